Background: an optimization exercise with open tools, aiming at small area and few clock cycles. Do not read the settings as production practice.
At most, simulation tests tie the RTL to the original design; equivalence was not proved.
Order is by start time. A run may have started before the one above it ended, and the first run may already hold edits.
Some runs may be left out. An edit can pass the tests and still lose a function that they never use.
No functional check of the RTL was part of runs 4, 5, 7, 12, 18, 21 and 26.

--- flow/config.mk ---
export PLATFORM = sky130hd
export DESIGN_NAME = bracket_quote_value_checker_core
export DESIGN_NICKNAME = bracket_quote_value_checker_core
export VERILOG_FILES = /design/flow/design.v
export SDC_FILE = /design/flow/constraint.sdc
export NUM_CORES = 4
export LEC_CHECK = 0
export CAP_MARGIN = 20
export CORE_MARGIN = 2
export CORE_UTILIZATION = 40
export PLACE_DENSITY = 0.6
export SLEW_MARGIN = 20
--- flow/constraint.sdc ---
create_clock -name core_clock -period 6.0 [get_ports {clock}]
set_input_delay 1.2000 -clock core_clock [delete_from_list [all_inputs] [get_ports {clock}]]
set_output_delay 1.2000 -clock core_clock [all_outputs]
set_load 0.01 [all_outputs]
--- flow/design.v ---
package bqvc_pkg;
   localparam logic [7:0] CH_TAB     = 8'h09;
   localparam logic [7:0] CH_LF      = 8'h0A;
   localparam logic [7:0] CH_VT      = 8'h0B;
   localparam logic [7:0] CH_FF      = 8'h0C;
   localparam logic [7:0] CH_CR      = 8'h0D;
   localparam logic [7:0] CH_SPACE   = 8'h20;
   localparam logic [7:0] CH_DQUOTE  = 8'h22;
   localparam logic [7:0] CH_SQUOTE  = 8'h27;
   localparam logic [7:0] CH_LPAREN  = 8'h28;
   localparam logic [7:0] CH_RPAREN  = 8'h29;
   localparam logic [7:0] CH_STAR    = 8'h2A;
   localparam logic [7:0] CH_SLASH   = 8'h2F;
   localparam logic [7:0] CH_SEMI    = 8'h3B;
   localparam logic [7:0] CH_LBRACK  = 8'h5B;
   localparam logic [7:0] CH_BSLASH  = 8'h5C;
   localparam logic [7:0] CH_RBRACK  = 8'h5D;
   localparam logic [7:0] CH_LBRACE  = 8'h7B;
   localparam logic [7:0] CH_RBRACE  = 8'h7D;
   localparam logic [2:0] LA_NONE  = 3'd0;
   localparam logic [2:0] LA_SLASH = 3'd1;
   localparam logic [2:0] LA_LINE  = 3'd2;
   localparam logic [2:0] LA_BLOCK = 3'd3;
   localparam logic [2:0] LA_STAR  = 3'd4;
   localparam logic [2:0] LA_QUOTE = 3'd5;
   localparam logic [2:0] LA_ESC   = 3'd6;
   localparam logic [1:0] QM_NONE   = 2'd0;
   localparam logic [1:0] QM_DOUBLE = 2'd1;
   localparam logic [1:0] QM_SINGLE = 2'd2;
endpackage
module bracket_quote_value_checker_core (
   input  logic        clock,
   input  logic        reset,
   input  logic        req_valid,
   output logic        req_ready,
   input  logic [7:0]  req_text_byte,
   input  logic        req_end_of_text,
   output logic        rsp_valid,
   input  logic        rsp_ready,
   output logic        rsp_has_byte,
   output logic [7:0]  rsp_value_byte,
   output logic        rsp_terminated,
   output logic [3:0]  rsp_error_code,
   output logic [15:0] rsp_error_pos,
   output logic [15:0] rsp_error_len,
   output logic        rsp_last_result,
   input  logic        csr_valid,
   output logic        csr_ready,
   input  logic        csr_at_mode
);
   logic        bv_ff;
   logic [7:0]  bb_ff;
   logic        be_ff;
   logic        at_mode_ff;
   logic [15:0] off_ff, off_in;
   logic [15:0] qstart_ff, qstart_in;
   logic [4:0]  depth_ff, depth_in;
   logic [1:0]  quote_ff, quote_in;
   logic [2:0]  la_ff, la_in;
   logic [17:0] stk_ff [16];
   logic [3:0]  top_idx;
   logic [1:0]  top_kind;
   logic [15:0] top_pos;
   logic        push;
   logic [7:0]  b;
   logic        is_blank, is_open, is_close, kind_match;
   logic [1:0]  b_kind;
   logic        depth_zero, depth_full;
   logic [15:0] off_inc;
   logic        res, last;
   logic        o_has, o_term;
   logic [7:0]  o_byte;
   logic [3:0]  o_code;
   logic [1:0]  pos_sel;        
   logic        len_diff;       
   logic [15:0] o_pos;
   logic        take, consume, step;
   assign b          = bb_ff;
   assign depth_zero = (depth_ff == 5'd0);
   assign depth_full = depth_ff[4];
   assign off_inc    = off_ff + 16'd1;
   assign is_blank   = (b == bqvc_pkg::CH_SPACE) || (b == bqvc_pkg::CH_TAB) || (b == bqvc_pkg::CH_LF) ||
                       (b == bqvc_pkg::CH_VT) || (b == bqvc_pkg::CH_FF) || (b == bqvc_pkg::CH_CR);
   assign is_open    = (b == bqvc_pkg::CH_LPAREN) || (b == bqvc_pkg::CH_LBRACK) || (b == bqvc_pkg::CH_LBRACE);
   assign is_close   = (b == bqvc_pkg::CH_RPAREN) || (b == bqvc_pkg::CH_RBRACK) || (b == bqvc_pkg::CH_RBRACE);
   assign b_kind     = (b == bqvc_pkg::CH_LPAREN || b == bqvc_pkg::CH_RPAREN) ? 2'd0 :
                       (b == bqvc_pkg::CH_LBRACK || b == bqvc_pkg::CH_RBRACK) ? 2'd1 : 2'd2;
   assign top_idx    = depth_ff[3:0] - 4'd1;
   assign top_kind   = stk_ff[top_idx][17:16];
   assign top_pos    = stk_ff[top_idx][15:0];
   assign kind_match = (top_kind == b_kind);
   always_comb begin
      off_in    = off_ff;
      qstart_in = qstart_ff;
      depth_in  = depth_ff;
      quote_in  = quote_ff;
      la_in     = la_ff;
      push      = 1'b0;
      res       = 1'b0;
      last      = 1'b1;
      o_has     = 1'b0;
      o_byte    = 8'd0;
      o_term    = 1'b0;
      o_code    = 4'd0;
      pos_sel   = 2'd0;
      len_diff  = 1'b0;
      if (be_ff) begin
         if (la_ff == bqvc_pkg::LA_SLASH) begin
            res    = 1'b1;
            o_has  = 1'b1;
            o_byte = bqvc_pkg::CH_SLASH;
            last   = depth_zero;
            la_in  = bqvc_pkg::LA_NONE;
         end else if (la_ff == bqvc_pkg::LA_BLOCK || la_ff == bqvc_pkg::LA_STAR) begin
            res     = 1'b1;
            o_code  = 4'd8;
            pos_sel = 2'd1;
            last    = depth_zero;
            la_in   = bqvc_pkg::LA_NONE;
         end else if (quote_ff != bqvc_pkg::QM_NONE && la_ff != bqvc_pkg::LA_QUOTE) begin
            res      = 1'b1;
            o_code   = 4'd7;
            pos_sel  = 2'd2;
            len_diff = 1'b1;
         end else if (!depth_zero) begin
            res      = 1'b1;
            o_code   = 4'd4 + {2'd0, top_kind};
            pos_sel  = 2'd3;
            len_diff = 1'b1;
         end
         if (last) begin
            off_in    = 16'd0;
            qstart_in = 16'd0;
            depth_in  = 5'd0;
            quote_in  = bqvc_pkg::QM_NONE;
            la_in     = bqvc_pkg::LA_NONE;
         end
      end else if (la_ff == bqvc_pkg::LA_SLASH && (b == bqvc_pkg::CH_SLASH || b == bqvc_pkg::CH_STAR)) begin
         la_in  = (b == bqvc_pkg::CH_SLASH) ? bqvc_pkg::LA_LINE : bqvc_pkg::LA_BLOCK;
         off_in = off_inc;
      end else if (la_ff == bqvc_pkg::LA_SLASH) begin
         res    = 1'b1;
         o_has  = 1'b1;
         o_byte = bqvc_pkg::CH_SLASH;
         last   = 1'b0;
         la_in  = bqvc_pkg::LA_NONE;
      end else if ((la_ff == bqvc_pkg::LA_LINE && b != bqvc_pkg::CH_LF && b != bqvc_pkg::CH_CR) ||
                   la_ff == bqvc_pkg::LA_BLOCK || la_ff == bqvc_pkg::LA_STAR) begin
         off_in = off_inc;
         if (la_ff != bqvc_pkg::LA_LINE) begin
            if (b == bqvc_pkg::CH_STAR)
               la_in = bqvc_pkg::LA_STAR;
            else if (la_ff == bqvc_pkg::LA_STAR && b == bqvc_pkg::CH_SLASH)
               la_in = bqvc_pkg::LA_NONE;
            else
               la_in = bqvc_pkg::LA_BLOCK;
         end
      end else if (la_ff == bqvc_pkg::LA_ESC || (la_ff == bqvc_pkg::LA_QUOTE && b == bqvc_pkg::CH_DQUOTE)) begin
         res    = 1'b1;
         o_has  = 1'b1;
         o_byte = b;
         off_in = off_inc;
         la_in  = bqvc_pkg::LA_NONE;
      end else begin
         la_in = bqvc_pkg::LA_NONE;
         if (quote_ff == bqvc_pkg::QM_NONE || la_ff == bqvc_pkg::LA_QUOTE) begin
            quote_in = bqvc_pkg::QM_NONE;
            if (depth_zero && (is_blank || (b == bqvc_pkg::CH_RBRACK && !at_mode_ff))) begin
               res       = 1'b1;
               o_term    = 1'b1;
               off_in    = 16'd0;
               qstart_in = 16'd0;
               depth_in  = 5'd0;
            end else if (b == bqvc_pkg::CH_SLASH) begin
               la_in  = bqvc_pkg::LA_SLASH;
               off_in = off_inc;
            end else begin
               res    = 1'b1;
               o_has  = 1'b1;
               o_byte = b;
               off_in = off_inc;
               if (b == bqvc_pkg::CH_DQUOTE || b == bqvc_pkg::CH_SQUOTE) begin
                  quote_in  = (b == bqvc_pkg::CH_DQUOTE) ? bqvc_pkg::QM_DOUBLE : bqvc_pkg::QM_SINGLE;
                  qstart_in = off_ff;
               end else if (is_open) begin
                  if (depth_full) begin
                     o_code = 4'd9;
                  end else begin
                     push     = 1'b1;
                     depth_in = depth_ff + 5'd1;
                  end
               end else if (is_close) begin
                  if (depth_zero) begin
                     o_code = 4'd1 + {2'd0, b_kind};
                  end else if (kind_match) begin
                     depth_in = depth_ff - 5'd1;
                  end else begin
                     o_code = 4'd4 + {2'd0, top_kind};
                  end
               end else if (b == bqvc_pkg::CH_SEMI && !depth_zero) begin
                  o_code   = 4'd4 + {2'd0, top_kind};
                  depth_in = 5'd0;
               end
            end
         end else begin
            res    = 1'b1;
            o_has  = 1'b1;
            o_byte = b;
            off_in = off_inc;
            if (quote_ff == bqvc_pkg::QM_SINGLE) begin
               if (b == bqvc_pkg::CH_BSLASH)
                  la_in = bqvc_pkg::LA_ESC;
               else if (b == bqvc_pkg::CH_SQUOTE)
                  quote_in = bqvc_pkg::QM_NONE;
            end else if (b == bqvc_pkg::CH_DQUOTE) begin
               la_in = bqvc_pkg::LA_QUOTE;
            end
         end
      end
   end
   always_comb begin
      case (pos_sel)
         2'd0:    o_pos = off_ff;
         2'd1:    o_pos = off_ff - 16'd2;
         2'd2:    o_pos = qstart_ff;
         default: o_pos = top_pos;
      endcase
   end
   assign rsp_valid       = bv_ff && res;
   assign rsp_has_byte    = o_has;
   assign rsp_value_byte  = o_byte;
   assign rsp_terminated  = o_term;
   assign rsp_error_code  = o_code;
   assign rsp_error_pos   = (o_code != 4'd0) ? o_pos : 16'd0;
   assign rsp_error_len   = len_diff ? (off_ff - o_pos) : {15'd0, o_code != 4'd0};
   assign rsp_last_result = last;
   assign take      = res && rsp_ready;
   assign step      = bv_ff && (!res || rsp_ready);
   assign consume   = step && last;
   assign req_ready = !bv_ff || consume;
   assign csr_ready = req_ready;
   always_ff @(posedge clock) begin
      if (reset) begin
         bv_ff      <= 1'b0;
         at_mode_ff <= 1'b0;
         off_ff     <= 16'd0;
         qstart_ff  <= 16'd0;
         depth_ff   <= 5'd0;
         quote_ff   <= bqvc_pkg::QM_NONE;
         la_ff      <= bqvc_pkg::LA_NONE;
      end else begin
         if (req_ready) begin
            bv_ff <= req_valid;
         end
         if (csr_valid && csr_ready) begin
            at_mode_ff <= csr_at_mode;
         end
         if (step) begin
            off_ff    <= off_in;
            qstart_ff <= qstart_in;
            depth_ff  <= depth_in;
            quote_ff  <= quote_in;
            la_ff     <= la_in;
         end
      end
   end
   always_ff @(posedge clock) begin
      if (req_ready && req_valid) begin
         bb_ff <= req_text_byte;
         be_ff <= req_end_of_text;
      end
   end
   always_ff @(posedge clock) begin
      if (step && push) begin
         stk_ff[depth_ff[3:0]] <= {b_kind, off_ff};
      end
   end
endmodule
--- flow/run.sh ---
#!/bin/bash
# synth_recipe.tcl (not shown) runs the flow's synth.tcl, then flattens the netlist and writes it again
# the make line also repeats each setting of config.mk as NAME=value (left out here)
make -C /OpenROAD-flow-scripts/flow DESIGN_CONFIG=/design/flow/config.mk WORK_HOME=/design/flow/orfs CLKGATE_MAP_FILE= SYNTH_SCRIPT=/design/flow/synth_recipe.tcl finish
==> load_flow_metrics.sql, run 1 <==
INSERT INTO impl_metrics (metric_group, metric, value, unit) VALUES
('place', 'post-dp-hpwl', '26470', 'um'),
('sta', 'rsz0062_at_grt', 'true', ''),
('logic_synthesis', 'ys.flop_type', 'sky130_fd_sc_hd__edfxtp_1', ''),
('outcome', 'status', 'finished clean', ''),
('worst_setup_path', 'critical-path-top-delay-family', 'compound AO/OA/AOI/OAI gates', ''),
('sta', 'final.setup_skew', '0.01255', 'ns'),
('layout', 'filler_cells', '3386', ''),
('place', 'placed_area', '17770', 'um2'),
('clock_network', 'cts_hold_buffers', '0', ''),
('worst_setup_path', 'critical-path-slowest-cell', 'sky130_fd_sc_hd__mux4_2', ''),
('clock_network', 'clock_root_buffer', 'sky130_fd_sc_hd__clkbuf_16', ''),
('sta', 'setup_total_negative_slack', '0', 'ns'),
('worst_setup_path', 'required', '4.80', 'ns'),
('global_routing', 'global_route.usage.met2', '32.00', '%'),
('routing', 'ant_nets', '0', ''),
('layout', 'multiInputGateArea', '5995', 'um2'),
('global_routing', 'grt_max_degree', '31', ''),
('die', 'fp.dieArea', '41670', 'um2'),
('global_routing', 'grt_use_total', '19.76', '%'),
('worst_setup_path', 'critical_path_arrival', '4.71', 'ns'),
('routing', 'firstDrtPassIters', '5', ''),
('die', 'start_util', '40.42', '%'),
('routing', 'drt_first_iter_violations', '770', ''),
('global_routing', 'grt_first_pass_wirelength', '62050', 'um'),
('die', 'dieWidth', '204.1', 'um'),
('logic_synthesis', 'yosysSeqAreaShare', '61.16', '%'),
('sta', 'finalSetupViolCount', '0', ''),
('logic_synthesis', 'ys_warn_count', '1', ''),
('clock_network', 'cts-buffers-inserted', '36', ''),
('clock_network', 'cts_tree', 'built', ''),
('sta', 'period_share', '98.52', '%'),
('worst_setup_path', 'cp_cell_instances', 'inv_8 > ha_4 > buf_12 > buf_4 > buf_12 > mux4_2 > mux4_2 > o22ai_1 > nand2_1 > o21ai_2 > ha_1 > a21oi_2 > o21bai_1 > a21o_1 > a21o_1 > a21o_1 > a221oi_2 > mux2i_1 > clkbuf_2', ''),
('place', 'portBuffers', '64', ''),
('logic_synthesis', 'largest_cells_by_area_after_synthesis', 'sky130_fd_sc_hd__edfxtp_1 (56%), sky130_fd_sc_hd__mux4_2 (11%), sky130_fd_sc_hd__dfxtp_1 (5.5%)', ''),
('layout', 'fraction_of_the_core_area_covered_by_cells_at_the_end_of_the_flow', '48.68', '%'),
('sta', 'final_max_slew_viol_count', '0', ''),
('logic_synthesis', 'cells_after_synth', '1121', ''),
('global_routing', 'grt_util_met3', '2.663', '%'),
('global_routing', 'antenna_found_initial', '0', ''),
('layout', 'finish.instance_area', '19300', 'um2'),
('logic_synthesis', 'async_reset_ff_share', '0', '%'),
('layout', 'layout.area.seq', '9803', 'um2'),
('die', 'core_region_area', '39640', 'um2'),
('routing', 'via_count', '10220', ''),
('worst_setup_path', 'timing.critical_path.to_type', 'output port', ''),
('run', 'cap_viol_max_count', '0', ''),
('logic_synthesis', 'list_of_most_frequent_post_synthesis_cells', 'sky130_fd_sc_hd__edfxtp_1 (297), sky130_fd_sc_hd__nor2_1 (88), sky130_fd_sc_hd__mux4_2 (80), sky130_fd_sc_hd__nand2_1 (80), sky130_fd_sc_hd__a21oi_1 (62)', ''),
('sta', 'timing_worst_slew_pin_value', '0.9972', 'ns'),
('logic_synthesis', 'post_synth_instance_area', '16020', 'um2'),
('routing', 'drc_errors', '0', ''),
('sta', 'post-route-min-period', '5.911', 'ns'),
('logic_synthesis', 'post_synth.cell_area_avg', '14.29', 'um2'),
('global_routing', 'global_route.peak_usage_layer', 'met2', ''),
('die', 'floorplan.die.height', '204.1', 'um'),
('worst_setup_path', 'crit_top_cell', 'sky130_fd_sc_hd__a21o_1', ''),
('routing', 'vias_per_cell', '5.644', ''),
('global_routing', 'grt_remaining_overflow', '0', ''),
('clock_network', 'max-clock-path-buffers', '3', ''),
('global_routing', 'grt_pass1_vias', '10030', ''),
('worst_setup_path', 'criticalPathCategory', 'flip-flop to output port', ''),
('logic_synthesis', 'synth_top_area_share', '55.67', '%'),
('logic_synthesis', 'synth.distinct_cells', '93', ''),
('clock_network', 'cts.reportedPaths.clkPinSlew', '0.06', 'ns'),
('clock_network', 'insertion_delay', '0.53', 'ns'),
('worst_setup_path', 'max_stage_delay', '0.55', 'ns'),
('layout', 'synthToLayoutAreaGrowth', '20.45', '%'),
('logic_synthesis', 'yosysTopAreaCell', 'sky130_fd_sc_hd__edfxtp_1', ''),
('hold_path', 'worst_min_delay_path_class', 'flip-flop to flip-flop', ''),
('routing', 'routed_wl', '41350', 'um'),
('logic_synthesis', 'synth.net_count', '1155', ''),
('die', 'pin_count', '65', '');
worst min-delay path: stages (launching register included):
cell	delay, ns
sky130_fd_sc_hd__dfxtp_1	0.31
sky130_fd_sc_hd__nand2_1	0.05
sky130_fd_sc_hd__a21oi_1	0.05
layout by cell type, fill, tap and decap left out, types with 11 or more instances in the layout:
| cell | count |
|---|---|
| sky130_fd_sc_hd__clkbuf_16 | 38 |
| sky130_fd_sc_hd__nor3_1 | 15 |
| sky130_fd_sc_hd__o21ai_0 | 32 |
| sky130_fd_sc_hd__edfxtp_1 | 297 |
| sky130_fd_sc_hd__ha_1 | 15 |
| sky130_fd_sc_hd__a21oi_1 | 56 |
| sky130_fd_sc_hd__nand3_1 | 41 |
| sky130_fd_sc_hd__clkdlybuf4s50_1 | 37 |
| sky130_fd_sc_hd__nor2_2 | 13 |
| sky130_fd_sc_hd__or3_1 | 16 |
| sky130_fd_sc_hd__nand2_1 | 80 |
| sky130_fd_sc_hd__xnor2_1 | 20 |
| sky130_fd_sc_hd__dfxtp_1 | 43 |
| sky130_fd_sc_hd__a31oi_1 | 11 |
| sky130_fd_sc_hd__dlymetal6s2s_1 | 18 |
| sky130_fd_sc_hd__mux4_2 | 80 |
| sky130_fd_sc_hd__nor2_1 | 75 |
| sky130_fd_sc_hd__xor2_1 | 15 |
| sky130_fd_sc_hd__mux2i_1 | 16 |
| sky130_fd_sc_hd__buf_4 | 90 |
| sky130_fd_sc_hd__inv_1 | 23 |
| sky130_fd_sc_hd__nand2b_1 | 12 |
timing repair:
action	CTS	global route
resized for setup	21	47
setup endpoints to repair	11	27
setup buffers	12	10
pin swaps	5	13
cloned	1	2
layer usage:
| metal | share of wire, % | up-vias |
|---|---|---|
| met5 | 0 | - |
| li1 | - | 4661 |
| met1 | 44 | 5150 |
| met2 | 48 | 339 |
| met4 | 2.5 | 0 |
| met3 | 5.6 | 66 |
cell families (layout without fill, tap and decap cells):
group                    Yosys count  after routing  synth area share [%]
adder cells (fa/ha/maj)           22             22                 1.726
buffers and inverters             94            258                 2.710
multiplexers                     108            108                 13.64
XOR/XNOR                          38             38                 2.194
flip-flops                       341            341                 61.16
AO/OA/AOI/OAI                    197            197                 8.520
AND/OR/NAND/NOR                  321            321                 10.05
sequential cells by signal (all words and copies together) (netlist names):
signal / cells
la_ff: 3
bb_ff: 8
stk_ff: 288
at_mode_ff: 1
qstart_ff: 16
be_ff: 1
depth_ff: 5
quote_ff: 2
bv_ff: 1
off_ff: 16
worst paths after layout:
path                 startpoint                 to  slack [ns]  depth (start not counted)
setup / recovery    depth_ff[0]  rsp_error_len[15]        0.09                         19
hold / removal    qstart_ff[15]      qstart_ff[15]        0.45                          2
setup reg to reg       bb_ff[3]       stk_ff[9][3]        1.49                         10
hold reg to reg   qstart_ff[15]      qstart_ff[15]        0.45                          2
metrics by stage:
| step | std cells | setup slack, ns |
|---|---|---|
| 2_1_floorplan | 1121 | -0.3321 |
| 4_1_cts | 1798 | -0.06044 |
| 3_3_place_gp | 1721 | 0.1638 |
| 3_5_place_dp | 1721 | 0.1207 |
| 6_report | 1810 | 0.08887 |
| 5_1_grt | 1810 | -0.09011 |
cell type report:
cell class / instances / share of cell area, %
tap: 525 / 3.404
clock inverter: 18 / 0.7650
clock buffer: 46 / 5.025
multi-input combinational: 686 / 31.06
sequential: 341 / 50.80
timing repair buffer: 169 / 8.422
inverter: 25 / 0.5252
Testbench counts, summed over its fixed seeds: cycles 43,956.
Power of run 1 is not shown: the default activity estimate is doubtful for this run.
==> run 2, diff against run 1 <==
--- a/flow/config.mk
+++ b/flow/config.mk
@@ -8,5 +8,7 @@
 export CAP_MARGIN = 20
 export CORE_MARGIN = 2
 export CORE_UTILIZATION = 40
+export CTS_BUF_LIST = sky130_fd_sc_hd__clkbuf_4
+export CTS_CLUSTER_SIZE = 30
 export PLACE_DENSITY = 0.6
 export SLEW_MARGIN = 20
==> run 2 against run 1 <==
Against the previous run:
- now fails the layout checks on setup timing
- maximum frequency fell by 2.3%
- worst hold slack improved by 0.0019 ns
- synthesized cell count unchanged
- clock skew grew 0.053 ns
- critical endpoint unchanged
- worst setup slack got worse by 0.14 ns
==> load_flow_metrics.sql, run 2 <==
INSERT INTO impl_metrics (metric_group, metric, value, unit) VALUES
('die', 'rows', '73', ''),
('die', 'core_region_area', '39640', 'um2'),
('worst_setup_path', 'max_stage_delay', '0.57', 'ns'),
('sta', 'timing_worst_slew_pin_value', '1.024', 'ns'),
('logic_synthesis', 'cells_after_synth', '1121', ''),
('worst_setup_path', 'required', '4.80', 'ns'),
('sta', 'hold_viol', '0', ''),
('die', 'dieWidth', '204.1', 'um'),
('sta', 'final_max_slew_viol_count', '0', ''),
('logic_synthesis', 'async_reset_ff_share', '0', '%'),
('routing', 'drt_first_iter_violations', '778', ''),
('outcome', 'check_fault_list', 'setup timing', ''),
('clock_network', 'cts-buffers-inserted', '86', ''),
('sta', 'final.setup_skew', '0.06571', 'ns'),
('sta', 'period_share', '100.8', '%'),
('global_routing', 'grt_remaining_overflow', '0', ''),
('layout', 'largest_register_ff_count', '288', ''),
('logic_synthesis', 'largest_cells_by_area_after_synthesis', 'sky130_fd_sc_hd__edfxtp_1 (56%), sky130_fd_sc_hd__mux4_2 (11%), sky130_fd_sc_hd__dfxtp_1 (5.5%)', ''),
('hold_path', 'worst_min_delay_path_class', 'flip-flop to flip-flop', ''),
('logic_synthesis', 'count_of_flip_flops_with_a_built_in_enable_after_synthesis', '297', ''),
('logic_synthesis', 'ys_warn_count', '1', ''),
('run', 'cap_viol_max_count', '0', ''),
('place', 'portBuffers', '64', ''),
('logic_synthesis', 'ys.flop_type', 'sky130_fd_sc_hd__edfxtp_1', ''),
('logic_synthesis', 'post_synth_instance_area', '16020', 'um2'),
('worst_setup_path', 'crit_top_cell', 'sky130_fd_sc_hd__a21o_1', ''),
('layout', 'num-nets-final', '1362', ''),
('sta', 'timing.max_slew.rel_slack', '31.49', '%'),
('logic_synthesis', 'synth_top_area_share', '55.67', '%'),
('sta', 'finalSetupViolCount', '1', ''),
('clock_network', 'max-clock-path-buffers', '3', ''),
('logic_synthesis', 'synth.net_count', '1155', ''),
('place', 'dp_slack', '0.1207', 'ns'),
('layout', 'layout_cell_share_with_drive_strength_beyond_1', '32.20', '%'),
('routing', 'firstDrtPassIters', '5', ''),
('worst_setup_path', 'critical_path_arrival', '4.85', 'ns'),
('layout', 'filler_cells', '3418', ''),
('place', 'post-dp-hpwl', '26470', 'um'),
('worst_setup_path', 'timing.critical_path.from_type', 'flip-flop', ''),
('worst_setup_path', 'cp_cell_instances', 'inv_8 > ha_4 > nor4b_4 > o311ai_2 > buf_4 > o21ai_4 > or4_4 > or4_4 > a21oi_4 > nor2_4 > ha_4 > inv_4 > o21bai_4 > a21o_1 > a21o_1 > a21o_1 > a221oi_2 > mux2i_1 > buf_2', ''),
('global_routing', 'grt_max_degree', '31', ''),
('worst_setup_path', 'timing.critical_path.to_type', 'output port', ''),
('clock_network', 'cts.htree.levels', '3', ''),
('logic_synthesis', 'synth.distinct_cells', '93', ''),
('clock_network', 'clock_sinks', '341', ''),
('routing', 'vias_per_cell', '5.575', ''),
('sta', 'post-route-min-period', '6.048', 'ns'),
('die', 'floorplan.die.height', '204.1', 'um'),
('clock_network', 'clock_root_buffer', 'sky130_fd_sc_hd__clkbuf_4', ''),
('worst_setup_path', 'criticalPathCategory', 'flip-flop to output port', ''),
('place', 'routabilityCongestion', '0.8823', ''),
('routing', 'via_count', '10640', ''),
('layout', 'most-common-layout-cells', 'sky130_fd_sc_hd__edfxtp_1 (297), sky130_fd_sc_hd__clkbuf_4 (125), sky130_fd_sc_hd__buf_4 (109)', ''),
('die', 'pin_count', '65', ''),
('worst_setup_path', 'critical-path-slowest-cell', 'sky130_fd_sc_hd__or4_4', ''),
('routing', 'drc_errors', '0', ''),
('global_routing', 'grt_use_total', '19.99', '%'),
('layout', 'synthToLayoutAreaGrowth', '21.23', '%'),
('routing', 'avg_wl_per_cell', '21.76', 'um'),
('logic_synthesis', 'synth-seq-cells', '341', ''),
('global_routing', 'antenna_found_initial', '1', ''),
('logic_synthesis', 'yosysSeqAreaShare', '61.16', '%'),
('clock_network', 'insertion_delay', '0.72', 'ns'),
('clock_network', 'cts.reportedPaths.clkPinSlew', '0.07', 'ns'),
('sta', 'achievable-frequency', '0.1653', 'GHz'),
('routing', 'ant_nets', '0', ''),
('global_routing', 'grt_pass1_vias', '10530', ''),
('routing', 'routed_wl', '41510', 'um'),
('logic_synthesis', 'synthMostInstantiatedCell', 'sky130_fd_sc_hd__edfxtp_1', ''),
('sta', 'final.setup.worst_slack', '-0.04827', 'ns'),
('logic_synthesis', 'yosysTopAreaCell', 'sky130_fd_sc_hd__edfxtp_1', ''),
('worst_setup_path', 'crit_fanout', '4', ''),
('layout', 'mostFrequentLayoutCell', 'sky130_fd_sc_hd__edfxtp_1', ''),
('global_routing', 'grt_first_pass_wirelength', '62670', 'um'),
('logic_synthesis', 'post_synth.cell_area_avg', '14.29', 'um2'),
('outcome', 'status', 'finished with violations', ''),
('clock_network', 'cts_tree', 'built', ''),
('die', 'start_util', '40.42', '%'),
('die', 'fp.dieArea', '41670', 'um2'),
('logic_synthesis', 'list_of_most_frequent_post_synthesis_cells', 'sky130_fd_sc_hd__edfxtp_1 (297), sky130_fd_sc_hd__nor2_1 (88), sky130_fd_sc_hd__mux4_2 (80), sky130_fd_sc_hd__nand2_1 (80), sky130_fd_sc_hd__a21oi_1 (62)', ''),
('sta', 'rsz0062_at_grt', 'true', '');
==> run 2: changes by cell type in the layout (fill, tap and decap cells not counted), sizes merged <==
cell and delta:
buf +28, bufinv -1, clkbuf +76, clkdlybuf4s15 -1, clkdlybuf4s50 -1, clkinv -2
diode +1, dlygate4sd2 -1, dlymetal6s2s -3, inv +2
==> run 2: logic make-up (layout without fill, tap and decap cells) <==
logic type	after synthesis	in the layout	share of synthesized area, %
DFF	341	341	61.16
and+or+nand+nor	321	321	10.05
AOI/OAI and AO/OA	197	197	8.520
muxes	108	108	13.64
buffers and inverters	94	355	2.710
xor gates and xnor gates	38	38	2.194
adders and majority gates	22	22	1.726
other	0	1	0
==> run 2: final cells by class <==
cell class	instances	area (um2)	area share, %
timing repair buffer	188	1693	8.716
sequential	341	9803	50.47
inverter	25	103.9	0.5347
antenna	1	2.502	0.01288
tap	525	656.9	3.382
clock buffer	125	938.4	4.831
clock inverter	17	105.1	0.5411
multi-input combinational	686	6121	31.51
==> run 2: path summary, 6_finish.rpt <==
kind,startpoint,end,slack [ns],cells after the start
setup reg to reg,bb_ff[3],stk_ff[8][3],1.39,10
setup / recovery,depth_ff[0],rsp_error_len[15],-0.05,19
hold / removal,qstart_ff[15],qstart_ff[15],0.46,2
hold reg to reg,qstart_ff[15],qstart_ff[15],0.46,2
==> run 2: metal layers <==
metal	wire, um	vias up	global-route usage, %	share of wire [%]
met2	19900	395	31.90	48
met1	18010	5335	27.36	43
met5	0	-	0	0
met3	2710	60	3.747	6.5
met4	896	0	7.298	2.2
li1	-	4848	-	-
==> run 2: per-stage QoR <==
| stage | cells | util [%] | TNS (ns) | hold slack [ns] | area (um2) |
|---|---|---|---|---|---|
| after floorplan | 1121 | - | -1.591 | 0.4313 | 16180 |
| after CTS | 1889 | 48.27 | -0.1107 | 0.4527 | 19130 |
| after detailed placement | 1721 | 44.84 | 0 | 0.4452 | 17770 |
| after global placement | 1721 | 44.84 | 0 | 0.4398 | 17770 |
| final | 1908 | 49.00 | -0.04827 | 0.4565 | 19420 |
| after global routing | 1908 | 49.00 | -1.235 | 0.4710 | 19420 |
==> run 2: critical path: cells and delay by family (launching register included) <==
family	cells	cell delay (ns)
flops	1	0.39
compound gates	8	1.42
buf+inv	4	0.43
simple gates	4	1.28
mux	1	0.21
fa+ha+maj	2	0.40
==> run 2: what timing repair did <==
action | CTS | global route
pin swaps | 17 | 35
endpoints found under the setup margin | 29 | 29
gates cloned | 2 | 0
setup buffers | 24 | 19
hold buffers | 0 | 0
resized for setup | 57 | 59
Power of run 2 is not shown: the default activity estimate is doubtful for this run.
==> run 3, diff against run 2 <==
==> flow/config.mk (replaced) <==
export PLATFORM = sky130hd
export DESIGN_NAME = bracket_quote_value_checker_core
export DESIGN_NICKNAME = bracket_quote_value_checker_core
export VERILOG_FILES = /design/flow/design.v
export SDC_FILE = /design/flow/constraint.sdc
export NUM_CORES = 4
export LEC_CHECK = 0
export CAP_MARGIN = 0
export CORE_MARGIN = 2
export CORE_UTILIZATION = 40
export PLACE_DENSITY = 0.6
export SLEW_MARGIN = 0
==> run 3 against run 2 <==
Against the previous run:
- the run now finishes clean
- final cell count is 5.1% lower
- critical path depth stayed put
- sequential cell count stayed put
- core utilization is 0.32 points lower
- first-iteration DRC count is 1.0% lower
- register-to-register slack better by 0.10 ns
- count of clock-buffer cells in the layout is 79 lower
- via count is 4.0% lower
- clock skew is 0.053 ns lower
- synthesized cell count stayed put
- area after synthesis stayed put
- sequential share of layout area is 0.33 points higher
- critical endpoint unchanged
- largest cell class unchanged
- highest routed layer unchanged
==> load_flow_metrics.sql, run 3 <==
INSERT INTO impl_metrics (metric_group, metric, value, unit) VALUES
('logic_synthesis', 'count_of_flip_flops_with_a_built_in_enable_after_synthesis', '297', ''),
('die', 'dieWidth', '204.1', 'um'),
('die', 'start_util', '40.42', '%'),
('layout', 'layout_cell_share_with_drive_strength_beyond_1', '24.59', '%'),
('clock_network', 'cts.reportedPaths.clkPinSlew', '0.06', 'ns'),
('place', 'portBuffers', '64', ''),
('sta', 'achievable-frequency', '0.1692', 'GHz'),
('worst_setup_path', 'r2r-start', 'bb_ff[3]', ''),
('logic_synthesis', 'post_synth.cell_area_avg', '14.29', 'um2'),
('logic_synthesis', 'async_reset_ff_share', '0', '%'),
('sta', 'final.setup_skew', '0.01255', 'ns'),
('run', 'cap_viol_max_count', '0', ''),
('hold_path', 'worst_min_delay_path_class', 'flip-flop to flip-flop', ''),
('worst_setup_path', 'worstRegToRegCells', '10', ''),
('routing', 'firstDrtPassIters', '5', ''),
('global_routing', 'grt_use_total', '19.76', '%'),
('clock_network', 'cts_hold_buffers', '0', ''),
('logic_synthesis', 'ys.flop_type', 'sky130_fd_sc_hd__edfxtp_1', ''),
('routing', 'vias_per_cell', '5.644', ''),
('logic_synthesis', 'ys_warn_count', '1', ''),
('hold_path', 'hold_path.startpoint', 'qstart_ff[15]', ''),
('place', 'routabilityCongestion', '0.8823', ''),
('worst_setup_path', 'criticalPathCategory', 'flip-flop to output port', ''),
('clock_network', 'insertion_delay', '0.53', 'ns'),
('routing', 'avg_wl_per_cell', '22.84', 'um'),
('layout', 'largest_register_ff_count', '288', ''),
('die', 'pin_count', '65', ''),
('global_routing', 'grt_remaining_overflow', '0', ''),
('logic_synthesis', 'synth.distinct_cells', '93', ''),
('sta', 'timing_worst_slew_pin_value', '0.9972', 'ns'),
('logic_synthesis', 'post_synth_instance_area', '16020', 'um2'),
('place', 'placed_area', '17770', 'um2'),
('routing', 'routed_wl', '41350', 'um'),
('clock_network', 'max-clock-path-buffers', '3', ''),
('layout', 'filler_cells', '3386', ''),
('worst_setup_path', 'rrSetupSlack', '1.49', 'ns'),
('sta', 'post-route-min-period', '5.911', 'ns'),
('clock_network', 'clock_sinks', '341', ''),
('worst_setup_path', 'timing.critical_path.from', 'depth_ff[0]', ''),
('die', 'floorplan.die.height', '204.1', 'um'),
('worst_setup_path', 'timing.critical_path.to_type', 'output port', ''),
('logic_synthesis', 'synth_top_area_share', '55.67', '%'),
('logic_synthesis', 'yosysSeqAreaShare', '61.16', '%'),
('layout', 'finish.instance_area', '19300', 'um2'),
('layout', 'synthToLayoutAreaGrowth', '20.45', '%'),
('global_routing', 'antenna_found_initial', '0', ''),
('layout', 'most-common-layout-cells', 'sky130_fd_sc_hd__edfxtp_1 (297), sky130_fd_sc_hd__buf_4 (90), sky130_fd_sc_hd__nand2_1 (80), sky130_fd_sc_hd__mux4_2 (80), sky130_fd_sc_hd__nor2_1 (75)', ''),
('sta', 'final_max_slew_viol_count', '0', ''),
('routing', 'ant_nets', '0', ''),
('clock_network', 'clock_root_buffer', 'sky130_fd_sc_hd__clkbuf_16', ''),
('routing', 'via_count', '10220', ''),
('sta', 'setup_total_negative_slack', '0', 'ns'),
('sta', 'final.hold.worst_slack', '0.4547', 'ns'),
('sta', 'period_share', '98.52', '%'),
('die', 'rows', '73', ''),
('clock_network', 'cts-buffers-inserted', '36', ''),
('global_routing', 'grt_max_degree', '31', ''),
('logic_synthesis', 'synthMostInstantiatedCell', 'sky130_fd_sc_hd__edfxtp_1', ''),
('die', 'fp.dieArea', '41670', 'um2'),
('worst_setup_path', 'required', '4.80', 'ns'),
('routing', 'drc_errors', '0', ''),
('clock_network', 'cts_tree', 'built', ''),
('sta', 'hold_viol', '0', ''),
('layout', 'mostFrequentLayoutCell', 'sky130_fd_sc_hd__edfxtp_1', ''),
('hold_path', 'min_delay_path_depth', '2', ''),
('logic_synthesis', 'synth-seq-cells', '341', ''),
('global_routing', 'grt_first_pass_wirelength', '62050', 'um'),
('routing', 'drt_first_iter_violations', '770', ''),
('clock_network', 'cts.htree.levels', '2', ''),
('logic_synthesis', 'yosysTopAreaCell', 'sky130_fd_sc_hd__edfxtp_1', ''),
('logic_synthesis', 'synth.net_count', '1155', ''),
('outcome', 'status', 'finished clean', ''),
('sta', 'finalSetupViolCount', '0', ''),
('logic_synthesis', 'list_of_most_frequent_post_synthesis_cells', 'sky130_fd_sc_hd__edfxtp_1 (297), sky130_fd_sc_hd__nor2_1 (88), sky130_fd_sc_hd__mux4_2 (80), sky130_fd_sc_hd__nand2_1 (80), sky130_fd_sc_hd__a21oi_1 (62)', ''),
('worst_setup_path', 'timing.critical_path.from_type', 'flip-flop', ''),
('worst_setup_path', 'critical_path_arrival', '4.71', 'ns'),
('logic_synthesis', 'cells_after_synth', '1121', ''),
('sta', 'rsz0062_at_grt', 'true', ''),
('die', 'core_region_area', '39640', 'um2'),
('place', 'post-dp-hpwl', '26470', 'um'),
('logic_synthesis', 'largest_cells_by_area_after_synthesis', 'sky130_fd_sc_hd__edfxtp_1 (56%), sky130_fd_sc_hd__mux4_2 (11%), sky130_fd_sc_hd__dfxtp_1 (5.5%)', ''),
('sta', 'timing.max_slew.rel_slack', '33.27', '%'),
('worst_setup_path', 'crit_fanout', '19', ''),
('layout', 'num-nets-final', '1293', ''),
('global_routing', 'grt_pass1_vias', '10030', ''),
('layout', 'n_antenna_cell', '0', '');
run 3: repair_timing:
| action | CTS | global route |
|---|---|---|
| resized for setup | 21 | 47 |
| setup buffers | 12 | 10 |
| endpoints found under the setup margin | 11 | 27 |
| hold endpoints to repair | 0 | 0 |
| pin swaps | 5 | 13 |
| gates cloned | 1 | 2 |
run 3: cell families after synthesis:
kind of cell / Yosys count / synth area share [%]
buf+inv: 94 / 2.710
flops: 341 / 61.16
fa+ha+maj: 22 / 1.726
xor+xnor: 38 / 2.194
mux: 108 / 13.64
simple gates: 321 / 10.05
compound gates: 197 / 8.520
run 3: per-stage QoR:
stage	util (%)	setup slack (ns)	cells
CTS	48.11	-0.06044	1798
detailed placement	44.84	0.1207	1721
global route	48.68	-0.09011	1810
floorplan	-	-0.3321	1121
finish	48.68	0.08887	1810
global placement	44.84	0.1638	1721
run 3: final cells by class:
| cell class | instances | area [um2] | share of cell area (%) |
|---|---|---|---|
| clock buffer | 46 | 969.7 | 5.025 |
| inverter | 25 | 101.3 | 0.5252 |
| clock inverter | 18 | 147.6 | 0.7650 |
| timing repair buffer | 169 | 1625 | 8.422 |
| tap | 525 | 656.9 | 3.404 |
| sequential | 341 | 9803 | 50.80 |
| multi-input combinational | 686 | 5995 | 31.06 |
run 3: worst max-delay path: stages, from the launching register on:
cell and delay [ns]:
sky130_fd_sc_hd__dfxtp_4 0.40, sky130_fd_sc_hd__inv_8 0.05, sky130_fd_sc_hd__ha_4 0.28, sky130_fd_sc_hd__buf_12 0.12
sky130_fd_sc_hd__buf_4 0.12, sky130_fd_sc_hd__buf_12 0.18, sky130_fd_sc_hd__mux4_2 0.32, sky130_fd_sc_hd__mux4_2 0.55
sky130_fd_sc_hd__o22ai_1 0.15, sky130_fd_sc_hd__nand2_1 0.10, sky130_fd_sc_hd__o21ai_2 0.09, sky130_fd_sc_hd__ha_1 0.28
sky130_fd_sc_hd__a21oi_2 0.16, sky130_fd_sc_hd__o21bai_1 0.11, sky130_fd_sc_hd__a21o_1 0.21, sky130_fd_sc_hd__a21o_1 0.19
sky130_fd_sc_hd__a21o_1 0.20, sky130_fd_sc_hd__a221oi_2 0.31, sky130_fd_sc_hd__mux2i_1 0.22, sky130_fd_sc_hd__clkbuf_2 0.15
run 3: layer usage:
metal,part of all wire (%),GRT usage [%]
met1,44,27.93
met2,48,32.00
met3,5.6,2.663
met4,2.5,5.797
met5,0,0
run 3: worst paths after layout:
path                             to
setup / recovery  rsp_error_len[15]
hold / removal        qstart_ff[15]
setup reg to reg       stk_ff[9][3]
hold reg to reg       qstart_ff[15]
Power of run 3 is not shown: the default activity estimate is doubtful for this run.
==> run 4, diff against run 3 <==
--- a/flow/design.v
+++ b/flow/design.v
@@ -53,12 +53,12 @@
    logic        be_ff;
    logic        at_mode_ff;
    logic [15:0] off_ff, off_in;
-   logic [15:0] qstart_ff, qstart_in;
-   logic [4:0]  depth_ff, depth_in;
+   logic [15:0] qstart_ff;
+   logic [4:0]  top_ff, top_in;
    logic [1:0]  quote_ff, quote_in;
    logic [2:0]  la_ff, la_in;
+   logic        qopen;
    logic [17:0] stk_ff [16];
-   logic [3:0]  top_idx;
    logic [1:0]  top_kind;
    logic [15:0] top_pos;
    logic        push;
@@ -71,13 +71,12 @@
    logic        o_has, o_term;
    logic [7:0]  o_byte;
    logic [3:0]  o_code;
-   logic [1:0]  pos_sel;        
-   logic        len_diff;       
-   logic [15:0] o_pos;
+   logic        sel_off, sel_q, sel_t, sel_d;
+   logic [15:0] sub_x, diff;
    logic        take, consume, step;
    assign b          = bb_ff;
-   assign depth_zero = (depth_ff == 5'd0);
-   assign depth_full = depth_ff[4];
+   assign depth_zero = top_ff[4];
+   assign depth_full = (top_ff == 5'd15);
    assign off_inc    = off_ff + 16'd1;
    assign is_blank   = (b == bqvc_pkg::CH_SPACE) || (b == bqvc_pkg::CH_TAB) || (b == bqvc_pkg::CH_LF) ||
                        (b == bqvc_pkg::CH_VT) || (b == bqvc_pkg::CH_FF) || (b == bqvc_pkg::CH_CR);
@@ -85,25 +84,26 @@
    assign is_close   = (b == bqvc_pkg::CH_RPAREN) || (b == bqvc_pkg::CH_RBRACK) || (b == bqvc_pkg::CH_RBRACE);
    assign b_kind     = (b == bqvc_pkg::CH_LPAREN || b == bqvc_pkg::CH_RPAREN) ? 2'd0 :
                        (b == bqvc_pkg::CH_LBRACK || b == bqvc_pkg::CH_RBRACK) ? 2'd1 : 2'd2;
-   assign top_idx    = depth_ff[3:0] - 4'd1;
-   assign top_kind   = stk_ff[top_idx][17:16];
-   assign top_pos    = stk_ff[top_idx][15:0];
+   assign top_kind   = stk_ff[top_ff[3:0]][17:16];
+   assign top_pos    = stk_ff[top_ff[3:0]][15:0];
    assign kind_match = (top_kind == b_kind);
    always_comb begin
-      off_in    = off_ff;
-      qstart_in = qstart_ff;
-      depth_in  = depth_ff;
-      quote_in  = quote_ff;
-      la_in     = la_ff;
-      push      = 1'b0;
-      res       = 1'b0;
-      last      = 1'b1;
-      o_has     = 1'b0;
-      o_byte    = 8'd0;
-      o_term    = 1'b0;
-      o_code    = 4'd0;
-      pos_sel   = 2'd0;
-      len_diff  = 1'b0;
+      off_in   = off_ff;
+      top_in   = top_ff;
+      quote_in = quote_ff;
+      la_in    = la_ff;
+      qopen    = 1'b0;
+      push     = 1'b0;
+      res      = 1'b0;
+      last     = 1'b1;
+      o_has    = 1'b0;
+      o_byte   = 8'd0;
+      o_term   = 1'b0;
+      o_code   = 4'd0;
+      sel_off  = 1'b0;
+      sel_q    = 1'b0;
+      sel_t    = 1'b0;
+      sel_d    = 1'b0;
       if (be_ff) begin
          if (la_ff == bqvc_pkg::LA_SLASH) begin
             res    = 1'b1;
@@ -112,28 +112,25 @@
             last   = depth_zero;
             la_in  = bqvc_pkg::LA_NONE;
          end else if (la_ff == bqvc_pkg::LA_BLOCK || la_ff == bqvc_pkg::LA_STAR) begin
-            res     = 1'b1;
-            o_code  = 4'd8;
-            pos_sel = 2'd1;
-            last    = depth_zero;
-            la_in   = bqvc_pkg::LA_NONE;
+            res    = 1'b1;
+            o_code = 4'd8;
+            sel_d  = 1'b1;
+            last   = depth_zero;
+            la_in  = bqvc_pkg::LA_NONE;
          end else if (quote_ff != bqvc_pkg::QM_NONE && la_ff != bqvc_pkg::LA_QUOTE) begin
-            res      = 1'b1;
-            o_code   = 4'd7;
-            pos_sel  = 2'd2;
-            len_diff = 1'b1;
+            res    = 1'b1;
+            o_code = 4'd7;
+            sel_q  = 1'b1;
          end else if (!depth_zero) begin
-            res      = 1'b1;
-            o_code   = 4'd4 + {2'd0, top_kind};
-            pos_sel  = 2'd3;
-            len_diff = 1'b1;
+            res    = 1'b1;
+            o_code = 4'd4 + {2'd0, top_kind};
+            sel_t  = 1'b1;
          end
          if (last) begin
-            off_in    = 16'd0;
-            qstart_in = 16'd0;
-            depth_in  = 5'd0;
-            quote_in  = bqvc_pkg::QM_NONE;
-            la_in     = bqvc_pkg::LA_NONE;
+            off_in   = 16'd0;
+            top_in   = 5'h1f;
+            quote_in = bqvc_pkg::QM_NONE;
+            la_in    = bqvc_pkg::LA_NONE;
          end
       end else if (la_ff == bqvc_pkg::LA_SLASH && (b == bqvc_pkg::CH_SLASH || b == bqvc_pkg::CH_STAR)) begin
          la_in  = (b == bqvc_pkg::CH_SLASH) ? bqvc_pkg::LA_LINE : bqvc_pkg::LA_BLOCK;
@@ -166,11 +163,9 @@
          if (quote_ff == bqvc_pkg::QM_NONE || la_ff == bqvc_pkg::LA_QUOTE) begin
             quote_in = bqvc_pkg::QM_NONE;
             if (depth_zero && (is_blank || (b == bqvc_pkg::CH_RBRACK && !at_mode_ff))) begin
-               res       = 1'b1;
-               o_term    = 1'b1;
-               off_in    = 16'd0;
-               qstart_in = 16'd0;
-               depth_in  = 5'd0;
+               res    = 1'b1;
+               o_term = 1'b1;
+               off_in = 16'd0;
             end else if (b == bqvc_pkg::CH_SLASH) begin
                la_in  = bqvc_pkg::LA_SLASH;
                off_in = off_inc;
@@ -180,26 +175,30 @@
                o_byte = b;
                off_in = off_inc;
                if (b == bqvc_pkg::CH_DQUOTE || b == bqvc_pkg::CH_SQUOTE) begin
-                  quote_in  = (b == bqvc_pkg::CH_DQUOTE) ? bqvc_pkg::QM_DOUBLE : bqvc_pkg::QM_SINGLE;
-                  qstart_in = off_ff;
+                  quote_in = (b == bqvc_pkg::CH_DQUOTE) ? bqvc_pkg::QM_DOUBLE : bqvc_pkg::QM_SINGLE;
+                  qopen    = 1'b1;
                end else if (is_open) begin
                   if (depth_full) begin
-                     o_code = 4'd9;
+                     o_code  = 4'd9;
+                     sel_off = 1'b1;
                   end else begin
-                     push     = 1'b1;
-                     depth_in = depth_ff + 5'd1;
+                     push   = 1'b1;
+                     top_in = top_ff + 5'd1;
                   end
                end else if (is_close) begin
                   if (depth_zero) begin
-                     o_code = 4'd1 + {2'd0, b_kind};
+                     o_code  = 4'd1 + {2'd0, b_kind};
+                     sel_off = 1'b1;
                   end else if (kind_match) begin
-                     depth_in = depth_ff - 5'd1;
+                     top_in = top_ff - 5'd1;
                   end else begin
-                     o_code = 4'd4 + {2'd0, top_kind};
+                     o_code  = 4'd4 + {2'd0, top_kind};
+                     sel_off = 1'b1;
                   end
                end else if (b == bqvc_pkg::CH_SEMI && !depth_zero) begin
-                  o_code   = 4'd4 + {2'd0, top_kind};
-                  depth_in = 5'd0;
+                  o_code  = 4'd4 + {2'd0, top_kind};
+                  sel_off = 1'b1;
+                  top_in  = 5'h1f;
                end
             end
          end else begin
@@ -218,21 +217,16 @@
          end
       end
    end
-   always_comb begin
-      case (pos_sel)
-         2'd0:    o_pos = off_ff;
-         2'd1:    o_pos = off_ff - 16'd2;
-         2'd2:    o_pos = qstart_ff;
-         default: o_pos = top_pos;
-      endcase
-   end
+   assign sub_x = sel_q ? qstart_ff : sel_t ? top_pos : 16'd2;
+   assign diff  = off_ff - sub_x;
    assign rsp_valid       = bv_ff && res;
    assign rsp_has_byte    = o_has;
    assign rsp_value_byte  = o_byte;
    assign rsp_terminated  = o_term;
    assign rsp_error_code  = o_code;
-   assign rsp_error_pos   = (o_code != 4'd0) ? o_pos : 16'd0;
-   assign rsp_error_len   = len_diff ? (off_ff - o_pos) : {15'd0, o_code != 4'd0};
+   assign rsp_error_pos   = ({16{sel_off}} & off_ff) | ({16{sel_q}} & qstart_ff) |
+                            ({16{sel_t}} & top_pos) | ({16{sel_d}} & diff);
+   assign rsp_error_len   = (sel_q || sel_t) ? diff : {15'd0, sel_off || sel_d};
    assign rsp_last_result = last;
    assign take      = res && rsp_ready;
    assign step      = bv_ff && (!res || rsp_ready);
@@ -244,8 +238,7 @@
          bv_ff      <= 1'b0;
          at_mode_ff <= 1'b0;
          off_ff     <= 16'd0;
-         qstart_ff  <= 16'd0;
-         depth_ff   <= 5'd0;
+         top_ff     <= 5'h1f;
          quote_ff   <= bqvc_pkg::QM_NONE;
          la_ff      <= bqvc_pkg::LA_NONE;
       end else begin
@@ -256,23 +249,25 @@
             at_mode_ff <= csr_at_mode;
          end
          if (step) begin
-            off_ff    <= off_in;
-            qstart_ff <= qstart_in;
-            depth_ff  <= depth_in;
-            quote_ff  <= quote_in;
-            la_ff     <= la_in;
+            off_ff   <= off_in;
+            top_ff   <= top_in;
+            quote_ff <= quote_in;
+            la_ff    <= la_in;
          end
       end
    end
    always_ff @(posedge clock) begin
-      if (req_ready && req_valid) begin
+      if (req_ready) begin
          bb_ff <= req_text_byte;
          be_ff <= req_end_of_text;
       end
+      if (step && qopen) begin
+         qstart_ff <= off_ff;
+      end
    end
    always_ff @(posedge clock) begin
       if (step && push) begin
-         stk_ff[depth_ff[3:0]] <= {b_kind, off_ff};
+         stk_ff[top_ff[3:0] + 4'd1] <= {b_kind, off_ff};
       end
    end
 endmodule
--- a/flow/config.mk
+++ b/flow/config.mk
@@ -5,8 +5,8 @@
 export SDC_FILE = /design/flow/constraint.sdc
 export NUM_CORES = 4
 export LEC_CHECK = 0
-export CAP_MARGIN = 0
+export CAP_MARGIN = 20
 export CORE_MARGIN = 2
 export CORE_UTILIZATION = 40
 export PLACE_DENSITY = 0.6
-export SLEW_MARGIN = 0
+export SLEW_MARGIN = 20
==> run 4 against run 3 <==
Against the previous run:
- still clean on timing, DRC and antenna
- register-to-register slack improved by 0.04 ns
- via count decreased by 8.1%
- cell area decreased by 3.7%
- first-iteration DRC count increased by 3.1%
- synthesized cell count decreased by 9.9%
- clock skew increased by 0.0020 ns
- sequential share of layout area increased by 3.3 points
- count of clock-buffer cells in the layout decreased by 1
- non-clock buffer count decreased by 53
- core utilization decreased by 0.59 points
- final cell count decreased by 8.2%
- global-route usage decreased by 0.81 points
- critical endpoint is now rsp_error_len[14]
- highest routed layer unchanged
==> load_flow_metrics.sql, run 4 <==
INSERT INTO impl_metrics (metric_group, metric, value, unit) VALUES
('global_routing', 'grt_max_degree', '39', ''),
('worst_setup_path', 'cp_cell_instances', 'buf_12 > mux4_2 > mux4_2 > a22o_1 > ha_1 > fa_2 > nor2b_4 > o31ai_4 > a21oi_2 > nand4_1 > o211ai_1 > o41a_1 > xnor2_1 > nor2_1 > clkdlybuf4s50_1', ''),
('routing', 'routed_wl', '39050', 'um'),
('sta', 'post-route-min-period', '5.835', 'ns'),
('worst_setup_path', 'timing.critical_path.to_type', 'output port', ''),
('logic_synthesis', 'synth-seq-cells', '345', ''),
('clock_network', 'clock_root_buffer', 'sky130_fd_sc_hd__clkbuf_16', ''),
('place', 'routabilityCongestion', '0.8456', ''),
('die', 'fp.dieArea', '40690', 'um2'),
('sta', 'setup_total_negative_slack', '0', 'ns'),
('place', 'portBuffers', '64', ''),
('layout', 'layout_cell_share_with_drive_strength_beyond_1', '22.75', '%'),
('logic_synthesis', 'async_reset_ff_share', '0', '%'),
('sta', 'period_share', '97.25', '%'),
('sta', 'timing_worst_slew_pin_value', '0.8966', 'ns'),
('global_routing', 'antenna_found_initial', '0', ''),
('worst_setup_path', 'max_stage_delay', '0.56', 'ns'),
('layout', 'n_antenna_cell', '0', ''),
('routing', 'avg_wl_per_cell', '23.51', 'um'),
('layout', 'most-common-layout-cells', 'sky130_fd_sc_hd__edfxtp_1 (313), sky130_fd_sc_hd__mux4_2 (88), sky130_fd_sc_hd__nor2_1 (69)', ''),
('clock_network', 'cts_tree', 'built', ''),
('logic_synthesis', 'post_synth_and_or_nand_nor_area_fraction', '9.025', '%'),
('logic_synthesis', 'yosysTopAreaCell', 'sky130_fd_sc_hd__edfxtp_1', ''),
('global_routing', 'grt_pass1_vias', '9384', ''),
('sta', 'timing.max_slew.rel_slack', '40.09', '%'),
('logic_synthesis', 'count_of_flip_flops_with_a_built_in_enable_after_synthesis', '313', ''),
('routing', 'ant_nets', '0', ''),
('die', 'rows', '72', ''),
('logic_synthesis', 'largest_cells_by_area_after_synthesis', 'sky130_fd_sc_hd__edfxtp_1 (60%), sky130_fd_sc_hd__mux4_2 (13%), sky130_fd_sc_hd__dfxtp_1 (4.1%)', ''),
('sta', 'final_max_slew_viol_count', '0', ''),
('logic_synthesis', 'ys_warn_count', '1', ''),
('clock_network', 'max-clock-path-buffers', '3', ''),
('global_routing', 'grt_first_pass_wirelength', '58040', 'um'),
('die', 'core_region_area', '38650', 'um2'),
('logic_synthesis', 'synth_compound_gate_area_share', '7.913', '%'),
('clock_network', 'cts_hold_buffers', '0', ''),
('worst_setup_path', 'required', '4.80', 'ns'),
('outcome', 'status', 'finished clean', ''),
('clock_network', 'clock_sinks', '345', ''),
('logic_synthesis', 'post_synth_mux_area_share', '13.32', '%'),
('clock_network', 'cts.reportedPaths.clkPinSlew', '0.06', 'ns'),
('routing', 'firstDrtPassIters', '5', ''),
('logic_synthesis', 'yosys.area_share.xor_xnor', '1.680', '%'),
('run', 'cap_viol_max_count', '0', ''),
('logic_synthesis', 'synth.net_count', '1050', ''),
('global_routing', 'grt_remaining_overflow', '0', ''),
('worst_setup_path', 'critical-path-slowest-cell', 'sky130_fd_sc_hd__mux4_2', ''),
('logic_synthesis', 'post_synth_instance_area', '15640', 'um2'),
('sta', 'hold_viol', '0', ''),
('die', 'floorplan.die.height', '201.7', 'um'),
('logic_synthesis', 'post_synth.cell_area_avg', '15.48', 'um2'),
('hold_path', 'worst_min_delay_path_class', 'flip-flop to flip-flop', ''),
('routing', 'vias_per_cell', '5.650', ''),
('logic_synthesis', 'ys.flop_type', 'sky130_fd_sc_hd__edfxtp_1', ''),
('die', 'dieWidth', '201.7', 'um'),
('die', 'pin_count', '65', ''),
('layout', 'filler_cells', '3274', ''),
('logic_synthesis', 'synth_comb_area_leader', 'multiplexers', ''),
('worst_setup_path', 'criticalPathCategory', 'flip-flop to output port', ''),
('logic_synthesis', 'list_of_most_frequent_post_synthesis_cells', 'sky130_fd_sc_hd__edfxtp_1 (313), sky130_fd_sc_hd__mux4_2 (88), sky130_fd_sc_hd__nor2_1 (86)', ''),
('clock_network', 'cts-buffers-inserted', '35', ''),
('layout', 'layout.area.seq', '10050', 'um2'),
('sta', 'rsz0062_at_grt', 'false', ''),
('logic_synthesis', 'synth.distinct_cells', '88', ''),
('die', 'start_util', '40.46', '%'),
('logic_synthesis', 'cells_after_synth', '1010', ''),
('sta', 'achievable-frequency', '0.1714', 'GHz'),
('global_routing', 'grt_use_total', '18.95', '%'),
('logic_synthesis', 'yosysSeqAreaShare', '64.20', '%'),
('sta', 'final.setup_skew', '0.01455', 'ns'),
('layout', 'largest_register_ff_count', '288', ''),
('worst_setup_path', 'timing.critical_path.from_type', 'flip-flop', ''),
('worst_setup_path', 'crit_top_cell', 'sky130_fd_sc_hd__mux4_2', ''),
('layout', 'synthToLayoutAreaGrowth', '18.87', '%'),
('layout', 'multiInputGateArea', '5569', 'um2'),
('logic_synthesis', 'yosys.area_share.adder', '2.048', '%'),
('routing', 'via_count', '9385', ''),
('layout', 'mostFrequentLayoutCell', 'sky130_fd_sc_hd__edfxtp_1', ''),
('routing', 'drc_errors', '0', ''),
('worst_setup_path', 'crit_fanout', '7', ''),
('logic_synthesis', 'synthMostInstantiatedCell', 'sky130_fd_sc_hd__edfxtp_1', ''),
('logic_synthesis', 'synth_top_area_share', '60.11', '%'),
('clock_network', 'insertion_delay', '0.53', 'ns'),
('worst_setup_path', 'critical_path_arrival', '4.63', 'ns'),
('place', 'post-dp-hpwl', '24090', 'um'),
('sta', 'finalSetupViolCount', '0', ''),
('layout', 'num-nets-final', '1157', ''),
('clock_network', 'cts.htree.levels', '2', ''),
('routing', 'drt_first_iter_violations', '794', '');
[run 4: changes by cell type in the layout (fill, tap and decap cells not counted), sizes merged, moves of 17 or more]
cell / before / now
a21oi: 64 / 32
a22oi: 0 / 17
buf: 103 / 50
nand3: 41 / 19
clkdlybuf4s50: 37 / 57
[run 4: path summary, 6_finish.rpt]
path         startpoint                end  slack [ns]  depth (start not counted)
max reg2reg    bb_ff[2]      stk_ff[8][11]        1.53                          9
max           flip-flop  rsp_error_len[14]        0.17                         15
min reg2reg    la_ff[2]           la_ff[2]        0.53                          2
min            la_ff[2]           la_ff[2]        0.53                          2
[run 4: cells by family (layout without fill, tap and decap cells)]
| family | Yosys count | count (layout) |
|---|---|---|
| flip-flops | 345 | 345 |
| AND/OR/NAND/NOR | 280 | 281 |
| AO/OA/AOI/OAI | 164 | 164 |
| multiplexers | 98 | 98 |
| buffers and inverters | 68 | 200 |
| XOR/XNOR | 30 | 30 |
| adder cells (fa/ha/maj) | 25 | 25 |
[run 4: worst max-delay path, delay by kind of cell (launching register included)]
kind            cells  cell delay, ns
mux                 2            1.05
xor+xnor            1            0.11
simple gates        3            0.37
buf+inv             2            0.68
fa+ha+maj           2            0.60
flops               1            0.41
compound gates      5            0.87
[run 4: repair_timing]
item                                    CTS  global route
gates cloned                              0             3
pin swaps                                 2             8
setup buffers                             6            11
gates resized for setup                  12            33
endpoints found under the setup margin   14            13
[run 4: final cells by class]
type,count,area share [%]
clock buffer,45,5.022
clock inverter,18,0.8414
inverter,21,0.4241
multi-input combinational,598,29.96
sequential,345,54.06
tap,518,3.487
timing repair buffer,116,6.206
[run 4: per-stage QoR]
stage | hold slack, ns | utilization [%] | instance area [um2] | setup WS (ns) | std cells
final | 0.5256 | 48.10 | 18590 | 0.1650 | 1661
after detailed placement | 0.5084 | 44.25 | 17100 | 0.2286 | 1578
after global placement | 0.4852 | 44.25 | 17100 | 0.2313 | 1578
after global routing | 0.5517 | 48.10 | 18590 | 0.01146 | 1661
after floorplan | 0.5154 | - | 15640 | 0.4697 | 1010
after CTS | 0.5187 | 47.33 | 18290 | 0.002167 | 1647
[run 4: per-layer routing]
metal	track usage, %	vias to the layer above	wire length, um
met2	30.01	339	18300
met3	2.656	52	2109
li1	-	4232	-
met4	5.410	0	877
met5	0	-	0
met1	27.45	4762	17770
Power of run 4 is not shown: the default activity estimate is doubtful for this run.
==> run 5, diff against run 4 <==
--- a/flow/design.v
+++ b/flow/design.v
@@ -59,6 +59,7 @@
    logic [2:0]  la_ff, la_in;
    logic        qopen;
    logic [17:0] stk_ff [16];
+   logic [17:0] top_ent;
    logic [1:0]  top_kind;
    logic [15:0] top_pos;
    logic        push;
@@ -84,8 +85,14 @@
    assign is_close   = (b == bqvc_pkg::CH_RPAREN) || (b == bqvc_pkg::CH_RBRACK) || (b == bqvc_pkg::CH_RBRACE);
    assign b_kind     = (b == bqvc_pkg::CH_LPAREN || b == bqvc_pkg::CH_RPAREN) ? 2'd0 :
                        (b == bqvc_pkg::CH_LBRACK || b == bqvc_pkg::CH_RBRACK) ? 2'd1 : 2'd2;
-   assign top_kind   = stk_ff[top_ff[3:0]][17:16];
-   assign top_pos    = stk_ff[top_ff[3:0]][15:0];
+   always_comb begin
+      top_ent = 18'd0;
+      for (int i = 0; i < 16; i++) begin
+         top_ent = top_ent | (stk_ff[i] & {18{top_ff[3:0] == 4'(i)}});
+      end
+   end
+   assign top_kind   = top_ent[17:16];
+   assign top_pos    = top_ent[15:0];
    assign kind_match = (top_kind == b_kind);
    always_comb begin
       off_in   = off_ff;
--- a/flow/config.mk
+++ b/flow/config.mk
@@ -8,5 +8,7 @@
 export CAP_MARGIN = 20
 export CORE_MARGIN = 2
 export CORE_UTILIZATION = 40
+export CTS_CLUSTER_DIAMETER = 100
+export CTS_CLUSTER_SIZE = 30
 export PLACE_DENSITY = 0.6
 export SLEW_MARGIN = 20
==> run 5 against run 4 <==
Against the previous run:
- the layout now fails its checks (setup timing)
- maximum frequency down 3.9%
- register-to-register slack improved by 0.23 ns
- cell area down 3.7%
- core utilization down 0.49 points
- highest routed layer unchanged
- worst setup slack got worse by 0.23 ns
- critical path type unchanged
- first-iteration DRC count grew 44%
==> load_flow_metrics.sql, run 5 <==
INSERT INTO impl_metrics (metric_group, metric, value, unit) VALUES
('worst_setup_path', 'timing.critical_path.buf_inv', '4', ''),
('clock_network', 'insertion_delay', '0.52', 'ns'),
('die', 'floorplan.die.height', '199.0', 'um'),
('worst_setup_path', 'timing.critical_path.from_type', 'flip-flop', ''),
('clock_network', 'cts_tree', 'built', ''),
('sta', 'final_max_slew_viol_count', '0', ''),
('global_routing', 'grt_remaining_overflow', '0', ''),
('logic_synthesis', 'post_synth_instance_area', '15210', 'um2'),
('logic_synthesis', 'synth_top_area_share', '61.80', '%'),
('worst_setup_path', 'crit_fanout', '3', ''),
('worst_setup_path', 'timing.critical_path.to_type', 'output port', ''),
('routing', 'dr_wl_met3', '3495', 'um'),
('logic_synthesis', 'yosysSeqAreaShare', '65.48', '%'),
('sta', 'rsz0062_at_grt', 'true', ''),
('hold_path', 'hold_path.startpoint', 'quote_ff[1]', ''),
('outcome', 'check_fault_list', 'setup timing', ''),
('routing', 'vias_per_cell', '5.903', ''),
('logic_synthesis', 'synth-seq-cells', '341', ''),
('routing', 'avg_wl_per_cell', '24.64', 'um'),
('worst_setup_path', 'required', '4.80', 'ns'),
('layout', 'mostFrequentLayoutCell', 'sky130_fd_sc_hd__edfxtp_1', ''),
('global_routing', 'antenna_found_initial', '0', ''),
('routing', 'ant_nets', '0', ''),
('clock_network', 'cts.htree.levels', '1', ''),
('sta', 'achievable-frequency', '0.1648', 'GHz'),
('layout', 'n_antenna_cell', '0', ''),
('logic_synthesis', 'yosysTopAreaCell', 'sky130_fd_sc_hd__edfxtp_1', ''),
('worst_setup_path', 'critical-path-top-delay-family', 'compound AO/OA/AOI/OAI gates', ''),
('worst_setup_path', 'timing.critical_path.from', 'top_ff[1]', ''),
('clock_network', 'max-clock-path-buffers', '3', ''),
('logic_synthesis', 'largest_cells_by_area_after_synthesis', 'sky130_fd_sc_hd__edfxtp_1 (62%), sky130_fd_sc_hd__dfxtp_1 (3.7%), sky130_fd_sc_hd__a22oi_1 (3.2%)', ''),
('layout', 'largest_register_ff_count', '288', ''),
('routing', 'met1Wirelength', '18540', 'um'),
('die', 'rows', '71', ''),
('logic_synthesis', 'list_of_most_frequent_post_synthesis_cells', 'sky130_fd_sc_hd__edfxtp_1 (313), sky130_fd_sc_hd__nor2_1 (77), sky130_fd_sc_hd__a22oi_1 (65)', ''),
('die', 'fp.dieArea', '39600', 'um2'),
('place', 'post-dp-hpwl', '28900', 'um'),
('logic_synthesis', 'cells_after_synth', '1136', ''),
('routing', 'firstDrtPassIters', '5', ''),
('clock_network', 'cts.reportedPaths.clkPinSlew', '0.12', 'ns'),
('worst_setup_path', 'worstRegToRegCells', '8', ''),
('routing', 'drc_errors', '0', ''),
('logic_synthesis', 'count_of_flip_flops_with_a_built_in_enable_after_synthesis', '313', ''),
('routing', 'routed_wl', '44250', 'um'),
('global_routing', 'grt_pass1_vias', '10450', ''),
('worst_setup_path', 'cp_cell_instances', 'inv_2 > ha_2 > and3_4 > a22o_1 > a221o_1 > a221oi_2 > nand4_1 > o22a_1 > inv_2 > ha_4 > nor2b_4 > o31a_1 > o221a_4 > o41ai_4 > buf_4 > o311ai_2 > a21oi_1 > xnor2_1 > a221o_1 > buf_6', ''),
('clock_network', 'cts-buffers-inserted', '15', ''),
('worst_setup_path', 'max_stage_delay', '0.39', 'ns'),
('layout', 'layout_cell_share_with_drive_strength_beyond_1', '18.68', '%'),
('sta', 'finalSetupViolCount', '3', ''),
('clock_network', 'cts_hold_buffers', '0', ''),
('die', 'dieWidth', '199.0', 'um'),
('worst_setup_path', 'criticalPathCategory', 'flip-flop to output port', ''),
('global_routing', 'grt_first_pass_wirelength', '65270', 'um'),
('layout', 'num-nets-final', '1316', ''),
('hold_path', 'min_delay_path_depth', '2', ''),
('logic_synthesis', 'synthMostInstantiatedCell', 'sky130_fd_sc_hd__edfxtp_1', ''),
('logic_synthesis', 'synth.net_count', '1176', ''),
('routing', 'top_layer', 'met4', ''),
('place', 'routabilityCongestion', '0.8654', ''),
('logic_synthesis', 'synth.distinct_cells', '90', ''),
('global_routing', 'grt_max_degree', '32', ''),
('logic_synthesis', 'async_reset_ff_share', '0', '%'),
('sta', 'timing.max_slew.rel_slack', '37.69', '%'),
('routing', 'sum_of_met2_wire_segment_lengths_after_detailed_routing', '21420', 'um'),
('routing', 'drt_first_iter_violations', '1146', ''),
('routing', 'via_count', '10600', ''),
('sta', 'final.setup_skew', '0.02868', 'ns'),
('worst_setup_path', 'crit_cells', '20', ''),
('die', 'core_region_area', '37580', 'um2'),
('run', 'cap_viol_max_count', '0', ''),
('outcome', 'status', 'finished with violations', ''),
('die', 'pin_count', '65', ''),
('logic_synthesis', 'post_synth.cell_area_avg', '13.39', 'um2'),
('layout', 'most-common-layout-cells', 'sky130_fd_sc_hd__edfxtp_1 (313), sky130_fd_sc_hd__buf_4 (116), sky130_fd_sc_hd__nor2_1 (68)', ''),
('die', 'start_util', '40.48', '%'),
('layout', 'synthToLayoutAreaGrowth', '17.63', '%'),
('place', 'portBuffers', '64', ''),
('global_routing', 'grt_use_total', '22.17', '%'),
('hold_path', 'worst_min_delay_path_class', 'flip-flop to flip-flop', ''),
('logic_synthesis', 'ys_warn_count', '1', ''),
('place', 'dp_slack', '-0.1309', 'ns'),
('sta', 'post-route-min-period', '6.069', 'ns'),
('sta', 'hold_viol', '0', ''),
('sta', 'timing_worst_slew_pin_value', '0.9334', 'ns'),
('clock_network', 'clock_root_buffer', 'sky130_fd_sc_hd__clkbuf_16', ''),
('clock_network', 'clock_sinks', '341', ''),
('worst_setup_path', 'r2r-start', 'bb_ff[0]', ''),
('sta', 'period_share', '101.1', '%'),
('sta', 'final.setup.worst_slack', '-0.06899', 'ns'),
('logic_synthesis', 'ys.flop_type', 'sky130_fd_sc_hd__edfxtp_1', ''),
('worst_setup_path', 'critical_path_arrival', '4.87', 'ns'),
('worst_setup_path', 'critical-path-slowest-cell', 'sky130_fd_sc_hd__o41ai_4', '');
run 5: cell count changes after synthesis, sizes merged, moves of 14 or more:
| cell | change |
|---|---|
| and3 | +15 |
| a22o | +34 |
| mux4 | -87 |
| a221oi | +32 |
| clkbuf | +16 |
| and2 | +14 |
| a22oi | +48 |
| nand3 | +17 |
run 5: logic make-up after synthesis:
group	after synthesis	share of synthesized area [%]
DFF	341	65.48
and+or+nand+nor	324	11.30
AOI/OAI and AO/OA	313	15.89
buffers and inverters	92	2.616
xor gates and xnor gates	30	1.777
adders and majority gates	25	2.106
muxes	11	0.8309
run 5: timing repair:
action,CTS,global route
cloned,0,0
setup buffers,10,11
endpoints found under the setup margin,17,19
resized for setup,65,63
pin swaps,20,28
run 5: worst min-delay path: cells and delay by family (launching register included):
family        cells  cell delay (ns)
flops             1             0.38
mux               1             0.09
simple gates      1             0.08
run 5: cell type report:
type                    instances  area (um2)
fillers                      3324       19690
clock inverters                 3       33.78
flip-flops and latches        341        9967
repair buffers                188        1578
clock buffers                  23       405.4
well taps                     511       639.4
inverters                      27       101.3
multi-input cells             703        5166
run 5: per-stage QoR:
| step | util (%) | cell area [um2] | cells | setup TNS (ns) | hold WS [ns] |
|---|---|---|---|---|---|
| floorplan | - | 15210 | 1136 | 0 | 0.4509 |
| global placement | 45.23 | 17000 | 1749 | -0.04184 | 0.5372 |
| detailed placement | 45.23 | 17000 | 1749 | -0.2769 | 0.5506 |
| CTS | 47.02 | 17670 | 1785 | -0.04280 | 0.5755 |
| global route | 47.61 | 17890 | 1796 | -0.9614 | 0.5925 |
| finish | 47.61 | 17890 | 1796 | -0.1608 | 0.5808 |
run 5: routing by layer:
metal,global-route usage (%),vias to the layer above
met1,29.77,5344
met5,0,-
met4,5.196,0
met2,37.84,464
li1,-,4739
met3,3.442,54
run 5: worst paths after layout:
kind / to / slack (ns)
setup / recovery: rsp_error_pos[13] / -0.07
hold / removal: quote_ff[1] / 0.58
setup reg to reg: stk_ff[14][10] / 1.76
hold reg to reg: quote_ff[1] / 0.58
Power of run 5 is not shown: the default activity estimate is doubtful for this run.
==> run 6, diff against run 5 <==
--- a/flow/design.v
+++ b/flow/design.v
@@ -17,13 +17,20 @@
    localparam logic [7:0] CH_RBRACK  = 8'h5D;
    localparam logic [7:0] CH_LBRACE  = 8'h7B;
    localparam logic [7:0] CH_RBRACE  = 8'h7D;
-   localparam logic [2:0] LA_NONE  = 3'd0;
-   localparam logic [2:0] LA_SLASH = 3'd1;
-   localparam logic [2:0] LA_LINE  = 3'd2;
-   localparam logic [2:0] LA_BLOCK = 3'd3;
-   localparam logic [2:0] LA_STAR  = 3'd4;
-   localparam logic [2:0] LA_QUOTE = 3'd5;
-   localparam logic [2:0] LA_ESC   = 3'd6;
+   localparam logic [6:0] LA_NONE  = 7'd1;
+   localparam logic [6:0] LA_SLASH = 7'd2;
+   localparam logic [6:0] LA_LINE  = 7'd4;
+   localparam logic [6:0] LA_BLOCK = 7'd8;
+   localparam logic [6:0] LA_STAR  = 7'd16;
+   localparam logic [6:0] LA_QUOTE = 7'd32;
+   localparam logic [6:0] LA_ESC   = 7'd64;
+   localparam int LB_NONE  = 0;
+   localparam int LB_SLASH = 1;
+   localparam int LB_LINE  = 2;
+   localparam int LB_BLOCK = 3;
+   localparam int LB_STAR  = 4;
+   localparam int LB_QUOTE = 5;
+   localparam int LB_ESC   = 6;
    localparam logic [1:0] QM_NONE   = 2'd0;
    localparam logic [1:0] QM_DOUBLE = 2'd1;
    localparam logic [1:0] QM_SINGLE = 2'd2;
@@ -56,7 +63,7 @@
    logic [15:0] qstart_ff;
    logic [4:0]  top_ff, top_in;
    logic [1:0]  quote_ff, quote_in;
-   logic [2:0]  la_ff, la_in;
+   logic [6:0]  la_ff, la_in;
    logic        qopen;
    logic [17:0] stk_ff [16];
    logic [17:0] top_ent;
@@ -112,19 +119,19 @@
       sel_t    = 1'b0;
       sel_d    = 1'b0;
       if (be_ff) begin
-         if (la_ff == bqvc_pkg::LA_SLASH) begin
+         if (la_ff[bqvc_pkg::LB_SLASH]) begin
             res    = 1'b1;
             o_has  = 1'b1;
             o_byte = bqvc_pkg::CH_SLASH;
             last   = depth_zero;
             la_in  = bqvc_pkg::LA_NONE;
-         end else if (la_ff == bqvc_pkg::LA_BLOCK || la_ff == bqvc_pkg::LA_STAR) begin
+         end else if (la_ff[bqvc_pkg::LB_BLOCK] || la_ff[bqvc_pkg::LB_STAR]) begin
             res    = 1'b1;
             o_code = 4'd8;
             sel_d  = 1'b1;
             last   = depth_zero;
             la_in  = bqvc_pkg::LA_NONE;
-         end else if (quote_ff != bqvc_pkg::QM_NONE && la_ff != bqvc_pkg::LA_QUOTE) begin
+         end else if (quote_ff != bqvc_pkg::QM_NONE && !la_ff[bqvc_pkg::LB_QUOTE]) begin
             res    = 1'b1;
             o_code = 4'd7;
             sel_q  = 1'b1;
@@ -139,27 +146,27 @@
             quote_in = bqvc_pkg::QM_NONE;
             la_in    = bqvc_pkg::LA_NONE;
          end
-      end else if (la_ff == bqvc_pkg::LA_SLASH && (b == bqvc_pkg::CH_SLASH || b == bqvc_pkg::CH_STAR)) begin
+      end else if (la_ff[bqvc_pkg::LB_SLASH] && (b == bqvc_pkg::CH_SLASH || b == bqvc_pkg::CH_STAR)) begin
          la_in  = (b == bqvc_pkg::CH_SLASH) ? bqvc_pkg::LA_LINE : bqvc_pkg::LA_BLOCK;
          off_in = off_inc;
-      end else if (la_ff == bqvc_pkg::LA_SLASH) begin
+      end else if (la_ff[bqvc_pkg::LB_SLASH]) begin
          res    = 1'b1;
          o_has  = 1'b1;
          o_byte = bqvc_pkg::CH_SLASH;
          last   = 1'b0;
          la_in  = bqvc_pkg::LA_NONE;
-      end else if ((la_ff == bqvc_pkg::LA_LINE && b != bqvc_pkg::CH_LF && b != bqvc_pkg::CH_CR) ||
-                   la_ff == bqvc_pkg::LA_BLOCK || la_ff == bqvc_pkg::LA_STAR) begin
+      end else if ((la_ff[bqvc_pkg::LB_LINE] && b != bqvc_pkg::CH_LF && b != bqvc_pkg::CH_CR) ||
+                   la_ff[bqvc_pkg::LB_BLOCK] || la_ff[bqvc_pkg::LB_STAR]) begin
          off_in = off_inc;
-         if (la_ff != bqvc_pkg::LA_LINE) begin
+         if (!la_ff[bqvc_pkg::LB_LINE]) begin
             if (b == bqvc_pkg::CH_STAR)
                la_in = bqvc_pkg::LA_STAR;
-            else if (la_ff == bqvc_pkg::LA_STAR && b == bqvc_pkg::CH_SLASH)
+            else if (la_ff[bqvc_pkg::LB_STAR] && b == bqvc_pkg::CH_SLASH)
                la_in = bqvc_pkg::LA_NONE;
             else
                la_in = bqvc_pkg::LA_BLOCK;
          end
-      end else if (la_ff == bqvc_pkg::LA_ESC || (la_ff == bqvc_pkg::LA_QUOTE && b == bqvc_pkg::CH_DQUOTE)) begin
+      end else if (la_ff[bqvc_pkg::LB_ESC] || (la_ff[bqvc_pkg::LB_QUOTE] && b == bqvc_pkg::CH_DQUOTE)) begin
          res    = 1'b1;
          o_has  = 1'b1;
          o_byte = b;
@@ -167,7 +174,7 @@
          la_in  = bqvc_pkg::LA_NONE;
       end else begin
          la_in = bqvc_pkg::LA_NONE;
-         if (quote_ff == bqvc_pkg::QM_NONE || la_ff == bqvc_pkg::LA_QUOTE) begin
+         if (quote_ff == bqvc_pkg::QM_NONE || la_ff[bqvc_pkg::LB_QUOTE]) begin
             quote_in = bqvc_pkg::QM_NONE;
             if (depth_zero && (is_blank || (b == bqvc_pkg::CH_RBRACK && !at_mode_ff))) begin
                res    = 1'b1;
--- a/flow/config.mk
+++ b/flow/config.mk
@@ -8,7 +8,5 @@
 export CAP_MARGIN = 20
 export CORE_MARGIN = 2
 export CORE_UTILIZATION = 40
-export CTS_CLUSTER_DIAMETER = 100
-export CTS_CLUSTER_SIZE = 30
 export PLACE_DENSITY = 0.6
 export SLEW_MARGIN = 20
==> run 6 against run 5 <==
Against the previous run:
- the run now finishes clean
- synthesized cell count is 3.8% lower
- clock skew is 0.016 ns lower
- first-iteration DRC count is 3.2% lower
- maximum frequency rose by 4.7%
- sequential cell count is 3 higher
- cell area grew 2.2%
- final cell count shrank 3.3%
- sequential share of layout area shrank 0.87 points
- worst setup slack better by 0.27 ns
- non-clock buffer count shrank 19
- global-route usage rose by 0.90 points
- core utilization up 2.2 points
- critical endpoint is now rsp_error_pos[5]
==> load_flow_metrics.sql, run 6 <==
INSERT INTO impl_metrics (metric_group, metric, value, unit) VALUES
('outcome', 'status', 'finished clean', ''),
('place', 'post-dp-hpwl', '29570', 'um'),
('logic_synthesis', 'synth_top_area_share', '63.04', '%'),
('die', 'floorplan.die.height', '197.1', 'um'),
('worst_setup_path', 'r2r-start', 'bb_ff[2]', ''),
('worst_setup_path', 'critical_path_arrival', '4.60', 'ns'),
('logic_synthesis', 'synth.net_count', '1133', ''),
('worst_setup_path', 'worstRegToRegCells', '9', ''),
('die', 'rows', '70', ''),
('logic_synthesis', 'yosysSeqAreaShare', '67.20', '%'),
('worst_setup_path', 'timing.critical_path.to_type', 'output port', ''),
('global_routing', 'grt_first_pass_wirelength', '66070', 'um'),
('sta', 'hold_viol', '0', ''),
('layout', 'largest_register_ff_count', '288', ''),
('logic_synthesis', 'count_of_flip_flops_with_a_built_in_enable_after_synthesis', '313', ''),
('sta', 'timing.max_slew.rel_slack', '39.85', '%'),
('logic_synthesis', 'yosysTopAreaCell', 'sky130_fd_sc_hd__edfxtp_1', ''),
('run', 'cap_viol_max_count', '0', ''),
('logic_synthesis', 'largest_cells_by_area_after_synthesis', 'sky130_fd_sc_hd__edfxtp_1 (63%), sky130_fd_sc_hd__dfxtp_1 (4.2%), sky130_fd_sc_hd__a22o_1 (2.6%)', ''),
('clock_network', 'cts.htree.levels', '2', ''),
('logic_synthesis', 'synthMostInstantiatedCell', 'sky130_fd_sc_hd__edfxtp_1', ''),
('place', 'routabilityCongestion', '0.9020', ''),
('logic_synthesis', 'async_reset_ff_share', '0', '%'),
('place', 'placed_area', '16750', 'um2'),
('routing', 'avg_wl_per_cell', '25.78', 'um'),
('global_routing', 'antenna_found_initial', '1', ''),
('hold_path', 'worst_min_delay_path_class', 'flip-flop to flip-flop', ''),
('die', 'start_util', '40.63', '%'),
('sta', 'finalSetupViolCount', '0', ''),
('routing', 'drt_first_iter_violations', '1109', ''),
('clock_network', 'cts-buffers-inserted', '38', ''),
('logic_synthesis', 'post_synth.cell_area_avg', '13.64', 'um2'),
('logic_synthesis', 'ys_warn_count', '1', ''),
('routing', 'ant_nets', '0', ''),
('global_routing', 'grt_use_total', '23.06', '%'),
('sta', 'rsz0062_at_grt', 'true', ''),
('die', 'dieWidth', '197.1', 'um'),
('clock_network', 'clock_root_buffer', 'sky130_fd_sc_hd__clkbuf_16', ''),
('die', 'pin_count', '65', ''),
('hold_path', 'min_delay_path_depth', '2', ''),
('layout', 'n_antenna_cell', '0', ''),
('sta', 'achievable-frequency', '0.1725', 'GHz'),
('sta', 'period_share', '96.63', '%'),
('worst_setup_path', 'timing.critical_path.from', 'top_ff[0]', ''),
('logic_synthesis', 'post_synth_instance_area', '14910', 'um2'),
('global_routing', 'grt_pass1_vias', '10240', ''),
('global_routing', 'grt_max_degree', '24', ''),
('layout', 'mostFrequentLayoutCell', 'sky130_fd_sc_hd__edfxtp_1', ''),
('routing', 'drc_errors', '0', ''),
('worst_setup_path', 'timing.critical_path.from_type', 'flip-flop', ''),
('layout', 'finish.instance_area', '18280', 'um2'),
('sta', 'final.hold.worst_slack', '0.4983', 'ns'),
('clock_network', 'cts_tree', 'built', ''),
('hold_path', 'hold_path.startpoint', 'la_ff[4]', ''),
('sta', 'final.setup_skew', '0.01314', 'ns'),
('die', 'core_region_area', '36700', 'um2'),
('layout', 'filler_cells', '3051', ''),
('clock_network', 'max-clock-path-buffers', '3', ''),
('clock_network', 'cts.reportedPaths.clkPinSlew', '0.06', 'ns'),
('die', 'fp.dieArea', '38840', 'um2'),
('sta', 'setup_total_negative_slack', '0', 'ns'),
('logic_synthesis', 'list_of_most_frequent_post_synthesis_cells', 'sky130_fd_sc_hd__edfxtp_1 (313), sky130_fd_sc_hd__nor2_1 (64), sky130_fd_sc_hd__a21oi_1 (55)', ''),
('routing', 'via_count', '10500', ''),
('sta', 'timing_worst_slew_pin_value', '0.9011', 'ns'),
('layout', 'fraction_of_the_core_area_covered_by_cells_at_the_end_of_the_flow', '49.81', '%'),
('sta', 'post-route-min-period', '5.798', 'ns'),
('sta', 'final_max_slew_viol_count', '0', ''),
('layout', 'most-common-layout-cells', 'sky130_fd_sc_hd__edfxtp_1 (313), sky130_fd_sc_hd__buf_4 (103), sky130_fd_sc_hd__nor2_1 (54)', ''),
('worst_setup_path', 'crit_fanout', '6', ''),
('logic_synthesis', 'ys.flop_type', 'sky130_fd_sc_hd__edfxtp_1', ''),
('routing', 'firstDrtPassIters', '5', ''),
('worst_setup_path', 'required', '4.80', 'ns'),
('worst_setup_path', 'criticalPathCategory', 'flip-flop to output port', ''),
('place', 'portBuffers', '64', ''),
('logic_synthesis', 'synth-seq-cells', '344', ''),
('clock_network', 'clock_sinks', '344', ''),
('routing', 'vias_per_cell', '6.044', ''),
('global_routing', 'grt_remaining_overflow', '0', ''),
('logic_synthesis', 'synth.distinct_cells', '81', ''),
('layout', 'num-nets-final', '1281', ''),
('layout', 'layout_cell_share_with_drive_strength_beyond_1', '18.99', '%'),
('layout', 'synthToLayoutAreaGrowth', '22.58', '%'),
('clock_network', 'insertion_delay', '0.54', 'ns'),
('logic_synthesis', 'cells_after_synth', '1093', ''),
('routing', 'routed_wl', '44790', 'um');
==> run 6: changes by cell type after synthesis, sizes merged, moves of 10 or more <==
| cell | before | now |
|---|---|---|
| a221o | 11 | 0 |
| nand2 | 60 | 46 |
| and2 | 21 | 11 |
| nor2 | 78 | 64 |
| a31oi | 7 | 20 |
| a21oi | 36 | 56 |
| a22oi | 65 | 51 |
| buf | 21 | 9 |
==> run 6: final cells by class <==
| class | count | area (um2) | share of cell area [%] |
|---|---|---|---|
| timing repair buffer | 169 | 1470 | 8.044 |
| clock buffer | 44 | 973.4 | 5.326 |
| inverter | 19 | 71.32 | 0.3902 |
| sequential | 344 | 10020 | 54.84 |
| clock inverter | 24 | 305.3 | 1.670 |
| multi-input combinational | 669 | 4848 | 26.53 |
| tap | 468 | 585.6 | 3.204 |
==> run 6: per-stage QoR <==
stage	setup WS, ns	cells
floorplan	0.6208	1093
global placement	0.1432	1664
detailed placement	-0.04579	1664
CTS	-0.06804	1732
global route	-0.02835	1737
finish	0.2021	1737
==> run 6: worst paths after layout <==
path                       to  slack [ns]
max          rsp_error_pos[5]        0.20
min                  la_ff[4]        0.50
max reg2reg     stk_ff[5][14]        1.45
min reg2reg          la_ff[4]        0.50
==> run 6: repair_timing <==
action	CTS	global route
hold buffers	0	0
pin swaps	5	11
setup buffers	0	5
resized for setup	30	36
setup endpoints to repair	21	21
hold endpoints to repair	0	0
==> run 6: cell families (layout without fill, tap and decap cells) <==
logic type | after synthesis | count (layout) | synth area share [%]
compound gates | 311 | 311 | 15.27
mux | 4 | 4 | 0.2853
xor+xnor | 32 | 32 | 1.880
buf+inv | 80 | 256 | 2.140
simple gates | 297 | 297 | 11.08
flops | 344 | 344 | 67.20
fa+ha+maj | 25 | 25 | 2.148
==> run 6: routing by layer <==
metal	track usage, %	wire length, um
met5	0	0
met4	5.987	929
met3	3.517	3756
met2	37.31	20800
met1	32.69	19300
==> run 6: critical path, cell delays in order, from the launching register on <==
cell                              delay [ns]
sky130_fd_sc_hd__dfxtp_2                0.37
sky130_fd_sc_hd__inv_1                  0.09
sky130_fd_sc_hd__ha_2                   0.23
sky130_fd_sc_hd__and3b_2                0.26
sky130_fd_sc_hd__a22o_1                 0.24
sky130_fd_sc_hd__a221oi_1               0.21
sky130_fd_sc_hd__and3_1                 0.23
sky130_fd_sc_hd__a31oi_1                0.08
sky130_fd_sc_hd__buf_4                  0.16
sky130_fd_sc_hd__a21oi_2                0.13
sky130_fd_sc_hd__ha_2                   0.29
sky130_fd_sc_hd__buf_4                  0.14
sky130_fd_sc_hd__o21a_1                 0.20
sky130_fd_sc_hd__o31a_1                 0.13
sky130_fd_sc_hd__o21ai_1                0.18
sky130_fd_sc_hd__nand2b_1               0.13
sky130_fd_sc_hd__xnor2_2                0.16
sky130_fd_sc_hd__o21ai_1                0.19
sky130_fd_sc_hd__a21o_1                 0.11
sky130_fd_sc_hd__clkdlybuf4s50_1        0.54
Testbench counts for the RTL of run 6, summed over its fixed seeds: cycles 43,956.
Power of run 6 is not shown: the default activity estimate is doubtful for this run.
==> run 7, diff against run 6 <==
--- a/flow/design.v
+++ b/flow/design.v
@@ -231,7 +231,8 @@
          end
       end
    end
-   assign sub_x = sel_q ? qstart_ff : sel_t ? top_pos : 16'd2;
+   assign sub_x = (la_ff[bqvc_pkg::LB_BLOCK] || la_ff[bqvc_pkg::LB_STAR]) ? 16'd2 :
+                  (quote_ff != bqvc_pkg::QM_NONE && !la_ff[bqvc_pkg::LB_QUOTE]) ? qstart_ff : top_pos;
    assign diff  = off_ff - sub_x;
    assign rsp_valid       = bv_ff && res;
    assign rsp_has_byte    = o_has;
--- a/flow/config.mk
+++ b/flow/config.mk
@@ -8,5 +8,7 @@
 export CAP_MARGIN = 20
 export CORE_MARGIN = 2
 export CORE_UTILIZATION = 40
+export CTS_CLUSTER_DIAMETER = 100
+export CTS_CLUSTER_SIZE = 30
 export PLACE_DENSITY = 0.6
 export SLEW_MARGIN = 20
==> run 7 against run 6 <==
Against the previous run:
- sequential cell count unchanged
- synthesized cell count increased by 6.5%
- clock skew increased by 0.026 ns
- via count increased by 3.4%
- die area increased by 2.5%
- maximum frequency decreased by 1.6%
- cell area decreased by 0.40%
- final cell count increased by 5.8%
- non-clock buffer count increased by 36
- critical path depth unchanged
- sequential share of layout area increased by 0.24 points
- critical endpoint is now rsp_error_len[9]
- highest routed layer unchanged
==> load_flow_metrics.sql, run 7 <==
INSERT INTO impl_metrics (metric_group, metric, value, unit) VALUES
('outcome', 'status', 'finished clean', ''),
('routing', 'drt_first_iter_violations', '1244', ''),
('logic_synthesis', 'yosysSeqAreaShare', '65.54', '%'),
('place', 'routabilityCongestion', '0.9403', ''),
('sta', 'final.setup.worst_slack', '0.1102', 'ns'),
('global_routing', 'antenna_found_initial', '0', ''),
('sta', 'achievable-frequency', '0.1698', 'GHz'),
('logic_synthesis', 'ys.flop_type', 'sky130_fd_sc_hd__edfxtp_1', ''),
('routing', 'routed_wl', '46080', 'um'),
('clock_network', 'insertion_delay', '0.54', 'ns'),
('global_routing', 'grt_use_met1', '32.41', '%'),
('worst_setup_path', 'worstRegToRegCells', '10', ''),
('logic_synthesis', 'synth-seq-cells', '344', ''),
('hold_path', 'min_delay_path_depth', '2', ''),
('place', 'portBuffers', '64', ''),
('global_routing', 'global_route.usage.met2', '36.90', '%'),
('routing', 'drc_errors', '0', ''),
('place', 'post-dp-hpwl', '30140', 'um'),
('global_routing', 'grt_use_total', '22.92', '%'),
('clock_network', 'clock_root_buffer', 'sky130_fd_sc_hd__clkbuf_16', ''),
('sta', 'timing.max_slew.rel_slack', '21.46', '%'),
('global_routing', 'grt_first_pass_wirelength', '66970', 'um'),
('layout', 'n_antenna_cell', '0', ''),
('layout', 'largest_register_ff_count', '288', ''),
('routing', 'firstDrtPassIters', '6', ''),
('routing', 'ant_nets', '0', ''),
('sta', 'final.setup_skew', '0.03952', 'ns'),
('worst_setup_path', 'timing.critical_path.buf_inv', '3', ''),
('logic_synthesis', 'async_reset_ff_share', '0', '%'),
('layout', 'layout_cell_share_with_drive_strength_beyond_1', '19.16', '%'),
('worst_setup_path', 'max_stage_delay', '0.54', 'ns'),
('layout', 'filler_cells', '3376', ''),
('sta', 'period_share', '98.16', '%'),
('worst_setup_path', 'timing.critical_path.to_type', 'output port', ''),
('logic_synthesis', 'largest_cells_by_area_after_synthesis', 'sky130_fd_sc_hd__edfxtp_1 (61%), sky130_fd_sc_hd__a22oi_1 (4.2%), sky130_fd_sc_hd__dfxtp_1 (4.1%)', ''),
('worst_setup_path', 'required', '4.80', 'ns'),
('global_routing', 'grt_max_degree', '32', ''),
('global_routing', 'global_route.peak_usage_layer', 'met2', ''),
('hold_path', 'hold_path.startpoint', 'at_mode_ff', ''),
('clock_network', 'clock_sinks', '344', ''),
('logic_synthesis', 'count_of_flip_flops_with_a_built_in_enable_after_synthesis', '313', ''),
('clock_network', 'cts_hold_buffers', '0', ''),
('routing', 'vias_per_cell', '5.911', ''),
('worst_setup_path', 'r2r-start', 'bb_ff[2]', ''),
('layout', 'multiInputGateArea', '5243', 'um2'),
('sta', 'timing_worst_slew_pin_value', '1.178', 'ns'),
('place', 'placed_area', '17050', 'um2'),
('worst_setup_path', 'criticalPathCategory', 'flip-flop to output port', ''),
('logic_synthesis', 'synth.net_count', '1204', ''),
('hold_path', 'worst_min_delay_path_class', 'flip-flop to flip-flop', ''),
('worst_setup_path', 'crit_fanout', '5', ''),
('sta', 'rsz0062_at_grt', 'true', ''),
('clock_network', 'cts-buffers-inserted', '16', ''),
('sta', 'finalSetupViolCount', '0', ''),
('layout', 'synthToLayoutAreaGrowth', '19.07', '%'),
('layout', 'num-nets-final', '1356', ''),
('worst_setup_path', 'timing.critical_path.from_type', 'flip-flop', ''),
('global_routing', 'grt_remaining_overflow', '0', ''),
('layout', 'layout.area.seq', '10030', 'um2'),
('layout', 'most-common-layout-cells', 'sky130_fd_sc_hd__edfxtp_1 (313), sky130_fd_sc_hd__buf_4 (128), sky130_fd_sc_hd__nor2_1 (84)', ''),
('logic_synthesis', 'ys_warn_count', '1', ''),
('die', 'core_region_area', '37670', 'um2'),
('routing', 'via_count', '10860', ''),
('worst_setup_path', 'crit_cells', '19', ''),
('worst_setup_path', 'critical-path-slowest-cell', 'sky130_fd_sc_hd__clkdlybuf4s50_1', ''),
('die', 'dieWidth', '199.5', 'um'),
('logic_synthesis', 'synth_top_area_share', '61.48', '%'),
('worst_setup_path', 'critical_path_arrival', '4.69', 'ns'),
('worst_setup_path', 'cp_cell_instances', 'buf_6 > ha_4 > buf_6 > and2_1 > a222oi_1 > nand3_1 > a21oi_2 > nand4_1 > mux2_4 > nor2_1 > ha_1 > nor2b_1 > o31a_1 > or4_4 > a21oi_2 > o21bai_1 > xnor2_1 > nor2_1 > clkdlybuf4s50_1', ''),
('place', 'dp_slack', '0.03413', 'ns'),
('layout', 'finish.instance_area', '18200', 'um2'),
('sta', 'post-route-min-period', '5.890', 'ns'),
('logic_synthesis', 'yosysTopAreaCell', 'sky130_fd_sc_hd__edfxtp_1', ''),
('routing', 'avg_wl_per_cell', '25.08', 'um'),
('layout', 'mostFrequentLayoutCell', 'sky130_fd_sc_hd__edfxtp_1', ''),
('die', 'pin_count', '65', ''),
('logic_synthesis', 'synth.distinct_cells', '79', ''),
('global_routing', 'grt_util_met3', '3.494', '%'),
('die', 'rows', '71', ''),
('sta', 'final_max_slew_viol_count', '0', ''),
('logic_synthesis', 'list_of_most_frequent_post_synthesis_cells', 'sky130_fd_sc_hd__edfxtp_1 (313), sky130_fd_sc_hd__nor2_1 (91), sky130_fd_sc_hd__a22oi_1 (86)', ''),
('clock_network', 'cts.htree.levels', '1', ''),
('clock_network', 'cts.reportedPaths.clkPinSlew', '0.12', 'ns'),
('logic_synthesis', 'post_synth.cell_area_avg', '13.13', 'um2'),
('clock_network', 'max-clock-path-buffers', '3', ''),
('clock_network', 'cts_tree', 'built', ''),
('logic_synthesis', 'synthMostInstantiatedCell', 'sky130_fd_sc_hd__edfxtp_1', ''),
('global_routing', 'grt_pass1_vias', '10250', ''),
('die', 'floorplan.die.height', '199.5', 'um'),
('logic_synthesis', 'post_synth_instance_area', '15290', 'um2'),
('run', 'cap_viol_max_count', '0', ''),
('die', 'start_util', '40.59', '%'),
('worst_setup_path', 'critical-path-top-delay-family', 'simple AND/OR/NAND/NOR gates', ''),
('worst_setup_path', 'timing.critical_path.from', 'top_ff[0]', ''),
('die', 'fp.dieArea', '39800', 'um2'),
('sta', 'hold_viol', '0', ''),
('logic_synthesis', 'cells_after_synth', '1164', '');
==> run 7: cell count changes after synthesis, moves of 9 or more <==
cell,change
sky130_fd_sc_hd__a21oi_1,-19
sky130_fd_sc_hd__a31oi_1,-11
sky130_fd_sc_hd__a22o_1,-26
sky130_fd_sc_hd__nand3_1,+10
sky130_fd_sc_hd__a221oi_1,-29
sky130_fd_sc_hd__and2_1,+13
sky130_fd_sc_hd__a22oi_1,+35
sky130_fd_sc_hd__a222oi_1,+14
sky130_fd_sc_hd__nor2_1,+27
sky130_fd_sc_hd__nand2_1,+27
sky130_fd_sc_hd__nand4_1,+21
sky130_fd_sc_hd__inv_1,-9
==> run 7: path summary, 6_finish.rpt <==
check                                   endpoint  slack (ns)
worst max-delay path            rsp_error_len[9]        0.11
worst min register to register        at_mode_ff        0.48
worst min-delay path                  at_mode_ff        0.48
worst max register to register    stk_ff[10][14]        1.82
==> run 7: timing repair <==
action | CTS | global route
pin swaps | 16 | 38
resized for setup | 49 | 66
setup endpoints to repair | 21 | 22
setup buffers | 28 | 16
==> run 7: worst min-delay path: stages, from the launching register on <==
cell	delay (ns)
sky130_fd_sc_hd__dfxtp_1	0.33
sky130_fd_sc_hd__nand2_1	0.05
sky130_fd_sc_hd__a21oi_1	0.06
==> run 7: cells by family (layout without fill, tap and decap cells) <==
family                   Yosys count  count (layout)  synth area share [%]
AND/OR/NAND/NOR                  368             368                 12.48
flip-flops                       344             344                 65.54
AO/OA/AOI/OAI                    296             296                 14.46
buffers and inverters             81             243                 2.414
XOR/XNOR                          37              37                 2.120
adder cells (fa/ha/maj)           25              25                 2.095
multiplexers                      13              13                0.8920
==> run 7: layout make-up <==
| cell class | count | area share (%) |
|---|---|---|
| Timing Repair Buffer | 205 | 9.630 |
| Clock buffer | 24 | 2.419 |
| Clock inverter | 4 | 0.3505 |
| Multi-Input combinational cell | 739 | 28.80 |
| Sequential cell | 344 | 55.08 |
| Tap cell | 511 | 3.512 |
| Inverter | 10 | 0.2062 |
==> run 7: metal layers <==
layer / vias to the layer above / routed length, um
met2: 492 / 21370
met1: 5421 / 19600
met5: - / 0
met4: 0 / 1349
li1: 4871 / -
met3: 74 / 3760
==> run 7: stage by stage <==
stage,TNS [ns],std cells,hold slack (ns),util (%)
final,0,1837,0.4789,48.33
after CTS,-0.05153,1825,0.4850,47.49
after detailed placement,0,1769,0.4693,45.28
after global placement,0,1769,0.4530,45.27
after global routing,-0.07479,1837,0.5119,48.33
after floorplan,0,1164,0.4365,-
Power of run 7 is not shown: the default activity estimate is doubtful for this run.
==> run 8, diff against run 7 <==
--- a/flow/design.v
+++ b/flow/design.v
@@ -231,8 +231,7 @@
          end
       end
    end
-   assign sub_x = (la_ff[bqvc_pkg::LB_BLOCK] || la_ff[bqvc_pkg::LB_STAR]) ? 16'd2 :
-                  (quote_ff != bqvc_pkg::QM_NONE && !la_ff[bqvc_pkg::LB_QUOTE]) ? qstart_ff : top_pos;
+   assign sub_x = sel_q ? qstart_ff : sel_t ? top_pos : 16'd2;
    assign diff  = off_ff - sub_x;
    assign rsp_valid       = bv_ff && res;
    assign rsp_has_byte    = o_has;
==> run 8 against run 7 <==
Against the previous run:
- count of clock-buffer cells in the layout did not move
- final cell count fell by 7.6%
- critical path depth rose by 1
- sequential share of layout area rose by 2.2 points
- still clean on timing, DRC and antenna
- non-clock buffer count fell by 35
- maximum frequency rose by 0.92%
- core utilization fell by 0.60 points
- area after synthesis fell by 2.5%
- first-iteration DRC count fell by 18%
- global-route usage fell by 0.36 points
- routed wire length fell by 4.4%
- clock skew fell by 0.0088 ns
==> load_flow_metrics.sql, run 8 <==
INSERT INTO impl_metrics (metric_group, metric, value, unit) VALUES
('worst_setup_path', 'crit_fanout', '13', ''),
('place', 'post-dp-hpwl', '29570', 'um'),
('clock_network', 'clock_root_buffer', 'sky130_fd_sc_hd__clkbuf_16', ''),
('sta', 'hold_viol', '0', ''),
('global_routing', 'antenna_found_initial', '0', ''),
('routing', 'avg_wl_per_cell', '25.94', 'um'),
('hold_path', 'min_delay_path_depth', '2', ''),
('place', 'portBuffers', '64', ''),
('clock_network', 'clock_sinks', '344', ''),
('clock_network', 'cts-buffers-inserted', '16', ''),
('worst_setup_path', 'timing.critical_path.buf_inv', '5', ''),
('routing', 'vias_per_cell', '6.087', ''),
('logic_synthesis', 'synth-seq-cells', '344', ''),
('sta', 'post-route-min-period', '5.836', 'ns'),
('sta', 'timing.max_slew.rel_slack', '40.72', '%'),
('logic_synthesis', 'yosysTopAreaCell', 'sky130_fd_sc_hd__edfxtp_1', ''),
('logic_synthesis', 'synthMostInstantiatedCell', 'sky130_fd_sc_hd__edfxtp_1', ''),
('outcome', 'status', 'finished clean', ''),
('run', 'cap_viol_max_count', '0', ''),
('worst_setup_path', 'crit_cells', '20', ''),
('sta', 'setup_total_negative_slack', '0', 'ns'),
('clock_network', 'cts.htree.levels', '1', ''),
('logic_synthesis', 'cells_after_synth', '1093', ''),
('worst_setup_path', 'max_stage_delay', '0.38', 'ns'),
('worst_setup_path', 'critical-path-slowest-cell', 'sky130_fd_sc_hd__dfxtp_4', ''),
('worst_setup_path', 'worstRegToRegCells', '9', ''),
('sta', 'timing_worst_slew_pin_value', '0.8871', 'ns'),
('routing', 'via_count', '10340', ''),
('place', 'routabilityCongestion', '0.9020', ''),
('sta', 'finalSetupViolCount', '0', ''),
('clock_network', 'cts_tree', 'built', ''),
('global_routing', 'grt_max_degree', '32', ''),
('worst_setup_path', 'cp_cell_instances', 'inv_1 > ha_1 > nor3b_2 > buf_4 > buf_4 > a22oi_1 > and4_1 > a31oi_2 > a21oi_2 > ha_1 > o21a_1 > o21ai_4 > a211oi_2 > o211ai_1 > a31oi_1 > buf_4 > and2_1 > a21oi_2 > o21ai_2 > dlygate4sd2_1', ''),
('logic_synthesis', 'list_of_most_frequent_post_synthesis_cells', 'sky130_fd_sc_hd__edfxtp_1 (313), sky130_fd_sc_hd__nor2_1 (64), sky130_fd_sc_hd__a21oi_1 (55)', ''),
('routing', 'ant_nets', '0', ''),
('hold_path', 'worst_min_delay_path_class', 'flip-flop to flip-flop', ''),
('layout', 'most-common-layout-cells', 'sky130_fd_sc_hd__edfxtp_1 (313), sky130_fd_sc_hd__buf_4 (105), sky130_fd_sc_hd__nor2_1 (53)', ''),
('sta', 'period_share', '97.27', '%'),
('sta', 'rsz0062_at_grt', 'true', ''),
('logic_synthesis', 'synth.net_count', '1133', ''),
('global_routing', 'grt_remaining_overflow', '0', ''),
('layout', 'n_antenna_cell', '0', ''),
('layout', 'fraction_of_the_core_area_covered_by_cells_at_the_end_of_the_flow', '47.73', '%'),
('worst_setup_path', 'critical_path_arrival', '4.64', 'ns'),
('worst_setup_path', 'crit_top_cell', 'sky130_fd_sc_hd__buf_4', ''),
('routing', 'drt_first_iter_violations', '1023', ''),
('logic_synthesis', 'ys.flop_type', 'sky130_fd_sc_hd__edfxtp_1', ''),
('global_routing', 'grt_pass1_vias', '9983', ''),
('layout', 'num-nets-final', '1260', ''),
('logic_synthesis', 'post_synth_instance_area', '14910', 'um2'),
('worst_setup_path', 'timing.critical_path.to_type', 'output port', ''),
('place', 'dp_slack', '-0.04579', 'ns'),
('logic_synthesis', 'yosysSeqAreaShare', '67.20', '%'),
('global_routing', 'grt_first_pass_wirelength', '64910', 'um'),
('sta', 'achievable-frequency', '0.1713', 'GHz'),
('die', 'start_util', '40.63', '%'),
('layout', 'synthToLayoutAreaGrowth', '17.46', '%'),
('logic_synthesis', 'async_reset_ff_share', '0', '%'),
('worst_setup_path', 'criticalPathCategory', 'flip-flop to output port', ''),
('logic_synthesis', 'synth_top_area_share', '63.04', '%'),
('layout', 'layout_cell_share_with_drive_strength_beyond_1', '17.48', '%'),
('sta', 'final.setup.worst_slack', '0.1639', 'ns'),
('routing', 'firstDrtPassIters', '5', ''),
('die', 'core_region_area', '36700', 'um2'),
('logic_synthesis', 'ys_warn_count', '1', ''),
('die', 'pin_count', '65', ''),
('logic_synthesis', 'count_of_flip_flops_with_a_built_in_enable_after_synthesis', '313', ''),
('worst_setup_path', 'required', '4.80', 'ns'),
('die', 'dieWidth', '197.1', 'um'),
('place', 'placed_area', '16750', 'um2'),
('worst_setup_path', 'timing.critical_path.from_type', 'flip-flop', ''),
('logic_synthesis', 'post_synth.cell_area_avg', '13.64', 'um2'),
('worst_setup_path', 'critical-path-top-delay-family', 'compound AO/OA/AOI/OAI gates', ''),
('layout', 'mostFrequentLayoutCell', 'sky130_fd_sc_hd__edfxtp_1', ''),
('sta', 'final_max_slew_viol_count', '0', ''),
('layout', 'finish.instance_area', '17510', 'um2'),
('die', 'rows', '70', ''),
('logic_synthesis', 'synth.distinct_cells', '81', ''),
('routing', 'drc_errors', '0', ''),
('routing', 'routed_wl', '44050', 'um'),
('layout', 'largest_register_ff_count', '288', ''),
('clock_network', 'cts.reportedPaths.clkPinSlew', '0.11', 'ns'),
('clock_network', 'cts_hold_buffers', '0', ''),
('die', 'floorplan.die.height', '197.1', 'um'),
('clock_network', 'insertion_delay', '0.53', 'ns'),
('sta', 'final.setup_skew', '0.03067', 'ns'),
('clock_network', 'max-clock-path-buffers', '3', ''),
('die', 'fp.dieArea', '38840', 'um2'),
('global_routing', 'grt_use_total', '22.57', '%'),
('logic_synthesis', 'largest_cells_by_area_after_synthesis', 'sky130_fd_sc_hd__edfxtp_1 (63%), sky130_fd_sc_hd__dfxtp_1 (4.2%), sky130_fd_sc_hd__a22o_1 (2.6%)', '');
-- run 8: cell count changes after synthesis, moves of 21 or more --
| cell | change |
|---|---|
| sky130_fd_sc_hd__nand2_1 | -27 |
| sky130_fd_sc_hd__a22oi_1 | -35 |
| sky130_fd_sc_hd__a221oi_1 | +29 |
| sky130_fd_sc_hd__a22o_1 | +26 |
| sky130_fd_sc_hd__nor2_1 | -27 |
| sky130_fd_sc_hd__nand4_1 | -21 |
-- run 8: cells by family after synthesis --
group                    Yosys count  share of synthesized area, %
AO/OA/AOI/OAI                    311                         15.27
XOR/XNOR                          32                         1.880
adder cells (fa/ha/maj)           25                         2.148
buffers and inverters             80                         2.140
flip-flops                       344                         67.20
multiplexers                       4                        0.2853
AND/OR/NAND/NOR                  297                         11.08
-- run 8: timing repair --
| action | 4_1_cts | 5_1_grt |
|---|---|---|
| pin swaps | 7 | 13 |
| setup endpoints to repair | 22 | 23 |
| gates resized for setup | 37 | 35 |
| cloned | 0 | 0 |
| setup buffers | 0 | 6 |
-- run 8: final cells by class --
type                    instances  area [um2]
clock inverters                 4       53.80
flip-flops and latches        344       10030
inverters                      19       71.32
clock buffers                  24       451.7
well taps                     468       585.6
multi-input cells             669        4872
repair buffers                170        1454
fillers                      3140       19180
-- run 8: per-stage QoR --
stage / cells / hold WS (ns)
2_1_floorplan: 1093 / 0.4365
3_3_place_gp: 1664 / 0.4710
3_5_place_dp: 1664 / 0.4880
4_1_cts: 1692 / 0.5033
5_1_grt: 1698 / 0.5271
6_report: 1698 / 0.5008
-- run 8: routing by layer --
metal	track usage (%)	share of wire (%)	vias to the layer above
met5	0	0	-
met4	4.038	1.6	0
met3	3.073	8.6	48
met2	36.96	46	481
met1	32.59	44	5198
li1	-	-	4608
-- run 8: path summary, 6_finish.rpt --
path,startpoint,end,slack [ns]
worst max-delay path,top_ff[0],rsp_error_pos[15],0.16
worst min-delay path,la_ff[4],la_ff[4],0.50
worst min register to register,la_ff[4],la_ff[4],0.50
worst max register to register,bb_ff[2],stk_ff[5][14],1.45
-- run 8: worst register-to-register path, stage by stage, from the launching register on --
cell and delay (ns):
sky130_fd_sc_hd__edfxtp_1 0.59, sky130_fd_sc_hd__or3b_1 0.44, sky130_fd_sc_hd__a211o_4 0.37, sky130_fd_sc_hd__a2111oi_4 0.50
sky130_fd_sc_hd__nand2_2 0.18, sky130_fd_sc_hd__nor4b_2 0.49, sky130_fd_sc_hd__and3_1 0.40, sky130_fd_sc_hd__nand3_1 0.25
sky130_fd_sc_hd__nor2_2 0.65, sky130_fd_sc_hd__buf_4 0.38
Testbench counts for the RTL of run 8, summed over its fixed seeds: cycles 43,956.
Power of run 8 is not shown: the default activity estimate is doubtful for this run.
==> run 9, diff against run 8 <==
==> flow/flow/run.sh (new file) <==
#!/bin/bash
# The standard layout, with two changes: the port buffers are the smallest plain buffer
# (buffer_ports otherwise picks a delay cell), and clock tree synthesis adds no dummy loads.
# The make output goes to standard.log; each ORFS step keeps its own log under orfs/logs/.
set -euo pipefail
bash standard.sh \
  BUFFER_PORTS_ARGS="-buffer_cell sky130_fd_sc_hd__buf_1" \
  CTS_ARGS="-sink_clustering_enable -repair_clock_nets -sink_clustering_size 30 -sink_clustering_max_diameter 100 -dont_use_dummy_load" \
  finish > standard.log 2>&1
==> flow/standard.sh (new file) <==
#!/bin/bash
# synth_recipe.tcl (not shown) runs the flow's synth.tcl, then flattens the netlist and writes it again
# the make line also repeats each setting of config.mk as NAME=value (left out here)
make -C /OpenROAD-flow-scripts/flow DESIGN_CONFIG=/design/flow/config.mk WORK_HOME=/design/flow/orfs CLKGATE_MAP_FILE= SYNTH_SCRIPT=/design/flow/synth_recipe.tcl "${@:-finish}"
removed: flow/run.sh
==> run 9 against run 8 <==
Against the previous run:
- first-iteration DRC count rose by 5.6%
- clock skew rose by 0.022 ns
- register-to-register slack improved by 0.19 ns
- maximum frequency rose by 1.3%
- critical path depth did not move
- cell area fell by 4.7%
- via count fell by 0.42%
==> load_flow_metrics.sql, run 9 <==
INSERT INTO impl_metrics (metric_group, metric, value, unit) VALUES
('sta', 'final.setup_skew', '0.05312', 'ns'),
('clock_network', 'cts_post_setup_buffers_inserted', '0', ''),
('global_routing', 'grt_first_pass_wirelength', '64670', 'um'),
('logic_synthesis', 'ys_warn_count', '1', ''),
('die', 'dieWidth', '197.1', 'um'),
('routing', 'routed_wl', '43730', 'um'),
('worst_setup_path', 'max_stage_delay', '0.43', 'ns'),
('clock_network', 'clock_root_buffer', 'sky130_fd_sc_hd__clkbuf_16', ''),
('global_routing', 'antenna_found_initial', '1', ''),
('place', 'placed_area', '16160', 'um2'),
('logic_synthesis', 'synth.distinct_cells', '81', ''),
('sta', 'timing_worst_slew_pin_value', '1.023', 'ns'),
('worst_setup_path', 'required', '4.80', 'ns'),
('clock_network', 'insertion_delay', '0.52', 'ns'),
('routing', 'firstDrtPassIters', '6', ''),
('layout', 'largest_register_ff_count', '288', ''),
('hold_path', 'hold_path.startpoint', 'la_ff[4]', ''),
('clock_network', 'cts_tree', 'built', ''),
('die', 'pin_count', '65', ''),
('routing', 'avg_wl_per_cell', '26.47', 'um'),
('worst_setup_path', 'worstRegToRegCells', '9', ''),
('worst_setup_path', 'timing.critical_path.buf_inv', '4', ''),
('worst_setup_path', 'worst_r2r_endpoint', 'stk_ff[0][11]', ''),
('worst_setup_path', 'criticalPathCategory', 'flip-flop to output port', ''),
('sta', 'post-route-min-period', '5.761', 'ns'),
('clock_network', 'cts.reportedPaths.clkPinSlew', '0.10', 'ns'),
('logic_synthesis', 'list_of_most_frequent_post_synthesis_cells', 'sky130_fd_sc_hd__edfxtp_1 (313), sky130_fd_sc_hd__nor2_1 (64), sky130_fd_sc_hd__a21oi_1 (55)', ''),
('layout', 'fraction_of_the_core_area_covered_by_cells_at_the_end_of_the_flow', '45.47', '%'),
('logic_synthesis', 'count_of_flip_flops_with_a_built_in_enable_after_synthesis', '313', ''),
('worst_setup_path', 'rrSetupSlack', '1.64', 'ns'),
('sta', 'timing.max_slew.rel_slack', '31.69', '%'),
('logic_synthesis', 'yosysTopAreaCell', 'sky130_fd_sc_hd__edfxtp_1', ''),
('die', 'start_util', '40.63', '%'),
('sta', 'rsz0062_at_grt', 'true', ''),
('worst_setup_path', 'crit_fanout', '11', ''),
('place', 'portBuffers', '64', ''),
('worst_setup_path', 'r2r-start', 'bb_ff[0]', ''),
('routing', 'drc_errors', '0', ''),
('run', 'cap_viol_max_count', '0', ''),
('logic_synthesis', 'yosysSeqAreaShare', '67.20', '%'),
('layout', 'n_antenna_cell', '0', ''),
('hold_path', 'worstHoldEndpoint', 'la_ff[4]', ''),
('die', 'fp.dieArea', '38840', 'um2'),
('die', 'rows', '70', ''),
('die', 'floorplan.die.height', '197.1', 'um'),
('worst_setup_path', 'critical_path_arrival', '4.56', 'ns'),
('global_routing', 'grt_use_total', '22.51', '%'),
('layout', 'finish.instance_area', '16680', 'um2'),
('worst_setup_path', 'crit_top_cell', 'sky130_fd_sc_hd__o21ai_1', ''),
('sta', 'period_share', '96.02', '%'),
('layout', 'synthToLayoutAreaGrowth', '11.90', '%'),
('place', 'numPlacedInstances', '1636', ''),
('clock_network', 'cts.htree.levels', '1', ''),
('worst_setup_path', 'crit_cells', '20', ''),
('clock_network', 'cts-buffers-inserted', '16', ''),
('layout', 'filler_cells', '3206', ''),
('layout', 'most-common-layout-cells', 'sky130_fd_sc_hd__edfxtp_1 (313), sky130_fd_sc_hd__buf_4 (68), sky130_fd_sc_hd__buf_1 (63)', ''),
('logic_synthesis', 'post_synth.cell_area_avg', '13.64', 'um2'),
('worst_setup_path', 'timing.critical_path.to_type', 'output port', ''),
('logic_synthesis', 'synth_top_area_share', '63.04', '%'),
('sta', 'final_max_slew_viol_count', '0', ''),
('global_routing', 'grt_pass1_vias', '9961', ''),
('logic_synthesis', 'synth-seq-cells', '344', ''),
('die', 'core_region_area', '36700', 'um2'),
('logic_synthesis', 'async_reset_ff_share', '0', '%'),
('place', 'routabilityCongestion', '0.9159', ''),
('sta', 'hold_viol', '0', ''),
('global_routing', 'grt_remaining_overflow', '0', ''),
('worst_setup_path', 'timing.critical_path.from_type', 'flip-flop', ''),
('layout', 'layout_cell_share_with_drive_strength_beyond_1', '13.60', '%'),
('worst_setup_path', 'critical-path-slowest-cell', 'sky130_fd_sc_hd__fa_1', ''),
('clock_network', 'clock_sinks', '344', ''),
('routing', 'vias_per_cell', '6.230', ''),
('logic_synthesis', 'ys.flop_type', 'sky130_fd_sc_hd__edfxtp_1', ''),
('global_routing', 'grt_max_degree', '31', ''),
('outcome', 'status', 'finished clean', ''),
('layout', 'fin_cells', '1652', ''),
('hold_path', 'min_delay_path_depth', '2', ''),
('routing', 'ant_nets', '0', ''),
('sta', 'achievable-frequency', '0.1736', 'GHz'),
('layout', 'num-nets-final', '1226', ''),
('logic_synthesis', 'synthMostInstantiatedCell', 'sky130_fd_sc_hd__edfxtp_1', ''),
('logic_synthesis', 'post_synth_instance_area', '14910', 'um2'),
('sta', 'finalSetupViolCount', '0', ''),
('worst_setup_path', 'cp_cell_instances', 'inv_1 > ha_1 > buf_4 > and3_1 > buf_6 > a22oi_1 > nand3_1 > nor2_2 > o21ai_1 > ha_2 > fa_1 > nor2b_1 > o21a_1 > o21ai_2 > a211oi_2 > o31ai_2 > o21ai_1 > xnor2_1 > o221ai_1 > buf_2', ''),
('routing', 'via_count', '10290', ''),
('logic_synthesis', 'cells_after_synth', '1093', ''),
('hold_path', 'worst_min_delay_path_class', 'flip-flop to flip-flop', ''),
('routing', 'drt_first_iter_violations', '1080', ''),
('clock_network', 'max-clock-path-buffers', '3', ''),
('logic_synthesis', 'synth.net_count', '1133', ''),
('logic_synthesis', 'largest_cells_by_area_after_synthesis', 'sky130_fd_sc_hd__edfxtp_1 (63%), sky130_fd_sc_hd__dfxtp_1 (4.2%), sky130_fd_sc_hd__a22o_1 (2.6%)', ''),
('worst_setup_path', 'critical-path-top-delay-family', 'compound AO/OA/AOI/OAI gates', ''),
('layout', 'mostFrequentLayoutCell', 'sky130_fd_sc_hd__edfxtp_1', ''),
('place', 'post-dp-hpwl', '28890', 'um');
## run 9: layout make-up
class / count / area [um2] / share of cell area [%]
Sequential cell: 344 / 10020 / 60.08
Multi-Input combinational cell: 669 / 4780 / 28.65
Timing Repair Buffer: 136 / 823.3 / 4.934
Tap cell: 468 / 585.6 / 3.510
Clock buffer: 16 / 400.4 / 2.400
Inverter: 19 / 71.32 / 0.4274
## run 9: kinds of logic (layout without fill, tap and decap cells)
logic type	after synthesis	in the layout	share of synthesized area [%]
xor gates and xnor gates	32	32	1.880
adders and majority gates	25	25	2.148
buffers and inverters	80	171	2.140
muxes	4	4	0.2853
AOI/OAI and AO/OA	311	311	15.27
and+or+nand+nor	297	297	11.08
DFF	344	344	67.20
## run 9: worst max path at each step
stage	from	endpoint	slack [ns]
4_1_cts	top_ff[1]	rsp_error_pos[14]	0.08
2_1_floorplan	top_ff[3]	rsp_error_pos[14]	0.62
6_report	top_ff[1]	rsp_error_pos[14]	0.24
5_1_grt	top_ff[1]	rsp_error_pos[14]	-0.06
3_5_place_dp	top_ff[0]	rsp_error_pos[14]	0.26
3_3_place_gp	top_ff[1]	rsp_error_pos[14]	0.40
## run 9: per-stage QoR
step | TNS, ns | setup WS, ns | hold WS (ns)
after floorplan | 0 | 0.6208 | 0.4365
after global placement | 0 | 0.3956 | 0.4712
after detailed placement | 0 | 0.2618 | 0.4843
after CTS | 0 | 0.07752 | 0.4983
after global routing | -0.08511 | -0.06289 | 0.5148
final | 0 | 0.2389 | 0.5005
## run 9: metal layers
layer | global-route usage, % | part of all wire, % | vias to the layer above | wire length (um)
met3 | 3.961 | 8.9 | 61 | 3877
met1 | 31.11 | 42 | 5202 | 18230
met2 | 36.85 | 47 | 505 | 20500
met4 | 6.043 | 2.6 | 0 | 1125
met5 | 0 | 0 | - | 0
li1 | - | - | 4524 | -
## run 9: timing repair
action	in CTS	in global routing
gates resized for setup	16	22
pin swaps	0	4
hold buffers	0	0
setup endpoints to repair	7	13
## run 9: worst register-to-register path, stage by stage (launching register included)
cell                        delay (ns)
sky130_fd_sc_hd__edfxtp_1         0.59
sky130_fd_sc_hd__or3b_1           0.47
sky130_fd_sc_hd__a211o_4          0.37
sky130_fd_sc_hd__a2111oi_4        0.49
sky130_fd_sc_hd__nand2_2          0.17
sky130_fd_sc_hd__nor4b_2          0.48
sky130_fd_sc_hd__and3_1           0.39
sky130_fd_sc_hd__nand2_1          0.11
sky130_fd_sc_hd__nor2_2           0.64
sky130_fd_sc_hd__buf_4            0.37
Power of run 9 is not shown: the default activity estimate is doubtful for this run.
==> run 10, diff against run 9 <==
--- a/flow/config.mk
+++ b/flow/config.mk
@@ -10,5 +10,6 @@
 export CORE_UTILIZATION = 40
 export CTS_CLUSTER_DIAMETER = 100
 export CTS_CLUSTER_SIZE = 30
+export GPL_TIMING_DRIVEN = 0
 export PLACE_DENSITY = 0.6
 export SLEW_MARGIN = 20
==> run 10 against run 9 <==
Against the previous run:
- critical path type unchanged
- worst hold slack got worse by 0.0054 ns
- area after synthesis did not move
- critical endpoint is now rsp_error_pos[15]
- final cell count rose by 2.7%
- maximum frequency fell by 1.9%
- cell area rose by 3.6%
- first-iteration DRC count rose by 20%
- largest cell class unchanged
- count of clock-buffer cells in the layout fell by 1
- still clean
- via count rose by 0.95%
==> load_flow_metrics.sql, run 10 <==
INSERT INTO impl_metrics (metric_group, metric, value, unit) VALUES
('routing', 'ant_nets', '0', ''),
('logic_synthesis', 'post_synth_and_or_nand_nor_area_fraction', '11.08', '%'),
('sta', 'finalSetupViolCount', '0', ''),
('hold_path', 'min_delay_path_depth', '2', ''),
('routing', 'firstDrtPassIters', '5', ''),
('outcome', 'status', 'finished clean', ''),
('routing', 'avg_wl_per_cell', '26.25', 'um'),
('layout', 'filler_cells', '3211', ''),
('logic_synthesis', 'post_synth_mux_area_share', '0.2853', '%'),
('worst_setup_path', 'cp_cell_instances', 'buf_4 > buf_4 > ha_2 > and3b_2 > buf_4 > a22o_1 > a221oi_1 > nand3_1 > nor2_4 > a2bb2oi_2 > ha_1 > o21a_1 > o31ai_4 > a211oi_4 > o211ai_1 > buf_4 > a31oi_4 > and2_4 > a21oi_2 > o21ai_2 > clkbuf_2', ''),
('layout', 'num-nets-final', '1271', ''),
('logic_synthesis', 'post_synth.cell_area_avg', '13.64', 'um2'),
('worst_setup_path', 'timing.critical_path.from', 'top_ff[0]', ''),
('logic_synthesis', 'synthMostInstantiatedCell', 'sky130_fd_sc_hd__edfxtp_1', ''),
('logic_synthesis', 'ys.flop_type', 'sky130_fd_sc_hd__edfxtp_1', ''),
('logic_synthesis', 'post_synth_instance_area', '14910', 'um2'),
('layout', 'finish.instance_area', '17290', 'um2'),
('run', 'cap_viol_max_count', '0', ''),
('worst_setup_path', 'critical_path_arrival', '4.67', 'ns'),
('worst_setup_path', 'timing.critical_path.to_type', 'output port', ''),
('die', 'floorplan.die.height', '197.1', 'um'),
('worst_setup_path', 'criticalPathCategory', 'flip-flop to output port', ''),
('clock_network', 'clock_root_buffer', 'sky130_fd_sc_hd__clkbuf_16', ''),
('logic_synthesis', 'synth_comb_area_leader', 'compound AO/OA/AOI/OAI gates', ''),
('layout', 'n_antenna_cell', '0', ''),
('clock_network', 'cts_hold_buffers', '0', ''),
('worst_setup_path', 'rrSetupSlack', '1.38', 'ns'),
('global_routing', 'antenna_found_initial', '0', ''),
('routing', 'via_count', '10390', ''),
('logic_synthesis', 'largest_cells_by_area_after_synthesis', 'sky130_fd_sc_hd__edfxtp_1 (63%), sky130_fd_sc_hd__dfxtp_1 (4.2%), sky130_fd_sc_hd__a22o_1 (2.6%)', ''),
('logic_synthesis', 'synth_top_area_share', '63.04', '%'),
('worst_setup_path', 'critical-path-top-delay-family', 'compound AO/OA/AOI/OAI gates', ''),
('sta', 'final_max_slew_viol_count', '0', ''),
('sta', 'post-route-min-period', '5.872', 'ns'),
('global_routing', 'grt_pass1_vias', '9850', ''),
('hold_path', 'worst_min_delay_path_class', 'flip-flop to flip-flop', ''),
('global_routing', 'grt_first_pass_wirelength', '64900', 'um'),
('routing', 'drc_errors', '0', ''),
('layout', 'layout_cell_share_with_drive_strength_beyond_1', '18.71', '%'),
('global_routing', 'grt_use_total', '22.83', '%'),
('place', 'post-dp-hpwl', '29660', 'um'),
('logic_synthesis', 'async_reset_ff_share', '0', '%'),
('die', 'pin_count', '65', ''),
('clock_network', 'max-clock-path-buffers', '3', ''),
('sta', 'timing_worst_slew_pin_value', '1.073', 'ns'),
('routing', 'routed_wl', '44540', 'um'),
('worst_setup_path', 'max_stage_delay', '0.37', 'ns'),
('logic_synthesis', 'yosys.area_share.adder', '2.148', '%'),
('worst_setup_path', 'worstRegToRegCells', '9', ''),
('global_routing', 'grt_remaining_overflow', '0', ''),
('logic_synthesis', 'yosysSeqAreaShare', '67.20', '%'),
('logic_synthesis', 'synth-seq-cells', '344', ''),
('place', 'placed_area', '16190', 'um2'),
('clock_network', 'cts.htree.levels', '1', ''),
('logic_synthesis', 'synth_compound_gate_area_share', '15.27', '%'),
('global_routing', 'grt_max_degree', '31', ''),
('layout', 'largest_register_ff_count', '288', ''),
('place', 'routabilityCongestion', '0.8715', ''),
('worst_setup_path', 'required', '4.80', 'ns'),
('routing', 'drt_first_iter_violations', '1296', ''),
('clock_network', 'cts_tree', 'built', ''),
('sta', 'achievable-frequency', '0.1703', 'GHz'),
('layout', 'mostFrequentLayoutCell', 'sky130_fd_sc_hd__edfxtp_1', ''),
('sta', 'final.hold.worst_slack', '0.4951', 'ns'),
('clock_network', 'insertion_delay', '0.53', 'ns'),
('die', 'fp.dieArea', '38840', 'um2'),
('worst_setup_path', 'crit_fanout', '7', ''),
('sta', 'timing.max_slew.rel_slack', '28.38', '%'),
('logic_synthesis', 'count_of_flip_flops_with_a_built_in_enable_after_synthesis', '313', ''),
('hold_path', 'hold_path.startpoint', 'la_ff[4]', ''),
('logic_synthesis', 'list_of_most_frequent_post_synthesis_cells', 'sky130_fd_sc_hd__edfxtp_1 (313), sky130_fd_sc_hd__nor2_1 (64), sky130_fd_sc_hd__a21oi_1 (55)', ''),
('hold_path', 'worstHoldEndpoint', 'la_ff[4]', ''),
('die', 'rows', '70', ''),
('logic_synthesis', 'synth.distinct_cells', '81', ''),
('sta', 'hold_viol', '0', ''),
('clock_network', 'clock_sinks', '344', ''),
('logic_synthesis', 'ys_warn_count', '1', ''),
('layout', 'synthToLayoutAreaGrowth', '15.94', '%'),
('worst_setup_path', 'timing.critical_path.buf_inv', '5', ''),
('die', 'dieWidth', '197.1', 'um'),
('layout', 'most-common-layout-cells', 'sky130_fd_sc_hd__edfxtp_1 (313), sky130_fd_sc_hd__buf_1 (60), sky130_fd_sc_hd__nor2_1 (52)', ''),
('worst_setup_path', 'crit_top_cell', 'sky130_fd_sc_hd__buf_4', ''),
('worst_setup_path', 'timing.critical_path.from_type', 'flip-flop', ''),
('worst_setup_path', 'r2r-start', 'bb_ff[7]', ''),
('worst_setup_path', 'worst_r2r_endpoint', 'stk_ff[14][12]', ''),
('logic_synthesis', 'synth.net_count', '1133', ''),
('logic_synthesis', 'yosys.area_share.xor_xnor', '1.880', '%'),
('worst_setup_path', 'critical-path-slowest-cell', 'sky130_fd_sc_hd__dfxtp_4', ''),
('clock_network', 'cts-buffers-inserted', '15', ''),
('place', 'numPlacedInstances', '1664', ''),
('place', 'portBuffers', '64', ''),
('layout', 'fin_cells', '1697', ''),
('logic_synthesis', 'cells_after_synth', '1093', ''),
('routing', 'vias_per_cell', '6.123', ''),
('logic_synthesis', 'yosysTopAreaCell', 'sky130_fd_sc_hd__edfxtp_1', ''),
('die', 'start_util', '40.63', '%'),
('sta', 'period_share', '97.86', '%'),
('die', 'core_region_area', '36700', 'um2'),
('clock_network', 'cts.reportedPaths.clkPinSlew', '0.11', 'ns'),
('sta', 'final.setup_skew', '0.06538', 'ns');
run 10: cell count changes in the layout (fill, tap and decap cells not counted), moves of 5 or more:
| cell | before | now |
|---|---|---|
| sky130_fd_sc_hd__and3b_1 | 7 | 0 |
| sky130_fd_sc_hd__clkbuf_4 | 0 | 7 |
| sky130_fd_sc_hd__buf_4 | 68 | 50 |
| sky130_fd_sc_hd__buf_2 | 1 | 31 |
| sky130_fd_sc_hd__clkbuf_1 | 0 | 13 |
| sky130_fd_sc_hd__nor2_2 | 10 | 3 |
| sky130_fd_sc_hd__nor2_4 | 0 | 9 |
| sky130_fd_sc_hd__and3b_2 | 0 | 5 |
| sky130_fd_sc_hd__buf_6 | 1 | 6 |
run 10: worst max path at each step:
stage	to	slack, ns	cells after the start
3_3_place_gp	stk_ff[9][14]	-1.88	8
5_1_grt	rsp_error_pos[10]	-0.03	23
4_1_cts	rsp_error_pos[10]	0.02	21
3_5_place_dp	rsp_error_pos[15]	-1.38	19
6_report	rsp_error_pos[15]	0.13	21
2_1_floorplan	rsp_error_pos[14]	0.62	20
run 10: logic make-up after synthesis:
group / count (synthesis)
AO/OA/AOI/OAI: 311
multiplexers: 4
XOR/XNOR: 32
flip-flops: 344
buffers and inverters: 80
adder cells (fa/ha/maj): 25
AND/OR/NAND/NOR: 297
run 10: metal layers:
| layer | track usage [%] | vias up | wire length (um) |
|---|---|---|---|
| li1 | - | 4622 | - |
| met1 | 32.13 | 5202 | 18650 |
| met2 | 37.14 | 503 | 20800 |
| met3 | 3.620 | 63 | 3867 |
| met4 | 5.848 | 0 | 1231 |
| met5 | 0 | - | 0 |
run 10: what timing repair did:
action,4_1_cts,5_1_grt
gates resized for setup,104,65
setup buffers,13,20
setup endpoints to repair,32,14
endpoints found under the hold margin,0,0
pin swaps,10,27
run 10: final cells by class:
class                   count  area (um2)  share of cell area, %
well taps                 468       585.6                  3.387
multi-input cells         669        5051                  29.22
plain buffers              47       354.1                  2.048
flip-flops and latches    344       10030                  58.02
repair buffers            135       817.0                  4.726
clock buffers              15       375.4                  2.171
inverters                  19       73.82                 0.4270
run 10: tightest hold or removal path, stage by stage, from the launching register on:
cell and delay, ns:
sky130_fd_sc_hd__dfxtp_1 0.34, sky130_fd_sc_hd__nand2_1 0.06, sky130_fd_sc_hd__a21oi_1 0.05
run 10: through the flow:
stage	worst slack (ns)	utilization [%]	TNS [ns]
after CTS	0.02022	46.02	0
after global routing	-0.03311	47.11	-0.07726
after global placement	-1.879	42.88	-220.55
after detailed placement	-1.378	44.13	-19.93
after floorplan	0.6208	-	0
final	0.1284	47.11	0
Power of run 10 is not shown: the default activity estimate is doubtful for this run.
==> run 11, diff against run 10 <==
--- a/flow/config.mk
+++ b/flow/config.mk
@@ -10,6 +10,7 @@
 export CORE_UTILIZATION = 40
 export CTS_CLUSTER_DIAMETER = 100
 export CTS_CLUSTER_SIZE = 30
+export GPL_ROUTABILITY_DRIVEN = 0
 export GPL_TIMING_DRIVEN = 0
 export PLACE_DENSITY = 0.6
 export SLEW_MARGIN = 20
==> run 11 against run 10 <==
Against the previous run:
- sequential share of layout area did not move
- register-to-register slack barely moved
- worst setup slack did not move
- critical path depth did not move
- core utilization did not move
- area after synthesis did not move
- final cell count did not move
- routed wire length did not move
- maximum frequency did not move
- cell area did not move
- count of clock-buffer cells in the layout did not move
==> load_flow_metrics.sql, run 11 <==
INSERT INTO impl_metrics (metric_group, metric, value, unit) VALUES
('sta', 'hold_viol', '0', ''),
('routing', 'avg_wl_per_cell', '26.25', 'um'),
('worst_setup_path', 'timing.critical_path.to_type', 'output port', ''),
('logic_synthesis', 'ys.flop_type', 'sky130_fd_sc_hd__edfxtp_1', ''),
('logic_synthesis', 'post_synth.cell_area_avg', '13.64', 'um2'),
('sta', 'final.setup_skew', '0.06538', 'ns'),
('worst_setup_path', 'required', '4.80', 'ns'),
('routing', 'via_count', '10390', ''),
('global_routing', 'grt_first_pass_wirelength', '64900', 'um'),
('routing', 'routed_wl', '44540', 'um'),
('logic_synthesis', 'count_of_flip_flops_with_a_built_in_enable_after_synthesis', '313', ''),
('clock_network', 'max-clock-path-buffers', '3', ''),
('logic_synthesis', 'async_reset_ff_share', '0', '%'),
('layout', 'most-common-layout-cells', 'sky130_fd_sc_hd__edfxtp_1 (313), sky130_fd_sc_hd__buf_1 (60), sky130_fd_sc_hd__nor2_1 (52)', ''),
('logic_synthesis', 'synth_top_area_share', '63.04', '%'),
('logic_synthesis', 'synth.distinct_cells', '81', ''),
('worst_setup_path', 'timing.critical_path.from_type', 'flip-flop', ''),
('die', 'floorplan.die.height', '197.1', 'um'),
('worst_setup_path', 'criticalPathCategory', 'flip-flop to output port', ''),
('place', 'dp_slack', '-1.378', 'ns'),
('worst_setup_path', 'critical-path-slowest-cell', 'sky130_fd_sc_hd__dfxtp_4', ''),
('clock_network', 'cts.htree.levels', '1', ''),
('worst_setup_path', 'timing.critical_path.from', 'top_ff[0]', ''),
('logic_synthesis', 'largest_cells_by_area_after_synthesis', 'sky130_fd_sc_hd__edfxtp_1 (63%), sky130_fd_sc_hd__dfxtp_1 (4.2%), sky130_fd_sc_hd__a22o_1 (2.6%)', ''),
('sta', 'timing_worst_slew_pin_value', '1.073', 'ns'),
('global_routing', 'grt_use_total', '22.83', '%'),
('layout', 'num-nets-final', '1271', ''),
('layout', 'fin_cells', '1697', ''),
('layout', 'n_antenna_cell', '0', ''),
('routing', 'drt_first_iter_violations', '1296', ''),
('global_routing', 'grt_max_degree', '31', ''),
('routing', 'drc_errors', '0', ''),
('layout', 'mostFrequentLayoutCell', 'sky130_fd_sc_hd__edfxtp_1', ''),
('worst_setup_path', 'r2r-start', 'bb_ff[7]', ''),
('clock_network', 'cts_hold_buffers', '0', ''),
('logic_synthesis', 'post_synth_instance_area', '14910', 'um2'),
('sta', 'final_max_slew_viol_count', '0', ''),
('sta', 'final.setup.worst_slack', '0.1284', 'ns'),
('clock_network', 'clock_root_buffer', 'sky130_fd_sc_hd__clkbuf_16', ''),
('die', 'start_util', '40.63', '%'),
('global_routing', 'antenna_found_initial', '0', ''),
('sta', 'achievable-frequency', '0.1703', 'GHz'),
('clock_network', 'cts.reportedPaths.clkPinSlew', '0.11', 'ns'),
('routing', 'vias_per_cell', '6.123', ''),
('global_routing', 'grt_remaining_overflow', '0', ''),
('logic_synthesis', 'synth-seq-cells', '344', ''),
('logic_synthesis', 'yosysTopAreaCell', 'sky130_fd_sc_hd__edfxtp_1', ''),
('place', 'post-dp-hpwl', '29660', 'um'),
('global_routing', 'grt_pass1_vias', '9850', ''),
('die', 'fp.dieArea', '38840', 'um2'),
('sta', 'timing.max_slew.rel_slack', '28.38', '%'),
('place', 'portBuffers', '64', ''),
('logic_synthesis', 'synth.net_count', '1133', ''),
('clock_network', 'cts-buffers-inserted', '15', ''),
('outcome', 'status', 'finished clean', ''),
('worst_setup_path', 'crit_top_cell', 'sky130_fd_sc_hd__buf_4', ''),
('sta', 'period_share', '97.86', '%'),
('layout', 'synthToLayoutAreaGrowth', '15.94', '%'),
('sta', 'post-route-min-period', '5.872', 'ns'),
('place', 'numPlacedInstances', '1664', ''),
('worst_setup_path', 'timing.critical_path.buf_inv', '5', ''),
('worst_setup_path', 'critical-path-top-delay-family', 'compound AO/OA/AOI/OAI gates', ''),
('clock_network', 'cts_tree', 'built', ''),
('run', 'cap_viol_max_count', '0', ''),
('clock_network', 'insertion_delay', '0.53', 'ns'),
('die', 'dieWidth', '197.1', 'um'),
('worst_setup_path', 'max_stage_delay', '0.37', 'ns'),
('layout', 'largest_register_ff_count', '288', ''),
('sta', 'final.hold.worst_slack', '0.4951', 'ns'),
('logic_synthesis', 'list_of_most_frequent_post_synthesis_cells', 'sky130_fd_sc_hd__edfxtp_1 (313), sky130_fd_sc_hd__nor2_1 (64), sky130_fd_sc_hd__a21oi_1 (55)', ''),
('routing', 'firstDrtPassIters', '5', ''),
('logic_synthesis', 'synthMostInstantiatedCell', 'sky130_fd_sc_hd__edfxtp_1', ''),
('die', 'core_region_area', '36700', 'um2'),
('hold_path', 'worst_min_delay_path_class', 'flip-flop to flip-flop', ''),
('clock_network', 'clock_sinks', '344', ''),
('die', 'pin_count', '65', ''),
('routing', 'ant_nets', '0', ''),
('worst_setup_path', 'cp_cell_instances', 'buf_4 > buf_4 > ha_2 > and3b_2 > buf_4 > a22o_1 > a221oi_1 > nand3_1 > nor2_4 > a2bb2oi_2 > ha_1 > o21a_1 > o31ai_4 > a211oi_4 > o211ai_1 > buf_4 > a31oi_4 > and2_4 > a21oi_2 > o21ai_2 > clkbuf_2', ''),
('logic_synthesis', 'yosysSeqAreaShare', '67.20', '%'),
('logic_synthesis', 'cells_after_synth', '1093', ''),
('worst_setup_path', 'critical_path_arrival', '4.67', 'ns'),
('layout', 'layout_cell_share_with_drive_strength_beyond_1', '18.71', '%'),
('logic_synthesis', 'ys_warn_count', '1', ''),
('worst_setup_path', 'crit_fanout', '7', ''),
('hold_path', 'hold_path.startpoint', 'la_ff[4]', ''),
('die', 'rows', '70', ''),
('sta', 'finalSetupViolCount', '0', '');
==> run 11: final timing paths <==
path | to | slack (ns) | cells after the start
worst max register to register | stk_ff[14][12] | 1.38 | 9
worst max-delay path | rsp_error_pos[15] | 0.13 | 21
worst min register to register | la_ff[4] | 0.50 | 2
worst min-delay path | la_ff[4] | 0.50 | 2
==> run 11: routing by layer <==
metal	vias up	GRT usage, %	wire [um]
li1	4622	-	-
met1	5202	32.13	18650
met2	503	37.14	20800
met3	63	3.620	3867
met4	0	5.848	1231
met5	-	0	0
==> run 11: timing repair <==
action / in CTS / in global routing
pin swaps: 10 / 27
resized for setup: 104 / 65
endpoints found under the setup margin: 32 / 14
setup buffers: 13 / 20
==> run 11: kinds of logic after synthesis <==
kind of cell / Yosys count / share of synthesized area (%)
buf+inv: 80 / 2.140
compound gates: 311 / 15.27
mux: 4 / 0.2853
fa+ha+maj: 25 / 2.148
flops: 344 / 67.20
simple gates: 297 / 11.08
xor+xnor: 32 / 1.880
==> run 11: area by class of cell <==
class	count	area [um2]
plain buffers	47	354.1
clock buffers	15	375.4
fillers	3211	19410
inverters	19	73.82
multi-input cells	669	5051
flip-flops and latches	344	10030
well taps	468	585.6
repair buffers	135	817.0
==> run 11: per-stage QoR <==
stage                     utilization (%)  cell area [um2]  setup TNS [ns]
after floorplan                         -            14910               0
final                               47.11            17290               0
after global placement              42.88            15740         -220.55
after detailed placement            44.13            16190          -19.93
after global routing                47.11            17290        -0.07726
after CTS                           46.02            16890               0
==> run 11: tightest hold or removal path: cells and delay by family, from the launching register on <==
family             cells  cell delay [ns]
AOI/OAI and AO/OA      1             0.05
and+or+nand+nor        1             0.06
DFF                    1             0.34
Power of run 11 is not shown: the default activity estimate is doubtful for this run.
==> run 12, diff against run 11 <==
--- a/flow/design.v
+++ b/flow/design.v
@@ -85,7 +85,7 @@
    assign b          = bb_ff;
    assign depth_zero = top_ff[4];
    assign depth_full = (top_ff == 5'd15);
-   assign off_inc    = off_ff + 16'd1;
+   assign off_inc    = diff;
    assign is_blank   = (b == bqvc_pkg::CH_SPACE) || (b == bqvc_pkg::CH_TAB) || (b == bqvc_pkg::CH_LF) ||
                        (b == bqvc_pkg::CH_VT) || (b == bqvc_pkg::CH_FF) || (b == bqvc_pkg::CH_CR);
    assign is_open    = (b == bqvc_pkg::CH_LPAREN) || (b == bqvc_pkg::CH_LBRACK) || (b == bqvc_pkg::CH_LBRACE);
@@ -231,7 +231,7 @@
          end
       end
    end
-   assign sub_x = sel_q ? qstart_ff : sel_t ? top_pos : 16'd2;
+   assign sub_x = !be_ff ? 16'hffff : sel_q ? qstart_ff : sel_t ? top_pos : 16'd2;
    assign diff  = off_ff - sub_x;
    assign rsp_valid       = bv_ff && res;
    assign rsp_has_byte    = o_has;
--- a/flow/config.mk
+++ b/flow/config.mk
@@ -7,10 +7,8 @@
 export LEC_CHECK = 0
 export CAP_MARGIN = 20
 export CORE_MARGIN = 2
-export CORE_UTILIZATION = 40
+export CORE_UTILIZATION = 55
 export CTS_CLUSTER_DIAMETER = 100
 export CTS_CLUSTER_SIZE = 30
-export GPL_ROUTABILITY_DRIVEN = 0
-export GPL_TIMING_DRIVEN = 0
-export PLACE_DENSITY = 0.6
+export PLACE_DENSITY = 0.75
 export SLEW_MARGIN = 20
==> run 12 against run 11 <==
Against the previous run:
- the layout now fails its checks (setup timing)
- critical path depth down 2
- clock skew down 0.014 ns
- area after synthesis up 0.55%
- sequential cell count unchanged
- routed wire length down 9.4%
- non-clock buffer count down 42
- core utilization up 15 points
- maximum frequency down 2.2%
- global-route usage up 4.8 points
==> load_flow_metrics.sql, run 12 <==
INSERT INTO impl_metrics (metric_group, metric, value, unit) VALUES
('outcome', 'status', 'finished with violations', ''),
('outcome', 'check_fault_list', 'setup timing', ''),
('sta', 'final_max_slew_viol_count', '0', ''),
('die', 'core_region_area', '26880', 'um2'),
('global_routing', 'grt_remaining_overflow', '0', ''),
('worst_setup_path', 'worst_r2r_endpoint', 'stk_ff[9][3]', ''),
('logic_synthesis', 'ys_warn_count', '1', ''),
('routing', 'via_count', '10350', ''),
('layout', 'n_antenna_cell', '0', ''),
('run', 'cap_viol_max_count', '0', ''),
('worst_setup_path', 'crit_fanout', '15', ''),
('worst_setup_path', 'critical-path-slowest-cell', 'sky130_fd_sc_hd__dfxtp_4', ''),
('logic_synthesis', 'list_of_most_frequent_post_synthesis_cells', 'sky130_fd_sc_hd__edfxtp_1 (313), sky130_fd_sc_hd__nor2_1 (76), sky130_fd_sc_hd__a22o_1 (72)', ''),
('die', 'dieWidth', '169.1', 'um'),
('worst_setup_path', 'max_stage_delay', '0.41', 'ns'),
('sta', 'timing.max_slew.rel_slack', '23.20', '%'),
('clock_network', 'clock_root_buffer', 'sky130_fd_sc_hd__clkbuf_16', ''),
('logic_synthesis', 'synth_top_area_share', '62.69', '%'),
('worst_setup_path', 'crit_cells', '19', ''),
('clock_network', 'insertion_delay', '0.52', 'ns'),
('worst_setup_path', 'r2r-start', 'bb_ff[1]', ''),
('worst_setup_path', 'timing.critical_path.to', 'rsp_error_pos[9]', ''),
('worst_setup_path', 'criticalPathCategory', 'flip-flop to output port', ''),
('sta', 'hold_viol', '0', ''),
('die', 'fp.dieArea', '28600', 'um2'),
('routing', 'routed_wl', '40340', 'um'),
('global_routing', 'grt_max_degree', '36', ''),
('layout', 'largest_register_ff_count', '288', ''),
('layout', 'mostFrequentLayoutCell', 'sky130_fd_sc_hd__edfxtp_1', ''),
('place', 'routabilityCongestion', '0.9214', ''),
('logic_synthesis', 'post_synth_instance_area', '14990', 'um2'),
('clock_network', 'cts_hold_buffers', '0', ''),
('clock_network', 'cts_tree', 'built', ''),
('sta', 'post-route-min-period', '6.003', 'ns'),
('global_routing', 'grt_use_total', '27.64', '%'),
('sta', 'achievable-frequency', '0.1666', 'GHz'),
('logic_synthesis', 'post_synth.cell_area_avg', '14.01', 'um2'),
('routing', 'vias_per_cell', '6.900', ''),
('routing', 'avg_wl_per_cell', '26.89', 'um'),
('die', 'rows', '60', ''),
('die', 'floorplan.die.height', '169.1', 'um'),
('worst_setup_path', 'timing.critical_path.from', 'top_ff[0]', ''),
('worst_setup_path', 'cp_cell_instances', 'clkinvlp_4 > ha_4 > and3b_1 > buf_4 > a22o_1 > a221oi_1 > nand4_1 > a22o_1 > nor2_1 > ha_1 > o21a_1 > o31a_1 > o32ai_2 > buf_4 > o21bai_4 > a21oi_2 > xnor2_2 > a221o_1 > buf_6', ''),
('layout', 'multiInputGateArea', '4946', 'um2'),
('routing', 'firstDrtPassIters', '5', ''),
('clock_network', 'cts-buffers-inserted', '15', ''),
('worst_setup_path', 'critical-path-top-delay-family', 'compound AO/OA/AOI/OAI gates', ''),
('global_routing', 'antenna_found_initial', '0', ''),
('layout', 'most-common-layout-cells', 'sky130_fd_sc_hd__edfxtp_1 (313), sky130_fd_sc_hd__nor2_1 (72), sky130_fd_sc_hd__a22o_1 (72), sky130_fd_sc_hd__buf_4 (72), sky130_fd_sc_hd__buf_1 (59)', ''),
('worst_setup_path', 'rrSetupSlack', '1.62', 'ns'),
('logic_synthesis', 'async_reset_ff_share', '0', '%'),
('sta', 'final.setup.worst_slack', '-0.002875', 'ns'),
('layout', 'num-nets-final', '1201', ''),
('worst_setup_path', 'timing.critical_path.to_type', 'output port', ''),
('logic_synthesis', 'yosysSeqAreaShare', '66.83', '%'),
('die', 'pin_count', '65', ''),
('clock_network', 'clock_sinks', '344', ''),
('worst_setup_path', 'timing.critical_path.buf_inv', '4', ''),
('layout', 'layout_cell_share_with_drive_strength_beyond_1', '15.44', '%'),
('logic_synthesis', 'cells_after_synth', '1070', ''),
('sta', 'finalSetupViolCount', '1', ''),
('logic_synthesis', 'largest_cells_by_area_after_synthesis', 'sky130_fd_sc_hd__edfxtp_1 (63%), sky130_fd_sc_hd__a22o_1 (4.2%), sky130_fd_sc_hd__dfxtp_1 (4.1%)', ''),
('global_routing', 'grt_first_pass_wirelength', '58990', 'um'),
('layout', 'layout.area.seq', '10030', 'um2'),
('worst_setup_path', 'required', '4.80', 'ns'),
('logic_synthesis', 'synth.distinct_cells', '81', ''),
('worst_setup_path', 'critical_path_arrival', '4.80', 'ns'),
('hold_path', 'worst_min_delay_path_class', 'flip-flop to flip-flop', ''),
('routing', 'ant_nets', '0', ''),
('routing', 'drc_errors', '0', ''),
('worst_setup_path', 'timing.critical_path.from_type', 'flip-flop', ''),
('die', 'start_util', '55.79', '%'),
('logic_synthesis', 'synth-seq-cells', '344', ''),
('logic_synthesis', 'synth.net_count', '1110', ''),
('worst_setup_path', 'worstRegToRegCells', '9', ''),
('logic_synthesis', 'ys.flop_type', 'sky130_fd_sc_hd__edfxtp_1', ''),
('clock_network', 'cts.reportedPaths.clkPinSlew', '0.11', 'ns'),
('sta', 'timing_worst_slew_pin_value', '1.146', 'ns'),
('logic_synthesis', 'yosysTopAreaCell', 'sky130_fd_sc_hd__edfxtp_1', ''),
('place', 'dp_slack', '0.2017', 'ns'),
('clock_network', 'cts.htree.levels', '1', ''),
('clock_network', 'max-clock-path-buffers', '3', ''),
('layout', 'synthToLayoutAreaGrowth', '11.41', '%'),
('hold_path', 'min_delay_path_depth', '2', ''),
('sta', 'rsz0062_at_grt', 'true', ''),
('logic_synthesis', 'count_of_flip_flops_with_a_built_in_enable_after_synthesis', '313', ''),
('place', 'portBuffers', '64', ''),
('routing', 'drt_first_iter_violations', '1507', ''),
('layout', 'filler_cells', '2003', ''),
('logic_synthesis', 'synthMostInstantiatedCell', 'sky130_fd_sc_hd__edfxtp_1', ''),
('place', 'post-dp-hpwl', '25110', 'um'),
('sta', 'period_share', '100.0', '%'),
('global_routing', 'grt_pass1_vias', '9528', ''),
('sta', 'final.setup_skew', '0.05184', 'ns');
run 12: cell count changes after synthesis, sizes merged, moves of 14 or more:
cell   change
a22oi     -20
a31oi     -16
a21oi     -27
nand4     +14
nand3     -15
o21ai     -16
a22o      +27
run 12: final cells by class:
cell class                      count  area share, %
Inverter                           21         0.4944
Timing Repair Buffer              140          5.041
Sequential cell                   344          60.05
Multi-Input combinational cell    639          29.61
Clock buffer                       15          2.247
Tap cell                          341          2.554
run 12: worst min-delay path: cells and delay by family (launching register included):
kind / cells / cell delay (ns)
AO/OA/AOI/OAI: 1 / 0.05
AND/OR/NAND/NOR: 1 / 0.06
flip-flops: 1 / 0.33
run 12: stage by stage:
stage,cell area [um2],utilization (%),hold slack [ns],TNS (ns),std cells
floorplan,14990,-,0.4365,0,1070
global placement,15860,59.00,0.4787,0,1467
CTS,16280,60.59,0.4985,0,1483
finish,16700,62.15,0.4894,-0.002875,1500
global route,16700,62.15,0.5385,-1.512,1500
detailed placement,15860,59.01,0.4876,0,1467
run 12: kinds of logic (layout without fill, tap and decap cells):
family | Yosys count | count (layout) | synth area share (%)
flops | 344 | 344 | 66.83
simple gates | 285 | 285 | 10.47
buf+inv | 87 | 176 | 2.403
xor+xnor | 15 | 15 | 0.8762
mux | 16 | 16 | 1.110
compound gates | 298 | 298 | 16.17
fa+ha+maj | 25 | 25 | 2.136
run 12: worst min path at each step:
stage / start / end / slack [ns]
after floorplan: at_mode_ff / at_mode_ff / 0.44
after global routing: at_mode_ff / at_mode_ff / 0.54
final: at_mode_ff / at_mode_ff / 0.49
after CTS: at_mode_ff / at_mode_ff / 0.50
after detailed placement: at_mode_ff / at_mode_ff / 0.49
after global placement: at_mode_ff / at_mode_ff / 0.48
run 12: timing repair:
item	4_1_cts	5_1_grt
endpoints found under the setup margin	15	17
pin swaps	2	31
gates resized for setup	13	65
setup buffers	1	17
run 12: metal layers:
layer  vias up  GRT usage, %  wire length (um)
met5         -             0                 0
met4         0         9.959              1470
met1      5144         39.07             16140
li1       4477             -                 -
met3        92         4.746              3757
met2       637         43.69             18970
Power of run 12 is not shown: the default activity estimate is doubtful for this run.
==> run 13, diff against run 12 <==
--- a/flow/design.v
+++ b/flow/design.v
@@ -85,7 +85,7 @@
    assign b          = bb_ff;
    assign depth_zero = top_ff[4];
    assign depth_full = (top_ff == 5'd15);
-   assign off_inc    = diff;
+   assign off_inc    = off_ff + 16'd1;
    assign is_blank   = (b == bqvc_pkg::CH_SPACE) || (b == bqvc_pkg::CH_TAB) || (b == bqvc_pkg::CH_LF) ||
                        (b == bqvc_pkg::CH_VT) || (b == bqvc_pkg::CH_FF) || (b == bqvc_pkg::CH_CR);
    assign is_open    = (b == bqvc_pkg::CH_LPAREN) || (b == bqvc_pkg::CH_LBRACK) || (b == bqvc_pkg::CH_LBRACE);
@@ -231,7 +231,7 @@
          end
       end
    end
-   assign sub_x = !be_ff ? 16'hffff : sel_q ? qstart_ff : sel_t ? top_pos : 16'd2;
+   assign sub_x = sel_q ? qstart_ff : sel_t ? top_pos : 16'd2;
    assign diff  = off_ff - sub_x;
    assign rsp_valid       = bv_ff && res;
    assign rsp_has_byte    = o_has;
==> run 13 against run 12 <==
Against the previous run:
- the run now finishes clean
- maximum frequency increased by 4.0%
- cell area decreased by 1.9%
- sequential cell count unchanged
- synthesized cell count increased by 2.1%
- sequential share of layout area increased by 1.2 points
- via count decreased by 0.69%
- critical path type unchanged
- largest cell class unchanged
==> load_flow_metrics.sql, run 13 <==
INSERT INTO impl_metrics (metric_group, metric, value, unit) VALUES
('place', 'post-dp-hpwl', '26530', 'um'),
('worst_setup_path', 'timing.critical_path.from_type', 'flip-flop', ''),
('clock_network', 'cts.reportedPaths.clkPinSlew', '0.11', 'ns'),
('logic_synthesis', 'count_of_flip_flops_with_a_built_in_enable_after_synthesis', '313', ''),
('sta', 'post-route-min-period', '5.771', 'ns'),
('logic_synthesis', 'largest_cells_by_area_after_synthesis', 'sky130_fd_sc_hd__edfxtp_1 (63%), sky130_fd_sc_hd__dfxtp_1 (4.2%), sky130_fd_sc_hd__a22o_1 (2.6%)', ''),
('global_routing', 'grt_util_met3', '5.284', '%'),
('global_routing', 'grt_pass1_vias', '9806', ''),
('die', 'core_region_area', '26800', 'um2'),
('logic_synthesis', 'synthMostInstantiatedCell', 'sky130_fd_sc_hd__edfxtp_1', ''),
('hold_path', 'hold_path.startpoint', 'quote_ff[1]', ''),
('logic_synthesis', 'async_reset_ff_share', '0', '%'),
('clock_network', 'cts_hold_buffers', '0', ''),
('hold_path', 'min_delay_path_depth', '2', ''),
('sta', 'timing_worst_slew_pin_value', '0.9994', 'ns'),
('layout', 'n_antenna_cell', '0', ''),
('worst_setup_path', 'required', '4.80', 'ns'),
('logic_synthesis', 'post_synth.cell_area_avg', '13.64', 'um2'),
('worst_setup_path', 'rrSetupSlack', '1.50', 'ns'),
('worst_setup_path', 'max_stage_delay', '0.43', 'ns'),
('clock_network', 'clock_sinks', '344', ''),
('global_routing', 'grt_max_degree', '31', ''),
('global_routing', 'global_route.usage.met2', '45.20', '%'),
('sta', 'achievable-frequency', '0.1733', 'GHz'),
('place', 'portBuffers', '64', ''),
('logic_synthesis', 'list_of_most_frequent_post_synthesis_cells', 'sky130_fd_sc_hd__edfxtp_1 (313), sky130_fd_sc_hd__nor2_1 (64), sky130_fd_sc_hd__a21oi_1 (55)', ''),
('layout', 'mostFrequentLayoutCell', 'sky130_fd_sc_hd__edfxtp_1', ''),
('clock_network', 'cts-buffers-inserted', '15', ''),
('die', 'start_util', '55.63', '%'),
('worst_setup_path', 'crit_top_cell', 'sky130_fd_sc_hd__o21ai_1', ''),
('clock_network', 'insertion_delay', '0.52', 'ns'),
('routing', 'drc_errors', '0', ''),
('logic_synthesis', 'synth_top_area_share', '63.04', '%'),
('global_routing', 'grt_first_pass_wirelength', '59220', 'um'),
('die', 'pin_count', '65', ''),
('layout', 'layout_cell_share_with_drive_strength_beyond_1', '12.92', '%'),
('sta', 'final_max_slew_viol_count', '0', ''),
('logic_synthesis', 'yosysSeqAreaShare', '67.20', '%'),
('die', 'floorplan.die.height', '168.7', 'um'),
('worst_setup_path', 'crit_fanout', '8', ''),
('outcome', 'status', 'finished clean', ''),
('sta', 'setup_total_negative_slack', '0', 'ns'),
('global_routing', 'global_route.peak_usage_layer', 'met2', ''),
('routing', 'via_count', '10280', ''),
('logic_synthesis', 'yosysTopAreaCell', 'sky130_fd_sc_hd__edfxtp_1', ''),
('routing', 'drt_first_iter_violations', '1208', ''),
('global_routing', 'grt_use_total', '27.88', '%'),
('logic_synthesis', 'post_synth_instance_area', '14910', 'um2'),
('routing', 'vias_per_cell', '6.807', ''),
('layout', 'most-common-layout-cells', 'sky130_fd_sc_hd__edfxtp_1 (313), sky130_fd_sc_hd__buf_1 (63), sky130_fd_sc_hd__buf_4 (57)', ''),
('global_routing', 'grt_remaining_overflow', '0', ''),
('layout', 'fin_cells', '1510', ''),
('layout', 'synthToLayoutAreaGrowth', '9.893', '%'),
('layout', 'filler_cells', '2004', ''),
('hold_path', 'worstHoldEndpoint', 'quote_ff[1]', ''),
('sta', 'timing.max_slew.rel_slack', '33.28', '%'),
('global_routing', 'antenna_found_initial', '0', ''),
('clock_network', 'cts.htree.levels', '1', ''),
('global_routing', 'grt_use_met1', '38.30', '%'),
('worst_setup_path', 'criticalPathCategory', 'flip-flop to output port', ''),
('routing', 'routed_wl', '39970', 'um'),
('die', 'dieWidth', '168.7', 'um'),
('logic_synthesis', 'synth.distinct_cells', '81', ''),
('logic_synthesis', 'ys.flop_type', 'sky130_fd_sc_hd__edfxtp_1', ''),
('worst_setup_path', 'critical_path_arrival', '4.57', 'ns'),
('hold_path', 'worst_min_delay_path_class', 'flip-flop to flip-flop', ''),
('sta', 'hold_viol', '0', ''),
('layout', 'num-nets-final', '1211', ''),
('logic_synthesis', 'synth.net_count', '1133', ''),
('sta', 'final.setup_skew', '0.04236', 'ns'),
('clock_network', 'max-clock-path-buffers', '3', ''),
('logic_synthesis', 'ys_warn_count', '1', ''),
('routing', 'firstDrtPassIters', '6', ''),
('logic_synthesis', 'synth-seq-cells', '344', ''),
('routing', 'ant_nets', '0', ''),
('routing', 'avg_wl_per_cell', '26.47', 'um'),
('sta', 'final.setup.worst_slack', '0.2293', 'ns'),
('worst_setup_path', 'worstRegToRegCells', '9', ''),
('sta', 'period_share', '96.18', '%'),
('place', 'routabilityCongestion', '0.9272', ''),
('run', 'cap_viol_max_count', '0', ''),
('clock_network', 'cts_tree', 'built', ''),
('worst_setup_path', 'critical-path-slowest-cell', 'sky130_fd_sc_hd__fa_1', ''),
('place', 'dp_slack', '0.2386', 'ns'),
('sta', 'finalSetupViolCount', '0', ''),
('die', 'fp.dieArea', '28440', 'um2'),
('worst_setup_path', 'cp_cell_instances', 'inv_1 > ha_2 > and3b_1 > buf_4 > a22oi_1 > nand4_1 > nor2_2 > o21ai_1 > ha_1 > fa_1 > nor2b_1 > o21a_1 > o21ai_2 > a211oi_2 > o31ai_2 > o21ai_1 > xnor2_1 > o221ai_1 > clkbuf_2', ''),
('worst_setup_path', 'timing.critical_path.to_type', 'output port', ''),
('die', 'rows', '60', ''),
('worst_setup_path', 'worst_r2r_endpoint', 'stk_ff[6][1]', ''),
('logic_synthesis', 'cells_after_synth', '1093', ''),
('worst_setup_path', 'r2r-start', 'bb_ff[0]', ''),
('clock_network', 'clock_root_buffer', 'sky130_fd_sc_hd__clkbuf_16', ''),
('place', 'numPlacedInstances', '1494', ''),
('layout', 'largest_register_ff_count', '288', '');
==> run 13: changes by cell type after synthesis, moves of 16 or more <==
cell / delta
sky130_fd_sc_hd__a22o_1: -27
sky130_fd_sc_hd__a21oi_1: +26
sky130_fd_sc_hd__a22oi_1: +20
sky130_fd_sc_hd__a31oi_1: +16
sky130_fd_sc_hd__nand3_1: +16
==> run 13: cell families (layout without fill, tap and decap cells) <==
group	after synthesis	count (layout)	share of synthesized area (%)
compound gates	311	311	15.27
fa+ha+maj	25	25	2.148
mux	4	4	0.2853
buf+inv	80	156	2.140
flops	344	344	67.20
simple gates	297	297	11.08
xor+xnor	32	32	1.880
==> run 13: layer usage <==
layer	wire, um	vias to the layer above
li1	-	4494
met1	15630	5066
met2	18850	623
met3	4151	96
met4	1337	0
met5	0	-
==> run 13: worst max-delay path by stage <==
stage                         to  slack (ns)       from  depth (start not counted)
2_1_floorplan  rsp_error_pos[14]        0.62  top_ff[3]                         20
6_report       rsp_error_pos[14]        0.23  top_ff[0]                         19
4_1_cts        rsp_error_pos[15]        0.01  top_ff[1]                         19
3_3_place_gp   rsp_error_pos[14]        0.33  top_ff[0]                         19
5_1_grt        rsp_error_pos[14]       -0.02  top_ff[0]                         18
3_5_place_dp   rsp_error_pos[14]        0.24  top_ff[0]                         16
==> run 13: stage by stage <==
step	area, um2	utilization [%]	hold WS [ns]
2_1_floorplan	14910	-	0.4365
3_3_place_gp	15860	59.18	0.4693
3_5_place_dp	15870	59.20	0.4828
4_1_cts	16270	60.71	0.4956
5_1_grt	16390	61.14	0.5242
6_report	16390	61.14	0.4974
==> run 13: final cells by class <==
class	count	area [um2]	area share [%]
inverters	19	71.32	0.4352
repair buffers	122	689.4	4.207
multi-input cells	669	4793	29.25
clock buffers	15	375.4	2.291
flip-flops and latches	344	10030	61.21
well taps	341	426.7	2.604
==> run 13: what timing repair did <==
| item | CTS | global route |
|---|---|---|
| setup buffers | 0 | 1 |
| pin swaps | 1 | 2 |
| setup endpoints to repair | 11 | 15 |
| resized for setup | 15 | 31 |
| hold endpoints to repair | 0 | 0 |
==> run 13: worst max-delay path, delay by kind of cell, from the launching register on <==
family	cells	cell delay, ns
adder cells (fa/ha/maj)	3	0.92
AO/OA/AOI/OAI	8	1.35
AND/OR/NAND/NOR	4	0.75
flip-flops	1	0.40
buffers and inverters	3	0.48
XOR/XNOR	1	0.17
Testbench counts for the RTL of run 13, summed over its fixed seeds: cycles 43,956.
Power of run 13 is not shown: the default activity estimate is doubtful for this run.
==> run 14, diff against run 13 <==
--- a/flow/config.mk
+++ b/flow/config.mk
@@ -5,6 +5,7 @@
 export SDC_FILE = /design/flow/constraint.sdc
 export NUM_CORES = 4
 export LEC_CHECK = 0
+export ABC_AREA = 1
 export CAP_MARGIN = 20
 export CORE_MARGIN = 2
 export CORE_UTILIZATION = 55
==> run 14 against run 13 <==
Against the previous run:
- still clean on timing, DRC and antenna
- first-iteration DRC count grew 31%
- clock skew increased by 0.016 ns
- area after synthesis rose by 4.5%
- critical path depth up 1
- global-route usage is 1.7 points higher
- critical path type unchanged
==> load_flow_metrics.sql, run 14 <==
INSERT INTO impl_metrics (metric_group, metric, value, unit) VALUES
('layout', 'layout_cell_share_with_drive_strength_beyond_1', '10.68', '%'),
('clock_network', 'clock_root_buffer', 'sky130_fd_sc_hd__clkbuf_16', ''),
('sta', 'final_max_slew_viol_count', '0', ''),
('sta', 'post-route-min-period', '5.763', 'ns'),
('worst_setup_path', 'crit_fanout', '16', ''),
('die', 'pin_count', '65', ''),
('worst_setup_path', 'cp_cell_instances', 'inv_1 > ha_1 > buf_4 > nand3_1 > inv_2 > a22oi_2 > nand4_1 > o21ai_0 > nand2_1 > ha_1 > fa_1 > nand3b_1 > nand2_1 > a21oi_1 > inv_1 > a21oi_1 > or2_2 > nand3_1 > nand3_1 > buf_1', ''),
('logic_synthesis', 'synth-seq-cells', '344', ''),
('routing', 'routed_wl', '43720', 'um'),
('worst_setup_path', 'required', '4.80', 'ns'),
('worst_setup_path', 'timing.critical_path.from_type', 'flip-flop', ''),
('global_routing', 'grt_remaining_overflow', '0', ''),
('clock_network', 'cts_tree', 'built', ''),
('routing', 'vias_per_cell', '6.031', ''),
('routing', 'drc_errors', '0', ''),
('clock_network', 'cts.htree.levels', '1', ''),
('clock_network', 'cts.reportedPaths.clkPinSlew', '0.12', 'ns'),
('layout', 'layout.area.seq', '10020', 'um2'),
('worst_setup_path', 'crit_top_cell', 'sky130_fd_sc_hd__nand3_1', ''),
('worst_setup_path', 'critical_path_arrival', '4.56', 'ns'),
('logic_synthesis', 'synth_top_area_share', '60.33', '%'),
('clock_network', 'clock_sinks', '344', ''),
('logic_synthesis', 'ys_warn_count', '1', ''),
('worst_setup_path', 'max_stage_delay', '0.43', 'ns'),
('logic_synthesis', 'synth.net_count', '1494', ''),
('logic_synthesis', 'post_synth_instance_area', '15580', 'um2'),
('clock_network', 'cts_hold_buffers', '0', ''),
('worst_setup_path', 'critical-path-slowest-cell', 'sky130_fd_sc_hd__fa_1', ''),
('logic_synthesis', 'list_of_most_frequent_post_synthesis_cells', 'sky130_fd_sc_hd__nand2_1 (353), sky130_fd_sc_hd__edfxtp_1 (313), sky130_fd_sc_hd__nor2_1 (128)', ''),
('logic_synthesis', 'cells_after_synth', '1454', ''),
('sta', 'timing_worst_slew_pin_value', '1.053', 'ns'),
('worst_setup_path', 'critical-path-top-delay-family', 'simple AND/OR/NAND/NOR gates', ''),
('die', 'floorplan.die.height', '172.3', 'um'),
('die', 'rows', '61', ''),
('die', 'start_util', '55.93', '%'),
('global_routing', 'grt_first_pass_wirelength', '64270', 'um'),
('layout', 'num-nets-final', '1587', ''),
('logic_synthesis', 'ys.flop_type', 'sky130_fd_sc_hd__edfxtp_1', ''),
('routing', 'via_count', '11600', ''),
('sta', 'final.hold.worst_slack', '0.4852', 'ns'),
('layout', 'mostFrequentLayoutCell', 'sky130_fd_sc_hd__nand2_1', ''),
('logic_synthesis', 'yosysSeqAreaShare', '64.31', '%'),
('layout', 'filler_cells', '2248', ''),
('logic_synthesis', 'post_synth.cell_area_avg', '10.72', 'um2'),
('global_routing', 'grt_max_degree', '31', ''),
('logic_synthesis', 'largest_cells_by_area_after_synthesis', 'sky130_fd_sc_hd__edfxtp_1 (60%), sky130_fd_sc_hd__nand2_1 (8.5%), sky130_fd_sc_hd__dfxtp_1 (4.0%)', ''),
('die', 'dieWidth', '172.3', 'um'),
('sta', 'hold_viol', '0', ''),
('routing', 'drt_first_iter_violations', '1578', ''),
('worst_setup_path', 'timing.critical_path.buf_inv', '5', ''),
('worst_setup_path', 'criticalPathCategory', 'flip-flop to output port', ''),
('place', 'routabilityCongestion', '0.9137', ''),
('sta', 'period_share', '96.06', '%'),
('global_routing', 'grt_pass1_vias', '10950', ''),
('logic_synthesis', 'count_of_flip_flops_with_a_built_in_enable_after_synthesis', '313', ''),
('outcome', 'status', 'finished clean', ''),
('routing', 'avg_wl_per_cell', '22.72', 'um'),
('place', 'portBuffers', '64', ''),
('layout', 'largest_register_ff_count', '288', ''),
('sta', 'achievable-frequency', '0.1735', 'GHz'),
('global_routing', 'grt_use_total', '29.60', '%'),
('clock_network', 'cts-buffers-inserted', '15', ''),
('sta', 'timing.max_slew.rel_slack', '29.73', '%'),
('layout', 'synthToLayoutAreaGrowth', '9.034', '%'),
('routing', 'firstDrtPassIters', '7', ''),
('die', 'core_region_area', '27860', 'um2'),
('run', 'cap_viol_max_count', '0', ''),
('logic_synthesis', 'synth.distinct_cells', '52', ''),
('logic_synthesis', 'yosysTopAreaCell', 'sky130_fd_sc_hd__edfxtp_1', ''),
('logic_synthesis', 'async_reset_ff_share', '0', '%'),
('place', 'post-dp-hpwl', '29170', 'um'),
('clock_network', 'insertion_delay', '0.53', 'ns'),
('sta', 'finalSetupViolCount', '0', ''),
('layout', 'multiInputGateArea', '4913', 'um2'),
('worst_setup_path', 'timing.critical_path.to_type', 'output port', ''),
('layout', 'most-common-layout-cells', 'sky130_fd_sc_hd__nand2_1 (352), sky130_fd_sc_hd__edfxtp_1 (313), sky130_fd_sc_hd__inv_1 (122)', ''),
('hold_path', 'worst_min_delay_path_class', 'flip-flop to flip-flop', ''),
('sta', 'final.setup_skew', '0.05844', 'ns'),
('global_routing', 'antenna_found_initial', '2', ''),
('clock_network', 'max-clock-path-buffers', '3', ''),
('die', 'fp.dieArea', '29690', 'um2'),
('logic_synthesis', 'synthMostInstantiatedCell', 'sky130_fd_sc_hd__nand2_1', ''),
('routing', 'ant_nets', '0', '');
## run 14: area by class of cell
cell class | count | area share, %
multi-input combinational | 928 | 28.92
clock buffer | 15 | 2.210
timing repair buffer | 117 | 3.830
tap | 378 | 2.784
sequential | 344 | 59.01
antenna | 1 | 0.01473
inverter | 141 | 3.226
## run 14: metal layers
| metal | wire, um | vias up | track usage (%) |
|---|---|---|---|
| met2 | 20330 | 700 | 48.02 |
| met5 | 12 | - | 0 |
| met1 | 16540 | 5550 | 40.30 |
| li1 | - | 5249 | - |
| met4 | 1695 | 2 | 11.00 |
| met3 | 5135 | 102 | 5.287 |
## run 14: worst reg2reg max path, cell delays in order (launching register included)
cell,delay [ns]
sky130_fd_sc_hd__edfxtp_1,0.46
sky130_fd_sc_hd__inv_1,0.10
sky130_fd_sc_hd__nand2_2,0.07
sky130_fd_sc_hd__nor2_4,0.21
sky130_fd_sc_hd__nand3_1,0.13
sky130_fd_sc_hd__nand2_1,0.31
sky130_fd_sc_hd__inv_1,0.18
sky130_fd_sc_hd__or2_1,0.29
sky130_fd_sc_hd__nor3_2,0.43
sky130_fd_sc_hd__nand2_1,0.31
sky130_fd_sc_hd__nor2_2,0.61
sky130_fd_sc_hd__buf_4,0.36
## run 14: final timing paths
kind,end,cells past startpoint,start,slack [ns]
max reg2reg,stk_ff[1][13],11,bb_ff[4],2.26
max,rsp_error_pos[10],20,top_ff[1],0.24
min reg2reg,la_ff[4],2,la_ff[4],0.49
min,la_ff[4],2,la_ff[4],0.49
## run 14: per-stage QoR
step                util, %  setup slack [ns]  cells  setup TNS (ns)  cell area [um2]
global route          60.97         -0.005003   1923       -0.005003            16990
detailed placement    58.95            0.4889   1895               0            16420
CTS                   60.47           0.05674   1914               0            16840
global placement      58.92            0.5267   1895               0            16410
floorplan                 -             1.509   1454               0            15580
finish                60.98            0.2366   1924               0            16990
## run 14: what timing repair did
action                     4_1_cts  5_1_grt
setup buffers                    4        9
pin swaps                        0        2
resized for setup                1       23
setup endpoints to repair        2       18
## run 14: cells by family after synthesis
logic type	share of synthesized area, %
AOI/OAI and AO/OA	8.304
buffers and inverters	4.867
adders and majority gates	2.056
DFF	64.31
and+or+nand+nor	19.56
xor gates and xnor gates	0.8995
Power of run 14 is not shown: the default activity estimate is doubtful for this run.
==> run 15, diff against run 14 <==
--- a/flow/config.mk
+++ b/flow/config.mk
@@ -5,7 +5,7 @@
 export SDC_FILE = /design/flow/constraint.sdc
 export NUM_CORES = 4
 export LEC_CHECK = 0
-export ABC_AREA = 1
+export ABC_CLOCK_PERIOD_IN_PS = 12000
 export CAP_MARGIN = 20
 export CORE_MARGIN = 2
 export CORE_UTILIZATION = 55
==> run 15 against run 14 <==
Against the previous run:
- sequential cell count did not move
- first-iteration DRC count fell by 23%
- die area fell by 4.2%
- still clean
- clock skew fell by 0.016 ns
- final cell count fell by 22%
- non-clock buffer count rose by 5
- critical endpoint is now rsp_error_pos[14]
- register-to-register slack got worse by 0.76 ns
==> load_flow_metrics.sql, run 15 <==
INSERT INTO impl_metrics (metric_group, metric, value, unit) VALUES
('outcome', 'status', 'finished clean', ''),
('sta', 'achievable-frequency', '0.1733', 'GHz'),
('logic_synthesis', 'post_synth_instance_area', '14910', 'um2'),
('layout', 'n_antenna_cell', '0', ''),
('die', 'dieWidth', '168.7', 'um'),
('sta', 'timing.max_slew.rel_slack', '33.28', '%'),
('routing', 'routed_wl', '39970', 'um'),
('worst_setup_path', 'worstRegToRegCells', '9', ''),
('die', 'rows', '60', ''),
('clock_network', 'cts-buffers-inserted', '15', ''),
('hold_path', 'hold_path.startpoint', 'quote_ff[1]', ''),
('clock_network', 'max-clock-path-buffers', '3', ''),
('sta', 'finalSetupViolCount', '0', ''),
('sta', 'hold_viol', '0', ''),
('logic_synthesis', 'list_of_most_frequent_post_synthesis_cells', 'sky130_fd_sc_hd__edfxtp_1 (313), sky130_fd_sc_hd__nor2_1 (64), sky130_fd_sc_hd__a21oi_1 (55)', ''),
('routing', 'via_count', '10280', ''),
('place', 'portBuffers', '64', ''),
('global_routing', 'grt_max_degree', '31', ''),
('global_routing', 'antenna_found_initial', '0', ''),
('sta', 'post-route-min-period', '5.771', 'ns'),
('hold_path', 'min_delay_path_depth', '2', ''),
('routing', 'avg_wl_per_cell', '26.47', 'um'),
('die', 'start_util', '55.63', '%'),
('die', 'core_region_area', '26800', 'um2'),
('logic_synthesis', 'synth.net_count', '1133', ''),
('clock_network', 'cts_hold_buffers', '0', ''),
('worst_setup_path', 'crit_fanout', '8', ''),
('layout', 'fraction_of_the_core_area_covered_by_cells_at_the_end_of_the_flow', '61.14', '%'),
('logic_synthesis', 'synth.distinct_cells', '81', ''),
('routing', 'ant_nets', '0', ''),
('worst_setup_path', 'crit_top_cell', 'sky130_fd_sc_hd__o21ai_1', ''),
('worst_setup_path', 'timing.critical_path.from_type', 'flip-flop', ''),
('logic_synthesis', 'cells_after_synth', '1093', ''),
('clock_network', 'cts_tree', 'built', ''),
('run', 'cap_viol_max_count', '0', ''),
('worst_setup_path', 'worst_r2r_endpoint', 'stk_ff[6][1]', ''),
('place', 'post-dp-hpwl', '26530', 'um'),
('logic_synthesis', 'largest_cells_by_area_after_synthesis', 'sky130_fd_sc_hd__edfxtp_1 (63%), sky130_fd_sc_hd__dfxtp_1 (4.2%), sky130_fd_sc_hd__a22o_1 (2.6%)', ''),
('sta', 'timing_worst_slew_pin_value', '0.9994', 'ns'),
('die', 'pin_count', '65', ''),
('layout', 'num-nets-final', '1211', ''),
('routing', 'vias_per_cell', '6.807', ''),
('sta', 'period_share', '96.18', '%'),
('global_routing', 'grt_remaining_overflow', '0', ''),
('logic_synthesis', 'yosysSeqAreaShare', '67.20', '%'),
('global_routing', 'grt_pass1_vias', '9806', ''),
('layout', 'most-common-layout-cells', 'sky130_fd_sc_hd__edfxtp_1 (313), sky130_fd_sc_hd__buf_1 (63), sky130_fd_sc_hd__buf_4 (57)', ''),
('worst_setup_path', 'criticalPathCategory', 'flip-flop to output port', ''),
('place', 'routabilityCongestion', '0.9272', ''),
('routing', 'firstDrtPassIters', '6', ''),
('worst_setup_path', 'critical-path-slowest-cell', 'sky130_fd_sc_hd__fa_1', ''),
('logic_synthesis', 'async_reset_ff_share', '0', '%'),
('sta', 'final.setup_skew', '0.04236', 'ns'),
('worst_setup_path', 'required', '4.80', 'ns'),
('logic_synthesis', 'yosysTopAreaCell', 'sky130_fd_sc_hd__edfxtp_1', ''),
('clock_network', 'insertion_delay', '0.52', 'ns'),
('layout', 'synthToLayoutAreaGrowth', '9.893', '%'),
('sta', 'setup_total_negative_slack', '0', 'ns'),
('layout', 'mostFrequentLayoutCell', 'sky130_fd_sc_hd__edfxtp_1', ''),
('worst_setup_path', 'timing.critical_path.to_type', 'output port', ''),
('layout', 'largest_register_ff_count', '288', ''),
('hold_path', 'worst_min_delay_path_class', 'flip-flop to flip-flop', ''),
('worst_setup_path', 'cp_cell_instances', 'inv_1 > ha_2 > and3b_1 > buf_4 > a22oi_1 > nand4_1 > nor2_2 > o21ai_1 > ha_1 > fa_1 > nor2b_1 > o21a_1 > o21ai_2 > a211oi_2 > o31ai_2 > o21ai_1 > xnor2_1 > o221ai_1 > clkbuf_2', ''),
('clock_network', 'clock_root_buffer', 'sky130_fd_sc_hd__clkbuf_16', ''),
('clock_network', 'cts.reportedPaths.clkPinSlew', '0.11', 'ns'),
('logic_synthesis', 'synth-seq-cells', '344', ''),
('global_routing', 'grt_first_pass_wirelength', '59220', 'um'),
('worst_setup_path', 'rrSetupSlack', '1.50', 'ns'),
('global_routing', 'grt_use_total', '27.88', '%'),
('worst_setup_path', 'r2r-start', 'bb_ff[0]', ''),
('hold_path', 'worstHoldEndpoint', 'quote_ff[1]', ''),
('logic_synthesis', 'post_synth.cell_area_avg', '13.64', 'um2'),
('clock_network', 'cts.htree.levels', '1', ''),
('die', 'floorplan.die.height', '168.7', 'um'),
('routing', 'drt_first_iter_violations', '1208', ''),
('sta', 'final_max_slew_viol_count', '0', ''),
('logic_synthesis', 'synthMostInstantiatedCell', 'sky130_fd_sc_hd__edfxtp_1', ''),
('logic_synthesis', 'ys.flop_type', 'sky130_fd_sc_hd__edfxtp_1', ''),
('routing', 'drc_errors', '0', ''),
('worst_setup_path', 'critical_path_arrival', '4.57', 'ns'),
('clock_network', 'clock_sinks', '344', ''),
('logic_synthesis', 'synth_top_area_share', '63.04', '%'),
('worst_setup_path', 'max_stage_delay', '0.43', 'ns'),
('layout', 'layout_cell_share_with_drive_strength_beyond_1', '12.92', '%'),
('logic_synthesis', 'count_of_flip_flops_with_a_built_in_enable_after_synthesis', '313', ''),
('logic_synthesis', 'ys_warn_count', '1', ''),
('die', 'fp.dieArea', '28440', 'um2');
[run 15: per-layer routing]
| metal | vias to the layer above | GRT usage, % | share of wire (%) | routed length [um] |
|---|---|---|---|---|
| li1 | 4494 | - | - | - |
| met1 | 5066 | 38.30 | 39 | 15630 |
| met2 | 623 | 45.20 | 47 | 18850 |
| met3 | 96 | 5.284 | 10 | 4151 |
| met4 | 0 | 9.595 | 3.3 | 1337 |
| met5 | - | 0 | 0 | 0 |
[run 15: how the worst max path moves through the flow]
stage,startpoint,to,slack (ns)
after floorplan,top_ff[3],rsp_error_pos[14],0.62
after global placement,top_ff[0],rsp_error_pos[14],0.33
after detailed placement,top_ff[0],rsp_error_pos[14],0.24
after CTS,top_ff[1],rsp_error_pos[15],0.01
after global routing,top_ff[0],rsp_error_pos[14],-0.02
final,top_ff[0],rsp_error_pos[14],0.23
[run 15: cell type report]
class | count | area, um2
Sequential cell | 344 | 10030
Clock buffer | 15 | 375.4
Fill cell | 2004 | 10420
Multi-Input combinational cell | 669 | 4793
Timing Repair Buffer | 122 | 689.4
Tap cell | 341 | 426.7
Inverter | 19 | 71.32
[run 15: cell families (layout without fill, tap and decap cells)]
kind of cell / Yosys count / in the layout / share of synthesized area, %
flops: 344 / 344 / 67.20
compound gates: 311 / 311 / 15.27
simple gates: 297 / 297 / 11.08
buf+inv: 80 / 156 / 2.140
xor+xnor: 32 / 32 / 1.880
fa+ha+maj: 25 / 25 / 2.148
mux: 4 / 4 / 0.2853
[run 15: worst max-delay path: cells and delay by family, from the launching register on]
kind,cells,cell delay (ns)
buffers and inverters,3,0.48
AOI/OAI and AO/OA,8,1.35
and+or+nand+nor,4,0.75
adders and majority gates,3,0.92
xor gates and xnor gates,1,0.17
DFF,1,0.40
[run 15: repair_timing]
item,4_1_cts,5_1_grt
gates resized for setup,15,31
pin swaps,1,2
setup buffers,0,1
endpoints found under the setup margin,11,15
[run 15: per-stage QoR]
stage / setup WS (ns) / instance area [um2] / hold WS (ns) / std cells
floorplan: 0.6208 / 14910 / 0.4365 / 1093
global route: -0.01597 / 16390 / 0.5242 / 1510
finish: 0.2293 / 16390 / 0.4974 / 1510
global placement: 0.3265 / 15860 / 0.4693 / 1494
detailed placement: 0.2386 / 15870 / 0.4828 / 1494
CTS: 0.01470 / 16270 / 0.4956 / 1509
Power of run 15 is not shown: the default activity estimate is doubtful for this run.
==> run 16, diff against run 15 <==
--- a/flow/design.v
+++ b/flow/design.v
@@ -69,7 +69,9 @@
    logic [17:0] top_ent;
    logic [1:0]  top_kind;
    logic [15:0] top_pos;
-   logic        push;
+   logic        push, pop;
+   logic        sh_push, sh_pop, sh_hold;
+   logic [17:0] stk_in [16];
    logic [7:0]  b;
    logic        is_blank, is_open, is_close, kind_match;
    logic [1:0]  b_kind;
@@ -92,12 +94,7 @@
    assign is_close   = (b == bqvc_pkg::CH_RPAREN) || (b == bqvc_pkg::CH_RBRACK) || (b == bqvc_pkg::CH_RBRACE);
    assign b_kind     = (b == bqvc_pkg::CH_LPAREN || b == bqvc_pkg::CH_RPAREN) ? 2'd0 :
                        (b == bqvc_pkg::CH_LBRACK || b == bqvc_pkg::CH_RBRACK) ? 2'd1 : 2'd2;
-   always_comb begin
-      top_ent = 18'd0;
-      for (int i = 0; i < 16; i++) begin
-         top_ent = top_ent | (stk_ff[i] & {18{top_ff[3:0] == 4'(i)}});
-      end
-   end
+   assign top_ent = stk_ff[0];
    assign top_kind   = top_ent[17:16];
    assign top_pos    = top_ent[15:0];
    assign kind_match = (top_kind == b_kind);
@@ -108,6 +105,7 @@
       la_in    = la_ff;
       qopen    = 1'b0;
       push     = 1'b0;
+      pop      = 1'b0;
       res      = 1'b0;
       last     = 1'b1;
       o_has    = 1'b0;
@@ -204,6 +202,7 @@
                      o_code  = 4'd1 + {2'd0, b_kind};
                      sel_off = 1'b1;
                   end else if (kind_match) begin
+                     pop    = 1'b1;
                      top_in = top_ff - 5'd1;
                   end else begin
                      o_code  = 4'd4 + {2'd0, top_kind};
@@ -279,9 +278,19 @@
          qstart_ff <= off_ff;
       end
    end
+   assign sh_push = step && push;
+   assign sh_pop  = step && pop;
+   assign sh_hold = !sh_push && !sh_pop;
+   always_comb begin
+      for (int i = 0; i < 16; i++) begin
+         stk_in[i] = ({18{sh_hold}} & stk_ff[i]) |
+                     ({18{sh_push}} & ((i == 0) ? {b_kind, off_ff} : stk_ff[(i + 15) % 16])) |
+                     ({18{sh_pop}} & ((i == 15) ? 18'd0 : stk_ff[(i + 1) % 16]));
+      end
+   end
    always_ff @(posedge clock) begin
-      if (step && push) begin
-         stk_ff[top_ff[3:0] + 4'd1] <= {b_kind, off_ff};
+      for (int i = 0; i < 16; i++) begin
+         stk_ff[i] <= stk_in[i];
       end
    end
 endmodule
--- a/flow/config.mk
+++ b/flow/config.mk
@@ -5,7 +5,6 @@
 export SDC_FILE = /design/flow/constraint.sdc
 export NUM_CORES = 4
 export LEC_CHECK = 0
-export ABC_CLOCK_PERIOD_IN_PS = 12000
 export CAP_MARGIN = 20
 export CORE_MARGIN = 2
 export CORE_UTILIZATION = 55
==> run 16 against run 15 <==
Against the previous run:
- die area increased by 1.6%
- worst setup slack improved by 0.38 ns
- core utilization decreased by 3.0 points
- global-route usage decreased by 5.8 points
- routed wire length decreased by 18%
- synthesized cell count increased by 60%
==> load_flow_metrics.sql, run 16 <==
INSERT INTO impl_metrics (metric_group, metric, value, unit) VALUES
('place', 'portBuffers', '64', ''),
('clock_network', 'insertion_delay', '0.52', 'ns'),
('layout', 'n_antenna_cell', '0', ''),
('global_routing', 'grt_remaining_overflow', '0', ''),
('die', 'floorplan.die.height', '170.0', 'um'),
('logic_synthesis', 'ys_warn_count', '3', ''),
('global_routing', 'grt_max_degree', '153', ''),
('sta', 'achievable-frequency', '0.1855', 'GHz'),
('clock_network', 'cts_hold_buffers', '0', ''),
('logic_synthesis', 'synthMostInstantiatedCell', 'sky130_fd_sc_hd__nand2_1', ''),
('logic_synthesis', 'largest_cells_by_area_after_synthesis', 'sky130_fd_sc_hd__dfxtp_1 (42%), sky130_fd_sc_hd__a22oi_1 (14%), sky130_fd_sc_hd__nand2_1 (14%)', ''),
('outcome', 'status', 'finished clean', ''),
('place', 'post-dp-hpwl', '21640', 'um'),
('place', 'routabilityCongestion', '0.8988', ''),
('sta', 'final.setup.worst_slack', '0.6099', 'ns'),
('global_routing', 'grt_use_total', '22.06', '%'),
('die', 'core_region_area', '27030', 'um2'),
('sta', 'hold_viol', '0', ''),
('sta', 'final_max_slew_viol_count', '0', ''),
('sta', 'rsz0062_at_grt', 'false', ''),
('clock_network', 'max-clock-path-buffers', '3', ''),
('clock_network', 'cts.reportedPaths.clkPinSlew', '0.11', 'ns'),
('worst_setup_path', 'timing.critical_path.to_type', 'output port', ''),
('clock_network', 'cts.htree.levels', '1', ''),
('layout', 'synthToLayoutAreaGrowth', '3.733', '%'),
('worst_setup_path', 'crit_fanout', '9', ''),
('worst_setup_path', 'timing.critical_path.from_type', 'flip-flop', ''),
('logic_synthesis', 'synth.net_count', '1790', ''),
('worst_setup_path', 'max_stage_delay', '0.56', 'ns'),
('logic_synthesis', 'synth.distinct_cells', '84', ''),
('layout', 'filler_cells', '2389', ''),
('sta', 'final.setup_skew', '0.05329', 'ns'),
('worst_setup_path', 'worstRegToRegCells', '8', ''),
('routing', 'ant_nets', '0', ''),
('hold_path', 'min_delay_path_depth', '2', ''),
('routing', 'vias_per_cell', '5.966', ''),
('routing', 'avg_wl_per_cell', '15.76', 'um'),
('layout', 'layout_cell_share_with_drive_strength_beyond_1', '4.102', '%'),
('sta', 'period_share', '89.84', '%'),
('worst_setup_path', 'criticalPathCategory', 'flip-flop to output port', ''),
('logic_synthesis', 'yosysSeqAreaShare', '47.11', '%'),
('die', 'pin_count', '65', ''),
('clock_network', 'clock_sinks', '344', ''),
('logic_synthesis', 'list_of_most_frequent_post_synthesis_cells', 'sky130_fd_sc_hd__nand2_1 (563), sky130_fd_sc_hd__dfxtp_1 (319), sky130_fd_sc_hd__a22oi_1 (284)', ''),
('worst_setup_path', 'timing.critical_path.buf_inv', '2', ''),
('die', 'dieWidth', '170.0', 'um'),
('clock_network', 'cts_resized', '0', ''),
('layout', 'num-nets-final', '1769', ''),
('routing', 'drc_errors', '0', ''),
('logic_synthesis', 'count_of_flip_flops_with_a_built_in_enable_after_synthesis', '25', ''),
('routing', 'drt_first_iter_violations', '1058', ''),
('sta', 'finalSetupViolCount', '0', ''),
('layout', 'mostFrequentLayoutCell', 'sky130_fd_sc_hd__nand2_1', ''),
('routing', 'via_count', '12360', ''),
('run', 'cap_viol_max_count', '0', ''),
('clock_network', 'cts_post_setup_buffers_inserted', '0', ''),
('layout', 'most-common-layout-cells', 'sky130_fd_sc_hd__nand2_1 (563), sky130_fd_sc_hd__dfxtp_1 (319), sky130_fd_sc_hd__a22oi_1 (284)', ''),
('sta', 'timing_worst_slew_pin_value', '0.9768', 'ns'),
('die', 'start_util', '56.06', '%'),
('worst_setup_path', 'critical-path-slowest-cell', 'sky130_fd_sc_hd__nor4b_1', ''),
('worst_setup_path', 'crit_cells', '13', ''),
('worst_setup_path', 'cp_cell_instances', 'nor4b_1 > nand3_1 > o22a_1 > inv_1 > ha_1 > nor2b_1 > o31a_1 > o32a_1 > a211o_1 > a21o_1 > xnor2_1 > o211ai_1 > buf_1', ''),
('clock_network', 'cts-buffers-inserted', '15', ''),
('sta', 'post-route-min-period', '5.390', 'ns'),
('logic_synthesis', 'cells_after_synth', '1754', ''),
('global_routing', 'antenna_found_initial', '0', ''),
('layout', 'largest_register_ff_count', '288', ''),
('routing', 'firstDrtPassIters', '5', ''),
('global_routing', 'grt_first_pass_wirelength', '54410', 'um'),
('sta', 'setup_total_negative_slack', '0', 'ns'),
('logic_synthesis', 'ys.flop_type', 'sky130_fd_sc_hd__dfxtp_1', ''),
('die', 'fp.dieArea', '28890', 'um2'),
('clock_network', 'cts_tree', 'built', ''),
('layout', 'fraction_of_the_core_area_covered_by_cells_at_the_end_of_the_flow', '58.15', '%'),
('sta', 'timing.max_slew.rel_slack', '34.88', '%'),
('logic_synthesis', 'post_synth.cell_area_avg', '8.638', 'um2'),
('logic_synthesis', 'async_reset_ff_share', '0', '%'),
('die', 'rows', '60', ''),
('hold_path', 'worst_min_delay_path_class', 'flip-flop to flip-flop', ''),
('clock_network', 'clock_root_buffer', 'sky130_fd_sc_hd__clkbuf_16', ''),
('worst_setup_path', 'required', '4.80', 'ns'),
('worst_setup_path', 'critical-path-top-delay-family', 'compound AO/OA/AOI/OAI gates', ''),
('routing', 'routed_wl', '32650', 'um'),
('global_routing', 'grt_pass1_vias', '10900', ''),
('logic_synthesis', 'yosysTopAreaCell', 'sky130_fd_sc_hd__dfxtp_1', ''),
('logic_synthesis', 'post_synth_instance_area', '15150', 'um2'),
('logic_synthesis', 'synth_top_area_share', '42.15', '%'),
('logic_synthesis', 'synth-seq-cells', '344', ''),
('place', 'dp_slack', '1.179', 'ns'),
('worst_setup_path', 'critical_path_arrival', '4.19', 'ns');
-- run 16: worst paths after layout --
kind                  from                 to  slack (ns)
min reg2reg  stk_ff[15][4]      stk_ff[14][4]        0.45
max                  be_ff  rsp_error_pos[13]        0.61
max reg2reg       bb_ff[2]      stk_ff[6][15]        1.91
min          stk_ff[15][4]      stk_ff[14][4]        0.45
-- run 16: stage by stage --
stage / cell area (um2) / hold slack, ns / std cells
after floorplan: 15150 / 0.4302 / 1754
after global placement: 15340 / 0.4394 / 2057
after detailed placement: 15340 / 0.4462 / 2057
after CTS: 15720 / 0.4440 / 2072
after global routing: 15720 / 0.4743 / 2072
final: 15720 / 0.4459 / 2072
-- run 16: layout make-up --
| cell class | instances | area [um2] | share of cell area, % |
|---|---|---|---|
| clock buffer | 15 | 375.4 | 2.388 |
| inverter | 15 | 56.30 | 0.3583 |
| multi-input combinational | 1272 | 7273 | 46.28 |
| sequential | 344 | 7137 | 45.41 |
| tap | 341 | 426.7 | 2.715 |
| timing repair buffer | 85 | 447.9 | 2.850 |
-- run 16: kinds of logic (layout without fill, tap and decap cells) --
kind of cell / after synthesis / count (layout) / synth area share (%)
AO/OA/AOI/OAI: 456 / 456 / 22.63
flip-flops: 344 / 344 / 47.11
AND/OR/NAND/NOR: 761 / 761 / 21.52
buffers and inverters: 138 / 115 / 4.930
adder cells (fa/ha/maj): 21 / 21 / 1.784
multiplexers: 6 / 6 / 0.4129
XOR/XNOR: 28 / 28 / 1.619
-- run 16: routing by layer --
metal	track usage [%]	part of all wire, %
met1	31.76	49
met4	4.571	1.4
met2	36.33	46
met3	2.023	3.4
met5	0	0
-- run 16: tightest hold or removal path: stages, from the launching register on --
cell and delay (ns):
sky130_fd_sc_hd__dfxtp_1 0.34, sky130_fd_sc_hd__a22oi_1 0.07, sky130_fd_sc_hd__nand2_1 0.07
Testbench counts for the RTL of run 16, summed over its fixed seeds: cycles 43,956.
Power of run 16 is not shown: the default activity estimate is doubtful for this run.
==> run 17, diff against run 16 <==
--- a/flow/config.mk
+++ b/flow/config.mk
@@ -7,8 +7,8 @@
 export LEC_CHECK = 0
 export CAP_MARGIN = 20
 export CORE_MARGIN = 2
-export CORE_UTILIZATION = 55
+export CORE_UTILIZATION = 65
 export CTS_CLUSTER_DIAMETER = 100
 export CTS_CLUSTER_SIZE = 30
-export PLACE_DENSITY = 0.75
+export PLACE_DENSITY = 0.85
 export SLEW_MARGIN = 20
==> run 17 against run 16 <==
Against the previous run:
- sequential share of layout area grew 0.19 points
- critical endpoint unchanged
- first-iteration DRC count rose by 13%
- non-clock buffer count fell by 6
==> load_flow_metrics.sql, run 17 <==
INSERT INTO impl_metrics (metric_group, metric, value, unit) VALUES
('outcome', 'status', 'finished clean', ''),
('sta', 'rsz0062_at_grt', 'false', ''),
('logic_synthesis', 'synthMostInstantiatedCell', 'sky130_fd_sc_hd__nand2_1', ''),
('logic_synthesis', 'post_synth.cell_area_avg', '8.638', 'um2'),
('global_routing', 'grt_first_pass_wirelength', '54240', 'um'),
('hold_path', 'hold_path.startpoint', 'stk_ff[14][3]', ''),
('routing', 'drc_errors', '0', ''),
('die', 'dieWidth', '156.7', 'um'),
('logic_synthesis', 'yosysTopAreaCell', 'sky130_fd_sc_hd__dfxtp_1', ''),
('logic_synthesis', 'list_of_most_frequent_post_synthesis_cells', 'sky130_fd_sc_hd__nand2_1 (563), sky130_fd_sc_hd__dfxtp_1 (319), sky130_fd_sc_hd__a22oi_1 (284)', ''),
('layout', 'most-common-layout-cells', 'sky130_fd_sc_hd__nand2_1 (563), sky130_fd_sc_hd__dfxtp_1 (319), sky130_fd_sc_hd__a22oi_1 (284)', ''),
('global_routing', 'global_route.peak_usage_layer', 'met2', ''),
('clock_network', 'cts_resized', '0', ''),
('logic_synthesis', 'synth-seq-cells', '344', ''),
('worst_setup_path', 'critical_path_arrival', '4.15', 'ns'),
('sta', 'achievable-frequency', '0.1868', 'GHz'),
('logic_synthesis', 'ys_warn_count', '3', ''),
('logic_synthesis', 'post_synth_instance_area', '15150', 'um2'),
('logic_synthesis', 'yosysSeqAreaShare', '47.11', '%'),
('layout', 'n_antenna_cell', '0', ''),
('global_routing', 'grt_remaining_overflow', '0', ''),
('clock_network', 'cts_tree', 'built', ''),
('hold_path', 'worst_min_delay_path_class', 'flip-flop to flip-flop', ''),
('sta', 'hold_viol', '0', ''),
('die', 'floorplan.die.height', '156.7', 'um'),
('logic_synthesis', 'async_reset_ff_share', '0', '%'),
('clock_network', 'max-clock-path-buffers', '3', ''),
('place', 'placed_area', '15240', 'um2'),
('die', 'pin_count', '65', ''),
('sta', 'setup_total_negative_slack', '0', 'ns'),
('sta', 'finalSetupViolCount', '0', ''),
('worst_setup_path', 'crit_fanout', '13', ''),
('sta', 'period_share', '89.20', '%'),
('worst_setup_path', 'timing.critical_path.from_type', 'flip-flop', ''),
('layout', 'largest_register_ff_count', '288', ''),
('logic_synthesis', 'synth_top_area_share', '42.15', '%'),
('sta', 'final_max_slew_viol_count', '0', ''),
('clock_network', 'clock_root_buffer', 'sky130_fd_sc_hd__clkbuf_16', ''),
('logic_synthesis', 'synth.distinct_cells', '84', ''),
('logic_synthesis', 'largest_cells_by_area_after_synthesis', 'sky130_fd_sc_hd__dfxtp_1 (42%), sky130_fd_sc_hd__a22oi_1 (14%), sky130_fd_sc_hd__nand2_1 (14%)', ''),
('clock_network', 'clock_sinks', '344', ''),
('global_routing', 'grt_util_met3', '2.243', '%'),
('worst_setup_path', 'criticalPathCategory', 'flip-flop to output port', ''),
('layout', 'synthToLayoutAreaGrowth', '3.295', '%'),
('worst_setup_path', 'required', '4.80', 'ns'),
('global_routing', 'grt_pass1_vias', '11110', ''),
('clock_network', 'cts.reportedPaths.clkPinSlew', '0.10', 'ns'),
('die', 'fp.dieArea', '24550', 'um2'),
('global_routing', 'grt_use_total', '25.99', '%'),
('logic_synthesis', 'synth.net_count', '1790', ''),
('clock_network', 'cts.htree.levels', '1', ''),
('worst_setup_path', 'timing.critical_path.from', 'be_ff', ''),
('layout', 'layout_cell_share_with_drive_strength_beyond_1', '3.768', '%'),
('place', 'portBuffers', '64', ''),
('clock_network', 'cts_post_setup_buffers_inserted', '0', ''),
('layout', 'finish.instance_area', '15650', 'um2'),
('sta', 'timing.max_slew.rel_slack', '22.84', '%'),
('clock_network', 'cts_hold_buffers', '0', ''),
('clock_network', 'insertion_delay', '0.50', 'ns'),
('layout', 'mostFrequentLayoutCell', 'sky130_fd_sc_hd__nand2_1', ''),
('place', 'routabilityCongestion', '0.9059', ''),
('die', 'rows', '55', ''),
('routing', 'vias_per_cell', '6.103', ''),
('place', 'post-dp-hpwl', '21000', 'um'),
('clock_network', 'cts-buffers-inserted', '15', ''),
('logic_synthesis', 'count_of_flip_flops_with_a_built_in_enable_after_synthesis', '25', ''),
('global_routing', 'global_route.usage.met2', '41.91', '%'),
('die', 'core_region_area', '22780', 'um2'),
('worst_setup_path', 'timing.critical_path.to_type', 'output port', ''),
('routing', 'drt_first_iter_violations', '1191', ''),
('routing', 'via_count', '12440', ''),
('routing', 'routed_wl', '32720', 'um'),
('die', 'start_util', '66.51', '%'),
('routing', 'ant_nets', '0', ''),
('layout', 'filler_cells', '1833', ''),
('logic_synthesis', 'cells_after_synth', '1754', ''),
('sta', 'final.setup_skew', '0.02115', 'ns'),
('global_routing', 'grt_use_met1', '37.99', '%'),
('sta', 'post-route-min-period', '5.352', 'ns'),
('sta', 'timing_worst_slew_pin_value', '1.157', 'ns'),
('routing', 'avg_wl_per_cell', '16.05', 'um'),
('global_routing', 'antenna_found_initial', '0', ''),
('logic_synthesis', 'ys.flop_type', 'sky130_fd_sc_hd__dfxtp_1', ''),
('layout', 'num-nets-final', '1763', ''),
('run', 'cap_viol_max_count', '0', ''),
('global_routing', 'grt_max_degree', '289', ''),
('routing', 'firstDrtPassIters', '6', ''),
('worst_setup_path', 'r2r-start', 'bb_ff[2]', '');
## run 17: logic make-up after synthesis
kind of cell,Yosys count,share of synthesized area [%]
flip-flops,344,47.11
multiplexers,6,0.4129
adder cells (fa/ha/maj),21,1.784
buffers and inverters,138,4.930
XOR/XNOR,28,1.619
AO/OA/AOI/OAI,456,22.63
AND/OR/NAND/NOR,761,21.52
## run 17: area by class of cell
class / instances / area, um2 / area share (%)
clock buffer: 15 / 375.4 / 2.398
inverter: 15 / 56.30 / 0.3598
multi-input combinational: 1272 / 7279 / 46.51
sequential: 344 / 7137 / 45.60
tap: 313 / 391.6 / 2.502
timing repair buffer: 79 / 410.4 / 2.622
## run 17: metrics by stage
| step | hold WS [ns] | util [%] | std cells | worst slack [ns] |
|---|---|---|---|---|
| floorplan | 0.4302 | - | 1754 | 1.205 |
| global placement | 0.4386 | 66.91 | 2022 | 1.286 |
| detailed placement | 0.4466 | 66.91 | 2022 | 1.171 |
| CTS | 0.4611 | 68.56 | 2037 | 0.6446 |
| global route | 0.4709 | 68.71 | 2038 | 0.3462 |
| finish | 0.4588 | 68.71 | 2038 | 0.6479 |
## run 17: metal layers
layer	up-vias	part of all wire, %
li1	6183	-
met1	5929	48
met2	277	46
met3	49	3.8
met4	0	1.9
met5	-	0
## run 17: path summary, 6_finish.rpt
path / cells past startpoint / endpoint / slack [ns]
setup reg to reg: 9 / stk_ff[3][7] / 1.82
setup / recovery: 13 / rsp_error_pos[13] / 0.65
hold / removal: 2 / stk_ff[14][3] / 0.46
hold reg to reg: 2 / stk_ff[14][3] / 0.46
## run 17: worst max-delay path: stages, from the launching register on
cell,delay [ns]
sky130_fd_sc_hd__edfxtp_1,0.60
sky130_fd_sc_hd__nor4b_1,0.52
sky130_fd_sc_hd__nand3_1,0.14
sky130_fd_sc_hd__o22a_1,0.26
sky130_fd_sc_hd__inv_1,0.07
sky130_fd_sc_hd__ha_1,0.22
sky130_fd_sc_hd__nor2b_1,0.14
sky130_fd_sc_hd__o31a_1,0.29
sky130_fd_sc_hd__o32a_1,0.45
sky130_fd_sc_hd__a211o_1,0.32
sky130_fd_sc_hd__a21o_1,0.19
sky130_fd_sc_hd__xnor2_1,0.14
sky130_fd_sc_hd__o211ai_1,0.18
sky130_fd_sc_hd__buf_1,0.17
Power of run 17 is not shown: the default activity estimate is doubtful for this run.
==> run 18, diff against run 17 <==
--- a/flow/design.v
+++ b/flow/design.v
@@ -230,15 +230,14 @@
          end
       end
    end
-   assign sub_x = sel_q ? qstart_ff : sel_t ? top_pos : 16'd2;
+   assign sub_x = sel_q ? qstart_ff : sel_t ? top_pos : {14'd0, sel_d, 1'b0};
    assign diff  = off_ff - sub_x;
    assign rsp_valid       = bv_ff && res;
    assign rsp_has_byte    = o_has;
    assign rsp_value_byte  = o_byte;
    assign rsp_terminated  = o_term;
    assign rsp_error_code  = o_code;
-   assign rsp_error_pos   = ({16{sel_off}} & off_ff) | ({16{sel_q}} & qstart_ff) |
-                            ({16{sel_t}} & top_pos) | ({16{sel_d}} & diff);
+   assign rsp_error_pos   = (sel_q || sel_t) ? sub_x : ({16{sel_off || sel_d}} & diff);
    assign rsp_error_len   = (sel_q || sel_t) ? diff : {15'd0, sel_off || sel_d};
    assign rsp_last_result = last;
    assign take      = res && rsp_ready;
==> run 18 against run 17 <==
Against the previous run:
- first-iteration DRC count fell by 26%
- synthesized cell count fell by 14%
- non-clock buffer count rose by 1
- register-to-register slack improved by 0.14 ns
- critical path type unchanged
- worst hold slack got worse by 0.0015 ns
- global-route usage fell by 1.8 points
- routed wire length fell by 4.7%
- via count fell by 6.7%
- area after synthesis rose by 0.94%
- core utilization fell by 0.66 points
- cell area rose by 1.2%
- clock skew rose by 0.0076 ns
==> load_flow_metrics.sql, run 18 <==
INSERT INTO impl_metrics (metric_group, metric, value, unit) VALUES
('layout', 'most-common-layout-cells', 'sky130_fd_sc_hd__dfxtp_1 (319), sky130_fd_sc_hd__a21o_1 (272), sky130_fd_sc_hd__a22o_1 (266)', ''),
('layout', 'mostFrequentLayoutCell', 'sky130_fd_sc_hd__dfxtp_1', ''),
('logic_synthesis', 'synthMostInstantiatedCell', 'sky130_fd_sc_hd__dfxtp_1', ''),
('worst_setup_path', 'critical-path-slowest-cell', 'sky130_fd_sc_hd__edfxtp_1', ''),
('routing', 'avg_wl_per_cell', '17.35', 'um'),
('worst_setup_path', 'timing.critical_path.from', 'be_ff', ''),
('sta', 'post-route-min-period', '5.569', 'ns'),
('routing', 'via_count', '11600', ''),
('logic_synthesis', 'ys_warn_count', '3', ''),
('clock_network', 'cts_tree', 'built', ''),
('die', 'floorplan.die.height', '157.4', 'um'),
('worst_setup_path', 'r2r-start', 'bb_ff[0]', ''),
('sta', 'final.setup_skew', '0.02873', 'ns'),
('sta', 'finalSetupViolCount', '0', ''),
('worst_setup_path', 'worst_r2r_endpoint', 'stk_ff[8][15]', ''),
('die', 'rows', '56', ''),
('clock_network', 'cts-buffers-inserted', '15', ''),
('place', 'portBuffers', '64', ''),
('die', 'fp.dieArea', '24770', 'um2'),
('worst_setup_path', 'worstRegToRegCells', '8', ''),
('sta', 'timing_worst_slew_pin_value', '1.072', 'ns'),
('worst_setup_path', 'required', '4.80', 'ns'),
('logic_synthesis', 'largest_cells_by_area_after_synthesis', 'sky130_fd_sc_hd__dfxtp_1 (42%), sky130_fd_sc_hd__a22o_1 (15%), sky130_fd_sc_hd__a21o_1 (13%)', ''),
('hold_path', 'min_delay_path_depth', '2', ''),
('clock_network', 'cts_post_setup_buffers_inserted', '0', ''),
('logic_synthesis', 'synth-seq-cells', '344', ''),
('worst_setup_path', 'timing.critical_path.to_type', 'output port', ''),
('worst_setup_path', 'rrSetupSlack', '1.96', 'ns'),
('routing', 'routed_wl', '31170', 'um'),
('logic_synthesis', 'async_reset_ff_share', '0', '%'),
('logic_synthesis', 'post_synth_instance_area', '15290', 'um2'),
('die', 'start_util', '65.74', '%'),
('die', 'dieWidth', '157.4', 'um'),
('sta', 'timing.max_slew.rel_slack', '28.56', '%'),
('logic_synthesis', 'yosysTopAreaCell', 'sky130_fd_sc_hd__dfxtp_1', ''),
('routing', 'vias_per_cell', '6.456', ''),
('clock_network', 'insertion_delay', '0.51', 'ns'),
('layout', 'layout_cell_share_with_drive_strength_beyond_1', '3.721', '%'),
('worst_setup_path', 'crit_fanout', '16', ''),
('sta', 'setup_total_negative_slack', '0', 'ns'),
('logic_synthesis', 'post_synth.cell_area_avg', '10.16', 'um2'),
('hold_path', 'worst_min_delay_path_class', 'flip-flop to flip-flop', ''),
('routing', 'firstDrtPassIters', '5', ''),
('global_routing', 'antenna_found_initial', '0', ''),
('sta', 'hold_viol', '0', ''),
('sta', 'final_max_slew_viol_count', '0', ''),
('hold_path', 'hold_path.startpoint', 'stk_ff[15][1]', ''),
('clock_network', 'clock_sinks', '344', ''),
('sta', 'period_share', '92.82', '%'),
('worst_setup_path', 'criticalPathCategory', 'flip-flop to output port', ''),
('layout', 'num-nets-final', '1516', ''),
('routing', 'ant_nets', '0', ''),
('logic_synthesis', 'synth.distinct_cells', '72', ''),
('routing', 'drc_errors', '0', ''),
('hold_path', 'worstHoldEndpoint', 'stk_ff[15][1]', ''),
('layout', 'largest_register_ff_count', '288', ''),
('layout', 'n_antenna_cell', '0', ''),
('outcome', 'status', 'finished clean', ''),
('clock_network', 'cts.htree.levels', '1', ''),
('routing', 'drt_first_iter_violations', '878', ''),
('clock_network', 'max-clock-path-buffers', '3', ''),
('worst_setup_path', 'timing.critical_path.from_type', 'flip-flop', ''),
('place', 'post-dp-hpwl', '19840', 'um'),
('layout', 'filler_cells', '1882', ''),
('die', 'core_region_area', '23260', 'um2'),
('run', 'cap_viol_max_count', '0', ''),
('global_routing', 'grt_remaining_overflow', '0', ''),
('global_routing', 'grt_max_degree', '271', ''),
('clock_network', 'clock_root_buffer', 'sky130_fd_sc_hd__clkbuf_16', ''),
('global_routing', 'grt_pass1_vias', '10710', ''),
('worst_setup_path', 'critical_path_arrival', '4.37', 'ns'),
('layout', 'fraction_of_the_core_area_covered_by_cells_at_the_end_of_the_flow', '68.05', '%'),
('sta', 'achievable-frequency', '0.1796', 'GHz'),
('worst_setup_path', 'max_stage_delay', '0.63', 'ns'),
('logic_synthesis', 'list_of_most_frequent_post_synthesis_cells', 'sky130_fd_sc_hd__dfxtp_1 (319), sky130_fd_sc_hd__a21o_1 (272), sky130_fd_sc_hd__a22o_1 (266)', ''),
('logic_synthesis', 'yosysSeqAreaShare', '46.67', '%'),
('logic_synthesis', 'synth.net_count', '1541', ''),
('clock_network', 'cts.reportedPaths.clkPinSlew', '0.10', 'ns'),
('logic_synthesis', 'count_of_flip_flops_with_a_built_in_enable_after_synthesis', '25', ''),
('clock_network', 'cts_resized', '0', ''),
('clock_network', 'cts_hold_buffers', '0', ''),
('layout', 'synthToLayoutAreaGrowth', '3.510', '%'),
('global_routing', 'grt_use_total', '24.23', '%'),
('logic_synthesis', 'cells_after_synth', '1505', ''),
('die', 'pin_count', '65', ''),
('logic_synthesis', 'ys.flop_type', 'sky130_fd_sc_hd__dfxtp_1', ''),
('worst_setup_path', 'cp_cell_instances', 'nor4b_1 > buf_4 > and3_1 > buf_4 > a22o_1 > ha_1 > inv_1 > fa_1 > a211oi_1 > o21ai_0 > and2_1 > a221o_1 > a31oi_1 > xor2_1 > o21ai_0 > buf_1', ''),
('place', 'routabilityCongestion', '0.9026', ''),
('logic_synthesis', 'synth_top_area_share', '41.76', '%'),
('sta', 'rsz0062_at_grt', 'false', ''),
('global_routing', 'grt_first_pass_wirelength', '50850', 'um');
run 18: critical path: cells and delay by family, from the launching register on:
family                   cells  cell delay (ns)
flip-flops                   1             0.63
adder cells (fa/ha/maj)      2             0.59
XOR/XNOR                     1             0.20
buffers and inverters        4             0.60
AND/OR/NAND/NOR              3             0.65
AO/OA/AOI/OAI                6             1.23
run 18: layout make-up:
type	count	area, um2	share of cell area [%]
Sequential cell	344	7137	45.08
Timing Repair Buffer	80	430.4	2.719
Multi-Input combinational cell	1019	7413	46.83
Inverter	20	75.07	0.4742
Clock buffer	15	375.4	2.371
Tap cell	319	399.1	2.521
run 18: stage by stage:
| stage | std cells | setup slack (ns) | instance area (um2) | hold WS, ns |
|---|---|---|---|---|
| global route | 1797 | 0.1277 | 15830 | 0.4729 |
| finish | 1797 | 0.4308 | 15830 | 0.4574 |
| detailed placement | 1781 | 0.9740 | 15420 | 0.4427 |
| CTS | 1796 | 0.4353 | 15800 | 0.4573 |
| global placement | 1781 | 1.078 | 15420 | 0.4365 |
| floorplan | 1505 | 1.281 | 15290 | 0.4287 |
run 18: cell families after synthesis:
family,synth area share (%)
compound gates,35.76
fa+ha+maj,1.767
xor+xnor,1.718
mux,0.5236
flops,46.67
buf+inv,5.040
simple gates,8.525
run 18: how the worst max path moves through the flow:
stage,endpoint,depth (start not counted)
after floorplan,rsp_error_pos[14],12
after CTS,rsp_error_pos[14],16
final,rsp_error_pos[14],16
after detailed placement,rsp_error_pos[14],16
after global routing,rsp_error_pos[14],16
after global placement,rsp_error_pos[14],16
run 18: metal layers:
metal	share of wire [%]	vias up	GRT usage (%)
met3	3.1	29	2.781
li1	-	5632	-
met4	1.3	0	3.939
met1	46	5731	32.65
met5	0	-	0
met2	50	210	42.65
Power of run 18 is not shown: the default activity estimate is doubtful for this run.
==> run 19, diff against run 18 <==
--- a/flow/design.v
+++ b/flow/design.v
@@ -230,14 +230,15 @@
          end
       end
    end
-   assign sub_x = sel_q ? qstart_ff : sel_t ? top_pos : {14'd0, sel_d, 1'b0};
+   assign sub_x = sel_q ? qstart_ff : sel_t ? top_pos : 16'd2;
    assign diff  = off_ff - sub_x;
    assign rsp_valid       = bv_ff && res;
    assign rsp_has_byte    = o_has;
    assign rsp_value_byte  = o_byte;
    assign rsp_terminated  = o_term;
    assign rsp_error_code  = o_code;
-   assign rsp_error_pos   = (sel_q || sel_t) ? sub_x : ({16{sel_off || sel_d}} & diff);
+   assign rsp_error_pos   = ({16{sel_off}} & off_ff) | ({16{sel_q}} & qstart_ff) |
+                            ({16{sel_t}} & top_pos) | ({16{sel_d}} & diff);
    assign rsp_error_len   = (sel_q || sel_t) ? diff : {15'd0, sel_off || sel_d};
    assign rsp_last_result = last;
    assign take      = res && rsp_ready;
--- a/flow/config.mk
+++ b/flow/config.mk
@@ -5,6 +5,7 @@
 export SDC_FILE = /design/flow/constraint.sdc
 export NUM_CORES = 4
 export LEC_CHECK = 0
+export ABC_AREA = 1
 export CAP_MARGIN = 20
 export CORE_MARGIN = 2
 export CORE_UTILIZATION = 65
==> run 19 against run 18 <==
Against the previous run:
- first-iteration DRC count grew 120%
- global-route usage grew 3.1 points
- synthesized cell count grew 55%
- worst hold slack gained 0.013 ns
- area after synthesis grew 11%
- non-clock buffer count grew 1
- largest cell class unchanged
==> load_flow_metrics.sql, run 19 <==
INSERT INTO impl_metrics (metric_group, metric, value, unit) VALUES
('outcome', 'status', 'finished clean', ''),
('logic_synthesis', 'post_synth_instance_area', '16920', 'um2'),
('global_routing', 'grt_pass1_vias', '13240', ''),
('sta', 'timing.max_slew.rel_slack', '19.48', '%'),
('clock_network', 'cts_hold_buffers', '0', ''),
('global_routing', 'grt_use_total', '27.34', '%'),
('die', 'dieWidth', '165.4', 'um'),
('sta', 'final_max_slew_viol_count', '0', ''),
('global_routing', 'grt_remaining_overflow', '0', ''),
('routing', 'avg_wl_per_cell', '15.43', 'um'),
('logic_synthesis', 'synth-seq-cells', '344', ''),
('worst_setup_path', 'timing.critical_path.from_type', 'flip-flop', ''),
('clock_network', 'clock_root_buffer', 'sky130_fd_sc_hd__clkbuf_16', ''),
('logic_synthesis', 'ys.flop_type', 'sky130_fd_sc_hd__dfxtp_1', ''),
('place', 'routabilityCongestion', '0.9220', ''),
('logic_synthesis', 'synthMostInstantiatedCell', 'sky130_fd_sc_hd__nand3_1', ''),
('die', 'pin_count', '65', ''),
('die', 'floorplan.die.height', '165.4', 'um'),
('logic_synthesis', 'cells_after_synth', '2334', ''),
('layout', 'n_antenna_cell', '0', ''),
('clock_network', 'cts.htree.levels', '1', ''),
('routing', 'drc_errors', '0', ''),
('sta', 'timing_worst_slew_pin_value', '1.208', 'ns'),
('routing', 'drt_first_iter_violations', '1897', ''),
('logic_synthesis', 'yosysSeqAreaShare', '42.17', '%'),
('routing', 'vias_per_cell', '6.264', ''),
('worst_setup_path', 'timing.critical_path.to_type', 'output port', ''),
('routing', 'firstDrtPassIters', '5', ''),
('die', 'start_util', '65.50', '%'),
('run', 'cap_viol_max_count', '0', ''),
('logic_synthesis', 'list_of_most_frequent_post_synthesis_cells', 'sky130_fd_sc_hd__nand3_1 (621), sky130_fd_sc_hd__nand2_1 (462), sky130_fd_sc_hd__dfxtp_1 (319)', ''),
('routing', 'via_count', '16080', ''),
('logic_synthesis', 'synth.net_count', '2370', ''),
('place', 'post-dp-hpwl', '22990', 'um'),
('layout', 'layout.area.seq', '7137', 'um2'),
('worst_setup_path', 'required', '4.80', 'ns'),
('worst_setup_path', 'rrSetupSlack', '1.56', 'ns'),
('layout', 'synthToLayoutAreaGrowth', '2.277', '%'),
('die', 'core_region_area', '25840', 'um2'),
('sta', 'achievable-frequency', '0.1783', 'GHz'),
('layout', 'mostFrequentLayoutCell', 'sky130_fd_sc_hd__nand3_1', ''),
('logic_synthesis', 'largest_cells_by_area_after_synthesis', 'sky130_fd_sc_hd__dfxtp_1 (38%), sky130_fd_sc_hd__nand3_1 (18%), sky130_fd_sc_hd__nand4_1 (11%)', ''),
('worst_setup_path', 'criticalPathCategory', 'flip-flop to output port', ''),
('sta', 'period_share', '93.47', '%'),
('place', 'portBuffers', '64', ''),
('sta', 'setup_total_negative_slack', '0', 'ns'),
('layout', 'fraction_of_the_core_area_covered_by_cells_at_the_end_of_the_flow', '66.99', '%'),
('global_routing', 'grt_max_degree', '271', ''),
('die', 'fp.dieArea', '27340', 'um2'),
('clock_network', 'cts_tree', 'built', ''),
('sta', 'finalSetupViolCount', '0', ''),
('worst_setup_path', 'crit_fanout', '11', ''),
('sta', 'post-route-min-period', '5.608', 'ns'),
('logic_synthesis', 'ys_warn_count', '3', ''),
('logic_synthesis', 'synth_top_area_share', '37.73', '%'),
('global_routing', 'antenna_found_initial', '0', ''),
('layout', 'multiInputGateArea', '8501', 'um2'),
('sta', 'final.setup_skew', '0.02975', 'ns'),
('layout', 'most-common-layout-cells', 'sky130_fd_sc_hd__nand3_1 (621), sky130_fd_sc_hd__nand2_1 (462), sky130_fd_sc_hd__dfxtp_1 (319)', ''),
('logic_synthesis', 'async_reset_ff_share', '0', '%'),
('sta', 'hold_viol', '0', ''),
('routing', 'ant_nets', '0', ''),
('logic_synthesis', 'count_of_flip_flops_with_a_built_in_enable_after_synthesis', '25', ''),
('worst_setup_path', 'critical_path_arrival', '4.41', 'ns'),
('clock_network', 'cts.reportedPaths.clkPinSlew', '0.11', 'ns'),
('layout', 'num-nets-final', '2270', ''),
('layout', 'largest_register_ff_count', '288', ''),
('layout', 'filler_cells', '2311', ''),
('hold_path', 'worst_min_delay_path_class', 'flip-flop to flip-flop', ''),
('logic_synthesis', 'yosysTopAreaCell', 'sky130_fd_sc_hd__dfxtp_1', ''),
('logic_synthesis', 'synth.distinct_cells', '44', ''),
('routing', 'routed_wl', '39600', 'um'),
('die', 'rows', '59', ''),
('global_routing', 'grt_first_pass_wirelength', '64600', 'um'),
('clock_network', 'clock_sinks', '344', ''),
('clock_network', 'cts-buffers-inserted', '15', ''),
('layout', 'layout_cell_share_with_drive_strength_beyond_1', '2.643', '%'),
('clock_network', 'max-clock-path-buffers', '3', ''),
('clock_network', 'insertion_delay', '0.51', 'ns'),
('sta', 'rsz0062_at_grt', 'false', ''),
('sta', 'final.hold.worst_slack', '0.4699', 'ns'),
('logic_synthesis', 'post_synth.cell_area_avg', '7.251', 'um2');
## run 19: cell count changes after synthesis, moves of 11 or more
cell	before	now
sky130_fd_sc_hd__inv_1	19	105
sky130_fd_sc_hd__nand2_1	81	462
sky130_fd_sc_hd__nand3_1	22	621
sky130_fd_sc_hd__a21oi_1	25	50
sky130_fd_sc_hd__a22o_1	266	11
sky130_fd_sc_hd__clkbuf_1	58	88
sky130_fd_sc_hd__buf_2	37	91
sky130_fd_sc_hd__nand4_1	13	286
sky130_fd_sc_hd__a21o_1	272	3
sky130_fd_sc_hd__buf_6	24	1
sky130_fd_sc_hd__and2_1	13	2
sky130_fd_sc_hd__buf_1	0	16
sky130_fd_sc_hd__a22oi_1	20	1
sky130_fd_sc_hd__nor2_1	60	103
## run 19: cell type report
| cell class | instances | area share (%) |
|---|---|---|
| flip-flops and latches | 344 | 41.23 |
| repair buffers | 81 | 2.530 |
| well taps | 335 | 2.422 |
| clock buffers | 15 | 2.169 |
| inverters | 114 | 2.537 |
| multi-input cells | 1678 | 49.11 |
## run 19: final timing paths
kind                                    start                end  cells after the start
worst min register to register  stk_ff[15][9]      stk_ff[15][9]                      2
worst max-delay path                    be_ff  rsp_error_pos[10]                     16
worst max register to register       bb_ff[2]       stk_ff[7][1]                     15
worst min-delay path            stk_ff[15][9]      stk_ff[15][9]                      2
## run 19: what timing repair did
item                                    CTS  global route
endpoints found under the setup margin    0             3
gates resized for setup                   0             1
setup buffers                             0             3
## run 19: cells by family after synthesis
logic type / count (synthesis) / share of synthesized area (%)
buffers and inverters: 312 / 7.682
DFF: 344 / 42.17
and+or+nand+nor: 1514 / 43.31
xor gates and xnor gates: 18 / 0.9315
adders and majority gates: 21 / 1.597
AOI/OAI and AO/OA: 125 / 4.310
## run 19: metrics by stage
| step | setup slack, ns | instance area [um2] | cells |
|---|---|---|---|
| 6_report | 0.3919 | 17310 | 2567 |
| 5_1_grt | 0.04210 | 17310 | 2567 |
| 4_1_cts | 0.3765 | 17260 | 2563 |
| 3_5_place_dp | 0.9343 | 16880 | 2548 |
| 3_3_place_gp | 1.075 | 16880 | 2548 |
| 2_1_floorplan | 1.518 | 16920 | 2334 |
## run 19: worst max-delay path, stage by stage (launching register included)
cell	delay, ns
sky130_fd_sc_hd__edfxtp_1	0.59
sky130_fd_sc_hd__nand2_1	0.19
sky130_fd_sc_hd__nor2_1	0.11
sky130_fd_sc_hd__nand3_1	0.30
sky130_fd_sc_hd__clkinvlp_4	0.30
sky130_fd_sc_hd__a22o_1	0.26
sky130_fd_sc_hd__ha_1	0.22
sky130_fd_sc_hd__fa_1	0.41
sky130_fd_sc_hd__nand3b_1	0.17
sky130_fd_sc_hd__nand2_1	0.12
sky130_fd_sc_hd__a21boi_0	0.20
sky130_fd_sc_hd__o21ai_0	0.33
sky130_fd_sc_hd__a21oi_1	0.13
sky130_fd_sc_hd__or2_2	0.30
sky130_fd_sc_hd__nand3_1	0.07
sky130_fd_sc_hd__nand3_1	0.07
sky130_fd_sc_hd__buf_1	0.13
## run 19: per-layer routing
| layer | part of all wire (%) | track usage (%) | vias to the layer above |
|---|---|---|---|
| met5 | 0 | 0 | - |
| met2 | 45 | 40.17 | 474 |
| met3 | 5.8 | 2.922 | 35 |
| li1 | - | - | 7966 |
| met1 | 49 | 43.83 | 7605 |
| met4 | 0.87 | 3.997 | 0 |
Testbench counts for the RTL of run 19, summed over its fixed seeds: cycles 43,956.
Power of run 19 is not shown: the default activity estimate is doubtful for this run.
==> run 20, diff against run 19 <==
--- a/flow/config.mk
+++ b/flow/config.mk
@@ -5,11 +5,10 @@
 export SDC_FILE = /design/flow/constraint.sdc
 export NUM_CORES = 4
 export LEC_CHECK = 0
-export ABC_AREA = 1
 export CAP_MARGIN = 20
 export CORE_MARGIN = 2
-export CORE_UTILIZATION = 65
+export CORE_UTILIZATION = 75
 export CTS_CLUSTER_DIAMETER = 100
 export CTS_CLUSTER_SIZE = 30
-export PLACE_DENSITY = 0.85
+export PLACE_DENSITY = 0.92
 export SLEW_MARGIN = 20
==> run 20 against run 19 <==
Against the previous run:
- first-iteration DRC count decreased by 36%
- worst setup slack improved by 0.33 ns
- area after synthesis shrank 10%
- count of clock-buffer cells in the layout unchanged
- sequential cell count unchanged
- largest cell class unchanged
==> load_flow_metrics.sql, run 20 <==
INSERT INTO impl_metrics (metric_group, metric, value, unit) VALUES
('logic_synthesis', 'list_of_most_frequent_post_synthesis_cells', 'sky130_fd_sc_hd__nand2_1 (563), sky130_fd_sc_hd__dfxtp_1 (319), sky130_fd_sc_hd__a22oi_1 (284)', ''),
('clock_network', 'clock_sinks', '344', ''),
('logic_synthesis', 'synth-seq-cells', '344', ''),
('logic_synthesis', 'synth_comb_area_leader', 'compound AO/OA/AOI/OAI gates', ''),
('logic_synthesis', 'ys.flop_type', 'sky130_fd_sc_hd__dfxtp_1', ''),
('clock_network', 'cts_tree', 'built', ''),
('worst_setup_path', 'cp_cell_instances', 'o21bai_1 > nor2_1 > buf_4 > a22oi_1 > ha_1 > o21a_1 > o31a_1 > o32a_1 > a211o_1 > a21o_1 > xnor2_1 > o211ai_1 > buf_1', ''),
('worst_setup_path', 'timing.critical_path.buf_inv', '2', ''),
('routing', 'drc_errors', '0', ''),
('routing', 'via_count', '12690', ''),
('sta', 'setup_total_negative_slack', '0', 'ns'),
('global_routing', 'grt_max_degree', '289', ''),
('layout', 'largest_register_ff_count', '288', ''),
('worst_setup_path', 'r2r-start', 'bb_ff[2]', ''),
('routing', 'sum_of_met2_wire_segment_lengths_after_detailed_routing', '15650', 'um'),
('routing', 'dr_wl_met3', '1855', 'um'),
('routing', 'vias_per_cell', '6.378', ''),
('die', 'dieWidth', '146.1', 'um'),
('routing', 'avg_wl_per_cell', '16.37', 'um'),
('sta', 'achievable-frequency', '0.1895', 'GHz'),
('logic_synthesis', 'count_of_flip_flops_with_a_built_in_enable_after_synthesis', '25', ''),
('place', 'routabilityCongestion', '0.9578', ''),
('routing', 'ant_nets', '0', ''),
('logic_synthesis', 'cells_after_synth', '1754', ''),
('die', 'rows', '51', ''),
('place', 'numPlacedInstances', '1973', ''),
('clock_network', 'max-clock-path-buffers', '3', ''),
('layout', 'layout.area.seq', '7137', 'um2'),
('sta', 'final.hold.worst_slack', '0.4578', 'ns'),
('worst_setup_path', 'criticalPathCategory', 'flip-flop to output port', ''),
('clock_network', 'cts-buffers-inserted', '15', ''),
('worst_setup_path', 'crit_fanout', '16', ''),
('layout', 'mostFrequentLayoutCell', 'sky130_fd_sc_hd__nand2_1', ''),
('clock_network', 'cts.htree.levels', '1', ''),
('routing', 'drt_first_iter_violations', '1207', ''),
('place', 'dp_slack', '1.236', 'ns'),
('logic_synthesis', 'post_synth_instance_area', '15150', 'um2'),
('sta', 'post-route-min-period', '5.278', 'ns'),
('logic_synthesis', 'synthMostInstantiatedCell', 'sky130_fd_sc_hd__nand2_1', ''),
('worst_setup_path', 'crit_cells', '13', ''),
('logic_synthesis', 'yosys.area_share.xor_xnor', '1.619', '%'),
('place', 'portBuffers', '64', ''),
('logic_synthesis', 'post_synth_and_or_nand_nor_area_fraction', '21.52', '%'),
('sta', 'timing_worst_slew_pin_value', '1.117', 'ns'),
('logic_synthesis', 'synth.net_count', '1790', ''),
('sta', 'final.setup_skew', '0.04299', 'ns'),
('global_routing', 'antenna_found_initial', '0', ''),
('layout', 'layout_cell_share_with_drive_strength_beyond_1', '3.712', '%'),
('die', 'pin_count', '65', ''),
('logic_synthesis', 'largest_cells_by_area_after_synthesis', 'sky130_fd_sc_hd__dfxtp_1 (42%), sky130_fd_sc_hd__a22oi_1 (14%), sky130_fd_sc_hd__nand2_1 (14%)', ''),
('place', 'post-dp-hpwl', '20840', 'um'),
('logic_synthesis', 'yosysTopAreaCell', 'sky130_fd_sc_hd__dfxtp_1', ''),
('sta', 'timing.max_slew.rel_slack', '25.42', '%'),
('routing', 'routed_wl', '32560', 'um'),
('worst_setup_path', 'max_stage_delay', '0.62', 'ns'),
('layout', 'synthToLayoutAreaGrowth', '2.890', '%'),
('sta', 'final_max_slew_viol_count', '0', ''),
('logic_synthesis', 'yosys.area_share.adder', '1.784', '%'),
('clock_network', 'cts_resized', '0', ''),
('sta', 'final.setup.worst_slack', '0.7224', 'ns'),
('layout', 'num-nets-final', '1762', ''),
('logic_synthesis', 'post_synth_mux_area_share', '0.4129', '%'),
('routing', 'top_layer', 'met4', ''),
('sta', 'finalSetupViolCount', '0', ''),
('die', 'start_util', '77.09', '%'),
('worst_setup_path', 'critical-path-slowest-cell', 'sky130_fd_sc_hd__o21bai_1', ''),
('outcome', 'status', 'finished clean', ''),
('hold_path', 'worstHoldEndpoint', 'stk_ff[14][0]', ''),
('logic_synthesis', 'synth_compound_gate_area_share', '22.63', '%'),
('global_routing', 'grt_pass1_vias', '11430', ''),
('sta', 'rsz0062_at_grt', 'false', ''),
('die', 'floorplan.die.height', '146.1', 'um'),
('worst_setup_path', 'timing.critical_path.from_type', 'flip-flop', ''),
('logic_synthesis', 'synth.distinct_cells', '84', ''),
('layout', 'most-common-layout-cells', 'sky130_fd_sc_hd__nand2_1 (563), sky130_fd_sc_hd__dfxtp_1 (319), sky130_fd_sc_hd__a22oi_1 (284)', ''),
('worst_setup_path', 'critical-path-top-delay-family', 'compound AO/OA/AOI/OAI gates', ''),
('global_routing', 'grt_first_pass_wirelength', '54680', 'um'),
('clock_network', 'cts_post_setup_buffers_inserted', '0', ''),
('layout', 'filler_cells', '1380', ''),
('routing', 'firstDrtPassIters', '6', ''),
('worst_setup_path', 'worstRegToRegCells', '9', ''),
('routing', 'met1Wirelength', '14330', 'um'),
('layout', 'multiInputGateArea', '7273', 'um2'),
('worst_setup_path', 'required', '4.80', 'ns'),
('sta', 'hold_viol', '0', ''),
('sta', 'period_share', '87.96', '%'),
('clock_network', 'insertion_delay', '0.50', 'ns'),
('die', 'fp.dieArea', '21350', 'um2'),
('worst_setup_path', 'critical_path_arrival', '4.08', 'ns'),
('logic_synthesis', 'ys_warn_count', '3', ''),
('layout', 'fin_cells', '1989', ''),
('die', 'core_region_area', '19650', 'um2'),
('worst_setup_path', 'worst_r2r_endpoint', 'stk_ff[10][6]', ''),
('hold_path', 'hold_path.startpoint', 'stk_ff[14][0]', ''),
('layout', 'n_antenna_cell', '0', ''),
('logic_synthesis', 'async_reset_ff_share', '0', '%'),
('hold_path', 'worst_min_delay_path_class', 'flip-flop to flip-flop', ''),
('logic_synthesis', 'yosysSeqAreaShare', '47.11', '%'),
('worst_setup_path', 'timing.critical_path.to_type', 'output port', ''),
('hold_path', 'min_delay_path_depth', '2', ''),
('clock_network', 'cts_hold_buffers', '0', ''),
('global_routing', 'grt_remaining_overflow', '0', ''),
('clock_network', 'cts.reportedPaths.clkPinSlew', '0.10', 'ns'),
('logic_synthesis', 'post_synth.cell_area_avg', '8.638', 'um2'),
('clock_network', 'clock_root_buffer', 'sky130_fd_sc_hd__clkbuf_16', ''),
('global_routing', 'grt_use_total', '29.42', '%'),
('worst_setup_path', 'rrSetupSlack', '1.99', 'ns'),
('logic_synthesis', 'synth_top_area_share', '42.15', '%'),
('run', 'cap_viol_max_count', '0', '');
run 20: cell types whose count changed after synthesis, sizes merged, moves of 10 or more:
cell / previous run / this run
clkbuf: 88 / 48
inv: 112 / 15
nand4: 286 / 13
nand2: 465 / 563
and3: 2 / 18
buf: 110 / 75
nand3: 625 / 15
nor2: 108 / 69
o211ai: 2 / 12
a32o: 0 / 18
a21oi: 50 / 30
a22oi: 1 / 284
run 20: layout make-up:
| type | count | share of cell area (%) |
|---|---|---|
| multi-input cells | 1272 | 46.66 |
| inverters | 15 | 0.3612 |
| well taps | 265 | 2.127 |
| clock buffers | 15 | 2.408 |
| repair buffers | 78 | 2.665 |
| flip-flops and latches | 344 | 45.78 |
run 20: worst max path at each step:
stage	to	slack, ns	start
2_1_floorplan	rsp_error_pos[13]	1.20	be_ff
5_1_grt	rsp_error_pos[13]	0.51	quote_ff[1]
3_3_place_gp	rsp_error_pos[13]	1.35	be_ff
3_5_place_dp	rsp_error_pos[13]	1.24	be_ff
6_report	rsp_error_pos[13]	0.72	quote_ff[0]
4_1_cts	rsp_error_pos[13]	0.73	be_ff
run 20: through the flow:
step	cell area (um2)	utilization, %
2_1_floorplan	15150	-
3_3_place_gp	15180	77.23
3_5_place_dp	15190	77.27
4_1_cts	15560	79.18
5_1_grt	15590	79.32
6_report	15590	79.32
run 20: kinds of logic after synthesis:
kind of cell | count (synthesis)
and+or+nand+nor | 761
AOI/OAI and AO/OA | 456
DFF | 344
buffers and inverters | 138
xor gates and xnor gates | 28
adders and majority gates | 21
muxes | 6
run 20: worst min-delay path: stages (launching register included):
cell and delay [ns]:
sky130_fd_sc_hd__dfxtp_1 0.33, sky130_fd_sc_hd__nand2_1 0.05, sky130_fd_sc_hd__nand2_1 0.04
run 20: routing by layer:
metal / track usage (%) / vias to the layer above
li1: - / 6175
met1: 41.00 / 6065
met2: 49.08 / 384
met3: 3.406 / 62
met4: 7.913 / 0
met5: 0 / -
Power of run 20 is not shown: the default activity estimate is doubtful for this run.
==> run 21, diff against run 20 <==
--- a/flow/design.v
+++ b/flow/design.v
@@ -55,9 +55,11 @@
    output logic        csr_ready,
    input  logic        csr_at_mode
 );
-   logic        bv_ff;
-   logic [7:0]  bb_ff;
-   logic        be_ff;
+   logic        bv_ff, sv_ff;
+   logic [7:0]  bb_ff, sb_ff;
+   logic        be_ff, se_ff;
+   logic        pair, y_nr;
+   logic [6:0]  la2;
    logic        at_mode_ff;
    logic [15:0] off_ff, off_in;
    logic [15:0] qstart_ff;
@@ -83,11 +85,11 @@
    logic [3:0]  o_code;
    logic        sel_off, sel_q, sel_t, sel_d;
    logic [15:0] sub_x, diff;
-   logic        take, consume, step;
+   logic        consume, step;
    assign b          = bb_ff;
    assign depth_zero = top_ff[4];
    assign depth_full = (top_ff == 5'd15);
-   assign off_inc    = off_ff + 16'd1;
+   assign off_inc    = off_ff + {14'd0, pair, !pair};
    assign is_blank   = (b == bqvc_pkg::CH_SPACE) || (b == bqvc_pkg::CH_TAB) || (b == bqvc_pkg::CH_LF) ||
                        (b == bqvc_pkg::CH_VT) || (b == bqvc_pkg::CH_FF) || (b == bqvc_pkg::CH_CR);
    assign is_open    = (b == bqvc_pkg::CH_LPAREN) || (b == bqvc_pkg::CH_LBRACK) || (b == bqvc_pkg::CH_LBRACE);
@@ -139,7 +141,7 @@
             sel_t  = 1'b1;
          end
          if (last) begin
-            off_in   = 16'd0;
+            off_in   = {15'd0, pair};
             top_in   = 5'h1f;
             quote_in = bqvc_pkg::QM_NONE;
             la_in    = bqvc_pkg::LA_NONE;
@@ -177,7 +179,7 @@
             if (depth_zero && (is_blank || (b == bqvc_pkg::CH_RBRACK && !at_mode_ff))) begin
                res    = 1'b1;
                o_term = 1'b1;
-               off_in = 16'd0;
+               off_in = {15'd0, pair};
             end else if (b == bqvc_pkg::CH_SLASH) begin
                la_in  = bqvc_pkg::LA_SLASH;
                off_in = off_inc;
@@ -241,22 +243,47 @@
                             ({16{sel_t}} & top_pos) | ({16{sel_d}} & diff);
    assign rsp_error_len   = (sel_q || sel_t) ? diff : {15'd0, sel_off || sel_d};
    assign rsp_last_result = last;
-   assign take      = res && rsp_ready;
+   always_comb begin
+      y_nr = 1'b0;
+      la2  = la_in;
+      if (la_in[bqvc_pkg::LB_SLASH]) begin
+         y_nr = (sb_ff == bqvc_pkg::CH_SLASH) || (sb_ff == bqvc_pkg::CH_STAR);
+         la2  = (sb_ff == bqvc_pkg::CH_SLASH) ? bqvc_pkg::LA_LINE : bqvc_pkg::LA_BLOCK;
+      end else if (la_in[bqvc_pkg::LB_LINE]) begin
+         y_nr = (sb_ff != bqvc_pkg::CH_LF) && (sb_ff != bqvc_pkg::CH_CR);
+      end else if (la_in[bqvc_pkg::LB_BLOCK] || la_in[bqvc_pkg::LB_STAR]) begin
+         y_nr = 1'b1;
+         if (sb_ff == bqvc_pkg::CH_STAR)
+            la2 = bqvc_pkg::LA_STAR;
+         else if (la_in[bqvc_pkg::LB_STAR] && sb_ff == bqvc_pkg::CH_SLASH)
+            la2 = bqvc_pkg::LA_NONE;
+         else
+            la2 = bqvc_pkg::LA_BLOCK;
+      end else if (la_in[bqvc_pkg::LB_NONE]) begin
+         y_nr = (quote_in == bqvc_pkg::QM_NONE) && (sb_ff == bqvc_pkg::CH_SLASH);
+         la2  = bqvc_pkg::LA_SLASH;
+      end
+   end
    assign step      = bv_ff && (!res || rsp_ready);
    assign consume   = step && last;
-   assign req_ready = !bv_ff || consume;
-   assign csr_ready = req_ready;
+   assign pair      = consume && sv_ff && !se_ff && y_nr;
+   assign req_ready = !sv_ff || consume;
+   assign csr_ready = !bv_ff || (consume && (!sv_ff || pair));
    always_ff @(posedge clock) begin
       if (reset) begin
          bv_ff      <= 1'b0;
+         sv_ff      <= 1'b0;
          at_mode_ff <= 1'b0;
          off_ff     <= 16'd0;
          top_ff     <= 5'h1f;
          quote_ff   <= bqvc_pkg::QM_NONE;
          la_ff      <= bqvc_pkg::LA_NONE;
       end else begin
-         if (req_ready) begin
-            bv_ff <= req_valid;
+         if (!bv_ff || consume) begin
+            bv_ff <= (sv_ff && !pair) || (req_valid && req_ready);
+            sv_ff <= sv_ff && !pair && req_valid && req_ready;
+         end else if (!sv_ff) begin
+            sv_ff <= req_valid;
          end
          if (csr_valid && csr_ready) begin
             at_mode_ff <= csr_at_mode;
@@ -265,14 +292,23 @@
             off_ff   <= off_in;
             top_ff   <= top_in;
             quote_ff <= quote_in;
-            la_ff    <= la_in;
+            la_ff    <= pair ? la2 : la_in;
          end
       end
    end
    always_ff @(posedge clock) begin
+      if (!bv_ff || consume) begin
+         if (sv_ff && !pair) begin
+            bb_ff <= sb_ff;
+            be_ff <= se_ff;
+         end else begin
+            bb_ff <= req_text_byte;
+            be_ff <= req_end_of_text;
+         end
+      end
       if (req_ready) begin
-         bb_ff <= req_text_byte;
-         be_ff <= req_end_of_text;
+         sb_ff <= req_text_byte;
+         se_ff <= req_end_of_text;
       end
       if (step && qopen) begin
          qstart_ff <= off_ff;
--- a/flow/config.mk
+++ b/flow/config.mk
@@ -7,8 +7,8 @@
 export LEC_CHECK = 0
 export CAP_MARGIN = 20
 export CORE_MARGIN = 2
-export CORE_UTILIZATION = 75
+export CORE_UTILIZATION = 65
 export CTS_CLUSTER_DIAMETER = 100
 export CTS_CLUSTER_SIZE = 30
-export PLACE_DENSITY = 0.92
+export PLACE_DENSITY = 0.85
 export SLEW_MARGIN = 20
==> run 21 against run 20 <==
Against the previous run:
- final cell count up 9.1%
- worst hold slack worse by 0.040 ns
- register-to-register slack got worse by 0.72 ns
- area after synthesis up 4.1%
- critical endpoint is now rsp_error_len[14]
- highest routed layer unchanged
==> load_flow_metrics.sql, run 21 <==
INSERT INTO impl_metrics (metric_group, metric, value, unit) VALUES
('global_routing', 'grt_first_pass_wirelength', '59520', 'um'),
('logic_synthesis', 'largest_cells_by_area_after_synthesis', 'sky130_fd_sc_hd__dfxtp_1 (41%), sky130_fd_sc_hd__nand2_1 (14%), sky130_fd_sc_hd__a22oi_1 (14%)', ''),
('global_routing', 'global_route.peak_usage_layer', 'met2', ''),
('clock_network', 'clock_root_buffer', 'sky130_fd_sc_hd__clkbuf_16', ''),
('worst_setup_path', 'criticalPathCategory', 'flip-flop to output port', ''),
('place', 'portBuffers', '64', ''),
('sta', 'timing_worst_slew_pin_value', '1.038', 'ns'),
('sta', 'period_share', '92.68', '%'),
('sta', 'final.setup_skew', '0.06064', 'ns'),
('clock_network', 'insertion_delay', '0.50', 'ns'),
('logic_synthesis', 'async_reset_ff_share', '0', '%'),
('global_routing', 'grt_use_met1', '38.72', '%'),
('worst_setup_path', 'crit_fanout', '7', ''),
('worst_setup_path', 'timing.critical_path.to_type', 'output port', ''),
('logic_synthesis', 'ys_warn_count', '3', ''),
('sta', 'final_max_slew_viol_count', '0', ''),
('logic_synthesis', 'synth_top_area_share', '40.75', '%'),
('clock_network', 'max-clock-path-buffers', '3', ''),
('routing', 'ant_nets', '0', ''),
('global_routing', 'grt_util_met3', '2.753', '%'),
('sta', 'achievable-frequency', '0.1798', 'GHz'),
('logic_synthesis', 'cells_after_synth', '1875', ''),
('run', 'cap_viol_max_count', '0', ''),
('global_routing', 'grt_max_degree', '270', ''),
('clock_network', 'cts_tree', 'built', ''),
('sta', 'finalSetupViolCount', '0', ''),
('logic_synthesis', 'post_synth.cell_area_avg', '8.411', 'um2'),
('die', 'start_util', '65.62', '%'),
('layout', 'largest_register_ff_count', '288', ''),
('die', 'core_region_area', '24030', 'um2'),
('sta', 'setup_total_negative_slack', '0', 'ns'),
('global_routing', 'global_route.usage.met2', '44.02', '%'),
('clock_network', 'clock_sinks', '355', ''),
('global_routing', 'grt_remaining_overflow', '0', ''),
('outcome', 'status', 'finished clean', ''),
('clock_network', 'cts_hold_buffers', '0', ''),
('sta', 'timing.max_slew.rel_slack', '30.80', '%'),
('worst_setup_path', 'required', '4.80', 'ns'),
('logic_synthesis', 'synth-seq-cells', '355', ''),
('routing', 'vias_per_cell', '6.265', ''),
('routing', 'drt_first_iter_violations', '1351', ''),
('logic_synthesis', 'count_of_flip_flops_with_a_built_in_enable_after_synthesis', '34', ''),
('die', 'dieWidth', '159.8', 'um'),
('logic_synthesis', 'synthMostInstantiatedCell', 'sky130_fd_sc_hd__nand2_1', ''),
('place', 'post-dp-hpwl', '23880', 'um'),
('routing', 'drc_errors', '0', ''),
('routing', 'via_count', '13600', ''),
('global_routing', 'grt_pass1_vias', '12150', ''),
('worst_setup_path', 'critical-path-slowest-cell', 'sky130_fd_sc_hd__fa_1', ''),
('place', 'routabilityCongestion', '0.9072', ''),
('die', 'pin_count', '65', ''),
('clock_network', 'cts.htree.levels', '1', ''),
('die', 'floorplan.die.height', '159.8', 'um'),
('sta', 'hold_viol', '0', ''),
('layout', 'layout_cell_share_with_drive_strength_beyond_1', '3.629', '%'),
('worst_setup_path', 'cp_cell_instances', 'nor3_2 > nand2_1 > a21oi_1 > nand3_1 > fa_1 > nor2b_1 > o21ai_0 > a21boi_0 > o21ai_0 > a211oi_1 > o21ai_0 > a211oi_1 > nor3_1 > nor3_1 > buf_1', ''),
('clock_network', 'cts.reportedPaths.clkPinSlew', '0.10', 'ns'),
('logic_synthesis', 'synth.net_count', '1912', ''),
('clock_network', 'cts-buffers-inserted', '16', ''),
('logic_synthesis', 'list_of_most_frequent_post_synthesis_cells', 'sky130_fd_sc_hd__nand2_1 (606), sky130_fd_sc_hd__dfxtp_1 (321), sky130_fd_sc_hd__a22oi_1 (285)', ''),
('sta', 'post-route-min-period', '5.561', 'ns'),
('die', 'rows', '57', ''),
('clock_network', 'cts_post_setup_buffers_inserted', '0', ''),
('die', 'fp.dieArea', '25520', 'um2'),
('logic_synthesis', 'synth.distinct_cells', '75', ''),
('layout', 'num-nets-final', '1885', ''),
('global_routing', 'grt_use_total', '27.11', '%'),
('worst_setup_path', 'crit_top_cell', 'sky130_fd_sc_hd__o21ai_0', ''),
('layout', 'mostFrequentLayoutCell', 'sky130_fd_sc_hd__nand2_1', ''),
('layout', 'n_antenna_cell', '0', ''),
('routing', 'firstDrtPassIters', '6', ''),
('layout', 'most-common-layout-cells', 'sky130_fd_sc_hd__nand2_1 (606), sky130_fd_sc_hd__dfxtp_1 (321), sky130_fd_sc_hd__a22oi_1 (285)', ''),
('worst_setup_path', 'worstRegToRegCells', '11', ''),
('worst_setup_path', 'max_stage_delay', '0.47', 'ns'),
('layout', 'synthToLayoutAreaGrowth', '4.967', '%'),
('hold_path', 'worst_min_delay_path_class', 'flip-flop to flip-flop', ''),
('routing', 'routed_wl', '36050', 'um'),
('hold_path', 'min_delay_path_depth', '2', ''),
('global_routing', 'antenna_found_initial', '0', ''),
('routing', 'avg_wl_per_cell', '16.61', 'um'),
('logic_synthesis', 'yosysTopAreaCell', 'sky130_fd_sc_hd__dfxtp_1', ''),
('logic_synthesis', 'post_synth_instance_area', '15770', 'um2'),
('logic_synthesis', 'yosysSeqAreaShare', '47.22', '%'),
('logic_synthesis', 'ys.flop_type', 'sky130_fd_sc_hd__dfxtp_1', ''),
('worst_setup_path', 'critical_path_arrival', '4.36', 'ns'),
('worst_setup_path', 'timing.critical_path.from_type', 'flip-flop', ''),
('sta', 'rsz0062_at_grt', 'false', '');
==> run 21: cells by family after synthesis <==
| logic type | share of synthesized area, % |
|---|---|
| and+or+nand+nor | 22.25 |
| AOI/OAI and AO/OA | 23.02 |
| DFF | 47.22 |
| buffers and inverters | 3.745 |
| adders and majority gates | 1.793 |
| xor gates and xnor gates | 0.9997 |
| muxes | 0.9600 |
==> run 21: metal layers <==
metal / part of all wire [%] / routed length, um
met1: 45 / 16390
met2: 47 / 16850
met3: 5.7 / 2053
met4: 2.1 / 753
met5: 0 / 0
==> run 21: cell type report <==
| cell class | count | area (um2) |
|---|---|---|
| Timing Repair Buffer | 88 | 457.9 |
| Inverter | 18 | 67.56 |
| Fill cell | 1942 | 7481 |
| Sequential cell | 355 | 7447 |
| Tap cell | 324 | 405.4 |
| Multi-Input combinational cell | 1369 | 7775 |
| Clock buffer | 16 | 400.4 |
==> run 21: path summary, 6_finish.rpt <==
check / from / endpoint / slack (ns)
setup / recovery: la_ff[3] / rsp_error_len[14] / 0.44
hold / removal: stk_ff[15][2] / stk_ff[14][2] / 0.42
setup reg to reg: bb_ff[1] / off_ff[12] / 1.27
hold reg to reg: stk_ff[15][2] / stk_ff[14][2] / 0.42
==> run 21: per-stage QoR <==
step / hold WS, ns / setup WS (ns) / utilization [%] / cells / cell area (um2)
floorplan: 0.4311 / 1.137 / - / 1875 / 15770
global placement: 0.4381 / 0.9626 / 67.14 / 2154 / 16140
detailed placement: 0.4464 / 0.7914 / 67.14 / 2154 / 16140
CTS: 0.4255 / 0.2659 / 68.81 / 2170 / 16540
global route: 0.4291 / 0.03892 / 68.87 / 2170 / 16550
finish: 0.4177 / 0.4389 / 68.87 / 2170 / 16550
==> run 21: repair_timing <==
action,in CTS,in global routing
resized for setup,0,1
setup endpoints to repair,0,3
endpoints found under the hold margin,0,0
==> run 21: critical path, delay by kind of cell, from the launching register on <==
family	cells	cell delay [ns]
compound gates	7	1.66
simple gates	6	1.20
fa+ha+maj	1	0.47
flops	1	0.37
buf+inv	1	0.18
Power of run 21 is not shown: the default activity estimate is doubtful for this run.
==> run 22, diff against run 21 <==
==> flow/design.v: back to that of run 16 <==
--- a/flow/flow/run.sh
+++ b/flow/flow/run.sh
@@ -5,5 +5,5 @@
 set -euo pipefail
 bash standard.sh \
   BUFFER_PORTS_ARGS="-buffer_cell sky130_fd_sc_hd__buf_1" \
-  CTS_ARGS="-sink_clustering_enable -repair_clock_nets -sink_clustering_size 30 -sink_clustering_max_diameter 100 -dont_use_dummy_load" \
+  CTS_ARGS="-sink_clustering_enable -repair_clock_nets -sink_clustering_size 20 -sink_clustering_max_diameter 60 -dont_use_dummy_load -buf_list sky130_fd_sc_hd__clkbuf_8" \
   finish > standard.log 2>&1
==> run 22 against run 21 <==
Against the previous run:
- first-iteration DRC count shrank 13%
- worst setup slack better by 0.11 ns
- highest routed layer unchanged
- sequential share of layout area up 0.75 points
- clock skew rose by 0.013 ns
- global-route usage fell by 1.3 points
- worst hold slack better by 0.037 ns
- synthesized cell count is 6.5% lower
- critical path type unchanged
- largest cell class unchanged
==> load_flow_metrics.sql, run 22 <==
INSERT INTO impl_metrics (metric_group, metric, value, unit) VALUES
('outcome', 'status', 'finished clean', ''),
('logic_synthesis', 'synth.distinct_cells', '84', ''),
('global_routing', 'grt_max_degree', '289', ''),
('clock_network', 'insertion_delay', '0.57', 'ns'),
('clock_network', 'clock_root_buffer', 'sky130_fd_sc_hd__clkbuf_8', ''),
('place', 'post-dp-hpwl', '21000', 'um'),
('sta', 'achievable-frequency', '0.1835', 'GHz'),
('global_routing', 'grt_remaining_overflow', '0', ''),
('clock_network', 'cts_post_setup_buffers_inserted', '0', ''),
('routing', 'ant_nets', '0', ''),
('sta', 'final_max_slew_viol_count', '0', ''),
('logic_synthesis', 'yosysTopAreaCell', 'sky130_fd_sc_hd__dfxtp_1', ''),
('routing', 'via_count', '12510', ''),
('hold_path', 'hold_path.startpoint', 'stk_ff[15][7]', ''),
('routing', 'avg_wl_per_cell', '15.99', 'um'),
('worst_setup_path', 'timing.critical_path.buf_inv', '2', ''),
('worst_setup_path', 'crit_cells', '13', ''),
('hold_path', 'worst_min_delay_path_class', 'flip-flop to flip-flop', ''),
('worst_setup_path', 'crit_fanout', '13', ''),
('sta', 'hold_viol', '0', ''),
('logic_synthesis', 'async_reset_ff_share', '0', '%'),
('global_routing', 'grt_pass1_vias', '11110', ''),
('routing', 'drt_first_iter_violations', '1178', ''),
('logic_synthesis', 'post_synth.cell_area_avg', '8.638', 'um2'),
('worst_setup_path', 'timing.critical_path.to_type', 'output port', ''),
('die', 'dieWidth', '156.7', 'um'),
('routing', 'routed_wl', '32720', 'um'),
('sta', 'period_share', '90.82', '%'),
('clock_network', 'cts.htree.levels', '1', ''),
('global_routing', 'grt_first_pass_wirelength', '53970', 'um'),
('layout', 'n_antenna_cell', '0', ''),
('clock_network', 'cts.reportedPaths.clkPinSlew', '0.11', 'ns'),
('clock_network', 'cts_tree', 'built', ''),
('logic_synthesis', 'post_synth_instance_area', '15150', 'um2'),
('logic_synthesis', 'synth_top_area_share', '42.15', '%'),
('die', 'pin_count', '65', ''),
('logic_synthesis', 'synth.net_count', '1790', ''),
('die', 'start_util', '66.51', '%'),
('clock_network', 'cts_hold_buffers', '0', ''),
('sta', 'timing.max_slew.rel_slack', '23.07', '%'),
('layout', 'most-common-layout-cells', 'sky130_fd_sc_hd__nand2_1 (563), sky130_fd_sc_hd__dfxtp_1 (319), sky130_fd_sc_hd__a22oi_1 (284)', ''),
('worst_setup_path', 'rrSetupSlack', '1.82', 'ns'),
('logic_synthesis', 'synthMostInstantiatedCell', 'sky130_fd_sc_hd__nand2_1', ''),
('worst_setup_path', 'critical-path-top-delay-family', 'compound AO/OA/AOI/OAI gates', ''),
('hold_path', 'worstHoldEndpoint', 'stk_ff[14][7]', ''),
('worst_setup_path', 'critical-path-slowest-cell', 'sky130_fd_sc_hd__edfxtp_1', ''),
('global_routing', 'antenna_found_initial', '0', ''),
('die', 'floorplan.die.height', '156.7', 'um'),
('routing', 'drc_errors', '0', ''),
('die', 'rows', '55', ''),
('worst_setup_path', 'criticalPathCategory', 'flip-flop to output port', ''),
('sta', 'post-route-min-period', '5.449', 'ns'),
('sta', 'final.setup_skew', '0.07324', 'ns'),
('sta', 'rsz0062_at_grt', 'false', ''),
('sta', 'timing_worst_slew_pin_value', '1.154', 'ns'),
('routing', 'vias_per_cell', '6.113', ''),
('worst_setup_path', 'worst_r2r_endpoint', 'stk_ff[1][5]', ''),
('worst_setup_path', 'timing.critical_path.from_type', 'flip-flop', ''),
('run', 'cap_viol_max_count', '0', ''),
('logic_synthesis', 'list_of_most_frequent_post_synthesis_cells', 'sky130_fd_sc_hd__nand2_1 (563), sky130_fd_sc_hd__dfxtp_1 (319), sky130_fd_sc_hd__a22oi_1 (284)', ''),
('hold_path', 'min_delay_path_depth', '2', ''),
('die', 'fp.dieArea', '24550', 'um2'),
('worst_setup_path', 'r2r-start', 'bb_ff[2]', ''),
('worst_setup_path', 'worstRegToRegCells', '9', ''),
('routing', 'firstDrtPassIters', '5', ''),
('logic_synthesis', 'largest_cells_by_area_after_synthesis', 'sky130_fd_sc_hd__dfxtp_1 (42%), sky130_fd_sc_hd__a22oi_1 (14%), sky130_fd_sc_hd__nand2_1 (14%)', ''),
('logic_synthesis', 'ys_warn_count', '3', ''),
('global_routing', 'grt_use_total', '25.81', '%'),
('logic_synthesis', 'ys.flop_type', 'sky130_fd_sc_hd__dfxtp_1', ''),
('worst_setup_path', 'critical_path_arrival', '4.25', 'ns'),
('worst_setup_path', 'max_stage_delay', '0.59', 'ns'),
('place', 'portBuffers', '64', ''),
('sta', 'setup_total_negative_slack', '0', 'ns'),
('logic_synthesis', 'yosysSeqAreaShare', '47.11', '%'),
('layout', 'fraction_of_the_core_area_covered_by_cells_at_the_end_of_the_flow', '68.51', '%'),
('clock_network', 'cts-buffers-inserted', '24', ''),
('clock_network', 'max-clock-path-buffers', '3', ''),
('logic_synthesis', 'synth-seq-cells', '344', ''),
('layout', 'fin_cells', '2047', ''),
('layout', 'layout_cell_share_with_drive_strength_beyond_1', '4.268', '%'),
('clock_network', 'clock_sinks', '344', ''),
('die', 'core_region_area', '22780', 'um2'),
('layout', 'num-nets-final', '1772', ''),
('place', 'routabilityCongestion', '0.9059', ''),
('layout', 'mostFrequentLayoutCell', 'sky130_fd_sc_hd__nand2_1', ''),
('place', 'numPlacedInstances', '2022', ''),
('logic_synthesis', 'count_of_flip_flops_with_a_built_in_enable_after_synthesis', '25', ''),
('layout', 'largest_register_ff_count', '288', ''),
('worst_setup_path', 'cp_cell_instances', 'nor4b_1 > nand3_1 > o22a_1 > inv_1 > ha_1 > nor2b_1 > o31a_1 > o32a_1 > a211o_1 > a21o_1 > xnor2_1 > o211ai_1 > buf_1', ''),
('worst_setup_path', 'required', '4.80', 'ns'),
('sta', 'finalSetupViolCount', '0', ''),
('layout', 'synthToLayoutAreaGrowth', '2.998', '%'),
('clock_network', 'cts_resized', '0', ''),
('logic_synthesis', 'cells_after_synth', '1754', '');
## run 22: per-stage QoR
stage	hold WS, ns	cell area [um2]	setup slack [ns]
4_1_cts	0.4590	15570	0.6075
5_1_grt	0.4719	15610	0.3871
6_report	0.4548	15610	0.5509
2_1_floorplan	0.4302	15150	1.205
3_3_place_gp	0.4386	15240	1.286
3_5_place_dp	0.4466	15240	1.171
## run 22: kinds of logic after synthesis
logic type | synth area share [%]
multiplexers | 0.4129
adder cells (fa/ha/maj) | 1.784
buffers and inverters | 4.930
AO/OA/AOI/OAI | 22.63
AND/OR/NAND/NOR | 21.52
flip-flops | 47.11
XOR/XNOR | 1.619
## run 22: worst max path at each step
stage          start                end  slack, ns
3_5_place_dp   be_ff  rsp_error_pos[13]       1.17
2_1_floorplan  be_ff  rsp_error_pos[13]       1.20
5_1_grt        be_ff  rsp_error_pos[13]       0.39
4_1_cts        be_ff  rsp_error_pos[13]       0.61
6_report       be_ff  rsp_error_pos[13]       0.55
3_3_place_gp   be_ff  rsp_error_pos[13]       1.29
## run 22: final cells by class
class,count,area (um2)
Clock buffer,24,330.3
Multi-Input combinational cell,1272,7279
Tap cell,313,391.6
Fill cell,1839,7173
Inverter,15,56.30
Timing Repair Buffer,79,410.4
Sequential cell,344,7137
## run 22: worst min-delay path, delay by kind of cell, from the launching register on
family,cells,cell delay (ns)
flops,1,0.33
compound gates,1,0.06
simple gates,1,0.06
## run 22: routing by layer
layer	global-route usage, %	wire length [um]	vias to the layer above	part of all wire, %
met5	0	0	-	0
met4	6.640	573	0	1.8
met3	2.825	1495	47	4.6
met2	41.18	15160	309	46
met1	37.51	15500	5955	47
li1	-	-	6203	-
Testbench counts for the RTL of run 22, summed over its fixed seeds: cycles 43,956.
Power of run 22 is not shown: the default activity estimate is doubtful for this run.
==> run 23, diff against run 22 <==
--- a/flow/flow/run.sh
+++ b/flow/flow/run.sh
@@ -5,5 +5,5 @@
 set -euo pipefail
 bash standard.sh \
   BUFFER_PORTS_ARGS="-buffer_cell sky130_fd_sc_hd__buf_1" \
-  CTS_ARGS="-sink_clustering_enable -repair_clock_nets -sink_clustering_size 20 -sink_clustering_max_diameter 60 -dont_use_dummy_load -buf_list sky130_fd_sc_hd__clkbuf_8" \
+  CTS_ARGS="-sink_clustering_enable -repair_clock_nets -sink_clustering_size 12 -sink_clustering_max_diameter 40 -dont_use_dummy_load -buf_list sky130_fd_sc_hd__clkbuf_4" \
   finish > standard.log 2>&1
==> run 23 against run 22 <==
Against the previous run:
- sequential share of layout area up 0.081 points
- die area unchanged
- area after synthesis unchanged
- routed wire length is 0.31% lower
- highest routed layer unchanged
- via count rose by 0.41%
- still clean on timing, DRC and antenna
- critical endpoint unchanged
==> load_flow_metrics.sql, run 23 <==
INSERT INTO impl_metrics (metric_group, metric, value, unit) VALUES
('clock_network', 'cts_resized', '0', ''),
('global_routing', 'grt_remaining_overflow', '0', ''),
('worst_setup_path', 'crit_cells', '13', ''),
('global_routing', 'grt_pass1_vias', '11250', ''),
('logic_synthesis', 'cells_after_synth', '1754', ''),
('worst_setup_path', 'timing.critical_path.buf_inv', '2', ''),
('sta', 'achievable-frequency', '0.1819', 'GHz'),
('logic_synthesis', 'synth.net_count', '1790', ''),
('clock_network', 'clock_sinks', '344', ''),
('die', 'fp.dieArea', '24550', 'um2'),
('worst_setup_path', 'r2r-start', 'bb_ff[2]', ''),
('routing', 'avg_wl_per_cell', '15.81', 'um'),
('sta', 'finalSetupViolCount', '0', ''),
('worst_setup_path', 'timing.critical_path.from_type', 'flip-flop', ''),
('logic_synthesis', 'synth_compound_gate_area_share', '22.63', '%'),
('worst_setup_path', 'cp_cell_instances', 'nor4b_1 > nand3_1 > o22a_1 > inv_1 > ha_1 > nor2b_1 > o31a_1 > o32a_1 > a211o_1 > a21o_1 > xnor2_1 > o211ai_1 > buf_1', ''),
('place', 'placed_area', '15240', 'um2'),
('sta', 'final.setup_skew', '0.07292', 'ns'),
('worst_setup_path', 'required', '4.80', 'ns'),
('logic_synthesis', 'synth.distinct_cells', '84', ''),
('worst_setup_path', 'timing.critical_path.to_type', 'output port', ''),
('sta', 'timing.max_slew.rel_slack', '24.76', '%'),
('logic_synthesis', 'synth-seq-cells', '344', ''),
('worst_setup_path', 'critical-path-top-delay-family', 'compound AO/OA/AOI/OAI gates', ''),
('run', 'cap_viol_max_count', '0', ''),
('outcome', 'status', 'finished clean', ''),
('logic_synthesis', 'yosysSeqAreaShare', '47.11', '%'),
('die', 'rows', '55', ''),
('layout', 'most-common-layout-cells', 'sky130_fd_sc_hd__nand2_1 (563), sky130_fd_sc_hd__dfxtp_1 (319), sky130_fd_sc_hd__a22oi_1 (284)', ''),
('routing', 'vias_per_cell', '6.088', ''),
('clock_network', 'cts_tree', 'built', ''),
('worst_setup_path', 'rrSetupSlack', '1.91', 'ns'),
('logic_synthesis', 'list_of_most_frequent_post_synthesis_cells', 'sky130_fd_sc_hd__nand2_1 (563), sky130_fd_sc_hd__dfxtp_1 (319), sky130_fd_sc_hd__a22oi_1 (284)', ''),
('logic_synthesis', 'synth_comb_area_leader', 'compound AO/OA/AOI/OAI gates', ''),
('clock_network', 'clock_root_buffer', 'sky130_fd_sc_hd__clkbuf_4', ''),
('logic_synthesis', 'ys.flop_type', 'sky130_fd_sc_hd__dfxtp_1', ''),
('place', 'post-dp-hpwl', '21000', 'um'),
('place', 'routabilityCongestion', '0.9059', ''),
('layout', 'fraction_of_the_core_area_covered_by_cells_at_the_end_of_the_flow', '68.39', '%'),
('die', 'pin_count', '65', ''),
('clock_network', 'max-clock-path-buffers', '3', ''),
('clock_network', 'cts-buffers-inserted', '40', ''),
('logic_synthesis', 'post_synth.cell_area_avg', '8.638', 'um2'),
('logic_synthesis', 'synth_top_area_share', '42.15', '%'),
('worst_setup_path', 'criticalPathCategory', 'flip-flop to output port', ''),
('worst_setup_path', 'timing.critical_path.to', 'rsp_error_pos[13]', ''),
('routing', 'ant_nets', '0', ''),
('clock_network', 'cts_post_setup_buffers_inserted', '0', ''),
('logic_synthesis', 'largest_cells_by_area_after_synthesis', 'sky130_fd_sc_hd__dfxtp_1 (42%), sky130_fd_sc_hd__a22oi_1 (14%), sky130_fd_sc_hd__nand2_1 (14%)', ''),
('die', 'start_util', '66.51', '%'),
('logic_synthesis', 'async_reset_ff_share', '0', '%'),
('logic_synthesis', 'post_synth_and_or_nand_nor_area_fraction', '21.52', '%'),
('layout', 'largest_register_ff_count', '288', ''),
('clock_network', 'cts.reportedPaths.clkPinSlew', '0.11', 'ns'),
('routing', 'firstDrtPassIters', '6', ''),
('worst_setup_path', 'critical_path_arrival', '4.30', 'ns'),
('worst_setup_path', 'worstRegToRegCells', '9', ''),
('routing', 'routed_wl', '32620', 'um'),
('global_routing', 'antenna_found_initial', '1', ''),
('worst_setup_path', 'critical-path-slowest-cell', 'sky130_fd_sc_hd__edfxtp_1', ''),
('worst_setup_path', 'max_stage_delay', '0.57', 'ns'),
('global_routing', 'grt_first_pass_wirelength', '54310', 'um'),
('sta', 'rsz0062_at_grt', 'false', ''),
('layout', 'synthToLayoutAreaGrowth', '2.816', '%'),
('global_routing', 'grt_use_total', '26.22', '%'),
('place', 'numPlacedInstances', '2022', ''),
('worst_setup_path', 'worst_r2r_endpoint', 'stk_ff[6][14]', ''),
('logic_synthesis', 'yosys.area_share.xor_xnor', '1.619', '%'),
('clock_network', 'insertion_delay', '0.69', 'ns'),
('sta', 'period_share', '91.61', '%'),
('layout', 'num-nets-final', '1788', ''),
('clock_network', 'cts.htree.levels', '2', ''),
('clock_network', 'cts_hold_buffers', '0', ''),
('sta', 'hold_viol', '0', ''),
('routing', 'drc_errors', '0', ''),
('layout', 'filler_cells', '1856', ''),
('logic_synthesis', 'post_synth_instance_area', '15150', 'um2'),
('worst_setup_path', 'crit_fanout', '13', ''),
('layout', 'fin_cells', '2064', ''),
('die', 'dieWidth', '156.7', 'um'),
('sta', 'final_max_slew_viol_count', '0', ''),
('logic_synthesis', 'yosysTopAreaCell', 'sky130_fd_sc_hd__dfxtp_1', ''),
('routing', 'drt_first_iter_violations', '1182', ''),
('sta', 'post-route-min-period', '5.497', 'ns'),
('logic_synthesis', 'ys_warn_count', '3', ''),
('place', 'portBuffers', '64', ''),
('die', 'floorplan.die.height', '156.7', 'um'),
('die', 'core_region_area', '22780', 'um2'),
('sta', 'timing_worst_slew_pin_value', '1.129', 'ns'),
('logic_synthesis', 'yosys.area_share.adder', '1.784', '%'),
('logic_synthesis', 'post_synth_mux_area_share', '0.4129', '%'),
('layout', 'mostFrequentLayoutCell', 'sky130_fd_sc_hd__nand2_1', ''),
('logic_synthesis', 'count_of_flip_flops_with_a_built_in_enable_after_synthesis', '25', ''),
('worst_setup_path', 'timing.critical_path.from', 'be_ff', ''),
('layout', 'layout_cell_share_with_drive_strength_beyond_1', '5.143', '%'),
('hold_path', 'worst_min_delay_path_class', 'flip-flop to flip-flop', ''),
('layout', 'finish.instance_area', '15580', 'um2'),
('routing', 'via_count', '12570', ''),
('global_routing', 'grt_max_degree', '289', ''),
('sta', 'setup_total_negative_slack', '0', 'ns'),
('logic_synthesis', 'synthMostInstantiatedCell', 'sky130_fd_sc_hd__nand2_1', '');
==> run 23: how the worst min path moves through the flow <==
stage,from,end,slack [ns],depth (start not counted)
2_1_floorplan,stk_ff[14][17],stk_ff[14][17],0.43,2
3_3_place_gp,stk_ff[14][7],stk_ff[14][7],0.44,2
3_5_place_dp,stk_ff[6][9],stk_ff[6][9],0.45,2
4_1_cts,stk_ff[15][9],stk_ff[14][9],0.45,2
5_1_grt,stk_ff[15][9],stk_ff[14][9],0.46,2
6_report,stk_ff[15][9],stk_ff[14][9],0.44,2
==> run 23: stage by stage <==
| step | setup WS, ns | hold WS, ns |
|---|---|---|
| final | 0.5033 | 0.4436 |
| after global routing | 0.2323 | 0.4559 |
| after CTS | 0.4973 | 0.4503 |
| after detailed placement | 1.171 | 0.4466 |
| after global placement | 1.286 | 0.4386 |
| after floorplan | 1.205 | 0.4302 |
==> run 23: kinds of logic after synthesis <==
logic type	after synthesis
adders and majority gates	21
and+or+nand+nor	761
AOI/OAI and AO/OA	456
xor gates and xnor gates	28
buffers and inverters	138
DFF	344
muxes	6
==> run 23: cell type report <==
cell class,instances,area (um2),share of cell area [%]
diodes,1,2.502,0.01606
clock buffers,40,300.3,1.928
inverters,15,56.30,0.3614
multi-input cells,1272,7279,46.73
flip-flops and latches,344,7137,45.82
well taps,313,391.6,2.514
repair buffers,79,410.4,2.635
==> run 23: worst register-to-register path: cells and delay by family, from the launching register on <==
kind / cells / cell delay, ns
XOR/XNOR: 1 / 0.45
AO/OA/AOI/OAI: 4 / 1.60
flip-flops: 1 / 0.67
AND/OR/NAND/NOR: 2 / 0.41
buffers and inverters: 2 / 0.93
==> run 23: layer usage <==
| layer | global-route usage (%) | up-vias | part of all wire [%] |
|---|---|---|---|
| met2 | 41.28 | 285 | 46 |
| met3 | 3.545 | 66 | 4.3 |
| met1 | 37.38 | 5958 | 48 |
| met4 | 8.650 | 0 | 2.4 |
| li1 | - | 6256 | - |
| met5 | 0 | - | 0 |
Power of run 23 is not shown: the default activity estimate is doubtful for this run.
==> run 24, diff against run 23 <==
==> flow/flow/run.sh (replaced) <==
#!/bin/bash
# The standard layout, with three changes:
#  - synthesis maps the logic with an area-oriented ABC script (flow/abc_map.script) in
#    place of ORFS's abc_speed.script; everything else in synthesis, and every register,
#    is as in the standard synthesis (the scripts folder is an unchanged copy otherwise);
#  - the port buffers are the smallest plain buffer (buffer_ports otherwise picks a delay cell);
#  - clock tree synthesis adds no dummy loads.
# The make output goes to standard.log; each ORFS step keeps its own log under orfs/logs/.
set -euo pipefail
rm -rf scripts_abc
cp -r "$FLOW_HOME/scripts" scripts_abc
cp flow/abc_map.script scripts_abc/abc_speed.script
bash standard.sh \
  SCRIPTS_DIR="$PWD/scripts_abc" \
  BUFFER_PORTS_ARGS="-buffer_cell sky130_fd_sc_hd__buf_1" \
  CTS_ARGS="-sink_clustering_enable -repair_clock_nets -sink_clustering_size 30 -sink_clustering_max_diameter 100 -dont_use_dummy_load" \
  finish > standard.log 2>&1
==> flow/flow/abc_map.script (new file) <==
&get -n
&st
&dch
&nf -a
&st
&syn2
&synch2
&nf -a
&st
&dch
&nf -a
&put
topo
stime -c
==> run 24 against run 23 <==
Against the previous run:
- critical path depth increased by 9
- sequential share of layout area up 1.2 points
- sequential cell count did not move
- routed wire length fell by 7.9%
- first-iteration DRC count fell by 25%
- maximum frequency fell by 4.5%
- count of clock-buffer cells in the layout is 25 lower
- die area shrank 8.8%
- clock skew fell by 0.049 ns
- worst setup slack lost 0.26 ns
- global-route usage fell by 0.19 points
==> load_flow_metrics.sql, run 24 <==
INSERT INTO impl_metrics (metric_group, metric, value, unit) VALUES
('outcome', 'status', 'finished clean', ''),
('worst_setup_path', 'crit_fanout', '4', ''),
('worst_setup_path', 'worstRegToRegCells', '12', ''),
('hold_path', 'hold_path.startpoint', 'stk_ff[14][2]', ''),
('sta', 'period_share', '95.94', '%'),
('logic_synthesis', 'post_synth.cell_area_avg', '8.746', 'um2'),
('worst_setup_path', 'crit_top_cell', 'sky130_fd_sc_hd__a21o_1', ''),
('logic_synthesis', 'ys_warn_count', '3', ''),
('die', 'rows', '53', ''),
('sta', 'final_max_slew_viol_count', '0', ''),
('routing', 'firstDrtPassIters', '6', ''),
('logic_synthesis', 'cells_after_synth', '1576', ''),
('global_routing', 'grt_max_degree', '271', ''),
('layout', 'num-nets-final', '1724', ''),
('layout', 'filler_cells', '1612', ''),
('routing', 'avg_wl_per_cell', '15.32', 'um'),
('place', 'portBuffers', '64', ''),
('hold_path', 'worst_min_delay_path_class', 'flip-flop to flip-flop', ''),
('layout', 'layout.area.seq', '7142', 'um2'),
('die', 'pin_count', '65', ''),
('logic_synthesis', 'ys.flop_type', 'sky130_fd_sc_hd__dfxtp_1', ''),
('routing', 'via_count', '11780', ''),
('place', 'routabilityCongestion', '0.9299', ''),
('sta', 'post-route-min-period', '5.757', 'ns'),
('global_routing', 'grt_use_total', '26.03', '%'),
('die', 'floorplan.die.height', '149.6', 'um'),
('layout', 'synthToLayoutAreaGrowth', '10.20', '%'),
('layout', 'most-common-layout-cells', 'sky130_fd_sc_hd__nand2_1 (587), sky130_fd_sc_hd__dfxtp_1 (317), sky130_fd_sc_hd__a22oi_1 (283)', ''),
('logic_synthesis', 'synthMostInstantiatedCell', 'sky130_fd_sc_hd__nand2_1', ''),
('logic_synthesis', 'synth-seq-cells', '344', ''),
('global_routing', 'grt_pass1_vias', '10490', ''),
('logic_synthesis', 'post_synth_and_or_nand_nor_area_fraction', '21.56', '%'),
('logic_synthesis', 'synth.distinct_cells', '49', ''),
('hold_path', 'min_delay_path_depth', '2', ''),
('sta', 'timing_worst_slew_pin_value', '1.079', 'ns'),
('logic_synthesis', 'post_synth_instance_area', '13780', 'um2'),
('worst_setup_path', 'critical_path_arrival', '4.56', 'ns'),
('run', 'cap_viol_max_count', '0', ''),
('layout', 'mostFrequentLayoutCell', 'sky130_fd_sc_hd__nand2_1', ''),
('layout', 'multiInputGateArea', '6695', 'um2'),
('clock_network', 'cts.reportedPaths.clkPinSlew', '0.11', 'ns'),
('routing', 'drt_first_iter_violations', '888', ''),
('worst_setup_path', 'required', '4.80', 'ns'),
('hold_path', 'worstHoldEndpoint', 'stk_ff[14][2]', ''),
('place', 'post-dp-hpwl', '19360', 'um'),
('worst_setup_path', 'r2r-start', 'bb_ff[7]', ''),
('sta', 'achievable-frequency', '0.1737', 'GHz'),
('layout', 'n_antenna_cell', '0', ''),
('logic_synthesis', 'yosysSeqAreaShare', '51.78', '%'),
('die', 'start_util', '65.98', '%'),
('clock_network', 'clock_root_buffer', 'sky130_fd_sc_hd__clkbuf_16', ''),
('worst_setup_path', 'timing.critical_path.to_type', 'output port', ''),
('sta', 'final.setup_skew', '0.02355', 'ns'),
('routing', 'vias_per_cell', '6.007', ''),
('layout', 'largest_register_ff_count', '288', ''),
('worst_setup_path', 'cp_cell_instances', 'nor3_4 > nand2_1 > or3_1 > o22a_1 > clkinv_1 > ha_1 > nor2b_1 > o21ai_1 > nand2b_1 > a21o_1 > a21o_1 > a21o_1 > a21o_1 > a21oi_2 > o21bai_2 > a21o_1 > a21o_1 > a221o_1 > a21oi_2 > xnor2_2 > o21ai_1 > buf_2', ''),
('global_routing', 'grt_remaining_overflow', '0', ''),
('layout', 'fraction_of_the_core_area_covered_by_cells_at_the_end_of_the_flow', '72.72', '%'),
('global_routing', 'antenna_found_initial', '0', ''),
('sta', 'hold_viol', '0', ''),
('logic_synthesis', 'synth_top_area_share', '46.33', '%'),
('logic_synthesis', 'synth_comb_area_leader', 'compound AO/OA/AOI/OAI gates', ''),
('worst_setup_path', 'worst_r2r_endpoint', 'stk_ff[11][13]', ''),
('sta', 'finalSetupViolCount', '0', ''),
('logic_synthesis', 'yosys.area_share.adder', '1.961', '%'),
('clock_network', 'insertion_delay', '0.51', 'ns'),
('clock_network', 'cts.htree.levels', '1', ''),
('logic_synthesis', 'yosys.area_share.xor_xnor', '1.589', '%'),
('routing', 'ant_nets', '0', ''),
('routing', 'routed_wl', '30040', 'um'),
('logic_synthesis', 'synth.net_count', '1612', ''),
('die', 'dieWidth', '149.6', 'um'),
('layout', 'layout_cell_share_with_drive_strength_beyond_1', '3.915', '%'),
('logic_synthesis', 'count_of_flip_flops_with_a_built_in_enable_after_synthesis', '25', ''),
('clock_network', 'cts_tree', 'built', ''),
('die', 'core_region_area', '20890', 'um2'),
('routing', 'drc_errors', '0', ''),
('die', 'fp.dieArea', '22390', 'um2'),
('worst_setup_path', 'critical-path-slowest-cell', 'sky130_fd_sc_hd__dfxtp_4', ''),
('logic_synthesis', 'post_synth_mux_area_share', '0.08170', '%'),
('logic_synthesis', 'async_reset_ff_share', '0', '%'),
('worst_setup_path', 'timing.critical_path.from_type', 'flip-flop', ''),
('clock_network', 'max-clock-path-buffers', '3', ''),
('logic_synthesis', 'largest_cells_by_area_after_synthesis', 'sky130_fd_sc_hd__dfxtp_1 (46%), sky130_fd_sc_hd__nand2_1 (16%), sky130_fd_sc_hd__a22oi_1 (15%)', ''),
('layout', 'finish.instance_area', '15190', 'um2'),
('logic_synthesis', 'yosysTopAreaCell', 'sky130_fd_sc_hd__dfxtp_1', ''),
('logic_synthesis', 'synth_compound_gate_area_share', '22.54', '%'),
('place', 'placed_area', '14670', 'um2'),
('global_routing', 'grt_first_pass_wirelength', '49410', 'um'),
('worst_setup_path', 'rrSetupSlack', '1.50', 'ns'),
('clock_network', 'cts-buffers-inserted', '15', ''),
('worst_setup_path', 'criticalPathCategory', 'flip-flop to output port', ''),
('logic_synthesis', 'list_of_most_frequent_post_synthesis_cells', 'sky130_fd_sc_hd__nand2_1 (587), sky130_fd_sc_hd__dfxtp_1 (319), sky130_fd_sc_hd__a22oi_1 (283)', ''),
('worst_setup_path', 'max_stage_delay', '0.38', 'ns'),
('sta', 'timing.max_slew.rel_slack', '28.07', '%'),
('clock_network', 'clock_sinks', '344', '');
==> run 24: cell count changes in the layout (fill, tap and decap cells not counted), sizes merged, moves of 15 or more <==
cell / before / now
buf: 79 / 96
a32o: 18 / 1
inv: 15 / 0
clkbuf: 40 / 15
clkinv: 0 / 16
a22o: 4 / 20
nand2: 563 / 587
==> run 24: worst max path at each step <==
stage | endpoint | startpoint | slack (ns)
2_1_floorplan | stk_ff[15][0] | bb_ff[4] | -20.47
3_3_place_gp | rsp_error_pos[15] | la_ff[4] | 0.30
3_5_place_dp | rsp_error_pos[15] | la_ff[3] | 0.29
4_1_cts | rsp_error_pos[15] | la_ff[4] | 0.01
5_1_grt | rsp_error_pos[15] | la_ff[3] | -0.05
6_report | rsp_error_pos[15] | la_ff[3] | 0.24
==> run 24: worst max-delay path: cells and delay by family, from the launching register on <==
family	cells	cell delay, ns
xor gates and xnor gates	1	0.15
and+or+nand+nor	5	0.91
adders and majority gates	1	0.21
buffers and inverters	2	0.20
AOI/OAI and AO/OA	13	2.22
DFF	1	0.38
==> run 24: kinds of logic (layout without fill, tap and decap cells) <==
family	count (synthesis)	in the layout
and+or+nand+nor	740	740
xor gates and xnor gates	25	25
adders and majority gates	21	21
AOI/OAI and AO/OA	428	428
DFF	344	344
buffers and inverters	17	127
muxes	1	1
==> run 24: per-stage QoR <==
stage                     hold slack, ns  setup slack [ns]  std cells   TNS, ns
after floorplan                   0.4311            -20.47       1576  -5757.11
after global placement            0.4381            0.3042       1940         0
after detailed placement          0.4456            0.2891       1940         0
after CTS                         0.4621           0.01235       1955         0
after global routing              0.4757          -0.05402       1961  -0.07668
final                             0.4601            0.2434       1961         0
==> run 24: timing repair <==
action | CTS | global route
setup endpoints to repair | 4 | 7
hold buffers | 0 | 0
pin swaps | 2 | 21
setup buffers | 0 | 4
resized for setup | 5 | 19
==> run 24: per-layer routing <==
layer | global-route usage, % | vias up | share of wire [%]
met5 | 0 | - | 0
li1 | - | 5919 | -
met3 | 2.561 | 48 | 4.6
met4 | 8.286 | 0 | 2.4
met2 | 42.78 | 285 | 48
met1 | 36.39 | 5528 | 45
==> run 24: area by class of cell <==
| class | instances | area share [%] |
|---|---|---|
| tap | 275 | 2.265 |
| timing repair buffer | 96 | 3.773 |
| clock buffer | 15 | 2.471 |
| inverter | 16 | 0.3954 |
| sequential | 344 | 47.02 |
| multi-input combinational | 1215 | 44.08 |
Power of run 24 is not shown: the default activity estimate is doubtful for this run.
==> run 25, diff against run 24 <==
==> flow/flow/run.sh (replaced) <==
#!/bin/bash
# The standard layout, with three changes:
#  - synthesis maps the logic with an area-oriented ABC script (flow/abc_map.script) in
#    place of ORFS's abc_speed.script; everything else in synthesis, and every register,
#    is as in the standard synthesis (the scripts folder is an unchanged copy otherwise);
#  - the port buffers are the smallest plain buffer (buffer_ports otherwise picks a delay cell);
#  - clock tree synthesis adds no dummy loads and uses clkbuf_4 for small sink clusters.
# The make output goes to standard.log; each ORFS step keeps its own log under orfs/logs/.
set -euo pipefail
rm -rf scripts_abc
cp -r "$FLOW_HOME/scripts" scripts_abc
cp flow/abc_map.script scripts_abc/abc_speed.script
bash standard.sh \
  SCRIPTS_DIR="$PWD/scripts_abc" \
  BUFFER_PORTS_ARGS="-buffer_cell sky130_fd_sc_hd__buf_1" \
  CTS_ARGS="-sink_clustering_enable -repair_clock_nets -sink_clustering_size 12 -sink_clustering_max_diameter 40 -dont_use_dummy_load -buf_list sky130_fd_sc_hd__clkbuf_4" \
  finish > standard.log 2>&1
==> run 25 against run 24 <==
Against the previous run:
- still clean
- routed wire length increased by 1.4%
- final cell count increased by 1.6%
- core utilization decreased by 0.096 points
- via count increased by 0.84%
- area after synthesis unchanged
- register-to-register slack improved by 0.03 ns
- critical endpoint unchanged
- highest routed layer unchanged
==> load_flow_metrics.sql, run 25 <==
INSERT INTO impl_metrics (metric_group, metric, value, unit) VALUES
('sta', 'timing.max_slew.rel_slack', '19.07', '%'),
('layout', 'most-common-layout-cells', 'sky130_fd_sc_hd__nand2_1 (587), sky130_fd_sc_hd__dfxtp_1 (317), sky130_fd_sc_hd__a22oi_1 (283)', ''),
('run', 'cap_viol_max_count', '0', ''),
('outcome', 'status', 'finished clean', ''),
('place', 'routabilityCongestion', '0.9299', ''),
('sta', 'timing_worst_slew_pin_value', '1.214', 'ns'),
('global_routing', 'antenna_found_initial', '1', ''),
('sta', 'rsz0062_at_grt', 'true', ''),
('place', 'portBuffers', '64', ''),
('routing', 'firstDrtPassIters', '5', ''),
('clock_network', 'max-clock-path-buffers', '3', ''),
('logic_synthesis', 'post_synth_instance_area', '13780', 'um2'),
('hold_path', 'worst_min_delay_path_class', 'flip-flop to flip-flop', ''),
('routing', 'avg_wl_per_cell', '15.29', 'um'),
('place', 'numPlacedInstances', '1940', ''),
('worst_setup_path', 'crit_top_cell', 'sky130_fd_sc_hd__a21o_1', ''),
('logic_synthesis', 'post_synth.cell_area_avg', '8.746', 'um2'),
('die', 'floorplan.die.height', '149.6', 'um'),
('sta', 'hold_viol', '0', ''),
('logic_synthesis', 'synthMostInstantiatedCell', 'sky130_fd_sc_hd__nand2_1', ''),
('sta', 'final.setup_skew', '0.1063', 'ns'),
('layout', 'mostFrequentLayoutCell', 'sky130_fd_sc_hd__nand2_1', ''),
('logic_synthesis', 'ys.flop_type', 'sky130_fd_sc_hd__dfxtp_1', ''),
('logic_synthesis', 'ys_warn_count', '3', ''),
('routing', 'drc_errors', '0', ''),
('sta', 'period_share', '98.72', '%'),
('layout', 'fin_cells', '1992', ''),
('routing', 'via_count', '11880', ''),
('worst_setup_path', 'cp_cell_instances', 'nor3_4 > nand2_1 > or3_1 > o22a_1 > inv_2 > ha_4 > nor2b_4 > o21ai_2 > nand2b_1 > a21o_1 > a21o_1 > a21o_1 > a21o_1 > a21oi_2 > o21bai_1 > a21o_1 > a21o_1 > a221o_1 > a21oi_2 > xnor2_2 > o21ai_1 > buf_2', ''),
('logic_synthesis', 'cells_after_synth', '1576', ''),
('place', 'post-dp-hpwl', '19360', 'um'),
('routing', 'vias_per_cell', '5.963', ''),
('worst_setup_path', 'critical-path-top-delay-family', 'compound AO/OA/AOI/OAI gates', ''),
('worst_setup_path', 'timing.critical_path.buf_inv', '2', ''),
('clock_network', 'insertion_delay', '0.69', 'ns'),
('clock_network', 'clock_sinks', '344', ''),
('worst_setup_path', 'timing.critical_path.to_type', 'output port', ''),
('clock_network', 'clock_root_buffer', 'sky130_fd_sc_hd__clkbuf_4', ''),
('logic_synthesis', 'synth.net_count', '1612', ''),
('layout', 'largest_register_ff_count', '288', ''),
('logic_synthesis', 'synth_top_area_share', '46.33', '%'),
('sta', 'finalSetupViolCount', '0', ''),
('sta', 'achievable-frequency', '0.1688', 'GHz'),
('place', 'dp_slack', '0.2891', 'ns'),
('layout', 'num-nets-final', '1754', ''),
('logic_synthesis', 'async_reset_ff_share', '0', '%'),
('global_routing', 'grt_use_total', '26.64', '%'),
('global_routing', 'grt_max_degree', '271', ''),
('logic_synthesis', 'list_of_most_frequent_post_synthesis_cells', 'sky130_fd_sc_hd__nand2_1 (587), sky130_fd_sc_hd__dfxtp_1 (319), sky130_fd_sc_hd__a22oi_1 (283)', ''),
('logic_synthesis', 'synth.distinct_cells', '49', ''),
('logic_synthesis', 'synth-seq-cells', '344', ''),
('clock_network', 'cts-buffers-inserted', '42', ''),
('sta', 'final_max_slew_viol_count', '0', ''),
('worst_setup_path', 'crit_fanout', '3', ''),
('routing', 'routed_wl', '30450', 'um'),
('clock_network', 'cts_hold_buffers', '0', ''),
('routing', 'drt_first_iter_violations', '963', ''),
('layout', 'layout_cell_share_with_drive_strength_beyond_1', '6.235', '%'),
('die', 'rows', '53', ''),
('routing', 'ant_nets', '0', ''),
('worst_setup_path', 'critical-path-slowest-cell', 'sky130_fd_sc_hd__or3_1', ''),
('sta', 'final.setup.worst_slack', '0.07669', 'ns'),
('worst_setup_path', 'required', '4.80', 'ns'),
('global_routing', 'grt_first_pass_wirelength', '50290', 'um'),
('die', 'start_util', '65.98', '%'),
('global_routing', 'grt_remaining_overflow', '0', ''),
('logic_synthesis', 'yosysSeqAreaShare', '51.78', '%'),
('worst_setup_path', 'critical_path_arrival', '4.72', 'ns'),
('logic_synthesis', 'count_of_flip_flops_with_a_built_in_enable_after_synthesis', '25', ''),
('logic_synthesis', 'largest_cells_by_area_after_synthesis', 'sky130_fd_sc_hd__dfxtp_1 (46%), sky130_fd_sc_hd__nand2_1 (16%), sky130_fd_sc_hd__a22oi_1 (15%)', ''),
('logic_synthesis', 'yosysTopAreaCell', 'sky130_fd_sc_hd__dfxtp_1', ''),
('clock_network', 'cts.reportedPaths.clkPinSlew', '0.12', 'ns'),
('clock_network', 'cts_tree', 'built', ''),
('layout', 'synthToLayoutAreaGrowth', '10.06', '%'),
('global_routing', 'grt_pass1_vias', '10830', ''),
('worst_setup_path', 'timing.critical_path.from_type', 'flip-flop', ''),
('die', 'fp.dieArea', '22390', 'um2'),
('die', 'dieWidth', '149.6', 'um'),
('die', 'core_region_area', '20890', 'um2'),
('clock_network', 'cts.htree.levels', '2', ''),
('die', 'pin_count', '65', ''),
('worst_setup_path', 'max_stage_delay', '0.38', 'ns'),
('sta', 'post-route-min-period', '5.923', 'ns'),
('sta', 'final.hold.worst_slack', '0.4406', 'ns'),
('worst_setup_path', 'criticalPathCategory', 'flip-flop to output port', '');
[run 25: cell counts after synthesis]
Identical to the previous run, type by type.
[run 25: path summary, 6_finish.rpt]
check             cells after the start           endpoint  slack (ns)          start
hold reg to reg                       2      stk_ff[14][5]        0.44  stk_ff[15][5]
setup reg to reg                     11       stk_ff[0][9]        1.53       bb_ff[4]
setup / recovery                     22  rsp_error_pos[15]        0.08       la_ff[3]
hold / removal                        2      stk_ff[14][5]        0.44  stk_ff[15][5]
[run 25: layer usage]
layer / routed length (um) / global-route usage [%] / up-vias
met5: 0 / 0 / -
met4: 1003 / 10.90 / 0
met3: 1452 / 3.994 / 70
met2: 14350 / 43.00 / 251
met1: 13640 / 36.02 / 5583
li1: - / - / 5975
[run 25: per-stage QoR]
stage | TNS [ns] | cell area (um2) | utilization (%)
CTS | 0 | 15040 | 72.01
floorplan | -5757.11 | 13830 | -
global route | -0.3479 | 15170 | 72.62
finish | 0 | 15170 | 72.62
global placement | 0 | 14670 | 70.24
detailed placement | 0 | 14670 | 70.24
[run 25: kinds of logic after synthesis]
kind of cell / after synthesis / synth area share, %
adders and majority gates: 21 / 1.961
and+or+nand+nor: 740 / 21.56
buffers and inverters: 17 / 0.4902
DFF: 344 / 51.78
AOI/OAI and AO/OA: 428 / 22.54
muxes: 1 / 0.08169
xor gates and xnor gates: 25 / 1.589
[run 25: layout make-up]
| cell class | instances | area (um2) |
|---|---|---|
| tap | 275 | 344.1 |
| clock buffer | 42 | 315.3 |
| inverter | 16 | 60.06 |
| timing repair buffer | 99 | 565.5 |
| fill | 1638 | 5719 |
| multi-input combinational | 1215 | 6740 |
| sequential | 344 | 7142 |
| antenna | 1 | 2.502 |
[run 25: worst reg2reg max path, delay by kind of cell, from the launching register on]
family,cells,cell delay (ns)
flops,1,0.41
compound gates,4,1.03
simple gates,5,1.35
buf+inv,2,1.61
[run 25: repair_timing]
| item | in CTS | in global routing |
|---|---|---|
| setup buffers | 3 | 6 |
| endpoints found under the setup margin | 7 | 6 |
| gates resized for setup | 12 | 26 |
| pin swaps | 5 | 33 |
Power of run 25 is not shown: the default activity estimate is doubtful for this run.
==> run 26, diff against run 25 <==
==> flow/design.v: back to that of run 21 <==
==> flow/flow/run.sh (replaced) <==
#!/bin/bash
# The standard layout, with three changes:
#  - synthesis maps the logic with an area-oriented ABC script (flow/abc_map.script) in
#    place of ORFS's abc_speed.script; everything else in synthesis, and every register,
#    is as in the standard synthesis (the scripts folder is an unchanged copy otherwise);
#  - the port buffers are the smallest plain buffer (buffer_ports otherwise picks a delay cell);
#  - clock tree synthesis adds no dummy loads.
# The make output goes to standard.log; each ORFS step keeps its own log under orfs/logs/.
set -euo pipefail
rm -rf scripts_abc
cp -r "$FLOW_HOME/scripts" scripts_abc
cp flow/abc_map.script scripts_abc/abc_speed.script
bash standard.sh \
  SCRIPTS_DIR="$PWD/scripts_abc" \
  BUFFER_PORTS_ARGS="-buffer_cell sky130_fd_sc_hd__buf_1" \
  CTS_ARGS="-sink_clustering_enable -repair_clock_nets -sink_clustering_size 30 -sink_clustering_max_diameter 100 -dont_use_dummy_load" \
  finish > standard.log 2>&1
==> run 26 against run 25 <==
Against the previous run:
- clock skew is 0.064 ns lower
- cell area rose by 6.0%
- synthesized cell count is 5.8% higher
- register-to-register slack got worse by 0.36 ns
- maximum frequency increased by 1.5%
- non-clock buffer count is 3 lower
- area after synthesis is 6.1% higher
- highest routed layer unchanged
- critical endpoint unchanged
- critical path type unchanged
- count of clock-buffer cells in the layout fell by 27
==> load_flow_metrics.sql, run 26 <==
INSERT INTO impl_metrics (metric_group, metric, value, unit) VALUES
('outcome', 'status', 'finished clean', ''),
('logic_synthesis', 'cells_after_synth', '1668', ''),
('die', 'dieWidth', '154', 'um'),
('clock_network', 'cts_tree', 'built', ''),
('global_routing', 'grt_max_degree', '271', ''),
('logic_synthesis', 'post_synth.cell_area_avg', '8.768', 'um2'),
('worst_setup_path', 'critical_path_arrival', '4.64', 'ns'),
('die', 'fp.dieArea', '23720', 'um2'),
('layout', 'num-nets-final', '1818', ''),
('run', 'cap_viol_max_count', '0', ''),
('hold_path', 'hold_path.startpoint', 'stk_ff[9][5]', ''),
('logic_synthesis', 'list_of_most_frequent_post_synthesis_cells', 'sky130_fd_sc_hd__nand2_1 (596), sky130_fd_sc_hd__dfxtp_1 (321), sky130_fd_sc_hd__a22oi_1 (287)', ''),
('routing', 'firstDrtPassIters', '8', ''),
('logic_synthesis', 'yosysTopAreaCell', 'sky130_fd_sc_hd__dfxtp_1', ''),
('die', 'rows', '54', ''),
('worst_setup_path', 'criticalPathCategory', 'flip-flop to output port', ''),
('place', 'portBuffers', '64', ''),
('routing', 'via_count', '12690', ''),
('worst_setup_path', 'r2r-start', 'bb_ff[4]', ''),
('sta', 'final.setup_skew', '0.04213', 'ns'),
('die', 'floorplan.die.height', '154', 'um'),
('logic_synthesis', 'synthMostInstantiatedCell', 'sky130_fd_sc_hd__nand2_1', ''),
('place', 'dp_slack', '0.06691', 'ns'),
('layout', 'largest_register_ff_count', '288', ''),
('global_routing', 'grt_first_pass_wirelength', '55030', 'um'),
('logic_synthesis', 'ys.flop_type', 'sky130_fd_sc_hd__dfxtp_1', ''),
('hold_path', 'worst_min_delay_path_class', 'flip-flop to flip-flop', ''),
('place', 'post-dp-hpwl', '21330', 'um'),
('worst_setup_path', 'worst_r2r_endpoint', 'off_ff[13]', ''),
('worst_setup_path', 'crit_fanout', '9', ''),
('layout', 'mostFrequentLayoutCell', 'sky130_fd_sc_hd__nand2_1', ''),
('sta', 'hold_viol', '0', ''),
('layout', 'most-common-layout-cells', 'sky130_fd_sc_hd__nand2_1 (594), sky130_fd_sc_hd__dfxtp_1 (319), sky130_fd_sc_hd__a22oi_1 (287)', ''),
('sta', 'final_max_slew_viol_count', '0', ''),
('logic_synthesis', 'synth_top_area_share', '43.94', '%'),
('routing', 'ant_nets', '0', ''),
('logic_synthesis', 'synth.distinct_cells', '54', ''),
('clock_network', 'max-clock-path-buffers', '3', ''),
('global_routing', 'grt_use_total', '27.22', '%'),
('layout', 'n_antenna_cell', '0', ''),
('global_routing', 'antenna_found_initial', '0', ''),
('global_routing', 'grt_remaining_overflow', '0', ''),
('worst_setup_path', 'required', '4.80', 'ns'),
('logic_synthesis', 'async_reset_ff_share', '0', '%'),
('layout', 'fraction_of_the_core_area_covered_by_cells_at_the_end_of_the_flow', '73.24', '%'),
('worst_setup_path', 'rrSetupSlack', '1.17', 'ns'),
('layout', 'layout_cell_share_with_drive_strength_beyond_1', '4.778', '%'),
('clock_network', 'insertion_delay', '0.52', 'ns'),
('die', 'pin_count', '65', ''),
('place', 'routabilityCongestion', '0.9439', ''),
('sta', 'achievable-frequency', '0.1713', 'GHz'),
('routing', 'drc_errors', '0', ''),
('clock_network', 'clock_sinks', '355', ''),
('worst_setup_path', 'timing.critical_path.from_type', 'flip-flop', ''),
('routing', 'vias_per_cell', '6.163', ''),
('logic_synthesis', 'largest_cells_by_area_after_synthesis', 'sky130_fd_sc_hd__dfxtp_1 (44%), sky130_fd_sc_hd__nand2_1 (15%), sky130_fd_sc_hd__a22oi_1 (15%)', ''),
('sta', 'post-route-min-period', '5.838', 'ns'),
('logic_synthesis', 'post_synth_instance_area', '14630', 'um2'),
('clock_network', 'cts.htree.levels', '1', ''),
('sta', 'timing_worst_slew_pin_value', '1.151', 'ns'),
('hold_path', 'min_delay_path_depth', '2', ''),
('clock_network', 'cts_hold_buffers', '0', ''),
('die', 'core_region_area', '21960', 'um2'),
('global_routing', 'grt_pass1_vias', '11300', ''),
('worst_setup_path', 'worstRegToRegCells', '18', ''),
('logic_synthesis', 'count_of_flip_flops_with_a_built_in_enable_after_synthesis', '34', ''),
('sta', 'timing.max_slew.rel_slack', '23.29', '%'),
('clock_network', 'clock_root_buffer', 'sky130_fd_sc_hd__clkbuf_16', ''),
('clock_network', 'cts.reportedPaths.clkPinSlew', '0.11', 'ns'),
('routing', 'drt_first_iter_violations', '1340', ''),
('logic_synthesis', 'synth-seq-cells', '355', ''),
('sta', 'final.setup.worst_slack', '0.1623', 'ns'),
('logic_synthesis', 'yosysSeqAreaShare', '50.92', '%'),
('routing', 'routed_wl', '33510', 'um'),
('die', 'start_util', '66.60', '%'),
('sta', 'period_share', '97.30', '%'),
('logic_synthesis', 'synth.net_count', '1705', ''),
('sta', 'finalSetupViolCount', '0', ''),
('logic_synthesis', 'ys_warn_count', '3', ''),
('clock_network', 'cts-buffers-inserted', '15', ''),
('worst_setup_path', 'timing.critical_path.to_type', 'output port', ''),
('routing', 'avg_wl_per_cell', '16.28', 'um'),
('hold_path', 'worstHoldEndpoint', 'stk_ff[9][5]', ''),
('layout', 'synthToLayoutAreaGrowth', '9.966', '%');
run 26: worst max path at each step:
stage,cells after the start,endpoint,start,slack [ns]
3_3_place_gp,22,rsp_error_pos[15],quote_ff[0],0.21
5_1_grt,21,rsp_error_pos[15],quote_ff[0],-0.09
6_report,21,rsp_error_pos[15],quote_ff[0],0.16
4_1_cts,24,rsp_error_pos[15],la_ff[3],0.03
3_5_place_dp,22,rsp_error_pos[15],quote_ff[0],0.07
2_1_floorplan,10,stk_ff[15][0],bb_ff[1],-19.00
run 26: per-layer routing:
| metal | global-route usage (%) | share of wire, % | vias to the layer above |
|---|---|---|---|
| met2 | 43.69 | 47 | 325 |
| met4 | 5.741 | 1.3 | 0 |
| met1 | 39.72 | 47 | 6053 |
| li1 | - | - | 6271 |
| met5 | 0 | 0 | - |
| met3 | 3.495 | 5.5 | 41 |
run 26: repair_timing:
| item | CTS | global route |
|---|---|---|
| pin swaps | 3 | 15 |
| resized for setup | 13 | 34 |
| setup buffers | 2 | 4 |
| setup endpoints to repair | 6 | 7 |
run 26: final cells by class:
type / count / area, um2
Inverter: 26 / 101.3
Sequential cell: 355 / 7450
Tap cell: 280 / 350.3
Fill cell: 1655 / 5876
Timing Repair Buffer: 96 / 561.8
Clock buffer: 15 / 375.4
Multi-Input combinational cell: 1287 / 7244
run 26: stage by stage:
| stage | cells | hold slack, ns | setup TNS [ns] | instance area, um2 |
|---|---|---|---|---|
| 2_1_floorplan | 1668 | 0.4311 | -5293.80 | 14690 |
| 3_3_place_gp | 2037 | 0.4385 | 0 | 15540 |
| 3_5_place_dp | 2037 | 0.4455 | 0 | 15540 |
| 4_1_cts | 2054 | 0.4612 | 0 | 15940 |
| 5_1_grt | 2059 | 0.4776 | -0.2119 | 16080 |
| 6_report | 2059 | 0.4586 | 0 | 16080 |
run 26: kinds of logic (layout without fill, tap and decap cells):
logic type               Yosys count  after routing  synth area share, %
adder cells (fa/ha/maj)           23             23                2.002
AO/OA/AOI/OAI                    464            464                23.08
multiplexers                      10             10               0.7614
buffers and inverters             26            137               0.6673
flip-flops                       355            355                50.92
XOR/XNOR                          20             20                1.198
AND/OR/NAND/NOR                  770            770                21.37
run 26: critical path: stages (launching register included):
cell	delay, ns
sky130_fd_sc_hd__dfxtp_1	0.39
sky130_fd_sc_hd__o21bai_2	0.34
sky130_fd_sc_hd__nor2_4	0.10
sky130_fd_sc_hd__buf_6	0.13
sky130_fd_sc_hd__buf_4	0.16
sky130_fd_sc_hd__a22oi_1	0.23
sky130_fd_sc_hd__ha_1	0.33
sky130_fd_sc_hd__a21boi_1	0.15
sky130_fd_sc_hd__o21ai_1	0.20
sky130_fd_sc_hd__a21boi_1	0.09
sky130_fd_sc_hd__o21ai_1	0.21
sky130_fd_sc_hd__a21oi_2	0.10
sky130_fd_sc_hd__o21ai_2	0.18
sky130_fd_sc_hd__a21boi_2	0.10
sky130_fd_sc_hd__o21ai_2	0.18
sky130_fd_sc_hd__a21boi_1	0.09
sky130_fd_sc_hd__o21ai_1	0.18
sky130_fd_sc_hd__a21boi_1	0.09
sky130_fd_sc_hd__o21a_1	0.22
sky130_fd_sc_hd__o31a_1	0.24
sky130_fd_sc_hd__a221o_1	0.31
sky130_fd_sc_hd__clkbuf_2	0.13
Power of run 26 is not shown: the default activity estimate is doubtful for this run.
==> run 27, diff against run 26 <==
==> flow/design.v: back to that of run 16 <==
--- a/flow/config.mk
+++ b/flow/config.mk
@@ -7,8 +7,8 @@
 export LEC_CHECK = 0
 export CAP_MARGIN = 20
 export CORE_MARGIN = 2
-export CORE_UTILIZATION = 65
+export CORE_UTILIZATION = 70
 export CTS_CLUSTER_DIAMETER = 100
 export CTS_CLUSTER_SIZE = 30
-export PLACE_DENSITY = 0.85
+export PLACE_DENSITY = 0.9
 export SLEW_MARGIN = 20
==> run 27 against run 26 <==
Against the previous run:
- cell area decreased by 5.4%
- register-to-register slack improved by 0.49 ns
- sequential share of layout area increased by 0.59 points
- critical endpoint is now rsp_error_len[15]
- clock skew decreased by 0.014 ns
- first-iteration DRC count decreased by 20%
- area after synthesis decreased by 5.8%
==> load_flow_metrics.sql, run 27 <==
INSERT INTO impl_metrics (metric_group, metric, value, unit) VALUES
('logic_synthesis', 'synth.distinct_cells', '49', ''),
('hold_path', 'worstHoldEndpoint', 'stk_ff[14][5]', ''),
('place', 'portBuffers', '64', ''),
('routing', 'via_count', '12010', ''),
('clock_network', 'clock_root_buffer', 'sky130_fd_sc_hd__clkbuf_16', ''),
('global_routing', 'grt_max_degree', '271', ''),
('sta', 'period_share', '96.95', '%'),
('routing', 'drc_errors', '0', ''),
('layout', 'filler_cells', '1388', ''),
('place', 'post-dp-hpwl', '19360', 'um'),
('hold_path', 'hold_path.startpoint', 'stk_ff[14][5]', ''),
('routing', 'firstDrtPassIters', '5', ''),
('die', 'rows', '51', ''),
('logic_synthesis', 'synthMostInstantiatedCell', 'sky130_fd_sc_hd__nand2_1', ''),
('clock_network', 'max-clock-path-buffers', '3', ''),
('global_routing', 'grt_util_met3', '3.113', '%'),
('global_routing', 'grt_pass1_vias', '10480', ''),
('die', 'core_region_area', '19400', 'um2'),
('logic_synthesis', 'synth-seq-cells', '344', ''),
('worst_setup_path', 'criticalPathCategory', 'flip-flop to output port', ''),
('routing', 'vias_per_cell', '6.143', ''),
('layout', 'synthToLayoutAreaGrowth', '10.43', '%'),
('logic_synthesis', 'ys_warn_count', '3', ''),
('sta', 'final_max_slew_viol_count', '0', ''),
('logic_synthesis', 'synth.net_count', '1612', ''),
('sta', 'finalSetupViolCount', '0', ''),
('sta', 'setup_total_negative_slack', '0', 'ns'),
('worst_setup_path', 'r2r-start', 'bb_ff[4]', ''),
('routing', 'avg_wl_per_cell', '15.71', 'um'),
('clock_network', 'cts.htree.levels', '1', ''),
('worst_setup_path', 'required', '4.80', 'ns'),
('layout', 'layout_cell_share_with_drive_strength_beyond_1', '4.675', '%'),
('sta', 'final.setup.worst_slack', '0.1832', 'ns'),
('hold_path', 'min_delay_path_depth', '2', ''),
('logic_synthesis', 'post_synth.cell_area_avg', '8.746', 'um2'),
('die', 'start_util', '71.05', '%'),
('sta', 'final.setup_skew', '0.02769', 'ns'),
('run', 'cap_viol_max_count', '0', ''),
('logic_synthesis', 'ys.flop_type', 'sky130_fd_sc_hd__dfxtp_1', ''),
('worst_setup_path', 'worstRegToRegCells', '12', ''),
('clock_network', 'clock_sinks', '344', ''),
('worst_setup_path', 'timing.critical_path.from_type', 'flip-flop', ''),
('global_routing', 'global_route.peak_usage_layer', 'met2', ''),
('worst_setup_path', 'worst_r2r_endpoint', 'stk_ff[14][6]', ''),
('layout', 'n_antenna_cell', '0', ''),
('worst_setup_path', 'crit_fanout', '4', ''),
('global_routing', 'antenna_found_initial', '0', ''),
('outcome', 'status', 'finished clean', ''),
('layout', 'multiInputGateArea', '6741', 'um2'),
('logic_synthesis', 'synth_top_area_share', '46.33', '%'),
('global_routing', 'grt_use_met1', '39.58', '%'),
('logic_synthesis', 'list_of_most_frequent_post_synthesis_cells', 'sky130_fd_sc_hd__nand2_1 (587), sky130_fd_sc_hd__dfxtp_1 (319), sky130_fd_sc_hd__a22oi_1 (283)', ''),
('sta', 'achievable-frequency', '0.1719', 'GHz'),
('layout', 'largest_register_ff_count', '288', ''),
('die', 'pin_count', '65', ''),
('logic_synthesis', 'yosysSeqAreaShare', '51.78', '%'),
('layout', 'most-common-layout-cells', 'sky130_fd_sc_hd__nand2_1 (587), sky130_fd_sc_hd__dfxtp_1 (318), sky130_fd_sc_hd__a22oi_1 (283)', ''),
('logic_synthesis', 'async_reset_ff_share', '0', '%'),
('layout', 'mostFrequentLayoutCell', 'sky130_fd_sc_hd__nand2_1', ''),
('worst_setup_path', 'critical_path_arrival', '4.62', 'ns'),
('routing', 'drt_first_iter_violations', '1068', ''),
('sta', 'hold_viol', '0', ''),
('hold_path', 'worst_min_delay_path_class', 'flip-flop to flip-flop', ''),
('routing', 'ant_nets', '0', ''),
('place', 'dp_slack', '0.2712', 'ns'),
('logic_synthesis', 'cells_after_synth', '1576', ''),
('die', 'floorplan.die.height', '144.3', 'um'),
('place', 'routabilityCongestion', '0.9437', ''),
('clock_network', 'cts.reportedPaths.clkPinSlew', '0.09', 'ns'),
('global_routing', 'grt_first_pass_wirelength', '49150', 'um'),
('global_routing', 'grt_remaining_overflow', '0', ''),
('logic_synthesis', 'yosysTopAreaCell', 'sky130_fd_sc_hd__dfxtp_1', ''),
('worst_setup_path', 'rrSetupSlack', '1.66', 'ns'),
('clock_network', 'insertion_delay', '0.50', 'ns'),
('sta', 'post-route-min-period', '5.817', 'ns'),
('die', 'dieWidth', '144.3', 'um'),
('global_routing', 'global_route.usage.met2', '45.27', '%'),
('clock_network', 'cts_hold_buffers', '0', ''),
('die', 'fp.dieArea', '20830', 'um2'),
('logic_synthesis', 'largest_cells_by_area_after_synthesis', 'sky130_fd_sc_hd__dfxtp_1 (46%), sky130_fd_sc_hd__nand2_1 (16%), sky130_fd_sc_hd__a22oi_1 (15%)', ''),
('layout', 'num-nets-final', '1728', ''),
('logic_synthesis', 'post_synth_instance_area', '13780', 'um2'),
('layout', 'layout.area.seq', '7141', 'um2'),
('sta', 'rsz0062_at_grt', 'true', ''),
('sta', 'timing.max_slew.rel_slack', '35.03', '%'),
('sta', 'timing_worst_slew_pin_value', '0.9662', 'ns'),
('logic_synthesis', 'count_of_flip_flops_with_a_built_in_enable_after_synthesis', '25', ''),
('clock_network', 'cts_tree', 'built', ''),
('routing', 'routed_wl', '30710', 'um'),
('worst_setup_path', 'timing.critical_path.to_type', 'output port', ''),
('global_routing', 'grt_use_total', '28.03', '%'),
('clock_network', 'cts-buffers-inserted', '15', '');
-- run 27: cell types whose count changed in the layout (fill, tap and decap cells not counted), moves of 8 or more --
cell and change:
sky130_fd_sc_hd__nor2_1 -14, sky130_fd_sc_hd__clkinv_1 -9, sky130_fd_sc_hd__edfxtp_1 -9, sky130_fd_sc_hd__mux2_1 -8
-- run 27: area by class of cell --
| cell class | count | share of cell area [%] |
|---|---|---|
| Inverter | 16 | 0.3946 |
| Tap cell | 265 | 2.178 |
| Sequential cell | 344 | 46.91 |
| Timing Repair Buffer | 100 | 3.757 |
| Multi-Input combinational cell | 1215 | 44.29 |
| Clock buffer | 15 | 2.466 |
-- run 27: repair_timing --
action	4_1_cts	5_1_grt
resized for setup	11	23
setup endpoints to repair	4	8
pin swaps	3	21
setup buffers	0	9
-- run 27: stage by stage --
step	std cells	utilization, %	cell area (um2)	hold WS, ns
finish	1955	78.46	15220	0.4597
global route	1955	78.46	15220	0.4710
CTS	1945	77.62	15060	0.4611
detailed placement	1930	75.51	14650	0.4463
global placement	1930	75.51	14650	0.4388
floorplan	1576	-	13830	0.4311
-- run 27: kinds of logic (layout without fill, tap and decap cells) --
kind of cell | Yosys count | after routing | share of synthesized area [%]
simple gates | 740 | 740 | 21.56
compound gates | 428 | 428 | 22.54
flops | 344 | 344 | 51.78
xor+xnor | 25 | 25 | 1.589
fa+ha+maj | 21 | 21 | 1.961
buf+inv | 17 | 131 | 0.4902
mux | 1 | 1 | 0.08169
-- run 27: metal layers --
layer  share of wire [%]  vias up
met5                   0        -
met4                 2.3        0
met3                 4.4       53
met2                  48      295
met1                  45     5740
li1                    -     5921
-- run 27: how the worst max path moves through the flow --
| stage | from | to | slack (ns) | depth (start not counted) |
|---|---|---|---|---|
| floorplan | bb_ff[4] | stk_ff[15][0] | -20.47 | 9 |
| global placement | la_ff[4] | rsp_error_pos[15] | 0.36 | 22 |
| detailed placement | la_ff[4] | rsp_error_pos[15] | 0.27 | 22 |
| CTS | la_ff[1] | rsp_error_len[15] | 0.02 | 22 |
| global route | la_ff[4] | rsp_error_pos[15] | -0.004 | 22 |
| finish | la_ff[4] | rsp_error_len[15] | 0.18 | 22 |
-- run 27: worst max-delay path, stage by stage (launching register included) --
cell                       delay [ns]
sky130_fd_sc_hd__dfxtp_4         0.37
sky130_fd_sc_hd__nor3_4          0.20
sky130_fd_sc_hd__nand2_1         0.08
sky130_fd_sc_hd__or3_1           0.38
sky130_fd_sc_hd__o22a_1          0.22
sky130_fd_sc_hd__inv_2           0.07
sky130_fd_sc_hd__ha_4            0.19
sky130_fd_sc_hd__nor2b_4         0.12
sky130_fd_sc_hd__o21ai_2         0.12
sky130_fd_sc_hd__nand2b_1        0.09
sky130_fd_sc_hd__a21o_1          0.16
sky130_fd_sc_hd__a21o_1          0.16
sky130_fd_sc_hd__a21o_1          0.16
sky130_fd_sc_hd__a21o_1          0.18
sky130_fd_sc_hd__a21oi_2         0.20
sky130_fd_sc_hd__o21bai_2        0.11
sky130_fd_sc_hd__a21o_1          0.16
sky130_fd_sc_hd__a21o_1          0.18
sky130_fd_sc_hd__a221o_1         0.34
sky130_fd_sc_hd__a21oi_2         0.21
sky130_fd_sc_hd__xnor2_2         0.16
sky130_fd_sc_hd__nor2_1          0.07
sky130_fd_sc_hd__buf_2           0.18
Testbench counts for the RTL of run 27, summed over its fixed seeds: cycles 43,956.
Power of run 27 is not shown: the default activity estimate is doubtful for this run.
==> run 28, diff against run 27 <==
--- a/flow/config.mk
+++ b/flow/config.mk
@@ -7,8 +7,9 @@
 export LEC_CHECK = 0
 export CAP_MARGIN = 20
 export CORE_MARGIN = 2
-export CORE_UTILIZATION = 70
+export CORE_UTILIZATION = 65
 export CTS_CLUSTER_DIAMETER = 100
 export CTS_CLUSTER_SIZE = 30
-export PLACE_DENSITY = 0.9
+export GPL_ROUTABILITY_DRIVEN = 0
+export PLACE_DENSITY = 0.85
 export SLEW_MARGIN = 20
==> run 28 against run 27 <==
Against the previous run:
- worst setup slack got worse by 0.020 ns
- cell area about the same
- core utilization fell by 5.6 points
- critical path type unchanged
==> load_flow_metrics.sql, run 28 <==
INSERT INTO impl_metrics (metric_group, metric, value, unit) VALUES
('outcome', 'status', 'finished clean', ''),
('layout', 'layout_cell_share_with_drive_strength_beyond_1', '4.381', '%'),
('routing', 'firstDrtPassIters', '7', ''),
('die', 'start_util', '65.98', '%'),
('sta', 'timing_worst_slew_pin_value', '1.016', 'ns'),
('routing', 'avg_wl_per_cell', '15.66', 'um'),
('sta', 'period_share', '97.28', '%'),
('logic_synthesis', 'yosysTopAreaCell', 'sky130_fd_sc_hd__dfxtp_1', ''),
('place', 'portBuffers', '64', ''),
('clock_network', 'insertion_delay', '0.49', 'ns'),
('layout', 'fin_cells', '1964', ''),
('worst_setup_path', 'timing.critical_path.to_type', 'output port', ''),
('clock_network', 'clock_root_buffer', 'sky130_fd_sc_hd__clkbuf_16', ''),
('die', 'core_region_area', '20890', 'um2'),
('logic_synthesis', 'synth_top_area_share', '46.33', '%'),
('logic_synthesis', 'cells_after_synth', '1576', ''),
('place', 'post-dp-hpwl', '19490', 'um'),
('layout', 'synthToLayoutAreaGrowth', '10.46', '%'),
('routing', 'ant_nets', '0', ''),
('logic_synthesis', 'yosysSeqAreaShare', '51.78', '%'),
('sta', 'final_max_slew_viol_count', '0', ''),
('die', 'rows', '53', ''),
('worst_setup_path', 'timing.critical_path.from_type', 'flip-flop', ''),
('die', 'dieWidth', '149.6', 'um'),
('sta', 'achievable-frequency', '0.1713', 'GHz'),
('logic_synthesis', 'post_synth.cell_area_avg', '8.746', 'um2'),
('logic_synthesis', 'list_of_most_frequent_post_synthesis_cells', 'sky130_fd_sc_hd__nand2_1 (587), sky130_fd_sc_hd__dfxtp_1 (319), sky130_fd_sc_hd__a22oi_1 (283)', ''),
('clock_network', 'cts_tree', 'built', ''),
('global_routing', 'grt_first_pass_wirelength', '49590', 'um'),
('global_routing', 'antenna_found_initial', '0', ''),
('die', 'fp.dieArea', '22390', 'um2'),
('sta', 'finalSetupViolCount', '0', ''),
('clock_network', 'cts-buffers-inserted', '15', ''),
('routing', 'drt_first_iter_violations', '1144', ''),
('routing', 'via_count', '11940', ''),
('place', 'numPlacedInstances', '1942', ''),
('logic_synthesis', 'ys.flop_type', 'sky130_fd_sc_hd__dfxtp_1', ''),
('logic_synthesis', 'async_reset_ff_share', '0', '%'),
('sta', 'hold_viol', '0', ''),
('run', 'cap_viol_max_count', '0', ''),
('logic_synthesis', 'ys_warn_count', '3', ''),
('die', 'floorplan.die.height', '149.6', 'um'),
('worst_setup_path', 'criticalPathCategory', 'flip-flop to output port', ''),
('layout', 'n_antenna_cell', '0', ''),
('place', 'placed_area', '14690', 'um2'),
('routing', 'drc_errors', '0', ''),
('logic_synthesis', 'post_synth_instance_area', '13780', 'um2'),
('global_routing', 'grt_remaining_overflow', '0', ''),
('layout', 'mostFrequentLayoutCell', 'sky130_fd_sc_hd__nand2_1', ''),
('worst_setup_path', 'rrSetupSlack', '1.76', 'ns'),
('logic_synthesis', 'synth.net_count', '1612', ''),
('layout', 'finish.instance_area', '15220', 'um2'),
('logic_synthesis', 'count_of_flip_flops_with_a_built_in_enable_after_synthesis', '25', ''),
('clock_network', 'max-clock-path-buffers', '3', ''),
('worst_setup_path', 'cp_cell_instances', 'nor3_4 > nand2_1 > or3_1 > o22a_1 > clkinv_1 > ha_1 > nor2b_1 > o21ai_1 > nand2b_1 > a21o_1 > a21o_1 > a21o_1 > a21o_1 > a21oi_2 > o21bai_2 > a21o_1 > a21o_1 > a221o_1 > a21oi_2 > xnor2_2 > o21ai_1 > buf_2', ''),
('clock_network', 'cts.reportedPaths.clkPinSlew', '0.11', 'ns'),
('layout', 'fraction_of_the_core_area_covered_by_cells_at_the_end_of_the_flow', '72.88', '%'),
('global_routing', 'grt_max_degree', '271', ''),
('worst_setup_path', 'timing.critical_path.buf_inv', '2', ''),
('clock_network', 'clock_sinks', '344', ''),
('hold_path', 'worst_min_delay_path_class', 'flip-flop to flip-flop', ''),
('worst_setup_path', 'required', '4.80', 'ns'),
('layout', 'largest_register_ff_count', '288', ''),
('sta', 'timing.max_slew.rel_slack', '32.11', '%'),
('logic_synthesis', 'synth-seq-cells', '344', ''),
('sta', 'final.setup_skew', '0.02423', 'ns'),
('clock_network', 'cts.htree.levels', '1', ''),
('worst_setup_path', 'max_stage_delay', '0.37', 'ns'),
('logic_synthesis', 'largest_cells_by_area_after_synthesis', 'sky130_fd_sc_hd__dfxtp_1 (46%), sky130_fd_sc_hd__nand2_1 (16%), sky130_fd_sc_hd__a22oi_1 (15%)', ''),
('worst_setup_path', 'crit_top_cell', 'sky130_fd_sc_hd__a21o_1', ''),
('global_routing', 'grt_use_total', '26.03', '%'),
('logic_synthesis', 'synth.distinct_cells', '49', ''),
('worst_setup_path', 'critical_path_arrival', '4.64', 'ns'),
('sta', 'setup_total_negative_slack', '0', 'ns'),
('sta', 'post-route-min-period', '5.837', 'ns'),
('layout', 'most-common-layout-cells', 'sky130_fd_sc_hd__nand2_1 (587), sky130_fd_sc_hd__dfxtp_1 (317), sky130_fd_sc_hd__a22oi_1 (283)', ''),
('worst_setup_path', 'crit_fanout', '3', ''),
('routing', 'vias_per_cell', '6.078', ''),
('routing', 'routed_wl', '30770', 'um'),
('worst_setup_path', 'critical-path-top-delay-family', 'compound AO/OA/AOI/OAI gates', ''),
('worst_setup_path', 'critical-path-slowest-cell', 'sky130_fd_sc_hd__dfxtp_4', ''),
('clock_network', 'cts_hold_buffers', '0', ''),
('die', 'pin_count', '65', ''),
('logic_synthesis', 'synthMostInstantiatedCell', 'sky130_fd_sc_hd__nand2_1', ''),
('layout', 'num-nets-final', '1727', ''),
('global_routing', 'grt_pass1_vias', '10570', '');
run 28: cell count changes in the layout (fill, tap and decap cells not counted), sizes merged:
cell / previous run / this run
buf: 100 / 99
inv: 1 / 0
clkinv: 15 / 16
run 28: cell families after synthesis:
logic type / Yosys count / synth area share (%)
simple gates: 740 / 21.56
compound gates: 428 / 22.54
flops: 344 / 51.78
xor+xnor: 25 / 1.589
fa+ha+maj: 21 / 1.961
buf+inv: 17 / 0.4902
mux: 1 / 0.08169
run 28: timing repair:
action / in CTS / in global routing
gates resized for setup: 9 / 20
setup buffers: 1 / 4
pin swaps: 1 / 13
endpoints found under the setup margin: 7 / 4
run 28: worst min-delay path: cells and delay by family, from the launching register on:
kind,cells,cell delay (ns)
simple gates,2,0.09
flops,1,0.33
run 28: final cells by class:
class | count | area, um2
multi-input combinational | 1215 | 6715
sequential | 344 | 7142
timing repair buffer | 99 | 588.1
clock buffer | 15 | 375.4
tap | 275 | 344.1
fill | 1580 | 5664
inverter | 16 | 60.06
run 28: path summary, 6_finish.rpt:
kind,endpoint,depth (start not counted),start
setup / recovery,rsp_error_pos[15],22,la_ff[4]
hold / removal,stk_ff[13][0],2,stk_ff[13][0]
setup reg to reg,stk_ff[11][5],12,bb_ff[4]
hold reg to reg,stk_ff[13][0],2,stk_ff[13][0]
run 28: routing by layer:
metal  GRT usage [%]  up-vias  share of wire [%]  wire length (um)
li1                -     5916                  -                 -
met4           7.952        0                2.5               765
met2           43.37      307                 49             14990
met3           3.018       51                4.6              1417
met1           35.71     5663                 44             13590
met5               0        -                  0                 0
run 28: stage by stage:
step / setup WS [ns] / hold WS (ns)
6_report: 0.1635 / 0.4552
5_1_grt: -0.01173 / 0.4751
4_1_cts: 0.01290 / 0.4581
3_5_place_dp: 0.1233 / 0.4469
3_3_place_gp: 0.2131 / 0.4381
2_1_floorplan: -20.47 / 0.4311
Power of run 28 is not shown: the default activity estimate is doubtful for this run.
==> run 29, diff against run 28 <==
--- a/flow/config.mk
+++ b/flow/config.mk
@@ -7,9 +7,8 @@
 export LEC_CHECK = 0
 export CAP_MARGIN = 20
 export CORE_MARGIN = 2
-export CORE_UTILIZATION = 65
+export CORE_UTILIZATION = 60
 export CTS_CLUSTER_DIAMETER = 100
 export CTS_CLUSTER_SIZE = 30
-export GPL_ROUTABILITY_DRIVEN = 0
-export PLACE_DENSITY = 0.85
+export PLACE_DENSITY = 0.8
 export SLEW_MARGIN = 20
==> run 29 against run 28 <==
Against the previous run:
- critical path type unchanged
- register-to-register slack about the same
- still clean
- via count down 0.74%
- worst setup slack better by 0.059 ns
- largest cell class unchanged
- maximum frequency up 1.0%
- cell area down 0.78%
- area after synthesis unchanged
==> load_flow_metrics.sql, run 29 <==
INSERT INTO impl_metrics (metric_group, metric, value, unit) VALUES
('place', 'routabilityCongestion', '0.9104', ''),
('worst_setup_path', 'criticalPathCategory', 'flip-flop to output port', ''),
('die', 'rows', '55', ''),
('worst_setup_path', 'timing.critical_path.to_type', 'output port', ''),
('place', 'placed_area', '14640', 'um2'),
('clock_network', 'cts.reportedPaths.clkPinSlew', '0.10', 'ns'),
('clock_network', 'clock_root_buffer', 'sky130_fd_sc_hd__clkbuf_16', ''),
('layout', 'num-nets-final', '1719', ''),
('layout', 'largest_register_ff_count', '288', ''),
('die', 'start_util', '61.06', '%'),
('clock_network', 'insertion_delay', '0.50', 'ns'),
('die', 'pin_count', '65', ''),
('worst_setup_path', 'required', '4.80', 'ns'),
('worst_setup_path', 'max_stage_delay', '0.36', 'ns'),
('routing', 'ant_nets', '0', ''),
('worst_setup_path', 'timing.critical_path.from_type', 'flip-flop', ''),
('logic_synthesis', 'synth_compound_gate_area_share', '22.54', '%'),
('hold_path', 'min_delay_path_depth', '2', ''),
('place', 'post-dp-hpwl', '19680', 'um'),
('logic_synthesis', 'ys.flop_type', 'sky130_fd_sc_hd__dfxtp_1', ''),
('worst_setup_path', 'critical_path_arrival', '4.58', 'ns'),
('routing', 'firstDrtPassIters', '5', ''),
('sta', 'hold_viol', '0', ''),
('logic_synthesis', 'synth.net_count', '1612', ''),
('layout', 'finish.instance_area', '15110', 'um2'),
('sta', 'final.setup.worst_slack', '0.2225', 'ns'),
('layout', 'most-common-layout-cells', 'sky130_fd_sc_hd__nand2_1 (586), sky130_fd_sc_hd__dfxtp_1 (317), sky130_fd_sc_hd__a22oi_1 (283)', ''),
('outcome', 'status', 'finished clean', ''),
('logic_synthesis', 'synth_comb_area_leader', 'compound AO/OA/AOI/OAI gates', ''),
('die', 'dieWidth', '155.6', 'um'),
('worst_setup_path', 'rrSetupSlack', '1.75', 'ns'),
('logic_synthesis', 'yosys.area_share.adder', '1.961', '%'),
('sta', 'achievable-frequency', '0.1731', 'GHz'),
('logic_synthesis', 'list_of_most_frequent_post_synthesis_cells', 'sky130_fd_sc_hd__nand2_1 (587), sky130_fd_sc_hd__dfxtp_1 (319), sky130_fd_sc_hd__a22oi_1 (283)', ''),
('logic_synthesis', 'async_reset_ff_share', '0', '%'),
('routing', 'drt_first_iter_violations', '962', ''),
('clock_network', 'clock_sinks', '344', ''),
('logic_synthesis', 'yosysSeqAreaShare', '51.78', '%'),
('hold_path', 'worst_min_delay_path_class', 'flip-flop to flip-flop', ''),
('routing', 'vias_per_cell', '6.027', ''),
('logic_synthesis', 'post_synth_instance_area', '13780', 'um2'),
('routing', 'via_count', '11850', ''),
('worst_setup_path', 'r2r-start', 'bb_ff[7]', ''),
('worst_setup_path', 'critical-path-slowest-cell', 'sky130_fd_sc_hd__or3_1', ''),
('worst_setup_path', 'timing.critical_path.buf_inv', '3', ''),
('routing', 'avg_wl_per_cell', '15.53', 'um'),
('clock_network', 'cts.htree.levels', '1', ''),
('logic_synthesis', 'synth-seq-cells', '344', ''),
('sta', 'period_share', '96.29', '%'),
('sta', 'final_max_slew_viol_count', '0', ''),
('worst_setup_path', 'crit_cells', '23', ''),
('logic_synthesis', 'count_of_flip_flops_with_a_built_in_enable_after_synthesis', '25', ''),
('clock_network', 'max-clock-path-buffers', '3', ''),
('clock_network', 'cts_tree', 'built', ''),
('die', 'core_region_area', '22570', 'um2'),
('layout', 'synthToLayoutAreaGrowth', '9.595', '%'),
('worst_setup_path', 'cp_cell_instances', 'nor3_2 > buf_4 > nand2_4 > or3_1 > o22a_1 > clkinv_1 > ha_1 > nor2b_1 > o21ai_1 > nand2b_1 > a21o_1 > a21o_1 > a21o_1 > a21o_1 > a21oi_2 > o21bai_2 > a21o_1 > a21o_1 > a221o_1 > a21oi_2 > xnor2_1 > o21ai_1 > buf_2', ''),
('sta', 'timing.max_slew.rel_slack', '33.21', '%'),
('layout', 'layout_cell_share_with_drive_strength_beyond_1', '3.688', '%'),
('worst_setup_path', 'worstRegToRegCells', '11', ''),
('global_routing', 'antenna_found_initial', '0', ''),
('layout', 'mostFrequentLayoutCell', 'sky130_fd_sc_hd__nand2_1', ''),
('logic_synthesis', 'post_synth.cell_area_avg', '8.746', 'um2'),
('global_routing', 'grt_max_degree', '246', ''),
('worst_setup_path', 'critical-path-top-delay-family', 'compound AO/OA/AOI/OAI gates', ''),
('logic_synthesis', 'largest_cells_by_area_after_synthesis', 'sky130_fd_sc_hd__dfxtp_1 (46%), sky130_fd_sc_hd__nand2_1 (16%), sky130_fd_sc_hd__a22oi_1 (15%)', ''),
('worst_setup_path', 'crit_top_cell', 'sky130_fd_sc_hd__a21o_1', ''),
('logic_synthesis', 'post_synth_and_or_nand_nor_area_fraction', '21.56', '%'),
('hold_path', 'worstHoldEndpoint', 'stk_ff[13][7]', ''),
('sta', 'timing_worst_slew_pin_value', '1.002', 'ns'),
('sta', 'finalSetupViolCount', '0', ''),
('logic_synthesis', 'synthMostInstantiatedCell', 'sky130_fd_sc_hd__nand2_1', ''),
('layout', 'n_antenna_cell', '0', ''),
('routing', 'routed_wl', '30530', 'um'),
('sta', 'final.setup_skew', '0.02157', 'ns'),
('routing', 'drc_errors', '0', ''),
('logic_synthesis', 'yosys.area_share.xor_xnor', '1.589', '%'),
('logic_synthesis', 'yosysTopAreaCell', 'sky130_fd_sc_hd__dfxtp_1', ''),
('logic_synthesis', 'cells_after_synth', '1576', ''),
('sta', 'post-route-min-period', '5.777', 'ns'),
('global_routing', 'grt_use_total', '24.10', '%'),
('global_routing', 'grt_pass1_vias', '10340', ''),
('die', 'fp.dieArea', '24200', 'um2'),
('global_routing', 'grt_remaining_overflow', '0', ''),
('clock_network', 'cts-buffers-inserted', '15', ''),
('hold_path', 'hold_path.startpoint', 'stk_ff[13][7]', ''),
('logic_synthesis', 'synth_top_area_share', '46.33', '%'),
('global_routing', 'grt_first_pass_wirelength', '49850', 'um'),
('clock_network', 'cts_hold_buffers', '0', ''),
('place', 'portBuffers', '64', ''),
('logic_synthesis', 'synth.distinct_cells', '49', ''),
('worst_setup_path', 'crit_fanout', '4', ''),
('logic_synthesis', 'post_synth_mux_area_share', '0.08170', '%'),
('run', 'cap_viol_max_count', '0', ''),
('die', 'floorplan.die.height', '155.6', 'um'),
('worst_setup_path', 'worst_r2r_endpoint', 'stk_ff[13][12]', ''),
('logic_synthesis', 'ys_warn_count', '3', ''),
('place', 'dp_slack', '0.3920', 'ns');
-- run 29: how the worst max path moves through the flow --
stage	startpoint	end	slack, ns
after floorplan	bb_ff[4]	stk_ff[15][0]	-20.47
after global placement	la_ff[4]	rsp_error_pos[15]	0.51
after detailed placement	la_ff[4]	rsp_error_pos[14]	0.39
after CTS	la_ff[3]	rsp_error_pos[15]	0.01
after global routing	la_ff[3]	rsp_error_pos[14]	-0.02
final	la_ff[3]	rsp_error_pos[15]	0.22
-- run 29: logic make-up after synthesis --
family                   count (synthesis)
AND/OR/NAND/NOR                        740
XOR/XNOR                                25
multiplexers                             1
flip-flops                             344
buffers and inverters                   17
AO/OA/AOI/OAI                          428
adder cells (fa/ha/maj)                 21
-- run 29: cell type report --
class / count / area, um2
multi-input cells: 1215 / 6691
flip-flops and latches: 344 / 7139
fillers: 1881 / 7466
inverters: 16 / 60.06
repair buffers: 91 / 483.0
clock buffers: 15 / 375.4
well taps: 285 / 356.6
-- run 29: worst min-delay path, stage by stage (launching register included) --
cell,delay (ns)
sky130_fd_sc_hd__dfxtp_1,0.33
sky130_fd_sc_hd__nand2_1,0.05
sky130_fd_sc_hd__nand2_1,0.04
-- run 29: repair_timing --
action | in CTS | in global routing
setup buffers | 0 | 5
resized for setup | 7 | 14
endpoints found under the setup margin | 4 | 7
pin swaps | 1 | 5
-- run 29: metrics by stage --
stage | hold WS [ns] | util [%] | TNS, ns | instances
floorplan | 0.4311 | - | -5757.11 | 1576
global placement | 0.4391 | 64.87 | 0 | 1946
detailed placement | 0.4479 | 64.87 | 0 | 1946
CTS | 0.4613 | 66.62 | 0 | 1961
global route | 0.4752 | 66.92 | -0.03570 | 1966
finish | 0.4574 | 66.92 | 0 | 1966
-- run 29: layer usage --
layer | global-route usage [%] | up-vias | share of wire [%]
met4 | 6.772 | 0 | 2.5
li1 | - | 5910 | -
met2 | 40.37 | 255 | 47
met3 | 2.389 | 53 | 3.9
met5 | 0 | - | 0
met1 | 33.46 | 5631 | 46
Power of run 29 is not shown: the default activity estimate is doubtful for this run.
==> run 30, diff against run 29 <==
--- a/flow/design.v
+++ b/flow/design.v
@@ -84,6 +84,7 @@
    logic        sel_off, sel_q, sel_t, sel_d;
    logic [15:0] sub_x, diff;
    logic        take, consume, step;
+   logic        to_slash, la_emit;
    assign b          = bb_ff;
    assign depth_zero = top_ff[4];
    assign depth_full = (top_ff == 5'd15);
@@ -105,6 +106,7 @@
       la_in    = la_ff;
       qopen    = 1'b0;
       push     = 1'b0;
+      to_slash = 1'b0;
       pop      = 1'b0;
       res      = 1'b0;
       last     = 1'b1;
@@ -179,8 +181,9 @@
                o_term = 1'b1;
                off_in = 16'd0;
             end else if (b == bqvc_pkg::CH_SLASH) begin
-               la_in  = bqvc_pkg::LA_SLASH;
-               off_in = off_inc;
+               la_in    = bqvc_pkg::LA_SLASH;
+               off_in   = off_inc;
+               to_slash = 1'b1;
             end else begin
                res    = 1'b1;
                o_has  = 1'b1;
@@ -232,15 +235,17 @@
    end
    assign sub_x = sel_q ? qstart_ff : sel_t ? top_pos : 16'd2;
    assign diff  = off_ff - sub_x;
-   assign rsp_valid       = bv_ff && res;
-   assign rsp_has_byte    = o_has;
-   assign rsp_value_byte  = o_byte;
+   assign la_emit = bv_ff && to_slash && req_valid && !req_end_of_text &&
+                    (req_text_byte != bqvc_pkg::CH_SLASH) && (req_text_byte != bqvc_pkg::CH_STAR);
+   assign rsp_valid       = (bv_ff && res) || la_emit;
+   assign rsp_has_byte    = o_has || la_emit;
+   assign rsp_value_byte  = o_byte | (la_emit ? bqvc_pkg::CH_SLASH : 8'd0);
    assign rsp_terminated  = o_term;
    assign rsp_error_code  = o_code;
    assign rsp_error_pos   = ({16{sel_off}} & off_ff) | ({16{sel_q}} & qstart_ff) |
                             ({16{sel_t}} & top_pos) | ({16{sel_d}} & diff);
    assign rsp_error_len   = (sel_q || sel_t) ? diff : {15'd0, sel_off || sel_d};
-   assign rsp_last_result = last;
+   assign rsp_last_result = last && !la_emit;
    assign take      = res && rsp_ready;
    assign step      = bv_ff && (!res || rsp_ready);
    assign consume   = step && last;
@@ -265,7 +270,7 @@
             off_ff   <= off_in;
             top_ff   <= top_in;
             quote_ff <= quote_in;
-            la_ff    <= la_in;
+            la_ff    <= (la_emit && rsp_ready) ? bqvc_pkg::LA_NONE : la_in;
          end
       end
    end
--- a/flow/config.mk
+++ b/flow/config.mk
@@ -7,8 +7,8 @@
 export LEC_CHECK = 0
 export CAP_MARGIN = 20
 export CORE_MARGIN = 2
-export CORE_UTILIZATION = 60
+export CORE_UTILIZATION = 65
 export CTS_CLUSTER_DIAMETER = 100
 export CTS_CLUSTER_SIZE = 30
-export PLACE_DENSITY = 0.8
+export PLACE_DENSITY = 0.85
 export SLEW_MARGIN = 20
==> run 30 against run 29 <==
Against the previous run:
- still clean
- worst setup slack got worse by 0.093 ns
- sequential share of layout area is 0.20 points lower
- cell area is 0.47% higher
- routed wire length grew 0.84%
- via count increased by 0.27%
==> load_flow_metrics.sql, run 30 <==
INSERT INTO impl_metrics (metric_group, metric, value, unit) VALUES
('die', 'core_region_area', '20960', 'um2'),
('global_routing', 'grt_pass1_vias', '10640', ''),
('clock_network', 'cts-buffers-inserted', '15', ''),
('clock_network', 'cts.htree.levels', '1', ''),
('global_routing', 'grt_remaining_overflow', '0', ''),
('sta', 'timing_worst_slew_pin_value', '1.195', 'ns'),
('layout', 'n_antenna_cell', '0', ''),
('sta', 'setup_total_negative_slack', '0', 'ns'),
('logic_synthesis', 'post_synth_and_or_nand_nor_area_fraction', '21.55', '%'),
('worst_setup_path', 'crit_top_cell', 'sky130_fd_sc_hd__a21o_1', ''),
('logic_synthesis', 'ys.flop_type', 'sky130_fd_sc_hd__dfxtp_1', ''),
('logic_synthesis', 'synth-seq-cells', '344', ''),
('place', 'routabilityCongestion', '0.9075', ''),
('clock_network', 'insertion_delay', '0.51', 'ns'),
('die', 'fp.dieArea', '22500', 'um2'),
('clock_network', 'cts_tree', 'built', ''),
('logic_synthesis', 'synth_comb_area_leader', 'compound AO/OA/AOI/OAI gates', ''),
('worst_setup_path', 'crit_fanout', '6', ''),
('layout', 'most-common-layout-cells', 'sky130_fd_sc_hd__nand2_1 (590), sky130_fd_sc_hd__dfxtp_1 (316), sky130_fd_sc_hd__a22oi_1 (283)', ''),
('logic_synthesis', 'yosys.area_share.adder', '1.951', '%'),
('logic_synthesis', 'post_synth_mux_area_share', '0.07225', '%'),
('logic_synthesis', 'synth_top_area_share', '46.10', '%'),
('logic_synthesis', 'yosysSeqAreaShare', '51.52', '%'),
('worst_setup_path', 'cp_cell_instances', 'nor2_4 > nand3b_1 > buf_6 > or2_0 > o22a_1 > clkinv_1 > ha_1 > nor2b_1 > o21ai_0 > nand2b_1 > a21o_1 > a21o_1 > a31oi_4 > o21ai_2 > a21o_1 > a21o_1 > a21o_1 > a21o_1 > a21o_1 > a21o_1 > xor2_1 > o21ai_1 > buf_2', ''),
('logic_synthesis', 'yosys.area_share.xor_xnor', '1.644', '%'),
('logic_synthesis', 'synth_compound_gate_area_share', '22.64', '%'),
('hold_path', 'worst_min_delay_path_class', 'flip-flop to flip-flop', ''),
('worst_setup_path', 'critical-path-top-delay-family', 'compound AO/OA/AOI/OAI gates', ''),
('logic_synthesis', 'synth.distinct_cells', '52', ''),
('routing', 'firstDrtPassIters', '7', ''),
('routing', 'routed_wl', '30790', 'um'),
('worst_setup_path', 'critical-path-slowest-cell', 'sky130_fd_sc_hd__dfxtp_4', ''),
('worst_setup_path', 'timing.critical_path.buf_inv', '3', ''),
('routing', 'via_count', '11880', ''),
('clock_network', 'clock_sinks', '344', ''),
('layout', 'fraction_of_the_core_area_covered_by_cells_at_the_end_of_the_flow', '72.43', '%'),
('worst_setup_path', 'max_stage_delay', '0.38', 'ns'),
('logic_synthesis', 'synth.net_count', '1625', ''),
('worst_setup_path', 'criticalPathCategory', 'flip-flop to output port', ''),
('routing', 'drc_errors', '0', ''),
('global_routing', 'antenna_found_initial', '0', ''),
('sta', 'achievable-frequency', '0.1703', 'GHz'),
('sta', 'finalSetupViolCount', '0', ''),
('sta', 'timing.max_slew.rel_slack', '20.31', '%'),
('logic_synthesis', 'largest_cells_by_area_after_synthesis', 'sky130_fd_sc_hd__dfxtp_1 (46%), sky130_fd_sc_hd__nand2_1 (16%), sky130_fd_sc_hd__a22oi_1 (15%)', ''),
('outcome', 'status', 'finished clean', ''),
('die', 'pin_count', '65', ''),
('logic_synthesis', 'count_of_flip_flops_with_a_built_in_enable_after_synthesis', '25', ''),
('sta', 'post-route-min-period', '5.871', 'ns'),
('clock_network', 'cts.reportedPaths.clkPinSlew', '0.12', 'ns'),
('global_routing', 'grt_first_pass_wirelength', '50190', 'um'),
('sta', 'hold_viol', '0', ''),
('sta', 'final.setup.worst_slack', '0.1292', 'ns'),
('worst_setup_path', 'critical_path_arrival', '4.67', 'ns'),
('routing', 'avg_wl_per_cell', '15.69', 'um'),
('logic_synthesis', 'cells_after_synth', '1589', ''),
('layout', 'layout_cell_share_with_drive_strength_beyond_1', '3.673', '%'),
('global_routing', 'grt_max_degree', '265', ''),
('die', 'start_util', '66.11', '%'),
('sta', 'final_max_slew_viol_count', '0', ''),
('place', 'dp_slack', '0.2843', 'ns'),
('clock_network', 'cts_hold_buffers', '0', ''),
('logic_synthesis', 'yosysTopAreaCell', 'sky130_fd_sc_hd__dfxtp_1', ''),
('layout', 'mostFrequentLayoutCell', 'sky130_fd_sc_hd__nand2_1', ''),
('global_routing', 'grt_use_total', '26.26', '%'),
('layout', 'layout.area.seq', '7143', 'um2'),
('logic_synthesis', 'async_reset_ff_share', '0', '%'),
('routing', 'vias_per_cell', '6.052', ''),
('die', 'floorplan.die.height', '150.0', 'um'),
('routing', 'ant_nets', '0', ''),
('logic_synthesis', 'post_synth.cell_area_avg', '8.718', 'um2'),
('sta', 'final.setup_skew', '0.04542', 'ns'),
('worst_setup_path', 'timing.critical_path.to_type', 'output port', ''),
('routing', 'drt_first_iter_violations', '1001', ''),
('run', 'cap_viol_max_count', '0', ''),
('die', 'rows', '53', ''),
('place', 'post-dp-hpwl', '19340', 'um'),
('die', 'dieWidth', '150.0', 'um'),
('logic_synthesis', 'list_of_most_frequent_post_synthesis_cells', 'sky130_fd_sc_hd__nand2_1 (590), sky130_fd_sc_hd__dfxtp_1 (319), sky130_fd_sc_hd__a22oi_1 (283)', ''),
('layout', 'multiInputGateArea', '6760', 'um2'),
('worst_setup_path', 'timing.critical_path.from_type', 'flip-flop', ''),
('layout', 'filler_cells', '1637', ''),
('worst_setup_path', 'required', '4.80', 'ns'),
('logic_synthesis', 'synthMostInstantiatedCell', 'sky130_fd_sc_hd__nand2_1', ''),
('sta', 'period_share', '97.85', '%'),
('logic_synthesis', 'ys_warn_count', '3', ''),
('layout', 'largest_register_ff_count', '288', ''),
('clock_network', 'max-clock-path-buffers', '3', ''),
('layout', 'synthToLayoutAreaGrowth', '9.556', '%'),
('layout', 'num-nets-final', '1726', ''),
('clock_network', 'clock_root_buffer', 'sky130_fd_sc_hd__clkbuf_16', ''),
('sta', 'rsz0062_at_grt', 'true', ''),
('logic_synthesis', 'post_synth_instance_area', '13850', 'um2'),
('place', 'portBuffers', '64', '');
[run 30: cell count changes in the layout (fill, tap and decap cells not counted), sizes merged, moves of 4 or more]
cell / delta
nor3: -13
o21ai: +7
buf: -6
and2: +5
clkinv: +5
a211o: -4
nand3: +4
[run 30: stage by stage]
stage	hold slack, ns	instances	cell area, um2
after detailed placement	0.4475	1940	14650
after global routing	0.4750	1963	15180
final	0.4567	1963	15180
after global placement	0.4391	1940	14650
after CTS	0.4581	1957	15070
after floorplan	0.4311	1589	13910
[run 30: what timing repair did]
item	CTS	global route
pin swaps	2	21
setup buffers	2	5
gates resized for setup	9	23
endpoints found under the hold margin	0	0
gates cloned	0	0
endpoints found under the setup margin	4	5
[run 30: area by class of cell]
class	count	share of cell area, %
clock buffer	15	2.473
sequential	344	47.06
inverter	21	0.5194
tap	275	2.267
multi-input combinational	1223	44.54
timing repair buffer	85	3.133
[run 30: worst reg2reg max path: cells and delay by family (launching register included)]
family / cells / cell delay, ns
flip-flops: 1 / 0.58
AO/OA/AOI/OAI: 4 / 0.89
buffers and inverters: 2 / 0.91
AND/OR/NAND/NOR: 7 / 2.09
[run 30: final timing paths]
| kind | depth (start not counted) | to | slack (ns) | from |
|---|---|---|---|---|
| max | 23 | rsp_error_pos[15] | 0.13 | la_ff[4] |
| min | 2 | stk_ff[14][11] | 0.46 | stk_ff[14][11] |
| max reg2reg | 13 | stk_ff[2][1] | 1.45 | bb_ff[1] |
| min reg2reg | 2 | stk_ff[14][11] | 0.46 | stk_ff[14][11] |
[run 30: logic make-up after synthesis]
group | count (synthesis)
and+or+nand+nor | 743
DFF | 344
xor gates and xnor gates | 26
AOI/OAI and AO/OA | 432
buffers and inverters | 22
adders and majority gates | 21
muxes | 1
[run 30: per-layer routing]
layer	global-route usage [%]	vias to the layer above	wire, um
met1	36.94	5617	14120
met3	2.957	48	1374
met5	0	-	0
li1	-	5919	-
met2	42.74	297	14560
met4	7.972	0	731
Testbench counts for the RTL of run 30, summed over its fixed seeds: cycles 42,797.
Power of run 30 is not shown: the default activity estimate is doubtful for this run.
==> run 31, diff against run 30 <==
--- a/flow/config.mk
+++ b/flow/config.mk
@@ -7,8 +7,8 @@
 export LEC_CHECK = 0
 export CAP_MARGIN = 20
 export CORE_MARGIN = 2
-export CORE_UTILIZATION = 65
+export CORE_UTILIZATION = 60
 export CTS_CLUSTER_DIAMETER = 100
 export CTS_CLUSTER_SIZE = 30
-export PLACE_DENSITY = 0.85
+export PLACE_DENSITY = 0.8
 export SLEW_MARGIN = 20
==> run 31 against run 30 <==
Against the previous run:
- final cell count increased by 0.61%
- still clean on timing, DRC and antenna
- die area increased by 8.1%
- core utilization decreased by 5.3 points
- synthesized cell count unchanged
- maximum frequency decreased by 0.12%
- sequential cell count unchanged
- worst setup slack got worse by 0.0071 ns
- count of clock-buffer cells in the layout unchanged
==> load_flow_metrics.sql, run 31 <==
INSERT INTO impl_metrics (metric_group, metric, value, unit) VALUES
('logic_synthesis', 'yosysTopAreaCell', 'sky130_fd_sc_hd__dfxtp_1', ''),
('routing', 'drt_first_iter_violations', '1085', ''),
('sta', 'achievable-frequency', '0.1701', 'GHz'),
('routing', 'firstDrtPassIters', '6', ''),
('global_routing', 'grt_use_total', '24.08', '%'),
('logic_synthesis', 'synthMostInstantiatedCell', 'sky130_fd_sc_hd__nand2_1', ''),
('logic_synthesis', 'synth.net_count', '1625', ''),
('worst_setup_path', 'timing.critical_path.buf_inv', '2', ''),
('logic_synthesis', 'yosysSeqAreaShare', '51.52', '%'),
('global_routing', 'grt_use_met1', '34.69', '%'),
('sta', 'rsz0062_at_grt', 'true', ''),
('routing', 'drc_errors', '0', ''),
('logic_synthesis', 'synth-seq-cells', '344', ''),
('clock_network', 'cts.reportedPaths.clkPinSlew', '0.11', 'ns'),
('clock_network', 'cts.htree.levels', '1', ''),
('layout', 'num-nets-final', '1728', ''),
('routing', 'avg_wl_per_cell', '15.50', 'um'),
('place', 'post-dp-hpwl', '18810', 'um'),
('layout', 'synthToLayoutAreaGrowth', '9.628', '%'),
('layout', 'n_antenna_cell', '0', ''),
('logic_synthesis', 'ys_warn_count', '3', ''),
('worst_setup_path', 'max_stage_delay', '0.34', 'ns'),
('routing', 'vias_per_cell', '6.017', ''),
('global_routing', 'global_route.peak_usage_layer', 'met2', ''),
('sta', 'timing_worst_slew_pin_value', '1.226', 'ns'),
('die', 'fp.dieArea', '24320', 'um2'),
('logic_synthesis', 'async_reset_ff_share', '0', '%'),
('clock_network', 'cts_tree', 'built', ''),
('clock_network', 'clock_root_buffer', 'sky130_fd_sc_hd__clkbuf_16', ''),
('worst_setup_path', 'required', '4.80', 'ns'),
('sta', 'finalSetupViolCount', '0', ''),
('layout', 'mostFrequentLayoutCell', 'sky130_fd_sc_hd__nand2_1', ''),
('worst_setup_path', 'criticalPathCategory', 'flip-flop to output port', ''),
('layout', 'layout_cell_share_with_drive_strength_beyond_1', '3.728', '%'),
('layout', 'filler_cells', '1844', ''),
('worst_setup_path', 'critical-path-top-delay-family', 'compound AO/OA/AOI/OAI gates', ''),
('global_routing', 'grt_max_degree', '274', ''),
('clock_network', 'insertion_delay', '0.50', 'ns'),
('logic_synthesis', 'count_of_flip_flops_with_a_built_in_enable_after_synthesis', '25', ''),
('global_routing', 'grt_first_pass_wirelength', '50390', 'um'),
('clock_network', 'clock_sinks', '344', ''),
('sta', 'final.hold.worst_slack', '0.4608', 'ns'),
('global_routing', 'grt_remaining_overflow', '0', ''),
('worst_setup_path', 'critical_path_arrival', '4.68', 'ns'),
('routing', 'routed_wl', '30620', 'um'),
('sta', 'post-route-min-period', '5.878', 'ns'),
('logic_synthesis', 'ys.flop_type', 'sky130_fd_sc_hd__dfxtp_1', ''),
('place', 'routabilityCongestion', '0.9151', ''),
('sta', 'period_share', '97.96', '%'),
('die', 'start_util', '61.19', '%'),
('worst_setup_path', 'timing.critical_path.from_type', 'flip-flop', ''),
('layout', 'layout.area.seq', '7143', 'um2'),
('sta', 'final.setup_skew', '0.03201', 'ns'),
('logic_synthesis', 'synth_top_area_share', '46.10', '%'),
('worst_setup_path', 'r2r-start', 'bb_ff[3]', ''),
('layout', 'largest_register_ff_count', '288', ''),
('run', 'cap_viol_max_count', '0', ''),
('worst_setup_path', 'cp_cell_instances', 'nor2_2 > nand3b_1 > buf_4 > nor3_4 > a22o_1 > ha_2 > fa_2 > nor2b_1 > o21ai_1 > a21boi_1 > o21ai_1 > a21boi_1 > o21ai_1 > a21oi_2 > o21ai_1 > nand2b_1 > a21o_1 > a21o_1 > a21o_1 > a21o_1 > xnor2_2 > o211ai_1 > buf_2', ''),
('worst_setup_path', 'critical-path-slowest-cell', 'sky130_fd_sc_hd__dfxtp_1', ''),
('sta', 'final_max_slew_viol_count', '0', ''),
('hold_path', 'worst_min_delay_path_class', 'flip-flop to flip-flop', ''),
('clock_network', 'max-clock-path-buffers', '3', ''),
('routing', 'ant_nets', '0', ''),
('logic_synthesis', 'list_of_most_frequent_post_synthesis_cells', 'sky130_fd_sc_hd__nand2_1 (590), sky130_fd_sc_hd__dfxtp_1 (319), sky130_fd_sc_hd__a22oi_1 (283)', ''),
('clock_network', 'cts-buffers-inserted', '15', ''),
('die', 'core_region_area', '22640', 'um2'),
('place', 'portBuffers', '64', ''),
('worst_setup_path', 'crit_fanout', '6', ''),
('logic_synthesis', 'largest_cells_by_area_after_synthesis', 'sky130_fd_sc_hd__dfxtp_1 (46%), sky130_fd_sc_hd__nand2_1 (16%), sky130_fd_sc_hd__a22oi_1 (15%)', ''),
('layout', 'multiInputGateArea', '6756', 'um2'),
('die', 'pin_count', '65', ''),
('sta', 'hold_viol', '0', ''),
('global_routing', 'antenna_found_initial', '0', ''),
('die', 'dieWidth', '156.0', 'um'),
('worst_setup_path', 'timing.critical_path.from', 'la_ff[3]', ''),
('global_routing', 'global_route.usage.met2', '38.39', '%'),
('die', 'floorplan.die.height', '156.0', 'um'),
('logic_synthesis', 'post_synth_instance_area', '13850', 'um2'),
('sta', 'timing.max_slew.rel_slack', '18.26', '%'),
('outcome', 'status', 'finished clean', ''),
('logic_synthesis', 'synth.distinct_cells', '52', ''),
('layout', 'most-common-layout-cells', 'sky130_fd_sc_hd__nand2_1 (590), sky130_fd_sc_hd__dfxtp_1 (316), sky130_fd_sc_hd__a22oi_1 (283)', ''),
('global_routing', 'grt_util_met3', '2.389', '%'),
('hold_path', 'hold_path.startpoint', 'stk_ff[7][16]', ''),
('die', 'rows', '55', ''),
('worst_setup_path', 'timing.critical_path.to_type', 'output port', ''),
('logic_synthesis', 'cells_after_synth', '1589', ''),
('global_routing', 'grt_pass1_vias', '10480', ''),
('routing', 'via_count', '11880', ''),
('logic_synthesis', 'post_synth.cell_area_avg', '8.718', 'um2');
## run 31: cell types whose count changed in the layout (fill, tap and decap cells not counted)
cell	before	now
sky130_fd_sc_hd__nor2_2	1	2
sky130_fd_sc_hd__or2_4	1	0
sky130_fd_sc_hd__buf_2	2	1
sky130_fd_sc_hd__or2_1	0	1
sky130_fd_sc_hd__a21oi_1	31	30
sky130_fd_sc_hd__buf_1	61	62
sky130_fd_sc_hd__buf_4	15	18
sky130_fd_sc_hd__nor2_4	5	4
sky130_fd_sc_hd__buf_12	4	3
sky130_fd_sc_hd__a21oi_2	0	1
## run 31: area by class of cell
| class | instances | share of cell area [%] |
|---|---|---|
| Sequential cell | 344 | 47.03 |
| Multi-Input combinational cell | 1223 | 44.49 |
| Timing Repair Buffer | 87 | 3.139 |
| Clock buffer | 15 | 2.472 |
| Tap cell | 285 | 2.348 |
| Inverter | 21 | 0.5190 |
## run 31: final timing paths
kind | endpoint | depth (start not counted) | slack [ns]
worst min-delay path | stk_ff[7][16] | 2 | 0.46
worst max-delay path | rsp_error_pos[14] | 23 | 0.12
worst min register to register | stk_ff[7][16] | 2 | 0.46
worst max register to register | stk_ff[11][16] | 14 | 1.62
## run 31: what timing repair did
action,4_1_cts,5_1_grt
pin swaps,2,12
resized for setup,9,20
hold endpoints to repair,0,0
setup buffers,1,8
setup endpoints to repair,3,5
hold buffers,0,0
## run 31: per-stage QoR
stage	area (um2)	cells	setup TNS (ns)	setup WS (ns)	util (%)
floorplan	13910	1589	-2509.21	-9.111	-
global placement	14650	1950	0	0.4655	64.71
detailed placement	14650	1950	0	0.3988	64.71
CTS	15060	1966	0	0.01723	66.52
global route	15190	1975	-0.2382	-0.1222	67.08
finish	15190	1975	0	0.1221	67.08
## run 31: cells by family after synthesis
| family | synth area share, % |
|---|---|
| muxes | 0.07226 |
| DFF | 51.52 |
| and+or+nand+nor | 21.55 |
| adders and majority gates | 1.951 |
| xor gates and xnor gates | 1.644 |
| buffers and inverters | 0.6232 |
| AOI/OAI and AO/OA | 22.64 |
## run 31: layer usage
metal  share of wire (%)  vias to the layer above
met5                   0                        -
met4                 2.6                        0
met3                 3.7                       53
met2                  46                      243
met1                  48                     5663
li1                    -                     5925
## run 31: worst reg2reg max path, delay by kind of cell (launching register included)
| kind | cells | cell delay (ns) |
|---|---|---|
| buffers and inverters | 2 | 0.90 |
| AND/OR/NAND/NOR | 9 | 1.80 |
| flip-flops | 1 | 0.66 |
| AO/OA/AOI/OAI | 3 | 0.98 |
Power of run 31 is not shown: the default activity estimate is doubtful for this run.

-- re-timing with driven ports --
No port has a modelled driver above. Below, the same layouts with a new extraction and two added sets of constraints. Step 1 assumes that a clkbuf_16 drives the clock port and a buf_2 every other input. Step 2, shift: input delay + t, output delay - t, t = (earliest + latest rising clock arrival at the registers) / 2. This alone moves slack from input paths to output paths. Three values: ideal ports, drivers, drivers and shift; two values: the first two.
| run | t (ns) | setup WS [ns] | hold WS [ns] | worst setup path after step 2 | worst register clock-pin slew, ns |
|---|---|---|---|---|---|
| run 1 | 0.570 | 0.089 / 0.040 / 0.609 | 0.455 / 0.455 / 0.455 | register to output | 0.07 / 0.07 |
| run 2 | 0.733 | -0.048 / -0.098 / 0.635 | 0.457 / 0.457 / 0.457 | register to output | 0.08 / 0.08 |
| run 3 | 0.570 | 0.089 / 0.040 / 0.609 | 0.455 / 0.455 / 0.455 | register to output | 0.07 / 0.07 |
| run 4 | 0.572 | 0.165 / 0.112 / 0.684 | 0.526 / 0.526 / 0.526 | register to output | 0.06 / 0.06 |
| run 5 | 0.561 | -0.069 / -0.124 / 0.437 | 0.581 / 0.581 / 0.581 | register to output | 0.12 / 0.12 |
| run 6 | 0.585 | 0.202 / 0.148 / 0.732 | 0.498 / 0.498 / 0.498 | register to output | 0.06 / 0.06 |
| run 7 | 0.574 | 0.110 / 0.057 / 0.631 | 0.479 / 0.479 / 0.479 | register to output | 0.12 / 0.12 |
| run 8 | 0.559 | 0.164 / 0.114 / 0.673 | 0.501 / 0.501 / 0.501 | register to output | 0.12 / 0.12 |
| run 9 | 0.546 | 0.239 / 0.189 / 0.736 | 0.501 / 0.501 / 0.501 | register to output | 0.11 / 0.11 |
| run 10 | 0.545 | 0.128 / 0.078 / 0.624 | 0.495 / 0.495 / 0.495 | register to output | 0.12 / 0.12 |
| run 11 | 0.545 | 0.128 / 0.078 / 0.624 | 0.495 / 0.495 / 0.495 | register to output | 0.12 / 0.12 |
| run 12 | 0.549 | -0.003 / -0.054 / 0.495 | 0.489 / 0.489 / 0.489 | register to output | 0.11 / 0.11 |
| run 13 | 0.539 | 0.229 / 0.182 / 0.721 | 0.497 / 0.497 / 0.497 | register to output | 0.11 / 0.11 |
| run 14 | 0.549 | 0.237 / 0.186 / 0.735 | 0.485 / 0.485 / 0.485 | register to output | 0.12 / 0.12 |
| run 15 | 0.539 | 0.229 / 0.182 / 0.721 | 0.497 / 0.497 / 0.497 | register to output | 0.11 / 0.11 |
| run 16 | 0.536 | 0.610 / 0.562 / 1.099 | 0.446 / 0.446 / 0.446 | register to output | 0.11 / 0.11 |
| run 17 | 0.534 | 0.648 / 0.599 / 1.133 | 0.459 / 0.459 / 0.459 | register to output | 0.11 / 0.11 |
| run 18 | 0.534 | 0.431 / 0.388 / 0.922 | 0.457 / 0.457 / 0.457 | register to output | 0.11 / 0.11 |
| run 19 | 0.549 | 0.392 / 0.342 / 0.892 | 0.470 / 0.470 / 0.470 | register to output | 0.11 / 0.11 |
| run 20 | 0.530 | 0.722 / 0.676 / 1.205 | 0.458 / 0.458 / 0.458 | register to output | 0.11 / 0.11 |
| run 21 | 0.527 | 0.439 / 0.387 / 0.914 | 0.418 / 0.418 / 0.418 | register to output | 0.11 / 0.11 |
| run 22 | 0.583 | 0.551 / 0.507 / 1.089 | 0.455 / 0.455 / 0.455 | register to output | 0.12 / 0.12 |
| run 23 | 0.700 | 0.503 / 0.457 / 1.157 | 0.444 / 0.444 / 0.444 | register to output | 0.12 / 0.12 |
| run 24 | 0.540 | 0.243 / 0.197 / 0.737 | 0.460 / 0.460 / 0.460 | register to output | 0.11 / 0.11 |
| run 25 | 0.676 | 0.077 / 0.034 / 0.710 | 0.441 / 0.441 / 0.441 | register to output | 0.12 / 0.12 |
| run 26 | 0.549 | 0.162 / 0.113 / 0.662 | 0.459 / 0.459 / 0.459 | register to output | 0.12 / 0.12 |
| run 27 | 0.537 | 0.183 / 0.138 / 0.675 | 0.460 / 0.460 / 0.460 | register to output | 0.11 / 0.11 |
| run 28 | 0.526 | 0.163 / 0.117 / 0.643 | 0.455 / 0.455 / 0.455 | register to output | 0.11 / 0.11 |
| run 29 | 0.532 | 0.223 / 0.176 / 0.708 | 0.457 / 0.457 / 0.457 | register to output | 0.11 / 0.11 |
| run 30 | 0.531 | 0.129 / 0.082 / 0.613 | 0.457 / 0.457 / 0.457 | register to output | 0.12 / 0.12 |
| run 31 | 0.534 | 0.122 / 0.074 / 0.608 | 0.461 / 0.461 / 0.461 | register to output | 0.11 / 0.11 |
